This design comes from an exercise in tuning for small area, a short achievable clock period and few clock cycles per item on the open sky130 flow, not from production work.
At most, simulation tests tie the RTL to the original design; equivalence was not proved.
Runs are listed by start time; runs that overlapped did not see each other's results, and the first one shown may already differ from the original design.
Not every run is shown, and edits may drop behaviour that the tests do not exercise.
No functional check of the RTL was part of runs 2 to 11, 13, 14, 19 to 21, 23, 29, 40 and 42.

==> design.v <==
module fnv_lane_mix #(
  parameter int             LANES     = 4,
  parameter int             W         = 32,
  parameter logic [W-1:0]   FNV_PRIME = 32'h01000193
) (
  input  logic               clk,
  input  logic               rst,
  input  logic               in_valid,
  output logic               in_ready,
  input  logic [1:0]         mode,
  input  logic [LANES*W-1:0] a,
  input  logic [LANES*W-1:0] b,
  output logic               out_valid,
  input  logic               out_ready,
  output logic [LANES*W-1:0] c,
  output logic [W-1:0]       digest,
  output logic               out_err
);
  function automatic logic [W-1:0] fnv_mul(input logic [W-1:0] x);
    logic [W-1:0] s;
    s = '0;
    for (int k = 0; k < W; k++)
      if (FNV_PRIME[k]) s = s + (x << k);
    fnv_mul = s;
  endfunction
  logic         adv;
  logic         v1_q, v2_q;
  logic [1:0]   md1_q, md2_q;
  logic [W-1:0] r1_l0_q, r1_l3_q, r1_m1_q, r1_x1_q, r1_m2_q, r1_x2_q;
  logic [W-1:0] r2_l0_q, r2_l1_q, r2_l3_q, r2_m2_q, r2_x2_q;
  logic [W-1:0] a0, a1, a2, a3, b0, b1, b2, b3;
  logic         md0, md1, md2;
  logic [W-1:0] y0, y3, m1, x1, m2, x2, y1, y2;
  logic         f1, f2;
  assign adv      = !v2_q || out_ready;
  assign in_ready = adv;
  assign {a3, a2, a1, a0} = a;
  assign {b3, b2, b1, b0} = b;
  assign md0 = (mode == 2'd0);
  assign md1 = (mode == 2'd1);
  assign md2 = (mode == 2'd2);
  assign y0 = fnv_mul(md1 ? (a0 ^ b0) : a0) ^ (md0 ? b0 : md2 ? a1 : '0);
  assign y3 = fnv_mul(md1 ? (a3 ^ b3) : a3) ^ (md0 ? b3 : '0);
  assign m1 = md1 ? (a1 ^ b1) : a1;
  assign x1 = md0 ? b1 : md2 ? a2 : '0;
  assign m2 = md1 ? (a2 ^ b2) : a2;
  assign x2 = md0 ? b2 : md2 ? a3 : '0;
  assign f1 = (md1_q == 2'd2);
  assign y1 = fnv_mul(f1 ? r1_l0_q : r1_m1_q) ^ r1_x1_q;
  assign f2 = (md2_q == 2'd2);
  assign y2 = fnv_mul(r2_m2_q) ^ r2_x2_q;
  always_ff @(posedge clk) begin
    if (rst) begin
      v1_q <= 1'b0;
      v2_q <= 1'b0;
    end else if (adv) begin
      v1_q <= in_valid;
      v2_q <= v1_q;
    end
  end
  always_ff @(posedge clk) begin
    if (adv) begin
      md1_q   <= mode;
      r1_l0_q <= y0;
      r1_l3_q <= y3;
      r1_m1_q <= m1;
      r1_x1_q <= x1;
      r1_m2_q <= m2;
      r1_x2_q <= x2;
      md2_q   <= md1_q;
      r2_l0_q <= r1_l0_q;
      r2_l1_q <= y1;
      r2_l3_q <= r1_l3_q;
      r2_m2_q <= f1 ? y1 : r1_m2_q;
      r2_x2_q <= r1_x2_q;
    end
  end
  assign out_valid = v2_q;
  assign c         = md2_q[1] ? '0 : {r2_l3_q, y2, r2_l1_q, r2_l0_q};
  assign digest    = f2 ? y2 : '0;
  assign out_err   = (md2_q == 2'd3);
endmodule
==> run.sh <==
#!/bin/bash
# synth_recipe.tcl (not shown) runs the flow's synth.tcl, then flattens the netlist and writes it again
# the make line also repeats each setting of config.mk as NAME=value (left out here)
make -C /OpenROAD-flow-scripts/flow DESIGN_CONFIG=/design/flow/config.mk WORK_HOME=/design/flow/orfs CLKGATE_MAP_FILE= SYNTH_SCRIPT=/design/flow/synth_recipe.tcl finish
==> config.mk <==
export PLATFORM = sky130hd
export DESIGN_NAME = fnv_lane_mix
export DESIGN_NICKNAME = fnv_lane_mix
export VERILOG_FILES = /design/flow/design.v
export SDC_FILE = /design/flow/constraint.sdc
export NUM_CORES = 4
export LEC_CHECK = 0
export CAP_MARGIN = 20
export CORE_MARGIN = 2
export CORE_UTILIZATION = 40
export SLEW_MARGIN = 20
==> constraint.sdc <==
create_clock -name core_clock -period 7.0 [get_ports {clk}]
set_input_delay 1.4000 -clock core_clock [delete_from_list [all_inputs] [get_ports {clk}]]
set_output_delay 1.4000 -clock core_clock [all_outputs]
set_load 0.01 [all_outputs]
==> reports/metrics.csv, run 1 <==
metric,value,unit
dp_hpwl,81500,um
tightestPinTransition,1.04,ns
final-setup-viol-count,0,
grt_pass1_wl,147000,um
grt_max_degree,146,
whs_path_depth,0,
synth_nets,3834,
status,"complete, no violations",
min_period,6.76,ns
rr_startpoint,md1_q[0]$_DFFE_PP_,
die_h,287,um
pre_cts_ws,-0.0147,ns
ys_types,70,
numClockSinks,358,
insertion_delay,0.59,ns
critPathKind,reg2out,
numCtsBuffers,41,
r2r-end,r2_l1_q[28]$_DFFE_PP_,
cap_violations,0,
crit_arrival,5.36,ns
postSynthCellCount,3051,
slew_headroom,30.5,%
fin_crit_sh,96.6,%
worst_setup_path_end_kind,primary output,
r2r_slack,0.81,ns
vias,22500,
required,5.60,ns
tritoncts,done,
overflow,0,
cts_root_buffer,clkbuf_16,
synth-seq-cells,358,
syn_area_per_cell,10.5,sq um
holdCritStartpoint,r1_x2_q[29]$_DFFE_PP_,
wire_per_inst,21.5,um
mostFrequentLayoutCell,inv_1,
ys.flop_type,edfxtp_1,
wl,98800,um
drive_above_1_share,5.44,%
start_util,40.4,%
skew,0.0337,ns
timing.fmax,0.148,GHz
core_area,79000,sq um
synth-async-reset-ratio,0,%
startpoint_type,register,
first_pass_iters,5,
holdBufCountCts,0,
io_pins,425,
worstHoldEndpoint,r2_x2_q[29]$_DFFE_PP_,
r2r_cells,18,
via_per_inst,4.89,
row_count,103,
drv_slew,0,
postRouteAntennaNets,0,
portBuffers,424,
setup_ws,0.240,ns
drc,0,
drtIter0Drc,1715,
h-tree-depth,2,
grt_usage,24.2,%
dieArea,82200,sq um
clk_pin_slew,0.06,ns
final_cell_mix,"490 x inv_1, 419 x clkdlybuf4s50_1, 357 x xnor2_1, 356 x edfxtp_1, 281 x nand2_1",
die_w,287,um
yosysWarnings,1,
grt_pass1_vias,23200,
synth_edf_count,356,
cp_max_fo,4,
finalHoldViolCount,0,
yosysSeqAreaShare,33.6,%
hold_class,reg2reg,
fin_nets,4306,
antenna_found_initial,5,
gp_congestion,0.911,
clock_path_buffers,3,
synth.cell_area,32000,sq um
rsz0062_at_grt,true,
synthToLayoutAreaGrowth,22.8,%
## synthesized netlist by cell type, drive strengths merged (5+ instances only)
cell / instances / area, sq um
inv: 494 / 1850
xnor2: 357 / 3130
edfxtp: 356 / 10700
nand2: 281 / 1050
fa: 269 / 5390
ha: 252 / 3150
nor2: 226 / 848
mux2i: 125 / 1270
nor2b: 106 / 663
a21oi: 105 / 533
xor2: 100 / 876
clkbuf: 50 / 188
a21o: 46 / 345
o21ai: 45 / 225
nand3: 25 / 125
o21bai: 25 / 188
buf: 22 / 111
nor3: 15 / 75.1
nand2b: 14 / 95.1
a211oi: 12 / 95.1
a31oi: 12 / 81.3
o21a: 10 / 75.1
or2: 10 / 62.6
and2: 8 / 50.1
and3: 8 / 50.1
maj3: 8 / 80.1
and4: 6 / 52.6
a31o: 5 / 43.8
o211ai: 5 / 42.5
## timing repair
action                                  CTS  global route
endpoints found under the setup margin   14             8
gates resized for setup                  12             4
pin swaps                                 3             3
setup buffers                            11             0
## worst max-delay path by stage
stage,from,slack (ns),to,cells after the start
3_3_place_gp,mode[1],0.12,r1_l0_q[31]$_DFFE_PP_,20
2_1_floorplan,mode[0],0.18,r1_l3_q[30]$_DFFE_PP_,23
5_1_grt,r2_m2_q[0]$_DFFE_PP_,-0.003,digest[29],16
4_1_cts,r2_m2_q[3]$_DFFE_PP_,0.01,c[95],16
3_5_place_dp,mode[1],-0.01,r1_l0_q[31]$_DFFE_PP_,22
6_report,r2_m2_q[15]$_DFFE_PP_,0.24,c[94],15
## kinds of logic (layout without fill, tap and decap cells)
| logic type | count (synthesis) | in the layout | share of synthesized area [%] |
|---|---|---|---|
| AOI/OAI and AO/OA | 297 | 297 | 6.06 |
| xor gates and xnor gates | 457 | 457 | 12.5 |
| adders and majority gates | 529 | 529 | 27.0 |
| buffers and inverters | 568 | 1068 | 6.76 |
| DFF | 358 | 358 | 33.6 |
| muxes | 129 | 129 | 4.13 |
| other | 0 | 1 | 0 |
| and+or+nand+nor | 713 | 713 | 9.97 |
## worst max-delay path: stages, from the launching register on
cell	delay, ns
edfxtp_1	0.49
inv_1	0.16
fa_1	0.44
fa_1	0.47
fa_1	0.50
inv_1	0.04
ha_1	0.19
or3_1	0.40
or2_2	0.29
a31oi_1	0.29
nand2b_1	0.23
a31oi_2	0.09
a221oi_1	0.34
xnor2_1	0.17
nor2_1	0.11
clkdlybuf4s50_1	0.55
## layout make-up
type	count	area, sq um
Sequential cell	358	10700
Inverter	496	1860
Fill cell	7333	39800
Antenna cell	1	2.50
Clock inverter	29	258
Clock buffer	42	1030
Tap cell	1050	1310
Timing Repair Buffer	501	4870
Multi-Input combinational cell	2125	19200
## stage by stage
step                util (%)  std cells  TNS (ns)  hold WS [ns]  cell area [sq um]
global placement        47.8       4519         0         0.402              37800
CTS                     49.6       4601         0         0.402              39200
global route            49.7       4601  -0.00267         0.414              39200
floorplan                  -       3051         0         0.400              32000
detailed placement      47.8       4519   -0.0147         0.405              37800
finish                  49.7       4602         0         0.405              39200
## per-layer routing
layer	up-vias	wire, um	track usage [%]
met5	-	32	0
met4	6	2920	7.24
met3	114	4880	3.07
met2	607	45600	39.3
met1	10900	45400	33.9
li1	10800	-	-
Testbench counts, summed over its fixed seeds: cycles 4,816, items 4,800.
Power of run 1 is left out: the tool's default activity adds up to more than one toggle a clock period on the data nets, which glitch-free logic cannot reach.
==> run 2: too many edits to list; what changed since run 1 <==
design.v: 82 -> 467 lines; modules unchanged: 0
  fnv_lane_mix: edited, 82 -> 88 lines, not shown
  fnv_mulp: new, 379 lines, shown in part
==> module fnv_mulp as of run 2, first 9 of 379 lines <==
module fnv_mulp (input logic [31:0] x, output logic [31:0] y);
  logic [31:0] r0, r1;
  logic t1, t2, t3, t4, t5, t6, t7, t8, t9, t10, t11, t12, t13, t14, t15, t16;
  logic t17, t18, t19, t20, t21, t22, t23, t24, t25, t26, t27, t28, t29, t30, t31, t32;
  logic t33, t34, t35, t36, t37, t38, t39, t40, t41, t42, t43, t44, t45, t46, t47, t48;
  logic t49, t50, t51, t52, t53, t54, t55, t56, t57, t58, t59, t60, t61, t62, t63, t64;
  logic t65, t66, t67, t68, t69, t70, t71, t72, t73, t74, t75, t76, t77, t78, t79, t80;
  logic t81, t82, t83, t84, t85, t86, t87, t88, t89, t90, t91, t92, t93, t94, t95, t96;
  logic t97, t98, t99, t100, t101, t102, t103, t104, t105, t106, t107, t108, t109, t110, t111, t112;
==> run 2 against run 1 <==
Still clean. Die area is 5.8% higher. Sequential cell count grew 131. Fmax grew 11%. Critical path type is now in2reg. Highest routed layer unchanged.
==> reports/metrics.csv, run 2 <==
metric,value,unit,change
status,"complete, no violations",,
dp_hpwl,82800,um,+1.7%
synth-seq-cells,489,,+37%
mostFrequentLayoutCell,edfxtp_1,,
wire_per_inst,22.6,um,+5.1%
grt_usage,23.4,%,-0.80 points
insertion_delay,0.61,ns,+0.02 ns
critPathKind,in2reg,,
grt_max_degree,182,,+25%
cap_violations,0,,unchanged
holdBufCountCts,0,,unchanged
syn_area_per_cell,12.1,sq um,+15%
start_util,40.4,%,about the same
yosys-top-cells-count,"486 x edfxtp_1, 385 x inv_1, 340 x xnor2_1",,
grt_pass1_wl,149000,um,+1.2%
die_w,295,um,+2.8%
row_count,106,,+2.9%
cts_setup_buffers,0,,-11
drc,0,,unchanged
clk_pin_slew,0.07,ns,about the same
tritoncts,done,,
via_per_inst,4.92,,+0.72%
postSynthCellCount,2804,,-8.1%
dieArea,86900,sq um,+5.8%
finalHoldViolCount,0,,unchanged
fin_crit_sh,86.9,%,-9.7 points
portBuffers,424,,unchanged
yosysSeqAreaShare,43.3,%,+9.7 points
post_cts_resize_count,0,,-12
numClockSinks,489,,+37%
first_pass_iters,5,,unchanged
ys_types,66,,-5.7%
holdCritStartpoint,r1_x2_q[20]$_DFFE_PP_,,
rr_startpoint,md1_q[0]$_DFFE_PP_,,
min_period,6.08,ns,-0.680 ns
synthToLayoutAreaGrowth,23.0,%,
synth.most_common_cell,edfxtp_1,,
whs_path_depth,0,,unchanged
numCtsBuffers,54,,+32%
overflow,0,,unchanged
worst_setup_path_end_kind,register,,
vias,22000,,-2.3%
setup_tns,0,ns,unchanged
drive_above_1_share,5.65,%,+0.21 points
fill_cells,7472,,+1.9%
tightestPinTransition,1.19,ns,+0.152 ns
antenna_found_initial,5,,unchanged
synth_edf_count,486,,+37%
r2r_cells,19,,+1
gp_congestion,0.907,,-0.45%
grt_pass1_vias,23300,,+0.70%
die_h,295,um,+2.8%
yosysTopAreaCell,edfxtp_1,,
startpoint_type,input pin,,
io_pins,425,,unchanged
worstHoldEndpoint,r2_x2_q[20]$_DFFE_PP_,,
ys_top_cells_by_area,"edfxtp_1 43%, fa_1 17%, xnor2_1 8.8%",,
slew_headroom,20.9,%,-9.6 points
drtIter0Drc,1516,,-12%
clock_path_buffers,3,,unchanged
final_cell_mix,"486 x edfxtp_1, 422 x clkdlybuf4s50_1, 385 x inv_1, 340 x xnor2_1, 292 x fa_1",,
final-setup-viol-count,0,,unchanged
crit_arrival,6.42,ns,+1.06 ns
ff_latch_area,14700,sq um,+37%
synth.cell_area,33800,sq um,+5.9%
r2r-end,r2_m2_q[23]$_DFFE_PP_,,
synth_nets,3513,,-8.4%
postRouteAntennaNets,0,,unchanged
skew,0.0263,ns,-0.00737 ns
synth-async-reset-ratio,0,%,unchanged
cts_root_buffer,clkbuf_16,,
synth_top_cell_area_share,43.1,%,+9.7 points
rsz0062_at_grt,false,,
yosysWarnings,1,,unchanged
hold_class,reg2reg,,
wl,101000,um,+1.9%
ys.flop_type,edfxtp_1,,
required,7.34,ns,+1.74 ns
fin_nets,3995,,-7.2%
h-tree-depth,2,,unchanged
timing.fmax,0.164,GHz,+11%
r2r_slack,1.03,ns,+0.22 ns
drv_slew,0,,unchanged
cp_max_fo,41,,+37
multi_input_area,17500,sq um,-8.8%
core_area,83700,sq um,+5.9%
[run 2: cell types whose count changed after synthesis, sizes merged, moves of 13 or more]
| cell | change |
|---|---|
| inv | -109 |
| o21bai | -19 |
| nor2 | -95 |
| and2 | +32 |
| o21ai | -14 |
| a21oi | -23 |
| edfxtp | +130 |
| nand3 | -13 |
| nand2 | -29 |
| fa | +23 |
| nor2b | +30 |
| xnor2 | -16 |
| ha | -97 |
[run 2: area by class of cell]
cell class / instances / area share [%]
flip-flops and latches: 489 / 35.2
well taps: 1134 / 3.41
clock buffers: 62 / 3.37
inverters: 385 / 3.47
repair buffers: 491 / 11.5
clock inverters: 37 / 0.959
diodes: 1 / 0.00602
multi-input cells: 1865 / 42.0
[run 2: layer usage]
layer | track usage, % | part of all wire (%) | vias up
met2 | 37.0 | 46 | 660
met3 | 4.00 | 6.3 | 147
met4 | 8.54 | 3.8 | 6
met5 | 0 | 0.028 | -
met1 | 32.4 | 44 | 11000
li1 | - | - | 10200
[run 2: metrics by stage]
| stage | std cells | util (%) | hold slack, ns | cell area, sq um | setup slack (ns) |
|---|---|---|---|---|---|
| final | 4464 | 49.7 | 0.413 | 41600 | 0.920 |
| after floorplan | 2804 | - | 0.400 | 33800 | 0.280 |
| after global routing | 4463 | 49.7 | 0.423 | 41600 | 0.548 |
| after detailed placement | 4364 | 47.6 | 0.405 | 39800 | 0.318 |
| after CTS | 4463 | 49.7 | 0.416 | 41600 | 0.952 |
| after global placement | 4364 | 47.6 | 0.402 | 39800 | 0.203 |
[run 2: worst max-delay path by stage]
| stage | from | end | slack [ns] | cells after the start |
|---|---|---|---|---|
| global placement | mode[0] | r1_l0_q[17]$_DFFE_PP_ | 0.20 | 21 |
| floorplan | mode[0] | r1_l0_q[31]$_DFFE_PP_ | 0.28 | 20 |
| global route | mode[0] | r1_l0_q[17]$_DFFE_PP_ | 0.55 | 21 |
| CTS | mode[0] | r1_l0_q[17]$_DFFE_PP_ | 0.95 | 21 |
| finish | mode[0] | r1_l0_q[17]$_DFFE_PP_ | 0.92 | 21 |
| detailed placement | mode[0] | r1_l0_q[17]$_DFFE_PP_ | 0.32 | 21 |
[run 2: critical path: stages]
cell and delay, ns:
buf_4 0.08, nor2b_4 0.15, buf_12 0.25, nand2_1 0.11, xor2_1 0.67, inv_1 0.19
ha_1 0.37, xnor2_1 0.17, fa_1 0.51, inv_1 0.05, fa_1 0.47, inv_1 0.05
ha_1 0.33, nand2_1 0.09, nor2_1 0.04, a211oi_1 0.33, o31a_4 0.23, inv_1 0.06
fa_1 0.43, xnor2_1 0.27, xnor2_1 0.11
[run 2: cells by family (layout without fill, tap and decap cells)]
logic type      count (synthesis)  after routing  share of synthesized area, %
compound gates                228            228                          4.46
xor+xnor                      433            433                          11.3
fa+ha+maj                     453            453                          23.2
buf+inv                       450            975                          5.07
flops                         489            489                          43.3
mux                           136            136                          4.16
other cells                     0              1                             0
simple gates                  615            615                          8.52
Power of run 2 is left out for the same reason.
==> inputs of run 3 (changes only) <==
--- a/config.mk
+++ b/config.mk
@@ -6,6 +6,8 @@
 export NUM_CORES = 4
 export LEC_CHECK = 0
+export ABC_CLOCK_PERIOD_IN_PS = 4000
 export CAP_MARGIN = 20
 export CORE_MARGIN = 2
 export CORE_UTILIZATION = 40
+export SETUP_SLACK_MARGIN = 2.5
 export SLEW_MARGIN = 20
==> run 3 against run 2 <==
Critical path type unchanged. Critical endpoint is now r1_l0_q[31]$_DFFE_PP_. Global-route usage up 1.6 points. Via count up 5.3%. Sequential cell count unchanged.
==> reports/metrics.csv, run 3 <==
metric,value,unit,change
startpoint_type,input pin,,
crit_family,adder cells,,
synthToLayoutAreaGrowth,37.9,%,
finalHoldViolCount,0,,unchanged
via_per_inst,4.94,,+0.29%
synth_nets,3513,,unchanged
cap_violations,0,,unchanged
vias,23100,,+5.3%
mostFrequentLayoutCell,edfxtp_1,,
wl,109000,um,+7.8%
first_pass_iters,7,,+2
final_cell_mix,"486 x edfxtp_1, 420 x clkdlybuf4s50_1, 336 x inv_1, 280 x fa_1, 264 x xnor2_1",,
tightestPinTransition,1.14,ns,-0.0480 ns
cpMaxStageDelayCell,fa_1,,
yosys-top-cells-count,"486 x edfxtp_1, 385 x inv_1, 340 x xnor2_1",,
fin_crit_sh,79.3,%,-7.6 points
ys_top_cells_by_area,"edfxtp_1 43%, fa_1 17%, xnor2_1 8.8%",,
final-setup-viol-count,0,,unchanged
drtIter0Drc,1614,,+6.5%
overflow,0,,unchanged
setup_tns,0,ns,unchanged
fill_cells,6981,,-6.6%
yosysSeqAreaShare,43.3,%,unchanged
clk_pin_slew,0.06,ns,about the same
die_w,295,um,unchanged
synth_top_cell_area_share,43.1,%,unchanged
antenna_found_initial,10,,+5
crit_path_frequent_cell,fa_1,,
hold_class,reg2reg,,
dp_hpwl,83900,um,+1.3%
synth-seq-cells,489,,unchanged
ys_types,66,,unchanged
yosysTopAreaCell,edfxtp_1,,
core_area,83700,sq um,unchanged
start_util,40.4,%,unchanged
tritoncts,done,,
portBuffers,424,,unchanged
drive_above_1_share,21.7,%,+16 points
h-tree-depth,2,,unchanged
grt_pass1_vias,24400,,+4.6%
synth_edf_count,486,,unchanged
crit_chain,buf_6 -> nor2b_4 -> buf_12 -> buf_12 -> buf_16 -> nand2_8 -> xor2_4 -> inv_4 -> fa_1 -> fa_1 -> fa_1 -> ha_4 -> nand4_1 -> o31a_2 -> o31a_4 -> a311o_1 -> a311oi_4 -> or4_1 -> nand4_1,,
drv_slew,0,,unchanged
ys.flop_type,edfxtp_1,,
grt_usage,25.1,%,+1.6 points
io_pins,425,,unchanged
synth-async-reset-ratio,0,%,unchanged
postRouteAntennaNets,0,,unchanged
rsz0062_at_grt,true,,
wire_per_inst,23.2,um,+2.7%
numClockSinks,489,,unchanged
die_h,295,um,unchanged
row_count,106,,unchanged
dieArea,86900,sq um,unchanged
fin_nets,4212,,+5.4%
gp_congestion,0.918,,+1.3%
critPathKind,in2reg,,
timing.fmax,0.180,GHz,+9.5%
required,7.34,ns,about the same
postSynthCellCount,2804,,unchanged
cp_slowest_stage_delay,0.57,ns,-0.10 ns
worst_setup_path_end_kind,register,,
drc,0,,unchanged
numCtsBuffers,55,,+1.9%
cp_max_fo,6,,-85%
yosysWarnings,1,,unchanged
skew,0.0291,ns,+0.00280 ns
synth.cell_area,33800,sq um,unchanged
grt_pass1_wl,159000,um,+6.9%
holdBufCountCts,0,,unchanged
insertion_delay,0.62,ns,about the same
crit_arrival,5.89,ns,-0.53 ns
cts_root_buffer,clkbuf_16,,
min_period,5.55,ns,-0.529 ns
critPathBufInv,5,,-1
syn_area_per_cell,12.1,sq um,unchanged
slew_headroom,24.1,%,+3.2 points
synth.most_common_cell,edfxtp_1,,
clock_path_buffers,3,,unchanged
status,"complete, no violations",,
grt_max_degree,168,,-7.7%
run 3: cell counts after synthesis:
Identical to the previous run, type by type.
run 3: per-stage QoR:
stage / cells / setup WS (ns) / area, sq um / hold slack [ns] / util (%)
after CTS: 4624 / 1.54 / 45600 / 0.420 / 54.5
after global routing: 4683 / 1.33 / 46600 / 0.423 / 55.7
after floorplan: 2804 / 0.828 / 35100 / 0.400 / -
after global placement: 4338 / 0.489 / 40700 / 0.402 / 48.7
final: 4687 / 1.45 / 46600 / 0.418 / 55.7
after detailed placement: 4338 / 0.444 / 40700 / 0.405 / 48.7
run 3: worst paths after layout:
kind                               from                     to  slack, ns  cells after the start
hold / removal    r1_l3_q[20]$_DFFE_PP_  r2_l3_q[20]$_DFFE_PP_       0.42                      0
setup / recovery                mode[0]  r1_l0_q[31]$_DFFE_PP_       1.45                     19
hold reg to reg   r1_l3_q[20]$_DFFE_PP_  r2_l3_q[20]$_DFFE_PP_       0.42                      0
setup reg to reg     md1_q[0]$_DFFE_PP_  r2_m2_q[25]$_DFFE_PP_       1.71                     21
run 3: area by class of cell:
cell class	count	area (sq um)	area share (%)
Sequential cell	489	14700	31.4
Multi-Input combinational cell	1867	20300	43.6
Tap cell	1134	1420	3.04
Clock buffer	64	1410	3.02
Antenna cell	4	10.0	0.0215
Clock inverter	39	444	0.952
Timing Repair Buffer	705	6920	14.8
Inverter	385	1470	3.16
run 3: worst reg2reg max path: cells and delay by family, from the launching register on:
| family | cells | cell delay, ns |
|---|---|---|
| mux | 2 | 0.58 |
| simple gates | 4 | 0.58 |
| flops | 1 | 0.44 |
| fa+ha+maj | 4 | 1.67 |
| xor+xnor | 2 | 0.30 |
| compound gates | 3 | 0.71 |
| buf+inv | 6 | 0.76 |
run 3: what timing repair did:
action | in CTS | in global routing
endpoints found under the setup margin | 105 | 100
setup buffers | 175 | 57
pin swaps | 171 | 96
gates resized for setup | 260 | 101
cloned | 8 | 1
run 3: kinds of logic after synthesis:
group | Yosys count | share of synthesized area (%)
buffers and inverters | 450 | 5.07
AO/OA/AOI/OAI | 228 | 4.46
multiplexers | 136 | 4.16
flip-flops | 489 | 43.3
XOR/XNOR | 433 | 11.3
adder cells (fa/ha/maj) | 453 | 23.2
AND/OR/NAND/NOR | 615 | 8.52
run 3: layer usage:
metal  GRT usage, %  wire length [um]  vias up  share of wire [%]
met3           3.36              5950      138                5.5
met5              0                39        -              0.036
met1           34.8             47700    11700                 44
met2           41.6             52100      712                 48
li1               -                 -    10600                  -
met4           6.01              2700        6                2.5
Power of run 3 is left out for the same reason.
==> inputs of run 4 (changes only) <==
--- a/config.mk
+++ b/config.mk
@@ -6,8 +6,7 @@
 export NUM_CORES = 4
 export LEC_CHECK = 0
-export ABC_CLOCK_PERIOD_IN_PS = 4000
 export CAP_MARGIN = 20
 export CORE_MARGIN = 2
 export CORE_UTILIZATION = 40
-export SETUP_SLACK_MARGIN = 2.5
+export SETUP_SLACK_MARGIN = 1.2
 export SLEW_MARGIN = 20
==> run 4 against run 3 <==
Largest cell class unchanged. Via count shrank 6.1%. Worst setup slack worse by 0.11 ns. Register-to-register slack got worse by 0.30 ns. Non-clock buffer count fell by 220. Still clean. Highest routed layer is now met4. Utilization decreased by 5.1 points. Global-route usage down 1.7 points.
==> reports/metrics.csv, run 4 <==
metric,value,unit,change
status,"complete, no violations",,
die_w,295,um,unchanged
grt_pass1_wl,148000,um,-6.7%
io_pins,425,,unchanged
yosys-top-cells-count,"486 x edfxtp_1, 385 x inv_1, 340 x xnor2_1",,
gp_congestion,0.910,,-0.90%
startpoint_type,input pin,,
whs,0.415,ns,-0.00281 ns
overflow,0,,unchanged
synth.most_common_cell,edfxtp_1,,
required,7.34,ns,about the same
hold_class,reg2reg,,
rsz0062_at_grt,false,,
final_cell_mix,"486 x edfxtp_1, 421 x clkdlybuf4s50_1, 366 x inv_1, 320 x xnor2_1, 289 x fa_1",,
cts_root_buffer,clkbuf_16,,
synth_edf_count,486,,unchanged
tritoncts,done,,
min_period,5.67,ns,+0.114 ns
portBuffers,424,,unchanged
fin_nets,3989,,-5.3%
die_h,295,um,unchanged
drive_above_1_share,8.61,%,-13 points
clk_pin_slew,0.06,ns,about the same
cap_violations,0,,unchanged
ys_types,66,,unchanged
mostFrequentLayoutCell,edfxtp_1,,
drtIter0Drc,1487,,-7.9%
synth_nets,3513,,unchanged
fin_crit_sh,80.9,%,+1.6 points
insertion_delay,0.61,ns,about the same
setup_tns,0,ns,unchanged
via_per_inst,4.87,,-1.3%
postRouteAntennaNets,0,,unchanged
grt_usage,23.3,%,-1.7 points
dp_hpwl,82300,um,-1.9%
final-setup-viol-count,0,,unchanged
dp_cells,4342,,+0.092%
grt_pass1_vias,23100,,-5.5%
final_area,42400,sq um,-9.2%
syn_area_per_cell,12.1,sq um,unchanged
holdBufCountCts,0,,unchanged
antenna_found_initial,7,,-3
vias,21700,,-6.1%
drc,0,,unchanged
postSynthCellCount,2804,,unchanged
place_area,40200,sq um,-1.4%
skew,0.0159,ns,-0.0132 ns
yosysWarnings,1,,unchanged
clock_path_buffers,3,,unchanged
drv_slew,0,,unchanged
wl,101000,um,-7.4%
worst_setup_path_end_kind,register,,
synth-seq-cells,489,,unchanged
h-tree-depth,2,,unchanged
timing.fmax,0.176,GHz,-2.0%
wire_per_inst,22.5,um,-2.7%
first_pass_iters,7,,unchanged
numClockSinks,489,,unchanged
tightestPinTransition,1.18,ns,+0.0430 ns
ys.flop_type,edfxtp_1,,
yosysTopAreaCell,edfxtp_1,,
synthToLayoutAreaGrowth,25.2,%,
synth.cell_area,33800,sq um,unchanged
finalHoldViolCount,0,,unchanged
finalNonFillerCells,4459,,-4.9%
dieArea,86900,sq um,unchanged
grt_max_degree,185,,+10%
yosysSeqAreaShare,43.3,%,unchanged
row_count,106,,unchanged
crit_arrival,6.01,ns,+0.12 ns
synth_top_cell_area_share,43.1,%,unchanged
numCtsBuffers,54,,-1.8%
critPathKind,in2reg,,
cp_max_fo,22,,+16
synth-async-reset-ratio,0,%,unchanged
core_area,83700,sq um,unchanged
ys_top_cells_by_area,"edfxtp_1 43%, fa_1 17%, xnor2_1 8.8%",,
start_util,40.4,%,unchanged
slew_headroom,21.2,%,-2.9 points
==> run 4: cell counts after synthesis <==
Identical to the previous run, type by type.
==> run 4: through the flow <==
stage / util, % / setup WS [ns]
global placement: 48.0 / 0.473
floorplan: - / 0.828
CTS: 50.2 / 1.20
global route: 50.6 / 1.17
finish: 50.6 / 1.33
detailed placement: 48.0 / 0.431
==> run 4: cell type report <==
cell class | instances | area [sq um]
Multi-Input combinational cell | 1865 | 18300
Inverter | 385 | 1450
Fill cell | 7439 | 41300
Clock buffer | 65 | 1410
Timing Repair Buffer | 485 | 4840
Antenna cell | 3 | 7.51
Tap cell | 1134 | 1420
Sequential cell | 489 | 14700
Clock inverter | 33 | 295
==> run 4: final timing paths <==
path | start | end | slack [ns] | cells after the start
max reg2reg | md1_q[0]$_DFFE_PP_ | r2_m2_q[16]$_DFFE_PP_ | 1.41 | 22
min reg2reg | r1_x2_q[29]$_DFFE_PP_ | r2_x2_q[29]$_DFFE_PP_ | 0.41 | 0
min | r1_x2_q[29]$_DFFE_PP_ | r2_x2_q[29]$_DFFE_PP_ | 0.41 | 0
max | mode[0] | r1_l0_q[31]$_DFFE_PP_ | 1.33 | 19
==> run 4: cell families (layout without fill, tap and decap cells) <==
| kind of cell | after synthesis | count (layout) | share of synthesized area [%] |
|---|---|---|---|
| adders and majority gates | 453 | 453 | 23.2 |
| other | 0 | 3 | 0 |
| DFF | 489 | 489 | 43.3 |
| AOI/OAI and AO/OA | 228 | 228 | 4.46 |
| and+or+nand+nor | 615 | 615 | 8.52 |
| buffers and inverters | 450 | 968 | 5.07 |
| muxes | 136 | 136 | 4.16 |
| xor gates and xnor gates | 433 | 433 | 11.3 |
==> run 4: layer usage <==
layer / vias up / share of wire [%] / wire, um / track usage (%)
met5: - / 0 / 0 / 0
met4: 0 / 3.1 / 3140 / 6.84
met3: 126 / 5.0 / 5050 / 2.83
met2: 572 / 47 / 47000 / 37.7
met1: 10900 / 45 / 45400 / 33.0
li1: 10200 / - / - / -
==> run 4: timing repair <==
action                     4_1_cts  5_1_grt
cloned                           1        1
resized for setup                8       40
setup buffers                    6        8
pin swaps                        1       12
setup endpoints to repair       32       31
==> run 4: worst max-delay path, stage by stage <==
cell      delay, ns
buf_4          0.08
nor2b_4        0.14
buf_4          0.13
buf_12         0.17
nand2_1        0.09
xor2_1         0.16
buf_4          0.16
fa_1           0.54
inv_1          0.06
fa_1           0.46
fa_1           0.52
ha_4           0.31
nand4_1        0.08
o31a_2         0.33
o31a_4         0.31
a311o_2        0.44
a311oi_4       0.31
or4_1          0.18
nand4_1        0.08
Power of run 4 is left out for the same reason.
==> inputs of run 5 (changes only) <==
--- a/config.mk
+++ b/config.mk
@@ -6,7 +6,7 @@
 export NUM_CORES = 4
 export LEC_CHECK = 0
+export ABC_CLOCK_PERIOD_IN_PS = 4500
 export CAP_MARGIN = 20
 export CORE_MARGIN = 2
 export CORE_UTILIZATION = 40
-export SETUP_SLACK_MARGIN = 1.2
 export SLEW_MARGIN = 20
==> run 5 against run 4 <==
Sequential share of layout area is 0.63 points higher. First-iteration DRC count increased by 2.0%. Worst hold slack lost 0.0014 ns. Count of clock-buffer cells in the layout is 3 lower. Die area stayed put. Synthesized area stayed put. Utilization is 0.91 points lower. Clock skew is 0.010 ns higher. Worst setup slack got worse by 0.41 ns. Global-route usage is 0.087 points higher. Highest routed layer is now met5.
==> reports/metrics.csv, run 5 <==
metric,value,unit,change
status,"complete, no violations",,
fill_cells,7472,,+0.44%
antenna_found_initial,5,,-2
finalHoldViolCount,0,,unchanged
slew_headroom,20.9,%,-0.34 points
drv_slew,0,,unchanged
io_pins,425,,unchanged
h-tree-depth,2,,unchanged
grt_pass1_vias,23300,,+1.1%
place_area,39800,sq um,-0.91%
setup_ws,0.920,ns,-0.414 ns
gp_congestion,0.907,,-0.40%
rr_startpoint,md1_q[0]$_DFFE_PP_,,
setup_tns,0,ns,unchanged
skew,0.0263,ns,+0.0104 ns
whs_path_depth,0,,unchanged
wl,101000,um,+0.18%
pre_cts_ws,0.318,ns,-0.112 ns
rsz0062_at_grt,false,,
tritoncts,done,,
vias,22000,,+1.1%
grt_max_degree,182,,-1.6%
wire_per_inst,22.6,um,about the same
ys_types,66,,unchanged
drtIter0Drc,1516,,+2.0%
worstHoldEndpoint,r2_x2_q[20]$_DFFE_PP_,,
synth_top_cell_area_share,43.1,%,unchanged
synth.cell_area,33800,sq um,unchanged
min_period,6.08,ns,+0.414 ns
synth_edf_count,486,,unchanged
postSynthCellCount,2804,,unchanged
core_area,83700,sq um,unchanged
drive_above_1_share,5.65,%,-3.0 points
postRouteAntennaNets,0,,unchanged
final_area,41600,sq um,-1.8%
yosysWarnings,1,,unchanged
first_pass_iters,5,,-2
yosysSeqAreaShare,43.3,%,unchanged
hold_class,reg2reg,,
worst_setup_path_end_kind,register,,
r2r_slack,1.03,ns,-0.38 ns
dieArea,86900,sq um,unchanged
final-setup-viol-count,0,,unchanged
numCtsBuffers,54,,unchanged
grt_usage,23.4,%,+0.087 points
critPathKind,in2reg,,
insertion_delay,0.61,ns,about the same
drc,0,,unchanged
post_cts_resize_count,0,,-8
tightestPinTransition,1.19,ns,+0.00506 ns
overflow,0,,unchanged
dp_hpwl,82800,um,+0.60%
fin_nets,3995,,+0.15%
via_per_inst,4.92,,+1.0%
ys_top_cells_by_area,"edfxtp_1 43%, fa_1 17%, xnor2_1 8.8%",,
cts_setup_buffers,0,,-6
die_h,295,um,unchanged
ys.flop_type,edfxtp_1,,
timing.fmax,0.164,GHz,-6.8%
mostFrequentLayoutCell,edfxtp_1,,
final_cell_mix,"486 x edfxtp_1, 422 x clkdlybuf4s50_1, 385 x inv_1, 340 x xnor2_1, 292 x fa_1",,
startpoint_type,input pin,,
start_util,40.4,%,unchanged
r2r-end,r2_m2_q[23]$_DFFE_PP_,,
r2r_cells,19,,-14%
yosys-top-cells-count,"486 x edfxtp_1, 385 x inv_1, 340 x xnor2_1",,
row_count,106,,unchanged
dp_cells,4364,,+0.51%
die_w,295,um,unchanged
yosysTopAreaCell,edfxtp_1,,
synth-seq-cells,489,,unchanged
cts_root_buffer,clkbuf_16,,
synth-async-reset-ratio,0,%,unchanged
portBuffers,424,,unchanged
fin_crit_sh,86.9,%,+5.9 points
synth_nets,3513,,unchanged
clk_pin_slew,0.07,ns,about the same
numClockSinks,489,,unchanged
crit_arrival,6.42,ns,+0.41 ns
required,7.34,ns,about the same
syn_area_per_cell,12.1,sq um,unchanged
synth.most_common_cell,edfxtp_1,,
holdCritStartpoint,r1_x2_q[20]$_DFFE_PP_,,
cp_max_fo,41,,+86%
finalNonFillerCells,4464,,+0.11%
grt_pass1_wl,149000,um,+0.33%
holdBufCountCts,0,,unchanged
clock_path_buffers,3,,unchanged
cap_violations,0,,unchanged
synthToLayoutAreaGrowth,23.0,%,
==> run 5: routing by layer <==
layer,part of all wire (%),vias up,track usage [%]
met3,6.3,147,4.00
met4,3.8,6,8.54
met1,44,11000,32.4
li1,-,10200,-
met5,0.028,-,0
met2,46,660,37.0
==> run 5: area by class of cell <==
class / count / area, sq um / share of cell area (%)
antenna: 1 / 2.50 / 0.00602
clock buffer: 62 / 1400 / 3.37
clock inverter: 37 / 399 / 0.959
inverter: 385 / 1450 / 3.47
multi-input combinational: 1865 / 17500 / 42.0
sequential: 489 / 14700 / 35.2
tap: 1134 / 1420 / 3.41
timing repair buffer: 491 / 4800 / 11.5
==> run 5: how the worst max path moves through the flow <==
stage,startpoint,cells past startpoint,slack [ns],endpoint
finish,mode[0],21,0.92,r1_l0_q[17]$_DFFE_PP_
floorplan,mode[0],20,0.28,r1_l0_q[31]$_DFFE_PP_
global placement,mode[0],21,0.20,r1_l0_q[17]$_DFFE_PP_
CTS,mode[0],21,0.95,r1_l0_q[17]$_DFFE_PP_
detailed placement,mode[0],21,0.32,r1_l0_q[17]$_DFFE_PP_
global route,mode[0],21,0.55,r1_l0_q[17]$_DFFE_PP_
==> run 5: worst max-delay path, cell delays in order <==
cell      delay [ns]
buf_4           0.08
nor2b_4         0.15
buf_12          0.25
nand2_1         0.11
xor2_1          0.67
inv_1           0.19
ha_1            0.37
xnor2_1         0.17
fa_1            0.51
inv_1           0.05
fa_1            0.47
inv_1           0.05
ha_1            0.33
nand2_1         0.09
nor2_1          0.04
a211oi_1        0.33
o31a_4          0.23
inv_1           0.06
fa_1            0.43
xnor2_1         0.27
xnor2_1         0.11
==> run 5: logic make-up (layout without fill, tap and decap cells) <==
group / Yosys count / count (layout) / share of synthesized area, %
other cells: 0 / 1 / 0
fa+ha+maj: 453 / 453 / 23.2
xor+xnor: 433 / 433 / 11.3
compound gates: 228 / 228 / 4.46
buf+inv: 450 / 975 / 5.07
simple gates: 615 / 615 / 8.52
mux: 136 / 136 / 4.16
flops: 489 / 489 / 43.3
==> run 5: metrics by stage <==
stage | util, % | hold slack, ns
floorplan | - | 0.400
CTS | 49.7 | 0.416
global route | 49.7 | 0.423
finish | 49.7 | 0.413
global placement | 47.6 | 0.402
detailed placement | 47.6 | 0.405
Power of run 5 is left out for the same reason.
==> inputs of run 6 (changes only) <==
--- a/design.v
+++ b/design.v
@@ -20,4 +20,5 @@
   logic         v1_q, v2_q, v3_q;
   logic [1:0]   md1_q, md2_q, md3_q;
+  logic         f1_q, f2_q;
   logic [W-1:0] r1_l0_q, r1_l3_q, r1_m1_q, r1_x1_q, r1_m2_q, r1_x2_q;
   logic [W-1:0] r2_l0_q, r2_l1_q, r2_l3_q, r2_m2_q, r2_x2_q;
@@ -27,5 +28,5 @@
   logic [W-1:0] p0, p3, p1, p2;
   logic [W-1:0] y0, y3, m1, x1, m2, x2, y1, y2;
-  logic         f1, l2;
+  logic         l2;
   assign adv      = !v3_q || out_ready;
   assign in_ready = adv;
@@ -43,9 +44,8 @@
   assign m2 = md1 ? (a2 ^ b2) : a2;
   assign x2 = md0 ? b2 : md2 ? a3 : '0;
-  assign f1 = (md1_q == 2'd2);
-  fnv_mulp u_mul1 (.x(f1 ? r1_l0_q : r1_m1_q), .y(p1));
+  fnv_mulp u_mul1 (.x(f1_q ? r1_l0_q : r1_m1_q), .y(p1));
   assign y1 = p1 ^ r1_x1_q;
   assign l2 = !md2_q[1];
-  fnv_mulp u_mul2 (.x(r2_m2_q), .y(p2));
+  fnv_mulp u_mul2 (.x(f2_q ? r2_l1_q : r2_m2_q), .y(p2));
   assign y2 = p2 ^ r2_x2_q;
   always_ff @(posedge clk) begin
@@ -63,4 +63,5 @@
     if (adv) begin
       md1_q   <= mode;
+      f1_q    <= md2;
       r1_l0_q <= y0;
       r1_l3_q <= y3;
@@ -70,8 +71,9 @@
       r1_x2_q <= x2;
       md2_q   <= md1_q;
+      f2_q    <= f1_q;
       r2_l0_q <= r1_l0_q;
       r2_l1_q <= y1;
       r2_l3_q <= r1_l3_q;
-      r2_m2_q <= f1 ? y1 : r1_m2_q;
+      r2_m2_q <= r1_m2_q;
       r2_x2_q <= r1_x2_q;
       md3_q   <= md2_q;
--- a/config.mk
+++ b/config.mk
@@ -6,7 +6,7 @@
 export NUM_CORES = 4
 export LEC_CHECK = 0
-export ABC_CLOCK_PERIOD_IN_PS = 4500
 export CAP_MARGIN = 20
 export CORE_MARGIN = 2
 export CORE_UTILIZATION = 40
+export SETUP_SLACK_MARGIN = 1.6
 export SLEW_MARGIN = 20
==> run 6 against run 5 <==
Still clean on timing, DRC and antenna. Fmax is 10% higher. Die area about the same. Worst hold slack got worse by 0.026 ns. Critical path depth increased by 1. First-iteration DRC count shrank 0.66%. Routed wire length grew 5.3%. Register-to-register slack gained 0.71 ns.
==> reports/metrics.csv, run 6 <==
metric,value,unit,change
met1_usage,34.4,%,+2.0 points
die_h,295,um,about the same
worst_setup_path_end_kind,register,,
crit_path_start,mode[0],,
drc,0,,unchanged
cp_max_fo,5,,-88%
r2r_cells,17,,-2
numClockSinks,491,,+0.41%
setup_ws,1.48,ns,+0.563 ns
synth_top_cell_area_share,43.3,%,+0.20 points
grtUsageMet3,4.16,%,+0.15 points
synth-seq-cells,491,,+0.41%
synth-async-reset-ratio,0,%,unchanged
first_pass_iters,5,,unchanged
fill_cells,7291,,-2.4%
core_area,83700,sq um,unchanged
io_pins,425,,unchanged
pre_cts_ws,0.457,ns,+0.139 ns
drive_above_1_share,12.9,%,+7.3 points
hold_class,reg2reg,,
row_count,106,,unchanged
cap_violations,0,,unchanged
ys_top_cells_by_area,"edfxtp_1 43%, fa_1 16%, xnor2_1 9.0%",,
skew,0.0373,ns,+0.0110 ns
mostFrequentLayoutCell,edfxtp_1,,
h-tree-depth,2,,unchanged
timing.fmax,0.181,GHz,+10%
synth.most_common_cell,edfxtp_1,,
r2r-end,r3_y2_q[31]$_DFFE_PP_,,
cts_root_buffer,clkbuf_16,,
clk_pin_slew,0.06,ns,about the same
gp_congestion,0.910,,+0.41%
setup_tns,0,ns,unchanged
gr-max-usage-layer,met2,,
synthToLayoutAreaGrowth,28.1,%,
synth.cell_area,33800,sq um,about the same
final-setup-viol-count,0,,unchanged
min_period,5.52,ns,-0.563 ns
grt_pass1_wl,153000,um,+2.8%
yosysWarnings,1,,unchanged
finalHoldViolCount,0,,unchanged
portBuffers,424,,unchanged
crit_chain,buf_12 -> nor2b_4 -> buf_6 -> buf_12 -> buf_12 -> nand2_8 -> xor2_4 -> buf_6 -> fa_1 -> fa_1 -> inv_2 -> fa_2 -> ha_4 -> a21oi_4 -> o21ai_2 -> a21o_1 -> o21ai_2 -> a211o_1 -> a21oi_2 -> or2_4 -> a2111oi_4 -> a311oi_2,,
rr_startpoint,f2_q$_DFFE_PP_,,
grt_pass1_vias,23200,,-0.65%
grt_max_degree,152,,-16%
fin_nets,3954,,-1.0%
overflow,0,,unchanged
via_per_inst,4.95,,+0.54%
drv_slew,0,,unchanged
whs,0.388,ns,-0.0258 ns
postSynthCellCount,2725,,-2.8%
tritoncts,done,,
yosysTopAreaCell,edfxtp_1,,
crit_arrival,5.86,ns,-0.56 ns
tightestPinTransition,0.942,ns,-0.245 ns
syn_area_per_cell,12.4,sq um,+2.8%
die_w,295,um,about the same
gr-usage-met2,38.7,%,+1.7 points
dieArea,86900,sq um,about the same
vias,22000,,-0.027%
wl,106000,um,+5.3%
crit_path_frequent_cell,buf_12,,
cpMaxStageDelayCell,fa_2,,
final_cell_mix,"488 x edfxtp_1, 405 x clkdlybuf4s50_1, 328 x xnor2_1, 285 x inv_1, 260 x fa_1",,
synth_nets,3417,,-2.7%
cp.depth,22,,+4.8%
status,"complete, no violations",,
critPathBufInv,6,,unchanged
ys_types,67,,+1.5%
fin_crit_sh,78.8,%,-8.0 points
yosysSeqAreaShare,43.5,%,+0.20 points
dp_hpwl,84500,um,+2.0%
crit_family,adder cells,,
postRouteAntennaNets,0,,unchanged
clock_path_buffers,3,,unchanged
antenna_found_initial,12,,+7
slew_headroom,37.2,%,+16 points
numCtsBuffers,54,,unchanged
critPathKind,in2reg,,
startpoint_type,input pin,,
synth_edf_count,488,,+0.41%
endpoint,r1_l0_q[26]$_DFFE_PP_,,
required,7.35,ns,about the same
start_util,40.4,%,about the same
yosys-top-cells-count,"488 x edfxtp_1, 347 x xnor2_1, 310 x inv_1",,
cp_slowest_stage_delay,0.60,ns,-0.07 ns
rsz0062_at_grt,true,,
insertion_delay,0.64,ns,+0.03 ns
ys.flop_type,edfxtp_1,,
r2r_slack,1.74,ns,+0.71 ns
grt_usage,24.4,%,+0.94 points
wire_per_inst,23.9,um,+5.8%
drtIter0Drc,1506,,-0.66%
-- run 6: cell types whose count changed in the layout (fill, tap and decap cells not counted), sizes merged, moves of 7 or more --
cell,delta
fa,-22
a21o,+10
clkdlybuf4s50,-17
o21bai,+9
maj3,+7
mux2,+12
buf,+51
inv,-80
xor2,+26
nand2,-69
xnor2,+8
a21oi,+12
dlygate4sd2,+16
mux2i,+13
-- run 6: worst min-delay path by stage --
stage / startpoint / endpoint / slack, ns / cells after the start
finish: r1_x2_q[24]$_DFFE_PP_ / r2_x2_q[24]$_DFFE_PP_ / 0.39 / 0
global route: r1_x2_q[24]$_DFFE_PP_ / r2_x2_q[24]$_DFFE_PP_ / 0.39 / 0
CTS: r1_x2_q[24]$_DFFE_PP_ / r2_x2_q[24]$_DFFE_PP_ / 0.39 / 0
detailed placement: md1_q[1]$_DFFE_PP_ / md2_q[1]$_DFFE_PP_ / 0.40 / 0
global placement: r1_m2_q[17]$_DFFE_PP_ / r2_m2_q[17]$_DFFE_PP_ / 0.40 / 0
floorplan: md1_q[0]$_DFFE_PP_ / md2_q[0]$_DFFE_PP_ / 0.40 / 0
-- run 6: cell type report --
cell class	instances	area, sq um	share of cell area (%)
inverters	310	1180	2.72
diodes	2	5.00	0.0116
clock buffers	66	1400	3.22
clock inverters	31	283	0.653
well taps	1134	1420	3.28
repair buffers	545	5430	12.5
flip-flops and latches	491	14700	34.0
multi-input cells	1860	18900	43.6
-- run 6: metrics by stage --
step / instance area (sq um) / util (%) / std cells
final: 43300 / 51.8 / 4439
after global placement: 40100 / 47.9 / 4266
after global routing: 43300 / 51.7 / 4437
after CTS: 42500 / 50.8 / 4401
after detailed placement: 40100 / 47.9 / 4266
after floorplan: 34400 / - / 2725
-- run 6: routing by layer --
layer	share of wire [%]	vias up
met1	45	11100
met5	0.097	-
li1	-	10100
met3	5.9	124
met2	46	626
met4	2.7	16
-- run 6: logic make-up (layout without fill, tap and decap cells) --
group                    after synthesis  in the layout  share of synthesized area (%)
flip-flops                           491            491                           43.5
other                                  0              2                              0
adder cells (fa/ha/maj)              443            443                           22.3
multiplexers                         161            161                           4.86
XOR/XNOR                             468            468                           12.5
AND/OR/NAND/NOR                      542            542                           7.71
AO/OA/AOI/OAI                        246            246                           4.83
buffers and inverters                374            952                           4.30
-- run 6: worst reg2reg max path, stage by stage (launching register included) --
cell and delay, ns:
edfxtp_1 0.37, buf_12 0.15, buf_4 0.24, mux2i_2 0.32, inv_1 0.22, fa_1 0.50
fa_1 0.55, fa_1 0.43, ha_1 0.36, a21o_1 0.18, a21o_1 0.17, a21o_1 0.20
a221oi_2 0.25, o21ai_4 0.17, a211oi_4 0.30, o31ai_2 0.13, a21oi_2 0.15, xnor3_2 0.31
-- run 6: what timing repair did --
action	in CTS	in global routing
pin swaps	34	49
endpoints found under the setup margin	42	32
hold buffers	0	0
gates resized for setup	80	98
setup buffers	35	33
gates cloned	3	2
Power of run 6 is not shown: the default activity estimate is doubtful for this run.
==> inputs of run 7 (changes only) <==
--- a/config.mk
+++ b/config.mk
@@ -9,4 +9,4 @@
 export CORE_MARGIN = 2
 export CORE_UTILIZATION = 40
-export SETUP_SLACK_MARGIN = 1.6
+export SETUP_SLACK_MARGIN = 1.2
 export SLEW_MARGIN = 20
==> run 7 against run 6 <==
Sequential share of layout area increased by 0.88 points. Fmax is 1.9% lower. Clock skew fell by 0.0048 ns. Worst setup slack worse by 0.11 ns. Sequential cell count unchanged.
==> reports/metrics.csv, run 7 <==
metric,value,unit,change
final-setup-viol-count,0,,unchanged
critPathKind,in2reg,,
die_w,295,um,unchanged
ys_types,67,,unchanged
antenna_found_initial,10,,-2
fin_crit_sh,80.3,%,+1.5 points
slew_headroom,29.5,%,-7.8 points
hold_class,reg2reg,,
clock_path_buffers,3,,unchanged
final_cell_mix,"488 x edfxtp_1, 420 x clkdlybuf4s50_1, 339 x xnor2_1, 299 x inv_1, 266 x fa_1",,
grt_usage,24.4,%,+0.025 points
synth_xor_area_share,12.5,%,unchanged
synthAdderAreaFrac,22.3,%,unchanged
wl,105000,um,-1.4%
skew,0.0325,ns,-0.00482 ns
cap_violations,0,,unchanged
cts_root_buffer,clkbuf_16,,
tightestPinTransition,1.06,ns,+0.116 ns
synth-compound-area-share,4.83,%,unchanged
multi_input_area,18200,sq um,-3.6%
synth_comb_area_leader,adder cells,,
start_util,40.4,%,unchanged
startpoint_type,input pin,,
synthToLayoutAreaGrowth,24.9,%,
dp_hpwl,85900,um,+1.6%
synth_nets,3417,,unchanged
yosysTopAreaCell,edfxtp_1,,
grt_pass1_vias,23200,,+0.035%
postSynthCellCount,2725,,unchanged
wire_per_inst,23.8,um,-0.38%
required,7.38,ns,+0.03 ns
io_pins,425,,unchanged
die_h,295,um,unchanged
setup_tns,0,ns,unchanged
cp_slowest_stage_delay,0.67,ns,+0.07 ns
worst_setup_path_end_kind,register,,
mostFrequentLayoutCell,edfxtp_1,,
fill_cells,7371,,+1.1%
drc,0,,unchanged
timing.fmax,0.178,GHz,-1.9%
ys_top_cells_by_area,"edfxtp_1 43%, fa_1 16%, xnor2_1 9.0%",,
gp_congestion,0.919,,+0.91%
dieArea,86900,sq um,unchanged
synth-async-reset-ratio,0,%,unchanged
yosys-top-cells-count,"488 x edfxtp_1, 347 x xnor2_1, 310 x inv_1",,
row_count,106,,unchanged
yosysWarnings,1,,unchanged
grt_max_degree,170,,+12%
synth_top_cell_area_share,43.3,%,unchanged
grt_pass1_wl,153000,um,+0.27%
numCtsBuffers,56,,+3.7%
crit_arrival,6.01,ns,+0.15 ns
min_period,5.62,ns,+0.107 ns
portBuffers,424,,unchanged
insertion_delay,0.63,ns,about the same
ys.flop_type,edfxtp_1,,
cp_max_fo,6,,+1
first_pass_iters,5,,unchanged
crit_path_frequent_cell,fa_1,,
crit_chain,clkdlybuf4s50_1 -> xnor2_4 -> fa_1 -> fa_1 -> fa_1 -> ha_4 -> a21o_1 -> a21o_1 -> a21oi_1 -> o21ai_1 -> o2111ai_1 -> nand4_1 -> a31o_2 -> a21oi_2 -> xnor2_1,,
finalHoldViolCount,0,,unchanged
drv_slew,0,,unchanged
rsz0062_at_grt,true,,
synth.cell_area,33800,sq um,unchanged
drive_above_1_share,9.29,%,-3.6 points
synth_edf_count,488,,unchanged
ff_latch_area,14700,sq um,unchanged
setup_ws,1.38,ns,-0.107 ns
fin_nets,3906,,-1.2%
overflow,0,,unchanged
synth-simple-area-share,7.71,%,unchanged
synth-seq-cells,491,,unchanged
via_per_inst,4.96,,+0.17%
status,"complete, no violations",,
synth.most_common_cell,edfxtp_1,,
vias,21800,,-0.82%
cpMaxStageDelayCell,clkdlybuf4s50_1,,
yosysSeqAreaShare,43.5,%,unchanged
clk_pin_slew,0.06,ns,about the same
core_area,83700,sq um,unchanged
h-tree-depth,2,,unchanged
drtIter0Drc,1617,,+7.4%
holdBufCountCts,0,,unchanged
synthMuxAreaShare,4.86,%,unchanged
postRouteAntennaNets,0,,unchanged
pre_cts_ws,0.434,ns,-0.0231 ns
tritoncts,done,,
syn_area_per_cell,12.4,sq um,unchanged
numClockSinks,491,,unchanged
## run 7: cell counts after synthesis
No cell type changed its count.
## run 7: final timing paths
check	depth (start not counted)	startpoint	end	slack, ns
min	0	r1_m2_q[22]$_DFFE_PP_	r2_m2_q[22]$_DFFE_PP_	0.40
max	15	a[108]	r1_l3_q[31]$_DFFE_PP_	1.38
min reg2reg	0	r1_m2_q[22]$_DFFE_PP_	r2_m2_q[22]$_DFFE_PP_	0.40
max reg2reg	16	f2_q$_DFFE_PP_	r3_y2_q[31]$_DFFE_PP_	1.49
## run 7: cell type report
type | instances | area share, %
diodes | 1 | 0.00593
multi-input cells | 1860 | 43.1
flip-flops and latches | 491 | 34.9
well taps | 1134 | 3.36
repair buffers | 495 | 11.5
inverters | 310 | 2.77
clock inverters | 41 | 1.00
clock buffers | 63 | 3.38
## run 7: logic make-up after synthesis
logic type / Yosys count
AO/OA/AOI/OAI: 246
adder cells (fa/ha/maj): 443
XOR/XNOR: 468
multiplexers: 161
flip-flops: 491
buffers and inverters: 374
AND/OR/NAND/NOR: 542
## run 7: critical path: cells and delay by family
family          cells  cell delay [ns]
compound gates      7             1.34
fa+ha+maj           4             1.84
xor+xnor            2             0.56
buf+inv             1             0.67
simple gates        1             0.18
## run 7: metal layers
metal	vias up	global-route usage [%]	wire, um
li1	10000	-	-
met1	11000	35.0	48200
met2	572	39.2	48600
met3	116	3.67	5580
met4	12	5.09	2030
met5	-	0	77
## run 7: per-stage QoR
step / instances / hold WS (ns) / instance area, sq um / utilization, %
2_1_floorplan: 2725 / 0.400 / 34300 / -
3_3_place_gp: 4274 / 0.402 / 40100 / 47.9
3_5_place_dp: 4274 / 0.405 / 40100 / 47.9
4_1_cts: 4385 / 0.397 / 42000 / 50.2
5_1_grt: 4394 / 0.404 / 42200 / 50.4
6_report: 4395 / 0.398 / 42200 / 50.4
## run 7: what timing repair did
item / in CTS / in global routing
setup endpoints to repair: 8 / 22
pin swaps: 0 / 5
setup buffers: 7 / 9
cloned: 0 / 0
gates resized for setup: 2 / 17
Power of run 7 is not shown: the default activity estimate is doubtful for this run.
==> inputs of run 8 (changes only) <==
--- a/config.mk
+++ b/config.mk
@@ -9,4 +9,6 @@
 export CORE_MARGIN = 2
 export CORE_UTILIZATION = 40
+export CTS_BUF_LIST = sky130_fd_sc_hd__clkbuf_8
+export CTS_CLUSTER_SIZE = 40
 export SETUP_SLACK_MARGIN = 1.2
 export SLEW_MARGIN = 20
==> run 8 against run 7 <==
Global-route usage up 0.13 points. Utilization decreased by 0.32 points. Critical endpoint unchanged. Final area shrank 0.64%. Count of clock-buffer cells in the layout up 26. Critical path depth did not move.
==> reports/metrics.csv, run 8 <==
metric,value,unit,change
cp_max_fo,6,,unchanged
core_area,83700,sq um,unchanged
first_pass_iters,7,,+2
grt_pass1_vias,23400,,+1.1%
synth_xor_area_share,12.5,%,unchanged
tritoncts,done,,
wire_per_inst,23.6,um,-0.84%
dp_hpwl,85900,um,unchanged
synth-async-reset-ratio,0,%,unchanged
vias,21900,,+0.46%
drc,0,,unchanged
numClockSinks,491,,unchanged
timing.fmax,0.178,GHz,+0.17%
setup_tns,0,ns,unchanged
worst_setup_path_end_kind,register,,
min_period,5.61,ns,-0.00971 ns
skew,0.0343,ns,+0.00189 ns
ys_types,67,,unchanged
wl,105000,um,+0.33%
synthAdderAreaFrac,22.3,%,unchanged
clk_pin_slew,0.06,ns,about the same
die_h,295,um,unchanged
ys_top_cells_by_area,"edfxtp_1 43%, fa_1 16%, xnor2_1 9.0%",,
ys.flop_type,edfxtp_1,,
rsz0062_at_grt,true,,
antenna_found_initial,10,,unchanged
clock_path_buffers,3,,unchanged
dieArea,86900,sq um,unchanged
holdCritStartpoint,r1_m2_q[26]$_DFFE_PP_,,
row_count,106,,unchanged
grt_usage,24.5,%,+0.13 points
synthToLayoutAreaGrowth,24.1,%,
fin_crit_sh,80.2,%,-0.14 points
io_pins,425,,unchanged
grt_pass1_wl,154000,um,+0.33%
drv_slew,0,,unchanged
die_w,295,um,unchanged
synth-seq-cells,491,,unchanged
startpoint_type,input pin,,
synth_top_cell_area_share,43.3,%,unchanged
status,"complete, no violations",,
postSynthCellCount,2725,,unchanged
required,7.42,ns,+0.04 ns
yosysSeqAreaShare,43.5,%,unchanged
yosysWarnings,1,,unchanged
crit_arrival,6.03,ns,+0.02 ns
fin_nets,3931,,+0.64%
synth-compound-area-share,4.83,%,unchanged
numCtsBuffers,87,,+55%
finalHoldViolCount,0,,unchanged
grt_max_degree,170,,unchanged
synth.most_common_cell,edfxtp_1,,
mostFrequentLayoutCell,edfxtp_1,,
cap_violations,0,,unchanged
hold_class,reg2reg,,
gp_congestion,0.919,,unchanged
yosys-top-cells-count,"488 x edfxtp_1, 347 x xnor2_1, 310 x inv_1",,
postRouteAntennaNets,0,,unchanged
synth-simple-area-share,7.71,%,unchanged
rr_startpoint,f2_q$_DFFE_PP_,,
drive_above_1_share,9.54,%,+0.25 points
drtIter0Drc,1423,,-12%
h-tree-depth,3,,+1
via_per_inst,4.92,,-0.72%
syn_area_per_cell,12.4,sq um,unchanged
overflow,0,,unchanged
synthMuxAreaShare,4.86,%,unchanged
synth.cell_area,33800,sq um,unchanged
final-setup-viol-count,0,,unchanged
finalCoreUtilization,50.1,%,-0.32 points
synth_edf_count,488,,unchanged
synth_comb_area_leader,adder cells,,
crit_path_start,a[108],,
portBuffers,424,,unchanged
cts_root_buffer,clkbuf_8,,
synth_nets,3417,,unchanged
insertion_delay,0.69,ns,+0.06 ns
yosysTopAreaCell,edfxtp_1,,
critPathKind,in2reg,,
final_cell_mix,"488 x edfxtp_1, 422 x clkdlybuf4s50_1, 340 x xnor2_1, 324 x inv_1, 266 x fa_1",,
slew_headroom,27.4,%,-2.1 points
start_util,40.4,%,unchanged
tightestPinTransition,1.09,ns,+0.0309 ns
==> run 8: cells by family after synthesis <==
family | count (synthesis)
buffers and inverters | 374
and+or+nand+nor | 542
xor gates and xnor gates | 468
adders and majority gates | 443
AOI/OAI and AO/OA | 246
muxes | 161
DFF | 491
==> run 8: metal layers <==
metal  share of wire, %  vias to the layer above  global-route usage (%)
met2                 47                      583                    39.1
met3                5.9                      129                    4.71
met5              0.073                        -                       0
met4                2.0                       12                    5.82
li1                   -                    10100                       -
met1                 45                    11000                    34.5
==> run 8: stage by stage <==
step / cells / hold WS (ns) / setup slack (ns) / cell area, sq um
after floorplan: 2725 / 0.400 / 0.815 / 34300
after global placement: 4274 / 0.402 / 0.500 / 40100
after detailed placement: 4274 / 0.405 / 0.434 / 40100
after global routing: 4446 / 0.415 / 1.19 / 41900
after CTS: 4442 / 0.399 / 1.29 / 41900
final: 4447 / 0.411 / 1.39 / 41900
==> run 8: final timing paths <==
kind / depth (start not counted) / slack (ns) / endpoint
min: 0 / 0.41 / r2_m2_q[26]$_DFFE_PP_
max reg2reg: 16 / 1.44 / r3_y2_q[31]$_DFFE_PP_
min reg2reg: 0 / 0.41 / r2_m2_q[26]$_DFFE_PP_
max: 15 / 1.39 / r1_l3_q[31]$_DFFE_PP_
==> run 8: layout make-up <==
class                      instances  area, sq um
antenna                            2         5.00
clock buffer                      89         1220
clock inverter                    72          455
fill                            7498        41700
inverter                         310         1160
multi-input combinational       1860        18200
sequential                       491        14700
tap                             1134         1420
timing repair buffer             489         4810
==> run 8: repair_timing <==
item / in CTS / in global routing
endpoints found under the setup margin: 4 / 15
gates resized for setup: 3 / 6
pin swaps: 0 / 1
setup buffers: 7 / 3
hold buffers: 0 / 0
==> run 8: worst max-delay path: stages <==
cell	delay, ns
clkdlybuf4s50_1	0.66
xnor2_4	0.48
fa_1	0.53
fa_1	0.51
fa_1	0.57
ha_4	0.23
a21o_1	0.17
a21o_1	0.16
a21oi_1	0.13
o21ai_1	0.12
o2111ai_1	0.39
nand4_1	0.18
a31o_2	0.26
a21oi_2	0.13
xnor2_1	0.08
Power of run 8 is not shown: the default activity estimate is doubtful for this run.
==> inputs of run 9 (changes only) <==
==> flow/run.sh (new file) <==
#!/bin/bash
# Standard layout, but the port buffers that placement inserts on every input and
# output are the smallest buffer (buf_1); timing repair resizes them where needed.
set -euo pipefail
bash standard.sh BUFFER_PORTS_ARGS="-buffer_cell sky130_fd_sc_hd__buf_1" finish > flow_standard.log 2>&1
==> standard.sh (new file) <==
#!/bin/bash
# synth_recipe.tcl (not shown) runs the flow's synth.tcl, then flattens the netlist and writes it again
# the make line also repeats each setting of config.mk as NAME=value (left out here)
make -C /OpenROAD-flow-scripts/flow DESIGN_CONFIG=/design/flow/config.mk WORK_HOME=/design/flow/orfs CLKGATE_MAP_FILE= SYNTH_SCRIPT=/design/flow/synth_recipe.tcl "${@:-finish}"
--- a/config.mk
+++ b/config.mk
@@ -9,6 +9,4 @@
 export CORE_MARGIN = 2
 export CORE_UTILIZATION = 40
-export CTS_BUF_LIST = sky130_fd_sc_hd__clkbuf_8
-export CTS_CLUSTER_SIZE = 40
 export SETUP_SLACK_MARGIN = 1.2
 export SLEW_MARGIN = 20
removed: run.sh
==> run 9 against run 8 <==
First-iteration DRC count down 0.84%. Die area unchanged. Fmax down 0.28%. Sequential cell count unchanged. Count of clock-buffer cells in the layout down 28. Cell count down 1.4%. Largest cell class unchanged.
==> reports/metrics.csv, run 9 <==
metric,value,unit,change
insertion_delay,0.62,ns,-0.07 ns
finalHoldViolCount,0,,unchanged
wl,99300,um,-5.3%
yosysTopAreaCell,edfxtp_1,,
clk_pin_slew,0.07,ns,about the same
cap_violations,0,,unchanged
postRouteAntennaNets,0,,unchanged
core_area,83700,sq um,unchanged
yosysWarnings,1,,unchanged
crit_arrival,6.05,ns,+0.02 ns
slew_headroom,31.5,%,+4.1 points
portBuffers,424,,unchanged
synth_top_cell_area_share,43.3,%,unchanged
synth.cell_area,33800,sq um,unchanged
multi_input_area,18200,sq um,+0.12%
status,"complete, no violations",,
ys_types,67,,unchanged
drive_above_1_share,8.63,%,-0.91 points
synthMuxAreaShare,4.86,%,unchanged
timing.fmax,0.178,GHz,-0.28%
synth-simple-area-share,7.71,%,unchanged
die_w,295,um,unchanged
dp_hpwl,79800,um,-7.0%
holdBufCountCts,0,,unchanged
synth_xor_area_share,12.5,%,unchanged
synth-compound-area-share,4.83,%,unchanged
clock_path_buffers,3,,unchanged
antenna_found_initial,10,,unchanged
grt_max_degree,176,,+3.5%
grt_pass1_wl,144000,um,-6.7%
rsz0062_at_grt,true,,
numCtsBuffers,54,,-38%
row_count,106,,unchanged
die_h,295,um,unchanged
h-tree-depth,2,,-1
io_pins,425,,unchanged
synth-seq-cells,491,,unchanged
final_cell_mix,"488 x edfxtp_1, 422 x buf_1, 340 x xnor2_1, 301 x inv_1, 266 x fa_1",,
yosysSeqAreaShare,43.5,%,unchanged
synth-async-reset-ratio,0,%,unchanged
fin_nets,3893,,-0.97%
overflow,0,,unchanged
grt_usage,22.9,%,-1.6 points
synth_nets,3417,,unchanged
mostFrequentLayoutCell,edfxtp_1,,
ff_latch_area,14700,sq um,unchanged
synth_edf_count,488,,unchanged
startpoint_type,input pin,,
drc,0,,unchanged
syn_area_per_cell,12.4,sq um,unchanged
grt_pass1_vias,21800,,-7.1%
worst_setup_path_end_kind,register,,
first_pass_iters,5,,-2
synthToLayoutAreaGrowth,16.8,%,
drv_slew,0,,unchanged
tritoncts,done,,
wire_per_inst,22.7,um,-3.9%
dieArea,86900,sq um,unchanged
setup_tns,0,ns,unchanged
final-setup-viol-count,0,,unchanged
ys.flop_type,edfxtp_1,,
drtIter0Drc,1411,,-0.84%
required,7.42,ns,about the same
gp_congestion,0.892,,-2.9%
cp_max_fo,11,,+5
ys_top_cells_by_area,"edfxtp_1 43%, fa_1 16%, xnor2_1 9.0%",,
hold_class,reg2reg,,
via_per_inst,4.89,,-0.75%
min_period,5.63,ns,+0.0157 ns
vias,21400,,-2.2%
fin_crit_sh,80.4,%,+0.22 points
synth_comb_area_leader,adder cells,,
fill_cells,7670,,+2.3%
yosys-top-cells-count,"488 x edfxtp_1, 347 x xnor2_1, 310 x inv_1",,
synth.most_common_cell,edfxtp_1,,
skew,0.0192,ns,-0.0151 ns
start_util,40.4,%,unchanged
cts_root_buffer,clkbuf_16,,
postSynthCellCount,2725,,unchanged
critPathKind,in2reg,,
synthAdderAreaFrac,22.3,%,unchanged
numClockSinks,491,,unchanged
tightestPinTransition,1.03,ns,-0.0614 ns
==> run 9: cell counts after synthesis <==
No cell type changed its count.
==> run 9: cells by family (layout without fill, tap and decap cells) <==
kind of cell             Yosys count  in the layout
AND/OR/NAND/NOR                  542            542
flip-flops                       491            491
other                              0              7
XOR/XNOR                         468            468
multiplexers                     161            161
AO/OA/AOI/OAI                    246            246
buffers and inverters            374            892
adder cells (fa/ha/maj)          443            443
==> run 9: repair_timing <==
action | in CTS | in global routing
cloned | 0 | 3
endpoints found under the setup margin | 1 | 24
gates resized for setup | 1 | 15
pin swaps | 0 | 6
endpoints found under the hold margin | 0 | 0
setup buffers | 0 | 15
==> run 9: layer usage <==
layer	share of wire [%]	wire, um	global-route usage, %	vias to the layer above
met5	0.073	73	0	-
met2	45	44700	35.0	640
met1	46	45400	33.1	10600
met3	6.6	6590	4.49	121
met4	2.6	2620	6.32	12
li1	-	-	-	10000
==> run 9: area by class of cell <==
cell class	instances	area share, %
multi-input cells	1860	46.1
well taps	1134	3.59
repair buffers	484	5.62
diodes	7	0.0444
clock inverters	37	0.932
clock buffers	61	3.54
flip-flops and latches	491	37.3
inverters	310	2.95
==> run 9: metrics by stage <==
| stage | utilization [%] | worst slack, ns | hold slack (ns) | area (sq um) | std cells |
|---|---|---|---|---|---|
| global placement | 44.6 | 0.608 | 0.401 | 37400 | 4259 |
| global route | 47.2 | 1.18 | 0.417 | 39500 | 4378 |
| CTS | 46.8 | 1.21 | 0.397 | 39100 | 4357 |
| floorplan | - | 0.815 | 0.400 | 34300 | 2725 |
| detailed placement | 44.6 | 0.501 | 0.405 | 37400 | 4259 |
| finish | 47.2 | 1.37 | 0.397 | 39500 | 4384 |
==> run 9: worst max-delay path, cell delays in order <==
cell and delay [ns]:
clkbuf_4 0.17, nor2b_4 0.26, buf_4 0.19, clkbuf_16 0.18, nand2_1 0.10, xnor2_2 0.40, inv_1 0.28, fa_1 0.55
inv_1 0.06, fa_1 0.52, ha_1 0.33, nand2_1 0.06, nor2_1 0.14, and3_4 0.21, o21ai_2 0.06, a211o_1 0.33
a21oi_2 0.17, o21bai_1 0.15, and4b_1 0.22, a311oi_1 0.23
==> run 9: worst paths after layout <==
kind,to,start,slack (ns),cells after the start
min,r2_m2_q[25]$_DFFE_PP_,r1_m2_q[25]$_DFFE_PP_,0.40,0
min reg2reg,r2_m2_q[25]$_DFFE_PP_,r1_m2_q[25]$_DFFE_PP_,0.40,0
max reg2reg,r2_l1_q[31]$_DFFE_PP_,f1_q$_DFFE_PP_,1.48,17
max,r1_l0_q[30]$_DFFE_PP_,mode[0],1.37,20
Power of run 9 is not shown: the default activity estimate is doubtful for this run.
==> inputs of run 10 (changes only) <==
--- a/config.mk
+++ b/config.mk
@@ -6,4 +6,5 @@
 export NUM_CORES = 4
 export LEC_CHECK = 0
+export ABC_AREA = 1
 export CAP_MARGIN = 20
 export CORE_MARGIN = 2
==> run 10 against run 9 <==
Clock skew is 0.014 ns higher. Sequential cell count unchanged. Count of clock-buffer cells in the layout decreased by 3. Critical path type unchanged. Still clean. First-iteration DRC count up 20%. Synthesized cell count grew 32%. Die area is 4.6% higher.
==> reports/metrics.csv, run 10 <==
metric,value,unit,change
status,"complete, no violations",,
grt_pass1_vias,24700,,+13%
ys_types,47,,-30%
tritoncts,done,,
antenna_found_initial,19,,+9
fin_nets,4765,,+22%
synth.cell_area,35400,sq um,+4.7%
crit_chain,buf_1 -> nor2_4 -> buf_4 -> buf_16 -> nand2_1 -> xor2_2 -> fa_1 -> fa_1 -> inv_1 -> fa_1 -> ha_1 -> a21oi_1 -> o21ai_2 -> a21oi_2 -> nand2_4 -> inv_2 -> fa_2 -> xor2_1,,
dp_hpwl,86700,um,+8.6%
synth.most_common_cell,nand2_1,,
yosys-top-cells-count,"747 x nand2_1, 732 x inv_1, 488 x edfxtp_1",,
ys_top_cells_by_area,"edfxtp_1 41%, fa_1 15%, nand2_1 7.9%",,
worst_setup_path_end_kind,register,,
synth_top_cell_area_share,41.4,%,-1.9 points
syn_area_per_cell,9.82,sq um,-21%
dieArea,90900,sq um,+4.6%
crit_path_frequent_cell,fa_1,,
postRouteAntennaNets,0,,unchanged
synth_edf_count,488,,unchanged
portBuffers,424,,unchanged
rsz0062_at_grt,true,,
grt_usage,23.4,%,+0.45 points
synth-async-reset-ratio,0,%,unchanged
drive_above_1_share,6.56,%,-2.1 points
cts_root_buffer,clkbuf_16,,
timing.fmax,0.179,GHz,+0.50%
min_period,5.60,ns,-0.0278 ns
finalHoldViolCount,0,,unchanged
via_per_inst,4.74,,-2.9%
core_area,88100,sq um,+5.3%
critPathKind,in2reg,,
fin_crit_sh,80.0,%,-0.40 points
final-setup-viol-count,0,,unchanged
ff_latch_area,14700,sq um,unchanged
numClockSinks,491,,unchanged
postSynthCellCount,3606,,+32%
synth_nets,4298,,+26%
drc,0,,unchanged
grt_pass1_wl,155000,um,+8.0%
insertion_delay,0.65,ns,+0.03 ns
pre_cts_ws,0.565,ns,+0.0643 ns
vias,25100,,+17%
cp_max_fo,26,,+15
setup_tns,0,ns,unchanged
crit_arrival,5.99,ns,-0.06 ns
cp_slowest_stage_delay,0.55,ns,about the same
mostFrequentLayoutCell,nand2_1,,
gp_congestion,0.923,,+3.5%
first_pass_iters,5,,unchanged
clk_pin_slew,0.06,ns,about the same
cap_violations,0,,unchanged
wl,107000,um,+7.6%
final_cell_mix,"736 x nand2_1, 723 x inv_1, 488 x edfxtp_1, 424 x buf_1, 268 x fa_1",,
required,7.39,ns,-0.03 ns
synth-seq-cells,491,,unchanged
slew_headroom,40.1,%,+8.7 points
setup_ws,1.40,ns,+0.0278 ns
die_h,301,um,+2.3%
drtIter0Drc,1700,,+20%
numCtsBuffers,55,,+1.9%
drv_slew,0,,unchanged
grt_max_degree,157,,-11%
clock_path_buffers,3,,unchanged
fill_cells,8418,,+9.8%
yosysTopAreaCell,edfxtp_1,,
h-tree-depth,2,,unchanged
multi_input_area,17800,sq um,-1.9%
row_count,109,,+2.8%
yosysSeqAreaShare,41.6,%,-2.0 points
io_pins,425,,unchanged
startpoint_type,input pin,,
die_w,301,um,+2.3%
wire_per_inst,20.2,um,-11%
ys.flop_type,edfxtp_1,,
hold_class,reg2reg,,
cpMaxStageDelayCell,fa_1,,
tightestPinTransition,0.888,ns,-0.139 ns
overflow,0,,unchanged
yosysWarnings,1,,unchanged
start_util,40.2,%,-0.22 points
skew,0.0330,ns,+0.0138 ns
synthToLayoutAreaGrowth,15.8,%,
run 10: metrics by stage:
step / hold WS, ns / instances / cell area, sq um / util [%]
2_1_floorplan: 0.400 / 3606 / 35500 / -
3_3_place_gp: 0.400 / 5167 / 38600 / 43.9
3_5_place_dp: 0.405 / 5167 / 38600 / 43.9
4_1_cts: 0.404 / 5268 / 40600 / 46.1
5_1_grt: 0.415 / 5281 / 41000 / 46.5
6_report: 0.406 / 5287 / 41000 / 46.5
run 10: metal layers:
| metal | wire (um) | vias to the layer above | GRT usage [%] |
|---|---|---|---|
| met4 | 3970 | 24 | 8.43 |
| li1 | - | 12200 | - |
| met2 | 49400 | 689 | 37.6 |
| met3 | 6680 | 184 | 4.14 |
| met5 | 148 | - | 0 |
| met1 | 46700 | 12000 | 31.6 |
run 10: worst paths after layout:
path	start	end	slack [ns]	cells after the start
worst min register to register	r1_x2_q[27]$_DFFE_PP_	r2_x2_q[27]$_DFFE_PP_	0.41	0
worst max-delay path	mode[1]	r1_l3_q[16]$_DFFE_PP_	1.40	18
worst max register to register	f2_q$_DFFE_PP_	r3_y2_q[17]$_DFFE_PP_	1.84	15
worst min-delay path	r1_x2_q[27]$_DFFE_PP_	r2_x2_q[27]$_DFFE_PP_	0.41	0
run 10: what timing repair did:
item | in CTS | in global routing
setup buffers | 1 | 11
hold endpoints to repair | 0 | 0
endpoints found under the setup margin | 1 | 41
hold buffers | 0 | 0
pin swaps | 0 | 1
cloned | 0 | 2
resized for setup | 0 | 25
run 10: final cells by class:
class                           count  area share [%]
Antenna cell                        6          0.0366
Timing Repair Buffer              482            5.24
Clock inverter                     42            1.46
Tap cell                         1165            3.56
Clock buffer                       58            3.39
Sequential cell                   491            35.9
Multi-Input combinational cell   2295            43.5
Inverter                          748            6.87
run 10: critical path: cells and delay by family:
| family | cells | cell delay (ns) |
|---|---|---|
| adder cells (fa/ha/maj) | 5 | 2.27 |
| buffers and inverters | 5 | 0.77 |
| AO/OA/AOI/OAI | 3 | 0.57 |
| AND/OR/NAND/NOR | 3 | 0.48 |
| XOR/XNOR | 2 | 0.48 |
run 10: kinds of logic after synthesis:
kind of cell               share of synthesized area, %
buffers and inverters                              8.90
xor gates and xnor gates                           9.70
adders and majority gates                          20.9
AOI/OAI and AO/OA                                  5.23
DFF                                                41.6
muxes                                             0.346
and+or+nand+nor                                    13.3
Power of run 10 is not shown: the default activity estimate is doubtful for this run.
==> inputs of run 11 (changes only) <==
--- a/config.mk
+++ b/config.mk
@@ -6,8 +6,9 @@
 export NUM_CORES = 4
 export LEC_CHECK = 0
-export ABC_AREA = 1
 export CAP_MARGIN = 20
 export CORE_MARGIN = 2
 export CORE_UTILIZATION = 40
-export SETUP_SLACK_MARGIN = 1.2
+export CTS_BUF_LIST = sky130_fd_sc_hd__clkbuf_8
+export CTS_CLUSTER_SIZE = 40
+export SETUP_SLACK_MARGIN = 1.8
 export SLEW_MARGIN = 20
==> run 11 against run 10 <==
Routed wire length is 3.2% lower. Critical path type unchanged. Utilization rose by 3.2 points. Clock skew increased by 0.0059 ns. Critical endpoint unchanged. Count of clock-buffer cells in the layout rose by 30.
==> reports/metrics.csv, run 11 <==
metric,value,unit,change
holdBufCountCts,0,,unchanged
dp_cells,4261,,-18%
hold_class,reg2reg,,
start_util,40.4,%,+0.22 points
numCtsBuffers,88,,+60%
finalNonFillerCells,4540,,-14%
required,7.44,ns,+0.05 ns
rsz0062_at_grt,true,,
cp_max_fo,6,,-77%
portBuffers,424,,unchanged
slew_headroom,30.6,%,-9.6 points
cts_root_buffer,clkbuf_8,,
yosysWarnings,1,,unchanged
synth_top_cell_area_share,43.3,%,+1.9 points
die_h,295,um,-2.2%
rr_startpoint,f2_q$_DFFE_PP_,,
fin_nets,4023,,-16%
clock_path_buffers,3,,unchanged
fin_crit_sh,77.1,%,-3.0 points
yosysSeqAreaShare,43.5,%,+2.0 points
crit_arrival,5.83,ns,-0.16 ns
ys_types,67,,+43%
r2r-end,r3_y2_q[31]$_DFFE_PP_,,
cap_violations,0,,unchanged
grt_usage,23.6,%,+0.25 points
crit_chain,clkbuf_16 -> nor2b_4 -> buf_8 -> buf_12 -> nand2_4 -> xor2_4 -> fa_1 -> fa_2 -> inv_2 -> fa_1 -> ha_4 -> o211ai_1 -> o211ai_1 -> buf_4 -> a41o_1 -> a21oi_2 -> inv_1 -> a21oi_2 -> fa_2 -> xor2_1,,
crit_path_start,mode[0],,
vias,22300,,-11%
tritoncts,done,,
antenna_found_initial,31,,+12
synth-async-reset-ratio,0,%,unchanged
via_per_inst,4.91,,+3.5%
insertion_delay,0.72,ns,+0.07 ns
yosysTopAreaCell,edfxtp_1,,
critPathKind,in2reg,,
cp_slowest_stage_delay,0.55,ns,about the same
clk_pin_slew,0.06,ns,about the same
cpMaxStageDelayCell,fa_2,,
final_area,41600,sq um,+1.6%
place_area,37400,sq um,-3.1%
dieArea,86900,sq um,-4.4%
synth.most_common_cell,edfxtp_1,,
skew,0.0389,ns,+0.00586 ns
drv_slew,0,,unchanged
drive_above_1_share,16.4,%,+9.9 points
finalHoldViolCount,0,,unchanged
tightestPinTransition,1.04,ns,+0.153 ns
h-tree-depth,3,,+1
synth-seq-cells,491,,unchanged
drc,0,,unchanged
postRouteAntennaNets,0,,unchanged
ys.flop_type,edfxtp_1,,
status,"complete, no violations",,
mostFrequentLayoutCell,edfxtp_1,,
row_count,106,,-2.8%
io_pins,425,,unchanged
postSynthCellCount,2725,,-24%
final_cell_mix,"488 x edfxtp_1, 422 x buf_1, 321 x xnor2_1, 287 x inv_1, 262 x fa_1",,
startpoint_type,input pin,,
dp_hpwl,81100,um,-6.4%
core_area,83700,sq um,-5.0%
grt_pass1_wl,147000,um,-4.9%
synth.cell_area,33800,sq um,-4.5%
first_pass_iters,6,,+1
worst_setup_path_end_kind,register,,
timing.fmax,0.185,GHz,+3.9%
syn_area_per_cell,12.4,sq um,+26%
wl,103000,um,-3.2%
ys_top_cells_by_area,"edfxtp_1 43%, fa_1 16%, xnor2_1 9.0%",,
min_period,5.39,ns,-0.208 ns
grt_max_degree,176,,+12%
synth_nets,3417,,-20%
grt_pass1_vias,22700,,-8.2%
synthToLayoutAreaGrowth,23.1,%,
overflow,0,,unchanged
yosys-top-cells-count,"488 x edfxtp_1, 347 x xnor2_1, 310 x inv_1",,
drtIter0Drc,1684,,-0.94%
endpoint,r1_l3_q[16]$_DFFE_PP_,,
die_w,295,um,-2.2%
wire_per_inst,22.8,um,+13%
setup_tns,0,ns,unchanged
r2r_cells,16,,+1
numClockSinks,491,,unchanged
final-setup-viol-count,0,,unchanged
r2r_slack,1.77,ns,-0.07 ns
synth_edf_count,488,,unchanged
gp_congestion,0.933,,+1.1%
run 11: through the flow:
step / worst slack [ns] / utilization, % / hold WS, ns
after floorplan: 0.815 / - / 0.400
after global placement: 0.574 / 44.7 / 0.400
after detailed placement: 0.560 / 44.7 / 0.405
after CTS: 1.71 / 48.1 / 0.412
after global routing: 1.50 / 49.7 / 0.414
final: 1.61 / 49.7 / 0.411
run 11: layout make-up:
cell class / count / area [sq um]
Fill cell: 7575 / 42100
Multi-Input combinational cell: 1860 / 19400
Sequential cell: 491 / 14700
Timing Repair Buffer: 580 / 3150
Tap cell: 1134 / 1420
Clock buffer: 88 / 1210
Inverter: 310 / 1180
Clock inverter: 69 / 558
Antenna cell: 8 / 20.0
run 11: repair_timing:
item                       in CTS  in global routing
hold endpoints to repair        0                  0
gates cloned                    5                  2
pin swaps                      37                 80
setup buffers                  42                 64
setup endpoints to repair      40                 39
resized for setup             108                139
run 11: kinds of logic (layout without fill, tap and decap cells):
logic type | count (synthesis) | after routing | share of synthesized area, %
AOI/OAI and AO/OA | 246 | 246 | 4.83
xor gates and xnor gates | 468 | 468 | 12.5
adders and majority gates | 443 | 443 | 22.3
buffers and inverters | 374 | 1047 | 4.30
DFF | 491 | 491 | 43.5
muxes | 161 | 161 | 4.86
other | 0 | 8 | 0
and+or+nand+nor | 542 | 542 | 7.71
run 11: metal layers:
layer | GRT usage, % | part of all wire (%) | up-vias
met1 | 32.0 | 43 | 11000
li1 | - | - | 10300
met5 | 0 | 0.19 | -
met2 | 36.5 | 45 | 790
met4 | 8.41 | 3.3 | 32
met3 | 6.12 | 8.3 | 187
run 11: worst min path at each step:
| stage | depth (start not counted) | to | slack [ns] | from |
|---|---|---|---|---|
| after floorplan | 0 | md2_q[0]$_DFFE_PP_ | 0.40 | md1_q[0]$_DFFE_PP_ |
| after global placement | 0 | r2_m2_q[6]$_DFFE_PP_ | 0.40 | r1_m2_q[6]$_DFFE_PP_ |
| after detailed placement | 0 | md2_q[0]$_DFFE_PP_ | 0.40 | md1_q[0]$_DFFE_PP_ |
| after CTS | 0 | r2_m2_q[31]$_DFFE_PP_ | 0.41 | r1_m2_q[31]$_DFFE_PP_ |
| after global routing | 0 | r2_x2_q[12]$_DFFE_PP_ | 0.41 | r1_x2_q[12]$_DFFE_PP_ |
| final | 0 | r2_m2_q[24]$_DFFE_PP_ | 0.41 | r1_m2_q[24]$_DFFE_PP_ |
run 11: critical path, delay by kind of cell:
family                   cells  cell delay [ns]
AO/OA/AOI/OAI                5             0.81
XOR/XNOR                     2             0.42
AND/OR/NAND/NOR              2             0.27
adder cells (fa/ha/maj)      5             2.22
buffers and inverters        6             0.72
Power of run 11 is not shown: the default activity estimate is doubtful for this run.
==> inputs of run 12 (changes only) <==
--- a/design.v
+++ b/design.v
@@ -18,16 +18,14 @@
 );
   logic         adv;
-  logic         v1_q, v2_q, v3_q;
-  logic [1:0]   md1_q, md2_q, md3_q;
-  logic         f1_q, f2_q;
+  logic         v1_q, v2_q;
+  logic [1:0]   md1_q, md2_q;
   logic [W-1:0] r1_l0_q, r1_l3_q, r1_m1_q, r1_x1_q, r1_m2_q, r1_x2_q;
   logic [W-1:0] r2_l0_q, r2_l1_q, r2_l3_q, r2_m2_q, r2_x2_q;
-  logic [W-1:0] r3_l0_q, r3_l1_q, r3_l3_q, r3_y2_q;
   logic [W-1:0] a0, a1, a2, a3, b0, b1, b2, b3;
   logic         md0, md1, md2;
   logic [W-1:0] p0, p3, p1, p2;
   logic [W-1:0] y0, y3, m1, x1, m2, x2, y1, y2;
-  logic         l2;
-  assign adv      = !v3_q || out_ready;
+  logic         f1, f2;
+  assign adv      = !v2_q || out_ready;
   assign in_ready = adv;
   assign {a3, a2, a1, a0} = a;
@@ -44,8 +42,9 @@
   assign m2 = md1 ? (a2 ^ b2) : a2;
   assign x2 = md0 ? b2 : md2 ? a3 : '0;
-  fnv_mulp u_mul1 (.x(f1_q ? r1_l0_q : r1_m1_q), .y(p1));
+  assign f1 = (md1_q == 2'd2);
+  fnv_mulp u_mul1 (.x(f1 ? r1_l0_q : r1_m1_q), .y(p1));
   assign y1 = p1 ^ r1_x1_q;
-  assign l2 = !md2_q[1];
-  fnv_mulp u_mul2 (.x(f2_q ? r2_l1_q : r2_m2_q), .y(p2));
+  assign f2 = (md2_q == 2'd2);
+  fnv_mulp u_mul2 (.x(r2_m2_q), .y(p2));
   assign y2 = p2 ^ r2_x2_q;
   always_ff @(posedge clk) begin
@@ -53,9 +52,7 @@
       v1_q <= 1'b0;
       v2_q <= 1'b0;
-      v3_q <= 1'b0;
     end else if (adv) begin
       v1_q <= in_valid;
       v2_q <= v1_q;
-      v3_q <= v2_q;
     end
   end
@@ -63,5 +60,4 @@
     if (adv) begin
       md1_q   <= mode;
-      f1_q    <= md2;
       r1_l0_q <= y0;
       r1_l3_q <= y3;
@@ -71,21 +67,15 @@
       r1_x2_q <= x2;
       md2_q   <= md1_q;
-      f2_q    <= f1_q;
       r2_l0_q <= r1_l0_q;
       r2_l1_q <= y1;
       r2_l3_q <= r1_l3_q;
-      r2_m2_q <= r1_m2_q;
+      r2_m2_q <= f1 ? y1 : r1_m2_q;
       r2_x2_q <= r1_x2_q;
-      md3_q   <= md2_q;
-      r3_l0_q <= l2 ? r2_l0_q : '0;
-      r3_l1_q <= l2 ? r2_l1_q : '0;
-      r3_l3_q <= l2 ? r2_l3_q : '0;
-      r3_y2_q <= y2;
     end
   end
-  assign out_valid = v3_q;
-  assign c         = {r3_l3_q, md3_q[1] ? '0 : r3_y2_q, r3_l1_q, r3_l0_q};
-  assign digest    = (md3_q == 2'd2) ? r3_y2_q : '0;
-  assign out_err   = (md3_q == 2'd3);
+  assign out_valid = v2_q;
+  assign c         = md2_q[1] ? '0 : {r2_l3_q, y2, r2_l1_q, r2_l0_q};
+  assign digest    = f2 ? y2 : '0;
+  assign out_err   = (md2_q == 2'd3);
 endmodule
 module fnv_mulp (input logic [31:0] x, output logic [31:0] y);
--- a/config.mk
+++ b/config.mk
@@ -9,6 +9,4 @@
 export CORE_MARGIN = 2
 export CORE_UTILIZATION = 40
-export CTS_BUF_LIST = sky130_fd_sc_hd__clkbuf_8
-export CTS_CLUSTER_SIZE = 40
-export SETUP_SLACK_MARGIN = 1.8
+export SETUP_SLACK_MARGIN = 1.2
 export SLEW_MARGIN = 20
==> run 12 against run 11 <==
Critical endpoint is now c[79]. Critical path depth shrank 1. Critical path type is now reg2out. Still clean. First-iteration DRC count shrank 15%. Worst setup slack lost 0.87 ns. Sequential cell count shrank 133. Fmax shrank 14%. Sequential share of layout area shrank 5.7 points. Die area shrank 12%. Non-clock buffer count grew 5. Synthesized area shrank 12%.
==> reports/metrics.csv, run 12 <==
metric,value,unit,change
ys_types,67,,unchanged
synth-seq-cells,358,,-27%
cts_root_buffer,clkbuf_16,,
dp_hpwl,73500,um,-9.4%
finalNonFillerCells,4224,,-7.0%
die_w,276,um,-6.3%
status,"complete, no violations",,
setup_tns,0,ns,unchanged
critPathKind,reg2out,,
fin_nets,3935,,-2.2%
final-setup-viol-count,0,,unchanged
synth.most_common_cell,inv_1,,
vias,20800,,-6.9%
holdCritStartpoint,r1_l3_q[5]$_DFFE_PP_,,
synth_top_cell_area_share,36.1,%,-7.3 points
hold_class,reg2reg,,
drtIter0Drc,1431,,-15%
die_h,276,um,-6.3%
grt_usage,23.8,%,+0.22 points
setup_ws,0.739,ns,-0.867 ns
wire_per_inst,21.9,um,-3.9%
clk_pin_slew,0.06,ns,about the same
numClockSinks,358,,-27%
overflow,0,,unchanged
drc,0,,unchanged
final_cell_mix,"391 x buf_1, 356 x edfxtp_1, 342 x inv_1, 304 x xnor2_1, 285 x fa_1",,
worst_setup_path_end_kind,primary output,,
numCtsBuffers,43,,-51%
io_pins,425,,unchanged
grt_pass1_vias,21100,,-7.1%
synth-async-reset-ratio,0,%,unchanged
required,5.60,ns,-1.84 ns
synth_nets,3371,,-1.3%
timing.fmax,0.160,GHz,-14%
tritoncts,done,,
antenna_found_initial,9,,-71%
skew,0.0286,ns,-0.0103 ns
grt_pass1_wl,135000,um,-8.6%
postSynthCellCount,2662,,-2.3%
cap_violations,0,,unchanged
via_per_inst,4.91,,about the same
gp_congestion,0.897,,-3.9%
drive_above_1_share,13.6,%,-2.9 points
fin_crit_sh,89.4,%,+12 points
first_pass_iters,5,,-1
rr_startpoint,md1_q[1]$_DFFE_PP_,,
yosys-top-cells-count,"365 x inv_1, 356 x edfxtp_1, 344 x xnor2_1",,
core_area,73200,sq um,-13%
pre_cts_ws,0.423,ns,-0.137 ns
row_count,99,,-6.6%
postRouteAntennaNets,0,,unchanged
wl,92400,um,-11%
h-tree-depth,2,,-1
cp_max_fo,3,,-3
finalHoldViolCount,0,,unchanged
yosysTopAreaCell,edfxtp_1,,
ys.flop_type,edfxtp_1,,
yosysSeqAreaShare,36.2,%,-7.3 points
drv_slew,0,,unchanged
crit_arrival,4.86,ns,-0.97 ns
ys_top_cells_by_area,"edfxtp_1 36%, fa_1 20%, xnor2_1 10%",,
yosysWarnings,1,,unchanged
min_period,6.26,ns,+0.867 ns
startpoint_type,register,,
clock_path_buffers,3,,unchanged
insertion_delay,0.59,ns,-0.13 ns
dp_cells,4030,,-5.4%
syn_area_per_cell,11.1,sq um,-10%
synthToLayoutAreaGrowth,22.2,%,
rsz0062_at_grt,true,,
synth.cell_area,29600,sq um,-12%
tightestPinTransition,1.17,ns,+0.130 ns
crit_path_start,r2_m2_q[9]$_DFFE_PP_,,
mostFrequentLayoutCell,buf_1,,
portBuffers,424,,unchanged
start_util,40.5,%,+0.079 points
grt_max_degree,82,,-53%
dieArea,76300,sq um,-12%
synth_edf_count,356,,-27%
slew_headroom,21.9,%,-8.7 points
[run 12: cell types whose count changed in the layout (fill, tap and decap cells not counted), sizes merged, moves of 15 or more]
cell,before,now
a21oi,94,77
and2,35,4
clkbuf,92,63
clkinv,35,19
edfxtp,488,356
fa,270,292
inv,330,368
mux2,25,9
mux2i,136,121
nand2,183,272
nor2,132,188
nor2b,134,106
xor2,117,94
[run 12: logic make-up after synthesis]
kind of cell             after synthesis  share of synthesized area [%]
multiplexers                         130                           4.43
XOR/XNOR                             438                           12.9
flip-flops                           358                           36.2
buffers and inverters                432                           5.53
AO/OA/AOI/OAI                        224                           5.04
adder cells (fa/ha/maj)              452                           26.4
AND/OR/NAND/NOR                      628                           9.40
[run 12: final timing paths]
path | slack (ns) | end | cells after the start
max | 0.74 | c[79] | 19
min | 0.41 | r2_l3_q[5]$_DFFE_PP_ | 0
max reg2reg | 1.40 | r2_m2_q[30]$_DFFE_PP_ | 17
min reg2reg | 0.41 | r2_l3_q[5]$_DFFE_PP_ | 0
[run 12: metal layers]
layer  vias up  share of wire (%)  track usage (%)
met3       137                5.3             2.64
met4         6                3.6             8.58
met1     10300                 43             32.4
met2       602                 48             39.5
met5         -              0.027                0
li1       9757                  -                -
[run 12: critical path: stages (launching register included)]
cell      delay (ns)
edfxtp_1        0.42
buf_6           0.14
fa_1            0.47
inv_1           0.05
fa_1            0.49
inv_2           0.04
fa_2            0.55
ha_4            0.21
a21o_1          0.17
a21oi_2         0.19
o221ai_4        0.15
buf_4           0.15
buf_4           0.14
buf_4           0.17
a21o_1          0.18
a21o_1          0.21
a21oi_2         0.20
xnor2_2         0.14
nor2_1          0.05
buf_2           0.17
[run 12: cell type report]
| cell class | count | area [sq um] |
|---|---|---|
| multi-input cells | 1872 | 18500 |
| flip-flops and latches | 358 | 10700 |
| diodes | 6 | 15.0 |
| repair buffers | 585 | 3050 |
| well taps | 959 | 1200 |
| clock buffers | 50 | 1120 |
| clock inverters | 28 | 240 |
| inverters | 366 | 1380 |
| fillers | 6665 | 37000 |
[run 12: what timing repair did]
| action | in CTS | in global routing |
|---|---|---|
| endpoints found under the setup margin | 58 | 67 |
| pin swaps | 42 | 75 |
| gates resized for setup | 68 | 119 |
| cloned | 2 | 3 |
| hold buffers | 0 | 0 |
| setup buffers | 25 | 80 |
| hold endpoints to repair | 0 | 0 |
[run 12: through the flow]
step                      instance area (sq um)  hold WS [ns]  util (%)
after detailed placement                  33000         0.405      45.1
after global placement                    33000         0.401      45.1
after floorplan                           30100         0.400         -
after global routing                      36200         0.417      49.5
final                                     36200         0.411      49.5
after CTS                                 35000         0.414      47.8
Testbench counts for the RTL of run 12, summed over its fixed seeds: cycles 4,816, items 4,800.
Power of run 12 is left out: the tool's default activity adds up to more than one toggle a clock period on the data nets, which glitch-free logic cannot reach.
==> inputs of run 13 (changes only) <==
--- a/design.v
+++ b/design.v
@@ -18,14 +18,16 @@
 );
   logic         adv;
-  logic         v1_q, v2_q;
-  logic [1:0]   md1_q, md2_q;
+  logic         v1_q, v2_q, v3_q;
+  logic [1:0]   md1_q, md2_q, md3_q;
+  logic         f1_q, f2_q;
   logic [W-1:0] r1_l0_q, r1_l3_q, r1_m1_q, r1_x1_q, r1_m2_q, r1_x2_q;
   logic [W-1:0] r2_l0_q, r2_l1_q, r2_l3_q, r2_m2_q, r2_x2_q;
+  logic [W-1:0] r3_l0_q, r3_l1_q, r3_l3_q, r3_y2_q;
   logic [W-1:0] a0, a1, a2, a3, b0, b1, b2, b3;
   logic         md0, md1, md2;
   logic [W-1:0] p0, p3, p1, p2;
   logic [W-1:0] y0, y3, m1, x1, m2, x2, y1, y2;
-  logic         f1, f2;
-  assign adv      = !v2_q || out_ready;
+  logic         l2;
+  assign adv      = !v3_q || out_ready;
   assign in_ready = adv;
   assign {a3, a2, a1, a0} = a;
@@ -42,9 +44,8 @@
   assign m2 = md1 ? (a2 ^ b2) : a2;
   assign x2 = md0 ? b2 : md2 ? a3 : '0;
-  assign f1 = (md1_q == 2'd2);
-  fnv_mulp u_mul1 (.x(f1 ? r1_l0_q : r1_m1_q), .y(p1));
+  fnv_mulp u_mul1 (.x(f1_q ? r1_l0_q : r1_m1_q), .y(p1));
   assign y1 = p1 ^ r1_x1_q;
-  assign f2 = (md2_q == 2'd2);
-  fnv_mulp u_mul2 (.x(r2_m2_q), .y(p2));
+  assign l2 = !md2_q[1];
+  fnv_mulp u_mul2 (.x(f2_q ? r2_l1_q : r2_m2_q), .y(p2));
   assign y2 = p2 ^ r2_x2_q;
   always_ff @(posedge clk) begin
@@ -52,7 +53,9 @@
       v1_q <= 1'b0;
       v2_q <= 1'b0;
+      v3_q <= 1'b0;
     end else if (adv) begin
       v1_q <= in_valid;
       v2_q <= v1_q;
+      v3_q <= v2_q;
     end
   end
@@ -60,4 +63,5 @@
     if (adv) begin
       md1_q   <= mode;
+      f1_q    <= md2;
       r1_l0_q <= y0;
       r1_l3_q <= y3;
@@ -67,15 +71,21 @@
       r1_x2_q <= x2;
       md2_q   <= md1_q;
+      f2_q    <= f1_q;
       r2_l0_q <= r1_l0_q;
       r2_l1_q <= y1;
       r2_l3_q <= r1_l3_q;
-      r2_m2_q <= f1 ? y1 : r1_m2_q;
+      r2_m2_q <= r1_m2_q;
       r2_x2_q <= r1_x2_q;
+      md3_q   <= md2_q;
+      r3_l0_q <= l2 ? r2_l0_q : '0;
+      r3_l1_q <= l2 ? r2_l1_q : '0;
+      r3_l3_q <= l2 ? r2_l3_q : '0;
+      r3_y2_q <= y2;
     end
   end
-  assign out_valid = v2_q;
-  assign c         = md2_q[1] ? '0 : {r2_l3_q, y2, r2_l1_q, r2_l0_q};
-  assign digest    = f2 ? y2 : '0;
-  assign out_err   = (md2_q == 2'd3);
+  assign out_valid = v3_q;
+  assign c         = {r3_l3_q, md3_q[1] ? '0 : r3_y2_q, r3_l1_q, r3_l0_q};
+  assign digest    = (md3_q == 2'd2) ? r3_y2_q : '0;
+  assign out_err   = (md3_q == 2'd3);
 endmodule
 module fnv_mulp (input logic [31:0] x, output logic [31:0] y);
@@ -260,200 +270,4 @@
   assign r0 = {t166, t164, t162, t160, t158, t156, t154, t152, t150, t148, t146, t144, t142, t140, t138, t136, t134, t132, t130, t128, t126, t124, t122, t120, t118, t116, t114, t112, x[3], x[2], x[1], x[0]};
   assign r1 = {t165, t163, t161, t159, t157, t155, t153, t151, t149, t147, t145, t143, t141, t139, t137, t135, t133, t131, t129, t127, t125, t123, t121, t119, t117, t115, t113, x[0], x[2], x[1], x[0], 1'b0};
-  logic [31:0] g0, p0;
-  assign g0 = r0 & r1;
-  assign p0 = r0 ^ r1;
-  logic gg1; assign gg1 = g0[1] | (p0[1] & g0[0]);
-  logic pp1; assign pp1 = p0[1] & p0[0];
-  logic gg2; assign gg2 = g0[3] | (p0[3] & g0[2]);
-  logic pp2; assign pp2 = p0[3] & p0[2];
-  logic gg3; assign gg3 = g0[5] | (p0[5] & g0[4]);
-  logic pp3; assign pp3 = p0[5] & p0[4];
-  logic gg4; assign gg4 = g0[7] | (p0[7] & g0[6]);
-  logic pp4; assign pp4 = p0[7] & p0[6];
-  logic gg5; assign gg5 = g0[9] | (p0[9] & g0[8]);
-  logic pp5; assign pp5 = p0[9] & p0[8];
-  logic gg6; assign gg6 = g0[11] | (p0[11] & g0[10]);
-  logic pp6; assign pp6 = p0[11] & p0[10];
-  logic gg7; assign gg7 = g0[13] | (p0[13] & g0[12]);
-  logic pp7; assign pp7 = p0[13] & p0[12];
-  logic gg8; assign gg8 = g0[15] | (p0[15] & g0[14]);
-  logic pp8; assign pp8 = p0[15] & p0[14];
-  logic gg9; assign gg9 = g0[17] | (p0[17] & g0[16]);
-  logic pp9; assign pp9 = p0[17] & p0[16];
-  logic gg10; assign gg10 = g0[19] | (p0[19] & g0[18]);
-  logic pp10; assign pp10 = p0[19] & p0[18];
-  logic gg11; assign gg11 = g0[21] | (p0[21] & g0[20]);
-  logic pp11; assign pp11 = p0[21] & p0[20];
-  logic gg12; assign gg12 = g0[23] | (p0[23] & g0[22]);
-  logic pp12; assign pp12 = p0[23] & p0[22];
-  logic gg13; assign gg13 = g0[25] | (p0[25] & g0[24]);
-  logic pp13; assign pp13 = p0[25] & p0[24];
-  logic gg14; assign gg14 = g0[27] | (p0[27] & g0[26]);
-  logic pp14; assign pp14 = p0[27] & p0[26];
-  logic gg15; assign gg15 = g0[29] | (p0[29] & g0[28]);
-  logic pp15; assign pp15 = p0[29] & p0[28];
-  logic gg16; assign gg16 = g0[31] | (p0[31] & g0[30]);
-  logic pp16; assign pp16 = p0[31] & p0[30];
-  logic gg17; assign gg17 = g0[2] | (p0[2] & gg1);
-  logic pp17; assign pp17 = p0[2] & pp1;
-  logic gg18; assign gg18 = gg2 | (pp2 & gg1);
-  logic pp18; assign pp18 = pp2 & pp1;
-  logic gg19; assign gg19 = g0[6] | (p0[6] & gg3);
-  logic pp19; assign pp19 = p0[6] & pp3;
-  logic gg20; assign gg20 = gg4 | (pp4 & gg3);
-  logic pp20; assign pp20 = pp4 & pp3;
-  logic gg21; assign gg21 = g0[10] | (p0[10] & gg5);
-  logic pp21; assign pp21 = p0[10] & pp5;
-  logic gg22; assign gg22 = gg6 | (pp6 & gg5);
-  logic pp22; assign pp22 = pp6 & pp5;
-  logic gg23; assign gg23 = g0[14] | (p0[14] & gg7);
-  logic pp23; assign pp23 = p0[14] & pp7;
-  logic gg24; assign gg24 = gg8 | (pp8 & gg7);
-  logic pp24; assign pp24 = pp8 & pp7;
-  logic gg25; assign gg25 = g0[18] | (p0[18] & gg9);
-  logic pp25; assign pp25 = p0[18] & pp9;
-  logic gg26; assign gg26 = gg10 | (pp10 & gg9);
-  logic pp26; assign pp26 = pp10 & pp9;
-  logic gg27; assign gg27 = g0[22] | (p0[22] & gg11);
-  logic pp27; assign pp27 = p0[22] & pp11;
-  logic gg28; assign gg28 = gg12 | (pp12 & gg11);
-  logic pp28; assign pp28 = pp12 & pp11;
-  logic gg29; assign gg29 = g0[26] | (p0[26] & gg13);
-  logic pp29; assign pp29 = p0[26] & pp13;
-  logic gg30; assign gg30 = gg14 | (pp14 & gg13);
-  logic pp30; assign pp30 = pp14 & pp13;
-  logic gg31; assign gg31 = g0[30] | (p0[30] & gg15);
-  logic pp31; assign pp31 = p0[30] & pp15;
-  logic gg32; assign gg32 = gg16 | (pp16 & gg15);
-  logic pp32; assign pp32 = pp16 & pp15;
-  logic gg33; assign gg33 = g0[4] | (p0[4] & gg18);
-  logic pp33; assign pp33 = p0[4] & pp18;
-  logic gg34; assign gg34 = gg3 | (pp3 & gg18);
-  logic pp34; assign pp34 = pp3 & pp18;
-  logic gg35; assign gg35 = gg19 | (pp19 & gg18);
-  logic pp35; assign pp35 = pp19 & pp18;
-  logic gg36; assign gg36 = gg20 | (pp20 & gg18);
-  logic pp36; assign pp36 = pp20 & pp18;
-  logic gg37; assign gg37 = g0[12] | (p0[12] & gg22);
-  logic pp37; assign pp37 = p0[12] & pp22;
-  logic gg38; assign gg38 = gg7 | (pp7 & gg22);
-  logic pp38; assign pp38 = pp7 & pp22;
-  logic gg39; assign gg39 = gg23 | (pp23 & gg22);
-  logic pp39; assign pp39 = pp23 & pp22;
-  logic gg40; assign gg40 = gg24 | (pp24 & gg22);
-  logic pp40; assign pp40 = pp24 & pp22;
-  logic gg41; assign gg41 = g0[20] | (p0[20] & gg26);
-  logic pp41; assign pp41 = p0[20] & pp26;
-  logic gg42; assign gg42 = gg11 | (pp11 & gg26);
-  logic pp42; assign pp42 = pp11 & pp26;
-  logic gg43; assign gg43 = gg27 | (pp27 & gg26);
-  logic pp43; assign pp43 = pp27 & pp26;
-  logic gg44; assign gg44 = gg28 | (pp28 & gg26);
-  logic pp44; assign pp44 = pp28 & pp26;
-  logic gg45; assign gg45 = g0[28] | (p0[28] & gg30);
-  logic pp45; assign pp45 = p0[28] & pp30;
-  logic gg46; assign gg46 = gg15 | (pp15 & gg30);
-  logic pp46; assign pp46 = pp15 & pp30;
-  logic gg47; assign gg47 = gg31 | (pp31 & gg30);
-  logic pp47; assign pp47 = pp31 & pp30;
-  logic gg48; assign gg48 = gg32 | (pp32 & gg30);
-  logic pp48; assign pp48 = pp32 & pp30;
-  logic gg49; assign gg49 = g0[8] | (p0[8] & gg36);
-  logic pp49; assign pp49 = p0[8] & pp36;
-  logic gg50; assign gg50 = gg5 | (pp5 & gg36);
-  logic pp50; assign pp50 = pp5 & pp36;
-  logic gg51; assign gg51 = gg21 | (pp21 & gg36);
-  logic pp51; assign pp51 = pp21 & pp36;
-  logic gg52; assign gg52 = gg22 | (pp22 & gg36);
-  logic pp52; assign pp52 = pp22 & pp36;
-  logic gg53; assign gg53 = gg37 | (pp37 & gg36);
-  logic pp53; assign pp53 = pp37 & pp36;
-  logic gg54; assign gg54 = gg38 | (pp38 & gg36);
-  logic pp54; assign pp54 = pp38 & pp36;
-  logic gg55; assign gg55 = gg39 | (pp39 & gg36);
-  logic pp55; assign pp55 = pp39 & pp36;
-  logic gg56; assign gg56 = gg40 | (pp40 & gg36);
-  logic pp56; assign pp56 = pp40 & pp36;
-  logic gg57; assign gg57 = g0[24] | (p0[24] & gg44);
-  logic pp57; assign pp57 = p0[24] & pp44;
-  logic gg58; assign gg58 = gg13 | (pp13 & gg44);
-  logic pp58; assign pp58 = pp13 & pp44;
-  logic gg59; assign gg59 = gg29 | (pp29 & gg44);
-  logic pp59; assign pp59 = pp29 & pp44;
-  logic gg60; assign gg60 = gg30 | (pp30 & gg44);
-  logic pp60; assign pp60 = pp30 & pp44;
-  logic gg61; assign gg61 = gg45 | (pp45 & gg44);
-  logic pp61; assign pp61 = pp45 & pp44;
-  logic gg62; assign gg62 = gg46 | (pp46 & gg44);
-  logic pp62; assign pp62 = pp46 & pp44;
-  logic gg63; assign gg63 = gg47 | (pp47 & gg44);
-  logic pp63; assign pp63 = pp47 & pp44;
-  logic gg64; assign gg64 = gg48 | (pp48 & gg44);
-  logic pp64; assign pp64 = pp48 & pp44;
-  logic gg65; assign gg65 = g0[16] | (p0[16] & gg56);
-  logic pp65; assign pp65 = p0[16] & pp56;
-  logic gg66; assign gg66 = gg9 | (pp9 & gg56);
-  logic pp66; assign pp66 = pp9 & pp56;
-  logic gg67; assign gg67 = gg25 | (pp25 & gg56);
-  logic pp67; assign pp67 = pp25 & pp56;
-  logic gg68; assign gg68 = gg26 | (pp26 & gg56);
-  logic pp68; assign pp68 = pp26 & pp56;
-  logic gg69; assign gg69 = gg41 | (pp41 & gg56);
-  logic pp69; assign pp69 = pp41 & pp56;
-  logic gg70; assign gg70 = gg42 | (pp42 & gg56);
-  logic pp70; assign pp70 = pp42 & pp56;
-  logic gg71; assign gg71 = gg43 | (pp43 & gg56);
-  logic pp71; assign pp71 = pp43 & pp56;
-  logic gg72; assign gg72 = gg44 | (pp44 & gg56);
-  logic pp72; assign pp72 = pp44 & pp56;
-  logic gg73; assign gg73 = gg57 | (pp57 & gg56);
-  logic pp73; assign pp73 = pp57 & pp56;
-  logic gg74; assign gg74 = gg58 | (pp58 & gg56);
-  logic pp74; assign pp74 = pp58 & pp56;
-  logic gg75; assign gg75 = gg59 | (pp59 & gg56);
-  logic pp75; assign pp75 = pp59 & pp56;
-  logic gg76; assign gg76 = gg60 | (pp60 & gg56);
-  logic pp76; assign pp76 = pp60 & pp56;
-  logic gg77; assign gg77 = gg61 | (pp61 & gg56);
-  logic pp77; assign pp77 = pp61 & pp56;
-  logic gg78; assign gg78 = gg62 | (pp62 & gg56);
-  logic pp78; assign pp78 = pp62 & pp56;
-  logic gg79; assign gg79 = gg63 | (pp63 & gg56);
-  logic pp79; assign pp79 = pp63 & pp56;
-  logic gg80; assign gg80 = gg64 | (pp64 & gg56);
-  logic pp80; assign pp80 = pp64 & pp56;
-  logic [31:0] cc;
-  assign cc[0] = 1'b0;
-  assign cc[1] = g0[0];
-  assign cc[2] = gg1;
-  assign cc[3] = gg17;
-  assign cc[4] = gg18;
-  assign cc[5] = gg33;
-  assign cc[6] = gg34;
-  assign cc[7] = gg35;
-  assign cc[8] = gg36;
-  assign cc[9] = gg49;
-  assign cc[10] = gg50;
-  assign cc[11] = gg51;
-  assign cc[12] = gg52;
-  assign cc[13] = gg53;
-  assign cc[14] = gg54;
-  assign cc[15] = gg55;
-  assign cc[16] = gg56;
-  assign cc[17] = gg65;
-  assign cc[18] = gg66;
-  assign cc[19] = gg67;
-  assign cc[20] = gg68;
-  assign cc[21] = gg69;
-  assign cc[22] = gg70;
-  assign cc[23] = gg71;
-  assign cc[24] = gg72;
-  assign cc[25] = gg73;
-  assign cc[26] = gg74;
-  assign cc[27] = gg75;
-  assign cc[28] = gg76;
-  assign cc[29] = gg77;
-  assign cc[30] = gg78;
-  assign cc[31] = gg79;
-  assign y = p0 ^ cc;
+  assign y = r0 + r1;
 endmodule
==> run 13 against run 12 <==
Clock skew fell by 0.011 ns. Cell count rose by 8.6%. Non-clock buffer count decreased by 101. Worst hold slack better by 0.0038 ns. Die area increased by 17%.
==> reports/metrics.csv, run 13 <==
metric,value,unit,change
setup_tns,0,ns,unchanged
startpoint_type,input pin,,
pre_cts_ws,0.504,ns,+0.0812 ns
wire_per_inst,22.9,um,+4.9%
final-setup-viol-count,0,,unchanged
highest_layer,met5,,
core_area,86600,sq um,+18%
die_h,299,um,+8.3%
portBuffers,424,,unchanged
synth-async-reset-ratio,0,%,unchanged
drtIter0Drc,1717,,+20%
numClockSinks,491,,+37%
hold_class,reg2reg,,
grt_pass1_vias,23500,,+12%
ys_types,78,,+16%
insertion_delay,0.61,ns,+0.02 ns
grt_pass1_wl,155000,um,+15%
drv_slew,0,,unchanged
crit_arrival,6.10,ns,+1.24 ns
synth_top_cell_area_share,42.0,%,+6.0 points
ff_latch_area,14700,sq um,+37%
cp_max_fo,31,,+28
synthToLayoutAreaGrowth,17.4,%,
finalHoldViolCount,0,,unchanged
dieArea,89500,sq um,+17%
ys_top_cells_by_area,"edfxtp_1 42%, fa_1 14%, xnor2_1 9.4%",,
postRouteAntennaNets,0,,unchanged
synth-seq-cells,491,,+37%
synth.cell_area,34900,sq um,+18%
slew_headroom,32.4,%,+10 points
numCtsBuffers,53,,+23%
timing.fmax,0.174,GHz,+9.1%
io_pins,425,,unchanged
yosysSeqAreaShare,42.2,%,+6.0 points
gp_congestion,0.914,,+1.9%
syn_area_per_cell,12.0,sq um,+7.5%
tritoncts,done,,
cts_root_buffer,clkbuf_16,,
worst_setup_path_end_kind,register,,
grt_max_degree,164,,+100%
start_util,40.2,%,-0.23 points
yosysTopAreaCell,edfxtp_1,,
fill_cells,7938,,+19%
mostFrequentLayoutCell,edfxtp_1,,
row_count,108,,+9.1%
ys.flop_type,edfxtp_1,,
dp_hpwl,85800,um,+17%
multi_input_area,19900,sq um,+7.9%
synth_edf_count,488,,+37%
dr_wl_met2,47500,um,+7.5%
synth_nets,3579,,+6.2%
die_w,299,um,+8.3%
setup_ws,1.26,ns,+0.520 ns
clk_pin_slew,0.07,ns,about the same
wl_met3,6000,um,+23%
yosys-top-cells-count,"488 x edfxtp_1, 374 x xnor2_1, 247 x inv_1",,
h-tree-depth,2,,unchanged
via_per_inst,5.04,,+2.7%
skew,0.0181,ns,-0.0105 ns
holdBufCountCts,0,,unchanged
vias,23100,,+11%
tightestPinTransition,1.01,ns,-0.157 ns
first_pass_iters,5,,unchanged
overflow,0,,unchanged
rsz0062_at_grt,true,,
grt_usage,23.5,%,-0.32 points
wl,105000,um,+14%
fin_nets,4050,,+2.9%
synth.most_common_cell,edfxtp_1,,
antenna_found_initial,20,,+11
drive_above_1_share,10.3,%,-3.3 points
fin_crit_sh,82.0,%,-7.4 points
min_period,5.74,ns,-0.520 ns
drc,0,,unchanged
postSynthCellCount,2913,,+9.4%
required,7.36,ns,+1.76 ns
final_cell_mix,"488 x edfxtp_1, 422 x buf_1, 358 x xnor2_1, 241 x fa_1, 223 x inv_1",,
critPathKind,in2reg,,
clock_path_buffers,3,,unchanged
drt-met1-wl,48200,um,+20%
yosysWarnings,1,,unchanged
status,"complete, no violations",,
cap_violations,0,,unchanged
## run 13: layer usage
layer	vias to the layer above	GRT usage [%]
li1	10900	-
met1	11400	33.3
met2	633	36.6
met3	142	4.36
met4	24	7.23
met5	-	0
## run 13: critical path, stage by stage
cell	delay, ns
clkbuf_4	0.14
nor2b_4	0.18
buf_12	0.23
nand2_4	0.10
xor2_4	0.35
inv_2	0.10
ha_1	0.35
fa_1	0.52
fa_1	0.51
ha_1	0.33
a2111o_1	0.40
o2111ai_2	0.27
a31oi_2	0.16
nor4_1	0.26
nor2_1	0.14
a311o_1	0.36
a21oi_2	0.15
xnor2_1	0.08
## run 13: final timing paths
path                         startpoint  slack, ns                     to  cells past startpoint
setup / recovery                mode[1]       1.26  r1_l0_q[31]$_DFFE_PP_                     18
hold / removal    r1_x2_q[28]$_DFFE_PP_       0.41  r2_x2_q[28]$_DFFE_PP_                      0
setup reg to reg         f2_q$_DFFE_PP_       1.42  r3_y2_q[31]$_DFFE_PP_                     16
hold reg to reg   r1_x2_q[28]$_DFFE_PP_       0.41  r2_x2_q[28]$_DFFE_PP_                      0
## run 13: timing repair
| action | in CTS | in global routing |
|---|---|---|
| resized for setup | 2 | 18 |
| pin swaps | 0 | 6 |
| setup buffers | 3 | 8 |
| endpoints found under the setup margin | 3 | 13 |
## run 13: cell type report
class	count	area share (%)
Antenna cell	4	0.0245
Clock buffer	60	3.41
Clock inverter	39	0.929
Inverter	247	2.27
Multi-Input combinational cell	2107	48.7
Sequential cell	491	36.0
Tap cell	1155	3.53
Timing Repair Buffer	484	5.20
## run 13: metrics by stage
stage / hold slack [ns] / utilization (%) / std cells / instance area, sq um
2_1_floorplan: 0.400 / - / 2913 / 35800
3_3_place_gp: 0.401 / 45.0 / 4473 / 38900
3_5_place_dp: 0.405 / 45.0 / 4473 / 38900
4_1_cts: 0.417 / 47.1 / 4575 / 40800
5_1_grt: 0.421 / 47.2 / 4586 / 40900
6_report: 0.414 / 47.3 / 4587 / 40900
## run 13: logic make-up (layout without fill, tap and decap cells)
family                   after synthesis  count (layout)  share of synthesized area [%]
AO/OA/AOI/OAI                        358             358                           6.96
XOR/XNOR                             507             507                           13.2
adder cells (fa/ha/maj)              422             422                           20.3
buffers and inverters                315             830                           3.46
flip-flops                           491             491                           42.2
multiplexers                         160             160                           4.72
other                                  0               4                              0
AND/OR/NAND/NOR                      660             660                           9.21
Power of run 13 is not shown: the default activity estimate is doubtful for this run.
==> inputs of run 14 (changes only) <==
==> design.v: back to that of run 6 <==
--- a/config.mk
+++ b/config.mk
@@ -8,5 +8,6 @@
 export CAP_MARGIN = 20
 export CORE_MARGIN = 2
-export CORE_UTILIZATION = 40
+export CORE_UTILIZATION = 65
+export CTS_BUF_LIST = sky130_fd_sc_hd__clkbuf_8
 export SETUP_SLACK_MARGIN = 1.2
 export SLEW_MARGIN = 20
==> run 14 against run 13 <==
Non-clock buffer count down 12. Sequential share of layout area up 2.3 points. Cell count down 14%. Clock skew up 0.0071 ns. Fmax up 0.59%. Worst setup slack better by 0.034 ns. Count of clock-buffer cells in the layout up 21. Still clean. Synthesized area down 3.0%. Synthesized cell count down 6.5%. Critical path depth up 1. Routed wire length down 12%. Final area down 6.1%.
==> reports/metrics.csv, run 14 <==
metric,value,unit,change
tritoncts,done,,
highest_layer,met5,,
crit_arrival,6.12,ns,+0.02 ns
drv_slew,0,,unchanged
cts_root_buffer,clkbuf_8,,
gp_congestion,1.02,,+12%
ys_top_cells_by_area,"edfxtp_1 43%, fa_1 16%, xnor2_1 9.0%",,
required,7.41,ns,+0.05 ns
pre_cts_ws,0.533,ns,+0.0289 ns
final_cell_mix,"488 x edfxtp_1, 422 x buf_1, 339 x xnor2_1, 317 x inv_1, 266 x fa_1",,
slew_headroom,29.7,%,-2.7 points
synth-compound-area-share,4.83,%,-2.1 points
wl,92600,um,-12%
yosysSeqAreaShare,43.5,%,+1.3 points
min_period,5.71,ns,-0.0336 ns
numClockSinks,491,,unchanged
via_per_inst,5.68,,+13%
vias,22500,,-2.9%
synth-async-reset-ratio,0,%,unchanged
syn_area_per_cell,12.4,sq um,+3.7%
insertion_delay,0.68,ns,+0.07 ns
drt-met1-wl,36900,um,-24%
antenna_found_initial,9,,-55%
synth-seq-cells,491,,unchanged
fin_nets,3907,,-3.5%
numCtsBuffers,80,,+51%
postSynthCellCount,2725,,-6.5%
row_count,83,,-23%
rsz0062_at_grt,true,,
portBuffers,424,,unchanged
ys_types,67,,-14%
die_h,232,um,-22%
drtIter0Drc,2019,,+18%
finalCoreUtilization,74.8,%,+27 points
synth.most_common_cell,edfxtp_1,,
wire_per_inst,23.4,um,+1.9%
synth_top_cell_area_share,43.3,%,+1.3 points
synthMuxAreaShare,4.86,%,+0.14 points
critPathKind,in2reg,,
timing.fmax,0.175,GHz,+0.59%
dp_hpwl,74700,um,-13%
startpoint_type,input pin,,
clock_path_buffers,3,,unchanged
grt_pass1_wl,138000,um,-11%
grt_max_degree,156,,-4.9%
clk_pin_slew,0.06,ns,about the same
worst_setup_path_end_kind,register,,
synth.cell_area,33800,sq um,-3.0%
wl_met3,7710,um,+29%
cap_violations,0,,unchanged
postRouteAntennaNets,0,,unchanged
synth_xor_area_share,12.5,%,-0.68 points
h-tree-depth,3,,+1
ys.flop_type,edfxtp_1,,
die_w,232,um,-22%
fin_crit_sh,81.5,%,-0.48 points
core_area,51400,sq um,-41%
synth_edf_count,488,,unchanged
cp_max_fo,21,,-32%
overflow,0,,unchanged
yosysTopAreaCell,edfxtp_1,,
drive_above_1_share,8.67,%,-1.6 points
setup_tns,0,ns,unchanged
fill_cells,3453,,-57%
first_pass_iters,7,,+2
hold_class,reg2reg,,
synth_comb_area_leader,adder cells,,
dr_wl_met2,43400,um,-8.6%
synthToLayoutAreaGrowth,13.7,%,
setup_ws,1.29,ns,+0.0336 ns
synth-simple-area-share,7.71,%,-1.5 points
grt_pass1_vias,23100,,-2.0%
yosysWarnings,1,,unchanged
dieArea,53900,sq um,-40%
finalHoldViolCount,0,,unchanged
yosys-top-cells-count,"488 x edfxtp_1, 347 x xnor2_1, 310 x inv_1",,
drc,0,,unchanged
mostFrequentLayoutCell,edfxtp_1,,
status,"complete, no violations",,
synth_nets,3417,,-4.5%
skew,0.0252,ns,+0.00714 ns
final-setup-viol-count,0,,unchanged
synthAdderAreaFrac,22.3,%,+2.0 points
grt_usage,35.2,%,+12 points
tightestPinTransition,1.05,ns,+0.0404 ns
start_util,65.8,%,+26 points
io_pins,425,,unchanged
## run 14: changes by cell type in the layout (fill, tap and decap cells not counted), sizes merged, moves of 13 or more
cell / before / now
nand2b: 22 / 9
nor3: 21 / 4
clkbuf: 62 / 83
a21o: 74 / 56
nand2: 203 / 183
fa: 244 / 270
inv: 250 / 331
o21ai: 63 / 37
nor2: 161 / 132
xnor2: 388 / 349
## run 14: per-layer routing
layer  GRT usage, %  vias up
met2           55.0      985
li1               -    10000
met5              0        -
met4           16.7       10
met3           6.75      211
met1           47.8    11200
## run 14: final timing paths
kind                                       startpoint                    end  slack (ns)  cells past startpoint
worst max-delay path                          mode[0]  r1_l3_q[31]$_DFFE_PP_        1.29                     19
worst min-delay path            r1_m2_q[23]$_DFFE_PP_  r2_m2_q[23]$_DFFE_PP_        0.41                      0
worst max register to register         f1_q$_DFFE_PP_  r2_l1_q[31]$_DFFE_PP_        1.47                     17
worst min register to register  r1_m2_q[23]$_DFFE_PP_  r2_m2_q[23]$_DFFE_PP_        0.41                      0
## run 14: final cells by class
cell class | count | area (sq um) | share of cell area [%]
Inverter | 310 | 1160 | 3.03
Timing Repair Buffer | 472 | 2030 | 5.28
Sequential cell | 491 | 14700 | 38.3
Clock buffer | 81 | 1110 | 2.90
Multi-Input combinational cell | 1860 | 18200 | 47.4
Tap cell | 680 | 851 | 2.21
Clock inverter | 61 | 340 | 0.886
Antenna cell | 4 | 10.0 | 0.0260
## run 14: worst max-delay path, stage by stage
cell	delay [ns]
clkbuf_4	0.14
nor2b_4	0.21
buf_6	0.25
nand2_2	0.13
xor2_4	0.30
inv_1	0.12
fa_1	0.48
fa_1	0.51
fa_1	0.56
ha_4	0.22
a21o_1	0.17
a21o_1	0.17
a21oi_1	0.16
o21ai_1	0.18
o2111ai_1	0.36
nand4_1	0.24
a31o_2	0.28
a21oi_2	0.14
xnor2_1	0.09
## run 14: through the flow
step | area, sq um | hold slack [ns] | instances
finish | 38400 | 0.409 | 3959
global route | 38400 | 0.418 | 3958
CTS | 38300 | 0.410 | 3950
detailed placement | 36800 | 0.405 | 3804
global placement | 36800 | 0.400 | 3804
floorplan | 34300 | 0.400 | 2725
## run 14: what timing repair did
| action | 4_1_cts | 5_1_grt |
|---|---|---|
| pin swaps | 0 | 2 |
| resized for setup | 0 | 18 |
| setup endpoints to repair | 1 | 19 |
| hold buffers | 0 | 0 |
| cloned | 0 | 0 |
| setup buffers | 4 | 5 |
## run 14: kinds of logic after synthesis
kind of cell | Yosys count
AO/OA/AOI/OAI | 246
flip-flops | 491
adder cells (fa/ha/maj) | 443
XOR/XNOR | 468
AND/OR/NAND/NOR | 542
multiplexers | 161
buffers and inverters | 374
Power of run 14 is not shown: the default activity estimate is doubtful for this run.
==> inputs of run 15 (changes only) <==
--- a/design.v
+++ b/design.v
@@ -18,16 +18,14 @@
 );
   logic         adv;
-  logic         v1_q, v2_q, v3_q;
-  logic [1:0]   md1_q, md2_q, md3_q;
-  logic         f1_q, f2_q;
+  logic         v1_q, v2_q;
+  logic [1:0]   md1_q, md2_q;
   logic [W-1:0] r1_l0_q, r1_l3_q, r1_m1_q, r1_x1_q, r1_m2_q, r1_x2_q;
   logic [W-1:0] r2_l0_q, r2_l1_q, r2_l3_q, r2_m2_q, r2_x2_q;
-  logic [W-1:0] r3_l0_q, r3_l1_q, r3_l3_q, r3_y2_q;
   logic [W-1:0] a0, a1, a2, a3, b0, b1, b2, b3;
   logic         md0, md1, md2;
   logic [W-1:0] p0, p3, p1, p2;
   logic [W-1:0] y0, y3, m1, x1, m2, x2, y1, y2;
-  logic         l2;
-  assign adv      = !v3_q || out_ready;
+  logic         f1, f2;
+  assign adv      = !v2_q || out_ready;
   assign in_ready = adv;
   assign {a3, a2, a1, a0} = a;
@@ -44,8 +42,9 @@
   assign m2 = md1 ? (a2 ^ b2) : a2;
   assign x2 = md0 ? b2 : md2 ? a3 : '0;
-  fnv_mulp u_mul1 (.x(f1_q ? r1_l0_q : r1_m1_q), .y(p1));
+  assign f1 = (md1_q == 2'd2);
+  fnv_mulp u_mul1 (.x(f1 ? r1_l0_q : r1_m1_q), .y(p1));
   assign y1 = p1 ^ r1_x1_q;
-  assign l2 = !md2_q[1];
-  fnv_mulp u_mul2 (.x(f2_q ? r2_l1_q : r2_m2_q), .y(p2));
+  assign f2 = (md2_q == 2'd2);
+  fnv_mulp u_mul2 (.x(r2_m2_q), .y(p2));
   assign y2 = p2 ^ r2_x2_q;
   always_ff @(posedge clk) begin
@@ -53,9 +52,7 @@
       v1_q <= 1'b0;
       v2_q <= 1'b0;
-      v3_q <= 1'b0;
     end else if (adv) begin
       v1_q <= in_valid;
       v2_q <= v1_q;
-      v3_q <= v2_q;
     end
   end
@@ -63,5 +60,4 @@
     if (adv) begin
       md1_q   <= mode;
-      f1_q    <= md2;
       r1_l0_q <= y0;
       r1_l3_q <= y3;
@@ -71,21 +67,15 @@
       r1_x2_q <= x2;
       md2_q   <= md1_q;
-      f2_q    <= f1_q;
       r2_l0_q <= r1_l0_q;
       r2_l1_q <= y1;
       r2_l3_q <= r1_l3_q;
-      r2_m2_q <= r1_m2_q;
+      r2_m2_q <= f1 ? y1 : r1_m2_q;
       r2_x2_q <= r1_x2_q;
-      md3_q   <= md2_q;
-      r3_l0_q <= l2 ? r2_l0_q : '0;
-      r3_l1_q <= l2 ? r2_l1_q : '0;
-      r3_l3_q <= l2 ? r2_l3_q : '0;
-      r3_y2_q <= y2;
     end
   end
-  assign out_valid = v3_q;
-  assign c         = {r3_l3_q, md3_q[1] ? '0 : r3_y2_q, r3_l1_q, r3_l0_q};
-  assign digest    = (md3_q == 2'd2) ? r3_y2_q : '0;
-  assign out_err   = (md3_q == 2'd3);
+  assign out_valid = v2_q;
+  assign c         = md2_q[1] ? '0 : {r2_l3_q, y2, r2_l1_q, r2_l0_q};
+  assign digest    = f2 ? y2 : '0;
+  assign out_err   = (md2_q == 2'd3);
 endmodule
 module fnv_mulp (input logic [31:0] x, output logic [31:0] y);
--- a/config.mk
+++ b/config.mk
@@ -10,4 +10,4 @@
 export CORE_UTILIZATION = 65
 export CTS_BUF_LIST = sky130_fd_sc_hd__clkbuf_8
-export SETUP_SLACK_MARGIN = 1.2
+export SETUP_SLACK_MARGIN = 0.8
 export SLEW_MARGIN = 20
==> run 15 against run 14 <==
Worst setup slack worse by 0.67 ns. Worst hold slack got worse by 0.0034 ns. Global-route usage increased by 2.2 points. Count of clock-buffer cells in the layout down 11. First-iteration DRC count decreased by 14%. Cell count shrank 3.7%. Largest cell class unchanged. Utilization increased by 1.2 points. Synthesized cell count down 2.3%.
==> reports/metrics.csv, run 15 <==
metric,value,unit,change
status,"complete, no violations",,
start_util,65.6,%,-0.19 points
postSynthCellCount,2662,,-2.3%
r2r-end,r2_m2_q[17]$_DFFE_PP_,,
whs_path_depth,0,,unchanged
postRouteAntennaNets,0,,unchanged
yosysSeqAreaShare,36.2,%,-7.3 points
fin_crit_sh,91.1,%,+9.6 points
rsz0062_at_grt,true,,
wl,88000,um,-5.0%
fill_cells,3053,,-12%
cp_slowest_stage_delay,0.58,ns,+0.02 ns
finalHoldViolCount,0,,unchanged
h-tree-depth,3,,unchanged
timing.fmax,0.157,GHz,-11%
synth_top_cell_area_share,36.1,%,-7.3 points
clk_pin_slew,0.06,ns,about the same
dieArea,47300,sq um,-12%
pre_cts_ws,0.447,ns,-0.0858 ns
yosysWarnings,1,,unchanged
synth-seq-cells,358,,-27%
final_area,34300,sq um,-11%
numClockSinks,358,,-27%
yosysTopAreaCell,edfxtp_1,,
overflow,0,,unchanged
gp_congestion,1.00,,-1.6%
syn_area_per_cell,11.1,sq um,-10%
grt_max_degree,172,,+10%
final_cell_mix,"403 x buf_1, 366 x inv_1, 356 x edfxtp_1, 321 x xnor2_1, 287 x fa_1",,
vias,21700,,-3.4%
startpoint_type,register,,
clock_path_buffers,3,,unchanged
worstHoldEndpoint,r2_l3_q[4]$_DFFE_PP_,,
grt_pass1_wl,130000,um,-6.1%
grtUsageMet3,7.32,%,+0.57 points
drv_slew,0,,unchanged
cp_max_fo,4,,-81%
antenna_found_initial,2,,-7
synthToLayoutAreaGrowth,15.8,%,
portBuffers,424,,unchanged
synth.most_common_cell,inv_1,,
skew,0.0326,ns,+0.00739 ns
cts_root_buffer,clkbuf_8,,
required,5.60,ns,-1.81 ns
rr_startpoint,md1_q[0]$_DFFE_PP_,,
tritoncts,done,,
slew_headroom,27.6,%,-2.0 points
setup_tns,0,ns,unchanged
drtIter0Drc,1742,,-14%
hold_class,reg2reg,,
synth_edf_count,356,,-27%
ys_types,67,,unchanged
via_per_inst,5.69,,+0.29%
drc,0,,unchanged
setup_ws,0.620,ns,-0.672 ns
die_h,218,um,-6.3%
final-setup-viol-count,0,,unchanged
met1_usage,50.8,%,+3.0 points
cpMaxStageDelayCell,fa_2,,
fin_nets,3877,,-0.77%
r2r_cells,21,,+4
critPathBufInv,5,,+2
synth-async-reset-ratio,0,%,unchanged
grt_usage,37.4,%,+2.2 points
ys.flop_type,edfxtp_1,,
die_w,218,um,-6.3%
numCtsBuffers,66,,-18%
place_area,32400,sq um,-12%
holdCritStartpoint,r1_l3_q[4]$_DFFE_PP_,,
grt_pass1_vias,22000,,-4.6%
crit_chain,fa_1 -> inv_1 -> fa_1 -> inv_2 -> fa_2 -> ha_4 -> a21o_1 -> a21oi_2 -> o221ai_4 -> buf_4 -> buf_6 -> a21oi_4 -> fa_2 -> xor2_2 -> nor2_1 -> clkbuf_2,,
cap_violations,0,,unchanged
ys_top_cells_by_area,"edfxtp_1 36%, fa_1 20%, xnor2_1 10%",,
row_count,78,,-6.0%
synth.cell_area,29600,sq um,-12%
dp_hpwl,69900,um,-6.4%
crit_arrival,4.98,ns,-1.14 ns
core_area,45200,sq um,-12%
gr-usage-met2,58.3,%,+3.2 points
worst_setup_path_end_kind,primary output,,
r2r_slack,1.11,ns,-0.36 ns
mostFrequentLayoutCell,buf_1,,
insertion_delay,0.63,ns,-0.05 ns
crit_path_start,r2_m2_q[5]$_DFFE_PP_,,
min_period,6.38,ns,+0.672 ns
synth_nets,3371,,-1.3%
yosys-top-cells-count,"365 x inv_1, 356 x edfxtp_1, 344 x xnor2_1",,
io_pins,425,,unchanged
drive_above_1_share,9.44,%,+0.77 points
critPathKind,reg2out,,
gr-max-usage-layer,met2,,
crit_family,adder cells,,
wire_per_inst,23.1,um,-1.4%
tightestPinTransition,1.09,ns,+0.0305 ns
first_pass_iters,5,,-2
[run 15: cell count changes after synthesis, moves of 17 or more]
| cell | before | now |
|---|---|---|
| nor2b_1 | 133 | 106 |
| inv_1 | 310 | 365 |
| and2_1 | 35 | 3 |
| fa_1 | 270 | 292 |
| edfxtp_1 | 488 | 356 |
| nor2_1 | 132 | 188 |
| a21oi_1 | 91 | 74 |
| nand2_1 | 182 | 271 |
[run 15: layout make-up]
| class | instances | area (sq um) | share of cell area [%] |
|---|---|---|---|
| Antenna cell | 4 | 10.0 | 0.0292 |
| Clock buffer | 70 | 963 | 2.81 |
| Clock inverter | 40 | 369 | 1.08 |
| Inverter | 366 | 1370 | 4.00 |
| Multi-Input combinational cell | 1872 | 17800 | 52.0 |
| Sequential cell | 358 | 10700 | 31.3 |
| Tap cell | 600 | 751 | 2.19 |
| Timing Repair Buffer | 504 | 2280 | 6.66 |
[run 15: layer usage]
| layer | up-vias | share of wire, % |
|---|---|---|
| li1 | 9645 | - |
| met1 | 10800 | 40 |
| met2 | 1085 | 46 |
| met3 | 199 | 9.1 |
| met4 | 0 | 5.1 |
| met5 | - | 0 |
[run 15: how the worst max path moves through the flow]
| stage | endpoint | cells past startpoint |
|---|---|---|
| floorplan | r1_l3_q[31]$_DFFE_PP_ | 22 |
| global placement | r1_l3_q[31]$_DFFE_PP_ | 20 |
| detailed placement | r1_l3_q[31]$_DFFE_PP_ | 20 |
| CTS | digest[31] | 17 |
| global route | c[80] | 16 |
| finish | c[80] | 16 |
[run 15: kinds of logic (layout without fill, tap and decap cells)]
family          after synthesis  in the layout  synth area share [%]
other cells                   0              4                     0
simple gates                628            628                  9.40
mux                         130            130                  4.43
xor+xnor                    438            438                  12.9
compound gates              224            224                  5.04
buf+inv                     432            980                  5.53
fa+ha+maj                   452            452                  26.4
flops                       358            358                  36.2
[run 15: timing repair]
item,CTS,global route
pin swaps,20,22
hold buffers,0,0
gates resized for setup,24,48
setup buffers,20,14
endpoints found under the setup margin,20,25
[run 15: stage by stage]
stage               utilization [%]  hold slack (ns)  std cells
global route                   75.9            0.403       3811
finish                         75.9            0.406       3814
detailed placement             71.6            0.405       3666
CTS                            75.3            0.416       3796
floorplan                         -            0.400       2662
global placement               71.6            0.401       3666
Testbench counts for the RTL of run 15, summed over its fixed seeds: cycles 4,816, items 4,800.
Power of run 15 is not shown: default switching activity piles up to over one toggle a cycle in this logic, so the estimate is an artifact.
==> inputs of run 16 (changes only) <==
--- a/config.mk
+++ b/config.mk
@@ -6,8 +6,8 @@
 export NUM_CORES = 4
 export LEC_CHECK = 0
-export CAP_MARGIN = 20
+export CAP_MARGIN = 0
 export CORE_MARGIN = 2
 export CORE_UTILIZATION = 65
 export CTS_BUF_LIST = sky130_fd_sc_hd__clkbuf_8
 export SETUP_SLACK_MARGIN = 0.8
-export SLEW_MARGIN = 20
+export SLEW_MARGIN = 0
==> run 16 against run 15 <==
Clock skew did not move. Non-clock buffer count is the same. Synthesized area unchanged. Critical endpoint unchanged.
==> reports/metrics.csv, run 16 <==
metric,value,unit,change
status,"complete, no violations",,
final_cell_mix,"403 x buf_1, 366 x inv_1, 356 x edfxtp_1, 321 x xnor2_1, 287 x fa_1",,
portBuffers,424,,unchanged
synth_edf_count,356,,unchanged
startpoint_type,register,,
place_area,32400,sq um,unchanged
min_period,6.38,ns,unchanged
postSynthCellCount,2662,,unchanged
core_area,45200,sq um,unchanged
cts_root_buffer,clkbuf_8,,
synth-seq-cells,358,,unchanged
fin_nets,3877,,unchanged
r2r_cells,21,,unchanged
first_pass_iters,5,,unchanged
skew,0.0326,ns,unchanged
row_count,78,,unchanged
setup_tns,0,ns,unchanged
cpMaxStageDelayCell,fa_2,,
yosys-top-cells-count,"365 x inv_1, 356 x edfxtp_1, 344 x xnor2_1",,
yosysWarnings,1,,unchanged
syn_area_per_cell,11.1,sq um,unchanged
mostFrequentLayoutCell,buf_1,,
final_area,34300,sq um,unchanged
whs_path_depth,0,,unchanged
ys.flop_type,edfxtp_1,,
via_per_inst,5.69,,unchanged
synth_nets,3371,,unchanged
ys_top_cells_by_area,"edfxtp_1 36%, fa_1 20%, xnor2_1 10%",,
cp_slowest_stage_delay,0.58,ns,about the same
synthToLayoutAreaGrowth,15.8,%,unchanged
tritoncts,done,,
start_util,65.6,%,unchanged
synth.cell_area,29600,sq um,unchanged
fill_cells,3053,,unchanged
gp_congestion,1.00,,unchanged
multi_input_area,17800,sq um,unchanged
clock_path_buffers,3,,unchanged
grt_pass1_wl,130000,um,unchanged
rsz0062_at_grt,true,,
yosysSeqAreaShare,36.2,%,unchanged
rr_startpoint,md1_q[0]$_DFFE_PP_,,
grt_max_degree,172,,unchanged
insertion_delay,0.63,ns,about the same
synth-async-reset-ratio,0,%,unchanged
drv_slew,0,,unchanged
postRouteAntennaNets,0,,unchanged
numCtsBuffers,66,,unchanged
numClockSinks,358,,unchanged
whs,0.406,ns,unchanged
critPathKind,reg2out,,
cap_violations,0,,unchanged
ys_types,67,,unchanged
drc,0,,unchanged
overflow,0,,unchanged
die_w,218,um,unchanged
antenna_found_initial,2,,unchanged
crit_path_start,r2_m2_q[5]$_DFFE_PP_,,
grt_usage,37.4,%,unchanged
holdCritStartpoint,r1_l3_q[4]$_DFFE_PP_,,
worst_setup_path_end_kind,primary output,,
vias,21700,,unchanged
required,5.60,ns,about the same
cp_max_fo,4,,unchanged
grt_pass1_vias,22000,,unchanged
fin_crit_sh,91.1,%,unchanged
final-setup-viol-count,0,,unchanged
ff_latch_area,10700,sq um,unchanged
die_h,218,um,unchanged
hold_class,reg2reg,,
h-tree-depth,3,,unchanged
dp_hpwl,69900,um,unchanged
synth.most_common_cell,inv_1,,
tightestPinTransition,1.09,ns,unchanged
wire_per_inst,23.1,um,unchanged
io_pins,425,,unchanged
drtIter0Drc,1742,,unchanged
yosysTopAreaCell,edfxtp_1,,
drive_above_1_share,9.44,%,unchanged
crit_arrival,4.98,ns,about the same
holdBufCountCts,0,,unchanged
timing.fmax,0.157,GHz,unchanged
slew_headroom,27.6,%,unchanged
synth_top_cell_area_share,36.1,%,unchanged
finalHoldViolCount,0,,unchanged
wl,88000,um,unchanged
dieArea,47300,sq um,unchanged
crit_chain,fa_1 -> inv_1 -> fa_1 -> inv_2 -> fa_2 -> ha_4 -> a21o_1 -> a21oi_2 -> o221ai_4 -> buf_4 -> buf_6 -> a21oi_4 -> fa_2 -> xor2_2 -> nor2_1 -> clkbuf_2,,
clk_pin_slew,0.06,ns,about the same
run 16: final timing paths:
path / to / slack [ns]
worst max-delay path: c[80] / 0.62
worst min-delay path: r2_l3_q[4]$_DFFE_PP_ / 0.41
worst max register to register: r2_m2_q[17]$_DFFE_PP_ / 1.11
worst min register to register: r2_l3_q[4]$_DFFE_PP_ / 0.41
run 16: cell type report:
type                            count  share of cell area (%)
Clock buffer                       70                    2.81
Multi-Input combinational cell   1872                    52.0
Timing Repair Buffer              504                    6.66
Antenna cell                        4                  0.0292
Clock inverter                     40                    1.08
Inverter                          366                    4.00
Tap cell                          600                    2.19
Sequential cell                   358                    31.3
run 16: timing repair:
action / in CTS / in global routing
pin swaps: 20 / 22
endpoints found under the setup margin: 20 / 25
resized for setup: 24 / 48
setup buffers: 20 / 14
run 16: logic make-up (layout without fill, tap and decap cells):
family	after synthesis	count (layout)	share of synthesized area (%)
compound gates	224	224	5.04
xor+xnor	438	438	12.9
fa+ha+maj	452	452	26.4
buf+inv	432	980	5.53
flops	358	358	36.2
mux	130	130	4.43
other cells	0	4	0
simple gates	628	628	9.40
run 16: worst max-delay path: cells and delay by family, from the launching register on:
kind,cells,cell delay [ns]
adder cells (fa/ha/maj),5,2.30
AO/OA/AOI/OAI,4,0.72
buffers and inverters,5,0.53
flip-flops,1,0.48
XOR/XNOR,1,0.17
AND/OR/NAND/NOR,1,0.12
run 16: stage by stage:
stage	setup slack, ns	util, %	cells
after floorplan	0.736	-	2662
after global placement	0.512	71.6	3666
after detailed placement	0.447	71.6	3666
after CTS	0.662	75.3	3796
after global routing	0.494	75.9	3811
final	0.620	75.9	3814
run 16: per-layer routing:
metal  wire [um]  part of all wire [%]  up-vias  global-route usage (%)
met5           0                     0        -                       0
met4        4450                   5.1        0                    17.7
met3        8040                   9.1      199                    7.32
met2       40700                    46     1085                    58.3
met1       34800                    40    10800                    50.8
li1            -                     -     9645                       -
Power of run 16 is left out for the same reason.
==> inputs of run 17 (changes only) <==
--- a/config.mk
+++ b/config.mk
@@ -6,8 +6,8 @@
 export NUM_CORES = 4
 export LEC_CHECK = 0
-export CAP_MARGIN = 0
+export CAP_MARGIN = 20
 export CORE_MARGIN = 2
 export CORE_UTILIZATION = 65
 export CTS_BUF_LIST = sky130_fd_sc_hd__clkbuf_8
-export SETUP_SLACK_MARGIN = 0.8
-export SLEW_MARGIN = 0
+export SETUP_SLACK_MARGIN = 1.4
+export SLEW_MARGIN = 20
==> run 17 against run 16 <==
Non-clock buffer count increased by 103. Routed wire length increased by 7.8%. First-iteration DRC count rose by 35%. Worst setup slack worse by 0.21 ns. Global-route usage increased by 1.7 points.
==> reports/metrics.csv, run 17 <==
metric,value,unit,change
yosysWarnings,1,,unchanged
numClockSinks,358,,unchanged
startpoint_type,register,,
syn_area_per_cell,11.1,sq um,unchanged
gp_congestion,1.00,,-0.19%
gr-max-usage-layer,met2,,
synth_nets,3371,,unchanged
worst_setup_path_end_kind,primary output,,
cap_violations,0,,unchanged
final-setup-viol-count,0,,unchanged
clk_pin_slew,0.07,ns,about the same
numCtsBuffers,59,,-11%
ys.flop_type,edfxtp_1,,
row_count,78,,unchanged
drtIter0Drc,2357,,+35%
hold_class,reg2reg,,
met1_usage,51.6,%,+0.81 points
r2r_slack,1.55,ns,+0.44 ns
grt_max_degree,162,,-5.8%
start_util,65.6,%,unchanged
postRouteAntennaNets,0,,unchanged
gr-usage-met2,61.9,%,+3.7 points
grt_usage,39.0,%,+1.7 points
synth.most_common_cell,inv_1,,
core_area,45200,sq um,unchanged
fin_nets,3973,,+2.5%
finalHoldViolCount,0,,unchanged
insertion_delay,0.70,ns,+0.07 ns
grt_pass1_vias,22600,,+2.7%
status,"complete, no violations",,
yosys-top-cells-count,"365 x inv_1, 356 x edfxtp_1, 344 x xnor2_1",,
synth-seq-cells,358,,unchanged
fin_crit_sh,94.1,%,+3.0 points
synth_top_cell_area_share,36.1,%,unchanged
via_per_inst,5.78,,+1.5%
portBuffers,424,,unchanged
overflow,0,,unchanged
cts_root_buffer,clkbuf_8,,
postSynthCellCount,2662,,unchanged
crit_arrival,5.19,ns,+0.21 ns
setup_tns,0,ns,unchanged
skew,0.0339,ns,+0.00125 ns
rr_startpoint,md1_q[0]$_DFFE_PP_,,
cp_max_fo,4,,unchanged
yosysSeqAreaShare,36.2,%,unchanged
crit_path_start,r2_m2_q[11]$_DFFE_PP_,,
io_pins,425,,unchanged
tightestPinTransition,1.07,ns,-0.0154 ns
die_w,218,um,unchanged
dieArea,47300,sq um,unchanged
grtUsageMet3,8.80,%,+1.5 points
ys_top_cells_by_area,"edfxtp_1 36%, fa_1 20%, xnor2_1 10%",,
clock_path_buffers,3,,unchanged
dp_hpwl,70600,um,+1.0%
slew_headroom,28.7,%,+1.0 points
holdBufCountCts,0,,unchanged
synth-async-reset-ratio,0,%,unchanged
holdCritStartpoint,r1_x2_q[14]$_DFFE_PP_,,
synth_edf_count,356,,unchanged
timing.fmax,0.152,GHz,-3.1%
dp_cells,3664,,-0.055%
wl,94900,um,+7.8%
tritoncts,done,,
ys_types,67,,unchanged
drive_above_1_share,16.3,%,+6.9 points
drv_slew,0,,unchanged
yosysTopAreaCell,edfxtp_1,,
final_cell_mix,"382 x buf_1, 356 x edfxtp_1, 350 x inv_1, 301 x xnor2_1, 281 x fa_1",,
wire_per_inst,24.2,um,+5.0%
vias,22600,,+4.3%
synthToLayoutAreaGrowth,22.4,%,
min_period,6.59,ns,+0.207 ns
required,5.60,ns,about the same
grt_pass1_wl,135000,um,+4.1%
critPathKind,reg2out,,
synth.cell_area,29600,sq um,unchanged
first_pass_iters,5,,unchanged
die_h,218,um,unchanged
mostFrequentLayoutCell,buf_1,,
finalCoreUtilization,80.3,%,+4.3 points
h-tree-depth,2,,-1
antenna_found_initial,7,,+5
finalNonFillerCells,3916,,+2.7%
rsz0062_at_grt,true,,
drc,0,,unchanged
==> run 17: critical path, cell delays in order (launching register included) <==
cell	delay (ns)
edfxtp_1	0.56
fa_1	0.59
fa_1	0.45
fa_1	0.57
ha_1	0.26
a21o_1	0.23
a21o_1	0.24
a221oi_4	0.31
nor2_4	0.09
o32ai_4	0.39
o21bai_1	0.15
a21oi_2	0.15
xnor2_1	0.13
buf_4	0.15
nor2_1	0.04
buf_2	0.18
==> run 17: layout make-up <==
cell class / instances / area (sq um)
Fill cell: 2763 / 8910
Antenna cell: 7 / 17.5
Timing Repair Buffer: 607 / 3380
Clock buffer: 59 / 812
Sequential cell: 358 / 10700
Inverter: 366 / 1380
Tap cell: 600 / 751
Multi-Input combinational cell: 1872 / 18800
Clock inverter: 47 / 447
==> run 17: kinds of logic after synthesis <==
family,Yosys count,synth area share (%)
XOR/XNOR,438,12.9
multiplexers,130,4.43
AO/OA/AOI/OAI,224,5.04
buffers and inverters,432,5.53
flip-flops,358,36.2
AND/OR/NAND/NOR,628,9.40
adder cells (fa/ha/maj),452,26.4
==> run 17: what timing repair did <==
action,in CTS,in global routing
gates resized for setup,114,159
pin swaps,78,66
endpoints found under the setup margin,80,82
setup buffers,61,73
cloned,2,3
==> run 17: path summary, 6_finish.rpt <==
path | end | cells past startpoint
max | c[92] | 15
min | r2_x2_q[14]$_DFFE_PP_ | 0
max reg2reg | r2_m2_q[22]$_DFFE_PP_ | 19
min reg2reg | r2_x2_q[14]$_DFFE_PP_ | 0
==> run 17: metal layers <==
| layer | vias to the layer above | routed length (um) |
|---|---|---|
| met5 | - | 8 |
| met2 | 1332 | 44100 |
| met4 | 2 | 5690 |
| met1 | 11100 | 35400 |
| li1 | 9843 | - |
| met3 | 319 | 9770 |
==> run 17: metrics by stage <==
step / instance area (sq um) / hold WS (ns) / setup WS, ns
after global placement: 32500 / 0.401 / 0.326
after floorplan: 30100 / 0.400 / 0.767
after CTS: 34900 / 0.414 / 0.563
after detailed placement: 32500 / 0.405 / 0.326
after global routing: 36300 / 0.418 / 0.269
final: 36300 / 0.418 / 0.414
Power of run 17 is left out for the same reason.
==> inputs of run 18 (changes only) <==
--- a/config.mk
+++ b/config.mk
@@ -8,6 +8,6 @@
 export CAP_MARGIN = 20
 export CORE_MARGIN = 2
-export CORE_UTILIZATION = 65
+export CORE_UTILIZATION = 80
 export CTS_BUF_LIST = sky130_fd_sc_hd__clkbuf_8
-export SETUP_SLACK_MARGIN = 1.4
+export SETUP_SLACK_MARGIN = 0.8
 export SLEW_MARGIN = 20
==> run 18 against run 17 <==
The flow now stops in global routing (5_1_grt). Synthesized area did not move. Synthesized cell count stayed put.
==> reports/metrics.csv, run 18 <==
metric,value,unit,change
endpoint_type,primary output,,
io_pins,425,,unchanged
crit_endpoint,c[93],,
ys_top_cells_by_area,"edfxtp_1 36%, fa_1 20%, xnor2_1 10%",,
synth.cell_area,29600,sq um,unchanged
synth_edf_count,356,,unchanged
holdBufCountCts,0,,unchanged
ys_types,67,,unchanged
grt_max_degree,189,,
synth-async-reset-ratio,0,%,unchanged
die_w,196,um,-9.7%
synth_top_cell_area_share,36.1,%,unchanged
overflow,163,,
die_h,196,um,-9.7%
synth.most_common_cell,inv_1,,
numClockSinks,358,,unchanged
synth_nets,3371,,unchanged
synth-seq-cells,358,,unchanged
status,did not finish,,
row_count,70,,-10%
yosysSeqAreaShare,36.2,%,unchanged
gp_congestion,1.02,,+1.4%
dp_hpwl,71300,um,+0.98%
syn_area_per_cell,11.1,sq um,unchanged
haltStage,global routing (5_1_grt),,
antenna_found_initial,39,,
ys.flop_type,edfxtp_1,,
grt_usage,84.4,%,
yosysTopAreaCell,edfxtp_1,,
numCtsBuffers,59,,unchanged
cts_root_buffer,clkbuf_8,,
h-tree-depth,2,,unchanged
yosysWarnings,1,,unchanged
start_util,81.1,%,+16 points
clock_path_buffers,3,,unchanged
error_message,[ERROR GRT-0232] Routing congestion too high. Check the congestion heatmap in the GUI.,,
postSynthCellCount,2662,,unchanged
yosys-top-cells-count,"365 x inv_1, 356 x edfxtp_1, 344 x xnor2_1",,
portBuffers,424,,unchanged
==> run 18: cell counts after synthesis <==
No cell type changed its count.
==> run 18: cell families after synthesis <==
family / Yosys count / share of synthesized area [%]
flops: 358 / 36.2
fa+ha+maj: 452 / 26.4
mux: 130 / 4.43
buf+inv: 432 / 5.53
xor+xnor: 438 / 12.9
simple gates: 628 / 9.40
compound gates: 224 / 5.04
==> run 18: layer usage <==
layer / overflow / global-route usage (%)
met5: 0 / 61.0
met4: 77 / 83.8
met3: 9 / 74.5
met2: 68 / 95.2
met1: 9 / 84.0
==> run 18: through the flow <==
stage,setup slack [ns],util (%),area (sq um),instances,hold slack [ns]
floorplan,0.736,-,29900,2662,0.400
global placement,0.510,88.0,32100,3526,0.401
detailed placement,0.206,88.0,32100,3526,0.405
CTS,0.659,92.1,33600,3661,0.415
==> run 18: worst min-delay path by stage <==
stage                     startpoint                     to  slack [ns]  cells after the start
2_1_floorplan   r1_l3_q[0]$_DFFE_PP_   r2_l3_q[0]$_DFFE_PP_        0.40                      0
3_3_place_gp   r1_x2_q[16]$_DFFE_PP_  r2_x2_q[16]$_DFFE_PP_        0.40                      0
3_5_place_dp   r1_x2_q[24]$_DFFE_PP_  r2_x2_q[24]$_DFFE_PP_        0.40                      0
4_1_cts        r1_x2_q[24]$_DFFE_PP_  r2_x2_q[24]$_DFFE_PP_        0.42                      0
==> run 18: repair_timing <==
item | CTS
setup buffers | 28
setup endpoints to repair | 25
gates resized for setup | 23
pin swaps | 11
endpoints found under the hold margin | 0
==> inputs of run 19 (changes only) <==
--- a/design.v
+++ b/design.v
@@ -18,14 +18,16 @@
 );
   logic         adv;
-  logic         v1_q, v2_q;
-  logic [1:0]   md1_q, md2_q;
+  logic         v1_q, v2_q, v3_q;
+  logic [1:0]   md1_q, md2_q, md3_q;
+  logic         f1_q, f2_q;
   logic [W-1:0] r1_l0_q, r1_l3_q, r1_m1_q, r1_x1_q, r1_m2_q, r1_x2_q;
   logic [W-1:0] r2_l0_q, r2_l1_q, r2_l3_q, r2_m2_q, r2_x2_q;
+  logic [W-1:0] r3_l0_q, r3_l1_q, r3_l3_q, r3_y2_q;
   logic [W-1:0] a0, a1, a2, a3, b0, b1, b2, b3;
   logic         md0, md1, md2;
   logic [W-1:0] p0, p3, p1, p2;
   logic [W-1:0] y0, y3, m1, x1, m2, x2, y1, y2;
-  logic         f1, f2;
-  assign adv      = !v2_q || out_ready;
+  logic         l2;
+  assign adv      = !v3_q || out_ready;
   assign in_ready = adv;
   assign {a3, a2, a1, a0} = a;
@@ -42,9 +44,8 @@
   assign m2 = md1 ? (a2 ^ b2) : a2;
   assign x2 = md0 ? b2 : md2 ? a3 : '0;
-  assign f1 = (md1_q == 2'd2);
-  fnv_mulp u_mul1 (.x(f1 ? r1_l0_q : r1_m1_q), .y(p1));
+  fnv_mulp u_mul1 (.x(f1_q ? r1_l0_q : r1_m1_q), .y(p1));
   assign y1 = p1 ^ r1_x1_q;
-  assign f2 = (md2_q == 2'd2);
-  fnv_mulp u_mul2 (.x(r2_m2_q), .y(p2));
+  assign l2 = !md2_q[1];
+  fnv_mulp u_mul2 (.x(f2_q ? r2_l1_q : r2_m2_q), .y(p2));
   assign y2 = p2 ^ r2_x2_q;
   always_ff @(posedge clk) begin
@@ -52,7 +53,9 @@
       v1_q <= 1'b0;
       v2_q <= 1'b0;
+      v3_q <= 1'b0;
     end else if (adv) begin
       v1_q <= in_valid;
       v2_q <= v1_q;
+      v3_q <= v2_q;
     end
   end
@@ -60,4 +63,5 @@
     if (adv) begin
       md1_q   <= mode;
+      f1_q    <= md2;
       r1_l0_q <= y0;
       r1_l3_q <= y3;
@@ -67,15 +71,21 @@
       r1_x2_q <= x2;
       md2_q   <= md1_q;
+      f2_q    <= f1_q;
       r2_l0_q <= r1_l0_q;
       r2_l1_q <= y1;
       r2_l3_q <= r1_l3_q;
-      r2_m2_q <= f1 ? y1 : r1_m2_q;
+      r2_m2_q <= r1_m2_q;
       r2_x2_q <= r1_x2_q;
+      md3_q   <= md2_q;
+      r3_l0_q <= l2 ? r2_l0_q : '0;
+      r3_l1_q <= l2 ? r2_l1_q : '0;
+      r3_l3_q <= l2 ? r2_l3_q : '0;
+      r3_y2_q <= y2;
     end
   end
-  assign out_valid = v2_q;
-  assign c         = md2_q[1] ? '0 : {r2_l3_q, y2, r2_l1_q, r2_l0_q};
-  assign digest    = f2 ? y2 : '0;
-  assign out_err   = (md2_q == 2'd3);
+  assign out_valid = v3_q;
+  assign c         = {r3_l3_q, md3_q[1] ? '0 : r3_y2_q, r3_l1_q, r3_l0_q};
+  assign digest    = (md3_q == 2'd2) ? r3_y2_q : '0;
+  assign out_err   = (md3_q == 2'd3);
 endmodule
 module fnv_mulp (input logic [31:0] x, output logic [31:0] y);
--- a/config.mk
+++ b/config.mk
@@ -8,5 +8,5 @@
 export CAP_MARGIN = 20
 export CORE_MARGIN = 2
-export CORE_UTILIZATION = 80
+export CORE_UTILIZATION = 65
 export CTS_BUF_LIST = sky130_fd_sc_hd__clkbuf_8
 export SETUP_SLACK_MARGIN = 0.8
==> run 19 against run 18 <==
Now clean on timing, DRC and antenna. Synthesized cell count increased by 2.4%. Synthesized area increased by 14%.
==> reports/metrics.csv, run 19 <==
metric,value,unit,change
status,"complete, no violations",,
r2r_slack,1.11,ns,
core_area,51400,sq um,
synth.most_common_cell,edfxtp_1,,
drv_slew,0,,
ys_types,67,,unchanged
r2r-end,r3_y2_q[31]$_DFFE_PP_,,
die_h,232,um,+18%
fin_nets,3917,,
gp_congestion,1.04,,+2.3%
synthToLayoutAreaGrowth,13.0,%,
holdCritStartpoint,r1_x2_q[10]$_DFFE_PP_,,
overflow,0,,
insertion_delay,0.69,ns,
drc,0,,
h-tree-depth,3,,+1
cap_violations,0,,
cts_root_buffer,clkbuf_8,,
yosysWarnings,1,,unchanged
yosys-top-cells-count,"488 x edfxtp_1, 347 x xnor2_1, 310 x inv_1",,
ys_top_cells_by_area,"edfxtp_1 43%, fa_1 16%, xnor2_1 9.0%",,
skew,0.0386,ns,
rsz0062_at_grt,false,,
cpMaxStageDelayCell,fa_1,,
slew_headroom,26.1,%,
grt_pass1_wl,141000,um,
yosysTopAreaCell,edfxtp_1,,
final_cell_mix,"488 x edfxtp_1, 422 x buf_1, 345 x xnor2_1, 329 x inv_1, 270 x fa_1",,
r2r_cells,17,,
numCtsBuffers,82,,+39%
synth-seq-cells,491,,+37%
setup_tns,0,ns,
via_per_inst,5.74,,
ys.flop_type,edfxtp_1,,
clk_pin_slew,0.07,ns,
drive_above_1_share,7.52,%,
grt_usage,35.9,%,
required,7.43,ns,
portBuffers,424,,unchanged
syn_area_per_cell,12.4,sq um,+11%
crit_chain,clkbuf_4 -> nor2b_4 -> buf_4 -> nand2_1 -> xor2_4 -> inv_1 -> fa_1 -> fa_1 -> fa_1 -> ha_1 -> a21o_1 -> a21o_1 -> a21oi_1 -> o21ai_0 -> o2111ai_1 -> nand4_1 -> a31o_2 -> a21oi_1 -> xnor2_1,,
vias,22800,,
yosysSeqAreaShare,43.5,%,+7.3 points
synth_edf_count,488,,+37%
synth-async-reset-ratio,0,%,unchanged
dp_hpwl,75300,um,+5.6%
synth.cell_area,33800,sq um,+14%
tritoncts,done,,
final-setup-viol-count,0,,
crit_path_frequent_cell,fa_1,,
rr_startpoint,f2_q$_DFFE_PP_,,
startpoint_type,input pin,,
grt_max_degree,185,,
wire_per_inst,23.8,um,
numClockSinks,491,,+37%
drtIter0Drc,2149,,
grt_pass1_vias,23600,,
cp_max_fo,9,,
cp_slowest_stage_delay,0.57,ns,
row_count,83,,+19%
worstHoldEndpoint,r2_x2_q[10]$_DFFE_PP_,,
critPathBufInv,3,,
fill_cells,3434,,
whs_path_depth,0,,
timing.fmax,0.168,GHz,
antenna_found_initial,18,,
crit_family,adder cells,,
finalHoldViolCount,0,,
start_util,65.8,%,-15 points
mostFrequentLayoutCell,edfxtp_1,,
worst_setup_path_end_kind,register,,
postRouteAntennaNets,0,,
tightestPinTransition,1.11,ns,
die_w,232,um,+18%
postSynthCellCount,2725,,+2.4%
io_pins,425,,unchanged
synth_top_cell_area_share,43.3,%,+7.3 points
fin_crit_sh,84.9,%,
hold_class,reg2reg,,
first_pass_iters,6,,
min_period,5.94,ns,
dieArea,53900,sq um,
wl,94500,um,
clock_path_buffers,3,,unchanged
crit_arrival,6.37,ns,
critPathKind,in2reg,,
synth_nets,3417,,+1.4%
==> run 19: final cells by class <==
| cell class | count | area (sq um) | share of cell area, % |
|---|---|---|---|
| Multi-Input combinational cell | 1860 | 17800 | 46.6 |
| Sequential cell | 491 | 14700 | 38.5 |
| Timing Repair Buffer | 480 | 2080 | 5.44 |
| Inverter | 310 | 1160 | 3.05 |
| Clock buffer | 82 | 1130 | 2.96 |
| Tap cell | 680 | 851 | 2.23 |
| Clock inverter | 60 | 434 | 1.14 |
| Antenna cell | 11 | 27.5 | 0.0721 |
==> run 19: what timing repair did <==
item,in CTS,in global routing
setup buffers,0,6
hold buffers,0,0
gates resized for setup,0,3
endpoints found under the setup margin,0,3
==> run 19: layer usage <==
layer	global-route usage (%)	up-vias	part of all wire, %
met3	8.03	245	9.1
met1	48.1	11300	39
li1	-	10100	-
met4	17.2	18	4.9
met2	56.2	1124	47
met5	0	-	0.11
==> run 19: cells by family (layout without fill, tap and decap cells) <==
| logic type | count (synthesis) | in the layout | synth area share, % |
|---|---|---|---|
| flops | 491 | 491 | 43.5 |
| mux | 161 | 161 | 4.86 |
| simple gates | 542 | 542 | 7.71 |
| compound gates | 246 | 246 | 4.83 |
| fa+ha+maj | 443 | 443 | 22.3 |
| other cells | 0 | 11 | 0 |
| buf+inv | 374 | 932 | 4.30 |
| xor+xnor | 468 | 468 | 12.5 |
==> run 19: worst max path at each step <==
stage | end | start | slack (ns) | depth (start not counted)
2_1_floorplan | r1_l0_q[26]$_DFFE_PP_ | mode[0] | 0.81 | 23
3_3_place_gp | r1_l3_q[31]$_DFFE_PP_ | mode[0] | 0.49 | 19
3_5_place_dp | r1_l3_q[31]$_DFFE_PP_ | mode[0] | 0.40 | 19
4_1_cts | r1_l3_q[31]$_DFFE_PP_ | mode[0] | 1.08 | 19
5_1_grt | r1_l3_q[31]$_DFFE_PP_ | mode[0] | 0.83 | 19
6_report | r1_l3_q[31]$_DFFE_PP_ | mode[0] | 1.06 | 19
==> run 19: through the flow <==
step	util, %	setup slack (ns)	cell area [sq um]	hold WS [ns]	cells
after floorplan	-	0.814	34000	0.400	2725
after global placement	71.0	0.486	36500	0.400	3814
after detailed placement	71.0	0.397	36500	0.405	3814
after CTS	74.0	1.08	38100	0.398	3956
after global routing	74.3	0.829	38200	0.412	3971
final	74.3	1.06	38200	0.407	3974
Power of run 19 is not shown: the default activity estimate is doubtful for this run.
## Run 20: large edit since run 19, in outline
design.v: 469 -> 460 lines; modules unchanged: 0
  fnv_lane_mix: edited, 90 -> 80 lines, not shown
  fnv_mulp: edited, 379 -> 380 lines, shown in part
==> module fnv_mulp as of run 20, first 10 of 380 lines <==
module fnv_mulp (input logic [31:0] x, output logic [31:0] y);
  logic [31:0] r0, r1, nx;
  assign nx = ~x;
  logic t1, t2, t3, t4, t5, t6, t7, t8, t9, t10, t11, t12, t13, t14, t15, t16;
  logic t17, t18, t19, t20, t21, t22, t23, t24, t25, t26, t27, t28, t29, t30, t31, t32;
  logic t33, t34, t35, t36, t37, t38, t39, t40, t41, t42, t43, t44, t45, t46, t47, t48;
  logic t49, t50, t51, t52, t53, t54, t55, t56, t57, t58, t59, t60, t61, t62, t63, t64;
  logic t65, t66, t67, t68, t69, t70, t71, t72, t73, t74, t75, t76, t77, t78, t79, t80;
  logic t81, t82, t83, t84, t85, t86, t87, t88, t89, t90, t91, t92, t93, t94, t95, t96;
  logic t97, t98, t99, t100, t101, t102, t103, t104, t105, t106, t107, t108, t109, t110, t111, t112;
==> run 20 against run 19 <==
Still clean on timing, DRC and antenna. Count of clock-buffer cells in the layout is 24 lower. Via count is 2.5% lower. Worst hold slack worse by 0.020 ns. Largest cell class unchanged. Highest routed layer unchanged.
==> reports/metrics.csv, run 20 <==
metric,value,unit,change
vias,22300,,-2.5%
fin_crit_sh,96.4,%,+12 points
numCtsBuffers,58,,-29%
overflow,0,,unchanged
drive_above_1_share,10.7,%,+3.2 points
holdBufCountCts,0,,unchanged
synth_nets,3408,,-0.26%
h-tree-depth,2,,-1
yosysWarnings,1,,unchanged
grt_usage,37.6,%,+1.7 points
fin_nets,3914,,-0.077%
final-setup-viol-count,0,,unchanged
wire_per_inst,23.2,um,-2.6%
cap_violations,0,,unchanged
status,"complete, no violations",,
tightestPinTransition,1.03,ns,-0.0806 ns
ys.flop_type,edfxtp_1,,
dieArea,48000,sq um,-11%
synth-async-reset-ratio,0,%,unchanged
mostFrequentLayoutCell,inv_1,,
drtIter0Drc,2468,,+15%
antenna_found_initial,3,,-15
drv_slew,0,,unchanged
postRouteAntennaNets,0,,unchanged
postSynthCellCount,2697,,-1.0%
grt_max_degree,131,,-29%
yosys-top-cells-count,"401 x inv_1, 356 x edfxtp_1, 342 x xnor2_1",,
core_area,45500,sq um,-12%
ys_top_cells_by_area,"edfxtp_1 36%, fa_1 19%, xnor2_1 10%",,
r2r-end,r2_m2_q[29]$_DFFE_PP_,,
startpoint_type,register,,
hold_class,reg2reg,,
tritoncts,done,,
synthToLayoutAreaGrowth,15.3,%,
critPathKind,reg2out,,
clk_pin_slew,0.07,ns,about the same
timing.fmax,0.148,GHz,-12%
insertion_delay,0.70,ns,about the same
clock_path_buffers,3,,unchanged
skew,0.0467,ns,+0.00806 ns
r2r_cells,17,,unchanged
setup_tns,0,ns,unchanged
first_pass_iters,8,,+2
portBuffers,424,,unchanged
grt_pass1_vias,22600,,-4.3%
io_pins,425,,unchanged
crit_arrival,5.35,ns,-1.02 ns
rr_startpoint,md1_q[1]$_DFFE_PP_,,
cp_max_fo,4,,-5
gp_congestion,0.988,,-4.9%
rsz0062_at_grt,true,,
wl,89200,um,-5.7%
synth-seq-cells,358,,-27%
drc,0,,unchanged
yosysSeqAreaShare,35.7,%,-7.8 points
worst_setup_path_end_kind,primary output,,
numClockSinks,358,,-27%
holdCritStartpoint,r1_x2_q[20]$_DFFE_PP_,,
row_count,78,,-6.0%
synth.most_common_cell,inv_1,,
dp_hpwl,72000,um,-4.4%
synth.cell_area,30000,sq um,-11%
synth_top_cell_area_share,35.6,%,-7.8 points
via_per_inst,5.78,,+0.72%
ys_types,63,,-6.0%
start_util,66.1,%,+0.31 points
yosysTopAreaCell,edfxtp_1,,
grt_pass1_wl,133000,um,-6.1%
die_w,219,um,-5.6%
syn_area_per_cell,11.1,sq um,-10%
worstHoldEndpoint,r2_x2_q[20]$_DFFE_PP_,,
die_h,219,um,-5.6%
required,5.60,ns,-1.83 ns
final_cell_mix,"405 x inv_1, 387 x buf_1, 356 x edfxtp_1, 319 x xnor2_1, 280 x fa_1",,
whs,0.387,ns,-0.0201 ns
whs_path_depth,0,,unchanged
fill_cells,3137,,-8.6%
min_period,6.75,ns,+0.805 ns
synth_edf_count,356,,-27%
slew_headroom,31.5,%,+5.4 points
finalHoldViolCount,0,,unchanged
cts_root_buffer,clkbuf_8,,
r2r_slack,1.02,ns,-0.09 ns
run 20: cell types whose count changed after synthesis, sizes merged, moves of 16 or more:
cell | previous run | this run
nor2b | 134 | 107
nor2 | 132 | 177
inv | 310 | 403
mux2 | 25 | 41
edfxtp | 488 | 356
and2 | 35 | 4
xor2 | 117 | 99
run 20: worst max-delay path by stage:
stage | start | end
finish | r2_m2_q[9]$_DFFE_PP_ | c[81]
floorplan | mode[0] | r1_l3_q[31]$_DFFE_PP_
global placement | mode[1] | r1_l3_q[20]$_DFFE_PP_
CTS | r2_m2_q[9]$_DFFE_PP_ | c[81]
detailed placement | mode[1] | r1_l3_q[20]$_DFFE_PP_
global route | r2_m2_q[9]$_DFFE_PP_ | c[81]
run 20: kinds of logic after synthesis:
logic type | count (synthesis) | share of synthesized area (%)
buf+inv | 469 | 5.95
flops | 358 | 35.7
xor+xnor | 441 | 12.9
compound gates | 253 | 5.37
fa+ha+maj | 456 | 26.0
simple gates | 558 | 8.44
mux | 162 | 5.65
run 20: layout make-up:
type / count / area [sq um] / share of cell area [%]
diodes: 1 / 2.50 / 0.00723
well taps: 600 / 751 / 2.17
clock buffers: 58 / 798 / 2.30
flip-flops and latches: 358 / 10700 / 31.0
multi-input cells: 1870 / 18200 / 52.4
clock inverters: 47 / 297 / 0.856
repair buffers: 512 / 2380 / 6.87
inverters: 403 / 1510 / 4.37
run 20: repair_timing:
| item | in CTS | in global routing |
|---|---|---|
| hold endpoints to repair | 0 | 0 |
| gates resized for setup | 68 | 62 |
| pin swaps | 26 | 26 |
| setup buffers | 20 | 21 |
| setup endpoints to repair | 38 | 41 |
run 20: through the flow:
step	utilization, %	area (sq um)	setup slack (ns)	instances
2_1_floorplan	-	30300	0.648	2697
4_1_cts	75.3	34200	0.269	3827
5_1_grt	76.1	34600	0.0260	3848
6_report	76.2	34600	0.251	3849
3_5_place_dp	72.0	32700	0.307	3702
3_3_place_gp	72.0	32700	0.499	3702
run 20: worst max-delay path, stage by stage, from the launching register on:
cell and delay, ns:
edfxtp_1 0.51, fa_1 0.48, inv_1 0.12, fa_2 0.47, fa_1 0.51, inv_1 0.05
ha_1 0.33, a21oi_2 0.18, o211ai_1 0.11, o21a_2 0.23, a21o_1 0.17, a21o_1 0.20
a21oi_2 0.17, o21bai_1 0.11, fa_2 0.42, xor2_2 0.17, xnor2_2 0.17, nor2_1 0.07
buf_2 0.18
run 20: metal layers:
layer | track usage [%] | share of wire, % | vias to the layer above | wire length, um
met5 | 0 | 0.015 | - | 13
met4 | 14.4 | 4.1 | 2 | 3640
met3 | 7.12 | 9.7 | 212 | 8640
met2 | 58.9 | 46 | 1219 | 41300
met1 | 52.5 | 40 | 11000 | 35600
li1 | - | - | 9785 | -
Power of run 20 is left out: the tool's default activity adds up to more than one toggle a clock period on the data nets, which glitch-free logic cannot reach.
==> inputs of run 21 (changes only) <==
--- a/design.v
+++ b/design.v
@@ -23,27 +23,27 @@
   logic [W-1:0] r2_l0_q, r2_l1_q, r2_l3_q, r2_m2_q, r2_x2_q;
   logic [W-1:0] a0, a1, a2, a3, b0, b1, b2, b3;
-  logic         md0, md1, md2;
   logic [W-1:0] p0, p3, p1, p2;
   logic [W-1:0] y0, y3, m1, x1, m2, x2, y1, y2;
-  logic         f1, f2;
+  logic [W-1:0] bx0, bx1, bx2, bx3;
+  logic         f1;
   assign adv      = !v2_q || out_ready;
   assign in_ready = adv;
   assign {a3, a2, a1, a0} = a;
   assign {b3, b2, b1, b0} = b;
-  assign md0 = (mode == 2'd0);
-  assign md1 = (mode == 2'd1);
-  assign md2 = (mode == 2'd2);
-  fnv_mulp u_mul0 (.x(md1 ? (a0 ^ b0) : a0), .y(p0));
-  fnv_mulp u_mul3 (.x(md1 ? (a3 ^ b3) : a3), .y(p3));
-  assign y0 = p0 ^ (md0 ? b0 : md2 ? a1 : '0);
-  assign y3 = p3 ^ (md0 ? b3 : '0);
-  assign m1 = md1 ? (a1 ^ b1) : a1;
-  assign x1 = md0 ? b1 : md2 ? a2 : '0;
-  assign m2 = md1 ? (a2 ^ b2) : a2;
-  assign x2 = md0 ? b2 : md2 ? a3 : '0;
+  assign bx0 = mode[0] ? a0 ^ b0 : a0;
+  assign bx1 = mode[0] ? a1 ^ b1 : a1;
+  assign bx2 = mode[0] ? a2 ^ b2 : a2;
+  assign bx3 = mode[0] ? a3 ^ b3 : a3;
+  fnv_mulp u_mul0 (.x(bx0), .y(p0));
+  fnv_mulp u_mul3 (.x(bx3), .y(p3));
+  assign y0 = p0 ^ (mode[1] ? a1 : mode[0] ? '0 : b0);
+  assign y3 = p3 ^ (mode[0] ? '0 : b3);
+  assign m1 = bx1;
+  assign x1 = mode[1] ? a2 : mode[0] ? '0 : b1;
+  assign m2 = bx2;
+  assign x2 = mode[1] ? a3 : mode[0] ? '0 : b2;
   assign f1 = (md1_q == 2'd2);
   fnv_mulp u_mul1 (.x(f1 ? r1_l0_q : r1_m1_q), .y(p1));
   assign y1 = p1 ^ r1_x1_q;
-  assign f2 = (md2_q == 2'd2);
   fnv_mulp u_mul2 (.x(r2_m2_q), .y(p2));
   assign y2 = p2 ^ r2_x2_q;
@@ -76,10 +76,9 @@
   assign out_valid = v2_q;
   assign c         = md2_q[1] ? '0 : {r2_l3_q, y2, r2_l1_q, r2_l0_q};
-  assign digest    = f2 ? y2 : '0;
+  assign digest    = (md2_q == 2'd2) ? y2 : '0;
   assign out_err   = (md2_q == 2'd3);
 endmodule
 module fnv_mulp (input logic [31:0] x, output logic [31:0] y);
-  logic [31:0] r0, r1, nx;
-  assign nx = ~x;
+  logic [31:0] r0, r1;
   logic t1, t2, t3, t4, t5, t6, t7, t8, t9, t10, t11, t12, t13, t14, t15, t16;
   logic t17, t18, t19, t20, t21, t22, t23, t24, t25, t26, t27, t28, t29, t30, t31, t32;
@@ -93,102 +92,102 @@
   logic t145, t146, t147, t148, t149, t150, t151, t152, t153, t154, t155, t156, t157, t158, t159, t160;
   logic t161, t162, t163, t164, t165, t166;
-  assign t1 = ~(nx[8] ^ nx[7]);
-  assign t2 = nx[8] | nx[7];
-  assign t3 = nx[9] ^ nx[8] ^ nx[5];
-  assign t4 = (nx[9] & nx[8]) | (nx[9] & nx[5]) | (nx[8] & nx[5]);
-  assign t5 = nx[10] ^ nx[9] ^ nx[6];
-  assign t6 = (nx[10] & nx[9]) | (nx[10] & nx[6]) | (nx[9] & nx[6]);
-  assign t7 = nx[11] ^ nx[10] ^ nx[7];
-  assign t8 = (nx[11] & nx[10]) | (nx[11] & nx[7]) | (nx[10] & nx[7]);
-  assign t9 = nx[12] ^ nx[11] ^ nx[8];
-  assign t10 = (nx[12] & nx[11]) | (nx[12] & nx[8]) | (nx[11] & nx[8]);
-  assign t11 = nx[13] ^ nx[12] ^ nx[9];
-  assign t12 = (nx[13] & nx[12]) | (nx[13] & nx[9]) | (nx[12] & nx[9]);
-  assign t13 = nx[14] ^ nx[13] ^ nx[10];
-  assign t14 = (nx[14] & nx[13]) | (nx[14] & nx[10]) | (nx[13] & nx[10]);
-  assign t15 = nx[15] ^ nx[14] ^ nx[11];
-  assign t16 = (nx[15] & nx[14]) | (nx[15] & nx[11]) | (nx[14] & nx[11]);
-  assign t17 = nx[16] ^ nx[15] ^ nx[12];
-  assign t18 = (nx[16] & nx[15]) | (nx[16] & nx[12]) | (nx[15] & nx[12]);
-  assign t19 = nx[17] ^ nx[16] ^ nx[13];
-  assign t20 = (nx[17] & nx[16]) | (nx[17] & nx[13]) | (nx[16] & nx[13]);
-  assign t21 = nx[18] ^ nx[17] ^ nx[14];
-  assign t22 = (nx[18] & nx[17]) | (nx[18] & nx[14]) | (nx[17] & nx[14]);
-  assign t23 = nx[19] ^ nx[18] ^ nx[15];
-  assign t24 = (nx[19] & nx[18]) | (nx[19] & nx[15]) | (nx[18] & nx[15]);
-  assign t25 = nx[20] ^ nx[19] ^ nx[16];
-  assign t26 = (nx[20] & nx[19]) | (nx[20] & nx[16]) | (nx[19] & nx[16]);
-  assign t27 = nx[21] ^ nx[20] ^ nx[17];
-  assign t28 = (nx[21] & nx[20]) | (nx[21] & nx[17]) | (nx[20] & nx[17]);
-  assign t29 = nx[22] ^ nx[21] ^ nx[18];
-  assign t30 = (nx[22] & nx[21]) | (nx[22] & nx[18]) | (nx[21] & nx[18]);
-  assign t31 = nx[23] ^ nx[22] ^ nx[19];
-  assign t32 = (nx[23] & nx[22]) | (nx[23] & nx[19]) | (nx[22] & nx[19]);
-  assign t33 = nx[24] ^ nx[23] ^ nx[20];
-  assign t34 = (nx[24] & nx[23]) | (nx[24] & nx[20]) | (nx[23] & nx[20]);
-  assign t35 = ~(nx[17] ^ nx[16]);
-  assign t36 = nx[17] | nx[16];
-  assign t37 = nx[25] ^ nx[24] ^ nx[21];
-  assign t38 = (nx[25] & nx[24]) | (nx[25] & nx[21]) | (nx[24] & nx[21]);
-  assign t39 = nx[18] ^ nx[17] ^ nx[1];
-  assign t40 = (nx[18] & nx[17]) | (nx[18] & nx[1]) | (nx[17] & nx[1]);
-  assign t41 = nx[26] ^ nx[25] ^ nx[22];
-  assign t42 = (nx[26] & nx[25]) | (nx[26] & nx[22]) | (nx[25] & nx[22]);
-  assign t43 = nx[19] ^ nx[18] ^ nx[2];
-  assign t44 = (nx[19] & nx[18]) | (nx[19] & nx[2]) | (nx[18] & nx[2]);
-  assign t45 = nx[27] ^ nx[26] ^ nx[23];
-  assign t46 = (nx[27] & nx[26]) | (nx[27] & nx[23]) | (nx[26] & nx[23]);
-  assign t47 = nx[20] ^ nx[19] ^ nx[3];
-  assign t48 = (nx[20] & nx[19]) | (nx[20] & nx[3]) | (nx[19] & nx[3]);
-  assign t49 = nx[28] ^ nx[27] ^ nx[24];
-  assign t50 = (nx[28] & nx[27]) | (nx[28] & nx[24]) | (nx[27] & nx[24]);
-  assign t51 = nx[21] ^ nx[20] ^ nx[4];
-  assign t52 = (nx[21] & nx[20]) | (nx[21] & nx[4]) | (nx[20] & nx[4]);
-  assign t53 = nx[29] ^ nx[28] ^ nx[25];
-  assign t54 = (nx[29] & nx[28]) | (nx[29] & nx[25]) | (nx[28] & nx[25]);
-  assign t55 = nx[22] ^ nx[21] ^ nx[5];
-  assign t56 = (nx[22] & nx[21]) | (nx[22] & nx[5]) | (nx[21] & nx[5]);
-  assign t57 = nx[30] ^ nx[29] ^ nx[26];
-  assign t58 = (nx[30] & nx[29]) | (nx[30] & nx[26]) | (nx[29] & nx[26]);
-  assign t59 = nx[23] ^ nx[22] ^ nx[6];
-  assign t60 = (nx[23] & nx[22]) | (nx[23] & nx[6]) | (nx[22] & nx[6]);
-  assign t61 = nx[31] ^ nx[30] ^ nx[27];
-  assign t62 = nx[24] ^ nx[23] ^ nx[7];
-  assign t63 = ~(nx[7] ^ nx[6]);
-  assign t64 = nx[7] | nx[6];
-  assign t65 = t1 ^ nx[4] ^ nx[1];
-  assign t66 = (t1 & nx[4]) | (t1 & nx[1]) | (nx[4] & nx[1]);
-  assign t67 = t3 ^ nx[2] ^ nx[1];
-  assign t68 = (t3 & nx[2]) | (t3 & nx[1]) | (nx[2] & nx[1]);
-  assign t69 = t5 ^ nx[3] ^ nx[2];
-  assign t70 = (t5 & nx[3]) | (t5 & nx[2]) | (nx[3] & nx[2]);
-  assign t71 = t7 ^ nx[4] ^ nx[3];
-  assign t72 = (t7 & nx[4]) | (t7 & nx[3]) | (nx[4] & nx[3]);
-  assign t73 = t9 ^ nx[5] ^ nx[4];
-  assign t74 = (t9 & nx[5]) | (t9 & nx[4]) | (nx[5] & nx[4]);
-  assign t75 = t11 ^ nx[6] ^ nx[5];
-  assign t76 = (t11 & nx[6]) | (t11 & nx[5]) | (nx[6] & nx[5]);
-  assign t77 = t13 ^ nx[7] ^ nx[6];
-  assign t78 = (t13 & nx[7]) | (t13 & nx[6]) | (nx[7] & nx[6]);
-  assign t79 = t15 ^ nx[8] ^ nx[7];
-  assign t80 = (t15 & nx[8]) | (t15 & nx[7]) | (nx[8] & nx[7]);
-  assign t81 = t17 ^ nx[9] ^ nx[8];
-  assign t82 = (t17 & nx[9]) | (t17 & nx[8]) | (nx[9] & nx[8]);
-  assign t83 = t19 ^ nx[10] ^ nx[9];
-  assign t84 = (t19 & nx[10]) | (t19 & nx[9]) | (nx[10] & nx[9]);
-  assign t85 = t21 ^ nx[11] ^ nx[10];
-  assign t86 = (t21 & nx[11]) | (t21 & nx[10]) | (nx[11] & nx[10]);
-  assign t87 = t23 ^ nx[12] ^ nx[11];
-  assign t88 = (t23 & nx[12]) | (t23 & nx[11]) | (nx[12] & nx[11]);
-  assign t89 = t25 ^ nx[13] ^ nx[12];
-  assign t90 = (t25 & nx[13]) | (t25 & nx[12]) | (nx[13] & nx[12]);
-  assign t91 = t27 ^ nx[14] ^ nx[13];
-  assign t92 = (t27 & nx[14]) | (t27 & nx[13]) | (nx[14] & nx[13]);
-  assign t93 = t29 ^ nx[15] ^ nx[14];
-  assign t94 = (t29 & nx[15]) | (t29 & nx[14]) | (nx[15] & nx[14]);
-  assign t95 = t31 ^ nx[16] ^ nx[15];
-  assign t96 = (t31 & nx[16]) | (t31 & nx[15]) | (nx[16] & nx[15]);
-  assign t97 = t33 ^ t35 ^ nx[0];
-  assign t98 = (t33 & t35) | (t33 & nx[0]) | (t35 & nx[0]);
+  assign t1 = x[8] ^ x[7];
+  assign t2 = x[8] & x[7];
+  assign t3 = x[9] ^ x[8] ^ x[5];
+  assign t4 = (x[9] & x[8]) | (x[9] & x[5]) | (x[8] & x[5]);
+  assign t5 = x[10] ^ x[9] ^ x[6];
+  assign t6 = (x[10] & x[9]) | (x[10] & x[6]) | (x[9] & x[6]);
+  assign t7 = x[11] ^ x[10] ^ x[7];
+  assign t8 = (x[11] & x[10]) | (x[11] & x[7]) | (x[10] & x[7]);
+  assign t9 = x[12] ^ x[11] ^ x[8];
+  assign t10 = (x[12] & x[11]) | (x[12] & x[8]) | (x[11] & x[8]);
+  assign t11 = x[13] ^ x[12] ^ x[9];
+  assign t12 = (x[13] & x[12]) | (x[13] & x[9]) | (x[12] & x[9]);
+  assign t13 = x[14] ^ x[13] ^ x[10];
+  assign t14 = (x[14] & x[13]) | (x[14] & x[10]) | (x[13] & x[10]);
+  assign t15 = x[15] ^ x[14] ^ x[11];
+  assign t16 = (x[15] & x[14]) | (x[15] & x[11]) | (x[14] & x[11]);
+  assign t17 = x[16] ^ x[15] ^ x[12];
+  assign t18 = (x[16] & x[15]) | (x[16] & x[12]) | (x[15] & x[12]);
+  assign t19 = x[17] ^ x[16] ^ x[13];
+  assign t20 = (x[17] & x[16]) | (x[17] & x[13]) | (x[16] & x[13]);
+  assign t21 = x[18] ^ x[17] ^ x[14];
+  assign t22 = (x[18] & x[17]) | (x[18] & x[14]) | (x[17] & x[14]);
+  assign t23 = x[19] ^ x[18] ^ x[15];
+  assign t24 = (x[19] & x[18]) | (x[19] & x[15]) | (x[18] & x[15]);
+  assign t25 = x[20] ^ x[19] ^ x[16];
+  assign t26 = (x[20] & x[19]) | (x[20] & x[16]) | (x[19] & x[16]);
+  assign t27 = x[21] ^ x[20] ^ x[17];
+  assign t28 = (x[21] & x[20]) | (x[21] & x[17]) | (x[20] & x[17]);
+  assign t29 = x[22] ^ x[21] ^ x[18];
+  assign t30 = (x[22] & x[21]) | (x[22] & x[18]) | (x[21] & x[18]);
+  assign t31 = x[23] ^ x[22] ^ x[19];
+  assign t32 = (x[23] & x[22]) | (x[23] & x[19]) | (x[22] & x[19]);
+  assign t33 = x[24] ^ x[23] ^ x[20];
+  assign t34 = (x[24] & x[23]) | (x[24] & x[20]) | (x[23] & x[20]);
+  assign t35 = x[17] ^ x[16];
+  assign t36 = x[17] & x[16];
+  assign t37 = x[25] ^ x[24] ^ x[21];
+  assign t38 = (x[25] & x[24]) | (x[25] & x[21]) | (x[24] & x[21]);
+  assign t39 = x[18] ^ x[17] ^ x[1];
+  assign t40 = (x[18] & x[17]) | (x[18] & x[1]) | (x[17] & x[1]);
+  assign t41 = x[26] ^ x[25] ^ x[22];
+  assign t42 = (x[26] & x[25]) | (x[26] & x[22]) | (x[25] & x[22]);
+  assign t43 = x[19] ^ x[18] ^ x[2];
+  assign t44 = (x[19] & x[18]) | (x[19] & x[2]) | (x[18] & x[2]);
+  assign t45 = x[27] ^ x[26] ^ x[23];
+  assign t46 = (x[27] & x[26]) | (x[27] & x[23]) | (x[26] & x[23]);
+  assign t47 = x[20] ^ x[19] ^ x[3];
+  assign t48 = (x[20] & x[19]) | (x[20] & x[3]) | (x[19] & x[3]);
+  assign t49 = x[28] ^ x[27] ^ x[24];
+  assign t50 = (x[28] & x[27]) | (x[28] & x[24]) | (x[27] & x[24]);
+  assign t51 = x[21] ^ x[20] ^ x[4];
+  assign t52 = (x[21] & x[20]) | (x[21] & x[4]) | (x[20] & x[4]);
+  assign t53 = x[29] ^ x[28] ^ x[25];
+  assign t54 = (x[29] & x[28]) | (x[29] & x[25]) | (x[28] & x[25]);
+  assign t55 = x[22] ^ x[21] ^ x[5];
+  assign t56 = (x[22] & x[21]) | (x[22] & x[5]) | (x[21] & x[5]);
+  assign t57 = x[30] ^ x[29] ^ x[26];
+  assign t58 = (x[30] & x[29]) | (x[30] & x[26]) | (x[29] & x[26]);
+  assign t59 = x[23] ^ x[22] ^ x[6];
+  assign t60 = (x[23] & x[22]) | (x[23] & x[6]) | (x[22] & x[6]);
+  assign t61 = x[31] ^ x[30] ^ x[27];
+  assign t62 = x[24] ^ x[23] ^ x[7];
+  assign t63 = x[7] ^ x[6];
+  assign t64 = x[7] & x[6];
+  assign t65 = t1 ^ x[4] ^ x[1];
+  assign t66 = (t1 & x[4]) | (t1 & x[1]) | (x[4] & x[1]);
+  assign t67 = t3 ^ x[2] ^ x[1];
+  assign t68 = (t3 & x[2]) | (t3 & x[1]) | (x[2] & x[1]);
+  assign t69 = t5 ^ x[3] ^ x[2];
+  assign t70 = (t5 & x[3]) | (t5 & x[2]) | (x[3] & x[2]);
+  assign t71 = t7 ^ x[4] ^ x[3];
+  assign t72 = (t7 & x[4]) | (t7 & x[3]) | (x[4] & x[3]);
+  assign t73 = t9 ^ x[5] ^ x[4];
+  assign t74 = (t9 & x[5]) | (t9 & x[4]) | (x[5] & x[4]);
+  assign t75 = t11 ^ x[6] ^ x[5];
+  assign t76 = (t11 & x[6]) | (t11 & x[5]) | (x[6] & x[5]);
+  assign t77 = t13 ^ x[7] ^ x[6];
+  assign t78 = (t13 & x[7]) | (t13 & x[6]) | (x[7] & x[6]);
+  assign t79 = t15 ^ x[8] ^ x[7];
+  assign t80 = (t15 & x[8]) | (t15 & x[7]) | (x[8] & x[7]);
+  assign t81 = t17 ^ x[9] ^ x[8];
+  assign t82 = (t17 & x[9]) | (t17 & x[8]) | (x[9] & x[8]);
+  assign t83 = t19 ^ x[10] ^ x[9];
+  assign t84 = (t19 & x[10]) | (t19 & x[9]) | (x[10] & x[9]);
+  assign t85 = t21 ^ x[11] ^ x[10];
+  assign t86 = (t21 & x[11]) | (t21 & x[10]) | (x[11] & x[10]);
+  assign t87 = t23 ^ x[12] ^ x[11];
+  assign t88 = (t23 & x[12]) | (t23 & x[11]) | (x[12] & x[11]);
+  assign t89 = t25 ^ x[13] ^ x[12];
+  assign t90 = (t25 & x[13]) | (t25 & x[12]) | (x[13] & x[12]);
+  assign t91 = t27 ^ x[14] ^ x[13];
+  assign t92 = (t27 & x[14]) | (t27 & x[13]) | (x[14] & x[13]);
+  assign t93 = t29 ^ x[15] ^ x[14];
+  assign t94 = (t29 & x[15]) | (t29 & x[14]) | (x[15] & x[14]);
+  assign t95 = t31 ^ x[16] ^ x[15];
+  assign t96 = (t31 & x[16]) | (t31 & x[15]) | (x[16] & x[15]);
+  assign t97 = t33 ^ t35 ^ x[0];
+  assign t98 = (t33 & t35) | (t33 & x[0]) | (t35 & x[0]);
   assign t99 = t37 ^ t39 ^ t34;
   assign t100 = (t37 & t39) | (t37 & t34) | (t39 & t34);
@@ -204,14 +203,14 @@
   assign t110 = (t57 & t59) | (t57 & t54) | (t59 & t54);
   assign t111 = t61 ^ t62 ^ t58;
-  assign t112 = ~(nx[4] ^ nx[3]);
-  assign t113 = nx[4] | nx[3];
-  assign t114 = nx[5] ^ nx[4] ^ nx[1];
-  assign t115 = (nx[5] & nx[4]) | (nx[5] & nx[1]) | (nx[4] & nx[1]);
-  assign t116 = nx[6] ^ nx[5] ^ nx[2];
-  assign t117 = (nx[6] & nx[5]) | (nx[6] & nx[2]) | (nx[5] & nx[2]);
-  assign t118 = t63 ^ nx[3] ^ nx[0];
-  assign t119 = (t63 & nx[3]) | (t63 & nx[0]) | (nx[3] & nx[0]);
-  assign t120 = t65 ^ nx[0] ^ t64;
-  assign t121 = (t65 & nx[0]) | (t65 & t64) | (nx[0] & t64);
+  assign t112 = x[4] ^ x[3];
+  assign t113 = x[4] & x[3];
+  assign t114 = x[5] ^ x[4] ^ x[1];
+  assign t115 = (x[5] & x[4]) | (x[5] & x[1]) | (x[4] & x[1]);
+  assign t116 = x[6] ^ x[5] ^ x[2];
+  assign t117 = (x[6] & x[5]) | (x[6] & x[2]) | (x[5] & x[2]);
+  assign t118 = t63 ^ x[3] ^ x[0];
+  assign t119 = (t63 & x[3]) | (t63 & x[0]) | (x[3] & x[0]);
+  assign t120 = t65 ^ x[0] ^ t64;
+  assign t121 = (t65 & x[0]) | (t65 & t64) | (x[0] & t64);
   assign t122 = t67 ^ t2 ^ t66;
   assign t123 = (t67 & t2) | (t67 & t66) | (t2 & t66);
@@ -259,6 +258,6 @@
   assign t165 = (t109 & t56) | (t109 & t108) | (t56 & t108);
   assign t166 = t111 ^ t60 ^ t110;
-  assign r0 = ~{t166, t164, t162, t160, t158, t156, t154, t152, t150, t148, t146, t144, t142, t140, t138, t136, t134, t132, t130, t128, t126, t124, t122, t120, t118, t116, t114, t112, nx[3], nx[2], nx[1], nx[0]};
-  assign r1 = ~{t165, t163, t161, t159, t157, t155, t153, t151, t149, t147, t145, t143, t141, t139, t137, t135, t133, t131, t129, t127, t125, t123, t121, t119, t117, t115, t113, nx[0], nx[2], nx[1], nx[0], 1'b1};
+  assign r0 = {t166, t164, t162, t160, t158, t156, t154, t152, t150, t148, t146, t144, t142, t140, t138, t136, t134, t132, t130, t128, t126, t124, t122, t120, t118, t116, t114, t112, x[3], x[2], x[1], x[0]};
+  assign r1 = {t165, t163, t161, t159, t157, t155, t153, t151, t149, t147, t145, t143, t141, t139, t137, t135, t133, t131, t129, t127, t125, t123, t121, t119, t117, t115, t113, x[0], x[2], x[1], x[0], 1'b0};
   logic [31:0] g0, p0;
   assign g0 = r0 & r1;
==> run 21 against run 20 <==
Still clean on timing, DRC and antenna. Critical path depth shrank 1. Worst setup slack better by 0.066 ns. Die area is 2.8% lower. Clock skew decreased by 0.00073 ns. Non-clock buffer count shrank 11. Final area is 2.7% lower. Global-route usage down 0.40 points. Sequential cell count unchanged. Cell count is 5.3% lower. Routed wire length is 2.0% lower. First-iteration DRC count fell by 6.8%. Synthesized cell count down 7.0%. Critical path type unchanged.
==> reports/metrics.csv, run 21 <==
metric,value,unit,change
status,"complete, no violations",,
synth_top_cell_area_share,36.6,%,+1.0 points
antenna_found_initial,1,,-2
yosysWarnings,1,,unchanged
yosysSeqAreaShare,36.7,%,+1.0 points
overflow,0,,unchanged
dp_hpwl,69100,um,-4.1%
mostFrequentLayoutCell,inv_1,,
rsz0062_at_grt,true,,
grt_usage,37.2,%,-0.40 points
holdCritStartpoint,r1_x2_q[27]$_DFFE_PP_,,
endpoint,digest[23],,
synth_nets,3217,,-5.6%
wl,87400,um,-2.0%
yosys-top-cells-count,"371 x inv_1, 356 x edfxtp_1, 356 x xnor2_1",,
ys_types,64,,+1.6%
clock_path_buffers,3,,unchanged
r2r_slack,1.10,ns,+0.08 ns
setup_tns,0,ns,unchanged
synth_xor_area_share,13.2,%,+0.34 points
finalNonFillerCells,3646,,-5.3%
skew,0.0459,ns,-0.000734 ns
synth_edf_count,356,,unchanged
critPathKind,reg2out,,
r2r_cells,18,,+1
finalHoldViolCount,0,,unchanged
synth-async-reset-ratio,0,%,unchanged
drtIter0Drc,2301,,-6.8%
ys_top_cells_by_area,"edfxtp_1 37%, fa_1 20%, xnor2_1 11%",,
synth_comb_area_leader,adder cells,,
fin_crit_sh,95.5,%,-0.94 points
row_count,77,,-1.3%
synth.most_common_cell,inv_1,,
synth-compound-area-share,8.07,%,+2.7 points
startpoint_type,register,,
r2r-end,r2_m2_q[26]$_DFFE_PP_,,
postSynthCellCount,2508,,-7.0%
synthMuxAreaShare,2.36,%,-3.3 points
syn_area_per_cell,11.6,sq um,+4.5%
wire_per_inst,24.0,um,+3.5%
whs,0.405,ns,+0.0175 ns
crit_arrival,5.28,ns,-0.07 ns
cap_violations,0,,unchanged
fill_cells,2974,,-5.2%
numClockSinks,358,,unchanged
drc,0,,unchanged
grt_pass1_wl,128000,um,-3.6%
min_period,6.68,ns,-0.0658 ns
timing.fmax,0.150,GHz,+0.98%
io_pins,425,,unchanged
vias,21200,,-4.7%
rr_startpoint,md1_q[1]$_DFFE_PP_,,
core_area,44300,sq um,-2.6%
drv_slew,0,,unchanged
grt_pass1_vias,21500,,-5.0%
final-setup-viol-count,0,,unchanged
worst_setup_path_end_kind,primary output,,
ys.flop_type,edfxtp_1,,
crit_path_start,r2_m2_q[5]$_DFFE_PP_,,
portBuffers,424,,unchanged
place_area,31800,sq um,-3.0%
via_per_inst,5.82,,+0.59%
dp_cells,3506,,-5.3%
required,5.60,ns,about the same
hold_class,reg2reg,,
final_area,33700,sq um,-2.7%
postRouteAntennaNets,0,,unchanged
gp_congestion,0.990,,+0.23%
final_cell_mix,"385 x inv_1, 384 x buf_1, 356 x edfxtp_1, 332 x xnor2_1, 291 x fa_1",,
insertion_delay,0.70,ns,about the same
die_h,216,um,-1.4%
cts_root_buffer,clkbuf_8,,
tritoncts,done,,
clk_pin_slew,0.06,ns,about the same
start_util,65.9,%,-0.17 points
cp_max_fo,4,,unchanged
synth-simple-area-share,7.14,%,-1.3 points
slew_headroom,33.8,%,+2.3 points
fin_nets,3717,,-5.0%
numCtsBuffers,60,,+3.4%
synth-seq-cells,358,,unchanged
die_w,216,um,-1.4%
drive_above_1_share,10.4,%,-0.33 points
synth.cell_area,29200,sq um,-2.8%
grt_max_degree,179,,+37%
dieArea,46600,sq um,-2.8%
yosysTopAreaCell,edfxtp_1,,
synthAdderAreaFrac,26.9,%,+0.84 points
synthToLayoutAreaGrowth,15.4,%,about the same
first_pass_iters,5,,-3
h-tree-depth,2,,unchanged
tightestPinTransition,0.993,ns,-0.0346 ns
## run 21: kinds of logic after synthesis
logic type,Yosys count
fa+ha+maj,453
compound gates,326
flops,358
simple gates,433
buf+inv,434
mux,64
xor+xnor,440
## run 21: timing repair
action                     in CTS  in global routing
setup endpoints to repair      40                 41
setup buffers                  17                 15
gates resized for setup        75                 42
hold buffers                    0                  0
pin swaps                      37                 28
## run 21: final cells by class
class                      instances  area [sq um]  area share [%]
multi-input combinational       1716         17300            51.5
sequential                       358         10700            31.8
timing repair buffer             501          2310            6.85
inverter                         371          1390            4.13
clock buffer                      61           840            2.49
tap                              592           741            2.20
clock inverter                    46           340            1.01
antenna                            1          2.50         0.00743
## run 21: critical path, stage by stage, from the launching register on
cell	delay (ns)
edfxtp_1	0.49
fa_1	0.58
inv_1	0.05
fa_1	0.48
inv_1	0.05
fa_1	0.52
ha_4	0.22
and3_4	0.18
and3_4	0.18
a211o_1	0.30
buf_4	0.16
o31a_1	0.29
a311oi_4	0.30
buf_4	0.17
o21bai_2	0.07
xnor2_2	0.29
nor2_1	0.12
clkbuf_2	0.14
## run 21: worst min path at each step
stage          cells after the start               endpoint  slack, ns
5_1_grt                            0  r2_l3_q[27]$_DFFE_PP_       0.42
4_1_cts                            0   r2_l0_q[2]$_DFFE_PP_       0.40
2_1_floorplan                      0   r2_l3_q[0]$_DFFE_PP_       0.40
6_report                           0  r2_x2_q[27]$_DFFE_PP_       0.40
3_5_place_dp                       0   r2_l3_q[9]$_DFFE_PP_       0.40
3_3_place_gp                       0  r2_l3_q[31]$_DFFE_PP_       0.40
## run 21: layer usage
layer | GRT usage (%) | part of all wire (%)
met3 | 7.67 | 9.9
met4 | 17.9 | 5.6
met1 | 50.2 | 38
met5 | 0 | 0
met2 | 58.2 | 47
## run 21: stage by stage
step	worst slack, ns	util [%]
finish	0.317	76.0
global route	0.162	76.0
CTS	0.330	75.4
detailed placement	0.448	71.7
global placement	0.545	71.7
floorplan	0.805	-
Power of run 21 is left out for the same reason.
==> inputs of run 22 (changes only) <==
--- a/design.v
+++ b/design.v
@@ -18,14 +18,16 @@
 );
   logic         adv;
-  logic         v1_q, v2_q;
-  logic [1:0]   md1_q, md2_q;
+  logic         v1_q, v2_q, v3_q;
+  logic [1:0]   md1_q, md2_q, md3_q;
+  logic         f1_q, f2_q;
   logic [W-1:0] r1_l0_q, r1_l3_q, r1_m1_q, r1_x1_q, r1_m2_q, r1_x2_q;
   logic [W-1:0] r2_l0_q, r2_l1_q, r2_l3_q, r2_m2_q, r2_x2_q;
+  logic [W-1:0] r3_l0_q, r3_l1_q, r3_l3_q, r3_y2_q;
   logic [W-1:0] a0, a1, a2, a3, b0, b1, b2, b3;
+  logic [W-1:0] bx0, bx1, bx2, bx3;
   logic [W-1:0] p0, p3, p1, p2;
   logic [W-1:0] y0, y3, m1, x1, m2, x2, y1, y2;
-  logic [W-1:0] bx0, bx1, bx2, bx3;
-  logic         f1;
-  assign adv      = !v2_q || out_ready;
+  logic         l2;
+  assign adv      = !v3_q || out_ready;
   assign in_ready = adv;
   assign {a3, a2, a1, a0} = a;
@@ -43,8 +45,8 @@
   assign m2 = bx2;
   assign x2 = mode[1] ? a3 : mode[0] ? '0 : b2;
-  assign f1 = (md1_q == 2'd2);
-  fnv_mulp u_mul1 (.x(f1 ? r1_l0_q : r1_m1_q), .y(p1));
+  fnv_mulp u_mul1 (.x(f1_q ? r1_l0_q : r1_m1_q), .y(p1));
   assign y1 = p1 ^ r1_x1_q;
-  fnv_mulp u_mul2 (.x(r2_m2_q), .y(p2));
+  assign l2 = !md2_q[1];
+  fnv_mulp u_mul2 (.x(f2_q ? r2_l1_q : r2_m2_q), .y(p2));
   assign y2 = p2 ^ r2_x2_q;
   always_ff @(posedge clk) begin
@@ -52,7 +54,9 @@
       v1_q <= 1'b0;
       v2_q <= 1'b0;
+      v3_q <= 1'b0;
     end else if (adv) begin
       v1_q <= in_valid;
       v2_q <= v1_q;
+      v3_q <= v2_q;
     end
   end
@@ -60,4 +64,5 @@
     if (adv) begin
       md1_q   <= mode;
+      f1_q    <= (mode == 2'd2);
       r1_l0_q <= y0;
       r1_l3_q <= y3;
@@ -67,15 +72,21 @@
       r1_x2_q <= x2;
       md2_q   <= md1_q;
+      f2_q    <= f1_q;
       r2_l0_q <= r1_l0_q;
       r2_l1_q <= y1;
       r2_l3_q <= r1_l3_q;
-      r2_m2_q <= f1 ? y1 : r1_m2_q;
+      r2_m2_q <= r1_m2_q;
       r2_x2_q <= r1_x2_q;
+      md3_q   <= md2_q;
+      r3_l0_q <= l2 ? r2_l0_q : '0;
+      r3_l1_q <= l2 ? r2_l1_q : '0;
+      r3_l3_q <= l2 ? r2_l3_q : '0;
+      r3_y2_q <= y2;
     end
   end
-  assign out_valid = v2_q;
-  assign c         = md2_q[1] ? '0 : {r2_l3_q, y2, r2_l1_q, r2_l0_q};
-  assign digest    = (md2_q == 2'd2) ? y2 : '0;
-  assign out_err   = (md2_q == 2'd3);
+  assign out_valid = v3_q;
+  assign c         = {r3_l3_q, md3_q[1] ? '0 : r3_y2_q, r3_l1_q, r3_l0_q};
+  assign digest    = (md3_q == 2'd2) ? r3_y2_q : '0;
+  assign out_err   = (md3_q == 2'd3);
 endmodule
 module fnv_mulp (input logic [31:0] x, output logic [31:0] y);
--- a/config.mk
+++ b/config.mk
@@ -10,4 +10,4 @@
 export CORE_UTILIZATION = 65
 export CTS_BUF_LIST = sky130_fd_sc_hd__clkbuf_8
-export SETUP_SLACK_MARGIN = 0.8
+export SETUP_SLACK_MARGIN = 1.2
 export SLEW_MARGIN = 20
==> run 22 against run 21 <==
Still clean on timing, DRC and antenna. Die area is 13% higher. Critical path type is now reg2reg. Synthesized area is 14% higher. Sequential cell count is 133 higher. Critical endpoint is now r2_l1_q[17]$_DFFE_PP_.
==> reports/metrics.csv, run 22 <==
metric,value,unit,change
status,"complete, no violations",,
finalNonFillerCells,3878,,+6.4%
final-setup-viol-count,0,,unchanged
grt_pass1_wl,140000,um,+9.8%
dp_cells,3723,,+6.2%
crit_arrival,6.08,ns,+0.80 ns
synth-simple-area-share,6.94,%,-0.20 points
skew,0.0412,ns,-0.00473 ns
critPathKind,reg2reg,,
vias,22800,,+7.4%
synth_xor_area_share,12.6,%,-0.58 points
numCtsBuffers,81,,+35%
ys.flop_type,edfxtp_1,,
fin_nets,3833,,+3.1%
crit_family,adder cells,,
crit_chain,buf_12 -> mux2_2 -> fa_1 -> inv_1 -> fa_1 -> inv_1 -> fa_1 -> ha_1 -> a21oi_1 -> o21ai_0 -> a41o_1 -> a311o_1 -> a211oi_4 -> inv_1 -> fa_1 -> xnor2_1 -> xnor2_1,,
yosysWarnings,1,,unchanged
required,7.42,ns,+1.82 ns
yosys-top-cells-count,"488 x edfxtp_1, 369 x xnor2_1, 306 x inv_1",,
grt_pass1_vias,23100,,+7.4%
rsz0062_at_grt,true,,
ff_latch_area,14700,sq um,+37%
setup_tns,0,ns,unchanged
yosysTopAreaCell,edfxtp_1,,
dieArea,52900,sq um,+13%
yosysSeqAreaShare,44.3,%,+7.6 points
cpMaxStageDelayCell,fa_1,,
numClockSinks,491,,+37%
grt_usage,36.4,%,-0.83 points
grt_max_degree,155,,-13%
finalHoldViolCount,0,,unchanged
synth-seq-cells,491,,+37%
start_util,66.0,%,+0.13 points
startpoint_type,register,,
synth.most_common_cell,edfxtp_1,,
cts_root_buffer,clkbuf_8,,
cp_slowest_stage_delay,0.57,ns,about the same
synthAdderAreaFrac,22.6,%,-4.2 points
slew_headroom,30.9,%,-3.0 points
drc,0,,unchanged
portBuffers,424,,unchanged
fill_cells,3299,,+11%
holdBufCountCts,0,,unchanged
clock_path_buffers,3,,unchanged
clk_pin_slew,0.06,ns,about the same
fin_crit_sh,80.9,%,-15 points
first_pass_iters,5,,unchanged
critPathBufInv,4,,-1
gp_congestion,1.01,,+2.1%
row_count,82,,+6.5%
synthMuxAreaShare,2.08,%,-0.28 points
synth-async-reset-ratio,0,%,unchanged
mostFrequentLayoutCell,edfxtp_1,,
worst_setup_path_end_kind,register,,
tritoncts,done,,
drv_slew,0,,unchanged
synth_comb_area_leader,adder cells,,
syn_area_per_cell,12.6,sq um,+8.3%
final_cell_mix,"488 x edfxtp_1, 422 x buf_1, 361 x xnor2_1, 329 x inv_1, 268 x fa_1",,
crit_path_frequent_cell,fa_1,,
drtIter0Drc,2270,,-1.3%
synthToLayoutAreaGrowth,14.2,%,
postSynthCellCount,2633,,+5.0%
ys_types,60,,-6.3%
antenna_found_initial,10,,+9
dp_hpwl,76700,um,+11%
ys_top_cells_by_area,"edfxtp_1 44%, fa_1 16%, xnor2_1 9.7%",,
wire_per_inst,24.8,um,+3.3%
die_w,230,um,+6.5%
timing.fmax,0.177,GHz,+18%
cap_violations,0,,unchanged
via_per_inst,5.87,,+0.93%
min_period,5.66,ns,-1.02 ns
die_h,230,um,+6.5%
multi_input_area,17500,sq um,+1.2%
synth-compound-area-share,7.17,%,-0.89 points
drive_above_1_share,8.38,%,-2.0 points
cp_max_fo,6,,+2
insertion_delay,0.68,ns,-0.02 ns
postRouteAntennaNets,0,,unchanged
wl,96100,um,+9.9%
synth.cell_area,33200,sq um,+14%
h-tree-depth,3,,+1
synth_nets,3325,,+3.4%
overflow,0,,unchanged
hold_class,reg2reg,,
io_pins,425,,unchanged
tightestPinTransition,1.04,ns,+0.0443 ns
synth_top_cell_area_share,44.1,%,+7.5 points
core_area,50300,sq um,+13%
synth_edf_count,488,,+37%
[run 22: cell families (layout without fill, tap and decap cells)]
| kind of cell | after synthesis | after routing |
|---|---|---|
| AOI/OAI and AO/OA | 343 | 343 |
| xor gates and xnor gates | 475 | 475 |
| adders and majority gates | 441 | 441 |
| buffers and inverters | 372 | 938 |
| DFF | 491 | 491 |
| muxes | 66 | 66 |
| other | 0 | 7 |
| and+or+nand+nor | 445 | 445 |
[run 22: final cells by class]
type	count	share of cell area, %
clock buffer	84	3.05
multi-input combinational	1770	46.3
clock inverter	57	0.865
antenna	7	0.0462
sequential	491	38.8
tap	672	2.22
timing repair buffer	488	5.63
inverter	309	3.06
[run 22: stage by stage]
stage	utilization (%)	worst slack (ns)	hold slack, ns	area, sq um
floorplan	-	0.815	0.400	33600
global route	75.4	1.18	0.401	37900
detailed placement	72.0	0.381	0.405	36200
CTS	75.0	1.25	0.406	37700
global placement	72.0	0.586	0.400	36200
finish	75.4	1.34	0.412	37900
[run 22: final timing paths]
check	from	to	slack, ns	cells past startpoint
min reg2reg	r1_x2_q[5]$_DFFE_PP_	r2_x2_q[5]$_DFFE_PP_	0.41	0
max reg2reg	f1_q$_DFFE_PP_	r2_l1_q[17]$_DFFE_PP_	1.34	17
min	r1_x2_q[5]$_DFFE_PP_	r2_x2_q[5]$_DFFE_PP_	0.41	0
max	f1_q$_DFFE_PP_	r2_l1_q[17]$_DFFE_PP_	1.34	17
[run 22: what timing repair did]
action / 4_1_cts / 5_1_grt
gates cloned: 0 / 0
setup buffers: 3 / 3
setup endpoints to repair: 4 / 17
pin swaps: 0 / 1
resized for setup: 2 / 20
[run 22: metal layers]
layer | GRT usage [%] | share of wire, %
met5 | 0 | 0.037
met4 | 15.7 | 4.3
met3 | 7.58 | 10
met2 | 57.1 | 47
met1 | 49.8 | 39
[run 22: worst reg2reg max path, stage by stage (launching register included)]
cell	delay, ns
edfxtp_1	0.40
buf_12	0.15
mux2_2	0.47
fa_1	0.58
inv_1	0.06
fa_1	0.53
inv_1	0.05
fa_1	0.46
ha_1	0.37
a21oi_1	0.26
o21ai_0	0.15
a41o_1	0.28
a311o_1	0.44
a211oi_4	0.36
inv_1	0.12
fa_1	0.45
xnor2_1	0.15
xnor2_1	0.15
Testbench counts for the RTL of run 22, summed over its fixed seeds: cycles 4,824, items 4,800.
Power of run 22 is not shown: the default activity estimate is doubtful for this run.
==> inputs of run 23 (changes only) <==
--- a/design.v
+++ b/design.v
@@ -18,16 +18,14 @@
 );
   logic         adv;
-  logic         v1_q, v2_q, v3_q;
-  logic [1:0]   md1_q, md2_q, md3_q;
-  logic         f1_q, f2_q;
+  logic         v1_q, v2_q;
+  logic [1:0]   md1_q, md2_q;
   logic [W-1:0] r1_l0_q, r1_l3_q, r1_m1_q, r1_x1_q, r1_m2_q, r1_x2_q;
   logic [W-1:0] r2_l0_q, r2_l1_q, r2_l3_q, r2_m2_q, r2_x2_q;
-  logic [W-1:0] r3_l0_q, r3_l1_q, r3_l3_q, r3_y2_q;
   logic [W-1:0] a0, a1, a2, a3, b0, b1, b2, b3;
-  logic [W-1:0] bx0, bx1, bx2, bx3;
   logic [W-1:0] p0, p3, p1, p2;
   logic [W-1:0] y0, y3, m1, x1, m2, x2, y1, y2;
-  logic         l2;
-  assign adv      = !v3_q || out_ready;
+  logic [W-1:0] bx0, bx1, bx2, bx3;
+  logic         f1;
+  assign adv      = !v2_q || out_ready;
   assign in_ready = adv;
   assign {a3, a2, a1, a0} = a;
@@ -45,8 +43,8 @@
   assign m2 = bx2;
   assign x2 = mode[1] ? a3 : mode[0] ? '0 : b2;
-  fnv_mulp u_mul1 (.x(f1_q ? r1_l0_q : r1_m1_q), .y(p1));
+  assign f1 = (md1_q == 2'd2);
+  fnv_mulp u_mul1 (.x(f1 ? r1_l0_q : r1_m1_q), .y(p1));
   assign y1 = p1 ^ r1_x1_q;
-  assign l2 = !md2_q[1];
-  fnv_mulp u_mul2 (.x(f2_q ? r2_l1_q : r2_m2_q), .y(p2));
+  fnv_mulp u_mul2 (.x(r2_m2_q), .y(p2));
   assign y2 = p2 ^ r2_x2_q;
   always_ff @(posedge clk) begin
@@ -54,9 +52,7 @@
       v1_q <= 1'b0;
       v2_q <= 1'b0;
-      v3_q <= 1'b0;
     end else if (adv) begin
       v1_q <= in_valid;
       v2_q <= v1_q;
-      v3_q <= v2_q;
     end
   end
@@ -64,5 +60,4 @@
     if (adv) begin
       md1_q   <= mode;
-      f1_q    <= (mode == 2'd2);
       r1_l0_q <= y0;
       r1_l3_q <= y3;
@@ -72,21 +67,15 @@
       r1_x2_q <= x2;
       md2_q   <= md1_q;
-      f2_q    <= f1_q;
       r2_l0_q <= r1_l0_q;
       r2_l1_q <= y1;
       r2_l3_q <= r1_l3_q;
-      r2_m2_q <= r1_m2_q;
+      r2_m2_q <= f1 ? y1 : r1_m2_q;
       r2_x2_q <= r1_x2_q;
-      md3_q   <= md2_q;
-      r3_l0_q <= l2 ? r2_l0_q : '0;
-      r3_l1_q <= l2 ? r2_l1_q : '0;
-      r3_l3_q <= l2 ? r2_l3_q : '0;
-      r3_y2_q <= y2;
     end
   end
-  assign out_valid = v3_q;
-  assign c         = {r3_l3_q, md3_q[1] ? '0 : r3_y2_q, r3_l1_q, r3_l0_q};
-  assign digest    = (md3_q == 2'd2) ? r3_y2_q : '0;
-  assign out_err   = (md3_q == 2'd3);
+  assign out_valid = v2_q;
+  assign c         = md2_q[1] ? '0 : {r2_l3_q, y2, r2_l1_q, r2_l0_q};
+  assign digest    = (md2_q == 2'd2) ? y2 : '0;
+  assign out_err   = (md2_q == 2'd3);
 endmodule
 module fnv_mulp (input logic [31:0] x, output logic [31:0] y);
--- a/config.mk
+++ b/config.mk
@@ -6,8 +6,9 @@
 export NUM_CORES = 4
 export LEC_CHECK = 0
+export ABC_CLOCK_PERIOD_IN_PS = 2000
 export CAP_MARGIN = 20
 export CORE_MARGIN = 2
 export CORE_UTILIZATION = 65
 export CTS_BUF_LIST = sky130_fd_sc_hd__clkbuf_8
-export SETUP_SLACK_MARGIN = 1.2
+export SETUP_SLACK_MARGIN = 0.8
 export SLEW_MARGIN = 20
==> run 23 against run 22 <==
Still clean on timing, DRC and antenna. First-iteration DRC count is 1.4% higher. Non-clock buffer count increased by 13. Critical path depth did not move. Worst hold slack lost 0.0071 ns. Synthesized area shrank 12%. Utilization up 0.65 points. Clock skew rose by 0.0047 ns. Sequential cell count decreased by 133. Die area is 12% lower. Critical path type is now reg2out. Largest cell class unchanged. Highest routed layer is now met4.
==> reports/metrics.csv, run 23 <==
metric,value,unit,change
rsz0062_at_grt,true,,
final-setup-viol-count,0,,unchanged
grt_max_degree,179,,+15%
gp_congestion,0.990,,-2.1%
insertion_delay,0.70,ns,+0.02 ns
vias,21200,,-6.8%
synthToLayoutAreaGrowth,15.4,%,
whs,0.405,ns,-0.00705 ns
wl,87400,um,-9.0%
cp_max_fo,4,,-2
place_area,31800,sq um,-12%
cp_slowest_stage_delay,0.58,ns,about the same
status,"complete, no violations",,
fin_crit_sh,95.5,%,+15 points
numClockSinks,358,,-27%
critPathKind,reg2out,,
ys_top_cells_by_area,"edfxtp_1 37%, fa_1 20%, xnor2_1 11%",,
critPathBufInv,5,,+1
drtIter0Drc,2301,,+1.4%
skew,0.0459,ns,+0.00473 ns
grt_pass1_wl,128000,um,-8.9%
synth-async-reset-ratio,0,%,unchanged
finalHoldViolCount,0,,unchanged
holdBufCountCts,0,,unchanged
grt_pass1_vias,21500,,-6.9%
h-tree-depth,2,,-1
overflow,0,,unchanged
start_util,65.9,%,-0.13 points
dieArea,46600,sq um,-12%
portBuffers,424,,unchanged
timing.fmax,0.150,GHz,-15%
required,5.60,ns,-1.82 ns
first_pass_iters,5,,unchanged
min_period,6.68,ns,+1.02 ns
clock_path_buffers,3,,unchanged
core_area,44300,sq um,-12%
slew_headroom,33.8,%,+3.0 points
yosysWarnings,1,,unchanged
row_count,77,,-6.1%
tritoncts,done,,
crit_path_frequent_cell,fa_1,,
crit_arrival,5.28,ns,-0.80 ns
drive_above_1_share,10.4,%,+2.0 points
multi_input_area,17300,sq um,-1.2%
ys_types,64,,+6.7%
drv_slew,0,,unchanged
via_per_inst,5.82,,-0.92%
antenna_found_initial,1,,-9
cts_root_buffer,clkbuf_8,,
synth_nets,3217,,-3.2%
drc,0,,unchanged
synth.most_common_cell,inv_1,,
synth-seq-cells,358,,-27%
final_cell_mix,"385 x inv_1, 384 x buf_1, 356 x edfxtp_1, 332 x xnor2_1, 291 x fa_1",,
synth.cell_area,29200,sq um,-12%
clk_pin_slew,0.06,ns,about the same
syn_area_per_cell,11.6,sq um,-7.6%
postRouteAntennaNets,0,,unchanged
dp_hpwl,69100,um,-9.9%
cap_violations,0,,unchanged
fill_cells,2974,,-9.9%
startpoint_type,register,,
wire_per_inst,24.0,um,-3.2%
fin_nets,3717,,-3.0%
yosysSeqAreaShare,36.7,%,-7.6 points
die_w,216,um,-6.1%
synth_edf_count,356,,-27%
mostFrequentLayoutCell,inv_1,,
grt_usage,37.2,%,+0.83 points
ff_latch_area,10700,sq um,-27%
ys.flop_type,edfxtp_1,,
setup_tns,0,ns,unchanged
die_h,216,um,-6.1%
yosysTopAreaCell,edfxtp_1,,
crit_family,adder cells,,
worst_setup_path_end_kind,primary output,,
io_pins,425,,unchanged
yosys-top-cells-count,"371 x inv_1, 356 x edfxtp_1, 356 x xnor2_1",,
finalCoreUtilization,76.0,%,+0.65 points
crit_chain,fa_1 -> inv_1 -> fa_1 -> inv_1 -> fa_1 -> ha_4 -> and3_4 -> and3_4 -> a211o_1 -> buf_4 -> o31a_1 -> a311oi_4 -> buf_4 -> o21bai_2 -> xnor2_2 -> nor2_1 -> clkbuf_2,,
tightestPinTransition,0.993,ns,-0.0443 ns
final_area,33700,sq um,-11%
hold_class,reg2reg,,
postSynthCellCount,2508,,-4.7%
synth_top_cell_area_share,36.6,%,-7.5 points
numCtsBuffers,60,,-26%
cpMaxStageDelayCell,fa_1,,
run 23: changes by cell type in the layout (fill, tap and decap cells not counted), sizes merged, moves of 15 or more:
cell | before | now
inv | 337 | 386
mux2i | 42 | 27
xor2 | 104 | 84
clkbuf | 86 | 69
and2 | 38 | 4
fa | 270 | 292
nor2b | 150 | 119
nor2 | 34 | 93
edfxtp | 488 | 356
run 23: layout make-up:
| cell class | count | share of cell area [%] |
|---|---|---|
| Sequential cell | 358 | 31.8 |
| Tap cell | 592 | 2.20 |
| Inverter | 371 | 4.13 |
| Clock buffer | 61 | 2.49 |
| Timing Repair Buffer | 501 | 6.85 |
| Multi-Input combinational cell | 1716 | 51.5 |
| Antenna cell | 1 | 0.00743 |
| Clock inverter | 46 | 1.01 |
run 23: repair_timing:
action                     4_1_cts  5_1_grt
pin swaps                       37       28
setup endpoints to repair       40       41
gates resized for setup         75       42
setup buffers                   17       15
run 23: logic make-up after synthesis:
kind of cell	synth area share (%)
adder cells (fa/ha/maj)	26.9
XOR/XNOR	13.2
buffers and inverters	5.63
AND/OR/NAND/NOR	7.14
flip-flops	36.7
AO/OA/AOI/OAI	8.07
multiplexers	2.36
run 23: metal layers:
metal  vias to the layer above  global-route usage [%]  wire length, um
li1                       9299                       -                -
met1                     10500                    50.2            33200
met2                      1169                    58.2            40700
met3                       225                    7.67             8670
met4                         0                    17.9             4880
met5                         -                       0                0
run 23: through the flow:
| stage | instances | setup slack, ns |
|---|---|---|
| after global routing | 3646 | 0.162 |
| after CTS | 3630 | 0.330 |
| after floorplan | 2508 | 0.805 |
| after detailed placement | 3506 | 0.448 |
| after global placement | 3506 | 0.545 |
| final | 3646 | 0.317 |
run 23: path summary, 6_finish.rpt:
check,start,endpoint,slack [ns],cells after the start
max reg2reg,md1_q[1]$_DFFE_PP_,r2_m2_q[26]$_DFFE_PP_,1.10,18
min reg2reg,r1_x2_q[27]$_DFFE_PP_,r2_x2_q[27]$_DFFE_PP_,0.40,0
max,r2_m2_q[5]$_DFFE_PP_,digest[23],0.32,17
min,r1_x2_q[27]$_DFFE_PP_,r2_x2_q[27]$_DFFE_PP_,0.40,0
Power of run 23 is left out: the tool's default activity adds up to more than one toggle a clock period on the data nets, which glitch-free logic cannot reach.
==> inputs of run 24 (changes only) <==
--- a/design.v
+++ b/design.v
@@ -18,14 +18,16 @@
 );
   logic         adv;
-  logic         v1_q, v2_q;
-  logic [1:0]   md1_q, md2_q;
+  logic         v1_q, v2_q, v3_q;
+  logic [1:0]   md1_q, md2_q, md3_q;
+  logic         f1_q, f2_q;
   logic [W-1:0] r1_l0_q, r1_l3_q, r1_m1_q, r1_x1_q, r1_m2_q, r1_x2_q;
   logic [W-1:0] r2_l0_q, r2_l1_q, r2_l3_q, r2_m2_q, r2_x2_q;
+  logic [W-1:0] r3_l0_q, r3_l1_q, r3_l3_q, r3_y2_q;
   logic [W-1:0] a0, a1, a2, a3, b0, b1, b2, b3;
+  logic [W-1:0] bx0, bx1, bx2, bx3;
   logic [W-1:0] p0, p3, p1, p2;
   logic [W-1:0] y0, y3, m1, x1, m2, x2, y1, y2;
-  logic [W-1:0] bx0, bx1, bx2, bx3;
-  logic         f1;
-  assign adv      = !v2_q || out_ready;
+  logic         l2;
+  assign adv      = !v3_q || out_ready;
   assign in_ready = adv;
   assign {a3, a2, a1, a0} = a;
@@ -43,8 +45,8 @@
   assign m2 = bx2;
   assign x2 = mode[1] ? a3 : mode[0] ? '0 : b2;
-  assign f1 = (md1_q == 2'd2);
-  fnv_mulp u_mul1 (.x(f1 ? r1_l0_q : r1_m1_q), .y(p1));
+  fnv_mulp u_mul1 (.x(f1_q ? r1_l0_q : r1_m1_q), .y(p1));
   assign y1 = p1 ^ r1_x1_q;
-  fnv_mulp u_mul2 (.x(r2_m2_q), .y(p2));
+  assign l2 = !md2_q[1];
+  fnv_mulp u_mul2 (.x(f2_q ? r2_l1_q : r2_m2_q), .y(p2));
   assign y2 = p2 ^ r2_x2_q;
   always_ff @(posedge clk) begin
@@ -52,7 +54,9 @@
       v1_q <= 1'b0;
       v2_q <= 1'b0;
+      v3_q <= 1'b0;
     end else if (adv) begin
       v1_q <= in_valid;
       v2_q <= v1_q;
+      v3_q <= v2_q;
     end
   end
@@ -60,4 +64,5 @@
     if (adv) begin
       md1_q   <= mode;
+      f1_q    <= (mode == 2'd2);
       r1_l0_q <= y0;
       r1_l3_q <= y3;
@@ -67,15 +72,21 @@
       r1_x2_q <= x2;
       md2_q   <= md1_q;
+      f2_q    <= f1_q;
       r2_l0_q <= r1_l0_q;
       r2_l1_q <= y1;
       r2_l3_q <= r1_l3_q;
-      r2_m2_q <= f1 ? y1 : r1_m2_q;
+      r2_m2_q <= r1_m2_q;
       r2_x2_q <= r1_x2_q;
+      md3_q   <= md2_q;
+      r3_l0_q <= l2 ? r2_l0_q : '0;
+      r3_l1_q <= l2 ? r2_l1_q : '0;
+      r3_l3_q <= l2 ? r2_l3_q : '0;
+      r3_y2_q <= y2;
     end
   end
-  assign out_valid = v2_q;
-  assign c         = md2_q[1] ? '0 : {r2_l3_q, y2, r2_l1_q, r2_l0_q};
-  assign digest    = (md2_q == 2'd2) ? y2 : '0;
-  assign out_err   = (md2_q == 2'd3);
+  assign out_valid = v3_q;
+  assign c         = {r3_l3_q, md3_q[1] ? '0 : r3_y2_q, r3_l1_q, r3_l0_q};
+  assign digest    = (md3_q == 2'd2) ? r3_y2_q : '0;
+  assign out_err   = (md3_q == 2'd3);
 endmodule
 module fnv_mulp (input logic [31:0] x, output logic [31:0] y);
--- a/config.mk
+++ b/config.mk
@@ -11,4 +11,4 @@
 export CORE_UTILIZATION = 65
 export CTS_BUF_LIST = sky130_fd_sc_hd__clkbuf_8
-export SETUP_SLACK_MARGIN = 0.8
+export SETUP_SLACK_MARGIN = 1.2
 export SLEW_MARGIN = 20
==> run 24 against run 23 <==
Still clean on timing, DRC and antenna. Synthesized area is 14% higher. Sequential share of layout area up 7.0 points. Register-to-register slack gained 0.24 ns. Worst hold slack improved by 0.0071 ns. Final area up 12%. Utilization decreased by 0.65 points. Fmax up 18%. Count of clock-buffer cells in the layout grew 23.
==> reports/metrics.csv, run 24 <==
metric,value,unit,change
status,"complete, no violations",,
r2r_cells,17,,-1
synth_xor_area_share,12.6,%,-0.58 points
postRouteAntennaNets,0,,unchanged
setup_ws,1.34,ns,+1.02 ns
synth-seq-cells,491,,+37%
postSynthCellCount,2633,,+5.0%
synth-async-reset-ratio,0,%,unchanged
wl,96100,um,+9.9%
timing.fmax,0.177,GHz,+18%
grt_pass1_wl,140000,um,+9.8%
drc,0,,unchanged
cp_max_fo,6,,+2
via_per_inst,5.87,,+0.93%
drv_slew,0,,unchanged
overflow,0,,unchanged
portBuffers,424,,unchanged
tritoncts,done,,
setup_tns,0,ns,unchanged
whs_path_depth,0,,unchanged
grt_usage,36.4,%,-0.83 points
synth_nets,3325,,+3.4%
slew_headroom,30.9,%,-3.0 points
wire_per_inst,24.8,um,+3.3%
r2r_slack,1.34,ns,+0.24 ns
pre_cts_ws,0.381,ns,-0.0671 ns
synth_edf_count,488,,+37%
cpMaxStageDelayCell,fa_1,,
critPathBufInv,4,,-1
syn_area_per_cell,12.6,sq um,+8.3%
synth.cell_area,33200,sq um,+14%
gp_congestion,1.01,,+2.1%
cp_slowest_stage_delay,0.57,ns,about the same
tightestPinTransition,1.04,ns,+0.0443 ns
h-tree-depth,3,,+1
synth.most_common_cell,edfxtp_1,,
mostFrequentLayoutCell,edfxtp_1,,
synthMuxAreaShare,2.08,%,-0.28 points
crit_arrival,6.08,ns,+0.80 ns
ys_types,60,,-6.3%
insertion_delay,0.68,ns,-0.02 ns
fin_nets,3833,,+3.1%
critPathKind,reg2reg,,
start_util,66.0,%,+0.13 points
numCtsBuffers,81,,+35%
clock_path_buffers,3,,unchanged
final_cell_mix,"488 x edfxtp_1, 422 x buf_1, 361 x xnor2_1, 329 x inv_1, 268 x fa_1",,
grt_pass1_vias,23100,,+7.4%
fin_crit_sh,80.9,%,-15 points
synth_top_cell_area_share,44.1,%,+7.5 points
ys_top_cells_by_area,"edfxtp_1 44%, fa_1 16%, xnor2_1 9.7%",,
holdCritStartpoint,r1_x2_q[5]$_DFFE_PP_,,
yosysTopAreaCell,edfxtp_1,,
drtIter0Drc,2270,,-1.3%
antenna_found_initial,10,,+9
yosysSeqAreaShare,44.3,%,+7.6 points
yosys-top-cells-count,"488 x edfxtp_1, 369 x xnor2_1, 306 x inv_1",,
synth-compound-area-share,7.17,%,-0.89 points
ys.flop_type,edfxtp_1,,
crit_family,adder cells,,
yosysWarnings,1,,unchanged
die_w,230,um,+6.5%
grt_max_degree,155,,-13%
dp_hpwl,76700,um,+11%
numClockSinks,491,,+37%
die_h,230,um,+6.5%
synth-simple-area-share,6.94,%,-0.20 points
core_area,50300,sq um,+13%
synthToLayoutAreaGrowth,14.2,%,
cp.depth,17,,unchanged
dieArea,52900,sq um,+13%
first_pass_iters,5,,unchanged
min_period,5.66,ns,-1.02 ns
holdBufCountCts,0,,unchanged
synth_comb_area_leader,adder cells,,
clk_pin_slew,0.06,ns,about the same
io_pins,425,,unchanged
crit_path_frequent_cell,fa_1,,
required,7.42,ns,+1.82 ns
startpoint_type,register,,
crit_chain,buf_12 -> mux2_2 -> fa_1 -> inv_1 -> fa_1 -> inv_1 -> fa_1 -> ha_1 -> a21oi_1 -> o21ai_0 -> a41o_1 -> a311o_1 -> a211oi_4 -> inv_1 -> fa_1 -> xnor2_1 -> xnor2_1,,
worst_setup_path_end_kind,register,,
synthAdderAreaFrac,22.6,%,-4.2 points
row_count,82,,+6.5%
rr_startpoint,f1_q$_DFFE_PP_,,
final-setup-viol-count,0,,unchanged
skew,0.0412,ns,-0.00473 ns
hold_class,reg2reg,,
finalHoldViolCount,0,,unchanged
drive_above_1_share,8.38,%,-2.0 points
crit_path_start,f1_q$_DFFE_PP_,,
fill_cells,3299,,+11%
vias,22800,,+7.4%
rsz0062_at_grt,true,,
cts_root_buffer,clkbuf_8,,
cap_violations,0,,unchanged
## run 24: cell count changes after synthesis, moves of 7 or more
cell	previous run	this run
o21ai_0	35	42
mux2i_1	26	42
nor2b_1	119	150
xnor2_1	356	369
fa_1	292	270
mux2_2	36	24
nor2_1	92	34
nand2_1	152	160
xor2_1	84	104
inv_1	371	306
and2_1	4	37
edfxtp_1	356	488
clkbuf_1	47	54
a21oi_1	79	93
## run 24: path summary, 6_finish.rpt
kind / to
setup / recovery: r2_l1_q[17]$_DFFE_PP_
hold / removal: r2_x2_q[5]$_DFFE_PP_
setup reg to reg: r2_l1_q[17]$_DFFE_PP_
hold reg to reg: r2_x2_q[5]$_DFFE_PP_
## run 24: cell families after synthesis
group / after synthesis
flops: 491
xor+xnor: 475
fa+ha+maj: 441
mux: 66
compound gates: 343
simple gates: 445
buf+inv: 372
## run 24: area by class of cell
cell class / count / area [sq um] / area share, %
inverters: 309 / 1160 / 3.06
repair buffers: 488 / 2130 / 5.63
flip-flops and latches: 491 / 14700 / 38.8
well taps: 672 / 841 / 2.22
diodes: 7 / 17.5 / 0.0462
clock buffers: 84 / 1160 / 3.05
clock inverters: 57 / 328 / 0.865
multi-input cells: 1770 / 17500 / 46.3
## run 24: layer usage
metal | track usage [%] | vias up | wire length, um
li1 | - | 9923 | -
met1 | 49.8 | 11300 | 37300
met2 | 57.1 | 1322 | 44900
met3 | 7.58 | 208 | 9720
met4 | 15.7 | 6 | 4100
met5 | 0 | - | 36
## run 24: through the flow
step	instances	hold slack [ns]	util, %	instance area [sq um]
4_1_cts	3867	0.406	75.0	37700
3_5_place_dp	3723	0.405	72.0	36200
5_1_grt	3874	0.401	75.4	37900
2_1_floorplan	2633	0.400	-	33600
6_report	3878	0.412	75.4	37900
3_3_place_gp	3723	0.400	72.0	36200
## run 24: worst reg2reg max path: stages (launching register included)
cell	delay, ns
edfxtp_1	0.40
buf_12	0.15
mux2_2	0.47
fa_1	0.58
inv_1	0.06
fa_1	0.53
inv_1	0.05
fa_1	0.46
ha_1	0.37
a21oi_1	0.26
o21ai_0	0.15
a41o_1	0.28
a311o_1	0.44
a211oi_4	0.36
inv_1	0.12
fa_1	0.45
xnor2_1	0.15
xnor2_1	0.15
## run 24: timing repair
item	4_1_cts	5_1_grt
endpoints found under the setup margin	4	17
setup buffers	3	3
hold endpoints to repair	0	0
gates resized for setup	2	20
pin swaps	0	1
Testbench counts for the RTL of run 24, summed over its fixed seeds: cycles 4,824, items 4,800.
Power of run 24 is not shown: the default activity estimate is doubtful for this run.
==> inputs of run 25 (changes only) <==
--- a/config.mk
+++ b/config.mk
@@ -6,9 +6,8 @@
 export NUM_CORES = 4
 export LEC_CHECK = 0
-export ABC_CLOCK_PERIOD_IN_PS = 2000
 export CAP_MARGIN = 20
 export CORE_MARGIN = 2
 export CORE_UTILIZATION = 65
 export CTS_BUF_LIST = sky130_fd_sc_hd__clkbuf_8
-export SETUP_SLACK_MARGIN = 1.2
+export SETUP_SLACK_MARGIN = 1.4
 export SLEW_MARGIN = 20
==> run 25 against run 24 <==
Non-clock buffer count is 3 lower. Die area stayed put. Final area is 0.68% higher. Routed wire length is 2.7% lower. Register-to-register slack better by 0.24 ns. First-iteration DRC count is 2.4% higher. Critical endpoint is now r1_l3_q[30]$_DFFE_PP_.
==> reports/metrics.csv, run 25 <==
metric,value,unit,change
drive_above_1_share,9.03,%,+0.65 points
ys_top_cells_by_area,"edfxtp_1 44%, fa_1 16%, xnor2_1 9.7%",,
dp_cells,3711,,-0.32%
final-setup-viol-count,0,,unchanged
synthAdderAreaFrac,22.6,%,unchanged
synth_top_cell_area_share,44.1,%,unchanged
met1_usage,48.7,%,-1.1 points
startpoint_type,input pin,,
synth_edf_count,488,,unchanged
required,7.41,ns,about the same
wire_per_inst,24.1,um,-2.8%
status,"complete, no violations",,
holdBufCountCts,0,,unchanged
synth.most_common_cell,edfxtp_1,,
clock_path_buffers,3,,unchanged
finalHoldViolCount,0,,unchanged
ys.flop_type,edfxtp_1,,
critPathKind,in2reg,,
cp.depth,18,,+1
ys_types,60,,unchanged
final_area,38200,sq um,+0.68%
wl,93500,um,-2.7%
clk_pin_slew,0.06,ns,about the same
tritoncts,done,,
synth-compound-area-share,7.17,%,unchanged
synth_nets,3325,,unchanged
numClockSinks,491,,unchanged
crit_chain,buf_6 -> buf_8 -> nand2_1 -> xor2_2 -> inv_1 -> fa_1 -> fa_1 -> fa_1 -> ha_1 -> a21oi_1 -> o21ai_1 -> a221oi_2 -> buf_4 -> a2bb2oi_1 -> o21ai_1 -> a221oi_2 -> o21bai_1 -> xnor2_1,,
syn_area_per_cell,12.6,sq um,unchanged
dp_hpwl,73900,um,-3.6%
fin_nets,3830,,-0.078%
r2r_cells,16,,-1
dieArea,52900,sq um,unchanged
yosysWarnings,1,,unchanged
cp_max_fo,17,,+11
core_area,50300,sq um,unchanged
tightestPinTransition,1.02,ns,-0.0192 ns
drc,0,,unchanged
grt_pass1_vias,22600,,-1.9%
row_count,82,,unchanged
postRouteAntennaNets,0,,unchanged
gr-max-usage-layer,met2,,
io_pins,425,,unchanged
min_period,5.45,ns,-0.219 ns
synth_comb_area_leader,adder cells,,
numCtsBuffers,81,,unchanged
setup_tns,0,ns,unchanged
fin_crit_sh,77.8,%,-3.1 points
vias,22500,,-1.4%
crit_path_frequent_cell,fa_1,,
grt_pass1_wl,137000,um,-2.1%
grt_max_degree,179,,+15%
cap_violations,0,,unchanged
overflow,0,,unchanged
drtIter0Drc,2324,,+2.4%
yosys-top-cells-count,"488 x edfxtp_1, 369 x xnor2_1, 306 x inv_1",,
fill_cells,3340,,+1.2%
die_w,230,um,unchanged
crit_arrival,5.86,ns,-0.22 ns
die_h,230,um,unchanged
portBuffers,424,,unchanged
start_util,66.0,%,unchanged
grt_usage,35.4,%,-0.96 points
gp_congestion,1.02,,+0.70%
synth.cell_area,33200,sq um,unchanged
finalCoreUtilization,75.9,%,+0.51 points
final_cell_mix,"488 x edfxtp_1, 422 x buf_1, 359 x xnor2_1, 317 x inv_1, 267 x fa_1",,
skew,0.0360,ns,-0.00515 ns
worst_setup_path_end_kind,register,,
timing.fmax,0.184,GHz,+4.0%
synthToLayoutAreaGrowth,14.9,%,
synth-seq-cells,491,,unchanged
rsz0062_at_grt,true,,
antenna_found_initial,12,,+2
cp_slowest_stage_delay,0.56,ns,about the same
yosysSeqAreaShare,44.3,%,unchanged
gr-usage-met2,54.0,%,-3.1 points
insertion_delay,0.69,ns,about the same
h-tree-depth,3,,unchanged
slew_headroom,32.2,%,+1.3 points
synthMuxAreaShare,2.08,%,unchanged
place_area,36200,sq um,about the same
yosysTopAreaCell,edfxtp_1,,
mostFrequentLayoutCell,edfxtp_1,,
first_pass_iters,5,,unchanged
grtUsageMet3,8.89,%,+1.3 points
cpMaxStageDelayCell,fa_1,,
synth-async-reset-ratio,0,%,unchanged
via_per_inst,5.78,,-1.5%
critPathBufInv,4,,unchanged
finalNonFillerCells,3881,,+0.077%
whs_path_depth,0,,unchanged
postSynthCellCount,2633,,unchanged
cts_root_buffer,clkbuf_8,,
hold_class,reg2reg,,
synth_xor_area_share,12.6,%,unchanged
synth-simple-area-share,6.94,%,unchanged
crit_family,adder cells,,
drv_slew,0,,unchanged
## run 25: cell count changes in the layout (fill, tap and decap cells not counted), moves of 4 or more
cell | before | now
o21ai_0 | 40 | 36
bufinv_16 | 2 | 6
o21ai_1 | 2 | 6
inv_2 | 3 | 8
inv_1 | 329 | 317
clkinvlp_4 | 0 | 4
clkinv_1 | 15 | 19
a21oi_1 | 89 | 85
a21oi_2 | 5 | 9
## run 25: metrics by stage
stage | hold slack [ns] | setup WS (ns)
final | 0.412 | 1.55
after global routing | 0.414 | 1.31
after CTS | 0.406 | 1.41
after detailed placement | 0.405 | 0.615
after global placement | 0.401 | 0.713
after floorplan | 0.400 | 0.815
## run 25: cells by family after synthesis
| logic type | count (synthesis) |
|---|---|
| compound gates | 343 |
| xor+xnor | 475 |
| fa+ha+maj | 441 |
| buf+inv | 372 |
| flops | 491 |
| mux | 66 |
| simple gates | 445 |
## run 25: layout make-up
| type | instances | area, sq um | share of cell area (%) |
|---|---|---|---|
| clock buffers | 84 | 1160 | 3.03 |
| multi-input cells | 1770 | 17700 | 46.4 |
| flip-flops and latches | 491 | 14700 | 38.6 |
| diodes | 9 | 22.5 | 0.0590 |
| repair buffers | 485 | 2130 | 5.58 |
| inverters | 309 | 1160 | 3.04 |
| clock inverters | 61 | 443 | 1.16 |
| well taps | 672 | 841 | 2.20 |
## run 25: what timing repair did
item | in CTS | in global routing
setup buffers | 6 | 9
endpoints found under the setup margin | 17 | 32
hold endpoints to repair | 0 | 0
pin swaps | 1 | 3
resized for setup | 7 | 29
## run 25: final timing paths
check                         from               endpoint  slack, ns
max reg2reg         f1_q$_DFFE_PP_  r2_l1_q[31]$_DFFE_PP_       1.58
min reg2reg  r1_x2_q[24]$_DFFE_PP_  r2_x2_q[24]$_DFFE_PP_       0.41
min          r1_x2_q[24]$_DFFE_PP_  r2_x2_q[24]$_DFFE_PP_       0.41
max                        mode[0]  r1_l3_q[30]$_DFFE_PP_       1.55
## run 25: worst reg2reg max path: cells and delay by family (launching register included)
| family | cells | cell delay [ns] |
|---|---|---|
| AOI/OAI and AO/OA | 7 | 1.73 |
| xor gates and xnor gates | 1 | 0.25 |
| adders and majority gates | 4 | 1.90 |
| buffers and inverters | 3 | 0.60 |
| DFF | 1 | 0.39 |
| muxes | 1 | 0.30 |
## run 25: routing by layer
layer | vias to the layer above | wire (um) | share of wire [%]
li1 | 9925 | - | -
met1 | 11200 | 36500 | 39
met2 | 1152 | 42900 | 46
met3 | 194 | 9900 | 11
met4 | 8 | 4150 | 4.4
met5 | - | 41 | 0.044
Power of run 25 is not shown: the default activity estimate is doubtful for this run.
==> inputs of run 26 (changes only) <==
--- a/config.mk
+++ b/config.mk
@@ -10,4 +10,4 @@
 export CORE_UTILIZATION = 65
 export CTS_BUF_LIST = sky130_fd_sc_hd__clkbuf_8
-export SETUP_SLACK_MARGIN = 1.4
+export SETUP_SLACK_MARGIN = 2.4
 export SLEW_MARGIN = 20
==> run 26 against run 25 <==
Still clean on timing, DRC and antenna. Die area stayed put. Cell count is 3.9% higher. Critical path depth unchanged. Non-clock buffer count increased by 150. Worst hold slack got worse by 0.0027 ns. Register-to-register slack gained 0.15 ns. Synthesized area did not move. Global-route usage is 3.5 points higher. Clock skew increased by 0.012 ns. Worst setup slack better by 0.17 ns. Critical path type is now reg2reg. Critical endpoint is now r2_l1_q[17]$_DFFE_PP_. Largest cell class unchanged. Highest routed layer unchanged.
==> reports/metrics.csv, run 26 <==
metric,value,unit,change
status,"complete, no violations",,
crit_arrival,5.74,ns,-0.12 ns
grt_usage,38.9,%,+3.5 points
timing.fmax,0.190,GHz,+3.2%
whs_path_depth,0,,unchanged
yosysWarnings,1,,unchanged
via_per_inst,6.01,,+3.9%
r2r_cells,18,,+2
cp_slowest_stage_delay,0.56,ns,about the same
row_count,82,,unchanged
antenna_found_initial,12,,unchanged
synth_top_cell_area_share,44.1,%,unchanged
overflow,0,,unchanged
drive_above_1_share,20.9,%,+12 points
min_period,5.27,ns,-0.171 ns
worstHoldEndpoint,r2_x2_q[17]$_DFFE_PP_,,
rr_startpoint,f1_q$_DFFE_PP_,,
critPathKind,reg2reg,,
r2r_slack,1.73,ns,+0.15 ns
synth.cell_area,33200,sq um,unchanged
final_cell_mix,"488 x edfxtp_1, 404 x buf_1, 319 x xnor2_1, 289 x inv_1, 251 x fa_1",,
gp_congestion,0.991,,-2.7%
die_h,230,um,unchanged
crit_chain,buf_6 -> buf_12 -> mux2_4 -> fa_1 -> inv_2 -> fa_1 -> inv_1 -> fa_1 -> ha_4 -> a21oi_4 -> o21ai_2 -> a41o_1 -> a311o_2 -> a211oi_4 -> inv_1 -> fa_2 -> xnor2_2 -> xnor2_1,,
hold_class,reg2reg,,
io_pins,425,,unchanged
yosysSeqAreaShare,44.3,%,unchanged
holdCritStartpoint,r1_x2_q[17]$_DFFE_PP_,,
die_w,230,um,unchanged
setup_tns,0,ns,unchanged
tritoncts,done,,
grt_pass1_vias,24500,,+8.3%
start_util,66.0,%,unchanged
wire_per_inst,26.1,um,+8.5%
h-tree-depth,3,,unchanged
cap_violations,0,,unchanged
postSynthCellCount,2633,,unchanged
clock_path_buffers,3,,unchanged
final-setup-viol-count,0,,unchanged
drc,0,,unchanged
synth_nets,3325,,unchanged
portBuffers,424,,unchanged
cts_root_buffer,clkbuf_8,,
synth.most_common_cell,edfxtp_1,,
crit_path_frequent_cell,fa_1,,
tightestPinTransition,1.05,ns,+0.0350 ns
synth_edf_count,488,,unchanged
first_pass_iters,6,,+1
grt_max_degree,151,,-16%
synth-async-reset-ratio,0,%,unchanged
fill_cells,2644,,-21%
skew,0.0480,ns,+0.0120 ns
dp_hpwl,76000,um,+2.8%
wl,105000,um,+13%
required,7.46,ns,+0.05 ns
drtIter0Drc,2696,,+16%
cpMaxStageDelayCell,fa_1,,
synth-seq-cells,491,,unchanged
ys_types,60,,unchanged
ys_top_cells_by_area,"edfxtp_1 44%, fa_1 16%, xnor2_1 9.7%",,
finalHoldViolCount,0,,unchanged
final_area,41600,sq um,+8.9%
worst_setup_path_end_kind,register,,
drv_slew,0,,unchanged
yosysTopAreaCell,edfxtp_1,,
core_area,50300,sq um,unchanged
cp_max_fo,10,,-7
rsz0062_at_grt,true,,
vias,24200,,+8.0%
crit_family,adder cells,,
postRouteAntennaNets,0,,unchanged
grt_pass1_wl,150000,um,+9.1%
dieArea,52900,sq um,unchanged
startpoint_type,register,,
fin_nets,3980,,+3.9%
place_area,36800,sq um,+1.7%
yosys-top-cells-count,"488 x edfxtp_1, 369 x xnor2_1, 306 x inv_1",,
insertion_delay,0.71,ns,+0.02 ns
multi_input_area,19600,sq um,+11%
numClockSinks,491,,unchanged
slew_headroom,29.8,%,-2.3 points
ys.flop_type,edfxtp_1,,
r2r-end,r2_l1_q[17]$_DFFE_PP_,,
mostFrequentLayoutCell,edfxtp_1,,
numCtsBuffers,81,,unchanged
ff_latch_area,14700,sq um,unchanged
critPathBufInv,5,,+1
fin_crit_sh,75.3,%,-2.4 points
clk_pin_slew,0.07,ns,about the same
syn_area_per_cell,12.6,sq um,unchanged
synthToLayoutAreaGrowth,25.2,%,
## run 26: cell counts after synthesis
Identical to the previous run, type by type.
## run 26: how the worst max path moves through the flow
stage	cells after the start	end	from
after floorplan	1	in_ready	out_ready
after global placement	16	r1_l0_q[31]$_DFFE_PP_	mode[0]
after detailed placement	16	r1_l0_q[31]$_DFFE_PP_	mode[0]
after CTS	17	r1_l0_q[16]$_DFFE_PP_	mode[0]
after global routing	18	r2_l1_q[17]$_DFFE_PP_	f1_q$_DFFE_PP_
final	18	r2_l1_q[17]$_DFFE_PP_	f1_q$_DFFE_PP_
## run 26: repair_timing
item | 4_1_cts | 5_1_grt
setup buffers | 116 | 46
gates cloned | 7 | 0
hold buffers | 0 | 0
hold endpoints to repair | 0 | 0
resized for setup | 214 | 127
pin swaps | 97 | 86
endpoints found under the setup margin | 88 | 76
## run 26: cell families (layout without fill, tap and decap cells)
family / count (synthesis) / count (layout) / synth area share [%]
DFF: 491 / 491 / 44.3
xor gates and xnor gates: 475 / 475 / 12.6
and+or+nand+nor: 445 / 445 / 6.94
adders and majority gates: 441 / 441 / 22.6
buffers and inverters: 372 / 1092 / 4.21
AOI/OAI and AO/OA: 343 / 343 / 7.17
muxes: 66 / 66 / 2.08
other: 0 / 8 / 0
## run 26: final cells by class
class | count | share of cell area, %
clock buffer | 81 | 2.68
clock inverter | 67 | 0.915
multi-input combinational | 1770 | 47.3
inverter | 309 | 2.84
tap | 672 | 2.02
timing repair buffer | 635 | 8.83
sequential | 491 | 35.4
antenna | 8 | 0.0482
## run 26: per-stage QoR
| stage | std cells | worst slack (ns) | util (%) | hold WS, ns |
|---|---|---|---|---|
| floorplan | 2633 | 0.815 | - | 0.400 |
| global placement | 3708 | 0.525 | 73.2 | 0.400 |
| detailed placement | 3708 | 0.332 | 73.2 | 0.405 |
| CTS | 3979 | 1.92 | 80.7 | 0.409 |
| global route | 4029 | 1.66 | 82.6 | 0.413 |
| finish | 4033 | 1.73 | 82.7 | 0.409 |
## run 26: layer usage
metal / vias up / global-route usage (%) / wire length [um]
li1: 10200 / - / -
met1: 12000 / 51.7 / 38100
met2: 1594 / 60.9 / 49100
met3: 367 / 7.28 / 10900
met4: 8 / 22.1 / 7290
met5: - / 0 / 54
Power of run 26 is not shown: default switching activity piles up to over one toggle a cycle in this logic, so the estimate is an artifact.
==> inputs of run 27 (changes only) <==
--- a/config.mk
+++ b/config.mk
@@ -10,4 +10,4 @@
 export CORE_UTILIZATION = 65
 export CTS_BUF_LIST = sky130_fd_sc_hd__clkbuf_8
-export SETUP_SLACK_MARGIN = 2.4
+export SETUP_SLACK_MARGIN = 2.0
 export SLEW_MARGIN = 20
==> run 27 against run 26 <==
Still clean on timing, DRC and antenna. Fmax rose by 2.1%. Non-clock buffer count shrank 46. Final area decreased by 1.9%. Worst setup slack improved by 0.11 ns. Global-route usage is 1.1 points lower. Die area unchanged. Critical path depth is 2 lower. Synthesized area is the same. Critical endpoint is now r2_l1_q[31]$_DFFE_PP_. Highest routed layer unchanged.
==> reports/metrics.csv, run 27 <==
metric,value,unit,change
status,"complete, no violations",,
crit_family,adder cells,,
grt_usage,37.8,%,-1.1 points
synth_top_cell_area_share,44.1,%,unchanged
synth-seq-cells,491,,unchanged
start_util,66.0,%,unchanged
synth_nets,3325,,unchanged
dp_hpwl,75200,um,-0.96%
die_w,230,um,unchanged
crit_path_frequent_cell,fa_1,,
via_per_inst,5.88,,-2.1%
core_area,50300,sq um,unchanged
crit_path_start,f1_q$_DFFE_PP_,,
io_pins,425,,unchanged
clk_pin_slew,0.06,ns,about the same
first_pass_iters,5,,-1
startpoint_type,register,,
r2r-end,r2_l1_q[31]$_DFFE_PP_,,
drtIter0Drc,2616,,-3.0%
clock_path_buffers,3,,unchanged
final_cell_mix,"488 x edfxtp_1, 405 x buf_1, 333 x xnor2_1, 279 x inv_1, 253 x fa_1",,
yosys-top-cells-count,"488 x edfxtp_1, 369 x xnor2_1, 306 x inv_1",,
required,7.42,ns,-0.04 ns
wl,102000,um,-3.3%
tightestPinTransition,1.01,ns,-0.0389 ns
met1_usage,50.8,%,-0.89 points
vias,23500,,-3.1%
insertion_delay,0.70,ns,about the same
ys.flop_type,edfxtp_1,,
synthToLayoutAreaGrowth,22.8,%,
critPathBufInv,3,,-2
h-tree-depth,3,,unchanged
yosysWarnings,1,,unchanged
portBuffers,424,,unchanged
gr-max-usage-layer,met2,,
gp_congestion,0.985,,-0.61%
cap_violations,0,,unchanged
die_h,230,um,unchanged
wire_per_inst,25.5,um,-2.3%
crit_chain,buf_12 -> buf_12 -> buf_8 -> mux2_4 -> fa_1 -> fa_1 -> fa_1 -> ha_4 -> a21o_1 -> a21o_1 -> a211o_1 -> o211ai_1 -> o211ai_1 -> a221o_1 -> a31oi_2 -> xnor3_1,,
postRouteAntennaNets,0,,unchanged
skew,0.0581,ns,+0.0101 ns
hold_class,reg2reg,,
numCtsBuffers,81,,unchanged
holdBufCountCts,0,,unchanged
row_count,82,,unchanged
r2r_slack,1.84,ns,+0.11 ns
grt_max_degree,186,,+23%
cp_max_fo,5,,-5
grtUsageMet3,8.54,%,+1.3 points
synth.most_common_cell,edfxtp_1,,
critPathKind,reg2reg,,
grt_pass1_wl,146000,um,-2.7%
antenna_found_initial,17,,+5
rsz0062_at_grt,true,,
drc,0,,unchanged
grt_pass1_vias,23700,,-3.4%
tritoncts,done,,
cpMaxStageDelayCell,fa_1,,
slew_headroom,32.4,%,+2.6 points
holdCritStartpoint,r1_x2_q[19]$_DFFE_PP_,,
drv_slew,0,,unchanged
fin_nets,3934,,-1.2%
min_period,5.16,ns,-0.111 ns
cp_slowest_stage_delay,0.58,ns,+0.02 ns
syn_area_per_cell,12.6,sq um,unchanged
cts_root_buffer,clkbuf_8,,
whs_path_depth,0,,unchanged
postSynthCellCount,2633,,unchanged
fin_crit_sh,73.8,%,-1.6 points
crit_arrival,5.58,ns,-0.16 ns
timing.fmax,0.194,GHz,+2.1%
gr-usage-met2,58.2,%,-2.7 points
r2r_cells,16,,-2
finalHoldViolCount,0,,unchanged
final-setup-viol-count,0,,unchanged
synth-async-reset-ratio,0,%,unchanged
synth_edf_count,488,,unchanged
numClockSinks,491,,unchanged
yosysTopAreaCell,edfxtp_1,,
ys_top_cells_by_area,"edfxtp_1 44%, fa_1 16%, xnor2_1 9.7%",,
worst_setup_path_end_kind,register,,
ys_types,60,,unchanged
worstHoldEndpoint,r2_x2_q[19]$_DFFE_PP_,,
yosysSeqAreaShare,44.3,%,unchanged
overflow,0,,unchanged
synth.cell_area,33200,sq um,unchanged
drive_above_1_share,18.5,%,-2.4 points
mostFrequentLayoutCell,edfxtp_1,,
setup_tns,0,ns,unchanged
rr_startpoint,f1_q$_DFFE_PP_,,
dieArea,52900,sq um,unchanged
==> run 27: cell types whose count changed in the layout (fill, tap and decap cells not counted), sizes merged <==
| cell | previous run | this run |
|---|---|---|
| buf | 628 | 575 |
| clkbuf | 88 | 95 |
| inv | 333 | 328 |
| clkinv | 39 | 38 |
| bufinv | 2 | 5 |
| clkinvlp | 2 | 5 |
| bufbuf | 0 | 1 |
| diode | 8 | 11 |
==> run 27: stage by stage <==
stage          cell area [sq um]  cells  hold slack (ns)  setup slack [ns]  utilization (%)
6_report                   40800   3991            0.414              1.84             81.1
5_1_grt                    40700   3985            0.419              1.71             81.1
4_1_cts                    39200   3914            0.410              1.87             78.0
3_5_place_dp               36500   3708            0.405             0.546             72.6
3_3_place_gp               36500   3708            0.402             0.693             72.6
2_1_floorplan              34000   2633            0.400             0.815                -
==> run 27: final cells by class <==
cell class / instances / area [sq um]
multi-input cells: 1770 / 19200
flip-flops and latches: 491 / 14700
fillers: 2843 / 9510
repair buffers: 589 / 3200
inverters: 309 / 1170
clock buffers: 82 / 1130
well taps: 672 / 841
clock inverters: 67 / 462
diodes: 11 / 27.5
==> run 27: per-layer routing <==
layer  up-vias  wire length (um)
met2      1374             47200
met1     11600             37900
met4        14              6100
met5         -                88
met3       342             10700
li1      10100                 -
==> run 27: cell families (layout without fill, tap and decap cells) <==
kind of cell,after synthesis,count (layout),synth area share (%)
flip-flops,491,491,44.3
XOR/XNOR,475,475,12.6
AND/OR/NAND/NOR,445,445,6.94
adder cells (fa/ha/maj),441,441,22.6
buffers and inverters,372,1047,4.21
AO/OA/AOI/OAI,343,343,7.17
multiplexers,66,66,2.08
other,0,11,0
==> run 27: repair_timing <==
| item | 4_1_cts | 5_1_grt |
|---|---|---|
| setup buffers | 51 | 65 |
| cloned | 6 | 0 |
| setup endpoints to repair | 71 | 51 |
| gates resized for setup | 122 | 196 |
| pin swaps | 48 | 119 |
==> run 27: worst max path at each step <==
stage | end | slack, ns | cells past startpoint
floorplan | in_ready | 0.81 | 1
global placement | r1_l3_q[31]$_DFFE_PP_ | 0.69 | 20
detailed placement | r1_l0_q[31]$_DFFE_PP_ | 0.55 | 19
CTS | r2_l1_q[17]$_DFFE_PP_ | 1.87 | 18
global route | r2_l1_q[31]$_DFFE_PP_ | 1.71 | 14
finish | r2_l1_q[31]$_DFFE_PP_ | 1.84 | 16
Power of run 27 is not shown: the default activity estimate is doubtful for this run.
==> inputs of run 28 (changes only) <==
--- a/config.mk
+++ b/config.mk
@@ -10,4 +10,4 @@
 export CORE_UTILIZATION = 65
 export CTS_BUF_LIST = sky130_fd_sc_hd__clkbuf_8
-export SETUP_SLACK_MARGIN = 2.0
+export SETUP_SLACK_MARGIN = 1.6
 export SLEW_MARGIN = 20
==> run 28 against run 27 <==
Routed wire length decreased by 6.9%. Worst hold slack got worse by 0.0091 ns. Die area unchanged. Synthesized area unchanged. Utilization decreased by 4.7 points. Final area decreased by 5.8%. Critical path depth decreased by 1. Critical endpoint is now r3_y2_q[31]$_DFFE_PP_. Largest cell class unchanged. Highest routed layer unchanged.
==> reports/metrics.csv, run 28 <==
metric,value,unit,change
required,7.42,ns,about the same
start_util,66.0,%,unchanged
crit_arrival,5.75,ns,+0.17 ns
rr_startpoint,f2_q$_DFFE_PP_,,
cap_violations,0,,unchanged
postRouteAntennaNets,0,,unchanged
slew_headroom,34.2,%,+1.8 points
status,"complete, no violations",,
grt_pass1_wl,140000,um,-4.2%
overflow,0,,unchanged
dieArea,52900,sq um,unchanged
drv_slew,0,,unchanged
met1_usage,49.7,%,-1.1 points
holdBufCountCts,0,,unchanged
drtIter0Drc,2586,,-1.1%
grtUsageMet3,7.59,%,-0.95 points
clock_path_buffers,3,,unchanged
vias,22600,,-3.7%
yosys-top-cells-count,"488 x edfxtp_1, 369 x xnor2_1, 306 x inv_1",,
synth_top_cell_area_share,44.1,%,unchanged
final_area,38400,sq um,-5.8%
synthToLayoutAreaGrowth,15.7,%,
yosysWarnings,1,,unchanged
yosysSeqAreaShare,44.3,%,unchanged
grt_pass1_vias,23100,,-2.4%
synth-async-reset-ratio,0,%,unchanged
syn_area_per_cell,12.6,sq um,unchanged
setup_tns,0,ns,unchanged
synth_edf_count,488,,unchanged
skew,0.0314,ns,-0.0267 ns
gr-usage-met2,55.6,%,-2.5 points
fin_nets,3830,,-2.6%
synth.cell_area,33200,sq um,unchanged
numClockSinks,491,,unchanged
via_per_inst,5.84,,-0.75%
worst_setup_path_end_kind,register,,
gp_congestion,0.983,,-0.22%
grt_usage,36.1,%,-1.8 points
synth_nets,3325,,unchanged
holdCritStartpoint,r1_x2_q[30]$_DFFE_PP_,,
gr-max-usage-layer,met2,,
tritoncts,done,,
dp_hpwl,75900,um,+0.87%
grt_max_degree,186,,unchanged
numCtsBuffers,81,,unchanged
finalHoldViolCount,0,,unchanged
core_area,50300,sq um,unchanged
tightestPinTransition,0.987,ns,-0.0268 ns
cp_max_fo,10,,+5
die_h,230,um,unchanged
first_pass_iters,6,,+1
h-tree-depth,3,,unchanged
ys_types,60,,unchanged
wire_per_inst,24.5,um,-4.1%
drc,0,,unchanged
crit_path_start,f2_q$_DFFE_PP_,,
mostFrequentLayoutCell,edfxtp_1,,
place_area,36400,sq um,-0.31%
portBuffers,424,,unchanged
hold_class,reg2reg,,
wl,94900,um,-6.9%
synth-seq-cells,491,,unchanged
postSynthCellCount,2633,,unchanged
timing.fmax,0.188,GHz,-3.2%
clk_pin_slew,0.06,ns,about the same
ys.flop_type,edfxtp_1,,
final-setup-viol-count,0,,unchanged
fin_crit_sh,76.2,%,+2.4 points
rsz0062_at_grt,false,,
startpoint_type,register,,
final_cell_mix,"488 x edfxtp_1, 422 x buf_1, 352 x xnor2_1, 313 x inv_1, 265 x fa_1",,
min_period,5.33,ns,+0.169 ns
cts_root_buffer,clkbuf_8,,
die_w,230,um,unchanged
ys_top_cells_by_area,"edfxtp_1 44%, fa_1 16%, xnor2_1 9.7%",,
antenna_found_initial,8,,-9
insertion_delay,0.70,ns,about the same
synth.most_common_cell,edfxtp_1,,
row_count,82,,unchanged
io_pins,425,,unchanged
yosysTopAreaCell,edfxtp_1,,
whs,0.405,ns,-0.00908 ns
critPathKind,reg2reg,,
drive_above_1_share,10.4,%,-8.1 points
run 28: worst paths after layout:
kind,end,slack (ns),cells past startpoint
max,r3_y2_q[31]$_DFFE_PP_,1.67,15
max reg2reg,r3_y2_q[31]$_DFFE_PP_,1.67,15
min reg2reg,r2_x2_q[30]$_DFFE_PP_,0.40,0
min,r2_x2_q[30]$_DFFE_PP_,0.40,0
run 28: final cells by class:
type	count	area, sq um
timing repair buffer	485	2180
clock buffer	84	1160
inverter	309	1160
fill	3252	11900
multi-input combinational	1770	18000
sequential	491	14700
tap	672	841
antenna	5	12.5
clock inverter	58	310
run 28: through the flow:
step,utilization [%],cells,worst slack [ns]
6_report,76.4,3874,1.67
5_1_grt,76.4,3870,1.57
4_1_cts,75.6,3857,1.52
3_5_place_dp,72.4,3710,0.445
3_3_place_gp,72.4,3710,0.548
2_1_floorplan,-,2633,0.815
run 28: timing repair:
action | CTS | global route
setup buffers | 5 | 11
pin swaps | 1 | 8
gates cloned | 0 | 1
endpoints found under the setup margin | 55 | 30
gates resized for setup | 25 | 48
run 28: logic make-up (layout without fill, tap and decap cells):
group	Yosys count	in the layout	share of synthesized area, %
flip-flops	491	491	44.3
AO/OA/AOI/OAI	343	343	7.17
other	0	5	0
AND/OR/NAND/NOR	445	445	6.94
buffers and inverters	372	936	4.21
multiplexers	66	66	2.08
adder cells (fa/ha/maj)	441	441	22.6
XOR/XNOR	475	475	12.6
run 28: worst max-delay path, stage by stage, from the launching register on:
cell and delay [ns]:
edfxtp_1 0.41, buf_4 0.25, mux2i_1 0.39, inv_1 0.25
fa_1 0.56, fa_1 0.48, fa_1 0.44, ha_1 0.39
a211oi_1 0.31, o21ai_0 0.19, a21oi_1 0.30, nor2_1 0.12
a21oi_2 0.30, o31a_1 0.19, a21oi_1 0.07, xnor2_1 0.43
run 28: layer usage:
layer	share of wire, %	vias up
met5	0.040	-
met3	10	241
met4	5.0	6
met1	38	11200
met2	46	1199
li1	-	9937
Power of run 28 is not shown: the default activity estimate is doubtful for this run.
==> inputs of run 29 (changes only) <==
--- a/design.v
+++ b/design.v
@@ -20,5 +20,5 @@
   logic         v1_q, v2_q, v3_q;
   logic [1:0]   md1_q, md2_q, md3_q;
-  logic         f1_q, f2_q;
+  logic         f1_q;
   logic [W-1:0] r1_l0_q, r1_l3_q, r1_m1_q, r1_x1_q, r1_m2_q, r1_x2_q;
   logic [W-1:0] r2_l0_q, r2_l1_q, r2_l3_q, r2_m2_q, r2_x2_q;
@@ -41,12 +41,12 @@
   assign y0 = p0 ^ (mode[1] ? a1 : mode[0] ? '0 : b0);
   assign y3 = p3 ^ (mode[0] ? '0 : b3);
-  assign m1 = bx1;
+  assign m1 = mode[1] ? y0 : bx1;
   assign x1 = mode[1] ? a2 : mode[0] ? '0 : b1;
   assign m2 = bx2;
   assign x2 = mode[1] ? a3 : mode[0] ? '0 : b2;
-  fnv_mulp u_mul1 (.x(f1_q ? r1_l0_q : r1_m1_q), .y(p1));
+  fnv_mulp u_mul1 (.x(r1_m1_q), .y(p1));
   assign y1 = p1 ^ r1_x1_q;
   assign l2 = !md2_q[1];
-  fnv_mulp u_mul2 (.x(f2_q ? r2_l1_q : r2_m2_q), .y(p2));
+  fnv_mulp u_mul2 (.x(r2_m2_q), .y(p2));
   assign y2 = p2 ^ r2_x2_q;
   always_ff @(posedge clk) begin
@@ -64,5 +64,5 @@
     if (adv) begin
       md1_q   <= mode;
-      f1_q    <= (mode == 2'd2);
+      f1_q    <= mode[1];
       r1_l0_q <= y0;
       r1_l3_q <= y3;
@@ -72,9 +72,8 @@
       r1_x2_q <= x2;
       md2_q   <= md1_q;
-      f2_q    <= f1_q;
       r2_l0_q <= r1_l0_q;
       r2_l1_q <= y1;
       r2_l3_q <= r1_l3_q;
-      r2_m2_q <= r1_m2_q;
+      r2_m2_q <= f1_q ? y1 : r1_m2_q;
       r2_x2_q <= r1_x2_q;
       md3_q   <= md2_q;
==> run 29 against run 28 <==
Still clean. Routed wire length is 0.80% lower. Die area rose by 0.11%. Sequential share of layout area down 1.4 points. Worst hold slack better by 0.0069 ns. Cell count up 4.5%. Largest cell class unchanged.
==> reports/metrics.csv, run 29 <==
metric,value,unit,change
status,"complete, no violations",,
start_util,66.1,%,+0.077 points
overflow,0,,unchanged
synth.most_common_cell,edfxtp_1,,
fin_nets,4025,,+5.1%
timing.fmax,0.178,GHz,-4.9%
min_period,5.61,ns,+0.274 ns
synth-async-reset-ratio,0,%,unchanged
clk_pin_slew,0.06,ns,about the same
synthToLayoutAreaGrowth,19.5,%,
die_w,230,um,about the same
crit_arrival,6.02,ns,+0.27 ns
gp_congestion,1.03,,+5.1%
grt_max_degree,143,,-23%
crit_family,adder cells,,
core_area,50300,sq um,unchanged
drv_slew,0,,unchanged
cp_max_fo,6,,-4
antenna_found_initial,6,,-2
die_h,230,um,about the same
final_area,39700,sq um,+3.4%
yosys-top-cells-count,"486 x edfxtp_1, 396 x inv_1, 330 x xnor2_1",,
fin_crit_sh,80.1,%,+3.9 points
startpoint_type,input pin,,
syn_area_per_cell,12.2,sq um,-3.0%
crit_path_frequent_cell,fa_1,,
critPathKind,in2reg,,
yosysSeqAreaShare,44.1,%,-0.23 points
numCtsBuffers,78,,-3.7%
setup_tns,0,ns,unchanged
dieArea,52900,sq um,+0.11%
row_count,82,,unchanged
setup_ws,1.39,ns,-0.274 ns
finalHoldViolCount,0,,unchanged
wl,94200,um,-0.80%
holdBufCountCts,0,,unchanged
synth_top_cell_area_share,43.9,%,-0.23 points
via_per_inst,5.68,,-2.8%
tritoncts,done,,
clock_path_buffers,3,,unchanged
required,7.41,ns,about the same
insertion_delay,0.69,ns,about the same
finalNonFillerCells,4048,,+4.5%
ys.flop_type,edfxtp_1,,
dp_hpwl,73300,um,-3.4%
grt_usage,35.4,%,-0.70 points
numClockSinks,489,,-0.41%
place_area,36300,sq um,-0.16%
first_pass_iters,5,,-1
synth_nets,3427,,+3.1%
cpMaxStageDelayCell,fa_1,,
final_cell_mix,"486 x edfxtp_1, 413 x buf_1, 389 x inv_1, 299 x xnor2_1, 280 x fa_1",,
tightestPinTransition,1.11,ns,+0.122 ns
pre_cts_ws,0.203,ns,-0.242 ns
portBuffers,424,,unchanged
postSynthCellCount,2718,,+3.2%
yosysTopAreaCell,edfxtp_1,,
worst_setup_path_end_kind,register,,
drtIter0Drc,2265,,-12%
grt_pass1_vias,23200,,+0.48%
synth-seq-cells,489,,-0.41%
critPathBufInv,5,,+3
crit_chain,clkbuf_16 -> buf_16 -> nand2_4 -> xnor2_2 -> inv_2 -> buf_6 -> fa_1 -> fa_1 -> inv_1 -> fa_1 -> ha_4 -> a21o_1 -> a21oi_2 -> nor3_2 -> a2111oi_4 -> a31oi_1 -> or4_4 -> a31o_4 -> a21oi_2 -> xnor2_1,,
cts_root_buffer,clkbuf_8,,
slew_headroom,25.9,%,-8.3 points
hold_class,reg2reg,,
dp_cells,3802,,+2.5%
wire_per_inst,23.3,um,-5.1%
cp_slowest_stage_delay,0.56,ns,about the same
drc,0,,unchanged
grt_pass1_wl,137000,um,-1.7%
vias,23000,,+1.6%
ys_top_cells_by_area,"edfxtp_1 44%, fa_1 18%, xnor2_1 8.7%",,
synth.cell_area,33200,sq um,+0.12%
synth_edf_count,486,,-0.41%
skew,0.0380,ns,+0.00664 ns
mostFrequentLayoutCell,edfxtp_1,,
cap_violations,0,,unchanged
ys_types,64,,+6.7%
postRouteAntennaNets,0,,unchanged
h-tree-depth,3,,unchanged
yosysWarnings,1,,unchanged
drive_above_1_share,14.2,%,+3.8 points
final-setup-viol-count,0,,unchanged
rsz0062_at_grt,true,,
io_pins,425,,unchanged
[run 29: kinds of logic after synthesis]
| kind of cell | count (synthesis) | synth area share, % |
|---|---|---|
| AOI/OAI and AO/OA | 337 | 7.12 |
| muxes | 17 | 0.557 |
| DFF | 489 | 44.1 |
| buffers and inverters | 462 | 5.22 |
| and+or+nand+nor | 524 | 7.87 |
| adders and majority gates | 452 | 23.6 |
| xor gates and xnor gates | 437 | 11.5 |
[run 29: layout make-up]
class                      count  area [sq um]
multi-input combinational   1767         18200
sequential                   489         14700
fill                        3161         10600
timing repair buffer         584          3070
inverter                     396          1500
clock buffer                  79          1090
tap                          672           841
clock inverter                55           340
antenna                        6          15.0
[run 29: timing repair]
item                       CTS  global route
hold endpoints to repair     0             0
setup buffers               38            61
setup endpoints to repair   42            34
gates cloned                 5             2
resized for setup           79           117
pin swaps                   32            82
[run 29: stage by stage]
| step | util, % | hold slack [ns] |
|---|---|---|
| 2_1_floorplan | - | 0.400 |
| 4_1_cts | 76.8 | 0.412 |
| 6_report | 79.0 | 0.412 |
| 3_5_place_dp | 72.3 | 0.405 |
| 3_3_place_gp | 72.3 | 0.401 |
| 5_1_grt | 79.0 | 0.421 |
[run 29: final timing paths]
kind                         startpoint  slack (ns)  depth (start not counted)               endpoint
setup / recovery                mode[0]        1.39                         20  r1_l3_q[31]$_DFFE_PP_
hold / removal    r1_l3_q[10]$_DFFE_PP_        0.41                          0  r2_l3_q[10]$_DFFE_PP_
setup reg to reg   r2_m2_q[5]$_DFFE_PP_        1.80                         16  r3_y2_q[31]$_DFFE_PP_
hold reg to reg   r1_l3_q[10]$_DFFE_PP_        0.41                          0  r2_l3_q[10]$_DFFE_PP_
[run 29: per-layer routing]
layer / track usage [%] / wire [um]
met4: 17.7 / 5390
met2: 55.6 / 44500
met3: 6.03 / 8080
met1: 48.1 / 36200
met5: 0 / 66
[run 29: worst register-to-register path, delay by kind of cell (launching register included)]
family	cells	cell delay, ns
AO/OA/AOI/OAI	9	2.19
XOR/XNOR	1	0.23
adder cells (fa/ha/maj)	4	1.88
buffers and inverters	2	0.10
flip-flops	1	0.55
Power of run 29 is left out: the tool's default activity adds up to more than one toggle a clock period on the data nets, which glitch-free logic cannot reach.
==> inputs of run 30 (changes only) <==
--- a/design.v
+++ b/design.v
@@ -20,5 +20,5 @@
   logic         v1_q, v2_q, v3_q;
   logic [1:0]   md1_q, md2_q, md3_q;
-  logic         f1_q;
+  logic         f1_q, f2_q;
   logic [W-1:0] r1_l0_q, r1_l3_q, r1_m1_q, r1_x1_q, r1_m2_q, r1_x2_q;
   logic [W-1:0] r2_l0_q, r2_l1_q, r2_l3_q, r2_m2_q, r2_x2_q;
@@ -41,12 +41,12 @@
   assign y0 = p0 ^ (mode[1] ? a1 : mode[0] ? '0 : b0);
   assign y3 = p3 ^ (mode[0] ? '0 : b3);
-  assign m1 = mode[1] ? y0 : bx1;
+  assign m1 = bx1;
   assign x1 = mode[1] ? a2 : mode[0] ? '0 : b1;
   assign m2 = bx2;
   assign x2 = mode[1] ? a3 : mode[0] ? '0 : b2;
-  fnv_mulp u_mul1 (.x(r1_m1_q), .y(p1));
+  fnv_mulp u_mul1 (.x(f1_q ? r1_l0_q : r1_m1_q), .y(p1));
   assign y1 = p1 ^ r1_x1_q;
   assign l2 = !md2_q[1];
-  fnv_mulp u_mul2 (.x(r2_m2_q), .y(p2));
+  fnv_mulp u_mul2 (.x(f2_q ? r2_l1_q : r2_m2_q), .y(p2));
   assign y2 = p2 ^ r2_x2_q;
   always_ff @(posedge clk) begin
@@ -64,5 +64,5 @@
     if (adv) begin
       md1_q   <= mode;
-      f1_q    <= mode[1];
+      f1_q    <= (mode == 2'd2);
       r1_l0_q <= y0;
       r1_l3_q <= y3;
@@ -72,8 +72,9 @@
       r1_x2_q <= x2;
       md2_q   <= md1_q;
+      f2_q    <= f1_q;
       r2_l0_q <= r1_l0_q;
       r2_l1_q <= y1;
       r2_l3_q <= r1_l3_q;
-      r2_m2_q <= f1_q ? y1 : r1_m2_q;
+      r2_m2_q <= r1_m2_q;
       r2_x2_q <= r1_x2_q;
       md3_q   <= md2_q;
--- a/config.mk
+++ b/config.mk
@@ -10,4 +10,4 @@
 export CORE_UTILIZATION = 65
 export CTS_BUF_LIST = sky130_fd_sc_hd__clkbuf_8
-export SETUP_SLACK_MARGIN = 1.6
+export SETUP_SLACK_MARGIN = 1.8
 export SLEW_MARGIN = 20
==> run 30 against run 29 <==
Utilization fell by 1.3 points. Worst hold slack gained 0.0048 ns. First-iteration DRC count grew 6.9%. Routed wire length is 3.8% higher. Fmax increased by 8.2%. Clock skew rose by 0.0042 ns. Die area down 0.11%. Final area fell by 1.6%. Cell count decreased by 3.5%. Global-route usage grew 1.4 points. Sequential cell count up 2. Critical endpoint is now r2_l1_q[27]$_DFFE_PP_.
==> reports/metrics.csv, run 30 <==
metric,value,unit,change
status,"complete, no violations",,
startpoint_type,register,,
drive_above_1_share,12.9,%,-1.3 points
crit_arrival,5.65,ns,-0.37 ns
synth_top_cell_area_share,44.1,%,+0.23 points
numClockSinks,491,,+0.41%
antenna_found_initial,14,,+8
r2r_cells,17,,+1
setup_tns,0,ns,unchanged
via_per_inst,5.89,,+3.7%
grt_usage,36.7,%,+1.4 points
vias,23000,,+0.039%
rsz0062_at_grt,true,,
crit_chain,buf_12 -> buf_6 -> buf_12 -> mux2_4 -> fa_1 -> fa_1 -> inv_1 -> fa_1 -> inv_2 -> ha_2 -> nand3_1 -> or3_1 -> o211ai_1 -> buf_4 -> and2_1 -> a41oi_1 -> xnor2_1,,
synth.cell_area,33200,sq um,-0.12%
numCtsBuffers,79,,+1.3%
insertion_delay,0.69,ns,about the same
core_area,50300,sq um,unchanged
final_cell_mix,"488 x edfxtp_1, 417 x buf_1, 347 x xnor2_1, 305 x inv_1, 264 x fa_1",,
grt_max_degree,182,,+27%
finalNonFillerCells,3905,,-3.5%
fin_crit_sh,74.0,%,-6.1 points
overflow,0,,unchanged
synthToLayoutAreaGrowth,17.7,%,
synth_edf_count,488,,+0.41%
crit_path_frequent_cell,fa_1,,
grt_pass1_wl,141000,um,+3.0%
synth.most_common_cell,edfxtp_1,,
first_pass_iters,5,,unchanged
drv_slew,0,,unchanged
tritoncts,done,,
skew,0.0422,ns,+0.00421 ns
wire_per_inst,25.0,um,+7.6%
crit_path_start,f1_q$_DFFE_PP_,,
cts_root_buffer,clkbuf_8,,
slew_headroom,31.1,%,+5.2 points
yosys-top-cells-count,"488 x edfxtp_1, 369 x xnor2_1, 306 x inv_1",,
die_w,230,um,about the same
postRouteAntennaNets,0,,unchanged
cpMaxStageDelayCell,fa_1,,
synth-seq-cells,491,,+0.41%
syn_area_per_cell,12.6,sq um,+3.1%
yosysWarnings,1,,unchanged
grt_pass1_vias,23300,,+0.37%
portBuffers,424,,unchanged
critPathKind,reg2reg,,
min_period,5.18,ns,-0.426 ns
postSynthCellCount,2633,,-3.1%
holdCritStartpoint,r1_m2_q[22]$_DFFE_PP_,,
start_util,66.0,%,-0.077 points
yosysTopAreaCell,edfxtp_1,,
clk_pin_slew,0.07,ns,about the same
dp_hpwl,76500,um,+4.3%
finalHoldViolCount,0,,unchanged
gp_congestion,0.990,,-4.1%
clock_path_buffers,3,,unchanged
final-setup-viol-count,0,,unchanged
io_pins,425,,unchanged
die_h,230,um,about the same
synth_nets,3325,,-3.0%
holdBufCountCts,0,,unchanged
timing.fmax,0.193,GHz,+8.2%
rr_startpoint,f1_q$_DFFE_PP_,,
fill_cells,3073,,-2.8%
mostFrequentLayoutCell,edfxtp_1,,
ys_types,60,,-6.3%
cp_slowest_stage_delay,0.51,ns,-0.05 ns
dp_cells,3715,,-2.3%
whs_path_depth,0,,unchanged
worst_setup_path_end_kind,register,,
required,7.47,ns,+0.06 ns
yosysSeqAreaShare,44.3,%,+0.23 points
cp_max_fo,10,,+4
h-tree-depth,3,,unchanged
synth-async-reset-ratio,0,%,unchanged
drtIter0Drc,2421,,+6.9%
drc,0,,unchanged
wl,97800,um,+3.8%
row_count,82,,unchanged
cap_violations,0,,unchanged
ys_top_cells_by_area,"edfxtp_1 44%, fa_1 16%, xnor2_1 9.7%",,
tightestPinTransition,1.03,ns,-0.0762 ns
fin_nets,3866,,-4.0%
ys.flop_type,edfxtp_1,,
hold_class,reg2reg,,
dieArea,52900,sq um,-0.11%
## run 30: cell count changes after synthesis, sizes merged, moves of 7 or more
cell    previous run  this run
inv              396       306
nor2             103        34
a22oi             41        31
fa               294       270
mux2i              5        42
nand2            152       160
ha               153       160
xnor2            330       369
nand2b            25        17
mux2              12        24
## run 30: worst paths after layout
| path | end | slack, ns |
|---|---|---|
| worst max register to register | r2_l1_q[27]$_DFFE_PP_ | 1.82 |
| worst max-delay path | r2_l1_q[27]$_DFFE_PP_ | 1.82 |
| worst min register to register | r2_m2_q[22]$_DFFE_PP_ | 0.42 |
| worst min-delay path | r2_m2_q[22]$_DFFE_PP_ | 0.42 |
## run 30: area by class of cell
type / instances / area [sq um] / share of cell area [%]
multi-input combinational: 1770 / 18400 / 47.1
inverter: 309 / 1160 / 2.98
tap: 672 / 841 / 2.15
clock buffer: 79 / 1090 / 2.78
clock inverter: 57 / 317 / 0.810
timing repair buffer: 523 / 2540 / 6.50
sequential: 491 / 14700 / 37.6
antenna: 4 / 10.0 / 0.0256
## run 30: cell families after synthesis
family / Yosys count / share of synthesized area [%]
flip-flops: 491 / 44.3
XOR/XNOR: 475 / 12.6
AND/OR/NAND/NOR: 445 / 6.94
adder cells (fa/ha/maj): 441 / 22.6
buffers and inverters: 372 / 4.21
AO/OA/AOI/OAI: 343 / 7.17
multiplexers: 66 / 2.08
## run 30: critical path, delay by kind of cell (launching register included)
kind            cells  cell delay (ns)
fa+ha+maj           4             1.85
buf+inv             6             0.78
simple gates        3             0.65
compound gates      2             0.53
flops               1             0.41
mux                 1             0.37
xor+xnor            1             0.36
## run 30: routing by layer
layer	up-vias	wire length [um]	global-route usage (%)
li1	9997	-	-
met1	11300	37400	50.8
met2	1386	45400	56.6
met3	256	10500	7.74
met4	14	4410	16.7
met5	-	87	0
## run 30: what timing repair did
action | CTS | global route
gates cloned | 1 | 4
pin swaps | 6 | 26
setup buffers | 16 | 29
endpoints found under the setup margin | 68 | 37
gates resized for setup | 49 | 99
## run 30: through the flow
stage          utilization [%]  setup slack, ns  instance area [sq um]  hold WS (ns)
4_1_cts                   76.2             1.80                  38300         0.400
2_1_floorplan                -            0.815                  33900         0.400
3_5_place_dp              72.5            0.504                  36400         0.405
5_1_grt                   77.7             1.68                  39100         0.421
3_3_place_gp              72.5            0.584                  36400         0.400
6_report                  77.7             1.82                  39100         0.416
Testbench counts for the RTL of run 30, summed over its fixed seeds: cycles 4,824, items 4,800.
Power of run 30 is not shown: the default activity estimate is doubtful for this run.
==> inputs of run 31 (changes only) <==
--- a/config.mk
+++ b/config.mk
@@ -10,4 +10,4 @@
 export CORE_UTILIZATION = 65
 export CTS_BUF_LIST = sky130_fd_sc_hd__clkbuf_8
-export SETUP_SLACK_MARGIN = 1.8
+export SETUP_SLACK_MARGIN = 1.7
 export SLEW_MARGIN = 20
==> run 31 against run 30 <==
Still clean. Fmax shrank 1.4%. Synthesized area is the same. Die area did not move. Critical path depth grew 1. Critical path type is now in2reg. Routed wire length down 1.0%.
==> reports/metrics.csv, run 31 <==
metric,value,unit,change
cp_max_fo,12,,+2
grt_usage,36.4,%,-0.34 points
drc,0,,unchanged
via_per_inst,5.86,,-0.55%
worstHoldEndpoint,r2_m2_q[8]$_DFFE_PP_,,
postRouteAntennaNets,0,,unchanged
drv_slew,0,,unchanged
vias,22900,,-0.50%
holdCritStartpoint,r1_m2_q[8]$_DFFE_PP_,,
synthToLayoutAreaGrowth,17.2,%,
overflow,0,,unchanged
drt-met1-wl,36600,um,-2.2%
drive_above_1_share,12.2,%,-0.73 points
fin_crit_sh,75.1,%,+1.1 points
yosysSeqAreaShare,44.3,%,unchanged
tritoncts,done,,
synth.cell_area,33200,sq um,unchanged
row_count,82,,unchanged
r2r_slack,1.77,ns,-0.05 ns
start_util,66.0,%,unchanged
setup_ws,1.75,ns,-0.0743 ns
clock_path_buffers,3,,unchanged
gp_congestion,0.975,,-1.5%
syn_area_per_cell,12.6,sq um,unchanged
critPathKind,in2reg,,
finalHoldViolCount,0,,unchanged
required,7.40,ns,-0.07 ns
yosysWarnings,1,,unchanged
io_pins,425,,unchanged
synth_nets,3325,,unchanged
ys_top_cells_by_area,"edfxtp_1 44%, fa_1 16%, xnor2_1 9.7%",,
die_w,230,um,unchanged
mostFrequentLayoutCell,edfxtp_1,,
dieArea,52900,sq um,unchanged
insertion_delay,0.69,ns,about the same
yosysTopAreaCell,edfxtp_1,,
hold_class,reg2reg,,
yosys-top-cells-count,"488 x edfxtp_1, 369 x xnor2_1, 306 x inv_1",,
portBuffers,424,,unchanged
grt_pass1_vias,23100,,-1.0%
min_period,5.25,ns,+0.0743 ns
cap_violations,0,,unchanged
tightestPinTransition,1.12,ns,+0.0891 ns
numClockSinks,491,,unchanged
status,"complete, no violations",,
grt_pass1_wl,140000,um,-0.92%
synth-seq-cells,491,,unchanged
synth.most_common_cell,edfxtp_1,,
worst_setup_path_end_kind,register,,
rr_startpoint,f1_q$_DFFE_PP_,,
final-setup-viol-count,0,,unchanged
wire_per_inst,24.8,um,-1.1%
ys_types,60,,unchanged
ys.flop_type,edfxtp_1,,
pre_cts_ws,0.299,ns,-0.204 ns
rsz0062_at_grt,false,,
first_pass_iters,5,,unchanged
numCtsBuffers,79,,unchanged
grt_max_degree,136,,-25%
highest_layer,met5,,
clk_pin_slew,0.07,ns,about the same
postSynthCellCount,2633,,unchanged
r2r-end,r2_l1_q[17]$_DFFE_PP_,,
wl,96800,um,-1.0%
slew_headroom,25.2,%,-5.9 points
timing.fmax,0.190,GHz,-1.4%
wl_met3,10300,um,-2.2%
crit_arrival,5.66,ns,about the same
dp_hpwl,75700,um,-1.0%
synth_top_cell_area_share,44.1,%,unchanged
startpoint_type,input pin,,
h-tree-depth,3,,unchanged
skew,0.0327,ns,-0.00953 ns
final_cell_mix,"488 x edfxtp_1, 416 x buf_1, 351 x xnor2_1, 309 x inv_1, 264 x fa_1",,
synth_edf_count,488,,unchanged
die_h,230,um,unchanged
fin_nets,3860,,-0.16%
cts_root_buffer,clkbuf_8,,
antenna_found_initial,12,,-2
whs_path_depth,0,,unchanged
r2r_cells,17,,unchanged
core_area,50300,sq um,unchanged
setup_tns,0,ns,unchanged
dr_wl_met2,45100,um,-0.59%
synth-async-reset-ratio,0,%,unchanged
drtIter0Drc,2335,,-3.6%
==> run 31: cell types whose count changed in the layout (fill, tap and decap cells not counted), moves of 5 or more <==
cell	delta
buf_12	-5
xor2_1	+5
a21oi_2	-5
diode_2	+5
a21oi_1	+5
==> run 31: how the worst max path moves through the flow <==
| stage | startpoint | end | cells past startpoint | slack (ns) |
|---|---|---|---|---|
| after global placement | mode[0] | r1_l0_q[31]$_DFFE_PP_ | 17 | 0.49 |
| final | mode[0] | r1_l0_q[16]$_DFFE_PP_ | 18 | 1.75 |
| after floorplan | out_ready | in_ready | 1 | 0.81 |
| after detailed placement | mode[0] | r1_l0_q[31]$_DFFE_PP_ | 17 | 0.30 |
| after global routing | mode[0] | r1_l0_q[16]$_DFFE_PP_ | 18 | 1.65 |
| after CTS | f1_q$_DFFE_PP_ | r2_l1_q[17]$_DFFE_PP_ | 16 | 1.67 |
==> run 31: cell families (layout without fill, tap and decap cells) <==
group	Yosys count	in the layout	share of synthesized area (%)
mux	66	66	2.08
fa+ha+maj	441	441	22.6
buf+inv	372	965	4.21
flops	491	491	44.3
compound gates	343	343	7.17
simple gates	445	445	6.94
xor+xnor	475	475	12.6
other cells	0	9	0
==> run 31: worst max-delay path: stages <==
cell and delay, ns:
clkbuf_16 0.20, buf_16 0.17, nand2_4 0.07, xor2_4 0.17
fa_1 0.51, fa_1 0.51, inv_1 0.06, fa_1 0.55
ha_4 0.25, a21oi_4 0.20, o21bai_2 0.09, nor4_4 0.22
buf_4 0.19, o31ai_4 0.07, a21o_1 0.20, a21oi_2 0.17
fa_2 0.45, xor2_1 0.15
==> run 31: layout make-up <==
type                            count  area (sq um)
Antenna cell                        9          22.5
Inverter                          309          1160
Tap cell                          672           841
Fill cell                        3129         11400
Sequential cell                   491         14700
Clock buffer                       81          1110
Clock inverter                     58           349
Timing Repair Buffer              517          2450
Multi-Input combinational cell   1770         18200
==> run 31: repair_timing <==
| item | 4_1_cts | 5_1_grt |
|---|---|---|
| resized for setup | 40 | 79 |
| hold buffers | 0 | 0 |
| setup endpoints to repair | 67 | 30 |
| setup buffers | 9 | 27 |
| gates cloned | 1 | 3 |
| pin swaps | 5 | 21 |
==> run 31: through the flow <==
step | hold WS, ns | area (sq um) | std cells | utilization [%]
after detailed placement | 0.405 | 36400 | 3718 | 72.5
after CTS | 0.410 | 38200 | 3867 | 76.0
final | 0.411 | 38900 | 3907 | 77.4
after floorplan | 0.400 | 33900 | 2633 | -
after global routing | 0.417 | 38900 | 3902 | 77.4
after global placement | 0.401 | 36400 | 3718 | 72.5
==> run 31: layer usage <==
metal / track usage (%) / vias up
met2: 57.0 / 1344
li1: - / 9987
met1: 48.5 / 11300
met4: 17.3 / 6
met3: 8.56 / 253
met5: 0 / -
Power of run 31 is not shown: the default activity estimate is doubtful for this run.
==> inputs of run 32 (changes only) <==
--- a/config.mk
+++ b/config.mk
@@ -10,4 +10,4 @@
 export CORE_UTILIZATION = 65
 export CTS_BUF_LIST = sky130_fd_sc_hd__clkbuf_8
-export SETUP_SLACK_MARGIN = 1.7
+export SETUP_SLACK_MARGIN = 1.9
 export SLEW_MARGIN = 20
==> run 32 against run 31 <==
Via count is 1.3% higher. Synthesized area stayed put. Sequential share of layout area is 0.93 points lower. Still clean. Critical endpoint is now r1_l3_q[16]$_DFFE_PP_. Sequential cell count stayed put. Clock skew is 0.0027 ns higher. Fmax is 1.5% higher. Global-route usage is 0.26 points higher. Worst setup slack better by 0.076 ns. Utilization is 2.0 points higher. Final area is 2.5% higher. Cell count is 1.1% higher. First-iteration DRC count is 5.1% higher.
==> reports/metrics.csv, run 32 <==
metric,value,unit,change
row_count,82,,unchanged
final_cell_mix,"488 x edfxtp_1, 408 x buf_1, 340 x xnor2_1, 301 x inv_1, 259 x fa_1",,
grt_usage,36.7,%,+0.26 points
setup_tns,0,ns,unchanged
first_pass_iters,6,,+1
final-setup-viol-count,0,,unchanged
yosysTopAreaCell,edfxtp_1,,
cp.depth,17,,-1
crit_path_start,mode[0],,
numClockSinks,491,,unchanged
tightestPinTransition,1.10,ns,-0.0231 ns
min_period,5.18,ns,-0.0762 ns
numCtsBuffers,80,,+1.3%
drive_above_1_share,15.4,%,+3.3 points
slew_headroom,26.7,%,+1.5 points
whs_path_depth,0,,unchanged
grt_pass1_wl,141000,um,+0.93%
vias,23200,,+1.3%
start_util,66.0,%,unchanged
timing.fmax,0.193,GHz,+1.5%
critPathKind,in2reg,,
fin_crit_sh,74.0,%,-1.1 points
rsz0062_at_grt,true,,
ys_top_cells_by_area,"edfxtp_1 44%, fa_1 16%, xnor2_1 9.7%",,
postRouteAntennaNets,0,,unchanged
critPathBufInv,5,,+1
grt_pass1_vias,23300,,+0.89%
worstHoldEndpoint,r2_m2_q[6]$_DFFE_PP_,,
antenna_found_initial,16,,+4
crit_arrival,5.59,ns,-0.07 ns
clk_pin_slew,0.06,ns,about the same
status,"complete, no violations",,
holdCritStartpoint,r1_m2_q[6]$_DFFE_PP_,,
synth_nets,3325,,unchanged
ys_types,60,,unchanged
rr_startpoint,f2_q$_DFFE_PP_,,
insertion_delay,0.69,ns,about the same
synthToLayoutAreaGrowth,20.2,%,
cp_slowest_stage_delay,0.61,ns,+0.06 ns
synth.most_common_cell,edfxtp_1,,
io_pins,425,,unchanged
hold_class,reg2reg,,
cap_violations,0,,unchanged
startpoint_type,input pin,,
cts_root_buffer,clkbuf_8,,
die_h,230,um,unchanged
ys.flop_type,edfxtp_1,,
r2r_cells,17,,unchanged
wl,99000,um,+2.3%
clock_path_buffers,3,,unchanged
synth-async-reset-ratio,0,%,unchanged
yosysWarnings,1,,unchanged
drv_slew,0,,unchanged
h-tree-depth,3,,unchanged
worst_setup_path_end_kind,register,,
wire_per_inst,25.1,um,+1.2%
drc,0,,unchanged
yosysSeqAreaShare,44.3,%,unchanged
grt_max_degree,160,,+18%
postSynthCellCount,2633,,unchanged
fin_nets,3905,,+1.2%
cp_max_fo,6,,-6
syn_area_per_cell,12.6,sq um,unchanged
yosys-top-cells-count,"488 x edfxtp_1, 369 x xnor2_1, 306 x inv_1",,
synth.cell_area,33200,sq um,unchanged
synth_top_cell_area_share,44.1,%,unchanged
tritoncts,done,,
die_w,230,um,unchanged
synth-seq-cells,491,,unchanged
r2r-end,r3_y2_q[30]$_DFFE_PP_,,
drtIter0Drc,2453,,+5.1%
cpMaxStageDelayCell,fa_2,,
portBuffers,424,,unchanged
overflow,0,,unchanged
r2r_slack,1.92,ns,+0.15 ns
dieArea,52900,sq um,unchanged
crit_chain,clkbuf_16 -> buf_12 -> nand2_1 -> xor2_1 -> inv_2 -> ha_1 -> inv_1 -> fa_1 -> inv_1 -> fa_2 -> ha_4 -> and4_4 -> a221o_1 -> o21bai_4 -> a31oi_4 -> fa_1 -> xnor2_1,,
skew,0.0354,ns,+0.00267 ns
finalHoldViolCount,0,,unchanged
via_per_inst,5.87,,+0.24%
core_area,50300,sq um,unchanged
synth_edf_count,488,,unchanged
crit_family,adder cells,,
dp_hpwl,75300,um,-0.50%
gp_congestion,0.979,,+0.35%
mostFrequentLayoutCell,edfxtp_1,,
required,7.41,ns,about the same
## run 32: cell counts after synthesis
Identical to the previous run, type by type.
## run 32: worst max-delay path by stage
stage / endpoint / slack, ns
6_report: r1_l3_q[16]$_DFFE_PP_ / 1.82
5_1_grt: r1_l3_q[16]$_DFFE_PP_ / 1.72
2_1_floorplan: in_ready / 0.81
3_5_place_dp: r1_l3_q[31]$_DFFE_PP_ / 0.50
4_1_cts: r2_l1_q[17]$_DFFE_PP_ / 1.90
3_3_place_gp: r1_l0_q[31]$_DFFE_PP_ / 0.57
## run 32: cells by family after synthesis
| family | count (synthesis) | share of synthesized area, % |
|---|---|---|
| adders and majority gates | 441 | 22.6 |
| xor gates and xnor gates | 475 | 12.6 |
| AOI/OAI and AO/OA | 343 | 7.17 |
| DFF | 491 | 44.3 |
| buffers and inverters | 372 | 4.21 |
| muxes | 66 | 2.08 |
| and+or+nand+nor | 445 | 6.94 |
## run 32: through the flow
step,setup WS (ns),std cells,utilization (%),hold slack (ns),area (sq um)
finish,1.82,3949,79.3,0.403,39900
global placement,0.566,3705,72.5,0.402,36500
floorplan,0.815,2633,-,0.400,34000
CTS,1.90,3885,76.9,0.406,38700
detailed placement,0.497,3705,72.5,0.405,36500
global route,1.72,3945,79.3,0.412,39900
## run 32: timing repair
item                       CTS  global route
setup buffers               36            55
hold buffers                 0             0
pin swaps                   19            57
setup endpoints to repair   68            40
gates resized for setup     68           140
gates cloned                 4             3
hold endpoints to repair     0             0
## run 32: cell type report
| cell class | instances | area, sq um |
|---|---|---|
| Antenna cell | 6 | 15.0 |
| Fill cell | 3027 | 10400 |
| Timing Repair Buffer | 561 | 2940 |
| Clock inverter | 59 | 379 |
| Clock buffer | 81 | 1110 |
| Inverter | 309 | 1170 |
| Multi-Input combinational cell | 1770 | 18700 |
| Tap cell | 672 | 841 |
| Sequential cell | 491 | 14700 |
## run 32: metal layers
layer	vias to the layer above	global-route usage, %	share of wire (%)
met5	-	0	0.093
met4	16	16.9	4.6
met3	225	7.61	10
met2	1263	57.2	47
met1	11600	50.0	38
li1	10100	-	-
Power of run 32 is not shown: the default activity estimate is doubtful for this run.
==> inputs of run 33 (changes only) <==
--- a/design.v
+++ b/design.v
@@ -26,5 +26,4 @@
   logic [W-1:0] a0, a1, a2, a3, b0, b1, b2, b3;
   logic [W-1:0] bx0, bx1, bx2, bx3;
-  logic [W-1:0] p0, p3, p1, p2;
   logic [W-1:0] y0, y3, m1, x1, m2, x2, y1, y2;
   logic         l2;
@@ -37,17 +36,13 @@
   assign bx2 = mode[0] ? a2 ^ b2 : a2;
   assign bx3 = mode[0] ? a3 ^ b3 : a3;
-  fnv_mulp u_mul0 (.x(bx0), .y(p0));
-  fnv_mulp u_mul3 (.x(bx3), .y(p3));
-  assign y0 = p0 ^ (mode[1] ? a1 : mode[0] ? '0 : b0);
-  assign y3 = p3 ^ (mode[0] ? '0 : b3);
+  fnv_mulpx u_mul0 (.x(bx0), .k(mode[1] ? a1 : mode[0] ? '0 : b0), .y(y0));
+  fnv_mulpx u_mul3 (.x(bx3), .k(mode[0] ? '0 : b3), .y(y3));
   assign m1 = bx1;
   assign x1 = mode[1] ? a2 : mode[0] ? '0 : b1;
   assign m2 = bx2;
   assign x2 = mode[1] ? a3 : mode[0] ? '0 : b2;
-  fnv_mulp u_mul1 (.x(f1_q ? r1_l0_q : r1_m1_q), .y(p1));
-  assign y1 = p1 ^ r1_x1_q;
+  fnv_mulpx u_mul1 (.x(f1_q ? r1_l0_q : r1_m1_q), .k(r1_x1_q), .y(y1));
   assign l2 = !md2_q[1];
-  fnv_mulp u_mul2 (.x(f2_q ? r2_l1_q : r2_m2_q), .y(p2));
-  assign y2 = p2 ^ r2_x2_q;
+  fnv_mulpx u_mul2 (.x(f2_q ? r2_l1_q : r2_m2_q), .k(r2_x2_q), .y(y2));
   always_ff @(posedge clk) begin
     if (rst) begin
@@ -90,5 +85,5 @@
   assign out_err   = (md3_q == 2'd3);
 endmodule
-module fnv_mulp (input logic [31:0] x, output logic [31:0] y);
+module fnv_mulpx (input logic [31:0] x, input logic [31:0] k, output logic [31:0] y);
   logic [31:0] r0, r1;
   logic t1, t2, t3, t4, t5, t6, t7, t8, t9, t10, t11, t12, t13, t14, t15, t16;
@@ -467,4 +462,4 @@
   assign cc[30] = gg78;
   assign cc[31] = gg79;
-  assign y = p0 ^ cc;
+  assign y = (p0 ^ k) ^ cc;
 endmodule
--- a/config.mk
+++ b/config.mk
@@ -10,4 +10,4 @@
 export CORE_UTILIZATION = 65
 export CTS_BUF_LIST = sky130_fd_sc_hd__clkbuf_8
-export SETUP_SLACK_MARGIN = 1.9
+export SETUP_SLACK_MARGIN = 1.8
 export SLEW_MARGIN = 20
==> run 33 against run 32 <==
Still clean on timing, DRC and antenna. Fmax increased by 1.2%. Register-to-register slack improved by 0.03 ns. Highest routed layer unchanged. Sequential share of layout area increased by 0.61 points. Largest cell class unchanged. Synthesized area increased by 1.2%.
==> reports/metrics.csv, run 33 <==
metric,value,unit,change
drv_slew,0,,unchanged
grt_usage,34.8,%,-1.9 points
portBuffers,424,,unchanged
final_cell_mix,"488 x edfxtp_1, 419 x buf_1, 356 x xnor2_1, 299 x inv_1, 250 x fa_1",,
hold_class,reg2reg,,
overflow,0,,unchanged
r2r_slack,1.95,ns,+0.03 ns
slew_headroom,23.4,%,-3.3 points
synth-simple-area-share,9.18,%,+2.2 points
skew,0.0382,ns,+0.00280 ns
drive_above_1_share,11.3,%,-4.1 points
finalCoreUtilization,76.6,%,-2.7 points
fin_crit_sh,73.1,%,-0.86 points
dp_hpwl,72900,um,-3.2%
grt_pass1_vias,23400,,+0.27%
postRouteAntennaNets,0,,unchanged
tritoncts,done,,
final-setup-viol-count,0,,unchanged
r2r_cells,16,,-1
yosysWarnings,1,,unchanged
ys_types,71,,+18%
yosys-top-cells-count,"488 x edfxtp_1, 372 x xnor2_1, 291 x inv_1",,
grt_pass1_wl,136000,um,-3.4%
required,7.40,ns,about the same
synth-compound-area-share,6.48,%,-0.69 points
synthMuxAreaShare,2.09,%,+0.013 points
wire_per_inst,23.0,um,-8.2%
wl,92900,um,-6.1%
rsz0062_at_grt,true,,
synthAdderAreaFrac,21.4,%,-1.2 points
critPathKind,in2reg,,
holdBufCountCts,0,,unchanged
dieArea,53500,sq um,+1.2%
die_h,231,um,+0.58%
ys_top_cells_by_area,"edfxtp_1 44%, fa_1 15%, xnor2_1 9.7%",,
synth_top_cell_area_share,43.6,%,-0.51 points
row_count,83,,+1.2%
synth.most_common_cell,edfxtp_1,,
gp_congestion,1.00,,+2.1%
numClockSinks,491,,unchanged
crit_arrival,5.52,ns,-0.07 ns
antenna_found_initial,11,,-5
grt_max_degree,176,,+10%
startpoint_type,input pin,,
synth_comb_area_leader,adder cells,,
final_area,39200,sq um,-1.6%
whs_path_depth,0,,unchanged
holdCritStartpoint,r1_m2_q[7]$_DFFE_PP_,,
cap_violations,0,,unchanged
min_period,5.12,ns,-0.0603 ns
postSynthCellCount,2776,,+5.4%
finalHoldViolCount,0,,unchanged
yosysSeqAreaShare,43.8,%,-0.52 points
core_area,51200,sq um,+1.8%
fill_cells,3399,,+12%
timing.fmax,0.195,GHz,+1.2%
synth-seq-cells,491,,unchanged
status,"complete, no violations",,
die_w,231,um,+0.58%
synth_nets,3452,,+3.8%
drc,0,,unchanged
synth_edf_count,488,,unchanged
setup_tns,0,ns,unchanged
numCtsBuffers,81,,+1.3%
vias,23000,,-0.92%
via_per_inst,5.69,,-3.1%
worst_setup_path_end_kind,register,,
h-tree-depth,3,,unchanged
r2r-end,r2_l1_q[31]$_DFFE_PP_,,
worstHoldEndpoint,r2_m2_q[7]$_DFFE_PP_,,
io_pins,425,,unchanged
ys.flop_type,edfxtp_1,,
rr_startpoint,f1_q$_DFFE_PP_,,
syn_area_per_cell,12.1,sq um,-4.0%
clock_path_buffers,3,,unchanged
clk_pin_slew,0.06,ns,about the same
fin_nets,3967,,+1.6%
synth_xor_area_share,12.9,%,+0.32 points
cp_max_fo,4,,-2
synth-async-reset-ratio,0,%,unchanged
yosysTopAreaCell,edfxtp_1,,
synth.cell_area,33600,sq um,+1.2%
place_area,36700,sq um,+0.58%
drtIter0Drc,2032,,-17%
start_util,65.6,%,-0.43 points
insertion_delay,0.69,ns,about the same
first_pass_iters,8,,+2
cts_root_buffer,clkbuf_8,,
mostFrequentLayoutCell,edfxtp_1,,
synthToLayoutAreaGrowth,16.8,%,
tightestPinTransition,1.15,ns,+0.0494 ns
-- run 33: changes by cell type in the layout (fill, tap and decap cells not counted), sizes merged, moves of 17 or more --
cell,change
a22o,-61
buf,-49
inv,-17
nand2,+65
nand2b,+63
o21ai,+56
-- run 33: metal layers --
layer	share of wire [%]	wire, um	vias to the layer above	global-route usage, %
li1	-	-	10300	-
met1	39	36100	11300	47.3
met2	47	43400	1137	53.9
met3	9.4	8690	232	7.26
met4	5.0	4690	8	16.7
met5	0.051	47	-	0
-- run 33: critical path: stages --
cell and delay (ns):
buf_1 0.22, nand2_4 0.10, xor2_4 0.27, inv_2 0.14
fa_1 0.51, fa_1 0.50, inv_1 0.05, fa_1 0.49
inv_2 0.05, ha_4 0.27, and3_4 0.19, a21boi_1 0.16
o31a_1 0.22, inv_1 0.06, o32a_1 0.42, a21oi_1 0.20
or2_1 0.17, o311ai_2 0.09
-- run 33: repair_timing --
item | CTS | global route
pin swaps | 4 | 23
setup buffers | 9 | 35
setup endpoints to repair | 50 | 36
gates resized for setup | 32 | 86
gates cloned | 0 | 2
-- run 33: kinds of logic (layout without fill, tap and decap cells) --
| kind of cell | count (synthesis) | count (layout) |
|---|---|---|
| fa+ha+maj | 424 | 424 |
| other cells | 0 | 5 |
| xor+xnor | 486 | 486 |
| compound gates | 347 | 347 |
| buf+inv | 363 | 941 |
| flops | 491 | 491 |
| mux | 67 | 67 |
| simple gates | 598 | 598 |
-- run 33: final cells by class --
| class | instances | area, sq um | share of cell area (%) |
|---|---|---|---|
| flip-flops and latches | 491 | 14700 | 37.5 |
| diodes | 5 | 12.5 | 0.0319 |
| clock buffers | 82 | 1130 | 2.88 |
| multi-input cells | 1922 | 18700 | 47.6 |
| inverters | 293 | 1110 | 2.83 |
| repair buffers | 502 | 2340 | 5.97 |
| clock inverters | 64 | 395 | 1.01 |
| well taps | 680 | 851 | 2.17 |
-- run 33: how the worst max path moves through the flow --
stage / cells after the start / slack [ns] / endpoint / from
floorplan: 1 / 0.81 / in_ready / out_ready
global placement: 17 / 0.73 / r1_l3_q[30]$_DFFE_PP_ / mode[0]
detailed placement: 17 / 0.61 / r1_l3_q[30]$_DFFE_PP_ / mode[0]
CTS: 15 / 1.78 / r3_y2_q[31]$_DFFE_PP_ / f2_q$_DFFE_PP_
global route: 18 / 1.77 / r1_l3_q[30]$_DFFE_PP_ / mode[0]
finish: 18 / 1.88 / r1_l0_q[28]$_DFFE_PP_ / b[11]
-- run 33: per-stage QoR --
| stage | hold slack (ns) | worst slack (ns) | instances |
|---|---|---|---|
| final | 0.394 | 1.88 | 4039 |
| after global routing | 0.410 | 1.77 | 4039 |
| after CTS | 0.399 | 1.78 | 3997 |
| after detailed placement | 0.405 | 0.612 | 3842 |
| after global placement | 0.400 | 0.726 | 3842 |
| after floorplan | 0.400 | 0.815 | 2776 |
Testbench counts for the RTL of run 33, summed over its fixed seeds: cycles 4,824, items 4,800.
Power of run 33 is not shown: the default activity estimate is doubtful for this run.
==> inputs of run 34 (changes only) <==
--- a/design.v
+++ b/design.v
@@ -26,4 +26,5 @@
   logic [W-1:0] a0, a1, a2, a3, b0, b1, b2, b3;
   logic [W-1:0] bx0, bx1, bx2, bx3;
+  logic [W-1:0] p0, p3, p1, p2;
   logic [W-1:0] y0, y3, m1, x1, m2, x2, y1, y2;
   logic         l2;
@@ -36,13 +37,17 @@
   assign bx2 = mode[0] ? a2 ^ b2 : a2;
   assign bx3 = mode[0] ? a3 ^ b3 : a3;
-  fnv_mulpx u_mul0 (.x(bx0), .k(mode[1] ? a1 : mode[0] ? '0 : b0), .y(y0));
-  fnv_mulpx u_mul3 (.x(bx3), .k(mode[0] ? '0 : b3), .y(y3));
+  fnv_mulp u_mul0 (.x(bx0), .y(p0));
+  fnv_mulp u_mul3 (.x(bx3), .y(p3));
+  assign y0 = p0 ^ (mode[1] ? a1 : mode[0] ? '0 : b0);
+  assign y3 = p3 ^ (mode[0] ? '0 : b3);
   assign m1 = bx1;
   assign x1 = mode[1] ? a2 : mode[0] ? '0 : b1;
   assign m2 = bx2;
   assign x2 = mode[1] ? a3 : mode[0] ? '0 : b2;
-  fnv_mulpx u_mul1 (.x(f1_q ? r1_l0_q : r1_m1_q), .k(r1_x1_q), .y(y1));
+  fnv_mulp u_mul1 (.x(f1_q ? r1_l0_q : r1_m1_q), .y(p1));
+  assign y1 = p1 ^ r1_x1_q;
   assign l2 = !md2_q[1];
-  fnv_mulpx u_mul2 (.x(f2_q ? r2_l1_q : r2_m2_q), .k(r2_x2_q), .y(y2));
+  fnv_mulp u_mul2 (.x(f2_q ? r2_l1_q : r2_m2_q), .y(p2));
+  assign y2 = p2 ^ r2_x2_q;
   always_ff @(posedge clk) begin
     if (rst) begin
@@ -85,5 +90,5 @@
   assign out_err   = (md3_q == 2'd3);
 endmodule
-module fnv_mulpx (input logic [31:0] x, input logic [31:0] k, output logic [31:0] y);
+module fnv_mulp (input logic [31:0] x, output logic [31:0] y);
   logic [31:0] r0, r1;
   logic t1, t2, t3, t4, t5, t6, t7, t8, t9, t10, t11, t12, t13, t14, t15, t16;
@@ -462,4 +467,4 @@
   assign cc[30] = gg78;
   assign cc[31] = gg79;
-  assign y = (p0 ^ k) ^ cc;
+  assign y = p0 ^ cc;
 endmodule
--- a/config.mk
+++ b/config.mk
@@ -10,4 +10,6 @@
 export CORE_UTILIZATION = 65
 export CTS_BUF_LIST = sky130_fd_sc_hd__clkbuf_8
+export CTS_CLUSTER_DIAMETER = 50
+export CTS_CLUSTER_SIZE = 18
 export SETUP_SLACK_MARGIN = 1.8
 export SLEW_MARGIN = 20
==> run 34 against run 33 <==
Synthesized area decreased by 1.2%. Count of clock-buffer cells in the layout decreased by 37. Register-to-register slack got worse by 0.12 ns. Still clean on timing, DRC and antenna. Routed wire length up 4.3%. Worst setup slack worse by 0.056 ns.
==> reports/metrics.csv, run 34 <==
metric,value,unit,change
gr-usage-met2,56.4,%,+2.5 points
via_per_inst,5.93,,+4.3%
dieArea,52900,sq um,-1.1%
synth_top_cell_area_share,44.1,%,+0.51 points
ys_top_cells_by_area,"edfxtp_1 44%, fa_1 16%, xnor2_1 9.7%",,
crit_arrival,5.58,ns,+0.06 ns
finalHoldViolCount,0,,unchanged
startpoint_type,register,,
clock_path_buffers,3,,unchanged
numClockSinks,491,,unchanged
overflow,0,,unchanged
die_w,230,um,-0.57%
tritoncts,done,,
fill_cells,3144,,-7.5%
drc,0,,unchanged
grt_usage,36.4,%,+1.6 points
status,"complete, no violations",,
holdBufCountCts,0,,unchanged
first_pass_iters,6,,-2
clk_pin_slew,0.11,ns,+0.05 ns
cp_max_fo,7,,+3
skew,0.0344,ns,-0.00380 ns
syn_area_per_cell,12.6,sq um,+4.2%
grt_pass1_vias,23100,,-1.1%
antenna_found_initial,13,,+2
synth.most_common_cell,edfxtp_1,,
hold_class,reg2reg,,
insertion_delay,0.68,ns,about the same
met1_usage,50.3,%,+3.0 points
final_cell_mix,"488 x edfxtp_1, 417 x buf_1, 349 x xnor2_1, 279 x inv_1, 263 x fa_1",,
postSynthCellCount,2633,,-5.2%
synth_edf_count,488,,unchanged
io_pins,425,,unchanged
synth.cell_area,33200,sq um,-1.2%
numCtsBuffers,45,,-44%
portBuffers,424,,unchanged
drtIter0Drc,2215,,+9.0%
core_area,50300,sq um,-1.8%
critPathKind,reg2reg,,
synth_nets,3325,,-3.7%
gp_congestion,0.990,,-0.97%
die_h,230,um,-0.57%
r2r_slack,1.83,ns,-0.12 ns
start_util,66.0,%,+0.43 points
gr-max-usage-layer,met2,,
min_period,5.17,ns,+0.0561 ns
synth-async-reset-ratio,0,%,unchanged
timing.fmax,0.193,GHz,-1.1%
h-tree-depth,2,,-1
fin_nets,3833,,-3.4%
grtUsageMet3,7.51,%,+0.26 points
yosys-top-cells-count,"488 x edfxtp_1, 369 x xnor2_1, 306 x inv_1",,
synth-seq-cells,491,,unchanged
row_count,82,,-1.2%
yosysTopAreaCell,edfxtp_1,,
slew_headroom,29.4,%,+6.0 points
worst_setup_path_end_kind,register,,
required,7.41,ns,about the same
tightestPinTransition,1.06,ns,-0.0896 ns
final-setup-viol-count,0,,unchanged
ys_types,60,,-15%
grt_pass1_wl,140000,um,+2.9%
grt_max_degree,182,,+3.4%
cap_violations,0,,unchanged
postRouteAntennaNets,0,,unchanged
wl,96900,um,+4.3%
synthToLayoutAreaGrowth,16.4,%,
mostFrequentLayoutCell,edfxtp_1,,
yosysSeqAreaShare,44.3,%,+0.52 points
dp_hpwl,76500,um,+5.0%
cts_root_buffer,clkbuf_8,,
drv_slew,0,,unchanged
fin_crit_sh,73.9,%,+0.80 points
ys.flop_type,edfxtp_1,,
setup_tns,0,ns,unchanged
wire_per_inst,25.2,um,+9.5%
drive_above_1_share,12.6,%,+1.2 points
rsz0062_at_grt,true,,
vias,22800,,-0.69%
yosysWarnings,1,,unchanged
## run 34: changes by cell type after synthesis, moves of 11 or more
cell,previous run,this run
a21oi_1,104,93
a22o_1,2,63
fa_1,254,270
inv_1,291,306
nand2_1,225,160
nand2b_1,80,17
o21ai_0,88,42
## run 34: through the flow
step | util, % | instances | setup slack, ns | cell area, sq um | hold slack (ns)
2_1_floorplan | - | 2633 | 0.815 | 33900 | 0.400
3_3_place_gp | 72.5 | 3715 | 0.584 | 36400 | 0.400
3_5_place_dp | 72.5 | 3715 | 0.504 | 36400 | 0.405
4_1_cts | 75.4 | 3812 | 1.80 | 37900 | 0.414
5_1_grt | 76.9 | 3844 | 1.73 | 38600 | 0.417
6_report | 76.9 | 3846 | 1.83 | 38600 | 0.417
## run 34: worst max-delay path, cell delays in order (launching register included)
cell,delay [ns]
edfxtp_1,0.42
buf_12,0.17
buf_8,0.13
buf_12,0.13
mux2_4,0.36
fa_1,0.53
fa_1,0.59
inv_2,0.06
fa_2,0.56
inv_2,0.06
ha_4,0.15
a21o_1,0.15
a21o_1,0.17
a211o_1,0.22
o211ai_1,0.11
o211ai_1,0.24
a221o_1,0.39
a31oi_2,0.24
xnor3_1,0.24
## run 34: timing repair
item                                   CTS  global route
setup endpoints to repair               68            35
setup buffers                           20            28
gates cloned                             1             2
pin swaps                                6            29
endpoints found under the hold margin    0             0
resized for setup                       51           108
## run 34: area by class of cell
cell class | instances | area (sq um) | share of cell area [%]
sequential | 491 | 14700 | 38.1
multi-input combinational | 1770 | 18400 | 47.7
antenna | 4 | 10.0 | 0.0259
inverter | 309 | 1170 | 3.02
timing repair buffer | 524 | 2500 | 6.48
clock inverter | 31 | 367 | 0.949
tap | 672 | 841 | 2.18
clock buffer | 45 | 619 | 1.60
## run 34: kinds of logic (layout without fill, tap and decap cells)
| family | after synthesis | in the layout | synth area share (%) |
|---|---|---|---|
| other cells | 0 | 4 | 0 |
| flops | 491 | 491 | 44.3 |
| fa+ha+maj | 441 | 441 | 22.6 |
| simple gates | 445 | 445 | 6.94 |
| buf+inv | 372 | 909 | 4.21 |
| xor+xnor | 475 | 475 | 12.6 |
| mux | 66 | 66 | 2.08 |
| compound gates | 343 | 343 | 7.17 |
## run 34: worst paths after layout
path | end | depth (start not counted) | startpoint
setup / recovery | r2_l1_q[31]$_DFFE_PP_ | 18 | f1_q$_DFFE_PP_
hold / removal | r2_x2_q[27]$_DFFE_PP_ | 0 | r1_x2_q[27]$_DFFE_PP_
setup reg to reg | r2_l1_q[31]$_DFFE_PP_ | 18 | f1_q$_DFFE_PP_
hold reg to reg | r2_x2_q[27]$_DFFE_PP_ | 0 | r1_x2_q[27]$_DFFE_PP_
## run 34: per-layer routing
metal / vias up / share of wire [%]
li1: 9902 / -
met2: 1291 / 46
met1: 11400 / 39
met5: - / 0.096
met3: 252 / 10
met4: 14 / 4.9
Testbench counts for the RTL of run 34, summed over its fixed seeds: cycles 4,824, items 4,800.
Power of run 34 is not shown: the default activity estimate is doubtful for this run.
==> inputs of run 35 (changes only) <==
--- a/design.v
+++ b/design.v
@@ -26,5 +26,4 @@
   logic [W-1:0] a0, a1, a2, a3, b0, b1, b2, b3;
   logic [W-1:0] bx0, bx1, bx2, bx3;
-  logic [W-1:0] p0, p3, p1, p2;
   logic [W-1:0] y0, y3, m1, x1, m2, x2, y1, y2;
   logic         l2;
@@ -37,17 +36,13 @@
   assign bx2 = mode[0] ? a2 ^ b2 : a2;
   assign bx3 = mode[0] ? a3 ^ b3 : a3;
-  fnv_mulp u_mul0 (.x(bx0), .y(p0));
-  fnv_mulp u_mul3 (.x(bx3), .y(p3));
-  assign y0 = p0 ^ (mode[1] ? a1 : mode[0] ? '0 : b0);
-  assign y3 = p3 ^ (mode[0] ? '0 : b3);
+  fnv_mulpx u_mul0 (.x(bx0), .k(mode[1] ? a1 : mode[0] ? '0 : b0), .y(y0));
+  fnv_mulpx u_mul3 (.x(bx3), .k(mode[0] ? '0 : b3), .y(y3));
   assign m1 = bx1;
   assign x1 = mode[1] ? a2 : mode[0] ? '0 : b1;
   assign m2 = bx2;
   assign x2 = mode[1] ? a3 : mode[0] ? '0 : b2;
-  fnv_mulp u_mul1 (.x(f1_q ? r1_l0_q : r1_m1_q), .y(p1));
-  assign y1 = p1 ^ r1_x1_q;
+  fnv_mulpx u_mul1 (.x(f1_q ? r1_l0_q : r1_m1_q), .k(r1_x1_q), .y(y1));
   assign l2 = !md2_q[1];
-  fnv_mulp u_mul2 (.x(f2_q ? r2_l1_q : r2_m2_q), .y(p2));
-  assign y2 = p2 ^ r2_x2_q;
+  fnv_mulpx u_mul2 (.x(f2_q ? r2_l1_q : r2_m2_q), .k(r2_x2_q), .y(y2));
   always_ff @(posedge clk) begin
     if (rst) begin
@@ -90,5 +85,5 @@
   assign out_err   = (md3_q == 2'd3);
 endmodule
-module fnv_mulp (input logic [31:0] x, output logic [31:0] y);
+module fnv_mulpx (input logic [31:0] x, input logic [31:0] k, output logic [31:0] y);
   logic [31:0] r0, r1;
   logic t1, t2, t3, t4, t5, t6, t7, t8, t9, t10, t11, t12, t13, t14, t15, t16;
@@ -467,4 +462,4 @@
   assign cc[30] = gg78;
   assign cc[31] = gg79;
-  assign y = p0 ^ cc;
+  assign y = (p0 ^ k) ^ cc;
 endmodule
--- a/config.mk
+++ b/config.mk
@@ -9,7 +9,7 @@
 export CORE_MARGIN = 2
 export CORE_UTILIZATION = 65
-export CTS_BUF_LIST = sky130_fd_sc_hd__clkbuf_8
-export CTS_CLUSTER_DIAMETER = 50
-export CTS_CLUSTER_SIZE = 18
+export CTS_BUF_LIST = sky130_fd_sc_hd__clkbuf_16
+export CTS_CLUSTER_DIAMETER = 60
+export CTS_CLUSTER_SIZE = 30
 export SETUP_SLACK_MARGIN = 1.8
 export SLEW_MARGIN = 20
==> run 35 against run 34 <==
Utilization fell by 0.94 points. Cell count rose by 2.6%. Register-to-register slack improved by 0.20 ns. Sequential share of layout area fell by 0.23 points. Final area rose by 0.60%. Routed wire length fell by 5.3%. Non-clock buffer count fell by 25. Global-route usage fell by 2.1 points. Largest cell class unchanged.
==> reports/metrics.csv, run 35 <==
metric,value,unit,change
cts_root_buffer,clkbuf_16,,
grt_pass1_vias,22900,,-0.86%
synth.cell_area,33600,sq um,+1.2%
skew,0.0232,ns,-0.0112 ns
mostFrequentLayoutCell,edfxtp_1,,
clock_path_buffers,3,,unchanged
h-tree-depth,1,,-1
synth_edf_count,488,,unchanged
clk_pin_slew,0.10,ns,about the same
tightestPinTransition,1.06,ns,+0.00441 ns
die_w,231,um,+0.58%
hold_class,reg2reg,,
antenna_found_initial,9,,-4
synth_top_cell_area_share,43.6,%,-0.51 points
finalHoldViolCount,0,,unchanged
rsz0062_at_grt,true,,
start_util,65.6,%,-0.43 points
synth_nets,3452,,+3.8%
crit_path_frequent_cell,inv_1,,
cap_violations,0,,unchanged
holdBufCountCts,0,,unchanged
cp_slowest_stage_delay,0.53,ns,-0.06 ns
final-setup-viol-count,0,,unchanged
crit_chain,buf_6 -> nand2_1 -> xor2_1 -> buf_4 -> inv_1 -> ha_4 -> fa_1 -> inv_1 -> fa_1 -> inv_1 -> ha_4 -> and4_1 -> o21ai_1 -> and2_1 -> o211ai_1 -> a21o_1 -> a21oi_2 -> xnor2_1,,
status,"complete, no violations",,
timing.fmax,0.194,GHz,+0.41%
setup_tns,0,ns,unchanged
row_count,83,,+1.2%
critPathKind,in2reg,,
synth-async-reset-ratio,0,%,unchanged
postRouteAntennaNets,0,,unchanged
drive_above_1_share,9.99,%,-2.6 points
postSynthCellCount,2776,,+5.4%
crit_arrival,5.55,ns,-0.03 ns
dieArea,53500,sq um,+1.2%
yosys-top-cells-count,"488 x edfxtp_1, 372 x xnor2_1, 291 x inv_1",,
min_period,5.15,ns,-0.0210 ns
yosysWarnings,1,,unchanged
die_h,231,um,+0.58%
first_pass_iters,6,,unchanged
startpoint_type,input pin,,
fin_nets,3914,,+2.1%
gp_congestion,1.00,,+0.98%
yosysSeqAreaShare,43.8,%,-0.52 points
drv_slew,0,,unchanged
numCtsBuffers,31,,-31%
ys.flop_type,edfxtp_1,,
wire_per_inst,23.2,um,-7.8%
slew_headroom,27.1,%,-2.3 points
synth.most_common_cell,edfxtp_1,,
syn_area_per_cell,12.1,sq um,-4.0%
numClockSinks,491,,unchanged
insertion_delay,0.64,ns,-0.04 ns
grt_max_degree,176,,-3.3%
portBuffers,424,,unchanged
final_cell_mix,"488 x edfxtp_1, 418 x buf_1, 356 x xnor2_1, 276 x inv_1, 251 x fa_1",,
ys_top_cells_by_area,"edfxtp_1 44%, fa_1 15%, xnor2_1 9.7%",,
core_area,51200,sq um,+1.8%
worst_setup_path_end_kind,register,,
synthToLayoutAreaGrowth,15.8,%,
required,7.40,ns,about the same
vias,22600,,-0.89%
drtIter0Drc,2159,,-2.5%
cp_max_fo,16,,+9
io_pins,425,,unchanged
grt_pass1_wl,136000,um,-3.5%
drc,0,,unchanged
overflow,0,,unchanged
fin_crit_sh,73.6,%,-0.30 points
yosysTopAreaCell,edfxtp_1,,
grt_usage,34.3,%,-2.1 points
wl,91700,um,-5.3%
ys_types,71,,+18%
via_per_inst,5.73,,-3.4%
cpMaxStageDelayCell,fa_1,,
synth-seq-cells,491,,unchanged
tritoncts,done,,
dp_hpwl,72900,um,-4.7%
-- run 35: cell count changes in the layout (fill, tap and decap cells not counted), sizes merged, moves of 16 or more --
cell / previous run / this run
a22o: 63 / 2
buf: 516 / 492
clkbuf: 53 / 37
fa: 270 / 254
inv: 321 / 304
nand2: 160 / 225
nand2b: 17 / 80
o21ai: 42 / 98
-- run 35: cell type report --
cell class	instances	area (sq um)
sequential	491	14700
clock inverter	27	399
timing repair buffer	499	2340
fill	3403	12300
multi-input combinational	1922	18700
antenna	4	10.0
clock buffer	31	776
inverter	293	1110
tap	680	851
-- run 35: critical path: cells and delay by family --
kind,cells,cell delay (ns)
buffers and inverters,5,0.78
AOI/OAI and AO/OA,4,0.75
and+or+nand+nor,3,0.47
xor gates and xnor gates,2,0.51
adders and majority gates,4,1.61
-- run 35: metal layers --
metal | share of wire (%) | wire [um] | track usage, %
met1 | 39 | 36000 | 47.8
met2 | 47 | 42800 | 53.6
met3 | 9.2 | 8410 | 6.16
met4 | 4.9 | 4510 | 14.5
met5 | 0.037 | 34 | 0
-- run 35: cell families (layout without fill, tap and decap cells) --
| kind of cell | Yosys count | in the layout | share of synthesized area (%) |
|---|---|---|---|
| buffers and inverters | 363 | 850 | 4.09 |
| AND/OR/NAND/NOR | 598 | 598 | 9.18 |
| XOR/XNOR | 486 | 486 | 12.9 |
| flip-flops | 491 | 491 | 43.8 |
| AO/OA/AOI/OAI | 347 | 347 | 6.48 |
| other | 0 | 4 | 0 |
| adder cells (fa/ha/maj) | 424 | 424 | 21.4 |
| multiplexers | 67 | 67 | 2.09 |
-- run 35: metrics by stage --
step           worst slack, ns  area [sq um]  instances  utilization, %  hold slack (ns)
3_5_place_dp             0.612         36700       3842            71.6            0.405
6_report                  1.85         38900       3947            75.9            0.408
3_3_place_gp             0.726         36700       3842            71.6            0.400
5_1_grt                   1.77         38900       3947            75.9            0.408
4_1_cts                   1.78         38200       3910            74.5            0.407
2_1_floorplan            0.815         34300       2776               -            0.400
-- run 35: worst paths after layout --
kind / start / to / slack, ns / cells after the start
max reg2reg: f2_q$_DFFE_PP_ / r3_y2_q[31]$_DFFE_PP_ / 2.03 / 16
min: r1_l3_q[3]$_DFFE_PP_ / r2_l3_q[3]$_DFFE_PP_ / 0.41 / 0
min reg2reg: r1_l3_q[3]$_DFFE_PP_ / r2_l3_q[3]$_DFFE_PP_ / 0.41 / 0
max: mode[0] / r1_l0_q[14]$_DFFE_PP_ / 1.85 / 18
-- run 35: what timing repair did --
action,in CTS,in global routing
setup buffers,9,29
endpoints found under the setup margin,51,35
gates cloned,1,2
resized for setup,34,84
pin swaps,5,25
Testbench counts for the RTL of run 35, summed over its fixed seeds: cycles 4,824, items 4,800.
Power of run 35 is not shown: the default activity estimate is doubtful for this run.
==> inputs of run 36 (changes only) <==
--- a/config.mk
+++ b/config.mk
@@ -9,7 +9,7 @@
 export CORE_MARGIN = 2
 export CORE_UTILIZATION = 65
-export CTS_BUF_LIST = sky130_fd_sc_hd__clkbuf_16
-export CTS_CLUSTER_DIAMETER = 60
-export CTS_CLUSTER_SIZE = 30
+export CTS_BUF_LIST = sky130_fd_sc_hd__clkbuf_8
+export CTS_CLUSTER_DIAMETER = 50
+export CTS_CLUSTER_SIZE = 18
 export SETUP_SLACK_MARGIN = 1.8
 export SLEW_MARGIN = 20
==> run 36 against run 35 <==
Still clean on timing, DRC and antenna. Clock skew increased by 0.012 ns. Fmax decreased by 0.35%. Register-to-register slack got worse by 0.03 ns. Final area decreased by 0.74%. First-iteration DRC count decreased by 11%.
==> reports/metrics.csv, run 36 <==
metric,value,unit,change
wire_per_inst,23.0,um,-0.86%
final_cell_mix,"488 x edfxtp_1, 419 x buf_1, 356 x xnor2_1, 275 x inv_1, 250 x fa_1",,
via_per_inst,5.70,,-0.52%
die_h,231,um,unchanged
ff_latch_area,14700,sq um,unchanged
synth_top_cell_area_share,43.6,%,unchanged
clk_pin_slew,0.10,ns,about the same
tritoncts,done,,
synth-async-reset-ratio,0,%,unchanged
drv_slew,0,,unchanged
ys.flop_type,edfxtp_1,,
multi_input_area,18700,sq um,+0.16%
r2r_slack,2.00,ns,-0.03 ns
antenna_found_initial,12,,+3
synth.cell_area,33600,sq um,unchanged
syn_area_per_cell,12.1,sq um,unchanged
required,7.39,ns,about the same
status,"complete, no violations",,
postSynthCellCount,2776,,unchanged
fin_nets,3923,,+0.23%
numCtsBuffers,42,,+35%
overflow,0,,unchanged
dp_hpwl,72900,um,unchanged
vias,22600,,-0.24%
dieArea,53500,sq um,unchanged
tightestPinTransition,1.09,ns,+0.0264 ns
rsz0062_at_grt,true,,
skew,0.0348,ns,+0.0116 ns
cp_max_fo,4,,-12
cts_root_buffer,clkbuf_8,,
insertion_delay,0.66,ns,+0.02 ns
yosysWarnings,1,,unchanged
postRouteAntennaNets,0,,unchanged
drtIter0Drc,1912,,-11%
finalHoldViolCount,0,,unchanged
drive_above_1_share,10.5,%,+0.55 points
die_w,231,um,unchanged
yosysSeqAreaShare,43.8,%,unchanged
synth-seq-cells,491,,unchanged
synthToLayoutAreaGrowth,14.9,%,
grt_usage,34.3,%,about the same
yosysTopAreaCell,edfxtp_1,,
fill_cells,3459,,+1.6%
gp_congestion,1.00,,unchanged
start_util,65.6,%,unchanged
final-setup-viol-count,0,,unchanged
portBuffers,424,,unchanged
numClockSinks,491,,unchanged
setup_tns,0,ns,unchanged
first_pass_iters,6,,unchanged
worst_setup_path_end_kind,register,,
synth.most_common_cell,edfxtp_1,,
wl,91200,um,-0.59%
grt_pass1_wl,135000,um,-0.24%
grt_max_degree,176,,unchanged
hold_class,reg2reg,,
clock_path_buffers,3,,unchanged
grt_pass1_vias,23000,,+0.38%
drc,0,,unchanged
mostFrequentLayoutCell,edfxtp_1,,
ys_top_cells_by_area,"edfxtp_1 44%, fa_1 15%, xnor2_1 9.7%",,
h-tree-depth,2,,+1
cap_violations,0,,unchanged
slew_headroom,27.4,%,+0.27 points
synth_edf_count,488,,unchanged
ys_types,71,,unchanged
yosys-top-cells-count,"488 x edfxtp_1, 372 x xnor2_1, 291 x inv_1",,
timing.fmax,0.193,GHz,-0.35%
row_count,83,,unchanged
crit_arrival,5.56,ns,about the same
synth_nets,3452,,unchanged
fin_crit_sh,73.9,%,+0.26 points
startpoint_type,input pin,,
io_pins,425,,unchanged
core_area,51200,sq um,unchanged
min_period,5.17,ns,+0.0179 ns
critPathKind,in2reg,,
-- run 36: final timing paths --
kind,startpoint,to,cells after the start
setup reg to reg,f1_q$_DFFE_PP_,r2_l1_q[22]$_DFFE_PP_,17
hold / removal,r1_l3_q[3]$_DFFE_PP_,r2_l3_q[3]$_DFFE_PP_,0
hold reg to reg,r1_l3_q[3]$_DFFE_PP_,r2_l3_q[3]$_DFFE_PP_,0
setup / recovery,b[11],r1_l0_q[30]$_DFFE_PP_,18
-- run 36: cells by family (layout without fill, tap and decap cells) --
kind of cell / after synthesis / in the layout / share of synthesized area (%)
muxes: 67 / 67 / 2.09
adders and majority gates: 424 / 424 / 21.4
and+or+nand+nor: 598 / 598 / 9.18
xor gates and xnor gates: 486 / 486 / 12.9
DFF: 491 / 491 / 43.8
AOI/OAI and AO/OA: 347 / 347 / 6.48
other: 0 / 4 / 0
buffers and inverters: 363 / 861 / 4.09
-- run 36: layout make-up --
cell class | instances | area share (%)
clock buffers | 43 | 1.53
repair buffers | 497 | 5.93
diodes | 4 | 0.0259
flip-flops and latches | 491 | 38.1
well taps | 680 | 2.20
inverters | 293 | 2.88
multi-input cells | 1922 | 48.5
clock inverters | 28 | 0.817
-- run 36: critical path, cell delays in order --
cell	delay, ns
buf_1	0.24
nand2_4	0.10
xor2_4	0.27
inv_2	0.14
fa_1	0.50
fa_1	0.50
inv_1	0.05
fa_1	0.49
inv_2	0.05
ha_4	0.27
and3_4	0.19
a21boi_1	0.16
o31a_1	0.21
inv_1	0.07
o32a_1	0.44
o21ba_4	0.25
o21bai_1	0.16
xnor2_1	0.08
-- run 36: through the flow --
step	hold slack, ns	setup slack (ns)	std cells	util [%]	instance area, sq um
finish	0.426	1.83	3958	75.4	38600
global route	0.428	1.74	3958	75.4	38600
CTS	0.426	1.77	3921	73.9	37800
detailed placement	0.405	0.612	3842	71.6	36700
global placement	0.400	0.726	3842	71.6	36700
floorplan	0.400	0.815	2776	-	34300
-- run 36: routing by layer --
layer	wire [um]	GRT usage (%)	up-vias
met5	62	0	-
met4	5120	16.6	10
met3	8470	7.73	214
met2	41800	52.5	1033
met1	35800	46.8	11100
li1	-	-	10200
-- run 36: repair_timing --
item | CTS | global route
endpoints found under the setup margin | 52 | 39
pin swaps | 4 | 18
setup buffers | 8 | 31
cloned | 0 | 2
hold buffers | 0 | 0
gates resized for setup | 32 | 93
Power of run 36 is not shown: the default activity estimate is doubtful for this run.
==> inputs of run 37 (changes only) <==
--- a/config.mk
+++ b/config.mk
@@ -8,5 +8,5 @@
 export CAP_MARGIN = 20
 export CORE_MARGIN = 2
-export CORE_UTILIZATION = 65
+export CORE_UTILIZATION = 70
 export CTS_BUF_LIST = sky130_fd_sc_hd__clkbuf_8
 export CTS_CLUSTER_DIAMETER = 50
==> run 37 against run 36 <==
Fmax decreased by 0.19%. Register-to-register slack worse by 0.18 ns. Routed wire length rose by 6.7%. Sequential cell count did not move. Worst hold slack got worse by 0.015 ns. Highest routed layer unchanged. Utilization rose by 6.0 points. Count of clock-buffer cells in the layout rose by 4.
==> reports/metrics.csv, run 37 <==
metric,value,unit,change
holdBufCountCts,0,,unchanged
insertion_delay,0.70,ns,+0.04 ns
numClockSinks,491,,unchanged
dp_hpwl,74300,um,+1.9%
synth_comb_area_leader,adder cells,,
grt_usage,38.4,%,+4.1 points
synth-compound-area-share,6.48,%,unchanged
clk_pin_slew,0.10,ns,about the same
worst_setup_path_end_kind,register,,
yosysTopAreaCell,edfxtp_1,,
setup_tns,0,ns,unchanged
via_per_inst,6.03,,+5.8%
min_period,5.18,ns,+0.0101 ns
synth_edf_count,488,,unchanged
critPathKind,reg2reg,,
final_cell_mix,"488 x edfxtp_1, 421 x buf_1, 354 x xnor2_1, 277 x inv_1, 250 x fa_1",,
start_util,70.6,%,+5.0 points
synthMuxAreaShare,2.09,%,unchanged
synth-async-reset-ratio,0,%,unchanged
postSynthCellCount,2776,,unchanged
synth_xor_area_share,12.9,%,unchanged
yosys-top-cells-count,"488 x edfxtp_1, 372 x xnor2_1, 291 x inv_1",,
synthAdderAreaFrac,21.4,%,unchanged
place_area,36600,sq um,-0.24%
synth.most_common_cell,edfxtp_1,,
portBuffers,424,,unchanged
yosysWarnings,1,,unchanged
drive_above_1_share,11.0,%,+0.47 points
crit_path_start,f2_q$_DFFE_PP_,,
dieArea,49700,sq um,-7.0%
row_count,80,,-3.6%
grt_pass1_wl,140000,um,+3.8%
synth_top_cell_area_share,43.6,%,unchanged
syn_area_per_cell,12.1,sq um,unchanged
required,7.47,ns,+0.08 ns
slew_headroom,20.1,%,-7.3 points
clock_path_buffers,3,,unchanged
rsz0062_at_grt,true,,
tightestPinTransition,1.20,ns,+0.109 ns
crit_arrival,5.65,ns,+0.09 ns
tritoncts,done,,
ys_top_cells_by_area,"edfxtp_1 44%, fa_1 15%, xnor2_1 9.7%",,
synth-seq-cells,491,,unchanged
grt_pass1_vias,24000,,+4.4%
core_area,47500,sq um,-7.1%
die_h,223,um,-3.6%
h-tree-depth,2,,unchanged
drv_slew,0,,unchanged
final-setup-viol-count,0,,unchanged
wl,97300,um,+6.7%
hold_class,reg2reg,,
wire_per_inst,24.7,um,+7.4%
fill_cells,2651,,-23%
overflow,0,,unchanged
gp_congestion,1.05,,+5.2%
numCtsBuffers,46,,+9.5%
yosysSeqAreaShare,43.8,%,unchanged
synth.cell_area,33600,sq um,unchanged
drtIter0Drc,2728,,+43%
antenna_found_initial,13,,+1
drc,0,,unchanged
vias,23700,,+5.1%
cp_max_fo,4,,unchanged
timing.fmax,0.193,GHz,-0.19%
synthToLayoutAreaGrowth,15.2,%,
whs,0.411,ns,-0.0148 ns
first_pass_iters,10,,+4
skew,0.0449,ns,+0.0101 ns
cts_root_buffer,clkbuf_8,,
final_area,38700,sq um,+0.27%
mostFrequentLayoutCell,edfxtp_1,,
fin_crit_sh,74.0,%,+0.14 points
ys_types,71,,unchanged
ys.flop_type,edfxtp_1,,
io_pins,425,,unchanged
cap_violations,0,,unchanged
holdCritStartpoint,r1_l3_q[2]$_DFFE_PP_,,
startpoint_type,register,,
grt_max_degree,182,,+3.4%
postRouteAntennaNets,0,,unchanged
fin_nets,3947,,+0.61%
die_w,223,um,-3.6%
finalHoldViolCount,0,,unchanged
synth_nets,3452,,unchanged
synth-simple-area-share,9.18,%,unchanged
rr_startpoint,f2_q$_DFFE_PP_,,
status,"complete, no violations",,
run 37: cell counts after synthesis:
No cell type changed its count.
run 37: path summary, 6_finish.rpt:
path              depth (start not counted)  slack [ns]                    end
setup / recovery                         16        1.82  r3_y2_q[31]$_DFFE_PP_
hold / removal                            0        0.41   r2_l3_q[2]$_DFFE_PP_
setup reg to reg                         16        1.82  r3_y2_q[31]$_DFFE_PP_
hold reg to reg                           0        0.41   r2_l3_q[2]$_DFFE_PP_
run 37: what timing repair did:
action / CTS / global route
hold endpoints to repair: 0 / 0
setup endpoints to repair: 66 / 32
cloned: 0 / 1
gates resized for setup: 37 / 67
setup buffers: 17 / 42
pin swaps: 7 / 26
run 37: worst max-delay path, stage by stage, from the launching register on:
cell	delay [ns]
edfxtp_1	0.44
buf_6	0.16
buf_6	0.12
buf_4	0.14
mux2i_4	0.22
inv_2	0.15
fa_1	0.51
fa_1	0.54
fa_1	0.42
ha_1	0.37
a2111oi_0	0.50
o21ai_0	0.20
o21ai_2	0.15
nand4_1	0.16
a41o_1	0.28
mux2i_2	0.18
a2111oi_4	0.41
run 37: kinds of logic (layout without fill, tap and decap cells):
family	after synthesis	count (layout)
and+or+nand+nor	598	598
DFF	491	491
xor gates and xnor gates	486	486
adders and majority gates	424	424
buffers and inverters	363	894
AOI/OAI and AO/OA	347	347
muxes	67	67
other	0	9
run 37: area by class of cell:
class	instances	area, sq um	share of cell area (%)
tap	615	769	1.99
sequential	491	14700	38.0
clock inverter	37	383	0.990
inverter	293	1110	2.87
timing repair buffer	517	2400	6.20
multi-input combinational	1922	18600	48.2
antenna	9	22.5	0.0582
clock buffer	47	647	1.67
run 37: metrics by stage:
step / util, % / std cells / setup slack, ns
floorplan: - / 2776 / 0.815
global placement: 76.9 / 3778 / 0.546
detailed placement: 76.9 / 3778 / 0.503
CTS: 79.8 / 3879 / 1.75
global route: 81.4 / 3929 / 1.67
finish: 81.4 / 3931 / 1.82
run 37: layer usage:
metal	track usage [%]	up-vias	wire length [um]
li1	-	10300	-
met1	49.6	11700	35200
met2	61.6	1440	46100
met3	9.05	315	10200
met4	19.6	8	5720
met5	0	-	45
Power of run 37 is not shown: the default activity estimate is doubtful for this run.
==> inputs of run 38 (changes only) <==
--- a/config.mk
+++ b/config.mk
@@ -8,8 +8,8 @@
 export CAP_MARGIN = 20
 export CORE_MARGIN = 2
-export CORE_UTILIZATION = 70
+export CORE_UTILIZATION = 65
 export CTS_BUF_LIST = sky130_fd_sc_hd__clkbuf_8
 export CTS_CLUSTER_DIAMETER = 50
 export CTS_CLUSTER_SIZE = 18
-export SETUP_SLACK_MARGIN = 1.8
+export SETUP_SLACK_MARGIN = 2.0
 export SLEW_MARGIN = 20
==> run 38 against run 37 <==
Critical endpoint unchanged. Routed wire length decreased by 1.1%. Via count fell by 2.6%. Clock skew fell by 0.0053 ns. Sequential cell count unchanged. Critical path depth did not move. Cell count grew 2.5%. Largest cell class unchanged. Highest routed layer unchanged. Worst setup slack improved by 0.12 ns.
==> reports/metrics.csv, run 38 <==
metric,value,unit,change
insertion_delay,0.69,ns,about the same
hold_class,reg2reg,,
synth_comb_area_leader,adder cells,,
dieArea,53500,sq um,+7.6%
numCtsBuffers,45,,-2.2%
yosysTopAreaCell,edfxtp_1,,
wire_per_inst,23.9,um,-3.5%
grt_usage,35.6,%,-2.9 points
synth-simple-area-share,9.18,%,unchanged
synthAdderAreaFrac,21.4,%,unchanged
drt-met1-wl,37600,um,+6.7%
holdBufCountCts,0,,unchanged
vias,23100,,-2.6%
synth-async-reset-ratio,0,%,unchanged
worst_setup_path_end_kind,register,,
drive_above_1_share,14.5,%,+3.5 points
wl,96200,um,-1.1%
final-setup-viol-count,0,,unchanged
r2r_slack,1.94,ns,+0.12 ns
syn_area_per_cell,12.1,sq um,unchanged
yosysSeqAreaShare,43.8,%,unchanged
io_pins,425,,unchanged
antenna_found_initial,14,,+1
start_util,65.6,%,-5.0 points
grt_pass1_vias,23400,,-2.6%
postSynthCellCount,2776,,unchanged
numClockSinks,491,,unchanged
yosysWarnings,1,,unchanged
via_per_inst,5.73,,-5.0%
synth_edf_count,488,,unchanged
postRouteAntennaNets,0,,unchanged
finalHoldViolCount,0,,unchanged
die_w,231,um,+3.7%
first_pass_iters,5,,-5
overflow,0,,unchanged
ys_top_cells_by_area,"edfxtp_1 44%, fa_1 15%, xnor2_1 9.7%",,
mostFrequentLayoutCell,edfxtp_1,,
synth-compound-area-share,6.48,%,unchanged
critPathKind,reg2reg,,
ff_latch_area,14700,sq um,unchanged
clock_path_buffers,3,,unchanged
required,7.56,ns,+0.09 ns
highest_layer,met5,,
fill_cells,3208,,+21%
row_count,83,,+3.8%
synth_xor_area_share,12.9,%,unchanged
final_cell_mix,"488 x edfxtp_1, 420 x buf_1, 340 x xnor2_1, 273 x inv_1, 247 x fa_1",,
synthMuxAreaShare,2.09,%,unchanged
synth.most_common_cell,edfxtp_1,,
drv_slew,0,,unchanged
status,"complete, no violations",,
synthToLayoutAreaGrowth,19.2,%,
grt_max_degree,175,,-3.8%
clk_pin_slew,0.11,ns,about the same
synth.cell_area,33600,sq um,unchanged
synth-seq-cells,491,,unchanged
yosys-top-cells-count,"488 x edfxtp_1, 372 x xnor2_1, 291 x inv_1",,
die_h,231,um,+3.7%
portBuffers,424,,unchanged
cap_violations,0,,unchanged
core_area,51200,sq um,+7.7%
timing.fmax,0.198,GHz,+2.4%
cts_root_buffer,clkbuf_8,,
dr_wl_met2,45600,um,-0.96%
synth_nets,3452,,unchanged
ys_types,71,,unchanged
grt_pass1_wl,139000,um,-0.78%
slew_headroom,28.3,%,+8.2 points
whs,0.414,ns,+0.00292 ns
ys.flop_type,edfxtp_1,,
startpoint_type,register,,
fin_crit_sh,72.3,%,-1.7 points
min_period,5.06,ns,-0.122 ns
wl_met3,8960,um,-12%
setup_tns,0,ns,unchanged
drc,0,,unchanged
gp_congestion,1.00,,-4.5%
tritoncts,done,,
crit_arrival,5.62,ns,-0.03 ns
drtIter0Drc,2180,,-20%
multi_input_area,19400,sq um,+4.2%
h-tree-depth,2,,unchanged
cp_max_fo,7,,+3
skew,0.0397,ns,-0.00525 ns
fin_nets,3982,,+0.89%
tightestPinTransition,1.08,ns,-0.123 ns
rsz0062_at_grt,true,,
dp_hpwl,74200,um,about the same
synth_top_cell_area_share,43.6,%,unchanged
==> run 38: timing repair <==
action	4_1_cts	5_1_grt
setup buffers	39	45
setup endpoints to repair	67	42
gates resized for setup	97	145
pin swaps	23	61
cloned	4	4
==> run 38: path summary, 6_finish.rpt <==
kind	end	cells past startpoint	startpoint
min	r2_l3_q[23]$_DFFE_PP_	0	r1_l3_q[23]$_DFFE_PP_
min reg2reg	r2_l3_q[23]$_DFFE_PP_	0	r1_l3_q[23]$_DFFE_PP_
max reg2reg	r3_y2_q[31]$_DFFE_PP_	16	f2_q$_DFFE_PP_
max	r3_y2_q[31]$_DFFE_PP_	16	f2_q$_DFFE_PP_
==> run 38: routing by layer <==
layer  vias up  global-route usage, %
met5         -                      0
met4        16                   12.5
met3       216                   7.41
met2      1102                   57.3
met1     11400                   48.4
li1      10400                      -
==> run 38: through the flow <==
| step | instances | utilization, % | worst slack (ns) | area [sq um] |
|---|---|---|---|---|
| after floorplan | 2776 | - | 0.815 | 34400 |
| after global placement | 3847 | 71.9 | 0.526 | 36800 |
| after detailed placement | 3847 | 71.9 | 0.607 | 36800 |
| after CTS | 3974 | 75.7 | 1.94 | 38700 |
| after global routing | 4028 | 78.2 | 1.73 | 40000 |
| final | 4029 | 78.2 | 1.94 | 40000 |
==> run 38: logic make-up (layout without fill, tap and decap cells) <==
family	count (synthesis)	after routing
compound gates	347	347
xor+xnor	486	486
fa+ha+maj	424	424
buf+inv	363	930
flops	491	491
mux	67	67
other cells	0	6
simple gates	598	598
==> run 38: final cells by class <==
cell class / count / area share [%]
clock buffers: 47 / 1.62
flip-flops and latches: 491 / 36.8
diodes: 6 / 0.0375
repair buffers: 553 / 7.28
clock inverters: 37 / 0.832
multi-input cells: 1922 / 48.5
well taps: 680 / 2.13
inverters: 293 / 2.81
==> run 38: worst max-delay path, cell delays in order, from the launching register on <==
cell	delay [ns]
edfxtp_1	0.40
buf_12	0.17
mux2i_4	0.33
inv_1	0.22
fa_1	0.55
fa_2	0.59
fa_1	0.44
ha_2	0.20
a21o_1	0.19
a211o_1	0.32
o32ai_2	0.25
a211o_1	0.18
nand4_1	0.12
a41o_1	0.25
mux2i_1	0.15
a2111oi_2	0.36
buf_4	0.19
Power of run 38 is not shown: the default activity estimate is doubtful for this run.
==> inputs of run 39 (changes only) <==
--- a/config.mk
+++ b/config.mk
@@ -12,4 +12,4 @@
 export CTS_CLUSTER_DIAMETER = 50
 export CTS_CLUSTER_SIZE = 18
-export SETUP_SLACK_MARGIN = 2.0
+export SETUP_SLACK_MARGIN = 1.6
 export SLEW_MARGIN = 20
==> run 39 against run 38 <==
Synthesized area is the same. Critical path depth grew 1. Count of clock-buffer cells in the layout grew 4. First-iteration DRC count shrank 7.1%. Critical path type is now in2reg.
==> reports/metrics.csv, run 39 <==
metric,value,unit,change
ys_top_cells_by_area,"edfxtp_1 44%, fa_1 15%, xnor2_1 9.7%",,
numClockSinks,491,,unchanged
synth.most_common_cell,edfxtp_1,,
min_period,5.25,ns,+0.194 ns
gr-max-usage-layer,met2,,
dp_hpwl,71500,um,-3.7%
antenna_found_initial,6,,-8
synth_nets,3452,,unchanged
rsz0062_at_grt,true,,
gr-usage-met2,52.6,%,-4.8 points
drive_above_1_share,8.04,%,-6.5 points
synth-seq-cells,491,,unchanged
yosysWarnings,1,,unchanged
die_h,231,um,unchanged
dieArea,53500,sq um,unchanged
wire_per_inst,22.5,um,-6.0%
start_util,65.6,%,unchanged
h-tree-depth,2,,unchanged
r2r_slack,1.78,ns,-0.16 ns
synth-async-reset-ratio,0,%,unchanged
insertion_delay,0.69,ns,about the same
multi_input_area,18100,sq um,-6.6%
slew_headroom,28.1,%,-0.17 points
status,"complete, no violations",,
synth_edf_count,488,,unchanged
worst_setup_path_end_kind,register,,
setup_tns,0,ns,unchanged
first_pass_iters,6,,+1
ff_latch_area,14700,sq um,unchanged
drc,0,,unchanged
postRouteAntennaNets,0,,unchanged
row_count,83,,unchanged
core_area,51200,sq um,unchanged
ys.flop_type,edfxtp_1,,
final-setup-viol-count,0,,unchanged
portBuffers,424,,unchanged
numCtsBuffers,47,,+4.4%
drv_slew,0,,unchanged
overflow,0,,unchanged
crit_chain,buf_12 -> buf_6 -> nand2_1 -> xnor2_4 -> inv_2 -> fa_1 -> a21oi_1 -> or2_2 -> fa_1 -> ha_4 -> and3_1 -> nand3_1 -> or4_1 -> o32a_1 -> o21ba_4 -> o21bai_1 -> xnor2_1,,
yosysTopAreaCell,edfxtp_1,,
clk_pin_slew,0.10,ns,about the same
crit_family,adder cells,,
met1_usage,47.2,%,-1.2 points
cp_max_fo,30,,+23
finalHoldViolCount,0,,unchanged
required,7.41,ns,-0.15 ns
drtIter0Drc,2026,,-7.1%
holdBufCountCts,0,,unchanged
gp_congestion,1.02,,+1.2%
cp_slowest_stage_delay,0.56,ns,-0.03 ns
grt_usage,33.8,%,-1.8 points
vias,22300,,-3.5%
timing.fmax,0.190,GHz,-3.7%
skew,0.0588,ns,+0.0192 ns
yosys-top-cells-count,"488 x edfxtp_1, 372 x xnor2_1, 291 x inv_1",,
io_pins,425,,unchanged
yosysSeqAreaShare,43.8,%,unchanged
hold_class,reg2reg,,
mostFrequentLayoutCell,edfxtp_1,,
fill_cells,3530,,+10%
ys_types,71,,unchanged
tritoncts,done,,
postSynthCellCount,2776,,unchanged
tightestPinTransition,1.05,ns,-0.0274 ns
grt_max_degree,171,,-2.3%
grtUsageMet3,5.79,%,-1.6 points
crit_path_frequent_cell,fa_1,,
syn_area_per_cell,12.1,sq um,unchanged
grt_pass1_vias,22700,,-2.9%
startpoint_type,input pin,,
critPathKind,in2reg,,
fin_crit_sh,75.1,%,+2.8 points
synth_top_cell_area_share,43.6,%,unchanged
synth.cell_area,33600,sq um,unchanged
crit_arrival,5.66,ns,+0.04 ns
die_w,231,um,unchanged
grt_pass1_wl,134000,um,-4.2%
cts_root_buffer,clkbuf_8,,
via_per_inst,5.64,,-1.6%
synthToLayoutAreaGrowth,13.3,%,
fin_nets,3908,,-1.9%
final_cell_mix,"488 x edfxtp_1, 422 x buf_1, 364 x xnor2_1, 286 x inv_1, 253 x fa_1",,
clock_path_buffers,3,,unchanged
wl,88700,um,-7.8%
critPathBufInv,3,,unchanged
cap_violations,0,,unchanged
cpMaxStageDelayCell,fa_1,,
## run 39: cell counts after synthesis
No cell type changed its count.
## run 39: area by class of cell
class	instances	area share, %
multi-input combinational	1922	47.7
clock buffer	51	1.84
tap	680	2.24
clock inverter	36	1.13
timing repair buffer	477	5.52
sequential	491	38.7
antenna	2	0.0132
inverter	293	2.90
## run 39: cell families (layout without fill, tap and decap cells)
group                    Yosys count  after routing  synth area share [%]
AND/OR/NAND/NOR                  598            598                  9.18
adder cells (fa/ha/maj)          424            424                  21.4
flip-flops                       491            491                  43.8
other                              0              2                     0
XOR/XNOR                         486            486                  12.9
multiplexers                      67             67                  2.09
AO/OA/AOI/OAI                    347            347                  6.48
buffers and inverters            363            857                  4.09
## run 39: worst reg2reg max path: stages (launching register included)
cell and delay (ns):
edfxtp_1 0.33, buf_4 0.16, buf_12 0.20, mux2_2 0.48, fa_1 0.54, fa_1 0.48, fa_1 0.52, ha_1 0.35
a21o_1 0.19, a211o_1 0.32, o32ai_2 0.24, a211o_1 0.19, nand4_1 0.14, a41o_1 0.33, mux2i_1 0.19, a2111oi_4 0.34
## run 39: path summary, 6_finish.rpt
kind	start	end	depth (start not counted)
worst min register to register	r1_m2_q[6]$_DFFE_PP_	r2_m2_q[6]$_DFFE_PP_	0
worst max register to register	f2_q$_DFFE_PP_	r3_y2_q[31]$_DFFE_PP_	15
worst min-delay path	r1_m2_q[6]$_DFFE_PP_	r2_m2_q[6]$_DFFE_PP_	0
worst max-delay path	mode[0]	r1_l0_q[30]$_DFFE_PP_	17
## run 39: routing by layer
layer | share of wire (%) | up-vias | wire, um
li1 | - | 10200 | -
met1 | 41 | 11000 | 36000
met2 | 46 | 953 | 40900
met3 | 8.3 | 182 | 7370
met4 | 4.9 | 6 | 4350
met5 | 0.039 | - | 35
## run 39: repair_timing
item / 4_1_cts / 5_1_grt
setup buffers: 2 / 12
setup endpoints to repair: 18 / 30
resized for setup: 5 / 25
pin swaps: 1 / 5
## run 39: stage by stage
stage | setup WS [ns] | cells | util, % | area [sq um] | hold slack (ns)
5_1_grt | 1.54 | 3952 | 74.3 | 38100 | 0.418
2_1_floorplan | 0.815 | 2776 | - | 34100 | 0.400
3_3_place_gp | 0.736 | 3848 | 71.4 | 36600 | 0.400
3_5_place_dp | 0.619 | 3848 | 71.4 | 36600 | 0.405
4_1_cts | 1.54 | 3937 | 73.8 | 37800 | 0.412
6_report | 1.75 | 3952 | 74.3 | 38100 | 0.408
Power of run 39 is not shown: the default activity estimate is doubtful for this run.
## Run 40: large edit since run 39, in outline
design.v: 465 -> 563 lines; modules unchanged: 1
  fnv_mulpx: edited, 379 -> 477 lines, shown in part
==> module fnv_mulpx as of run 40, first 7 of 477 lines <==
module fnv_mulpx (input logic [31:0] x, input logic [31:0] k, output logic [31:0] y);
  logic [31:0] r0, r1;
  logic t1, t2, t3, t4, t5, t6, t7, t8, t9, t10, t11, t12, t13, t14, t15, t16;
  logic t17, t18, t19, t20, t21, t22, t23, t24, t25, t26, t27, t28, t29, t30, t31, t32;
  logic t33, t34, t35, t36, t37, t38, t39, t40, t41, t42, t43, t44, t45, t46, t47, t48;
  logic t49, t50, t51, t52, t53, t54, t55, t56, t57, t58, t59, t60, t61, t62, t63, t64;
  logic t65, t66, t67, t68, t69, t70, t71, t72, t73, t74, t75, t76, t77, t78, t79, t80;
--- a/config.mk
+++ b/config.mk
@@ -12,4 +12,4 @@
 export CTS_CLUSTER_DIAMETER = 50
 export CTS_CLUSTER_SIZE = 18
-export SETUP_SLACK_MARGIN = 1.6
+export SETUP_SLACK_MARGIN = 1.8
 export SLEW_MARGIN = 20
==> run 40 against run 39 <==
Sequential cell count is the same. Critical path type is now reg2reg. Global-route usage increased by 2.9 points. Largest cell class unchanged. Worst hold slack got worse by 0.0050 ns. Fmax decreased by 3.0%. Worst setup slack lost 0.16 ns. First-iteration DRC count increased by 24%. Count of clock-buffer cells in the layout is 2 lower. Synthesized cell count up 3.4%.
==> reports/metrics.csv, run 40 <==
metric,value,unit,change
cts_root_buffer,clkbuf_8,,
yosysTopAreaCell,edfxtp_1,,
cp_max_fo,14,,-53%
start_util,65.8,%,+0.22 points
ys_types,64,,-9.9%
skew,0.0491,ns,-0.00970 ns
insertion_delay,0.71,ns,+0.02 ns
portBuffers,424,,unchanged
synth.most_common_cell,edfxtp_1,,
numClockSinks,491,,unchanged
min_period,5.42,ns,+0.165 ns
cpMaxStageDelayCell,fa_1,,
via_per_inst,5.85,,+3.8%
ys_top_cells_by_area,"edfxtp_1 43%, fa_1 14%, xnor2_1 10%",,
setup_tns,0,ns,unchanged
dp_hpwl,76500,um,+7.0%
dr_wl_met2,46300,um,+13%
synth_edf_count,488,,unchanged
grt_pass1_wl,144000,um,+8.2%
drive_above_1_share,13.3,%,+5.3 points
final-setup-viol-count,0,,unchanged
synth.cell_area,33800,sq um,+0.54%
numCtsBuffers,48,,+2.1%
grt_usage,36.7,%,+2.9 points
yosysSeqAreaShare,43.6,%,-0.24 points
wire_per_inst,24.2,um,+7.8%
drc,0,,unchanged
drv_slew,0,,unchanged
fin_nets,4060,,+3.9%
crit_family,adder cells,,
tightestPinTransition,1.06,ns,+0.0126 ns
postRouteAntennaNets,0,,unchanged
cap_violations,0,,unchanged
crit_arrival,5.87,ns,+0.21 ns
synth-seq-cells,491,,unchanged
cp_slowest_stage_delay,0.53,ns,-0.03 ns
dieArea,53800,sq um,+0.53%
grt_max_degree,181,,+5.8%
yosys-top-cells-count,"488 x edfxtp_1, 398 x xnor2_1, 361 x inv_1",,
fin_crit_sh,77.4,%,+2.4 points
required,7.45,ns,+0.04 ns
mostFrequentLayoutCell,edfxtp_1,,
postSynthCellCount,2869,,+3.4%
die_w,232,um,+0.27%
final_cell_mix,"488 x edfxtp_1, 416 x buf_1, 382 x xnor2_1, 325 x inv_1, 236 x fa_1",,
drt-met1-wl,38600,um,+7.1%
core_area,51300,sq um,+0.20%
critPathKind,reg2reg,,
wl,99900,um,+13%
synth_nets,3527,,+2.2%
drtIter0Drc,2508,,+24%
synth-async-reset-ratio,0,%,unchanged
clock_path_buffers,3,,unchanged
clk_pin_slew,0.10,ns,about the same
crit_chain,buf_12 -> buf_4 -> mux2i_4 -> fa_1 -> inv_1 -> fa_1 -> inv_1 -> fa_1 -> inv_1 -> ha_1 -> a211o_1 -> or3_1 -> a211oi_2 -> buf_4 -> nor4_4 -> o21ai_2 -> buf_4 -> buf_4 -> and2_1 -> nor2b_1 -> nor2_1 -> xnor2_1,,
worst_setup_path_end_kind,register,,
critPathBufInv,8,,+5
row_count,83,,unchanged
vias,24200,,+8.4%
antenna_found_initial,7,,+1
highest_layer,met5,,
synthToLayoutAreaGrowth,19.0,%,
gp_congestion,1.01,,-0.46%
startpoint_type,register,,
synth_top_cell_area_share,43.4,%,-0.24 points
timing.fmax,0.185,GHz,-3.0%
h-tree-depth,2,,unchanged
syn_area_per_cell,11.8,sq um,-2.7%
grt_pass1_vias,24300,,+6.8%
first_pass_iters,6,,unchanged
ys.flop_type,edfxtp_1,,
finalHoldViolCount,0,,unchanged
status,"complete, no violations",,
wl_met3,9690,um,+31%
holdBufCountCts,0,,unchanged
crit_path_frequent_cell,buf_4,,
io_pins,425,,unchanged
overflow,0,,unchanged
tritoncts,done,,
hold_class,reg2reg,,
yosysWarnings,1,,unchanged
rsz0062_at_grt,true,,
die_h,232,um,+0.27%
slew_headroom,29.3,%,+1.2 points
run 40: path summary, 6_finish.rpt:
kind / depth (start not counted) / start / endpoint / slack [ns]
hold reg to reg: 0 / r1_l3_q[30]$_DFFE_PP_ / r2_l3_q[30]$_DFFE_PP_ / 0.40
setup reg to reg: 22 / f1_q$_DFFE_PP_ / r2_l1_q[27]$_DFFE_PP_ / 1.58
setup / recovery: 22 / f1_q$_DFFE_PP_ / r2_l1_q[27]$_DFFE_PP_ / 1.58
hold / removal: 0 / r1_l3_q[30]$_DFFE_PP_ / r2_l3_q[30]$_DFFE_PP_ / 0.40
run 40: per-stage QoR:
stage | std cells | setup WS [ns] | area, sq um | hold WS, ns | util, %
after detailed placement | 3941 | 0.512 | 37300 | 0.405 | 72.8
after global placement | 3941 | 0.567 | 37300 | 0.401 | 72.8
after global routing | 4124 | 1.39 | 40200 | 0.411 | 78.3
after floorplan | 2869 | 0.815 | 34900 | 0.400 | -
after CTS | 4052 | 1.54 | 39300 | 0.402 | 76.5
final | 4126 | 1.58 | 40200 | 0.403 | 78.3
run 40: timing repair:
action | in CTS | in global routing
pin swaps | 25 | 41
resized for setup | 76 | 73
cloned | 3 | 1
setup buffers | 21 | 66
setup endpoints to repair | 54 | 37
run 40: logic make-up (layout without fill, tap and decap cells):
logic type / after synthesis / in the layout / synth area share [%]
AND/OR/NAND/NOR: 597 / 597 / 9.11
XOR/XNOR: 511 / 511 / 13.3
buffers and inverters: 432 / 1002 / 4.80
flip-flops: 491 / 491 / 43.6
multiplexers: 66 / 66 / 2.02
adder cells (fa/ha/maj): 414 / 414 / 20.5
AO/OA/AOI/OAI: 358 / 358 / 6.66
other: 0 / 7 / 0
run 40: area by class of cell:
cell class	count	area (sq um)
Multi-Input combinational cell	1946	19200
Tap cell	680	851
Clock buffer	49	674
Sequential cell	491	14700
Antenna cell	7	17.5
Clock inverter	38	541
Timing Repair Buffer	553	2850
Fill cell	3137	11100
Inverter	362	1360
run 40: layer usage:
metal | GRT usage [%] | vias to the layer above
met5 | 0 | -
met1 | 49.9 | 11800
met4 | 15.9 | 2
met3 | 7.53 | 301
li1 | - | 10600
met2 | 57.7 | 1387
Power of run 40 is not shown: the default activity estimate is doubtful for this run.
==> inputs of run 41 (changes only) <==
==> design.v: back to that of run 33 <==
--- a/config.mk
+++ b/config.mk
@@ -14,2 +14,3 @@
 export SETUP_SLACK_MARGIN = 1.8
 export SLEW_MARGIN = 20
+export SYNTH_HIERARCHICAL = 1
==> run 41 against run 40 <==
Non-clock buffer count fell by 66. Routed wire length fell by 6.5%. Largest cell class unchanged. Critical endpoint is now r1_l0_q[30]$_DFFE_PP_. Still clean on timing, DRC and antenna. Via count fell by 2.2%. Fmax rose by 5.8%. Sequential cell count did not move. Count of clock-buffer cells in the layout rose by 5. First-iteration DRC count fell by 14%.
==> reports/metrics.csv, run 41 <==
metric,value,unit,change
synth.most_common_cell,edfxtp_1,,
grt_max_degree,179,,-1.1%
grt_pass1_wl,143000,um,-1.1%
dieArea,55200,sq um,+2.6%
yosysSeqAreaShare,42.5,%,-1.1 points
status,"complete, no violations",,
synthToLayoutAreaGrowth,16.1,%,
wire_per_inst,23.0,um,-4.9%
cts_root_buffer,clkbuf_8,,
startpoint_type,input pin,,
syn_area_per_cell,12.2,sq um,+3.5%
drtIter0Drc,2165,,-14%
min_period,5.12,ns,-0.299 ns
fill_cells,3392,,+8.1%
synth-seq-cells,491,,unchanged
crit_arrival,5.59,ns,-0.28 ns
yosysWarnings,7,,+6
dp_hpwl,73200,um,-4.3%
required,7.47,ns,+0.02 ns
yosys-top-cells-count,"488 x edfxtp_1, 454 x inv_1, 308 x fa_1",,
drv_slew,0,,unchanged
synth_nets,3555,,+0.79%
tightestPinTransition,1.03,ns,-0.0343 ns
portBuffers,424,,unchanged
start_util,65.8,%,about the same
numCtsBuffers,52,,+8.3%
cp_slowest_stage_delay,0.56,ns,+0.03 ns
cp.depth,16,,-27%
final_cell_mix,"488 x edfxtp_1, 422 x buf_1, 415 x inv_1, 305 x fa_1, 254 x xnor2_1",,
via_per_inst,5.82,,-0.49%
postRouteAntennaNets,0,,unchanged
drive_above_1_share,13.7,%,+0.33 points
ys.flop_type,edfxtp_1,,
crit_path_frequent_cell,fa_1,,
fin_nets,4033,,-0.67%
fin_crit_sh,73.1,%,-4.3 points
vias,23600,,-2.2%
ys_types,58,,-9.4%
io_pins,425,,unchanged
clk_pin_slew,0.10,ns,about the same
slew_headroom,31.5,%,+2.3 points
rsz0062_at_grt,true,,
wl,93400,um,-6.5%
critPathBufInv,4,,-4
drc,0,,unchanged
synth_top_cell_area_share,42.3,%,-1.1 points
finalCoreUtilization,76.4,%,-1.9 points
synth.cell_area,34700,sq um,+2.7%
gp_congestion,0.968,,-4.3%
crit_chain,clkbuf_16 -> buf_6 -> nand2_4 -> xnor2_4 -> inv_2 -> fa_1 -> inv_1 -> fa_1 -> fa_1 -> ha_4 -> o21ai_4 -> a21oi_2 -> o31ai_4 -> a21oi_4 -> or4_1 -> o211a_1,,
grt_pass1_vias,24500,,+1.1%
cap_violations,0,,unchanged
mostFrequentLayoutCell,edfxtp_1,,
pre_cts_ws,0.520,ns,+0.00840 ns
h-tree-depth,2,,unchanged
yosysTopAreaCell,edfxtp_1,,
clock_path_buffers,3,,unchanged
final-setup-viol-count,0,,unchanged
dp_cells,3921,,-0.51%
ys_top_cells_by_area,"edfxtp_1 42%, fa_1 18%, xnor2_1 7.7%",,
die_h,235,um,+1.3%
cpMaxStageDelayCell,fa_1,,
synth-async-reset-ratio,0,%,unchanged
skew,0.0408,ns,-0.00826 ns
hold_class,reg2reg,,
tritoncts,done,,
insertion_delay,0.70,ns,about the same
first_pass_iters,6,,unchanged
grt_usage,34.2,%,-2.5 points
critPathKind,in2reg,,
whs,0.414,ns,+0.0107 ns
setup_ws,1.88,ns,+0.299 ns
worst_setup_path_end_kind,register,,
timing.fmax,0.195,GHz,+5.8%
antenna_found_initial,3,,-4
overflow,0,,unchanged
die_w,235,um,+1.3%
core_area,52700,sq um,+2.6%
crit_family,adder cells,,
r2r_cells,17,,-23%
cp_max_fo,7,,-7
finalHoldViolCount,0,,unchanged
row_count,84,,+1.2%
postSynthCellCount,2845,,-0.84%
numClockSinks,491,,unchanged
whs_path_depth,0,,unchanged
finalNonFillerCells,4055,,-1.7%
synth_edf_count,488,,unchanged
==> run 41: cell types whose count changed after synthesis, sizes merged, moves of 32 or more <==
cell,delta
clkbuf,-39
buf,+32
xor2,-39
mux2,+48
nand2b,-66
fa,+70
mux2i,-49
inv,+93
nand2,-36
nor3,+32
o21ai,-47
a22o,+93
xnor2,-94
==> run 41: cell type report <==
| cell class | instances | area (sq um) | area share, % |
|---|---|---|---|
| antenna | 3 | 7.51 | 0.0186 |
| clock buffer | 54 | 743 | 1.85 |
| clock inverter | 41 | 557 | 1.38 |
| inverter | 454 | 1710 | 4.24 |
| multi-input combinational | 1837 | 19400 | 48.3 |
| sequential | 491 | 14700 | 36.6 |
| tap | 688 | 861 | 2.14 |
| timing repair buffer | 487 | 2230 | 5.55 |
==> run 41: path summary, 6_finish.rpt <==
| check | startpoint | slack [ns] | to |
|---|---|---|---|
| hold reg to reg | r1_m2_q[10]$_DFFE_PP_ | 0.41 | r2_m2_q[10]$_DFFE_PP_ |
| hold / removal | r1_m2_q[10]$_DFFE_PP_ | 0.41 | r2_m2_q[10]$_DFFE_PP_ |
| setup reg to reg | f2_q$_DFFE_PP_ | 1.98 | r3_y2_q[21]$_DFFE_PP_ |
| setup / recovery | mode[0] | 1.88 | r1_l0_q[30]$_DFFE_PP_ |
==> run 41: cell families (layout without fill, tap and decap cells) <==
group	Yosys count	count (layout)	share of synthesized area, %
AND/OR/NAND/NOR	566	566	8.59
multiplexers	65	65	2.11
adder cells (fa/ha/maj)	448	448	22.8
XOR/XNOR	376	376	9.50
other	0	3	0
AO/OA/AOI/OAI	382	382	8.42
flip-flops	491	491	42.5
buffers and inverters	517	1036	6.09
==> run 41: modules after synthesis (local to each module, per instance) <==
module	cells inside	area (sq um)	flip-flops and latches
fnv_mulpx	417	3770	0
fnv_lane_mix	1177	19600	491
==> run 41: through the flow <==
stage | setup TNS (ns) | area (sq um)
after floorplan | -1127.86 | 36100
after global placement | 0 | 38400
after detailed placement | 0 | 38400
after CTS | 0 | 39800
after global routing | 0 | 40200
final | 0 | 40300
==> run 41: repair_timing <==
| item | CTS | global route |
|---|---|---|
| hold buffers | 0 | 0 |
| setup endpoints to repair | 37 | 46 |
| pin swaps | 4 | 25 |
| resized for setup | 6 | 37 |
| cloned | 1 | 4 |
| setup buffers | 11 | 20 |
==> run 41: per-layer routing <==
metal	GRT usage [%]	up-vias	routed length (um)
met2	55.9	1005	45000
met4	10.6	2	3240
met5	0	-	12
met1	47.4	11900	37700
li1	-	10600	-
met3	5.67	182	7400
==> run 41: worst register-to-register path: stages, from the launching register on <==
cell and delay (ns):
edfxtp_1 0.44, buf_4 0.18, buf_4 0.16, mux2_4 0.31, inv_1 0.09, fa_1 0.54, inv_1 0.05, fa_1 0.47
inv_1 0.05, fa_1 0.47, inv_1 0.04, ha_1 0.32, a21oi_1 0.16, o21ai_1 0.18, o31ai_4 0.43, a21oi_1 0.19
or2_2 0.38, a311oi_2 0.36
Testbench counts for the RTL of run 41, summed over its fixed seeds: cycles 4,824, items 4,800.
Power of run 41 is not shown: default switching activity piles up to over one toggle a cycle in this logic, so the estimate is an artifact.
==> inputs of run 42 (changes only) <==
--- a/design.v
+++ b/design.v
@@ -301,165 +301,119 @@
   logic gg16; assign gg16 = g0[31] | (p0[31] & g0[30]);
   logic pp16; assign pp16 = p0[31] & p0[30];
-  logic gg17; assign gg17 = g0[2] | (p0[2] & gg1);
-  logic pp17; assign pp17 = p0[2] & pp1;
-  logic gg18; assign gg18 = gg2 | (pp2 & gg1);
-  logic pp18; assign pp18 = pp2 & pp1;
-  logic gg19; assign gg19 = g0[6] | (p0[6] & gg3);
-  logic pp19; assign pp19 = p0[6] & pp3;
-  logic gg20; assign gg20 = gg4 | (pp4 & gg3);
-  logic pp20; assign pp20 = pp4 & pp3;
-  logic gg21; assign gg21 = g0[10] | (p0[10] & gg5);
-  logic pp21; assign pp21 = p0[10] & pp5;
-  logic gg22; assign gg22 = gg6 | (pp6 & gg5);
-  logic pp22; assign pp22 = pp6 & pp5;
-  logic gg23; assign gg23 = g0[14] | (p0[14] & gg7);
-  logic pp23; assign pp23 = p0[14] & pp7;
-  logic gg24; assign gg24 = gg8 | (pp8 & gg7);
-  logic pp24; assign pp24 = pp8 & pp7;
-  logic gg25; assign gg25 = g0[18] | (p0[18] & gg9);
-  logic pp25; assign pp25 = p0[18] & pp9;
-  logic gg26; assign gg26 = gg10 | (pp10 & gg9);
-  logic pp26; assign pp26 = pp10 & pp9;
-  logic gg27; assign gg27 = g0[22] | (p0[22] & gg11);
-  logic pp27; assign pp27 = p0[22] & pp11;
-  logic gg28; assign gg28 = gg12 | (pp12 & gg11);
-  logic pp28; assign pp28 = pp12 & pp11;
-  logic gg29; assign gg29 = g0[26] | (p0[26] & gg13);
-  logic pp29; assign pp29 = p0[26] & pp13;
-  logic gg30; assign gg30 = gg14 | (pp14 & gg13);
-  logic pp30; assign pp30 = pp14 & pp13;
-  logic gg31; assign gg31 = g0[30] | (p0[30] & gg15);
-  logic pp31; assign pp31 = p0[30] & pp15;
-  logic gg32; assign gg32 = gg16 | (pp16 & gg15);
-  logic pp32; assign pp32 = pp16 & pp15;
-  logic gg33; assign gg33 = g0[4] | (p0[4] & gg18);
-  logic pp33; assign pp33 = p0[4] & pp18;
-  logic gg34; assign gg34 = gg3 | (pp3 & gg18);
-  logic pp34; assign pp34 = pp3 & pp18;
-  logic gg35; assign gg35 = gg19 | (pp19 & gg18);
-  logic pp35; assign pp35 = pp19 & pp18;
-  logic gg36; assign gg36 = gg20 | (pp20 & gg18);
-  logic pp36; assign pp36 = pp20 & pp18;
-  logic gg37; assign gg37 = g0[12] | (p0[12] & gg22);
-  logic pp37; assign pp37 = p0[12] & pp22;
-  logic gg38; assign gg38 = gg7 | (pp7 & gg22);
-  logic pp38; assign pp38 = pp7 & pp22;
-  logic gg39; assign gg39 = gg23 | (pp23 & gg22);
-  logic pp39; assign pp39 = pp23 & pp22;
-  logic gg40; assign gg40 = gg24 | (pp24 & gg22);
-  logic pp40; assign pp40 = pp24 & pp22;
-  logic gg41; assign gg41 = g0[20] | (p0[20] & gg26);
-  logic pp41; assign pp41 = p0[20] & pp26;
-  logic gg42; assign gg42 = gg11 | (pp11 & gg26);
-  logic pp42; assign pp42 = pp11 & pp26;
-  logic gg43; assign gg43 = gg27 | (pp27 & gg26);
-  logic pp43; assign pp43 = pp27 & pp26;
-  logic gg44; assign gg44 = gg28 | (pp28 & gg26);
-  logic pp44; assign pp44 = pp28 & pp26;
-  logic gg45; assign gg45 = g0[28] | (p0[28] & gg30);
-  logic pp45; assign pp45 = p0[28] & pp30;
-  logic gg46; assign gg46 = gg15 | (pp15 & gg30);
-  logic pp46; assign pp46 = pp15 & pp30;
-  logic gg47; assign gg47 = gg31 | (pp31 & gg30);
-  logic pp47; assign pp47 = pp31 & pp30;
-  logic gg48; assign gg48 = gg32 | (pp32 & gg30);
-  logic pp48; assign pp48 = pp32 & pp30;
-  logic gg49; assign gg49 = g0[8] | (p0[8] & gg36);
-  logic pp49; assign pp49 = p0[8] & pp36;
-  logic gg50; assign gg50 = gg5 | (pp5 & gg36);
-  logic pp50; assign pp50 = pp5 & pp36;
-  logic gg51; assign gg51 = gg21 | (pp21 & gg36);
-  logic pp51; assign pp51 = pp21 & pp36;
-  logic gg52; assign gg52 = gg22 | (pp22 & gg36);
-  logic pp52; assign pp52 = pp22 & pp36;
-  logic gg53; assign gg53 = gg37 | (pp37 & gg36);
-  logic pp53; assign pp53 = pp37 & pp36;
-  logic gg54; assign gg54 = gg38 | (pp38 & gg36);
-  logic pp54; assign pp54 = pp38 & pp36;
-  logic gg55; assign gg55 = gg39 | (pp39 & gg36);
-  logic pp55; assign pp55 = pp39 & pp36;
-  logic gg56; assign gg56 = gg40 | (pp40 & gg36);
-  logic pp56; assign pp56 = pp40 & pp36;
-  logic gg57; assign gg57 = g0[24] | (p0[24] & gg44);
-  logic pp57; assign pp57 = p0[24] & pp44;
-  logic gg58; assign gg58 = gg13 | (pp13 & gg44);
-  logic pp58; assign pp58 = pp13 & pp44;
-  logic gg59; assign gg59 = gg29 | (pp29 & gg44);
-  logic pp59; assign pp59 = pp29 & pp44;
-  logic gg60; assign gg60 = gg30 | (pp30 & gg44);
-  logic pp60; assign pp60 = pp30 & pp44;
-  logic gg61; assign gg61 = gg45 | (pp45 & gg44);
-  logic pp61; assign pp61 = pp45 & pp44;
-  logic gg62; assign gg62 = gg46 | (pp46 & gg44);
-  logic pp62; assign pp62 = pp46 & pp44;
-  logic gg63; assign gg63 = gg47 | (pp47 & gg44);
-  logic pp63; assign pp63 = pp47 & pp44;
-  logic gg64; assign gg64 = gg48 | (pp48 & gg44);
-  logic pp64; assign pp64 = pp48 & pp44;
-  logic gg65; assign gg65 = g0[16] | (p0[16] & gg56);
-  logic pp65; assign pp65 = p0[16] & pp56;
-  logic gg66; assign gg66 = gg9 | (pp9 & gg56);
-  logic pp66; assign pp66 = pp9 & pp56;
-  logic gg67; assign gg67 = gg25 | (pp25 & gg56);
-  logic pp67; assign pp67 = pp25 & pp56;
-  logic gg68; assign gg68 = gg26 | (pp26 & gg56);
-  logic pp68; assign pp68 = pp26 & pp56;
-  logic gg69; assign gg69 = gg41 | (pp41 & gg56);
-  logic pp69; assign pp69 = pp41 & pp56;
-  logic gg70; assign gg70 = gg42 | (pp42 & gg56);
-  logic pp70; assign pp70 = pp42 & pp56;
-  logic gg71; assign gg71 = gg43 | (pp43 & gg56);
-  logic pp71; assign pp71 = pp43 & pp56;
-  logic gg72; assign gg72 = gg44 | (pp44 & gg56);
-  logic pp72; assign pp72 = pp44 & pp56;
-  logic gg73; assign gg73 = gg57 | (pp57 & gg56);
-  logic pp73; assign pp73 = pp57 & pp56;
-  logic gg74; assign gg74 = gg58 | (pp58 & gg56);
-  logic pp74; assign pp74 = pp58 & pp56;
-  logic gg75; assign gg75 = gg59 | (pp59 & gg56);
-  logic pp75; assign pp75 = pp59 & pp56;
-  logic gg76; assign gg76 = gg60 | (pp60 & gg56);
-  logic pp76; assign pp76 = pp60 & pp56;
-  logic gg77; assign gg77 = gg61 | (pp61 & gg56);
-  logic pp77; assign pp77 = pp61 & pp56;
-  logic gg78; assign gg78 = gg62 | (pp62 & gg56);
-  logic pp78; assign pp78 = pp62 & pp56;
-  logic gg79; assign gg79 = gg63 | (pp63 & gg56);
-  logic pp79; assign pp79 = pp63 & pp56;
-  logic gg80; assign gg80 = gg64 | (pp64 & gg56);
-  logic pp80; assign pp80 = pp64 & pp56;
+  logic gg17; assign gg17 = gg2 | (pp2 & gg1);
+  logic pp17; assign pp17 = pp2 & pp1;
+  logic gg18; assign gg18 = gg4 | (pp4 & gg3);
+  logic pp18; assign pp18 = pp4 & pp3;
+  logic gg19; assign gg19 = gg6 | (pp6 & gg5);
+  logic pp19; assign pp19 = pp6 & pp5;
+  logic gg20; assign gg20 = gg8 | (pp8 & gg7);
+  logic pp20; assign pp20 = pp8 & pp7;
+  logic gg21; assign gg21 = gg10 | (pp10 & gg9);
+  logic pp21; assign pp21 = pp10 & pp9;
+  logic gg22; assign gg22 = gg12 | (pp12 & gg11);
+  logic pp22; assign pp22 = pp12 & pp11;
+  logic gg23; assign gg23 = gg14 | (pp14 & gg13);
+  logic pp23; assign pp23 = pp14 & pp13;
+  logic gg24; assign gg24 = gg16 | (pp16 & gg15);
+  logic pp24; assign pp24 = pp16 & pp15;
+  logic gg25; assign gg25 = gg18 | (pp18 & gg17);
+  logic pp25; assign pp25 = pp18 & pp17;
+  logic gg26; assign gg26 = gg20 | (pp20 & gg19);
+  logic pp26; assign pp26 = pp20 & pp19;
+  logic gg27; assign gg27 = gg22 | (pp22 & gg21);
+  logic pp27; assign pp27 = pp22 & pp21;
+  logic gg28; assign gg28 = gg24 | (pp24 & gg23);
+  logic pp28; assign pp28 = pp24 & pp23;
+  logic gg29; assign gg29 = gg26 | (pp26 & gg25);
+  logic pp29; assign pp29 = pp26 & pp25;
+  logic gg30; assign gg30 = gg28 | (pp28 & gg27);
+  logic pp30; assign pp30 = pp28 & pp27;
+  logic gg31; assign gg31 = gg30 | (pp30 & gg29);
+  logic pp31; assign pp31 = pp30 & pp29;
+  logic gg32; assign gg32 = gg27 | (pp27 & gg29);
+  logic pp32; assign pp32 = pp27 & pp29;
+  logic gg33; assign gg33 = gg19 | (pp19 & gg25);
+  logic pp33; assign pp33 = pp19 & pp25;
+  logic gg34; assign gg34 = gg21 | (pp21 & gg29);
+  logic pp34; assign pp34 = pp21 & pp29;
+  logic gg35; assign gg35 = gg23 | (pp23 & gg32);
+  logic pp35; assign pp35 = pp23 & pp32;
+  logic gg36; assign gg36 = gg3 | (pp3 & gg17);
+  logic pp36; assign pp36 = pp3 & pp17;
+  logic gg37; assign gg37 = gg5 | (pp5 & gg25);
+  logic pp37; assign pp37 = pp5 & pp25;
+  logic gg38; assign gg38 = gg7 | (pp7 & gg33);
+  logic pp38; assign pp38 = pp7 & pp33;
+  logic gg39; assign gg39 = gg9 | (pp9 & gg29);
+  logic pp39; assign pp39 = pp9 & pp29;
+  logic gg40; assign gg40 = gg11 | (pp11 & gg34);
+  logic pp40; assign pp40 = pp11 & pp34;
+  logic gg41; assign gg41 = gg13 | (pp13 & gg32);
+  logic pp41; assign pp41 = pp13 & pp32;
+  logic gg42; assign gg42 = gg15 | (pp15 & gg35);
+  logic pp42; assign pp42 = pp15 & pp35;
+  logic gg43; assign gg43 = g0[2] | (p0[2] & gg1);
+  logic pp43; assign pp43 = p0[2] & pp1;
+  logic gg44; assign gg44 = g0[4] | (p0[4] & gg17);
+  logic pp44; assign pp44 = p0[4] & pp17;
+  logic gg45; assign gg45 = g0[6] | (p0[6] & gg36);
+  logic pp45; assign pp45 = p0[6] & pp36;
+  logic gg46; assign gg46 = g0[8] | (p0[8] & gg25);
+  logic pp46; assign pp46 = p0[8] & pp25;
+  logic gg47; assign gg47 = g0[10] | (p0[10] & gg37);
+  logic pp47; assign pp47 = p0[10] & pp37;
+  logic gg48; assign gg48 = g0[12] | (p0[12] & gg33);
+  logic pp48; assign pp48 = p0[12] & pp33;
+  logic gg49; assign gg49 = g0[14] | (p0[14] & gg38);
+  logic pp49; assign pp49 = p0[14] & pp38;
+  logic gg50; assign gg50 = g0[16] | (p0[16] & gg29);
+  logic pp50; assign pp50 = p0[16] & pp29;
+  logic gg51; assign gg51 = g0[18] | (p0[18] & gg39);
+  logic pp51; assign pp51 = p0[18] & pp39;
+  logic gg52; assign gg52 = g0[20] | (p0[20] & gg34);
+  logic pp52; assign pp52 = p0[20] & pp34;
+  logic gg53; assign gg53 = g0[22] | (p0[22] & gg40);
+  logic pp53; assign pp53 = p0[22] & pp40;
+  logic gg54; assign gg54 = g0[24] | (p0[24] & gg32);
+  logic pp54; assign pp54 = p0[24] & pp32;
+  logic gg55; assign gg55 = g0[26] | (p0[26] & gg41);
+  logic pp55; assign pp55 = p0[26] & pp41;
+  logic gg56; assign gg56 = g0[28] | (p0[28] & gg35);
+  logic pp56; assign pp56 = p0[28] & pp35;
+  logic gg57; assign gg57 = g0[30] | (p0[30] & gg42);
+  logic pp57; assign pp57 = p0[30] & pp42;
   logic [31:0] cc;
   assign cc[0] = 1'b0;
   assign cc[1] = g0[0];
   assign cc[2] = gg1;
-  assign cc[3] = gg17;
-  assign cc[4] = gg18;
-  assign cc[5] = gg33;
-  assign cc[6] = gg34;
-  assign cc[7] = gg35;
-  assign cc[8] = gg36;
-  assign cc[9] = gg49;
-  assign cc[10] = gg50;
-  assign cc[11] = gg51;
-  assign cc[12] = gg52;
-  assign cc[13] = gg53;
-  assign cc[14] = gg54;
-  assign cc[15] = gg55;
-  assign cc[16] = gg56;
-  assign cc[17] = gg65;
-  assign cc[18] = gg66;
-  assign cc[19] = gg67;
-  assign cc[20] = gg68;
-  assign cc[21] = gg69;
-  assign cc[22] = gg70;
-  assign cc[23] = gg71;
-  assign cc[24] = gg72;
-  assign cc[25] = gg73;
-  assign cc[26] = gg74;
-  assign cc[27] = gg75;
-  assign cc[28] = gg76;
-  assign cc[29] = gg77;
-  assign cc[30] = gg78;
-  assign cc[31] = gg79;
+  assign cc[3] = gg43;
+  assign cc[4] = gg17;
+  assign cc[5] = gg44;
+  assign cc[6] = gg36;
+  assign cc[7] = gg45;
+  assign cc[8] = gg25;
+  assign cc[9] = gg46;
+  assign cc[10] = gg37;
+  assign cc[11] = gg47;
+  assign cc[12] = gg33;
+  assign cc[13] = gg48;
+  assign cc[14] = gg38;
+  assign cc[15] = gg49;
+  assign cc[16] = gg29;
+  assign cc[17] = gg50;
+  assign cc[18] = gg39;
+  assign cc[19] = gg51;
+  assign cc[20] = gg34;
+  assign cc[21] = gg52;
+  assign cc[22] = gg40;
+  assign cc[23] = gg53;
+  assign cc[24] = gg32;
+  assign cc[25] = gg54;
+  assign cc[26] = gg41;
+  assign cc[27] = gg55;
+  assign cc[28] = gg35;
+  assign cc[29] = gg56;
+  assign cc[30] = gg42;
+  assign cc[31] = gg57;
   assign y = (p0 ^ k) ^ cc;
 endmodule
--- a/config.mk
+++ b/config.mk
@@ -14,3 +14,2 @@
 export SETUP_SLACK_MARGIN = 1.8
 export SLEW_MARGIN = 20
-export SYNTH_HIERARCHICAL = 1
==> run 42 against run 41 <==
Sequential share of layout area up 0.43 points. Highest routed layer unchanged. Critical path depth rose by 1. Sequential cell count stayed put. Synthesized cell count decreased by 1.9%. Cell count decreased by 0.86%. Synthesized area shrank 2.9%. First-iteration DRC count rose by 0.23%. Die area fell by 2.9%. Non-clock buffer count rose by 44. Routed wire length is 3.8% higher. Register-to-register slack got worse by 0.29 ns.
==> reports/metrics.csv, run 42 <==
metric,value,unit,change
dieArea,53600,sq um,-2.9%
slew_headroom,30.5,%,-1.0 points
yosysSeqAreaShare,43.7,%,+1.3 points
yosysWarnings,1,,-6
required,7.43,ns,-0.04 ns
ys_types,59,,+1.7%
final-setup-viol-count,0,,unchanged
cp_max_fo,12,,+5
wl,97000,um,+3.8%
tritoncts,done,,
drv_slew,0,,unchanged
hold_class,reg2reg,,
timing.fmax,0.188,GHz,-3.5%
mostFrequentLayoutCell,edfxtp_1,,
grt_pass1_vias,23600,,-4.0%
tightestPinTransition,1.01,ns,-0.0133 ns
rsz0062_at_grt,true,,
cp_slowest_stage_delay,0.59,ns,+0.03 ns
fin_crit_sh,75.8,%,+2.7 points
synth-async-reset-ratio,0,%,unchanged
start_util,65.7,%,-0.10 points
postRouteAntennaNets,0,,unchanged
core_area,51200,sq um,-2.8%
status,"complete, no violations",,
wire_per_inst,24.1,um,+4.8%
synth.cell_area,33600,sq um,-2.9%
pre_cts_ws,0.752,ns,+0.231 ns
yosysTopAreaCell,edfxtp_1,,
numClockSinks,491,,unchanged
holdBufCountCts,0,,unchanged
finalHoldViolCount,0,,unchanged
row_count,83,,-1.2%
grt_pass1_wl,141000,um,-1.4%
cap_violations,0,,unchanged
antenna_found_initial,14,,+11
first_pass_iters,5,,-1
crit_chain,buf_12 -> buf_4 -> buf_12 -> mux2i_4 -> inv_4 -> fa_1 -> fa_1 -> fa_1 -> ha_4 -> a21oi_2 -> o21bai_1 -> a221oi_2 -> o211ai_1 -> a221o_1 -> a311o_1 -> a21oi_2 -> xnor2_2,,
postSynthCellCount,2792,,-1.9%
setup_ws,1.69,ns,-0.186 ns
via_per_inst,5.82,,about the same
dp_hpwl,75400,um,+3.0%
grt_usage,35.9,%,+1.7 points
clock_path_buffers,3,,unchanged
min_period,5.31,ns,+0.186 ns
crit_path_frequent_cell,fa_1,,
synth-seq-cells,491,,unchanged
ys_top_cells_by_area,"edfxtp_1 44%, fa_1 16%, xnor2_1 9.8%",,
die_w,232,um,-1.4%
synth_nets,3486,,-1.9%
cts_root_buffer,clkbuf_8,,
cpMaxStageDelayCell,fa_1,,
synth_top_cell_area_share,43.5,%,+1.3 points
gp_congestion,0.997,,+3.0%
die_h,232,um,-1.4%
portBuffers,424,,unchanged
ys.flop_type,edfxtp_1,,
overflow,0,,unchanged
setup_tns,0,ns,unchanged
synthToLayoutAreaGrowth,18.2,%,
final_cell_mix,"488 x edfxtp_1, 422 x buf_1, 336 x xnor2_1, 311 x inv_1, 270 x fa_1",,
drc,0,,unchanged
r2r_slack,1.69,ns,-0.29 ns
crit_arrival,5.74,ns,+0.15 ns
synth_edf_count,488,,unchanged
vias,23400,,-0.94%
synth.most_common_cell,edfxtp_1,,
r2r_cells,17,,unchanged
clk_pin_slew,0.10,ns,about the same
fill_cells,3199,,-5.7%
h-tree-depth,2,,unchanged
yosys-top-cells-count,"488 x edfxtp_1, 375 x xnor2_1, 357 x inv_1",,
drive_above_1_share,14.0,%,+0.38 points
critPathKind,reg2reg,,
syn_area_per_cell,12.1,sq um,-1.1%
io_pins,425,,unchanged
startpoint_type,register,,
fin_nets,3994,,-0.97%
skew,0.0433,ns,+0.00241 ns
drtIter0Drc,2170,,+0.23%
insertion_delay,0.68,ns,-0.02 ns
whs_path_depth,0,,unchanged
grt_max_degree,161,,-10%
numCtsBuffers,45,,-13%
worst_setup_path_end_kind,register,,
==> run 42: changes by cell type after synthesis, moves of 34 or more <==
cell and change:
xnor2_1 +71, fa_1 -34, o21ai_0 +58, clkbuf_1 +36, nand2_1 +39, mux2i_1 +35, a22o_1 -93, inv_1 -97
nand2b_1 +67
==> run 42: critical path, delay by kind of cell, from the launching register on <==
| kind | cells | cell delay [ns] |
|---|---|---|
| multiplexers | 1 | 0.31 |
| AO/OA/AOI/OAI | 7 | 1.79 |
| adder cells (fa/ha/maj) | 4 | 1.84 |
| flip-flops | 1 | 0.41 |
| buffers and inverters | 4 | 0.56 |
| XOR/XNOR | 1 | 0.12 |
==> run 42: timing repair <==
item / in CTS / in global routing
cloned: 2 / 2
gates resized for setup: 71 / 90
setup buffers: 25 / 40
pin swaps: 15 / 47
endpoints found under the setup margin: 50 / 31
==> run 42: final timing paths <==
path | start | endpoint
worst min-delay path | md1_q[1]$_DFFE_PP_ | md2_q[1]$_DFFE_PP_
worst max register to register | f2_q$_DFFE_PP_ | r3_y2_q[30]$_DFFE_PP_
worst min register to register | md1_q[1]$_DFFE_PP_ | md2_q[1]$_DFFE_PP_
worst max-delay path | f2_q$_DFFE_PP_ | r3_y2_q[30]$_DFFE_PP_
==> run 42: area by class of cell <==
cell class / count / area (sq um) / share of cell area, %
Inverter: 357 / 1350 / 3.39
Tap cell: 680 / 851 / 2.14
Multi-Input combinational cell: 1874 / 19200 / 48.3
Timing Repair Buffer: 531 / 2670 / 6.72
Clock inverter: 33 / 348 / 0.874
Clock buffer: 45 / 619 / 1.56
Antenna cell: 9 / 22.5 / 0.0566
Sequential cell: 491 / 14700 / 37.0
==> run 42: cell families (layout without fill, tap and decap cells) <==
group / Yosys count / count (layout) / share of synthesized area [%]
flops: 491 / 491 / 43.7
mux: 66 / 66 / 2.07
other cells: 0 / 9 / 0
compound gates: 332 / 332 / 6.39
fa+ha+maj: 432 / 432 / 22.2
xor+xnor: 453 / 453 / 11.9
simple gates: 591 / 591 / 8.94
buf+inv: 427 / 966 / 4.77
==> run 42: routing by layer <==
layer | wire (um) | up-vias | track usage, %
li1 | - | 10300 | -
met1 | 37200 | 11700 | 48.7
met2 | 45800 | 1174 | 56.9
met3 | 8790 | 249 | 6.91
met4 | 5090 | 6 | 15.8
met5 | 34 | - | 0
==> run 42: through the flow <==
stage          util [%]  cells  area, sq um  hold WS [ns]
4_1_cts            76.1   3969        39000         0.410
5_1_grt            77.7   4020        39800         0.418
6_report           77.7   4020        39800         0.414
3_5_place_dp       72.9   3864        37300         0.405
3_3_place_gp       72.9   3864        37300         0.401
2_1_floorplan         -   2792        35000         0.400
Power of run 42 is not shown: the default activity estimate is doubtful for this run.
==> inputs of run 43 (changes only) <==
==> design.v: back to that of run 33 <==
--- a/config.mk
+++ b/config.mk
@@ -8,5 +8,5 @@
 export CAP_MARGIN = 20
 export CORE_MARGIN = 2
-export CORE_UTILIZATION = 65
+export CORE_UTILIZATION = 58
 export CTS_BUF_LIST = sky130_fd_sc_hd__clkbuf_8
 export CTS_CLUSTER_DIAMETER = 50
==> run 43 against run 42 <==
First-iteration DRC count decreased by 17%. Largest cell class unchanged. Worst setup slack improved by 0.19 ns. Synthesized area decreased by 0.20%. Still clean. Synthesized cell count decreased by 0.57%. Worst hold slack got worse by 0.011 ns.
==> reports/metrics.csv, run 43 <==
metric,value,unit,change
wire_per_inst,23.0,um,-4.6%
worst_setup_path_end_kind,register,,
synthToLayoutAreaGrowth,15.7,%,
grt_pass1_wl,138000,um,-2.1%
cts_root_buffer,clkbuf_8,,
core_area,57500,sq um,+12%
die_w,245,um,+5.7%
cap_violations,0,,unchanged
slew_headroom,23.4,%,-7.1 points
mostFrequentLayoutCell,edfxtp_1,,
skew,0.0318,ns,-0.0115 ns
start_util,58.4,%,-7.3 points
first_pass_iters,6,,+1
numClockSinks,491,,unchanged
startpoint_type,input pin,,
postRouteAntennaNets,0,,unchanged
tightestPinTransition,1.12,ns,+0.103 ns
tritoncts,done,,
crit_path_frequent_cell,fa_1,,
crit_arrival,5.54,ns,-0.20 ns
cp_max_fo,18,,+6
synth_nets,3452,,-0.98%
clk_pin_slew,0.11,ns,about the same
finalHoldViolCount,0,,unchanged
multi_input_area,18600,sq um,-3.1%
numCtsBuffers,50,,+11%
grt_usage,31.2,%,-4.7 points
synth-async-reset-ratio,0,%,unchanged
synth.cell_area,33600,sq um,-0.20%
overflow,0,,unchanged
rsz0062_at_grt,true,,
grt_pass1_vias,22900,,-3.0%
status,"complete, no violations",,
timing.fmax,0.196,GHz,+3.8%
hold_class,reg2reg,,
fin_crit_sh,73.0,%,-2.8 points
crit_chain,clkbuf_16 -> buf_12 -> nand2_4 -> xor2_4 -> inv_2 -> fa_1 -> fa_1 -> inv_1 -> fa_1 -> inv_2 -> ha_4 -> and3_4 -> nand3_2 -> or4_1 -> o32a_1 -> o21ba_4 -> o21bai_1 -> xnor2_1,,
fill_cells,4436,,+39%
min_period,5.11,ns,-0.195 ns
cpMaxStageDelayCell,fa_1,,
syn_area_per_cell,12.1,sq um,+0.37%
yosysWarnings,1,,unchanged
synth_edf_count,488,,unchanged
dieArea,59800,sq um,+12%
yosysTopAreaCell,edfxtp_1,,
drive_above_1_share,10.5,%,-3.6 points
vias,22300,,-4.8%
insertion_delay,0.70,ns,+0.02 ns
clock_path_buffers,3,,unchanged
via_per_inst,5.49,,-5.7%
ys_types,71,,+20%
synth.most_common_cell,edfxtp_1,,
critPathKind,in2reg,,
yosysSeqAreaShare,43.8,%,+0.088 points
synth_top_cell_area_share,43.6,%,+0.088 points
portBuffers,424,,unchanged
fin_nets,3929,,-1.6%
drtIter0Drc,1810,,-17%
holdBufCountCts,0,,unchanged
row_count,88,,+6.0%
synth-seq-cells,491,,unchanged
h-tree-depth,2,,unchanged
required,7.43,ns,about the same
io_pins,425,,unchanged
ys_top_cells_by_area,"edfxtp_1 44%, fa_1 15%, xnor2_1 9.7%",,
grt_max_degree,151,,-6.2%
drc,0,,unchanged
postSynthCellCount,2776,,-0.57%
drv_slew,0,,unchanged
final_cell_mix,"488 x edfxtp_1, 421 x buf_1, 360 x xnor2_1, 273 x inv_1, 252 x fa_1",,
antenna_found_initial,6,,-8
setup_tns,0,ns,unchanged
final-setup-viol-count,0,,unchanged
die_h,245,um,+5.7%
cp_slowest_stage_delay,0.49,ns,-0.10 ns
ff_latch_area,14700,sq um,unchanged
ys.flop_type,edfxtp_1,,
gp_congestion,0.986,,-1.1%
wl,93500,um,-3.6%
yosys-top-cells-count,"488 x edfxtp_1, 372 x xnor2_1, 291 x inv_1",,
dp_hpwl,75000,um,-0.59%
## run 43: worst paths after layout
kind | depth (start not counted) | from | slack, ns | endpoint
worst min-delay path | 0 | r1_l3_q[2]$_DFFE_PP_ | 0.40 | r2_l3_q[2]$_DFFE_PP_
worst min register to register | 0 | r1_l3_q[2]$_DFFE_PP_ | 0.40 | r2_l3_q[2]$_DFFE_PP_
worst max-delay path | 18 | mode[0] | 1.89 | r1_l0_q[30]$_DFFE_PP_
worst max register to register | 15 | f2_q$_DFFE_PP_ | 1.89 | r3_y2_q[31]$_DFFE_PP_
## run 43: cell families (layout without fill, tap and decap cells)
family,Yosys count,after routing,share of synthesized area [%]
AOI/OAI and AO/OA,347,347,6.48
muxes,67,67,2.09
buffers and inverters,363,880,4.09
adders and majority gates,424,424,21.4
DFF,491,491,43.8
and+or+nand+nor,598,598,9.18
xor gates and xnor gates,486,486,12.9
other,0,3,0
## run 43: layout make-up
type                    instances  area share [%]
diodes                          3          0.0193
clock inverters                42            1.29
repair buffers                495            5.86
multi-input cells            1922            47.9
inverters                     293            2.83
well taps                     765            2.46
clock buffers                  50            1.77
flip-flops and latches        491            37.9
## run 43: repair_timing
| item | 4_1_cts | 5_1_grt |
|---|---|---|
| pin swaps | 4 | 18 |
| resized for setup | 23 | 81 |
| endpoints found under the setup margin | 57 | 40 |
| setup buffers | 4 | 28 |
| cloned | 0 | 1 |
## run 43: metrics by stage
| step | setup slack, ns | util (%) | instance area (sq um) | hold slack [ns] | std cells |
|---|---|---|---|---|---|
| global placement | 0.601 | 64.0 | 36800 | 0.401 | 3933 |
| global route | 1.73 | 67.6 | 38900 | 0.397 | 4061 |
| finish | 1.89 | 67.6 | 38900 | 0.403 | 4061 |
| detailed placement | 0.581 | 64.0 | 36800 | 0.405 | 3933 |
| CTS | 1.78 | 66.4 | 38200 | 0.405 | 4029 |
| floorplan | 0.815 | - | 34300 | 0.400 | 2776 |
## run 43: metal layers
metal | GRT usage, % | share of wire [%] | up-vias
li1 | - | - | 10200
met3 | 5.19 | 7.4 | 158
met5 | 0 | 0.014 | -
met1 | 44.1 | 42 | 11000
met2 | 49.4 | 47 | 849
met4 | 10.4 | 3.7 | 2
## run 43: worst max-delay path: cells and delay by family
family / cells / cell delay [ns]
and+or+nand+nor: 4 / 0.82
adders and majority gates: 4 / 1.73
AOI/OAI and AO/OA: 3 / 0.65
buffers and inverters: 5 / 0.57
xor gates and xnor gates: 2 / 0.32
Testbench counts for the RTL of run 43, summed over its fixed seeds: cycles 4,824, items 4,800.
Power of run 43 is not shown: the default activity estimate is doubtful for this run.
==> inputs of run 44 (changes only) <==
==> flow/run.sh (replaced) <==
#!/bin/bash
# Standard layout, but the port buffers that placement inserts on every input and
# output are the smallest buffer (buf_1); timing repair resizes them where needed.
# Each step's full output goes to a log of its own here (ORFS also keeps its
# per-tool logs under orfs/logs/).
set -euo pipefail
for step in synth floorplan place cts route finish; do
  bash standard.sh BUFFER_PORTS_ARGS="-buffer_cell sky130_fd_sc_hd__buf_1" "$step" > "log_$step.txt" 2>&1
done
==> run 44 against run 43 <==
Count of clock-buffer cells in the layout stayed put. Worst setup slack is the same. Sequential share of layout area stayed put. Still clean on timing, DRC and antenna. Via count stayed put. Highest routed layer unchanged. Critical path depth unchanged.
==> reports/metrics.csv, run 44 <==
metric,value,unit,change
place_area,36800,sq um,unchanged
yosysWarnings,1,,unchanged
drtIter0Drc,1810,,unchanged
synth.most_common_cell,edfxtp_1,,
cp_max_fo,18,,unchanged
yosys-top-cells-count,"488 x edfxtp_1, 372 x xnor2_1, 291 x inv_1",,
timing.fmax,0.196,GHz,unchanged
cp_slowest_stage_delay,0.49,ns,about the same
crit_arrival,5.54,ns,about the same
critPathKind,in2reg,,
wl,93500,um,unchanged
final_area,38900,sq um,unchanged
dp_hpwl,75000,um,unchanged
clk_pin_slew,0.11,ns,about the same
whs_path_depth,0,,unchanged
ys_top_cells_by_area,"edfxtp_1 44%, fa_1 15%, xnor2_1 9.7%",,
crit_family,adder cells,,
cpMaxStageDelayCell,fa_1,,
start_util,58.4,%,unchanged
mostFrequentLayoutCell,edfxtp_1,,
slew_headroom,23.4,%,unchanged
vias,22300,,unchanged
numClockSinks,491,,unchanged
holdBufCountCts,0,,unchanged
postRouteAntennaNets,0,,unchanged
worstHoldEndpoint,r2_l3_q[2]$_DFFE_PP_,,
gp_congestion,0.986,,unchanged
row_count,88,,unchanged
drc,0,,unchanged
numCtsBuffers,50,,unchanged
tightestPinTransition,1.12,ns,unchanged
r2r-end,r3_y2_q[31]$_DFFE_PP_,,
ys_types,71,,unchanged
clock_path_buffers,3,,unchanged
portBuffers,424,,unchanged
worst_setup_path_end_kind,register,,
wire_per_inst,23.0,um,unchanged
grt_max_degree,151,,unchanged
rr_startpoint,f2_q$_DFFE_PP_,,
postSynthCellCount,2776,,unchanged
required,7.43,ns,about the same
io_pins,425,,unchanged
cts_root_buffer,clkbuf_8,,
crit_path_frequent_cell,fa_1,,
grt_pass1_vias,22900,,unchanged
critPathBufInv,5,,unchanged
hold_class,reg2reg,,
drive_above_1_share,10.5,%,unchanged
die_w,245,um,unchanged
synthToLayoutAreaGrowth,15.7,%,unchanged
synth-async-reset-ratio,0,%,unchanged
skew,0.0318,ns,unchanged
die_h,245,um,unchanged
r2r_slack,1.89,ns,about the same
r2r_cells,15,,unchanged
finalHoldViolCount,0,,unchanged
holdCritStartpoint,r1_l3_q[2]$_DFFE_PP_,,
yosysTopAreaCell,edfxtp_1,,
startpoint_type,input pin,,
ys.flop_type,edfxtp_1,,
min_period,5.11,ns,unchanged
syn_area_per_cell,12.1,sq um,unchanged
setup_tns,0,ns,unchanged
core_area,57500,sq um,unchanged
final-setup-viol-count,0,,unchanged
crit_chain,clkbuf_16 -> buf_12 -> nand2_4 -> xor2_4 -> inv_2 -> fa_1 -> fa_1 -> inv_1 -> fa_1 -> inv_2 -> ha_4 -> and3_4 -> nand3_2 -> or4_1 -> o32a_1 -> o21ba_4 -> o21bai_1 -> xnor2_1,,
insertion_delay,0.70,ns,about the same
cap_violations,0,,unchanged
grt_pass1_wl,138000,um,unchanged
antenna_found_initial,6,,unchanged
overflow,0,,unchanged
fin_nets,3929,,unchanged
synth.cell_area,33600,sq um,unchanged
final_cell_mix,"488 x edfxtp_1, 421 x buf_1, 360 x xnor2_1, 273 x inv_1, 252 x fa_1",,
rsz0062_at_grt,true,,
synth_top_cell_area_share,43.6,%,unchanged
drv_slew,0,,unchanged
tritoncts,done,,
h-tree-depth,2,,unchanged
dp_cells,3933,,unchanged
synth-seq-cells,491,,unchanged
dieArea,59800,sq um,unchanged
synth_edf_count,488,,unchanged
synth_nets,3452,,unchanged
first_pass_iters,6,,unchanged
fin_crit_sh,73.0,%,unchanged
yosysSeqAreaShare,43.8,%,unchanged
via_per_inst,5.49,,unchanged
finalNonFillerCells,4061,,unchanged
status,"complete, no violations",,
grt_usage,31.2,%,unchanged
==> run 44: cell counts after synthesis <==
Identical to the previous run, type by type.
==> run 44: cell type report <==
type	count	area, sq um
fillers	4436	18600
multi-input cells	1922	18600
flip-flops and latches	491	14700
repair buffers	495	2280
inverters	293	1100
well taps	765	957
clock buffers	50	688
clock inverters	42	503
diodes	3	7.51
==> run 44: cells by family (layout without fill, tap and decap cells) <==
logic type               after synthesis  after routing  share of synthesized area (%)
AO/OA/AOI/OAI                        347            347                           6.48
AND/OR/NAND/NOR                      598            598                           9.18
buffers and inverters                363            880                           4.09
XOR/XNOR                             486            486                           12.9
flip-flops                           491            491                           43.8
adder cells (fa/ha/maj)              424            424                           21.4
multiplexers                          67             67                           2.09
other                                  0              3                              0
==> run 44: worst register-to-register path: cells and delay by family (launching register included) <==
| kind | cells | cell delay (ns) |
|---|---|---|
| compound gates | 6 | 1.65 |
| simple gates | 1 | 0.15 |
| fa+ha+maj | 4 | 1.77 |
| mux | 2 | 0.57 |
| flops | 1 | 0.43 |
| buf+inv | 2 | 0.34 |
==> run 44: stage by stage <==
step | utilization, % | setup slack, ns | hold slack (ns)
floorplan | - | 0.815 | 0.400
global placement | 64.0 | 0.601 | 0.401
detailed placement | 64.0 | 0.581 | 0.405
CTS | 66.4 | 1.78 | 0.405
global route | 67.6 | 1.73 | 0.397
finish | 67.6 | 1.89 | 0.403
==> run 44: how the worst max path moves through the flow <==
stage	from	slack [ns]	to	depth (start not counted)
2_1_floorplan	out_ready	0.81	in_ready	1
3_3_place_gp	mode[0]	0.60	r1_l3_q[30]$_DFFE_PP_	18
3_5_place_dp	mode[0]	0.58	r1_l3_q[30]$_DFFE_PP_	18
4_1_cts	f1_q$_DFFE_PP_	1.78	r2_l1_q[31]$_DFFE_PP_	16
5_1_grt	f2_q$_DFFE_PP_	1.73	r3_y2_q[31]$_DFFE_PP_	15
6_report	mode[0]	1.89	r1_l0_q[30]$_DFFE_PP_	18
==> run 44: repair_timing <==
item / in CTS / in global routing
pin swaps: 4 / 18
gates resized for setup: 23 / 81
setup endpoints to repair: 57 / 40
gates cloned: 0 / 1
setup buffers: 4 / 28
==> run 44: metal layers <==
metal / track usage (%) / vias to the layer above / wire length, um
met1: 44.1 / 11000 / 39400
li1: - / 10200 / -
met5: 0 / - / 13
met2: 49.4 / 849 / 43700
met3: 5.19 / 158 / 6900
met4: 10.4 / 2 / 3430
Power of run 44 is not shown: the default activity estimate is doubtful for this run.
==> inputs of run 45 (changes only) <==
==> flow/run.sh (replaced) <==
#!/bin/bash
# Standard layout, but the port buffers that placement inserts on every input and
# output are the smallest buffer (buf_1); timing repair resizes them where needed.
set -euo pipefail
bash standard.sh BUFFER_PORTS_ARGS="-buffer_cell sky130_fd_sc_hd__buf_1" finish > flow_standard.log 2>&1
--- a/config.mk
+++ b/config.mk
@@ -8,5 +8,5 @@
 export CAP_MARGIN = 20
 export CORE_MARGIN = 2
-export CORE_UTILIZATION = 58
+export CORE_UTILIZATION = 52
 export CTS_BUF_LIST = sky130_fd_sc_hd__clkbuf_8
 export CTS_CLUSTER_DIAMETER = 50
==> run 45 against run 44 <==
Still clean. Fmax decreased by 1.1%. Sequential cell count stayed put. Final area rose by 0.95%. Critical path depth is 2 lower. Non-clock buffer count rose by 5. Sequential share of layout area is 0.36 points lower. Via count is essentially flat. Die area grew 11%. Synthesized cell count is the same. Largest cell class unchanged.
==> reports/metrics.csv, run 45 <==
metric,value,unit,change
dp_hpwl,76500,um,+2.1%
fill_cells,5309,,+20%
portBuffers,424,,unchanged
whs,0.417,ns,+0.0134 ns
synthToLayoutAreaGrowth,16.8,%,
numCtsBuffers,55,,+10%
worst_setup_path_end_kind,register,,
syn_area_per_cell,12.1,sq um,unchanged
clk_pin_slew,0.09,ns,-0.02 ns
dp_cells,4028,,+2.4%
cp_max_fo,15,,-3
required,7.40,ns,-0.03 ns
antenna_found_initial,6,,unchanged
crit_arrival,5.57,ns,+0.03 ns
cap_violations,0,,unchanged
first_pass_iters,5,,-1
min_period,5.17,ns,+0.0591 ns
cts_root_buffer,clkbuf_8,,
final_cell_mix,"488 x edfxtp_1, 419 x buf_1, 357 x xnor2_1, 280 x inv_1, 250 x fa_1",,
drtIter0Drc,1674,,-7.5%
grt_pass1_wl,142000,um,+3.0%
tightestPinTransition,1.10,ns,-0.0151 ns
synth.cell_area,33600,sq um,unchanged
grt_pass1_vias,22900,,+0.044%
start_util,52.4,%,-6.1 points
yosysWarnings,1,,unchanged
vias,22300,,+0.018%
synth_nets,3452,,unchanged
finalHoldViolCount,0,,unchanged
die_h,258,um,+5.5%
ys.flop_type,edfxtp_1,,
yosys-top-cells-count,"488 x edfxtp_1, 372 x xnor2_1, 291 x inv_1",,
die_w,258,um,+5.5%
finalCoreUtilization,61.2,%,-6.4 points
wire_per_inst,23.2,um,+0.75%
synth_edf_count,488,,unchanged
via_per_inst,5.35,,-2.5%
h-tree-depth,2,,unchanged
overflow,0,,unchanged
timing.fmax,0.193,GHz,-1.1%
mostFrequentLayoutCell,edfxtp_1,,
ys_types,71,,unchanged
synth-async-reset-ratio,0,%,unchanged
numClockSinks,491,,unchanged
final-setup-viol-count,0,,unchanged
fin_crit_sh,73.9,%,+0.84 points
synth-seq-cells,491,,unchanged
holdBufCountCts,0,,unchanged
postRouteAntennaNets,0,,unchanged
gp_congestion,0.989,,+0.31%
hold_class,reg2reg,,
tritoncts,done,,
finalNonFillerCells,4167,,+2.6%
slew_headroom,26.6,%,+3.1 points
core_area,64100,sq um,+12%
startpoint_type,input pin,,
grt_usage,28.8,%,-2.4 points
row_count,93,,+5.7%
wl,96600,um,+3.4%
insertion_delay,0.71,ns,about the same
status,"complete, no violations",,
grt_max_degree,184,,+22%
postSynthCellCount,2776,,unchanged
clock_path_buffers,3,,unchanged
skew,0.0348,ns,+0.00305 ns
fin_nets,3939,,+0.25%
setup_tns,0,ns,unchanged
drc,0,,unchanged
synth.most_common_cell,edfxtp_1,,
dieArea,66600,sq um,+11%
ys_top_cells_by_area,"edfxtp_1 44%, fa_1 15%, xnor2_1 9.7%",,
rsz0062_at_grt,true,,
critPathKind,in2reg,,
yosysSeqAreaShare,43.8,%,unchanged
drv_slew,0,,unchanged
yosysTopAreaCell,edfxtp_1,,
io_pins,425,,unchanged
drive_above_1_share,10.8,%,+0.37 points
synth_top_cell_area_share,43.6,%,unchanged
## run 45: through the flow
stage                     cell area [sq um]  setup WS, ns
after floorplan                       34300         0.815
after global placement                37000         0.542
after detailed placement              37000         0.513
after CTS                             38600          1.81
after global routing                  39200          1.70
final                                 39200          1.83
## run 45: path summary, 6_finish.rpt
kind | endpoint | start | cells past startpoint | slack, ns
worst max-delay path | r1_l0_q[13]$_DFFE_PP_ | mode[0] | 16 | 1.83
worst min-delay path | r2_l3_q[16]$_DFFE_PP_ | r1_l3_q[16]$_DFFE_PP_ | 0 | 0.42
worst max register to register | r3_y2_q[30]$_DFFE_PP_ | f2_q$_DFFE_PP_ | 16 | 1.85
worst min register to register | r2_l3_q[16]$_DFFE_PP_ | r1_l3_q[16]$_DFFE_PP_ | 0 | 0.42
## run 45: cell families (layout without fill, tap and decap cells)
| logic type | count (synthesis) | count (layout) | share of synthesized area, % |
|---|---|---|---|
| adder cells (fa/ha/maj) | 424 | 424 | 21.4 |
| flip-flops | 491 | 491 | 43.8 |
| buffers and inverters | 363 | 896 | 4.09 |
| XOR/XNOR | 486 | 486 | 12.9 |
| AO/OA/AOI/OAI | 347 | 347 | 6.48 |
| other | 0 | 3 | 0 |
| multiplexers | 67 | 67 | 2.09 |
| AND/OR/NAND/NOR | 598 | 598 | 9.18 |
## run 45: final cells by class
| type | count | area [sq um] | area share (%) |
|---|---|---|---|
| repair buffers | 500 | 2390 | 6.09 |
| clock inverters | 47 | 582 | 1.48 |
| multi-input cells | 1922 | 18600 | 47.4 |
| flip-flops and latches | 491 | 14700 | 37.5 |
| clock buffers | 56 | 771 | 1.96 |
| inverters | 293 | 1100 | 2.81 |
| well taps | 855 | 1070 | 2.73 |
| diodes | 3 | 7.51 | 0.0191 |
## run 45: layer usage
layer | routed length (um) | vias to the layer above | share of wire, % | GRT usage, %
met3 | 6050 | 148 | 6.3 | 4.39
li1 | - | 10300 | - | -
met2 | 44400 | 705 | 46 | 45.3
met5 | 13 | - | 0.013 | 0
met4 | 3620 | 2 | 3.7 | 9.76
met1 | 42500 | 11200 | 44 | 41.1
## run 45: repair_timing
item / CTS / global route
setup buffers: 12 / 18
gates cloned: 0 / 3
pin swaps: 2 / 19
setup endpoints to repair: 57 / 30
gates resized for setup: 28 / 65
## run 45: worst max-delay path: stages
cell	delay [ns]
clkbuf_16	0.19
buf_12	0.16
nand2_4	0.06
xor2_4	0.16
buf_4	0.16
fa_1	0.49
inv_1	0.06
fa_1	0.52
fa_1	0.45
ha_4	0.27
and4_1	0.17
o21ai_1	0.16
and2_1	0.24
o211ai_1	0.18
a21o_1	0.24
xnor2_1	0.61
Power of run 45 is not shown: the default activity estimate is doubtful for this run.
==> inputs of run 46 (changes only) <==
==> flow/run.sh (replaced) <==
#!/bin/bash
# Standard layout, but the port buffers that placement inserts on every input and
# output are the smallest buffer (buf_1); timing repair resizes them where needed.
# Each step's full output goes to a log of its own here (ORFS also keeps its
# per-tool logs under orfs/logs/).
set -euo pipefail
for step in synth floorplan place cts route finish; do
  bash standard.sh BUFFER_PORTS_ARGS="-buffer_cell sky130_fd_sc_hd__buf_1" "$step" > "log_$step.txt" 2>&1
done
--- a/config.mk
+++ b/config.mk
@@ -8,8 +8,9 @@
 export CAP_MARGIN = 20
 export CORE_MARGIN = 2
-export CORE_UTILIZATION = 52
+export CORE_UTILIZATION = 58
 export CTS_BUF_LIST = sky130_fd_sc_hd__clkbuf_8
 export CTS_CLUSTER_DIAMETER = 50
 export CTS_CLUSTER_SIZE = 18
+export GPL_TIMING_DRIVEN = 0
 export SETUP_SLACK_MARGIN = 1.8
 export SLEW_MARGIN = 20
==> run 46 against run 45 <==
Final area rose by 4.6%. Critical path depth rose by 6. Cell count is 1.1% higher. Sequential cell count did not move. Global-route usage grew 4.5 points. Synthesized cell count did not move. Still clean. Worst setup slack worse by 0.22 ns. Utilization grew 10 points. Clock skew rose by 0.032 ns. Via count grew 5.2%.
==> reports/metrics.csv, run 46 <==
metric,value,unit,change
status,"complete, no violations",,
rr_startpoint,f2_q$_DFFE_PP_,,
fin_nets,4076,,+3.5%
syn_area_per_cell,12.1,sq um,unchanged
row_count,88,,-5.4%
whs_path_depth,0,,unchanged
h-tree-depth,2,,unchanged
cp_slowest_stage_delay,0.49,ns,-0.12 ns
yosys-top-cells-count,"488 x edfxtp_1, 372 x xnor2_1, 291 x inv_1",,
synth.most_common_cell,edfxtp_1,,
wl,100000,um,+3.7%
hold_class,reg2reg,,
critPathKind,in2reg,,
start_util,58.4,%,+6.1 points
grt_usage,33.2,%,+4.5 points
r2r-end,r3_y2_q[31]$_DFFE_PP_,,
rsz0062_at_grt,true,,
finalHoldViolCount,0,,unchanged
dieArea,59800,sq um,-10%
numCtsBuffers,53,,-3.6%
via_per_inst,5.57,,+4.1%
slew_headroom,25.6,%,-0.99 points
cap_violations,0,,unchanged
grt_pass1_vias,23500,,+3.0%
wire_per_inst,23.8,um,+2.5%
io_pins,425,,unchanged
whs,0.380,ns,-0.0364 ns
synth_comb_area_leader,adder cells,,
synth_xor_area_share,12.9,%,unchanged
timing.fmax,0.186,GHz,-4.0%
postRouteAntennaNets,0,,unchanged
insertion_delay,0.74,ns,+0.03 ns
r2r_slack,1.79,ns,-0.06 ns
synth_nets,3452,,unchanged
mostFrequentLayoutCell,edfxtp_1,,
ys_top_cells_by_area,"edfxtp_1 44%, fa_1 15%, xnor2_1 9.7%",,
cts_root_buffer,clkbuf_8,,
final-setup-viol-count,0,,unchanged
portBuffers,424,,unchanged
worst_setup_path_end_kind,register,,
synth_edf_count,488,,unchanged
required,7.45,ns,+0.05 ns
synthMuxAreaShare,2.09,%,unchanged
synth_top_cell_area_share,43.6,%,unchanged
ys_types,71,,unchanged
synth.cell_area,33600,sq um,unchanged
holdBufCountCts,0,,unchanged
setup_tns,0,ns,unchanged
grt_max_degree,61,,-67%
clock_path_buffers,3,,unchanged
yosysTopAreaCell,edfxtp_1,,
clk_pin_slew,0.10,ns,about the same
cp_max_fo,6,,-9
synth-seq-cells,491,,unchanged
gp_congestion,1.04,,+5.5%
cpMaxStageDelayCell,fa_1,,
synth-async-reset-ratio,0,%,unchanged
crit_family,adder cells,,
antenna_found_initial,10,,+4
synth-simple-area-share,9.18,%,unchanged
worstHoldEndpoint,r2_m2_q[18]$_DFFE_PP_,,
overflow,0,,unchanged
synthAdderAreaFrac,21.4,%,unchanged
drc,0,,unchanged
yosysSeqAreaShare,43.8,%,unchanged
grt_pass1_wl,145000,um,+2.0%
postSynthCellCount,2776,,unchanged
r2r_cells,18,,+2
fill_cells,4200,,-21%
tightestPinTransition,1.09,ns,-0.0162 ns
die_h,245,um,-5.2%
drive_above_1_share,15.4,%,+4.5 points
drtIter0Drc,1891,,+13%
drv_slew,0,,unchanged
vias,23500,,+5.2%
critPathBufInv,9,,+5
dp_hpwl,78900,um,+3.1%
crit_arrival,5.84,ns,+0.27 ns
skew,0.0670,ns,+0.0322 ns
fin_crit_sh,77.0,%,+3.1 points
crit_chain,buf_8 -> buf_12 -> buf_12 -> buf_12 -> buf_16 -> buf_12 -> nand2_8 -> xor2_4 -> inv_2 -> fa_1 -> fa_1 -> inv_1 -> fa_1 -> inv_2 -> ha_4 -> and3_4 -> nand3_4 -> or4_1 -> o32a_1 -> o21ba_4 -> o21bai_1 -> xnor2_1,,
core_area,57500,sq um,-10%
ys.flop_type,edfxtp_1,,
synthToLayoutAreaGrowth,22.1,%,
numClockSinks,491,,unchanged
crit_path_frequent_cell,buf_12,,
min_period,5.39,ns,+0.218 ns
yosysWarnings,1,,unchanged
final_cell_mix,"488 x edfxtp_1, 425 x buf_1, 341 x xnor2_1, 266 x inv_1, 248 x fa_1",,
tritoncts,done,,
die_w,245,um,-5.2%
startpoint_type,input pin,,
synth-compound-area-share,6.48,%,unchanged
holdCritStartpoint,r1_m2_q[18]$_DFFE_PP_,,
first_pass_iters,7,,+2
run 46: worst register-to-register path, cell delays in order (launching register included):
cell and delay, ns:
edfxtp_1 0.39, buf_6 0.15, clkbuf_16 0.16, buf_12 0.15
mux2_4 0.36, fa_1 0.55, inv_1 0.07, fa_1 0.54
inv_1 0.05, fa_1 0.44, ha_1 0.36, nand4_1 0.14
a21oi_2 0.21, o32ai_2 0.13, a211o_1 0.33, nand4_1 0.16
a41o_1 0.26, mux2i_1 0.13, a2111oi_4 0.40
run 46: logic make-up (layout without fill, tap and decap cells):
group | count (synthesis) | after routing
adders and majority gates | 424 | 424
buffers and inverters | 363 | 1031
AOI/OAI and AO/OA | 347 | 347
xor gates and xnor gates | 486 | 486
muxes | 67 | 67
other | 0 | 5
DFF | 491 | 491
and+or+nand+nor | 598 | 598
run 46: final cells by class:
cell class	count	area, sq um	area share, %
repair buffers	569	2970	7.24
flip-flops and latches	491	14700	35.9
clock inverters	46	581	1.42
multi-input cells	1922	19400	47.3
inverters	293	1120	2.74
clock buffers	53	729	1.78
diodes	5	12.5	0.0305
plain buffers	70	546	1.33
well taps	765	957	2.33
run 46: how the worst max path moves through the flow:
stage          startpoint  slack, ns               endpoint  cells past startpoint
4_1_cts           mode[0]       1.61  r1_l0_q[30]$_DFFE_PP_                     23
3_5_place_dp      mode[0]      -0.21  r1_l3_q[22]$_DFFE_PP_                     21
6_report          mode[0]       1.61  r1_l0_q[30]$_DFFE_PP_                     22
5_1_grt           mode[0]       1.50  r1_l0_q[30]$_DFFE_PP_                     18
2_1_floorplan   out_ready       0.81               in_ready                      1
3_3_place_gp    out_ready      -0.71               in_ready                      3
run 46: stage by stage:
step | cell area (sq um) | std cells | utilization (%) | setup slack, ns
after floorplan | 34300 | 2776 | - | 0.815
after global placement | 36800 | 3965 | 64.1 | -0.710
after detailed placement | 37100 | 3973 | 64.5 | -0.210
after CTS | 40100 | 4146 | 69.7 | 1.61
after global routing | 41000 | 4211 | 71.4 | 1.50
final | 41000 | 4214 | 71.4 | 1.61
run 46: metal layers:
layer / up-vias / wire length, um / track usage (%)
met5: - / 71 / 0
met4: 12 / 4600 / 13.6
met3: 210 / 8330 / 6.41
met2: 973 / 47000 / 52.9
met1: 11700 / 40200 / 45.1
li1: 10600 / - / -
run 46: what timing repair did:
action                                 CTS  global route
cloned                                   3             1
pin swaps                               51            64
setup buffers                           71            62
setup endpoints to repair               83            43
endpoints found under the hold margin    0             0
resized for setup                      177            96
Power of run 46 is not shown: the default activity estimate is doubtful for this run.
==> inputs of run 47 (changes only) <==
--- a/config.mk
+++ b/config.mk
@@ -12,5 +12,5 @@
 export CTS_CLUSTER_DIAMETER = 50
 export CTS_CLUSTER_SIZE = 18
-export GPL_TIMING_DRIVEN = 0
+export GPL_ROUTABILITY_DRIVEN = 0
 export SETUP_SLACK_MARGIN = 1.8
 export SLEW_MARGIN = 20
==> run 47 against run 46 <==
Still clean. Fmax is 5.9% higher. Sequential cell count stayed put. Final area is 4.7% lower. First-iteration DRC count is 14% lower. Global-route usage is 3.5 points lower. Worst setup slack better by 0.30 ns. Worst hold slack better by 0.038 ns. Register-to-register slack better by 0.17 ns. Clock skew is 0.024 ns lower. Die area stayed put. Critical path depth is 5 lower. Critical endpoint is now r1_l3_q[19]$_DFFE_PP_.
==> reports/metrics.csv, run 47 <==
metric,value,unit,change
postRouteAntennaNets,0,,unchanged
cts_root_buffer,clkbuf_8,,
numClockSinks,491,,unchanged
antenna_found_initial,6,,-4
grt_usage,29.8,%,-3.5 points
via_per_inst,5.47,,-1.7%
drtIter0Drc,1622,,-14%
synth_top_cell_area_share,43.6,%,unchanged
synth-async-reset-ratio,0,%,unchanged
timing.fmax,0.197,GHz,+5.9%
synth_nets,3452,,unchanged
core_area,57500,sq um,unchanged
skew,0.0427,ns,-0.0244 ns
synthToLayoutAreaGrowth,16.4,%,
tritoncts,done,,
setup_tns,0,ns,unchanged
postSynthCellCount,2776,,unchanged
clk_pin_slew,0.10,ns,about the same
status,"complete, no violations",,
yosysSeqAreaShare,43.8,%,unchanged
finalCoreUtilization,68.0,%,-3.3 points
syn_area_per_cell,12.1,sq um,unchanged
tightestPinTransition,1.06,ns,-0.0289 ns
ys_top_cells_by_area,"edfxtp_1 44%, fa_1 15%, xnor2_1 9.7%",,
dieArea,59800,sq um,unchanged
final_cell_mix,"488 x edfxtp_1, 422 x buf_1, 355 x xnor2_1, 273 x inv_1, 253 x fa_1",,
grt_max_degree,161,,+160%
drive_above_1_share,10.9,%,-4.4 points
finalNonFillerCells,4074,,-3.3%
fin_crit_sh,72.7,%,-4.3 points
ys.flop_type,edfxtp_1,,
yosysWarnings,1,,unchanged
grt_pass1_wl,132000,um,-9.0%
mostFrequentLayoutCell,edfxtp_1,,
numCtsBuffers,48,,-9.4%
cp_max_fo,16,,+10
cap_violations,0,,unchanged
hold_class,reg2reg,,
clock_path_buffers,3,,unchanged
io_pins,425,,unchanged
drc,0,,unchanged
portBuffers,424,,unchanged
grt_pass1_vias,22200,,-5.8%
row_count,88,,unchanged
wire_per_inst,22.1,um,-7.2%
overflow,0,,unchanged
slew_headroom,29.6,%,+4.0 points
dp_cells,3928,,-1.1%
drv_slew,0,,unchanged
synth-seq-cells,491,,unchanged
required,7.43,ns,-0.02 ns
synth-compound-area-share,6.48,%,unchanged
holdBufCountCts,0,,unchanged
finalHoldViolCount,0,,unchanged
insertion_delay,0.67,ns,-0.07 ns
yosys-top-cells-count,"488 x edfxtp_1, 372 x xnor2_1, 291 x inv_1",,
rsz0062_at_grt,true,,
critPathKind,in2reg,,
crit_arrival,5.52,ns,-0.32 ns
yosysTopAreaCell,edfxtp_1,,
vias,22300,,-5.0%
h-tree-depth,2,,unchanged
startpoint_type,input pin,,
ys_types,71,,unchanged
synth-simple-area-share,9.18,%,unchanged
synthAdderAreaFrac,21.4,%,unchanged
start_util,58.4,%,unchanged
synth_edf_count,488,,unchanged
worst_setup_path_end_kind,register,,
die_w,245,um,unchanged
fin_nets,3943,,-3.3%
first_pass_iters,5,,-2
synth.cell_area,33600,sq um,unchanged
wl,89900,um,-10%
die_h,245,um,unchanged
synthMuxAreaShare,2.09,%,unchanged
synth_xor_area_share,12.9,%,unchanged
final-setup-viol-count,0,,unchanged
min_period,5.09,ns,-0.301 ns
dp_hpwl,71300,um,-9.7%
synth_comb_area_leader,adder cells,,
synth.most_common_cell,edfxtp_1,,
==> run 47: worst paths after layout <==
path	slack [ns]	start	cells after the start	endpoint
min	0.42	r1_l3_q[27]$_DFFE_PP_	0	r2_l3_q[27]$_DFFE_PP_
max reg2reg	1.96	f1_q$_DFFE_PP_	17	r2_l1_q[31]$_DFFE_PP_
max	1.91	mode[0]	17	r1_l3_q[19]$_DFFE_PP_
min reg2reg	0.42	r1_l3_q[27]$_DFFE_PP_	0	r2_l3_q[27]$_DFFE_PP_
==> run 47: area by class of cell <==
cell class,instances,area (sq um)
Fill cell,4404,18400
Antenna cell,2,5.00
Clock inverter,41,484
Timing Repair Buffer,511,2460
Clock buffer,49,674
Sequential cell,491,14700
Multi-Input combinational cell,1922,18700
Inverter,293,1100
Tap cell,765,957
==> run 47: worst max-delay path, stage by stage <==
cell       delay (ns)
clkbuf_16        0.19
buf_12           0.16
nand2_4          0.07
xor2_4           0.27
inv_2            0.12
fa_1             0.58
fa_1             0.45
fa_1             0.56
ha_4             0.24
a21o_1           0.16
a21o_1           0.18
a2111oi_1        0.32
o21ai_1          0.15
a31o_1           0.22
a21o_1           0.19
a21oi_2          0.14
xnor2_1          0.07
==> run 47: metrics by stage <==
stage	hold WS, ns	area [sq um]	worst slack, ns
floorplan	0.400	34300	0.815
CTS	0.416	38200	1.82
global route	0.412	39100	1.75
detailed placement	0.405	36800	0.526
finish	0.418	39100	1.91
global placement	0.401	36800	0.709
==> run 47: logic make-up after synthesis <==
logic type | after synthesis
XOR/XNOR | 486
buffers and inverters | 363
AND/OR/NAND/NOR | 598
AO/OA/AOI/OAI | 347
flip-flops | 491
adder cells (fa/ha/maj) | 424
multiplexers | 67
==> run 47: timing repair <==
item | 4_1_cts | 5_1_grt
cloned | 0 | 3
pin swaps | 3 | 27
setup endpoints to repair | 54 | 29
endpoints found under the hold margin | 0 | 0
resized for setup | 36 | 78
setup buffers | 7 | 44
==> run 47: layer usage <==
| layer | vias to the layer above | part of all wire [%] | global-route usage (%) |
|---|---|---|---|
| met5 | - | 0.062 | 0 |
| met4 | 8 | 3.8 | 10.6 |
| met3 | 144 | 8.3 | 6.67 |
| met2 | 820 | 46 | 46.1 |
| met1 | 11100 | 41 | 41.6 |
| li1 | 10300 | - | - |
Power of run 47 is not shown: the default activity estimate is doubtful for this run.

==> what the ideal ports hide <==
The flow's constraints put no driver on any port. The routed layouts listed below were extracted and timed again, unchanged, in two steps.
Step 1, drivers: a clkbuf_16 drives clk and a buf_2 each remaining input, both assumed.
Step 2 also shifts input and output timing later by t, the mid clock arrival at the registers, as if the neighbouring blocks saw the same clock.
a / b / c = ideal ports / drivers / drivers and shift; a / b = the first two.
| run | shift t [ns] | setup WS [ns] | slew at the worst register clock pin (ns) |
|---|---|---|---|
| run 1 | 0.641 | 0.240 / 0.177 / -0.161 | 0.07 / 0.07 |
| run 2 | 0.657 | 0.920 / 0.954 / 0.296 | 0.07 / 0.07 |
| run 3 | 0.668 | 1.449 / 1.477 / 0.809 | 0.07 / 0.07 |
| run 4 | 0.656 | 1.334 / 1.367 / 0.711 | 0.07 / 0.07 |
| run 5 | 0.657 | 0.920 / 0.954 / 0.296 | 0.07 / 0.07 |
| run 6 | 0.689 | 1.483 / 1.470 / 0.781 | 0.07 / 0.07 |
| run 7 | 0.681 | 1.376 / 1.408 / 0.726 | 0.07 / 0.07 |
| run 8 | 0.736 | 1.386 / 1.416 / 0.679 | 0.07 / 0.07 |
| run 9 | 0.675 | 1.370 / 1.405 / 0.730 | 0.07 / 0.07 |
| run 10 | 0.693 | 1.398 / 1.442 / 0.749 | 0.07 / 0.07 |
| run 11 | 0.762 | 1.606 / 1.604 / 0.841 | 0.07 / 0.07 |
| run 12 | 0.633 | 0.739 / 0.681 / 0.613 | 0.07 / 0.07 |
| run 13 | 0.667 | 1.259 / 1.303 / 0.636 | 0.07 / 0.07 |
| run 14 | 0.730 | 1.292 / 1.307 / 0.576 | 0.07 / 0.07 |
| run 15 | 0.675 | 0.620 / 0.562 / 0.382 | 0.07 / 0.07 |
| run 16 | 0.675 | 0.620 / 0.562 / 0.382 | 0.07 / 0.07 |
| run 17 | 0.736 | 0.414 / 0.359 / 0.599 | 0.07 / 0.07 |
| run 19 | 0.742 | 1.056 / 1.097 / 0.356 | 0.07 / 0.07 |
| run 20 | 0.735 | 0.251 / 0.192 / 0.396 | 0.07 / 0.07 |
| run 21 | 0.733 | 0.317 / 0.258 / 0.318 | 0.07 / 0.07 |
| run 22 | 0.719 | 1.336 / 1.336 / 0.659 | 0.07 / 0.07 |
| run 23 | 0.733 | 0.317 / 0.258 / 0.318 | 0.07 / 0.07 |
| run 24 | 0.719 | 1.336 / 1.336 / 0.659 | 0.07 / 0.07 |
| run 25 | 0.731 | 1.555 / 1.573 / 0.842 | 0.08 / 0.08 |
| run 26 | 0.742 | 1.726 / 1.582 / 0.839 | 0.07 / 0.07 |
| run 27 | 0.740 | 1.837 / 1.674 / 0.934 | 0.07 / 0.07 |
| run 28 | 0.743 | 1.667 / 1.583 / 0.840 | 0.07 / 0.07 |
| run 29 | 0.727 | 1.394 / 1.306 / 0.579 | 0.07 / 0.07 |
| run 30 | 0.740 | 1.819 / 1.696 / 0.957 | 0.07 / 0.07 |
| run 31 | 0.731 | 1.745 / 1.587 / 0.856 | 0.07 / 0.07 |
| run 32 | 0.739 | 1.821 / 1.626 / 0.887 | 0.07 / 0.07 |
| run 33 | 0.734 | 1.882 / 1.757 / 1.023 | 0.07 / 0.07 |
| run 34 | 0.730 | 1.825 / 1.735 / 1.005 | 0.11 / 0.11 |
| run 35 | 0.693 | 1.846 / 1.682 / 0.989 | 0.10 / 0.10 |
| run 36 | 0.705 | 1.829 / 1.687 / 0.982 | 0.11 / 0.11 |
| run 37 | 0.736 | 1.818 / 1.751 / 1.014 | 0.11 / 0.11 |
| run 38 | 0.728 | 1.941 / 1.807 / 1.080 | 0.11 / 0.11 |
| run 39 | 0.726 | 1.746 / 1.743 / 1.017 | 0.11 / 0.11 |
| run 40 | 0.748 | 1.582 / 1.582 / 0.981 | 0.11 / 0.11 |
| run 41 | 0.738 | 1.880 / 1.696 / 0.958 | 0.11 / 0.11 |
| run 42 | 0.720 | 1.694 / 1.694 / 1.044 | 0.11 / 0.11 |
| run 43 | 0.740 | 1.889 / 1.842 / 1.101 | 0.11 / 0.11 |
| run 44 | 0.740 | 1.889 / 1.842 / 1.101 | 0.11 / 0.11 |
| run 45 | 0.754 | 1.830 / 1.658 / 0.904 | 0.11 / 0.11 |
| run 46 | 0.772 | 1.612 / 1.635 / 0.863 | 0.11 / 0.11 |
| run 47 | 0.714 | 1.913 / 1.780 / 1.066 | 0.11 / 0.11 |
Met with ideal ports but missed after step 2: setup timing in run 1. For run 32, which loses most, drivers alone change the setup slack by -0.195 ns; drivers and shift together by -0.934 ns.
